This design comes from an exercise in tuning for small area, a short achievable clock period and few clock cycles per item on the open sky130 flow, not from production work.
RTL that was checked went through simulation tests only; none was proved equivalent to the original.
Order is by start time. A run may have started before the one above it ended, and the first run may already hold edits.
The series may have gaps, and a smaller design here may also do less where the tests do not look.
No functional check of the RTL was part of runs 1 to 8, 12 to 15, 19 and 25.

==> flow/design.v <==
`default_nettype none
package vmo_pkg;
    localparam int SAMPLE_WIDTH_DEF = 16;
    localparam int MAG_WIDTH = 16;
    localparam logic [MAG_WIDTH-1:0] HALF_Q8 = 16'd128;
    localparam logic [MAG_WIDTH-1:0] MAG_MAX = 16'hFFFF;
endpackage
`default_nettype wire
`default_nettype none
module vector_magnitude_offset #(
    parameter int SAMPLE_WIDTH = 16
) (
    input  wire logic        clk,
    input  wire logic        rst_n,
    input  wire logic        pair_valid,
    output logic             pair_ready,
    input  wire logic [15:0] pair_x_value,
    input  wire logic [15:0] pair_y_value,
    input  wire logic        pair_last_in,
    output logic             result_valid,
    input  wire logic        result_ready,
    output logic [15:0]      result_magnitude,
    output logic             result_last_out
);
logic adv;
logic out_v, skid_v, ready_q, valid_q;
logic [8:0] v;
assign adv = ~skid_v;
always_ff @(posedge clk or negedge rst_n)
    if (!rst_n) v <= '0;
    else if (adv) v <= {v[7:0], pair_valid};
logic [15:0] xa, xb;
assign xa = pair_x_value[15] ? 16'(-pair_x_value) : pair_x_value;
assign xb = pair_y_value[15] ? 16'(-pair_y_value) : pair_y_value;
logic [15:0] p0_a;
logic [15:0] p0_b;
logic p0_last;
always_ff @(posedge clk) if (adv) begin
    p0_a <= xa;
    p0_b <= xb;
    p0_last <= pair_last_in;
end
logic pp1;
logic pp2;
assign pp1 = (p0_a[0] & p0_a[12]) ^ (p0_a[1] & p0_a[11]);
assign pp2 = (p0_a[0] & p0_a[12]) & (p0_a[1] & p0_a[11]);
logic pp3;
logic pp4;
assign pp3 = (p0_a[0] & p0_a[13]) ^ (p0_a[1] & p0_a[12]) ^ (p0_a[2] & p0_a[11]);
assign pp4 = ((p0_a[0] & p0_a[13]) & (p0_a[1] & p0_a[12])) | ((p0_a[0] & p0_a[13]) & (p0_a[2] & p0_a[11])) | ((p0_a[1] & p0_a[12]) & (p0_a[2] & p0_a[11]));
logic pp5;
logic pp6;
assign pp5 = (p0_a[0] & p0_a[14]) ^ (p0_a[1] & p0_a[13]) ^ (p0_a[2] & p0_a[12]);
assign pp6 = ((p0_a[0] & p0_a[14]) & (p0_a[1] & p0_a[13])) | ((p0_a[0] & p0_a[14]) & (p0_a[2] & p0_a[12])) | ((p0_a[1] & p0_a[13]) & (p0_a[2] & p0_a[12]));
logic pp7;
logic pp8;
assign pp7 = (p0_a[3] & p0_a[11]) ^ (p0_a[4] & p0_a[10]) ^ (p0_a[5] & p0_a[9]);
assign pp8 = ((p0_a[3] & p0_a[11]) & (p0_a[4] & p0_a[10])) | ((p0_a[3] & p0_a[11]) & (p0_a[5] & p0_a[9])) | ((p0_a[4] & p0_a[10]) & (p0_a[5] & p0_a[9]));
logic pp9;
logic pp10;
assign pp9 = (p0_a[1] & p0_a[14]) ^ (p0_a[2] & p0_a[13]) ^ (p0_a[3] & p0_a[12]);
assign pp10 = ((p0_a[1] & p0_a[14]) & (p0_a[2] & p0_a[13])) | ((p0_a[1] & p0_a[14]) & (p0_a[3] & p0_a[12])) | ((p0_a[2] & p0_a[13]) & (p0_a[3] & p0_a[12]));
logic pp11;
logic pp12;
assign pp11 = (p0_a[4] & p0_a[11]) ^ (p0_a[5] & p0_a[10]);
assign pp12 = (p0_a[4] & p0_a[11]) & (p0_a[5] & p0_a[10]);
logic pp13;
logic pp14;
assign pp13 = (p0_a[2] & p0_a[14]) ^ (p0_a[3] & p0_a[13]) ^ (p0_a[4] & p0_a[12]);
assign pp14 = ((p0_a[2] & p0_a[14]) & (p0_a[3] & p0_a[13])) | ((p0_a[2] & p0_a[14]) & (p0_a[4] & p0_a[12])) | ((p0_a[3] & p0_a[13]) & (p0_a[4] & p0_a[12]));
logic pp15;
logic pp16;
assign pp15 = (p0_a[5] & p0_a[11]) ^ (p0_a[6] & p0_a[10]);
assign pp16 = (p0_a[5] & p0_a[11]) & (p0_a[6] & p0_a[10]);
logic pp17;
logic pp18;
assign pp17 = (p0_a[3] & p0_a[14]) ^ (p0_a[4] & p0_a[13]);
assign pp18 = (p0_a[3] & p0_a[14]) & (p0_a[4] & p0_a[13]);
logic pp19;
logic pp20;
assign pp19 = (p0_a[0] & p0_a[8]) ^ (p0_a[1] & p0_a[7]);
assign pp20 = (p0_a[0] & p0_a[8]) & (p0_a[1] & p0_a[7]);
logic pp21;
logic pp22;
assign pp21 = (p0_a[0] & p0_a[9]) ^ (p0_a[1] & p0_a[8]) ^ (p0_a[2] & p0_a[7]);
assign pp22 = ((p0_a[0] & p0_a[9]) & (p0_a[1] & p0_a[8])) | ((p0_a[0] & p0_a[9]) & (p0_a[2] & p0_a[7])) | ((p0_a[1] & p0_a[8]) & (p0_a[2] & p0_a[7]));
logic pp23;
logic pp24;
assign pp23 = (p0_a[0] & p0_a[10]) ^ (p0_a[1] & p0_a[9]) ^ (p0_a[2] & p0_a[8]);
assign pp24 = ((p0_a[0] & p0_a[10]) & (p0_a[1] & p0_a[9])) | ((p0_a[0] & p0_a[10]) & (p0_a[2] & p0_a[8])) | ((p0_a[1] & p0_a[9]) & (p0_a[2] & p0_a[8]));
logic pp25;
logic pp26;
assign pp25 = (p0_a[3] & p0_a[7]) ^ (p0_a[4] & p0_a[6]) ^ (p0_a[4] & p0_a[5]);
assign pp26 = ((p0_a[3] & p0_a[7]) & (p0_a[4] & p0_a[6])) | ((p0_a[3] & p0_a[7]) & (p0_a[4] & p0_a[5])) | ((p0_a[4] & p0_a[6]) & (p0_a[4] & p0_a[5]));
logic pp27;
logic pp28;
assign pp27 = (p0_a[0] & p0_a[11]) ^ (p0_a[1] & p0_a[10]) ^ (p0_a[2] & p0_a[9]);
assign pp28 = ((p0_a[0] & p0_a[11]) & (p0_a[1] & p0_a[10])) | ((p0_a[0] & p0_a[11]) & (p0_a[2] & p0_a[9])) | ((p0_a[1] & p0_a[10]) & (p0_a[2] & p0_a[9]));
logic pp29;
logic pp30;
assign pp29 = (p0_a[3] & p0_a[8]) ^ (p0_a[4] & p0_a[7]) ^ (p0_a[6] & ~p0_a[5]);
assign pp30 = ((p0_a[3] & p0_a[8]) & (p0_a[4] & p0_a[7])) | ((p0_a[3] & p0_a[8]) & (p0_a[6] & ~p0_a[5])) | ((p0_a[4] & p0_a[7]) & (p0_a[6] & ~p0_a[5]));
logic pp31;
logic pp32;
assign pp31 = (p0_b[0] & p0_b[11]) ^ (p0_b[1] & p0_b[10]);
assign pp32 = (p0_b[0] & p0_b[11]) & (p0_b[1] & p0_b[10]);
logic pp33;
logic pp34;
assign pp33 = pp1 ^ (p0_a[2] & p0_a[10]) ^ (p0_a[3] & p0_a[9]);
assign pp34 = (pp1 & (p0_a[2] & p0_a[10])) | (pp1 & (p0_a[3] & p0_a[9])) | ((p0_a[2] & p0_a[10]) & (p0_a[3] & p0_a[9]));
logic pp35;
logic pp36;
assign pp35 = (p0_a[4] & p0_a[8]) ^ (p0_a[5] & p0_a[7]) ^ (p0_a[5] & p0_a[6]);
assign pp36 = ((p0_a[4] & p0_a[8]) & (p0_a[5] & p0_a[7])) | ((p0_a[4] & p0_a[8]) & (p0_a[5] & p0_a[6])) | ((p0_a[5] & p0_a[7]) & (p0_a[5] & p0_a[6]));
logic pp37;
logic pp38;
assign pp37 = (p0_b[0] & p0_b[12]) ^ (p0_b[1] & p0_b[11]) ^ (p0_b[2] & p0_b[10]);
assign pp38 = ((p0_b[0] & p0_b[12]) & (p0_b[1] & p0_b[11])) | ((p0_b[0] & p0_b[12]) & (p0_b[2] & p0_b[10])) | ((p0_b[1] & p0_b[11]) & (p0_b[2] & p0_b[10]));
logic pp39;
logic pp40;
assign pp39 = (p0_b[3] & p0_b[9]) ^ (p0_b[4] & p0_b[8]);
assign pp40 = (p0_b[3] & p0_b[9]) & (p0_b[4] & p0_b[8]);
logic pp41;
logic pp42;
assign pp41 = pp2 ^ pp3 ^ (p0_a[3] & p0_a[10]);
assign pp42 = (pp2 & pp3) | (pp2 & (p0_a[3] & p0_a[10])) | (pp3 & (p0_a[3] & p0_a[10]));
logic pp43;
logic pp44;
assign pp43 = (p0_a[4] & p0_a[9]) ^ (p0_a[5] & p0_a[8]) ^ (p0_a[7] & ~p0_a[6]);
assign pp44 = ((p0_a[4] & p0_a[9]) & (p0_a[5] & p0_a[8])) | ((p0_a[4] & p0_a[9]) & (p0_a[7] & ~p0_a[6])) | ((p0_a[5] & p0_a[8]) & (p0_a[7] & ~p0_a[6]));
logic pp45;
logic pp46;
assign pp45 = (p0_b[0] & p0_b[13]) ^ (p0_b[1] & p0_b[12]) ^ (p0_b[2] & p0_b[11]);
assign pp46 = ((p0_b[0] & p0_b[13]) & (p0_b[1] & p0_b[12])) | ((p0_b[0] & p0_b[13]) & (p0_b[2] & p0_b[11])) | ((p0_b[1] & p0_b[12]) & (p0_b[2] & p0_b[11]));
logic pp47;
logic pp48;
assign pp47 = (p0_b[3] & p0_b[10]) ^ (p0_b[4] & p0_b[9]) ^ (p0_b[5] & p0_b[8]);
assign pp48 = ((p0_b[3] & p0_b[10]) & (p0_b[4] & p0_b[9])) | ((p0_b[3] & p0_b[10]) & (p0_b[5] & p0_b[8])) | ((p0_b[4] & p0_b[9]) & (p0_b[5] & p0_b[8]));
logic pp49;
logic pp50;
assign pp49 = pp4 ^ pp5 ^ pp7;
assign pp50 = (pp4 & pp5) | (pp4 & pp7) | (pp5 & pp7);
logic pp51;
logic pp52;
assign pp51 = (p0_a[6] & p0_a[8]) ^ (p0_a[6] & p0_a[7]) ^ (p0_b[0] & p0_b[14]);
assign pp52 = ((p0_a[6] & p0_a[8]) & (p0_a[6] & p0_a[7])) | ((p0_a[6] & p0_a[8]) & (p0_b[0] & p0_b[14])) | ((p0_a[6] & p0_a[7]) & (p0_b[0] & p0_b[14]));
logic pp53;
logic pp54;
assign pp53 = (p0_b[1] & p0_b[13]) ^ (p0_b[2] & p0_b[12]) ^ (p0_b[3] & p0_b[11]);
assign pp54 = ((p0_b[1] & p0_b[13]) & (p0_b[2] & p0_b[12])) | ((p0_b[1] & p0_b[13]) & (p0_b[3] & p0_b[11])) | ((p0_b[2] & p0_b[12]) & (p0_b[3] & p0_b[11]));
logic pp55;
logic pp56;
assign pp55 = (p0_b[4] & p0_b[10]) ^ (p0_b[5] & p0_b[9]) ^ (p0_b[6] & p0_b[8]);
assign pp56 = ((p0_b[4] & p0_b[10]) & (p0_b[5] & p0_b[9])) | ((p0_b[4] & p0_b[10]) & (p0_b[6] & p0_b[8])) | ((p0_b[5] & p0_b[9]) & (p0_b[6] & p0_b[8]));
logic pp57;
logic pp58;
assign pp57 = pp6 ^ pp8 ^ pp9;
assign pp58 = (pp6 & pp8) | (pp6 & pp9) | (pp8 & pp9);
logic pp59;
logic pp60;
assign pp59 = pp11 ^ (p0_a[6] & p0_a[9]) ^ (p0_a[8] & ~p0_a[7]);
assign pp60 = (pp11 & (p0_a[6] & p0_a[9])) | (pp11 & (p0_a[8] & ~p0_a[7])) | ((p0_a[6] & p0_a[9]) & (p0_a[8] & ~p0_a[7]));
logic pp61;
logic pp62;
assign pp61 = (p0_b[1] & p0_b[14]) ^ (p0_b[2] & p0_b[13]) ^ (p0_b[3] & p0_b[12]);
assign pp62 = ((p0_b[1] & p0_b[14]) & (p0_b[2] & p0_b[13])) | ((p0_b[1] & p0_b[14]) & (p0_b[3] & p0_b[12])) | ((p0_b[2] & p0_b[13]) & (p0_b[3] & p0_b[12]));
logic pp63;
logic pp64;
assign pp63 = (p0_b[4] & p0_b[11]) ^ (p0_b[5] & p0_b[10]) ^ (p0_b[6] & p0_b[9]);
assign pp64 = ((p0_b[4] & p0_b[11]) & (p0_b[5] & p0_b[10])) | ((p0_b[4] & p0_b[11]) & (p0_b[6] & p0_b[9])) | ((p0_b[5] & p0_b[10]) & (p0_b[6] & p0_b[9]));
logic pp65;
logic pp66;
assign pp65 = pp10 ^ pp12 ^ pp13;
assign pp66 = (pp10 & pp12) | (pp10 & pp13) | (pp12 & pp13);
logic pp67;
logic pp68;
assign pp67 = pp15 ^ (p0_a[7] & p0_a[9]) ^ (p0_a[7] & p0_a[8]);
assign pp68 = (pp15 & (p0_a[7] & p0_a[9])) | (pp15 & (p0_a[7] & p0_a[8])) | ((p0_a[7] & p0_a[9]) & (p0_a[7] & p0_a[8]));
logic pp69;
logic pp70;
assign pp69 = (p0_b[2] & p0_b[14]) ^ (p0_b[3] & p0_b[13]) ^ (p0_b[4] & p0_b[12]);
assign pp70 = ((p0_b[2] & p0_b[14]) & (p0_b[3] & p0_b[13])) | ((p0_b[2] & p0_b[14]) & (p0_b[4] & p0_b[12])) | ((p0_b[3] & p0_b[13]) & (p0_b[4] & p0_b[12]));
logic pp71;
logic pp72;
assign pp71 = (p0_b[5] & p0_b[11]) ^ (p0_b[6] & p0_b[10]) ^ (p0_b[7] & p0_b[9]);
assign pp72 = ((p0_b[5] & p0_b[11]) & (p0_b[6] & p0_b[10])) | ((p0_b[5] & p0_b[11]) & (p0_b[7] & p0_b[9])) | ((p0_b[6] & p0_b[10]) & (p0_b[7] & p0_b[9]));
logic pp73;
logic pp74;
assign pp73 = pp14 ^ pp16 ^ pp17;
assign pp74 = (pp14 & pp16) | (pp14 & pp17) | (pp16 & pp17);
logic pp75;
logic pp76;
assign pp75 = (p0_a[5] & p0_a[12]) ^ (p0_a[6] & p0_a[11]) ^ (p0_a[7] & p0_a[10]);
assign pp76 = ((p0_a[5] & p0_a[12]) & (p0_a[6] & p0_a[11])) | ((p0_a[5] & p0_a[12]) & (p0_a[7] & p0_a[10])) | ((p0_a[6] & p0_a[11]) & (p0_a[7] & p0_a[10]));
logic pp77;
logic pp78;
assign pp77 = (p0_a[9] & ~p0_a[8]) ^ (p0_b[3] & p0_b[14]) ^ (p0_b[4] & p0_b[13]);
assign pp78 = ((p0_a[9] & ~p0_a[8]) & (p0_b[3] & p0_b[14])) | ((p0_a[9] & ~p0_a[8]) & (p0_b[4] & p0_b[13])) | ((p0_b[3] & p0_b[14]) & (p0_b[4] & p0_b[13]));
logic pp79;
logic pp80;
assign pp79 = (p0_b[5] & p0_b[12]) ^ (p0_b[6] & p0_b[11]) ^ (p0_b[7] & p0_b[10]);
assign pp80 = ((p0_b[5] & p0_b[12]) & (p0_b[6] & p0_b[11])) | ((p0_b[5] & p0_b[12]) & (p0_b[7] & p0_b[10])) | ((p0_b[6] & p0_b[11]) & (p0_b[7] & p0_b[10]));
logic pp81;
logic pp82;
assign pp81 = pp18 ^ (p0_a[4] & p0_a[14]) ^ (p0_a[5] & p0_a[13]);
assign pp82 = (pp18 & (p0_a[4] & p0_a[14])) | (pp18 & (p0_a[5] & p0_a[13])) | ((p0_a[4] & p0_a[14]) & (p0_a[5] & p0_a[13]));
logic pp83;
logic pp84;
assign pp83 = (p0_a[6] & p0_a[12]) ^ (p0_a[7] & p0_a[11]) ^ (p0_a[8] & p0_a[10]);
assign pp84 = ((p0_a[6] & p0_a[12]) & (p0_a[7] & p0_a[11])) | ((p0_a[6] & p0_a[12]) & (p0_a[8] & p0_a[10])) | ((p0_a[7] & p0_a[11]) & (p0_a[8] & p0_a[10]));
logic pp85;
logic pp86;
assign pp85 = (p0_a[8] & p0_a[9]) ^ (p0_b[4] & p0_b[14]) ^ (p0_b[5] & p0_b[13]);
assign pp86 = ((p0_a[8] & p0_a[9]) & (p0_b[4] & p0_b[14])) | ((p0_a[8] & p0_a[9]) & (p0_b[5] & p0_b[13])) | ((p0_b[4] & p0_b[14]) & (p0_b[5] & p0_b[13]));
logic pp87;
logic pp88;
assign pp87 = (p0_b[6] & p0_b[12]) ^ (p0_b[7] & p0_b[11]) ^ (p0_b[8] & p0_b[10]);
assign pp88 = ((p0_b[6] & p0_b[12]) & (p0_b[7] & p0_b[11])) | ((p0_b[6] & p0_b[12]) & (p0_b[8] & p0_b[10])) | ((p0_b[7] & p0_b[11]) & (p0_b[8] & p0_b[10]));
logic pp89;
logic pp90;
assign pp89 = (p0_a[5] & p0_a[14]) ^ (p0_a[6] & p0_a[13]) ^ (p0_a[7] & p0_a[12]);
assign pp90 = ((p0_a[5] & p0_a[14]) & (p0_a[6] & p0_a[13])) | ((p0_a[5] & p0_a[14]) & (p0_a[7] & p0_a[12])) | ((p0_a[6] & p0_a[13]) & (p0_a[7] & p0_a[12]));
logic pp91;
logic pp92;
assign pp91 = (p0_a[8] & p0_a[11]) ^ (p0_a[10] & ~p0_a[9]) ^ (p0_b[5] & p0_b[14]);
assign pp92 = ((p0_a[8] & p0_a[11]) & (p0_a[10] & ~p0_a[9])) | ((p0_a[8] & p0_a[11]) & (p0_b[5] & p0_b[14])) | ((p0_a[10] & ~p0_a[9]) & (p0_b[5] & p0_b[14]));
logic pp93;
logic pp94;
assign pp93 = (p0_b[6] & p0_b[13]) ^ (p0_b[7] & p0_b[12]);
assign pp94 = (p0_b[6] & p0_b[13]) & (p0_b[7] & p0_b[12]);
logic pp95;
logic pp96;
assign pp95 = (p0_a[6] & p0_a[14]) ^ (p0_a[7] & p0_a[13]) ^ (p0_a[8] & p0_a[12]);
assign pp96 = ((p0_a[6] & p0_a[14]) & (p0_a[7] & p0_a[13])) | ((p0_a[6] & p0_a[14]) & (p0_a[8] & p0_a[12])) | ((p0_a[7] & p0_a[13]) & (p0_a[8] & p0_a[12]));
logic pp97;
logic pp98;
assign pp97 = (p0_a[9] & p0_a[11]) ^ (p0_a[9] & p0_a[10]) ^ (p0_b[6] & p0_b[14]);
assign pp98 = ((p0_a[9] & p0_a[11]) & (p0_a[9] & p0_a[10])) | ((p0_a[9] & p0_a[11]) & (p0_b[6] & p0_b[14])) | ((p0_a[9] & p0_a[10]) & (p0_b[6] & p0_b[14]));
logic pp99;
logic pp100;
assign pp99 = (p0_a[7] & p0_a[14]) ^ (p0_a[8] & p0_a[13]);
assign pp100 = (p0_a[7] & p0_a[14]) & (p0_a[8] & p0_a[13]);
logic pp101;
logic pp102;
assign pp101 = (p0_a[0] & p0_a[6]) ^ (p0_a[1] & p0_a[5]) ^ (p0_a[2] & p0_a[4]);
assign pp102 = ((p0_a[0] & p0_a[6]) & (p0_a[1] & p0_a[5])) | ((p0_a[0] & p0_a[6]) & (p0_a[2] & p0_a[4])) | ((p0_a[1] & p0_a[5]) & (p0_a[2] & p0_a[4]));
logic pp103;
logic pp104;
assign pp103 = (p0_a[0] & p0_a[7]) ^ (p0_a[1] & p0_a[6]) ^ (p0_a[2] & p0_a[5]);
assign pp104 = ((p0_a[0] & p0_a[7]) & (p0_a[1] & p0_a[6])) | ((p0_a[0] & p0_a[7]) & (p0_a[2] & p0_a[5])) | ((p0_a[1] & p0_a[6]) & (p0_a[2] & p0_a[5]));
logic pp105;
logic pp106;
assign pp105 = (p0_a[4] & ~p0_a[3]) ^ (p0_b[0] & p0_b[7]);
assign pp106 = (p0_a[4] & ~p0_a[3]) & (p0_b[0] & p0_b[7]);
logic pp107;
logic pp108;
assign pp107 = pp19 ^ (p0_a[2] & p0_a[6]) ^ (p0_a[3] & p0_a[5]);
assign pp108 = (pp19 & (p0_a[2] & p0_a[6])) | (pp19 & (p0_a[3] & p0_a[5])) | ((p0_a[2] & p0_a[6]) & (p0_a[3] & p0_a[5]));
logic pp109;
logic pp110;
assign pp109 = (p0_a[3] & p0_a[4]) ^ (p0_b[0] & p0_b[8]) ^ (p0_b[1] & p0_b[7]);
assign pp110 = ((p0_a[3] & p0_a[4]) & (p0_b[0] & p0_b[8])) | ((p0_a[3] & p0_a[4]) & (p0_b[1] & p0_b[7])) | ((p0_b[0] & p0_b[8]) & (p0_b[1] & p0_b[7]));
logic pp111;
logic pp112;
assign pp111 = (p0_b[2] & p0_b[6]) ^ (p0_b[3] & p0_b[5]);
assign pp112 = (p0_b[2] & p0_b[6]) & (p0_b[3] & p0_b[5]);
logic pp113;
logic pp114;
assign pp113 = pp20 ^ pp21 ^ (p0_a[3] & p0_a[6]);
assign pp114 = (pp20 & pp21) | (pp20 & (p0_a[3] & p0_a[6])) | (pp21 & (p0_a[3] & p0_a[6]));
logic pp115;
logic pp116;
assign pp115 = (p0_a[5] & ~p0_a[4]) ^ (p0_b[0] & p0_b[9]) ^ (p0_b[1] & p0_b[8]);
assign pp116 = ((p0_a[5] & ~p0_a[4]) & (p0_b[0] & p0_b[9])) | ((p0_a[5] & ~p0_a[4]) & (p0_b[1] & p0_b[8])) | ((p0_b[0] & p0_b[9]) & (p0_b[1] & p0_b[8]));
logic pp117;
logic pp118;
assign pp117 = (p0_b[2] & p0_b[7]) ^ (p0_b[3] & p0_b[6]) ^ (p0_b[5] & ~p0_b[4]);
assign pp118 = ((p0_b[2] & p0_b[7]) & (p0_b[3] & p0_b[6])) | ((p0_b[2] & p0_b[7]) & (p0_b[5] & ~p0_b[4])) | ((p0_b[3] & p0_b[6]) & (p0_b[5] & ~p0_b[4]));
logic pp119;
logic pp120;
assign pp119 = pp22 ^ pp23 ^ pp25;
assign pp120 = (pp22 & pp23) | (pp22 & pp25) | (pp23 & pp25);
logic pp121;
logic pp122;
assign pp121 = (p0_b[0] & p0_b[10]) ^ (p0_b[1] & p0_b[9]) ^ (p0_b[2] & p0_b[8]);
assign pp122 = ((p0_b[0] & p0_b[10]) & (p0_b[1] & p0_b[9])) | ((p0_b[0] & p0_b[10]) & (p0_b[2] & p0_b[8])) | ((p0_b[1] & p0_b[9]) & (p0_b[2] & p0_b[8]));
logic pp123;
logic pp124;
assign pp123 = (p0_b[3] & p0_b[7]) ^ (p0_b[4] & p0_b[6]) ^ (p0_b[4] & p0_b[5]);
assign pp124 = ((p0_b[3] & p0_b[7]) & (p0_b[4] & p0_b[6])) | ((p0_b[3] & p0_b[7]) & (p0_b[4] & p0_b[5])) | ((p0_b[4] & p0_b[6]) & (p0_b[4] & p0_b[5]));
logic pp125;
logic pp126;
assign pp125 = pp24 ^ pp26 ^ pp27;
assign pp126 = (pp24 & pp26) | (pp24 & pp27) | (pp26 & pp27);
logic pp127;
logic pp128;
assign pp127 = pp29 ^ pp31 ^ (p0_b[2] & p0_b[9]);
assign pp128 = (pp29 & pp31) | (pp29 & (p0_b[2] & p0_b[9])) | (pp31 & (p0_b[2] & p0_b[9]));
logic pp129;
logic pp130;
assign pp129 = (p0_b[3] & p0_b[8]) ^ (p0_b[4] & p0_b[7]) ^ (p0_b[6] & ~p0_b[5]);
assign pp130 = ((p0_b[3] & p0_b[8]) & (p0_b[4] & p0_b[7])) | ((p0_b[3] & p0_b[8]) & (p0_b[6] & ~p0_b[5])) | ((p0_b[4] & p0_b[7]) & (p0_b[6] & ~p0_b[5]));
logic pp131;
logic pp132;
assign pp131 = pp28 ^ pp30 ^ pp32;
assign pp132 = (pp28 & pp30) | (pp28 & pp32) | (pp30 & pp32);
logic pp133;
logic pp134;
assign pp133 = pp33 ^ pp35 ^ pp37;
assign pp134 = (pp33 & pp35) | (pp33 & pp37) | (pp35 & pp37);
logic pp135;
logic pp136;
assign pp135 = pp39 ^ (p0_b[5] & p0_b[7]) ^ (p0_b[5] & p0_b[6]);
assign pp136 = (pp39 & (p0_b[5] & p0_b[7])) | (pp39 & (p0_b[5] & p0_b[6])) | ((p0_b[5] & p0_b[7]) & (p0_b[5] & p0_b[6]));
logic pp137;
logic pp138;
assign pp137 = pp34 ^ pp36 ^ pp38;
assign pp138 = (pp34 & pp36) | (pp34 & pp38) | (pp36 & pp38);
logic pp139;
logic pp140;
assign pp139 = pp40 ^ pp41 ^ pp43;
assign pp140 = (pp40 & pp41) | (pp40 & pp43) | (pp41 & pp43);
logic pp141;
logic pp142;
assign pp141 = pp45 ^ pp47 ^ (p0_b[7] & ~p0_b[6]);
assign pp142 = (pp45 & pp47) | (pp45 & (p0_b[7] & ~p0_b[6])) | (pp47 & (p0_b[7] & ~p0_b[6]));
logic pp143;
logic pp144;
assign pp143 = pp42 ^ pp44 ^ pp46;
assign pp144 = (pp42 & pp44) | (pp42 & pp46) | (pp44 & pp46);
logic pp145;
logic pp146;
assign pp145 = pp48 ^ pp49 ^ pp51;
assign pp146 = (pp48 & pp49) | (pp48 & pp51) | (pp49 & pp51);
logic pp147;
logic pp148;
assign pp147 = pp53 ^ pp55 ^ (p0_b[6] & p0_b[7]);
assign pp148 = (pp53 & pp55) | (pp53 & (p0_b[6] & p0_b[7])) | (pp55 & (p0_b[6] & p0_b[7]));
logic pp149;
logic pp150;
assign pp149 = pp50 ^ pp52 ^ pp54;
assign pp150 = (pp50 & pp52) | (pp50 & pp54) | (pp52 & pp54);
logic pp151;
logic pp152;
assign pp151 = pp56 ^ pp57 ^ pp59;
assign pp152 = (pp56 & pp57) | (pp56 & pp59) | (pp57 & pp59);
logic pp153;
logic pp154;
assign pp153 = pp61 ^ pp63 ^ (p0_b[8] & ~p0_b[7]);
assign pp154 = (pp61 & pp63) | (pp61 & (p0_b[8] & ~p0_b[7])) | (pp63 & (p0_b[8] & ~p0_b[7]));
logic pp155;
logic pp156;
assign pp155 = pp58 ^ pp60 ^ pp62;
assign pp156 = (pp58 & pp60) | (pp58 & pp62) | (pp60 & pp62);
logic pp157;
logic pp158;
assign pp157 = pp64 ^ pp65 ^ pp67;
assign pp158 = (pp64 & pp65) | (pp64 & pp67) | (pp65 & pp67);
logic pp159;
logic pp160;
assign pp159 = pp69 ^ pp71 ^ (p0_b[7] & p0_b[8]);
assign pp160 = (pp69 & pp71) | (pp69 & (p0_b[7] & p0_b[8])) | (pp71 & (p0_b[7] & p0_b[8]));
logic pp161;
logic pp162;
assign pp161 = pp66 ^ pp68 ^ pp70;
assign pp162 = (pp66 & pp68) | (pp66 & pp70) | (pp68 & pp70);
logic pp163;
logic pp164;
assign pp163 = pp72 ^ pp73 ^ pp75;
assign pp164 = (pp72 & pp73) | (pp72 & pp75) | (pp73 & pp75);
logic pp165;
logic pp166;
assign pp165 = pp77 ^ pp79 ^ (p0_b[9] & ~p0_b[8]);
assign pp166 = (pp77 & pp79) | (pp77 & (p0_b[9] & ~p0_b[8])) | (pp79 & (p0_b[9] & ~p0_b[8]));
logic pp167;
logic pp168;
assign pp167 = pp74 ^ pp76 ^ pp78;
assign pp168 = (pp74 & pp76) | (pp74 & pp78) | (pp76 & pp78);
logic pp169;
logic pp170;
assign pp169 = pp80 ^ pp81 ^ pp83;
assign pp170 = (pp80 & pp81) | (pp80 & pp83) | (pp81 & pp83);
logic pp171;
logic pp172;
assign pp171 = pp85 ^ pp87 ^ (p0_b[8] & p0_b[9]);
assign pp172 = (pp85 & pp87) | (pp85 & (p0_b[8] & p0_b[9])) | (pp87 & (p0_b[8] & p0_b[9]));
logic pp173;
logic pp174;
assign pp173 = pp82 ^ pp84 ^ pp86;
assign pp174 = (pp82 & pp84) | (pp82 & pp86) | (pp84 & pp86);
logic pp175;
logic pp176;
assign pp175 = pp88 ^ pp89 ^ pp91;
assign pp176 = (pp88 & pp89) | (pp88 & pp91) | (pp89 & pp91);
logic pp177;
logic pp178;
assign pp177 = pp93 ^ (p0_b[8] & p0_b[11]) ^ (p0_b[10] & ~p0_b[9]);
assign pp178 = (pp93 & (p0_b[8] & p0_b[11])) | (pp93 & (p0_b[10] & ~p0_b[9])) | ((p0_b[8] & p0_b[11]) & (p0_b[10] & ~p0_b[9]));
logic pp179;
logic pp180;
assign pp179 = pp90 ^ pp92 ^ pp94;
assign pp180 = (pp90 & pp92) | (pp90 & pp94) | (pp92 & pp94);
logic pp181;
logic pp182;
assign pp181 = pp95 ^ pp97 ^ (p0_b[7] & p0_b[13]);
assign pp182 = (pp95 & pp97) | (pp95 & (p0_b[7] & p0_b[13])) | (pp97 & (p0_b[7] & p0_b[13]));
logic pp183;
logic pp184;
assign pp183 = (p0_b[8] & p0_b[12]) ^ (p0_b[9] & p0_b[11]) ^ (p0_b[9] & p0_b[10]);
assign pp184 = ((p0_b[8] & p0_b[12]) & (p0_b[9] & p0_b[11])) | ((p0_b[8] & p0_b[12]) & (p0_b[9] & p0_b[10])) | ((p0_b[9] & p0_b[11]) & (p0_b[9] & p0_b[10]));
logic pp185;
logic pp186;
assign pp185 = pp96 ^ pp98 ^ pp99;
assign pp186 = (pp96 & pp98) | (pp96 & pp99) | (pp98 & pp99);
logic pp187;
logic pp188;
assign pp187 = (p0_a[9] & p0_a[12]) ^ (p0_a[11] & ~p0_a[10]) ^ (p0_b[7] & p0_b[14]);
assign pp188 = ((p0_a[9] & p0_a[12]) & (p0_a[11] & ~p0_a[10])) | ((p0_a[9] & p0_a[12]) & (p0_b[7] & p0_b[14])) | ((p0_a[11] & ~p0_a[10]) & (p0_b[7] & p0_b[14]));
logic pp189;
logic pp190;
assign pp189 = (p0_b[8] & p0_b[13]) ^ (p0_b[9] & p0_b[12]) ^ (p0_b[11] & ~p0_b[10]);
assign pp190 = ((p0_b[8] & p0_b[13]) & (p0_b[9] & p0_b[12])) | ((p0_b[8] & p0_b[13]) & (p0_b[11] & ~p0_b[10])) | ((p0_b[9] & p0_b[12]) & (p0_b[11] & ~p0_b[10]));
logic pp191;
logic pp192;
assign pp191 = pp100 ^ (p0_a[8] & p0_a[14]) ^ (p0_a[9] & p0_a[13]);
assign pp192 = (pp100 & (p0_a[8] & p0_a[14])) | (pp100 & (p0_a[9] & p0_a[13])) | ((p0_a[8] & p0_a[14]) & (p0_a[9] & p0_a[13]));
logic pp193;
logic pp194;
assign pp193 = (p0_a[10] & p0_a[12]) ^ (p0_a[10] & p0_a[11]) ^ (p0_b[8] & p0_b[14]);
assign pp194 = ((p0_a[10] & p0_a[12]) & (p0_a[10] & p0_a[11])) | ((p0_a[10] & p0_a[12]) & (p0_b[8] & p0_b[14])) | ((p0_a[10] & p0_a[11]) & (p0_b[8] & p0_b[14]));
logic pp195;
logic pp196;
assign pp195 = (p0_b[9] & p0_b[13]) ^ (p0_b[10] & p0_b[12]) ^ (p0_b[10] & p0_b[11]);
assign pp196 = ((p0_b[9] & p0_b[13]) & (p0_b[10] & p0_b[12])) | ((p0_b[9] & p0_b[13]) & (p0_b[10] & p0_b[11])) | ((p0_b[10] & p0_b[12]) & (p0_b[10] & p0_b[11]));
logic pp197;
logic pp198;
assign pp197 = (p0_a[9] & p0_a[14]) ^ (p0_a[10] & p0_a[13]) ^ (p0_a[12] & ~p0_a[11]);
assign pp198 = ((p0_a[9] & p0_a[14]) & (p0_a[10] & p0_a[13])) | ((p0_a[9] & p0_a[14]) & (p0_a[12] & ~p0_a[11])) | ((p0_a[10] & p0_a[13]) & (p0_a[12] & ~p0_a[11]));
logic pp199;
logic pp200;
assign pp199 = (p0_b[9] & p0_b[14]) ^ (p0_b[10] & p0_b[13]);
assign pp200 = (p0_b[9] & p0_b[14]) & (p0_b[10] & p0_b[13]);
logic pp201;
logic pp202;
assign pp201 = (p0_a[10] & p0_a[14]) ^ (p0_a[11] & p0_a[13]) ^ (p0_a[11] & p0_a[12]);
assign pp202 = ((p0_a[10] & p0_a[14]) & (p0_a[11] & p0_a[13])) | ((p0_a[10] & p0_a[14]) & (p0_a[11] & p0_a[12])) | ((p0_a[11] & p0_a[13]) & (p0_a[11] & p0_a[12]));
logic pp203;
logic pp204;
assign pp203 = (p0_a[0] & p0_a[4]) ^ (p0_a[1] & p0_a[3]) ^ (p0_a[1] & p0_a[2]);
assign pp204 = ((p0_a[0] & p0_a[4]) & (p0_a[1] & p0_a[3])) | ((p0_a[0] & p0_a[4]) & (p0_a[1] & p0_a[2])) | ((p0_a[1] & p0_a[3]) & (p0_a[1] & p0_a[2]));
logic pp205;
logic pp206;
assign pp205 = (p0_a[0] & p0_a[5]) ^ (p0_a[1] & p0_a[4]) ^ (p0_a[3] & ~p0_a[2]);
assign pp206 = ((p0_a[0] & p0_a[5]) & (p0_a[1] & p0_a[4])) | ((p0_a[0] & p0_a[5]) & (p0_a[3] & ~p0_a[2])) | ((p0_a[1] & p0_a[4]) & (p0_a[3] & ~p0_a[2]));
logic pp207;
logic pp208;
assign pp207 = (p0_b[0] & p0_b[5]) ^ (p0_b[1] & p0_b[4]);
assign pp208 = (p0_b[0] & p0_b[5]) & (p0_b[1] & p0_b[4]);
logic pp209;
logic pp210;
assign pp209 = pp101 ^ (p0_a[2] & p0_a[3]) ^ (p0_b[0] & p0_b[6]);
assign pp210 = (pp101 & (p0_a[2] & p0_a[3])) | (pp101 & (p0_b[0] & p0_b[6])) | ((p0_a[2] & p0_a[3]) & (p0_b[0] & p0_b[6]));
logic pp211;
logic pp212;
assign pp211 = (p0_b[1] & p0_b[5]) ^ (p0_b[2] & p0_b[4]) ^ (p0_b[2] & p0_b[3]);
assign pp212 = ((p0_b[1] & p0_b[5]) & (p0_b[2] & p0_b[4])) | ((p0_b[1] & p0_b[5]) & (p0_b[2] & p0_b[3])) | ((p0_b[2] & p0_b[4]) & (p0_b[2] & p0_b[3]));
logic pp213;
logic pp214;
assign pp213 = pp102 ^ pp103 ^ pp105;
assign pp214 = (pp102 & pp103) | (pp102 & pp105) | (pp103 & pp105);
logic pp215;
logic pp216;
assign pp215 = (p0_b[1] & p0_b[6]) ^ (p0_b[2] & p0_b[5]) ^ (p0_b[4] & ~p0_b[3]);
assign pp216 = ((p0_b[1] & p0_b[6]) & (p0_b[2] & p0_b[5])) | ((p0_b[1] & p0_b[6]) & (p0_b[4] & ~p0_b[3])) | ((p0_b[2] & p0_b[5]) & (p0_b[4] & ~p0_b[3]));
logic pp217;
logic pp218;
assign pp217 = pp104 ^ pp106 ^ pp107;
assign pp218 = (pp104 & pp106) | (pp104 & pp107) | (pp106 & pp107);
logic pp219;
logic pp220;
assign pp219 = pp109 ^ pp111 ^ (p0_b[3] & p0_b[4]);
assign pp220 = (pp109 & pp111) | (pp109 & (p0_b[3] & p0_b[4])) | (pp111 & (p0_b[3] & p0_b[4]));
logic pp221;
logic pp222;
assign pp221 = pp108 ^ pp110 ^ pp112;
assign pp222 = (pp108 & pp110) | (pp108 & pp112) | (pp110 & pp112);
logic pp223;
logic pp224;
assign pp223 = pp113 ^ pp115 ^ pp117;
assign pp224 = (pp113 & pp115) | (pp113 & pp117) | (pp115 & pp117);
logic pp225;
logic pp226;
assign pp225 = pp114 ^ pp116 ^ pp118;
assign pp226 = (pp114 & pp116) | (pp114 & pp118) | (pp116 & pp118);
logic pp227;
logic pp228;
assign pp227 = pp119 ^ pp121 ^ pp123;
assign pp228 = (pp119 & pp121) | (pp119 & pp123) | (pp121 & pp123);
logic pp229;
logic pp230;
assign pp229 = pp120 ^ pp122 ^ pp124;
assign pp230 = (pp120 & pp122) | (pp120 & pp124) | (pp122 & pp124);
logic pp231;
logic pp232;
assign pp231 = pp125 ^ pp127 ^ pp129;
assign pp232 = (pp125 & pp127) | (pp125 & pp129) | (pp127 & pp129);
logic pp233;
logic pp234;
assign pp233 = pp126 ^ pp128 ^ pp130;
assign pp234 = (pp126 & pp128) | (pp126 & pp130) | (pp128 & pp130);
logic pp235;
logic pp236;
assign pp235 = pp131 ^ pp133 ^ pp135;
assign pp236 = (pp131 & pp133) | (pp131 & pp135) | (pp133 & pp135);
logic pp237;
logic pp238;
assign pp237 = pp132 ^ pp134 ^ pp136;
assign pp238 = (pp132 & pp134) | (pp132 & pp136) | (pp134 & pp136);
logic pp239;
logic pp240;
assign pp239 = pp137 ^ pp139 ^ pp141;
assign pp240 = (pp137 & pp139) | (pp137 & pp141) | (pp139 & pp141);
logic pp241;
logic pp242;
assign pp241 = pp138 ^ pp140 ^ pp142;
assign pp242 = (pp138 & pp140) | (pp138 & pp142) | (pp140 & pp142);
logic pp243;
logic pp244;
assign pp243 = pp143 ^ pp145 ^ pp147;
assign pp244 = (pp143 & pp145) | (pp143 & pp147) | (pp145 & pp147);
logic pp245;
logic pp246;
assign pp245 = pp144 ^ pp146 ^ pp148;
assign pp246 = (pp144 & pp146) | (pp144 & pp148) | (pp146 & pp148);
logic pp247;
logic pp248;
assign pp247 = pp149 ^ pp151 ^ pp153;
assign pp248 = (pp149 & pp151) | (pp149 & pp153) | (pp151 & pp153);
logic pp249;
logic pp250;
assign pp249 = pp150 ^ pp152 ^ pp154;
assign pp250 = (pp150 & pp152) | (pp150 & pp154) | (pp152 & pp154);
logic pp251;
logic pp252;
assign pp251 = pp155 ^ pp157 ^ pp159;
assign pp252 = (pp155 & pp157) | (pp155 & pp159) | (pp157 & pp159);
logic pp253;
logic pp254;
assign pp253 = pp156 ^ pp158 ^ pp160;
assign pp254 = (pp156 & pp158) | (pp156 & pp160) | (pp158 & pp160);
logic pp255;
logic pp256;
assign pp255 = pp161 ^ pp163 ^ pp165;
assign pp256 = (pp161 & pp163) | (pp161 & pp165) | (pp163 & pp165);
logic pp257;
logic pp258;
assign pp257 = pp162 ^ pp164 ^ pp166;
assign pp258 = (pp162 & pp164) | (pp162 & pp166) | (pp164 & pp166);
logic pp259;
logic pp260;
assign pp259 = pp167 ^ pp169 ^ pp171;
assign pp260 = (pp167 & pp169) | (pp167 & pp171) | (pp169 & pp171);
logic pp261;
logic pp262;
assign pp261 = pp168 ^ pp170 ^ pp172;
assign pp262 = (pp168 & pp170) | (pp168 & pp172) | (pp170 & pp172);
logic pp263;
logic pp264;
assign pp263 = pp173 ^ pp175 ^ pp177;
assign pp264 = (pp173 & pp175) | (pp173 & pp177) | (pp175 & pp177);
logic pp265;
logic pp266;
assign pp265 = pp174 ^ pp176 ^ pp178;
assign pp266 = (pp174 & pp176) | (pp174 & pp178) | (pp176 & pp178);
logic pp267;
logic pp268;
assign pp267 = pp179 ^ pp181 ^ pp183;
assign pp268 = (pp179 & pp181) | (pp179 & pp183) | (pp181 & pp183);
logic pp269;
logic pp270;
assign pp269 = pp180 ^ pp182 ^ pp184;
assign pp270 = (pp180 & pp182) | (pp180 & pp184) | (pp182 & pp184);
logic pp271;
logic pp272;
assign pp271 = pp185 ^ pp187 ^ pp189;
assign pp272 = (pp185 & pp187) | (pp185 & pp189) | (pp187 & pp189);
logic pp273;
logic pp274;
assign pp273 = pp186 ^ pp188 ^ pp190;
assign pp274 = (pp186 & pp188) | (pp186 & pp190) | (pp188 & pp190);
logic pp275;
logic pp276;
assign pp275 = pp191 ^ pp193 ^ pp195;
assign pp276 = (pp191 & pp193) | (pp191 & pp195) | (pp193 & pp195);
logic pp277;
logic pp278;
assign pp277 = pp192 ^ pp194 ^ pp196;
assign pp278 = (pp192 & pp194) | (pp192 & pp196) | (pp194 & pp196);
logic pp279;
logic pp280;
assign pp279 = pp197 ^ pp199 ^ (p0_b[12] & ~p0_b[11]);
assign pp280 = (pp197 & pp199) | (pp197 & (p0_b[12] & ~p0_b[11])) | (pp199 & (p0_b[12] & ~p0_b[11]));
logic pp281;
logic pp282;
assign pp281 = pp198 ^ pp200 ^ pp201;
assign pp282 = (pp198 & pp200) | (pp198 & pp201) | (pp200 & pp201);
logic pp283;
logic pp284;
assign pp283 = (p0_b[10] & p0_b[14]) ^ (p0_b[11] & p0_b[13]) ^ (p0_b[11] & p0_b[12]);
assign pp284 = ((p0_b[10] & p0_b[14]) & (p0_b[11] & p0_b[13])) | ((p0_b[10] & p0_b[14]) & (p0_b[11] & p0_b[12])) | ((p0_b[11] & p0_b[13]) & (p0_b[11] & p0_b[12]));
logic pp285;
logic pp286;
assign pp285 = pp202 ^ (p0_a[11] & p0_a[14]) ^ (p0_a[13] & ~p0_a[12]);
assign pp286 = (pp202 & (p0_a[11] & p0_a[14])) | (pp202 & (p0_a[13] & ~p0_a[12])) | ((p0_a[11] & p0_a[14]) & (p0_a[13] & ~p0_a[12]));
logic pp287;
logic pp288;
assign pp287 = (p0_b[11] & p0_b[14]) ^ (p0_b[13] & ~p0_b[12]);
assign pp288 = (p0_b[11] & p0_b[14]) & (p0_b[13] & ~p0_b[12]);
logic pp289;
logic pp290;
assign pp289 = (p0_a[12] & p0_a[14]) ^ (p0_a[12] & p0_a[13]) ^ (p0_b[12] & p0_b[14]);
assign pp290 = ((p0_a[12] & p0_a[14]) & (p0_a[12] & p0_a[13])) | ((p0_a[12] & p0_a[14]) & (p0_b[12] & p0_b[14])) | ((p0_a[12] & p0_a[13]) & (p0_b[12] & p0_b[14]));
logic pp291;
logic pp292;
assign pp291 = (p0_a[0] & p0_a[2]) ^ (p0_a[0] & p0_a[1]);
assign pp292 = (p0_a[0] & p0_a[2]) & (p0_a[0] & p0_a[1]);
logic pp293;
logic pp294;
assign pp293 = (p0_a[0] & p0_a[3]) ^ (p0_a[2] & ~p0_a[1]) ^ (p0_b[0] & p0_b[3]);
assign pp294 = ((p0_a[0] & p0_a[3]) & (p0_a[2] & ~p0_a[1])) | ((p0_a[0] & p0_a[3]) & (p0_b[0] & p0_b[3])) | ((p0_a[2] & ~p0_a[1]) & (p0_b[0] & p0_b[3]));
logic pp295;
logic pp296;
assign pp295 = pp203 ^ (p0_b[0] & p0_b[4]) ^ (p0_b[1] & p0_b[3]);
assign pp296 = (pp203 & (p0_b[0] & p0_b[4])) | (pp203 & (p0_b[1] & p0_b[3])) | ((p0_b[0] & p0_b[4]) & (p0_b[1] & p0_b[3]));
logic pp297;
logic pp298;
assign pp297 = pp204 ^ pp205 ^ pp207;
assign pp298 = (pp204 & pp205) | (pp204 & pp207) | (pp205 & pp207);
logic pp299;
logic pp300;
assign pp299 = pp206 ^ pp208 ^ pp209;
assign pp300 = (pp206 & pp208) | (pp206 & pp209) | (pp208 & pp209);
logic pp301;
logic pp302;
assign pp301 = pp210 ^ pp212 ^ pp213;
assign pp302 = (pp210 & pp212) | (pp210 & pp213) | (pp212 & pp213);
logic pp303;
logic pp304;
assign pp303 = pp214 ^ pp216 ^ pp217;
assign pp304 = (pp214 & pp216) | (pp214 & pp217) | (pp216 & pp217);
logic pp305;
logic pp306;
assign pp305 = pp218 ^ pp220 ^ pp221;
assign pp306 = (pp218 & pp220) | (pp218 & pp221) | (pp220 & pp221);
logic pp307;
logic pp308;
assign pp307 = pp222 ^ pp224 ^ pp225;
assign pp308 = (pp222 & pp224) | (pp222 & pp225) | (pp224 & pp225);
logic pp309;
logic pp310;
assign pp309 = pp226 ^ pp228 ^ pp229;
assign pp310 = (pp226 & pp228) | (pp226 & pp229) | (pp228 & pp229);
logic pp311;
logic pp312;
assign pp311 = pp230 ^ pp232 ^ pp233;
assign pp312 = (pp230 & pp232) | (pp230 & pp233) | (pp232 & pp233);
logic pp313;
logic pp314;
assign pp313 = pp234 ^ pp236 ^ pp237;
assign pp314 = (pp234 & pp236) | (pp234 & pp237) | (pp236 & pp237);
logic pp315;
logic pp316;
assign pp315 = pp238 ^ pp240 ^ pp241;
assign pp316 = (pp238 & pp240) | (pp238 & pp241) | (pp240 & pp241);
logic pp317;
logic pp318;
assign pp317 = pp242 ^ pp244 ^ pp245;
assign pp318 = (pp242 & pp244) | (pp242 & pp245) | (pp244 & pp245);
logic pp319;
logic pp320;
assign pp319 = pp246 ^ pp248 ^ pp249;
assign pp320 = (pp246 & pp248) | (pp246 & pp249) | (pp248 & pp249);
logic pp321;
logic pp322;
assign pp321 = pp250 ^ pp252 ^ pp253;
assign pp322 = (pp250 & pp252) | (pp250 & pp253) | (pp252 & pp253);
logic pp323;
logic pp324;
assign pp323 = pp254 ^ pp256 ^ pp257;
assign pp324 = (pp254 & pp256) | (pp254 & pp257) | (pp256 & pp257);
logic pp325;
logic pp326;
assign pp325 = pp258 ^ pp260 ^ pp261;
assign pp326 = (pp258 & pp260) | (pp258 & pp261) | (pp260 & pp261);
logic pp327;
logic pp328;
assign pp327 = pp262 ^ pp264 ^ pp265;
assign pp328 = (pp262 & pp264) | (pp262 & pp265) | (pp264 & pp265);
logic pp329;
logic pp330;
assign pp329 = pp266 ^ pp268 ^ pp269;
assign pp330 = (pp266 & pp268) | (pp266 & pp269) | (pp268 & pp269);
logic pp331;
logic pp332;
assign pp331 = pp270 ^ pp272 ^ pp273;
assign pp332 = (pp270 & pp272) | (pp270 & pp273) | (pp272 & pp273);
logic pp333;
logic pp334;
assign pp333 = pp274 ^ pp276 ^ pp277;
assign pp334 = (pp274 & pp276) | (pp274 & pp277) | (pp276 & pp277);
logic pp335;
logic pp336;
assign pp335 = pp278 ^ pp280 ^ pp281;
assign pp336 = (pp278 & pp280) | (pp278 & pp281) | (pp280 & pp281);
logic pp337;
logic pp338;
assign pp337 = pp282 ^ pp284 ^ pp285;
assign pp338 = (pp282 & pp284) | (pp282 & pp285) | (pp284 & pp285);
logic pp339;
logic pp340;
assign pp339 = pp286 ^ pp288 ^ pp289;
assign pp340 = (pp286 & pp288) | (pp286 & pp289) | (pp288 & pp289);
logic pp341;
logic pp342;
assign pp341 = pp290 ^ (p0_a[14] & ~p0_a[13]);
assign pp342 = pp290 & (p0_a[14] & ~p0_a[13]);
logic [0:0] p1_m0_0;
logic [0:0] p1_m2_0;
logic [0:0] p1_m3_0;
logic [0:0] p1_m4_0;
logic [0:0] p1_m5_0;
logic [0:0] p1_m6_0;
logic [0:0] p1_m7_0;
logic [0:0] p1_m8_0;
logic [0:0] p1_m9_0;
logic [0:0] p1_m10_0;
logic [0:0] p1_m11_0;
logic [0:0] p1_m12_0;
logic [0:0] p1_m13_0;
logic [0:0] p1_m14_0;
logic [0:0] p1_m15_0;
logic [0:0] p1_m16_0;
logic [0:0] p1_m17_0;
logic [0:0] p1_m18_0;
logic [0:0] p1_m19_0;
logic [0:0] p1_m20_0;
logic [0:0] p1_m21_0;
logic [0:0] p1_m22_0;
logic [0:0] p1_m23_0;
logic [0:0] p1_m24_0;
logic [0:0] p1_m25_0;
logic [0:0] p1_m26_0;
logic [0:0] p1_m27_0;
logic [0:0] p1_m28_0;
logic [0:0] p1_m29_0;
logic [0:0] p1_m30_0;
logic [0:0] p1_m0_1;
logic [0:0] p1_m2_1;
logic [0:0] p1_m3_1;
logic [0:0] p1_m4_1;
logic [0:0] p1_m5_1;
logic [0:0] p1_m6_1;
logic [0:0] p1_m7_1;
logic [0:0] p1_m8_1;
logic [0:0] p1_m9_1;
logic [0:0] p1_m10_1;
logic [0:0] p1_m11_1;
logic [0:0] p1_m12_1;
logic [0:0] p1_m13_1;
logic [0:0] p1_m14_1;
logic [0:0] p1_m15_1;
logic [0:0] p1_m16_1;
logic [0:0] p1_m17_1;
logic [0:0] p1_m18_1;
logic [0:0] p1_m19_1;
logic [0:0] p1_m20_1;
logic [0:0] p1_m21_1;
logic [0:0] p1_m22_1;
logic [0:0] p1_m23_1;
logic [0:0] p1_m24_1;
logic [0:0] p1_m25_1;
logic [0:0] p1_m26_1;
logic [0:0] p1_m27_1;
logic [0:0] p1_m28_1;
logic [0:0] p1_m29_1;
logic [0:0] p1_m30_1;
logic [0:0] p1_m3_2;
logic [0:0] p1_m4_2;
logic [0:0] p1_m5_2;
logic [0:0] p1_m6_2;
logic [0:0] p1_m7_2;
logic [0:0] p1_m8_2;
logic [0:0] p1_m9_2;
logic [0:0] p1_m10_2;
logic [0:0] p1_m11_2;
logic [0:0] p1_m12_2;
logic [0:0] p1_m13_2;
logic [0:0] p1_m14_2;
logic [0:0] p1_m15_2;
logic [0:0] p1_m16_2;
logic [0:0] p1_m17_2;
logic [0:0] p1_m18_2;
logic [0:0] p1_m19_2;
logic [0:0] p1_m20_2;
logic [0:0] p1_m21_2;
logic [0:0] p1_m22_2;
logic [0:0] p1_m23_2;
logic [0:0] p1_m24_2;
logic [0:0] p1_m25_2;
logic [0:0] p1_m26_2;
logic [0:0] p1_m27_2;
logic [0:0] p1_m28_2;
logic [0:0] p1_m29_2;
logic p1_last;
always_ff @(posedge clk) if (adv) begin
    p1_m0_0 <= p0_a[0];
    p1_m2_0 <= (p0_a[1] & ~p0_a[0]);
    p1_m3_0 <= pp291;
    p1_m4_0 <= pp292;
    p1_m5_0 <= pp294;
    p1_m6_0 <= pp296;
    p1_m7_0 <= pp298;
    p1_m8_0 <= pp300;
    p1_m9_0 <= pp302;
    p1_m10_0 <= pp304;
    p1_m11_0 <= pp306;
    p1_m12_0 <= pp308;
    p1_m13_0 <= pp310;
    p1_m14_0 <= pp312;
    p1_m15_0 <= pp314;
    p1_m16_0 <= pp316;
    p1_m17_0 <= pp318;
    p1_m18_0 <= pp320;
    p1_m19_0 <= pp322;
    p1_m20_0 <= pp324;
    p1_m21_0 <= pp326;
    p1_m22_0 <= pp328;
    p1_m23_0 <= pp330;
    p1_m24_0 <= pp332;
    p1_m25_0 <= pp334;
    p1_m26_0 <= pp336;
    p1_m27_0 <= pp338;
    p1_m28_0 <= pp340;
    p1_m29_0 <= pp342;
    p1_m30_0 <= p0_a[15];
    p1_m0_1 <= p0_b[0];
    p1_m2_1 <= (p0_b[1] & ~p0_b[0]);
    p1_m3_1 <= (p0_b[0] & p0_b[2]);
    p1_m4_1 <= pp293;
    p1_m5_1 <= pp295;
    p1_m6_1 <= pp297;
    p1_m7_1 <= pp299;
    p1_m8_1 <= pp301;
    p1_m9_1 <= pp303;
    p1_m10_1 <= pp305;
    p1_m11_1 <= pp307;
    p1_m12_1 <= pp309;
    p1_m13_1 <= pp311;
    p1_m14_1 <= pp313;
    p1_m15_1 <= pp315;
    p1_m16_1 <= pp317;
    p1_m17_1 <= pp319;
    p1_m18_1 <= pp321;
    p1_m19_1 <= pp323;
    p1_m20_1 <= pp325;
    p1_m21_1 <= pp327;
    p1_m22_1 <= pp329;
    p1_m23_1 <= pp331;
    p1_m24_1 <= pp333;
    p1_m25_1 <= pp335;
    p1_m26_1 <= pp337;
    p1_m27_1 <= pp339;
    p1_m28_1 <= pp341;
    p1_m29_1 <= (p0_a[13] & p0_a[14]);
    p1_m30_1 <= p0_b[15];
    p1_m3_2 <= (p0_b[0] & p0_b[1]);
    p1_m4_2 <= (p0_b[2] & ~p0_b[1]);
    p1_m5_2 <= (p0_b[1] & p0_b[2]);
    p1_m6_2 <= (p0_b[3] & ~p0_b[2]);
    p1_m7_2 <= pp211;
    p1_m8_2 <= pp215;
    p1_m9_2 <= pp219;
    p1_m10_2 <= pp223;
    p1_m11_2 <= pp227;
    p1_m12_2 <= pp231;
    p1_m13_2 <= pp235;
    p1_m14_2 <= pp239;
    p1_m15_2 <= pp243;
    p1_m16_2 <= pp247;
    p1_m17_2 <= pp251;
    p1_m18_2 <= pp255;
    p1_m19_2 <= pp259;
    p1_m20_2 <= pp263;
    p1_m21_2 <= pp267;
    p1_m22_2 <= pp271;
    p1_m23_2 <= pp275;
    p1_m24_2 <= pp279;
    p1_m25_2 <= pp283;
    p1_m26_2 <= pp287;
    p1_m27_2 <= (p0_b[12] & p0_b[13]);
    p1_m28_2 <= (p0_b[14] & ~p0_b[13]);
    p1_m29_2 <= (p0_b[13] & p0_b[14]);
    p1_last <= p0_last;
end
logic pp343;
logic pp344;
assign pp343 = p1_m3_0[0] ^ p1_m3_1[0];
assign pp344 = p1_m3_0[0] & p1_m3_1[0];
logic pp345;
logic pp346;
assign pp345 = p1_m4_0[0] ^ p1_m4_1[0] ^ p1_m4_2[0];
assign pp346 = (p1_m4_0[0] & p1_m4_1[0]) | (p1_m4_0[0] & p1_m4_2[0]) | (p1_m4_1[0] & p1_m4_2[0]);
logic pp347;
logic pp348;
assign pp347 = p1_m5_0[0] ^ p1_m5_1[0] ^ p1_m5_2[0];
assign pp348 = (p1_m5_0[0] & p1_m5_1[0]) | (p1_m5_0[0] & p1_m5_2[0]) | (p1_m5_1[0] & p1_m5_2[0]);
logic pp349;
logic pp350;
assign pp349 = p1_m6_0[0] ^ p1_m6_1[0] ^ p1_m6_2[0];
assign pp350 = (p1_m6_0[0] & p1_m6_1[0]) | (p1_m6_0[0] & p1_m6_2[0]) | (p1_m6_1[0] & p1_m6_2[0]);
logic pp351;
logic pp352;
assign pp351 = p1_m7_0[0] ^ p1_m7_1[0] ^ p1_m7_2[0];
assign pp352 = (p1_m7_0[0] & p1_m7_1[0]) | (p1_m7_0[0] & p1_m7_2[0]) | (p1_m7_1[0] & p1_m7_2[0]);
logic pp353;
logic pp354;
assign pp353 = p1_m8_0[0] ^ p1_m8_1[0] ^ p1_m8_2[0];
assign pp354 = (p1_m8_0[0] & p1_m8_1[0]) | (p1_m8_0[0] & p1_m8_2[0]) | (p1_m8_1[0] & p1_m8_2[0]);
logic pp355;
logic pp356;
assign pp355 = p1_m9_0[0] ^ p1_m9_1[0] ^ p1_m9_2[0];
assign pp356 = (p1_m9_0[0] & p1_m9_1[0]) | (p1_m9_0[0] & p1_m9_2[0]) | (p1_m9_1[0] & p1_m9_2[0]);
logic pp357;
logic pp358;
assign pp357 = p1_m10_0[0] ^ p1_m10_1[0] ^ p1_m10_2[0];
assign pp358 = (p1_m10_0[0] & p1_m10_1[0]) | (p1_m10_0[0] & p1_m10_2[0]) | (p1_m10_1[0] & p1_m10_2[0]);
logic pp359;
logic pp360;
assign pp359 = p1_m11_0[0] ^ p1_m11_1[0] ^ p1_m11_2[0];
assign pp360 = (p1_m11_0[0] & p1_m11_1[0]) | (p1_m11_0[0] & p1_m11_2[0]) | (p1_m11_1[0] & p1_m11_2[0]);
logic pp361;
logic pp362;
assign pp361 = p1_m12_0[0] ^ p1_m12_1[0] ^ p1_m12_2[0];
assign pp362 = (p1_m12_0[0] & p1_m12_1[0]) | (p1_m12_0[0] & p1_m12_2[0]) | (p1_m12_1[0] & p1_m12_2[0]);
logic pp363;
logic pp364;
assign pp363 = p1_m13_0[0] ^ p1_m13_1[0] ^ p1_m13_2[0];
assign pp364 = (p1_m13_0[0] & p1_m13_1[0]) | (p1_m13_0[0] & p1_m13_2[0]) | (p1_m13_1[0] & p1_m13_2[0]);
logic pp365;
logic pp366;
assign pp365 = p1_m14_0[0] ^ p1_m14_1[0] ^ p1_m14_2[0];
assign pp366 = (p1_m14_0[0] & p1_m14_1[0]) | (p1_m14_0[0] & p1_m14_2[0]) | (p1_m14_1[0] & p1_m14_2[0]);
logic pp367;
logic pp368;
assign pp367 = p1_m15_0[0] ^ p1_m15_1[0] ^ p1_m15_2[0];
assign pp368 = (p1_m15_0[0] & p1_m15_1[0]) | (p1_m15_0[0] & p1_m15_2[0]) | (p1_m15_1[0] & p1_m15_2[0]);
logic pp369;
logic pp370;
assign pp369 = p1_m16_0[0] ^ p1_m16_1[0] ^ p1_m16_2[0];
assign pp370 = (p1_m16_0[0] & p1_m16_1[0]) | (p1_m16_0[0] & p1_m16_2[0]) | (p1_m16_1[0] & p1_m16_2[0]);
logic pp371;
logic pp372;
assign pp371 = p1_m17_0[0] ^ p1_m17_1[0] ^ p1_m17_2[0];
assign pp372 = (p1_m17_0[0] & p1_m17_1[0]) | (p1_m17_0[0] & p1_m17_2[0]) | (p1_m17_1[0] & p1_m17_2[0]);
logic pp373;
logic pp374;
assign pp373 = p1_m18_0[0] ^ p1_m18_1[0] ^ p1_m18_2[0];
assign pp374 = (p1_m18_0[0] & p1_m18_1[0]) | (p1_m18_0[0] & p1_m18_2[0]) | (p1_m18_1[0] & p1_m18_2[0]);
logic pp375;
logic pp376;
assign pp375 = p1_m19_0[0] ^ p1_m19_1[0] ^ p1_m19_2[0];
assign pp376 = (p1_m19_0[0] & p1_m19_1[0]) | (p1_m19_0[0] & p1_m19_2[0]) | (p1_m19_1[0] & p1_m19_2[0]);
logic pp377;
logic pp378;
assign pp377 = p1_m20_0[0] ^ p1_m20_1[0] ^ p1_m20_2[0];
assign pp378 = (p1_m20_0[0] & p1_m20_1[0]) | (p1_m20_0[0] & p1_m20_2[0]) | (p1_m20_1[0] & p1_m20_2[0]);
logic pp379;
logic pp380;
assign pp379 = p1_m21_0[0] ^ p1_m21_1[0] ^ p1_m21_2[0];
assign pp380 = (p1_m21_0[0] & p1_m21_1[0]) | (p1_m21_0[0] & p1_m21_2[0]) | (p1_m21_1[0] & p1_m21_2[0]);
logic pp381;
logic pp382;
assign pp381 = p1_m22_0[0] ^ p1_m22_1[0] ^ p1_m22_2[0];
assign pp382 = (p1_m22_0[0] & p1_m22_1[0]) | (p1_m22_0[0] & p1_m22_2[0]) | (p1_m22_1[0] & p1_m22_2[0]);
logic pp383;
logic pp384;
assign pp383 = p1_m23_0[0] ^ p1_m23_1[0] ^ p1_m23_2[0];
assign pp384 = (p1_m23_0[0] & p1_m23_1[0]) | (p1_m23_0[0] & p1_m23_2[0]) | (p1_m23_1[0] & p1_m23_2[0]);
logic pp385;
logic pp386;
assign pp385 = p1_m24_0[0] ^ p1_m24_1[0] ^ p1_m24_2[0];
assign pp386 = (p1_m24_0[0] & p1_m24_1[0]) | (p1_m24_0[0] & p1_m24_2[0]) | (p1_m24_1[0] & p1_m24_2[0]);
logic pp387;
logic pp388;
assign pp387 = p1_m25_0[0] ^ p1_m25_1[0] ^ p1_m25_2[0];
assign pp388 = (p1_m25_0[0] & p1_m25_1[0]) | (p1_m25_0[0] & p1_m25_2[0]) | (p1_m25_1[0] & p1_m25_2[0]);
logic pp389;
logic pp390;
assign pp389 = p1_m26_0[0] ^ p1_m26_1[0] ^ p1_m26_2[0];
assign pp390 = (p1_m26_0[0] & p1_m26_1[0]) | (p1_m26_0[0] & p1_m26_2[0]) | (p1_m26_1[0] & p1_m26_2[0]);
logic pp391;
logic pp392;
assign pp391 = p1_m27_0[0] ^ p1_m27_1[0] ^ p1_m27_2[0];
assign pp392 = (p1_m27_0[0] & p1_m27_1[0]) | (p1_m27_0[0] & p1_m27_2[0]) | (p1_m27_1[0] & p1_m27_2[0]);
logic pp393;
logic pp394;
assign pp393 = p1_m28_0[0] ^ p1_m28_1[0] ^ p1_m28_2[0];
assign pp394 = (p1_m28_0[0] & p1_m28_1[0]) | (p1_m28_0[0] & p1_m28_2[0]) | (p1_m28_1[0] & p1_m28_2[0]);
logic pp395;
logic pp396;
assign pp395 = p1_m29_0[0] ^ p1_m29_1[0] ^ p1_m29_2[0];
assign pp396 = (p1_m29_0[0] & p1_m29_1[0]) | (p1_m29_0[0] & p1_m29_2[0]) | (p1_m29_1[0] & p1_m29_2[0]);
logic pp397;
logic pp398;
assign pp397 = p1_m30_0[0] ^ p1_m30_1[0];
assign pp398 = p1_m30_0[0] & p1_m30_1[0];
logic [31:0] cs0, cs1;
assign cs0[0] = p1_m0_0[0];
assign cs1[0] = p1_m0_1[0];
assign cs0[1] = '0;
assign cs1[1] = '0;
assign cs0[2] = p1_m2_0[0];
assign cs1[2] = p1_m2_1[0];
assign cs0[3] = pp343;
assign cs1[3] = p1_m3_2[0];
assign cs0[4] = pp344;
assign cs1[4] = pp345;
assign cs0[5] = pp346;
assign cs1[5] = pp347;
assign cs0[6] = pp348;
assign cs1[6] = pp349;
assign cs0[7] = pp350;
assign cs1[7] = pp351;
assign cs0[8] = pp352;
assign cs1[8] = pp353;
assign cs0[9] = pp354;
assign cs1[9] = pp355;
assign cs0[10] = pp356;
assign cs1[10] = pp357;
assign cs0[11] = pp358;
assign cs1[11] = pp359;
assign cs0[12] = pp360;
assign cs1[12] = pp361;
assign cs0[13] = pp362;
assign cs1[13] = pp363;
assign cs0[14] = pp364;
assign cs1[14] = pp365;
assign cs0[15] = pp366;
assign cs1[15] = pp367;
assign cs0[16] = pp368;
assign cs1[16] = pp369;
assign cs0[17] = pp370;
assign cs1[17] = pp371;
assign cs0[18] = pp372;
assign cs1[18] = pp373;
assign cs0[19] = pp374;
assign cs1[19] = pp375;
assign cs0[20] = pp376;
assign cs1[20] = pp377;
assign cs0[21] = pp378;
assign cs1[21] = pp379;
assign cs0[22] = pp380;
assign cs1[22] = pp381;
assign cs0[23] = pp382;
assign cs1[23] = pp383;
assign cs0[24] = pp384;
assign cs1[24] = pp385;
assign cs0[25] = pp386;
assign cs1[25] = pp387;
assign cs0[26] = pp388;
assign cs1[26] = pp389;
assign cs0[27] = pp390;
assign cs1[27] = pp391;
assign cs0[28] = pp392;
assign cs1[28] = pp393;
assign cs0[29] = pp394;
assign cs1[29] = pp395;
assign cs0[30] = pp396;
assign cs1[30] = pp397;
assign cs0[31] = pp398;
assign cs1[31] = '0;
logic [31:0] nsum;
assign nsum = cs0 + cs1;
logic [31:0] p2_n;
logic p2_last;
always_ff @(posedge clk) if (adv) begin
    p2_n <= nsum;
    p2_last <= p1_last;
end
logic [4:0] sh7; logic [5:0] d1_7, d2_7, d3_7; logic g1_7, g2_7, g3_7;
assign sh7 = {1'b0, p2_n[31:28]};
assign d1_7 = 6'(sh7) - 6'(1);
assign d2_7 = 6'(sh7) - 6'(4);
assign d3_7 = 6'(sh7) - 6'(9);
assign g1_7 = ~d1_7[5];
assign g2_7 = ~d2_7[5];
assign g3_7 = ~d3_7[5];
logic [2:0] r7; logic [1:0] q7;
assign r7 = g3_7 ? d3_7[2:0] : g2_7 ? d2_7[2:0] : g1_7 ? d1_7[2:0] : sh7[2:0];
assign q7 = {g2_7, g3_7 | (g1_7 & ~g2_7)};
logic [6:0] sh6; logic [7:0] d1_6, d2_6, d3_6; logic g1_6, g2_6, g3_6;
assign sh6 = {r7, p2_n[27:0][27:24]};
assign d1_6 = 8'(sh6) - 8'({q7, 3'b001});
assign d2_6 = 8'(sh6) - 8'({q7, 4'b0100});
assign d3_6 = 8'(sh6) - 8'({q7, 4'b0000}) - 8'({q7, 3'b000}) - 8'(9);
assign g1_6 = ~d1_6[7];
assign g2_6 = ~d2_6[7];
assign g3_6 = ~d3_6[7];
logic [4:0] r6; logic [3:0] q6;
assign r6 = g3_6 ? d3_6[4:0] : g2_6 ? d2_6[4:0] : g1_6 ? d1_6[4:0] : sh6[4:0];
assign q6 = {q7, {g2_6, g3_6 | (g1_6 & ~g2_6)}};
logic [4:0] p3_r;
logic [3:0] p3_q;
logic [23:0] p3_n;
logic p3_last;
always_ff @(posedge clk) if (adv) begin
    p3_r <= r6;
    p3_q <= q6;
    p3_n <= p2_n[27:0][23:0];
    p3_last <= p2_last;
end
logic [8:0] sh5; logic [9:0] d1_5, d2_5, d3_5; logic g1_5, g2_5, g3_5;
assign sh5 = {p3_r, p3_n[23:20]};
assign d1_5 = 10'(sh5) - 10'({p3_q, 3'b001});
assign d2_5 = 10'(sh5) - 10'({p3_q, 4'b0100});
assign d3_5 = 10'(sh5) - 10'({p3_q, 4'b0000}) - 10'({p3_q, 3'b000}) - 10'(9);
assign g1_5 = ~d1_5[9];
assign g2_5 = ~d2_5[9];
assign g3_5 = ~d3_5[9];
logic [6:0] r5; logic [5:0] q5;
assign r5 = g3_5 ? d3_5[6:0] : g2_5 ? d2_5[6:0] : g1_5 ? d1_5[6:0] : sh5[6:0];
assign q5 = {p3_q, {g2_5, g3_5 | (g1_5 & ~g2_5)}};
logic [6:0] p4_r;
logic [5:0] p4_q;
logic [19:0] p4_n;
logic p4_last;
always_ff @(posedge clk) if (adv) begin
    p4_r <= r5;
    p4_q <= q5;
    p4_n <= p3_n[19:0];
    p4_last <= p3_last;
end
logic [10:0] sh4; logic [11:0] d1_4, d2_4, d3_4; logic g1_4, g2_4, g3_4;
assign sh4 = {p4_r, p4_n[19:16]};
assign d1_4 = 12'(sh4) - 12'({p4_q, 3'b001});
assign d2_4 = 12'(sh4) - 12'({p4_q, 4'b0100});
assign d3_4 = 12'(sh4) - 12'({p4_q, 4'b0000}) - 12'({p4_q, 3'b000}) - 12'(9);
assign g1_4 = ~d1_4[11];
assign g2_4 = ~d2_4[11];
assign g3_4 = ~d3_4[11];
logic [8:0] r4; logic [7:0] q4;
assign r4 = g3_4 ? d3_4[8:0] : g2_4 ? d2_4[8:0] : g1_4 ? d1_4[8:0] : sh4[8:0];
assign q4 = {p4_q, {g2_4, g3_4 | (g1_4 & ~g2_4)}};
logic [8:0] p5_r;
logic [7:0] p5_q;
logic [15:0] p5_n;
logic p5_last;
always_ff @(posedge clk) if (adv) begin
    p5_r <= r4;
    p5_q <= q4;
    p5_n <= p4_n[15:0];
    p5_last <= p4_last;
end
logic [12:0] sh3; logic [13:0] d1_3, d2_3, d3_3; logic g1_3, g2_3, g3_3;
assign sh3 = {p5_r, p5_n[15:12]};
assign d1_3 = 14'(sh3) - 14'({p5_q, 3'b001});
assign d2_3 = 14'(sh3) - 14'({p5_q, 4'b0100});
assign d3_3 = 14'(sh3) - 14'({p5_q, 4'b0000}) - 14'({p5_q, 3'b000}) - 14'(9);
assign g1_3 = ~d1_3[13];
assign g2_3 = ~d2_3[13];
assign g3_3 = ~d3_3[13];
logic [10:0] r3; logic [9:0] q3;
assign r3 = g3_3 ? d3_3[10:0] : g2_3 ? d2_3[10:0] : g1_3 ? d1_3[10:0] : sh3[10:0];
assign q3 = {p5_q, {g2_3, g3_3 | (g1_3 & ~g2_3)}};
logic [10:0] p6_r;
logic [9:0] p6_q;
logic [11:0] p6_n;
logic p6_last;
always_ff @(posedge clk) if (adv) begin
    p6_r <= r3;
    p6_q <= q3;
    p6_n <= p5_n[11:0];
    p6_last <= p5_last;
end
logic [14:0] sh2; logic [15:0] d1_2, d2_2, d3_2; logic g1_2, g2_2, g3_2;
assign sh2 = {p6_r, p6_n[11:8]};
assign d1_2 = 16'(sh2) - 16'({p6_q, 3'b001});
assign d2_2 = 16'(sh2) - 16'({p6_q, 4'b0100});
assign d3_2 = 16'(sh2) - 16'({p6_q, 4'b0000}) - 16'({p6_q, 3'b000}) - 16'(9);
assign g1_2 = ~d1_2[15];
assign g2_2 = ~d2_2[15];
assign g3_2 = ~d3_2[15];
logic [12:0] r2; logic [11:0] q2;
assign r2 = g3_2 ? d3_2[12:0] : g2_2 ? d2_2[12:0] : g1_2 ? d1_2[12:0] : sh2[12:0];
assign q2 = {p6_q, {g2_2, g3_2 | (g1_2 & ~g2_2)}};
logic [12:0] p7_r;
logic [11:0] p7_q;
logic [7:0] p7_n;
logic p7_last;
always_ff @(posedge clk) if (adv) begin
    p7_r <= r2;
    p7_q <= q2;
    p7_n <= p6_n[7:0];
    p7_last <= p6_last;
end
logic [16:0] sh1; logic [17:0] d1_1, d2_1, d3_1; logic g1_1, g2_1, g3_1;
assign sh1 = {p7_r, p7_n[7:4]};
assign d1_1 = 18'(sh1) - 18'({p7_q, 3'b001});
assign d2_1 = 18'(sh1) - 18'({p7_q, 4'b0100});
assign d3_1 = 18'(sh1) - 18'({p7_q, 4'b0000}) - 18'({p7_q, 3'b000}) - 18'(9);
assign g1_1 = ~d1_1[17];
assign g2_1 = ~d2_1[17];
assign g3_1 = ~d3_1[17];
logic [14:0] r1; logic [13:0] q1;
assign r1 = g3_1 ? d3_1[14:0] : g2_1 ? d2_1[14:0] : g1_1 ? d1_1[14:0] : sh1[14:0];
assign q1 = {p7_q, {g2_1, g3_1 | (g1_1 & ~g2_1)}};
logic [14:0] p8_r;
logic [13:0] p8_q;
logic [3:0] p8_n;
logic p8_last;
always_ff @(posedge clk) if (adv) begin
    p8_r <= r1;
    p8_q <= q1;
    p8_n <= p7_n[3:0];
    p8_last <= p7_last;
end
logic [18:0] sh0; logic [19:0] d1_0, d2_0, d3_0; logic g1_0, g2_0, g3_0;
assign sh0 = {p8_r, p8_n[3:0]};
assign d1_0 = 20'(sh0) - 20'({p8_q, 3'b001});
assign d2_0 = 20'(sh0) - 20'({p8_q, 4'b0100});
assign d3_0 = 20'(sh0) - 20'({p8_q, 4'b0000}) - 20'({p8_q, 3'b000}) - 20'(9);
assign g1_0 = ~d1_0[19];
assign g2_0 = ~d2_0[19];
assign g3_0 = ~d3_0[19];
logic [15:0] res_d;
assign res_d = {p8_q[13:5] + 9'd1, p8_q[4:0], {g2_0, g3_0 | (g1_0 & ~g2_0)}};
logic [15:0] out_m, skid_m;
logic out_l, skid_l;
logic out_v_n, skid_v_n;
wire in_v = v[8];
always_comb begin
    out_v_n  = out_v;
    skid_v_n = skid_v;
    if (skid_v) begin
        if (result_ready) skid_v_n = 1'b0;
    end else if (in_v) begin
        if (!out_v || result_ready) out_v_n = 1'b1;
        else skid_v_n = 1'b1;
    end else if (result_ready) begin
        out_v_n = 1'b0;
    end
end
always_ff @(posedge clk or negedge rst_n)
    if (!rst_n) begin
        out_v   <= 1'b0;
        skid_v  <= 1'b0;
        valid_q <= 1'b0;
        ready_q <= 1'b0;
    end else begin
        out_v   <= out_v_n;
        skid_v  <= skid_v_n;
        valid_q <= out_v_n;
        ready_q <= ~skid_v_n;
    end
always_ff @(posedge clk) if (!skid_v) begin
    skid_m <= res_d;
    skid_l <= p8_last;
end
always_ff @(posedge clk) if (result_ready || (!skid_v && !out_v)) begin
    out_m <= skid_v ? skid_m : res_d;
    out_l <= skid_v ? skid_l : p8_last;
end
assign pair_ready       = ready_q;
assign result_valid     = valid_q;
assign result_magnitude = out_m;
assign result_last_out  = out_l;
endmodule
`default_nettype wire
==> flow/run.sh <==
#!/bin/bash
# synth_recipe.tcl (not shown) runs the flow's synth.tcl, then flattens the netlist and writes it again
# the make line also repeats each setting of config.mk as NAME=value (left out here)
make -C /OpenROAD-flow-scripts/flow DESIGN_CONFIG=/design/flow/config.mk WORK_HOME=/design/flow/orfs CLKGATE_MAP_FILE= SYNTH_SCRIPT=/design/flow/synth_recipe.tcl finish
==> flow/config.mk <==
export PLATFORM = sky130hd
export DESIGN_NAME = vector_magnitude_offset
export DESIGN_NICKNAME = vector_magnitude_offset
export VERILOG_FILES = /design/flow/design.v
export SDC_FILE = /design/flow/constraint.sdc
export NUM_CORES = 4
export LEC_CHECK = 0
export ABC_CLOCK_PERIOD_IN_PS = 3500
export CAP_MARGIN = 20
export CORE_MARGIN = 2
export CORE_UTILIZATION = 40
export PLACE_DENSITY = 0.6
export SETUP_SLACK_MARGIN = 3.5
export SLEW_MARGIN = 20
==> flow/constraint.sdc <==
create_clock -name core_clock -period 7.0 [get_ports {clk}]
set_input_delay 1.4000 -clock core_clock [delete_from_list [all_inputs] [get_ports {clk}]]
set_output_delay 1.4000 -clock core_clock [all_outputs]
set_load 0.01 [all_outputs]
==> metrics.yaml, run 1 <==
yosysWarnings: 1
drc: 0
synth_edf_count: 375
area_delta_synth_final_pct: 13.0
avgViaCountPerCell: 4.97
port_buffers: 55
setup-tns-final_ps: 0
drt_wl_total_mm: 64.6
clock-root-buffer: "clkbuf_16"
status: "complete, no violations"
die_y_um: 286
rsz0062_at_grt: "true"
use_met2_pct: 29.2
critPathCaptureType: "flop"
design_area_um2: 35900
initial_core_util_pct: 40.3
cp_slowest_cell: "edfxtp_1"
yosysTopAreaCell: "edfxtp_1"
worstMarginPinSlew_ps: 980
die-area_um2: 81700
setup_viol: 0
crit_start: "p6_q[2]"
worst-path-max-fanout: 5
placed_area_um2: 33500
avgSynthCellArea_um2: 10.9
holdCritPathClass: "flop to flop"
grt_util_all_layers_pct: 15.8
synth_nets: 3529
yosysSeqAreaShare_pct: 37.4
r2r_slack_ps: 3600
yosys-top-cells-area: "edfxtp_1 35%, fa_1 15%, ha_1 14%"
holdWs_ps: 404
path_buf_inv: 3
fin_nets: 3649
gp_congestion: 0.838
drv_slew: 0
clock_skew_ps: 26.2
num_io_pins: 56
cts.sinks: 404
synth_cell_types: 91
mostFrequentLayoutCells: "437 x inv_1, 375 x edfxtp_1, 336 x ha_1"
path_clk_slew_ps: 80
via_count: 20400
worstSetupPathType: "flop to flop"
diodes: 0
detail_route.wl_per_cell_um: 15.7
path_delay_family: "compound AO/OA/AOI/OAI gates"
cts_tree: "done"
grt_max_degree: 171
max_freq_mhz: 294
hp-start: "p5_last"
cp.depth: 13
drive_gt1_share_pct: 8.06
grt_use_met1_pct: 19.1
required_ps: 7330
r2r_start: "p6_q[2]"
design.core.area_um2: 78900
dp_hpwl_mm: 48.6
clockBufferDepth: 3
hold_violations: 0
grt_pass1_wl_mm: 105
min_delay_path_depth: 0
yosys.area.top_type_share_pct: 35.4
rr_worst_depth: 13
worstPathArrival_ps: 3730
cts_buffers: 46
synthesis.area_um2: 31800
grtUsageMet3_pct: 1.83
ys_dominant_reg_cell: "edfxtp_1"
grt.busiest_layer: "met2"
ctsHoldBuffers: 0
die_w_um: 286
grt_pass1_vias: 21000
clkLatencyLatePin_ps: 590
firstDrtPassIters: 4
ys_async_sr_fraction_pct: 2.97
worstSetupStartpointType: "flop"
ant_nets: 0
drt_iter0_drc: 918
max_cap_violations: 0
rows: 103
min_period_ps: 3400
slowest_delay_ps: 510
syn_inst: 2906
final_common_cell: "inv_1"
grt_overflow: 0
antenna_found_initial: 1
crit_chain: "buf_6 -> ha_4 -> fa_1 -> inv_2 -> ha_4 -> o21a_1 -> o31a_1 -> o2111ai_2 -> a21boi_2 -> o31ai_2 -> a21oi_2 -> buf_6 -> mux2_4"
period_share_pct: 48.6
relSlewSlack_pct: 34.6
htreeDepth: 2
ys_ff_latch: 404
per-stage QoR:
stage	worst slack [ps]	utilization (%)	cells
after floorplan	753	-	2906
after global routing	3480	45.5	4114
final	3600	45.5	4114
after detailed placement	3250	42.5	3963
after global placement	3250	42.5	3963
after CTS	3480	44.8	4080
repair_timing:
action                     4_1_cts  5_1_grt
setup buffers                   29       32
setup endpoints to repair       34       64
gates cloned                     2        2
pin swaps                        2       22
gates resized for setup         15       50
synthesized netlist by cell type (6+ instances only):
| cell type | number |
|---|---|
| o21ai_1 | 29 |
| nor2b_1 | 36 |
| nor4_1 | 9 |
| nor2_1 | 104 |
| o21a_1 | 50 |
| o211ai_1 | 23 |
| dfxtp_1 | 17 |
| a31oi_1 | 21 |
| xor2_1 | 40 |
| nand4_1 | 9 |
| nand3_1 | 35 |
| a21boi_0 | 9 |
| inv_1 | 440 |
| o41ai_1 | 8 |
| o2111ai_1 | 6 |
| buf_2 | 6 |
| o31ai_1 | 17 |
| dfrtp_1 | 12 |
| a21o_1 | 31 |
| a21oi_1 | 111 |
| or3_1 | 15 |
| xnor2_1 | 117 |
| clkbuf_1 | 49 |
| nor3_1 | 42 |
| o21ai_0 | 95 |
| mux2_2 | 20 |
| o21bai_1 | 20 |
| or2_2 | 6 |
| and2_1 | 113 |
| mux2i_1 | 42 |
| nand2b_1 | 48 |
| nand2_1 | 232 |
| ha_1 | 350 |
| fa_1 | 236 |
| a211oi_1 | 23 |
| edfxtp_1 | 375 |
| and3_1 | 6 |
worst reg2reg max path, cell delays in order, from the launching register on:
cell       delay (ps)
edfxtp_1          510
buf_6             180
ha_4              200
fa_1              490
inv_2              50
ha_4              270
o21a_1            110
o31a_1            190
o2111ai_2         150
a21boi_2          210
o31ai_2           100
a21oi_2           240
buf_6             170
mux2_4            300
kinds of logic (layout without fill, tap and decap cells):
family	Yosys count	after routing	share of synthesized area [%]
muxes	63	63	2.08
and+or+nand+nor	678	678	10.5
xor gates and xnor gates	157	157	4.33
DFF	404	404	37.4
adders and majority gates	586	586	28.6
AOI/OAI and AO/OA	517	517	11.0
buffers and inverters	501	659	5.99
per-layer routing:
layer	vias to the layer above	wire, um
met5	-	0
met3	108	1830
met4	0	2000
met2	267	32800
li1	10200	-
met1	9855	27900
registers in the layout (all words and copies together) (netlist names), 10 cells and up:
| signal | flops |
|---|---|
| out_m | 16 |
| p0_a | 16 |
| p0_b | 16 |
| p2_n | 32 |
| p3_n | 24 |
| p4_n | 20 |
| p5_n | 16 |
| p6_n | 12 |
| p6_q | 10 |
| p6_r | 11 |
| p7_q | 12 |
| p7_r | 13 |
| p8_q | 14 |
| p8_r | 15 |
| skid_m | 16 |
area by class of cell:
| cell class | instances | area, um2 |
|---|---|---|
| Tap cell | 1050 | 1310 |
| Fill cell | 7381 | 42900 |
| Clock buffer | 56 | 1230 |
| Multi-Input combinational cell | 2001 | 18300 |
| Timing Repair Buffer | 130 | 1170 |
| Clock inverter | 30 | 313 |
| Inverter | 443 | 1670 |
| Sequential cell | 404 | 11900 |
final timing paths:
path / end
max in group asynchronous: v[6]
min in group asynchronous: v[2]
setup reg to reg: p7_r[7]
setup / recovery: p7_r[7]
hold reg to reg: p6_last
hold / removal: p6_last
Power of run 1 is left out: the tool's default activity adds up to more than one toggle a clock period on the data nets, which glitch-free logic cannot reach.
==> run 2, diff against run 1 <==
--- a/flow/design.v
+++ b/flow/design.v
@@ -724,305 +724,127 @@
 logic pp342;
 assign pp341 = pp290 ^ (p0_a[14] & ~p0_a[13]);
 assign pp342 = pp290 & (p0_a[14] & ~p0_a[13]);
-logic [0:0] p1_m0_0;
-logic [0:0] p1_m2_0;
-logic [0:0] p1_m3_0;
-logic [0:0] p1_m4_0;
-logic [0:0] p1_m5_0;
-logic [0:0] p1_m6_0;
-logic [0:0] p1_m7_0;
-logic [0:0] p1_m8_0;
-logic [0:0] p1_m9_0;
-logic [0:0] p1_m10_0;
-logic [0:0] p1_m11_0;
-logic [0:0] p1_m12_0;
-logic [0:0] p1_m13_0;
-logic [0:0] p1_m14_0;
-logic [0:0] p1_m15_0;
-logic [0:0] p1_m16_0;
-logic [0:0] p1_m17_0;
-logic [0:0] p1_m18_0;
-logic [0:0] p1_m19_0;
-logic [0:0] p1_m20_0;
-logic [0:0] p1_m21_0;
-logic [0:0] p1_m22_0;
-logic [0:0] p1_m23_0;
-logic [0:0] p1_m24_0;
-logic [0:0] p1_m25_0;
-logic [0:0] p1_m26_0;
-logic [0:0] p1_m27_0;
-logic [0:0] p1_m28_0;
-logic [0:0] p1_m29_0;
-logic [0:0] p1_m30_0;
-logic [0:0] p1_m0_1;
-logic [0:0] p1_m2_1;
-logic [0:0] p1_m3_1;
-logic [0:0] p1_m4_1;
-logic [0:0] p1_m5_1;
-logic [0:0] p1_m6_1;
-logic [0:0] p1_m7_1;
-logic [0:0] p1_m8_1;
-logic [0:0] p1_m9_1;
-logic [0:0] p1_m10_1;
-logic [0:0] p1_m11_1;
-logic [0:0] p1_m12_1;
-logic [0:0] p1_m13_1;
-logic [0:0] p1_m14_1;
-logic [0:0] p1_m15_1;
-logic [0:0] p1_m16_1;
-logic [0:0] p1_m17_1;
-logic [0:0] p1_m18_1;
-logic [0:0] p1_m19_1;
-logic [0:0] p1_m20_1;
-logic [0:0] p1_m21_1;
-logic [0:0] p1_m22_1;
-logic [0:0] p1_m23_1;
-logic [0:0] p1_m24_1;
-logic [0:0] p1_m25_1;
-logic [0:0] p1_m26_1;
-logic [0:0] p1_m27_1;
-logic [0:0] p1_m28_1;
-logic [0:0] p1_m29_1;
-logic [0:0] p1_m30_1;
-logic [0:0] p1_m3_2;
-logic [0:0] p1_m4_2;
-logic [0:0] p1_m5_2;
-logic [0:0] p1_m6_2;
-logic [0:0] p1_m7_2;
-logic [0:0] p1_m8_2;
-logic [0:0] p1_m9_2;
-logic [0:0] p1_m10_2;
-logic [0:0] p1_m11_2;
-logic [0:0] p1_m12_2;
-logic [0:0] p1_m13_2;
-logic [0:0] p1_m14_2;
-logic [0:0] p1_m15_2;
-logic [0:0] p1_m16_2;
-logic [0:0] p1_m17_2;
-logic [0:0] p1_m18_2;
-logic [0:0] p1_m19_2;
-logic [0:0] p1_m20_2;
-logic [0:0] p1_m21_2;
-logic [0:0] p1_m22_2;
-logic [0:0] p1_m23_2;
-logic [0:0] p1_m24_2;
-logic [0:0] p1_m25_2;
-logic [0:0] p1_m26_2;
-logic [0:0] p1_m27_2;
-logic [0:0] p1_m28_2;
-logic [0:0] p1_m29_2;
-logic p1_last;
-always_ff @(posedge clk) if (adv) begin
-    p1_m0_0 <= p0_a[0];
-    p1_m2_0 <= (p0_a[1] & ~p0_a[0]);
-    p1_m3_0 <= pp291;
-    p1_m4_0 <= pp292;
-    p1_m5_0 <= pp294;
-    p1_m6_0 <= pp296;
-    p1_m7_0 <= pp298;
-    p1_m8_0 <= pp300;
-    p1_m9_0 <= pp302;
-    p1_m10_0 <= pp304;
-    p1_m11_0 <= pp306;
-    p1_m12_0 <= pp308;
-    p1_m13_0 <= pp310;
-    p1_m14_0 <= pp312;
-    p1_m15_0 <= pp314;
-    p1_m16_0 <= pp316;
-    p1_m17_0 <= pp318;
-    p1_m18_0 <= pp320;
-    p1_m19_0 <= pp322;
-    p1_m20_0 <= pp324;
-    p1_m21_0 <= pp326;
-    p1_m22_0 <= pp328;
-    p1_m23_0 <= pp330;
-    p1_m24_0 <= pp332;
-    p1_m25_0 <= pp334;
-    p1_m26_0 <= pp336;
-    p1_m27_0 <= pp338;
-    p1_m28_0 <= pp340;
-    p1_m29_0 <= pp342;
-    p1_m30_0 <= p0_a[15];
-    p1_m0_1 <= p0_b[0];
-    p1_m2_1 <= (p0_b[1] & ~p0_b[0]);
-    p1_m3_1 <= (p0_b[0] & p0_b[2]);
-    p1_m4_1 <= pp293;
-    p1_m5_1 <= pp295;
-    p1_m6_1 <= pp297;
-    p1_m7_1 <= pp299;
-    p1_m8_1 <= pp301;
-    p1_m9_1 <= pp303;
-    p1_m10_1 <= pp305;
-    p1_m11_1 <= pp307;
-    p1_m12_1 <= pp309;
-    p1_m13_1 <= pp311;
-    p1_m14_1 <= pp313;
-    p1_m15_1 <= pp315;
-    p1_m16_1 <= pp317;
-    p1_m17_1 <= pp319;
-    p1_m18_1 <= pp321;
-    p1_m19_1 <= pp323;
-    p1_m20_1 <= pp325;
-    p1_m21_1 <= pp327;
-    p1_m22_1 <= pp329;
-    p1_m23_1 <= pp331;
-    p1_m24_1 <= pp333;
-    p1_m25_1 <= pp335;
-    p1_m26_1 <= pp337;
-    p1_m27_1 <= pp339;
-    p1_m28_1 <= pp341;
-    p1_m29_1 <= (p0_a[13] & p0_a[14]);
-    p1_m30_1 <= p0_b[15];
-    p1_m3_2 <= (p0_b[0] & p0_b[1]);
-    p1_m4_2 <= (p0_b[2] & ~p0_b[1]);
-    p1_m5_2 <= (p0_b[1] & p0_b[2]);
-    p1_m6_2 <= (p0_b[3] & ~p0_b[2]);
-    p1_m7_2 <= pp211;
-    p1_m8_2 <= pp215;
-    p1_m9_2 <= pp219;
-    p1_m10_2 <= pp223;
-    p1_m11_2 <= pp227;
-    p1_m12_2 <= pp231;
-    p1_m13_2 <= pp235;
-    p1_m14_2 <= pp239;
-    p1_m15_2 <= pp243;
-    p1_m16_2 <= pp247;
-    p1_m17_2 <= pp251;
-    p1_m18_2 <= pp255;
-    p1_m19_2 <= pp259;
-    p1_m20_2 <= pp263;
-    p1_m21_2 <= pp267;
-    p1_m22_2 <= pp271;
-    p1_m23_2 <= pp275;
-    p1_m24_2 <= pp279;
-    p1_m25_2 <= pp283;
-    p1_m26_2 <= pp287;
-    p1_m27_2 <= (p0_b[12] & p0_b[13]);
-    p1_m28_2 <= (p0_b[14] & ~p0_b[13]);
-    p1_m29_2 <= (p0_b[13] & p0_b[14]);
-    p1_last <= p0_last;
-end
 logic pp343;
 logic pp344;
-assign pp343 = p1_m3_0[0] ^ p1_m3_1[0];
-assign pp344 = p1_m3_0[0] & p1_m3_1[0];
+assign pp343 = pp291 ^ (p0_b[0] & p0_b[2]);
+assign pp344 = pp291 & (p0_b[0] & p0_b[2]);
 logic pp345;
 logic pp346;
-assign pp345 = p1_m4_0[0] ^ p1_m4_1[0] ^ p1_m4_2[0];
-assign pp346 = (p1_m4_0[0] & p1_m4_1[0]) | (p1_m4_0[0] & p1_m4_2[0]) | (p1_m4_1[0] & p1_m4_2[0]);
+assign pp345 = pp292 ^ pp293 ^ (p0_b[2] & ~p0_b[1]);
+assign pp346 = (pp292 & pp293) | (pp292 & (p0_b[2] & ~p0_b[1])) | (pp293 & (p0_b[2] & ~p0_b[1]));
 logic pp347;
 logic pp348;
-assign pp347 = p1_m5_0[0] ^ p1_m5_1[0] ^ p1_m5_2[0];
-assign pp348 = (p1_m5_0[0] & p1_m5_1[0]) | (p1_m5_0[0] & p1_m5_2[0]) | (p1_m5_1[0] & p1_m5_2[0]);
+assign pp347 = pp294 ^ pp295 ^ (p0_b[1] & p0_b[2]);
+assign pp348 = (pp294 & pp295) | (pp294 & (p0_b[1] & p0_b[2])) | (pp295 & (p0_b[1] & p0_b[2]));
 logic pp349;
 logic pp350;
-assign pp349 = p1_m6_0[0] ^ p1_m6_1[0] ^ p1_m6_2[0];
-assign pp350 = (p1_m6_0[0] & p1_m6_1[0]) | (p1_m6_0[0] & p1_m6_2[0]) | (p1_m6_1[0] & p1_m6_2[0]);
+assign pp349 = pp296 ^ pp297 ^ (p0_b[3] & ~p0_b[2]);
+assign pp350 = (pp296 & pp297) | (pp296 & (p0_b[3] & ~p0_b[2])) | (pp297 & (p0_b[3] & ~p0_b[2]));
 logic pp351;
 logic pp352;
-assign pp351 = p1_m7_0[0] ^ p1_m7_1[0] ^ p1_m7_2[0];
-assign pp352 = (p1_m7_0[0] & p1_m7_1[0]) | (p1_m7_0[0] & p1_m7_2[0]) | (p1_m7_1[0] & p1_m7_2[0]);
+assign pp351 = pp298 ^ pp299 ^ pp211;
+assign pp352 = (pp298 & pp299) | (pp298 & pp211) | (pp299 & pp211);
 logic pp353;
 logic pp354;
-assign pp353 = p1_m8_0[0] ^ p1_m8_1[0] ^ p1_m8_2[0];
-assign pp354 = (p1_m8_0[0] & p1_m8_1[0]) | (p1_m8_0[0] & p1_m8_2[0]) | (p1_m8_1[0] & p1_m8_2[0]);
+assign pp353 = pp300 ^ pp301 ^ pp215;
+assign pp354 = (pp300 & pp301) | (pp300 & pp215) | (pp301 & pp215);
 logic pp355;
 logic pp356;
-assign pp355 = p1_m9_0[0] ^ p1_m9_1[0] ^ p1_m9_2[0];
-assign pp356 = (p1_m9_0[0] & p1_m9_1[0]) | (p1_m9_0[0] & p1_m9_2[0]) | (p1_m9_1[0] & p1_m9_2[0]);
+assign pp355 = pp302 ^ pp303 ^ pp219;
+assign pp356 = (pp302 & pp303) | (pp302 & pp219) | (pp303 & pp219);
 logic pp357;
 logic pp358;
-assign pp357 = p1_m10_0[0] ^ p1_m10_1[0] ^ p1_m10_2[0];
-assign pp358 = (p1_m10_0[0] & p1_m10_1[0]) | (p1_m10_0[0] & p1_m10_2[0]) | (p1_m10_1[0] & p1_m10_2[0]);
+assign pp357 = pp304 ^ pp305 ^ pp223;
+assign pp358 = (pp304 & pp305) | (pp304 & pp223) | (pp305 & pp223);
 logic pp359;
 logic pp360;
-assign pp359 = p1_m11_0[0] ^ p1_m11_1[0] ^ p1_m11_2[0];
-assign pp360 = (p1_m11_0[0] & p1_m11_1[0]) | (p1_m11_0[0] & p1_m11_2[0]) | (p1_m11_1[0] & p1_m11_2[0]);
+assign pp359 = pp306 ^ pp307 ^ pp227;
+assign pp360 = (pp306 & pp307) | (pp306 & pp227) | (pp307 & pp227);
 logic pp361;
 logic pp362;
-assign pp361 = p1_m12_0[0] ^ p1_m12_1[0] ^ p1_m12_2[0];
-assign pp362 = (p1_m12_0[0] & p1_m12_1[0]) | (p1_m12_0[0] & p1_m12_2[0]) | (p1_m12_1[0] & p1_m12_2[0]);
+assign pp361 = pp308 ^ pp309 ^ pp231;
+assign pp362 = (pp308 & pp309) | (pp308 & pp231) | (pp309 & pp231);
 logic pp363;
 logic pp364;
-assign pp363 = p1_m13_0[0] ^ p1_m13_1[0] ^ p1_m13_2[0];
-assign pp364 = (p1_m13_0[0] & p1_m13_1[0]) | (p1_m13_0[0] & p1_m13_2[0]) | (p1_m13_1[0] & p1_m13_2[0]);
+assign pp363 = pp310 ^ pp311 ^ pp235;
+assign pp364 = (pp310 & pp311) | (pp310 & pp235) | (pp311 & pp235);
 logic pp365;
 logic pp366;
-assign pp365 = p1_m14_0[0] ^ p1_m14_1[0] ^ p1_m14_2[0];
-assign pp366 = (p1_m14_0[0] & p1_m14_1[0]) | (p1_m14_0[0] & p1_m14_2[0]) | (p1_m14_1[0] & p1_m14_2[0]);
+assign pp365 = pp312 ^ pp313 ^ pp239;
+assign pp366 = (pp312 & pp313) | (pp312 & pp239) | (pp313 & pp239);
 logic pp367;
 logic pp368;
-assign pp367 = p1_m15_0[0] ^ p1_m15_1[0] ^ p1_m15_2[0];
-assign pp368 = (p1_m15_0[0] & p1_m15_1[0]) | (p1_m15_0[0] & p1_m15_2[0]) | (p1_m15_1[0] & p1_m15_2[0]);
+assign pp367 = pp314 ^ pp315 ^ pp243;
+assign pp368 = (pp314 & pp315) | (pp314 & pp243) | (pp315 & pp243);
 logic pp369;
 logic pp370;
-assign pp369 = p1_m16_0[0] ^ p1_m16_1[0] ^ p1_m16_2[0];
-assign pp370 = (p1_m16_0[0] & p1_m16_1[0]) | (p1_m16_0[0] & p1_m16_2[0]) | (p1_m16_1[0] & p1_m16_2[0]);
+assign pp369 = pp316 ^ pp317 ^ pp247;
+assign pp370 = (pp316 & pp317) | (pp316 & pp247) | (pp317 & pp247);
 logic pp371;
 logic pp372;
-assign pp371 = p1_m17_0[0] ^ p1_m17_1[0] ^ p1_m17_2[0];
-assign pp372 = (p1_m17_0[0] & p1_m17_1[0]) | (p1_m17_0[0] & p1_m17_2[0]) | (p1_m17_1[0] & p1_m17_2[0]);
+assign pp371 = pp318 ^ pp319 ^ pp251;
+assign pp372 = (pp318 & pp319) | (pp318 & pp251) | (pp319 & pp251);
 logic pp373;
 logic pp374;
-assign pp373 = p1_m18_0[0] ^ p1_m18_1[0] ^ p1_m18_2[0];
-assign pp374 = (p1_m18_0[0] & p1_m18_1[0]) | (p1_m18_0[0] & p1_m18_2[0]) | (p1_m18_1[0] & p1_m18_2[0]);
+assign pp373 = pp320 ^ pp321 ^ pp255;
+assign pp374 = (pp320 & pp321) | (pp320 & pp255) | (pp321 & pp255);
 logic pp375;
 logic pp376;
-assign pp375 = p1_m19_0[0] ^ p1_m19_1[0] ^ p1_m19_2[0];
-assign pp376 = (p1_m19_0[0] & p1_m19_1[0]) | (p1_m19_0[0] & p1_m19_2[0]) | (p1_m19_1[0] & p1_m19_2[0]);
+assign pp375 = pp322 ^ pp323 ^ pp259;
+assign pp376 = (pp322 & pp323) | (pp322 & pp259) | (pp323 & pp259);
 logic pp377;
 logic pp378;
-assign pp377 = p1_m20_0[0] ^ p1_m20_1[0] ^ p1_m20_2[0];
-assign pp378 = (p1_m20_0[0] & p1_m20_1[0]) | (p1_m20_0[0] & p1_m20_2[0]) | (p1_m20_1[0] & p1_m20_2[0]);
+assign pp377 = pp324 ^ pp325 ^ pp263;
+assign pp378 = (pp324 & pp325) | (pp324 & pp263) | (pp325 & pp263);
 logic pp379;
 logic pp380;
-assign pp379 = p1_m21_0[0] ^ p1_m21_1[0] ^ p1_m21_2[0];
-assign pp380 = (p1_m21_0[0] & p1_m21_1[0]) | (p1_m21_0[0] & p1_m21_2[0]) | (p1_m21_1[0] & p1_m21_2[0]);
+assign pp379 = pp326 ^ pp327 ^ pp267;
+assign pp380 = (pp326 & pp327) | (pp326 & pp267) | (pp327 & pp267);
 logic pp381;
 logic pp382;
-assign pp381 = p1_m22_0[0] ^ p1_m22_1[0] ^ p1_m22_2[0];
-assign pp382 = (p1_m22_0[0] & p1_m22_1[0]) | (p1_m22_0[0] & p1_m22_2[0]) | (p1_m22_1[0] & p1_m22_2[0]);
+assign pp381 = pp328 ^ pp329 ^ pp271;
+assign pp382 = (pp328 & pp329) | (pp328 & pp271) | (pp329 & pp271);
 logic pp383;
 logic pp384;
-assign pp383 = p1_m23_0[0] ^ p1_m23_1[0] ^ p1_m23_2[0];
-assign pp384 = (p1_m23_0[0] & p1_m23_1[0]) | (p1_m23_0[0] & p1_m23_2[0]) | (p1_m23_1[0] & p1_m23_2[0]);
+assign pp383 = pp330 ^ pp331 ^ pp275;
+assign pp384 = (pp330 & pp331) | (pp330 & pp275) | (pp331 & pp275);
 logic pp385;
 logic pp386;
-assign pp385 = p1_m24_0[0] ^ p1_m24_1[0] ^ p1_m24_2[0];
-assign pp386 = (p1_m24_0[0] & p1_m24_1[0]) | (p1_m24_0[0] & p1_m24_2[0]) | (p1_m24_1[0] & p1_m24_2[0]);
+assign pp385 = pp332 ^ pp333 ^ pp279;
+assign pp386 = (pp332 & pp333) | (pp332 & pp279) | (pp333 & pp279);
 logic pp387;
 logic pp388;
-assign pp387 = p1_m25_0[0] ^ p1_m25_1[0] ^ p1_m25_2[0];
-assign pp388 = (p1_m25_0[0] & p1_m25_1[0]) | (p1_m25_0[0] & p1_m25_2[0]) | (p1_m25_1[0] & p1_m25_2[0]);
+assign pp387 = pp334 ^ pp335 ^ pp283;
+assign pp388 = (pp334 & pp335) | (pp334 & pp283) | (pp335 & pp283);
 logic pp389;
 logic pp390;
-assign pp389 = p1_m26_0[0] ^ p1_m26_1[0] ^ p1_m26_2[0];
-assign pp390 = (p1_m26_0[0] & p1_m26_1[0]) | (p1_m26_0[0] & p1_m26_2[0]) | (p1_m26_1[0] & p1_m26_2[0]);
+assign pp389 = pp336 ^ pp337 ^ pp287;
+assign pp390 = (pp336 & pp337) | (pp336 & pp287) | (pp337 & pp287);
 logic pp391;
 logic pp392;
-assign pp391 = p1_m27_0[0] ^ p1_m27_1[0] ^ p1_m27_2[0];
-assign pp392 = (p1_m27_0[0] & p1_m27_1[0]) | (p1_m27_0[0] & p1_m27_2[0]) | (p1_m27_1[0] & p1_m27_2[0]);
+assign pp391 = pp338 ^ pp339 ^ (p0_b[12] & p0_b[13]);
+assign pp392 = (pp338 & pp339) | (pp338 & (p0_b[12] & p0_b[13])) | (pp339 & (p0_b[12] & p0_b[13]));
 logic pp393;
 logic pp394;
-assign pp393 = p1_m28_0[0] ^ p1_m28_1[0] ^ p1_m28_2[0];
-assign pp394 = (p1_m28_0[0] & p1_m28_1[0]) | (p1_m28_0[0] & p1_m28_2[0]) | (p1_m28_1[0] & p1_m28_2[0]);
+assign pp393 = pp340 ^ pp341 ^ (p0_b[14] & ~p0_b[13]);
+assign pp394 = (pp340 & pp341) | (pp340 & (p0_b[14] & ~p0_b[13])) | (pp341 & (p0_b[14] & ~p0_b[13]));
 logic pp395;
 logic pp396;
-assign pp395 = p1_m29_0[0] ^ p1_m29_1[0] ^ p1_m29_2[0];
-assign pp396 = (p1_m29_0[0] & p1_m29_1[0]) | (p1_m29_0[0] & p1_m29_2[0]) | (p1_m29_1[0] & p1_m29_2[0]);
+assign pp395 = pp342 ^ (p0_a[13] & p0_a[14]) ^ (p0_b[13] & p0_b[14]);
+assign pp396 = (pp342 & (p0_a[13] & p0_a[14])) | (pp342 & (p0_b[13] & p0_b[14])) | ((p0_a[13] & p0_a[14]) & (p0_b[13] & p0_b[14]));
 logic pp397;
 logic pp398;
-assign pp397 = p1_m30_0[0] ^ p1_m30_1[0];
-assign pp398 = p1_m30_0[0] & p1_m30_1[0];
+assign pp397 = p0_a[15] ^ p0_b[15];
+assign pp398 = p0_a[15] & p0_b[15];
 logic [31:0] cs0, cs1;
-assign cs0[0] = p1_m0_0[0];
-assign cs1[0] = p1_m0_1[0];
+assign cs0[0] = p0_a[0];
+assign cs1[0] = p0_b[0];
 assign cs0[1] = '0;
 assign cs1[1] = '0;
-assign cs0[2] = p1_m2_0[0];
-assign cs1[2] = p1_m2_1[0];
+assign cs0[2] = (p0_a[1] & ~p0_a[0]);
+assign cs1[2] = (p0_b[1] & ~p0_b[0]);
 assign cs0[3] = pp343;
-assign cs1[3] = p1_m3_2[0];
+assign cs1[3] = (p0_b[0] & p0_b[1]);
 assign cs0[4] = pp344;
 assign cs1[4] = pp345;
 assign cs0[5] = pp346;
@@ -1079,8 +901,16 @@
 assign cs1[30] = pp397;
 assign cs0[31] = pp398;
 assign cs1[31] = '0;
+logic [31:0] p1_c0;
+logic [31:0] p1_c1;
+logic p1_last;
+always_ff @(posedge clk) if (adv) begin
+    p1_c0 <= cs0;
+    p1_c1 <= cs1;
+    p1_last <= p0_last;
+end
 logic [31:0] nsum;
-assign nsum = cs0 + cs1;
+assign nsum = p1_c0 + p1_c1;
 logic [31:0] p2_n;
 logic p2_last;
 always_ff @(posedge clk) if (adv) begin
--- a/flow/config.mk
+++ b/flow/config.mk
@@ -5,10 +5,10 @@
 export SDC_FILE = /design/flow/constraint.sdc
 export NUM_CORES = 4
 export LEC_CHECK = 0
-export ABC_CLOCK_PERIOD_IN_PS = 3500
+export ABC_CLOCK_PERIOD_IN_PS = 4000
 export CAP_MARGIN = 20
 export CORE_MARGIN = 2
 export CORE_UTILIZATION = 40
 export PLACE_DENSITY = 0.6
-export SETUP_SLACK_MARGIN = 3.5
+export SETUP_SLACK_MARGIN = 3
 export SLEW_MARGIN = 20
==> run 2 against run 1 <==
Against the previous run:
- hold slack improved by 0.73 ps
- sequential share of layout area decreased by 0.35 points
- register-to-register slack got worse by 510 ps
- setup slack got worse by 510 ps
==> metrics.yaml, run 2 <==
status: "complete, no violations"
holdCritPathClass: "flop to flop"
min_period_ps: 3910
synth-compound-area-share_pct: 10.3
clkLatencyLatePin_ps: 580
rr_endpoint: "p1_c1[19]"
ys_async_sr_fraction_pct: 3.17
rsz0062_at_grt: "false"
grt_util_all_layers_pct: 16.1
cp_slowest_cell: "fa_1"
yosysSeqAreaShare_pct: 36.5
crit_path_frequent_cell: "fa_1"
ant_nets: 0
rows: 101
drv_slew: 0
synth-simple-area-share_pct: 10.9
period_share_pct: 55.8
met3_length_mm: 1.89
required_ps: 7300
reg_top3: "p2_n: 32 flops, p1_c0: 31 flops, p1_c1: 30 flops"
avgViaCountPerCell: 5.08
cp.depth: 9
fin_nets: 3516
setup_viol: 0
ctsHoldBuffers: 0
detail_route.wl_per_cell_um: 15.7
setup-tns-final_ps: 0
synth_cell_types: 75
num_io_pins: 56
cts_tree: "done"
clock-root-buffer: "clkbuf_16"
htreeDepth: 2
max_freq_mhz: 256
drc: 0
gp_congestion: 0.863
max_cap_violations: 0
diodes: 0
initial_core_util_pct: 40.2
synth-xor-area-share_pct: 4.80
die_w_um: 280
worstMarginPinSlew_ps: 1130
clockBufferDepth: 3
path_clk_slew_ps: 70
worstSetupStartpointType: "flop"
drive_gt1_share_pct: 5.94
rr_worst_depth: 9
r2r_slack_ps: 3090
yosys-top-cells-count: "418 x inv_1, 349 x edfxtp_1, 349 x ha_1"
ys_ff_latch: 378
dp_hpwl_mm: 46.9
grt_pass1_vias: 21400
grt_max_degree: 167
largest_reg_flops: 32
avgSynthCellArea_um2: 10.9
synth_nets: 3425
ys_dominant_reg_cell: "edfxtp_1"
top_layer_used: "met4"
mostFrequentLayoutCells: "415 x inv_1, 349 x ha_1, 349 x edfxtp_1"
cts.sinks: 378
port_buffers: 55
via_count: 19800
crit_chain: "and2_1 -> fa_1 -> fa_1 -> fa_1 -> inv_1 -> fa_1 -> fa_1 -> inv_1 -> fa_1"
synthesis.area_um2: 30400
firstDrtPassIters: 8
antenna_found_initial: 0
grt_pass1_wl_mm: 104
die-area_um2: 78300
synth_edf_count: 349
yosys.area.top_type_share_pct: 34.4
relSlewSlack_pct: 24.7
cts_buffers: 45
critPathCapture: "p1_c1[19]"
worstPathArrival_ps: 4210
area_delta_synth_final_pct: 11.4
r2r_start: "p0_a[14]"
drt_wl_total_mm: 61.3
largest-register: "p2_n"
synth.most_common_cell: "inv_1"
path_buf_inv: 2
met2_length_mm: 31.7
grt_overflow: 0
final_common_cell: "inv_1"
synth_fa_ha_area_share_pct: 29.9
yosys-top-cells-area: "edfxtp_1 34%, fa_1 16%, ha_1 14%"
syn_inst: 2803
yosysWarnings: 1
design.core.area_um2: 75700
hold_violations: 0
die_y_um: 280
worstSetupPathType: "flop to flop"
worst-path-max-fanout: 5
clock_skew_ps: 27.0
drt_iter0_drc: 737
drt-met1-wl_mm: 26.0
path_delay_family: "adder cells"
synth_comb_area_leader: "adder cells"
synth.area.mux_share_pct: 1.77
slowest_delay_ps: 510
crit_start: "p0_a[14]"
critPathCaptureType: "flop"
yosysTopAreaCell: "edfxtp_1"
run 2: cell types whose count changed after synthesis, moves of 14 or more:
cell      before  now
edfxtp_1     375  349
inv_1        440  418
o21ai_1       29    9
a21oi_1      111  130
a21o_1        31   47
nor3_1        42   26
o21ai_0       95  110
mux2i_1       42   28
run 2: routing by layer:
layer | global-route usage, % | up-vias
li1 | - | 9725
met5 | 0 | -
met2 | 30.0 | 306
met1 | 19.1 | 9708
met4 | 5.39 | 0
met3 | 1.85 | 100
run 2: cells by family after synthesis:
kind of cell,Yosys count
AO/OA/AOI/OAI,485
XOR/XNOR,167
adder cells (fa/ha/maj),585
buffers and inverters,470
flip-flops,378
multiplexers,51
AND/OR/NAND/NOR,667
run 2: timing repair:
| action | CTS | global route |
|---|---|---|
| gates cloned | 0 | 0 |
| endpoints found under the setup margin | 14 | 24 |
| setup buffers | 20 | 8 |
| pin swaps | 0 | 10 |
| gates resized for setup | 1 | 15 |
| endpoints found under the hold margin | 0 | 0 |
run 2: layout make-up:
| class | instances | area, um2 |
|---|---|---|
| Fill cell | 6962 | 41800 |
| Clock inverter | 29 | 320 |
| Multi-Input combinational cell | 1955 | 17600 |
| Tap cell | 978 | 1220 |
| Sequential cell | 378 | 11100 |
| Inverter | 418 | 1570 |
| Timing Repair Buffer | 96 | 872 |
| Clock buffer | 54 | 1210 |
run 2: worst min-delay path by stage:
stage               end  slack [ps]  startpoint  cells past startpoint
6_report       p3_n[12]         400    p2_n[12]                      0
5_1_grt         p4_n[5]         420     p3_n[5]                      0
4_1_cts         p4_n[2]         410     p3_n[2]                      0
3_5_place_dp    p3_n[0]         400     p2_n[0]                      0
3_3_place_gp   p3_n[21]         400    p2_n[21]                      0
2_1_floorplan   p1_last         400     p0_last                      0
run 2: through the flow:
step / utilization [%] / worst slack, ps / hold WS, ps / cells / area, um2
floorplan: - / 1140 / 400 / 2803 / 30500
global placement: 42.5 / 2880 / 402 / 3797 / 32100
detailed placement: 42.5 / 2830 / 405 / 3797 / 32100
CTS: 44.7 / 3020 / 406 / 3900 / 33800
global route: 44.8 / 3000 / 418 / 3908 / 33900
finish: 44.8 / 3090 / 405 / 3908 / 33900
Power of run 2 is left out for the same reason.
==> run 3, diff against run 2 <==
==> flow/design.v: back to that of run 1 <==
--- a/flow/config.mk
+++ b/flow/config.mk
@@ -5,10 +5,10 @@
 export SDC_FILE = /design/flow/constraint.sdc
 export NUM_CORES = 4
 export LEC_CHECK = 0
-export ABC_CLOCK_PERIOD_IN_PS = 4000
+export ABC_CLOCK_PERIOD_IN_PS = 3000
 export CAP_MARGIN = 20
 export CORE_MARGIN = 2
 export CORE_UTILIZATION = 40
 export PLACE_DENSITY = 0.6
-export SETUP_SLACK_MARGIN = 3
+export SETUP_SLACK_MARGIN = 4.0
 export SLEW_MARGIN = 20
==> run 3 against run 2 <==
Against the previous run:
- still clean on timing, DRC and antenna
- non-clock buffer count rose by 145
- synthesized area is 4.4% higher
- global-route usage rose by 0.59 points
- clock skew is 5.8 ps lower
- highest routed layer unchanged
- hold slack gained 3.5 ps
- utilization up 3.8 points
- via count rose by 8.9%
- sequential cell count is 26 higher
==> metrics.yaml, run 3 <==
status: "complete, no violations"
grt_overflow: 0
area_delta_synth_final_pct: 20.6
hold_violations: 0
clock_skew_ps: 21.2
reg_top3: "p2_n: 32 flops, p3_n: 24 flops, p4_n: 20 flops"
mostFrequentLayoutCells: "389 x inv_1, 375 x edfxtp_1, 302 x ha_1"
drt_iter0_drc: 1118
ys_dominant_reg_cell: "edfxtp_1"
die_w_um: 286
synth_edf_count: 375
dp_hpwl_mm: 48.7
drv_slew: 0
period_share_pct: 48.0
grt_max_degree: 165
rows: 103
worstMarginPinSlew_ps: 915
required_ps: 7310
worstSetupPathType: "flop to flop"
holdWs_ps: 408
yosys-top-cells-count: "440 x inv_1, 375 x edfxtp_1, 350 x ha_1"
ys_async_sr_fraction_pct: 2.97
largest_reg_flops: 32
htreeDepth: 2
max_freq_mhz: 298
drt_wl_total_mm: 68.9
largest-register: "p2_n"
diodes: 0
worstPathArrival_ps: 3670
worst-path-max-fanout: 5
cts_tree: "done"
clockBufferDepth: 3
syn_inst: 2906
setup-tns-final_ps: 0
drive_gt1_share_pct: 19.3
die-area_um2: 81700
max_cap_violations: 0
design.core.area_um2: 78900
antenna_found_initial: 0
clkLatencyLatePin_ps: 580
detail_route.wl_per_cell_um: 16.3
ant_nets: 0
path_clk_slew_ps: 60
drc: 0
yosysSeqAreaShare_pct: 37.4
initial_core_util_pct: 40.3
port_buffers: 55
setup_viol: 0
gp_congestion: 0.858
yosysWarnings: 1
min_period_ps: 3360
cts.sinks: 404
holdCritPathClass: "flop to flop"
die_y_um: 286
yosys.area.top_type_share_pct: 35.4
synth_nets: 3529
fin_nets: 3764
avgViaCountPerCell: 5.11
grt_util_all_layers_pct: 16.7
clock-root-buffer: "clkbuf_16"
via_count: 21600
worstSetupStartpointType: "flop"
grt_pass1_wl_mm: 113
final_common_cell: "inv_1"
yosys-top-cells-area: "edfxtp_1 35%, fa_1 15%, ha_1 14%"
num_io_pins: 56
synth_cell_types: 91
firstDrtPassIters: 5
ctsHoldBuffers: 0
relSlewSlack_pct: 39.0
ys_ff_latch: 404
avgSynthCellArea_um2: 10.9
synth.most_common_cell: "inv_1"
cts_buffers: 47
synthesis.area_um2: 31800
grt_pass1_vias: 22500
rsz0062_at_grt: "true"
yosysTopAreaCell: "edfxtp_1"
critPathCaptureType: "flop"
run 3: cell types whose count changed in the layout (fill, tap and decap cells not counted), sizes merged, moves of 14 or more:
cell,before,now
nor3,26,43
a31oi,10,25
edfxtp,349,375
a21oi,135,114
a21o,47,31
inv,418,444
mux2i,28,42
buf,40,186
run 3: worst max-delay path, cell delays in order (launching register included):
cell and delay, ps:
edfxtp_1 500, and2_1 240, fa_2 440, fa_2 550
inv_2 40, fa_2 520, inv_2 40, fa_2 330
fa_2 430
run 3: layout make-up:
cell class / instances / area (um2)
timing repair buffer: 241 / 2280
tap: 1050 / 1310
fill: 6953 / 40500
inverter: 443 / 1670
multi-input combinational: 2004 / 19600
clock inverter: 29 / 293
sequential: 404 / 11900
clock buffer: 56 / 1270
run 3: cells by family after synthesis:
family / share of synthesized area (%)
adders and majority gates: 28.6
buffers and inverters: 5.99
xor gates and xnor gates: 4.33
DFF: 37.4
muxes: 2.08
and+or+nand+nor: 10.5
AOI/OAI and AO/OA: 11.0
run 3: metal layers:
layer  global-route usage [%]  share of wire, %
met5                        0                 0
met4                     4.57               2.2
met3                     2.02               3.6
met2                     29.1                49
met1                     21.8                45
run 3: worst paths after layout:
kind | slack (ps) | start | end | cells after the start
max reg2reg | 3640 | p0_a[3] | p1_m18_1 | 8
min in group asynchronous | 1180 | rst_n | skid_v | 1
min reg2reg | 410 | p4_n[6] | p5_n[6] | 0
max in group asynchronous | 5460 | rst_n | v[3] | 1
min | 410 | p4_n[6] | p5_n[6] | 0
max | 3640 | p0_a[3] | p1_m18_1 | 8
run 3: what timing repair did:
action / 4_1_cts / 5_1_grt
pin swaps: 102 / 109
resized for setup: 228 / 111
setup buffers: 134 / 42
gates cloned: 6 / 0
setup endpoints to repair: 114 / 120
run 3: metrics by stage:
stage,cell area [um2],worst slack [ps],instances,utilization [%]
2_1_floorplan,32200,753,2906,-
3_3_place_gp,33800,3300,3960,42.8
3_5_place_dp,33800,3240,3960,42.8
4_1_cts,37500,3680,4185,47.5
5_1_grt,38300,3560,4227,48.6
6_report,38300,3640,4227,48.6
Power of run 3 is left out for the same reason.
==> run 4, diff against run 3 <==
--- a/flow/config.mk
+++ b/flow/config.mk
@@ -5,10 +5,10 @@
 export SDC_FILE = /design/flow/constraint.sdc
 export NUM_CORES = 4
 export LEC_CHECK = 0
-export ABC_CLOCK_PERIOD_IN_PS = 3000
+export ABC_CLOCK_PERIOD_IN_PS = 4000
 export CAP_MARGIN = 20
 export CORE_MARGIN = 2
 export CORE_UTILIZATION = 40
 export PLACE_DENSITY = 0.6
-export SETUP_SLACK_MARGIN = 4.0
+export SETUP_SLACK_MARGIN = 3.0
 export SLEW_MARGIN = 20
==> run 4 against run 3 <==
Against the previous run:
- still clean on timing, DRC and antenna
- die area unchanged
- maximum frequency shrank 8.2%
- final cell count decreased by 4.2%
- hold slack worse by 4.3 ps
- critical path depth up 4
- utilization is 4.2 points lower
- critical path type unchanged
==> metrics.yaml, run 4 <==
status: "complete, no violations"
r2r_slack_ps: 3340
worstSetupPathType: "flop to flop"
yosysWarnings: 1
port_buffers: 55
antenna_found_initial: 1
use_met2_pct: 28.6
area_delta_synth_final_pct: 10.3
design.core.area_um2: 78900
path_clk_slew_ps: 80
worstMarginPinSlew_ps: 985
cp_slowest_cell: "fa_1"
die-area_um2: 81700
rsz0062_at_grt: "false"
grt.busiest_layer: "met2"
yosysSeqAreaShare_pct: 37.4
diodes: 0
hp-start: "p5_last"
via_count: 20100
drt_wl_total_mm: 62.9
gp_congestion: 0.838
setup_viol: 0
clockBufferDepth: 3
cts_buffers: 46
ys_dominant_reg_cell: "edfxtp_1"
clock_skew_ps: 27.2
path_buf_inv: 2
relSlewSlack_pct: 34.3
cts_tree: "done"
synth_cell_types: 91
crit_start: "p7_q[2]"
grt_pass1_vias: 20800
yosysTopAreaCell: "edfxtp_1"
postCtsSetupRepairBufs: 0
ys_async_sr_fraction_pct: 2.97
place_ws_ps: 3250
ys_ff_latch: 404
syn_inst: 2906
die_w_um: 286
ant_nets: 0
mostFrequentLayoutCells: "439 x inv_1, 375 x edfxtp_1, 350 x ha_1"
required_ps: 7310
r2r_start: "p7_q[2]"
yosys-top-cells-count: "440 x inv_1, 375 x edfxtp_1, 350 x ha_1"
grt_pass1_wl_mm: 104
min_period_ps: 3660
drive_gt1_share_pct: 4.70
max_cap_violations: 0
num_io_pins: 56
clkLatencyLatePin_ps: 590
worstPathArrival_ps: 3970
avgSynthCellArea_um2: 10.9
dp_hpwl_mm: 48.6
detail_route.wl_per_cell_um: 15.5
hold_violations: 0
synth.most_common_cell: "inv_1"
largest-register: "p2_n"
setup_ws_ps: 3340
holdCritPathClass: "flop to flop"
yosys-top-cells-area: "edfxtp_1 35%, fa_1 15%, ha_1 14%"
slowest_delay_ps: 500
grt_use_met1_pct: 19.0
grtUsageMet3_pct: 1.83
crit_path_frequent_cell: "ha_1"
grt_max_degree: 171
grt_overflow: 0
final_common_cell: "inv_1"
cts.sinks: 404
ctsHoldBuffers: 0
fin_nets: 3584
max_freq_mhz: 273
worstSetupStartpointType: "flop"
grt_util_all_layers_pct: 15.6
synth_nets: 3529
path_delay_family: "adder cells"
crit_chain: "ha_1 -> fa_1 -> inv_1 -> ha_1 -> or3_1 -> o211a_1 -> o21ai_1 -> nand3_1 -> a31oi_2 -> buf_4 -> a21boi_2 -> mux2i_1"
drt_iter0_drc: 926
period_share_pct: 52.3
firstDrtPassIters: 5
worst-path-max-fanout: 25
reg_top3: "p2_n: 32 flops, p3_n: 24 flops, p4_n: 20 flops"
largest_reg_flops: 32
synthesis.area_um2: 31800
htreeDepth: 2
yosys.area.top_type_share_pct: 35.4
synth_edf_count: 375
drc: 0
avgViaCountPerCell: 4.97
initial_core_util_pct: 40.3
setup-tns-final_ps: 0
clock-root-buffer: "clkbuf_16"
drv_slew: 0
critPathCaptureType: "flop"
rows: 103
die_y_um: 286
## run 4: worst paths after layout
kind	end	cells past startpoint
setup / recovery	p8_r[1]	12
hold / removal	p6_last	0
setup reg to reg	p8_r[1]	12
hold reg to reg	p6_last	0
max in group asynchronous	v[6]	1
min in group asynchronous	v[2]	1
## run 4: repair_timing
action / CTS / global route
endpoints found under the setup margin: 0 / 2
resized for setup: 0 / 1
endpoints found under the hold margin: 0 / 0
## run 4: routing by layer
metal  wire length [um]  up-vias  part of all wire, %
met3               1770      108                  2.8
met4               2010        0                  3.2
li1                   -    10100                    -
met1              27500     9662                   44
met2              31600      277                   50
met5                  0        -                    0
## run 4: logic make-up (layout without fill, tap and decap cells)
kind of cell    count (synthesis)  count (layout)  synth area share, %
compound gates                517             517                 11.0
xor+xnor                      157             157                 4.33
fa+ha+maj                     586             586                 28.6
buf+inv                       501             594                 5.99
flops                         404             404                 37.4
mux                            63              63                 2.08
simple gates                  678             678                 10.5
## run 4: layout make-up
type | instances | area (um2)
inverter | 443 | 1670
multi-input combinational | 2001 | 18000
clock buffer | 56 | 1230
timing repair buffer | 65 | 638
clock inverter | 30 | 313
sequential | 404 | 11900
tap | 1050 | 1310
fill | 7450 | 43800
## run 4: through the flow
step	instance area, um2	cells	utilization, %	hold WS (ps)
after floorplan	31800	2906	-	400
after global placement	33500	3963	42.5	401
after detailed placement	33500	3963	42.5	405
after CTS	35000	4049	44.4	403
after global routing	35000	4049	44.4	419
final	35000	4049	44.4	404
Power of run 4 is left out for the same reason.
==> run 5, diff against run 4 <==
==> flow/config.mk (replaced) <==
export PLATFORM = sky130hd
export DESIGN_NAME = vector_magnitude_offset
export DESIGN_NICKNAME = vector_magnitude_offset
export VERILOG_FILES = /design/flow/design.v
export SDC_FILE = /design/flow/constraint.sdc
export NUM_CORES = 4
export LEC_CHECK = 0
export ABC_CLOCK_PERIOD_IN_PS = 3500
export CAP_MARGIN = 20
export CORE_MARGIN = 2
export CORE_UTILIZATION = 55
export PLACE_DENSITY = 0.75
export SETUP_SLACK_MARGIN = 3.5
export SLEW_MARGIN = 20
==> run 5 against run 4 <==
Against the previous run:
- final area up 1.2%
- synthesized area unchanged
- routed wire length up 2.6%
- sequential cell count unchanged
- critical endpoint is now p8_r[10]
==> metrics.yaml, run 5 <==
cts.sinks: 404
drt_iter0_drc: 1280
ctsHoldBuffers: 0
via_count: 21400
holdCritPathClass: "flop to flop"
rr_worst_depth: 13
rr_endpoint: "p8_r[10]"
worstSetupPathType: "flop to flop"
num_io_pins: 56
ys_async_sr_fraction_pct: 2.97
synth.most_common_cell: "inv_1"
ys_dominant_reg_cell: "edfxtp_1"
initial_core_util_pct: 55.4
yosys-top-cells-count: "440 x inv_1, 375 x edfxtp_1, 350 x ha_1"
synth_cell_types: 91
worstSetupStartpointType: "flop"
clkLatencyLatePin_ps: 590
fillCellCount: 4381
worstMarginPinSlew_ps: 1050
path_clk_slew_ps: 60
min_period_ps: 3480
yosysTopAreaCell: "edfxtp_1"
htreeDepth: 2
largest_reg_flops: 32
die-area_um2: 59700
grt_max_degree: 192
path_delay_family: "adder cells"
clock-root-buffer: "clkbuf_16"
cts_buffers: 45
drive_gt1_share_pct: 8.21
firstDrtPassIters: 6
avgSynthCellArea_um2: 10.9
status: "complete, no violations"
grt_util_all_layers_pct: 21.7
clockBufferDepth: 3
clock_skew_ps: 29.7
drv_slew: 0
diodes: 0
synthesis.area_um2: 31800
critPathCaptureType: "flop"
design_area_um2: 35500
area_delta_synth_final_pct: 11.6
placed_area_um2: 33100
final_common_cell: "inv_1"
cts_tree: "done"
ant_nets: 0
r2r_start: "p7_q[3]"
cp.depth: 13
synth_edf_count: 375
avgViaCountPerCell: 5.59
yosys.area.top_type_share_pct: 35.4
drt_wl_total_mm: 64.5
die_w_um: 244
synth_nets: 3529
required_ps: 7390
worstPathArrival_ps: 3870
dp_hpwl_mm: 47.5
place_ws_ps: 3210
design.core.area_um2: 57400
largest-register: "p2_n"
max_freq_mhz: 287
rsz0062_at_grt: "true"
crit_start: "p7_q[3]"
relSlewSlack_pct: 30.2
drc: 0
yosys-top-cells-area: "edfxtp_1 35%, fa_1 15%, ha_1 14%"
grt_overflow: 0
die_y_um: 244
rows: 88
detail_route.wl_per_cell_um: 16.9
setup-tns-final_ps: 0
port_buffers: 55
grt_pass1_wl_mm: 107
syn_inst: 2906
mostFrequentLayoutCells: "436 x inv_1, 375 x edfxtp_1, 334 x ha_1"
critPathCapture: "p8_r[10]"
cp_slowest_cell: "edfxtp_1"
fin_nets: 3646
setup_ws_ps: 3520
crit_chain: "ha_1 -> fa_1 -> inv_1 -> ha_2 -> or3_4 -> o211a_1 -> o21ai_2 -> nand3_2 -> a31oi_4 -> buf_6 -> buf_4 -> nor2_1 -> a31oi_1"
ys_ff_latch: 404
slowest_delay_ps: 510
worst-path-max-fanout: 5
max_cap_violations: 0
setup_viol: 0
hold_violations: 0
antenna_found_initial: 0
period_share_pct: 49.7
grt_pass1_vias: 22300
yosysSeqAreaShare_pct: 37.4
yosysWarnings: 1
r2r_slack_ps: 3520
path_buf_inv: 3
reg_top3: "p2_n: 32 flops, p3_n: 24 flops, p4_n: 20 flops"
gp_congestion: 0.893
==> run 5: cell counts after synthesis <==
Identical to the previous run, type by type.
==> run 5: worst register-to-register path: cells and delay by family (launching register included) <==
family          cells  cell delay [ps]
buf+inv             3              350
flops               1              510
compound gates      4              920
simple gates        3              490
fa+ha+maj           3             1030
==> run 5: worst min-delay path by stage <==
stage / cells after the start / slack, ps / from / to
final: 0 / 410 / p6_n[1] / p7_n[1]
after global placement: 0 / 400 / p6_last / p7_last
after global routing: 0 / 420 / p2_n[19] / p3_n[19]
after floorplan: 0 / 400 / p0_last / p1_last
after detailed placement: 0 / 400 / p2_n[12] / p3_n[12]
after CTS: 0 / 420 / p3_n[8] / p4_n[8]
==> run 5: what timing repair did <==
| action | CTS | global route |
|---|---|---|
| setup buffers | 27 | 32 |
| pin swaps | 6 | 27 |
| endpoints found under the setup margin | 42 | 59 |
| cloned | 3 | 3 |
| resized for setup | 21 | 56 |
==> run 5: cell families (layout without fill, tap and decap cells) <==
| logic type | count (synthesis) | after routing | share of synthesized area (%) |
|---|---|---|---|
| simple gates | 678 | 678 | 10.5 |
| flops | 404 | 404 | 37.4 |
| compound gates | 517 | 518 | 11.0 |
| buf+inv | 501 | 653 | 5.99 |
| fa+ha+maj | 586 | 586 | 28.6 |
| xor+xnor | 157 | 157 | 4.33 |
| mux | 63 | 63 | 2.08 |
==> run 5: area by class of cell <==
| class | count | area, um2 | area share [%] |
|---|---|---|---|
| flip-flops and latches | 404 | 11900 | 33.5 |
| repair buffers | 127 | 1160 | 3.28 |
| inverters | 443 | 1670 | 4.70 |
| clock inverters | 27 | 253 | 0.712 |
| clock buffers | 56 | 1200 | 3.38 |
| well taps | 765 | 957 | 2.70 |
| multi-input cells | 2002 | 18300 | 51.7 |
==> run 5: routing by layer <==
layer | vias up | share of wire, % | GRT usage, %
met5 | - | 0 | 0
met3 | 123 | 4.3 | 2.84
met1 | 10500 | 43 | 27.3
li1 | 10200 | - | -
met4 | 0 | 2.6 | 6.98
met2 | 553 | 50 | 38.6
==> run 5: stage by stage <==
stage / hold WS [ps] / cells / utilization (%)
CTS: 416 / 3789 / 60.9
global route: 422 / 3824 / 61.8
detailed placement: 405 / 3676 / 57.8
floorplan: 400 / 2906 / -
finish: 409 / 3824 / 61.8
global placement: 401 / 3676 / 57.8
Power of run 5 is left out for the same reason.
==> run 6, diff against run 5 <==
==> flow/config.mk (replaced) <==
export PLATFORM = sky130hd
export DESIGN_NAME = vector_magnitude_offset
export DESIGN_NICKNAME = vector_magnitude_offset
export VERILOG_FILES = /design/flow/design.v
export SDC_FILE = /design/flow/constraint.sdc
export NUM_CORES = 4
export LEC_CHECK = 0
export ABC_CLOCK_PERIOD_IN_PS = 3300
export CAP_MARGIN = 20
export CORE_MARGIN = 2
export CORE_UTILIZATION = 40
export PLACE_DENSITY = 0.6
export SETUP_SLACK_MARGIN = 3.7
export SLEW_MARGIN = 20
==> run 6 against run 5 <==
Against the previous run:
- clock skew about the same
- synthesized cell count stayed put
- count of clock-buffer cells in the layout is 2 lower
- utilization shrank 15 points
- routed wire length up 10%
==> metrics.yaml, run 6 <==
syn_inst: 2906
critPathCaptureType: "flop"
drive_gt1_share_pct: 12.9
drc: 0
yosysSeqAreaShare_pct: 37.4
dp.cells: 3960
synth-simple-area-share_pct: 10.5
yosysWarnings: 1
path_clk_slew_ps: 60
crit_path_frequent_cell: "fa_2"
path_buf_inv: 2
drv_slew: 0
yosys.area.top_type_share_pct: 35.4
mostFrequentLayoutCells: "419 x inv_1, 375 x edfxtp_1, 324 x ha_1"
path_delay_family: "adder cells"
yosysTopAreaCell: "edfxtp_1"
multi_input_area_um2: 18800
ctsHoldBuffers: 0
avgViaCountPerCell: 5.15
crit_chain: "and2_4 -> fa_2 -> fa_2 -> inv_2 -> fa_2 -> inv_2 -> fa_2 -> fa_2"
reg_top3: "p2_n: 32 flops, p3_n: 24 flops, p4_n: 20 flops"
cts.sinks: 404
place_ws_ps: 3160
worstSetupStartpointType: "flop"
grt_max_degree: 168
worstPathArrival_ps: 3750
worstSetupPathType: "flop to flop"
clkLatencyLatePin_ps: 590
synth.most_common_cell: "inv_1"
required_ps: 7340
avgSynthCellArea_um2: 10.9
synth_cell_types: 91
relSlewSlack_pct: 28.7
layout.cells.non_filler: 4161
die-area_um2: 81700
ys_ff_latch: 404
diodes: 0
clock_skew_ps: 29.7
max_freq_mhz: 293
setup_ws_ps: 3590
clock-root-buffer: "clkbuf_16"
synthesis.area_um2: 31800
synth.area.mux_share_pct: 2.08
largest_reg_flops: 32
grt_pass1_wl_mm: 115
cp_slowest_cell: "edfxtp_1"
rsz0062_at_grt: "true"
area_delta_synth_final_pct: 16.1
fin_nets: 3699
ant_nets: 0
yosys-top-cells-area: "edfxtp_1 35%, fa_1 15%, ha_1 14%"
ys_async_sr_fraction_pct: 2.97
rows: 103
largest-register: "p2_n"
worst-path-max-fanout: 5
synth_nets: 3529
grt_overflow: 0
synth_comb_area_leader: "adder cells"
ys_dominant_reg_cell: "edfxtp_1"
drt_iter0_drc: 1249
port_buffers: 55
r2r_slack_ps: 3590
max_cap_violations: 0
setup-tns-final_ps: 0
holdCritPathClass: "flop to flop"
dp_hpwl_mm: 51.3
die_y_um: 286
clockBufferDepth: 3
synth_edf_count: 375
initial_core_util_pct: 40.3
yosys-top-cells-count: "440 x inv_1, 375 x edfxtp_1, 350 x ha_1"
worstMarginPinSlew_ps: 1070
final_common_cell: "inv_1"
grt_util_all_layers_pct: 17.2
period_share_pct: 48.7
drt_wl_total_mm: 71.2
slowest_delay_ps: 560
min_period_ps: 3410
firstDrtPassIters: 5
ff_latch_area_um2: 11900
gp_congestion: 0.884
cts_buffers: 47
design.core.area_um2: 78900
detail_route.wl_per_cell_um: 17.1
synth-compound-area-share_pct: 11.0
antenna_found_initial: 0
setup_viol: 0
cts_tree: "done"
via_count: 21400
synth-xor-area-share_pct: 4.33
grt_pass1_vias: 22700
synth_fa_ha_area_share_pct: 28.6
die_w_um: 286
num_io_pins: 56
status: "complete, no violations"
hold_violations: 0
fillCellCount: 7154
htreeDepth: 2
[run 6: changes by cell type in the layout (fill, tap and decap cells not counted), sizes merged]
cell,change
buf,+49
clkbuf,-1
clkinv,+6
clkinvlp,+3
inv,-6
o2bb2ai,+1
[run 6: worst paths after layout]
path                              start  endpoint  cells after the start
worst max-delay path            p0_a[4]  p1_m18_1                      8
worst min-delay path            p4_n[7]   p5_n[7]                      0
worst max register to register  p0_a[4]  p1_m18_1                      8
worst min register to register  p4_n[7]   p5_n[7]                      0
max in group asynchronous         rst_n   valid_q                      1
min in group asynchronous         rst_n      v[7]                      1
[run 6: cell type report]
| type | instances | area share (%) |
|---|---|---|
| Clock buffer | 54 | 3.40 |
| Clock inverter | 30 | 0.759 |
| Inverter | 443 | 4.51 |
| Multi-Input combinational cell | 2003 | 50.9 |
| Sequential cell | 404 | 32.2 |
| Tap cell | 1050 | 3.56 |
| Timing Repair Buffer | 177 | 4.58 |
[run 6: per-stage QoR]
stage	cell area (um2)	hold slack, ps	utilization (%)
2_1_floorplan	31900	400	-
3_3_place_gp	33500	400	42.5
3_5_place_dp	33500	405	42.5
4_1_cts	36100	415	45.7
5_1_grt	36900	420	46.8
6_report	36900	413	46.8
[run 6: routing by layer]
metal  routed length, um  global-route usage, %  vias to the layer above
li1                    -                      -                    10300
met1               28800                   19.7                    10600
met2               38000                   32.8                      389
met3                2230                   2.15                      145
met4                2260                   6.14                        0
met5                   0                      0                        -
[run 6: repair_timing]
item,CTS,global route
resized for setup,101,96
endpoints found under the setup margin,83,79
setup buffers,62,50
pin swaps,50,49
cloned,3,2
[run 6: cell families (layout without fill, tap and decap cells)]
kind of cell             Yosys count  in the layout
adder cells (fa/ha/maj)          586            586
buffers and inverters            501            704
AO/OA/AOI/OAI                    517            519
multiplexers                      63             63
AND/OR/NAND/NOR                  678            678
flip-flops                       404            404
XOR/XNOR                         157            157
Power of run 6 is left out for the same reason.
## Run 7: large edit since run 6, in outline
flow/design.v: 1278 -> 4380 lines; modules unchanged: 0
  vector_magnitude_offset: edited, 1268 -> 4370 lines, shown in part
==> module vector_magnitude_offset, changes in run 7, first 48 of 3202 lines <==
@@ -1071,7 +1071,343 @@
 assign cs0[31] = pp398;
 assign cs1[31] = '0;
 logic [31:0] nsum;
-assign nsum = cs0 + cs1;
+logic [31:0] nsum_p, nsum_g;
+assign nsum_p[0] = cs0[0] ^ cs1[0];
+assign nsum_g[0] = cs0[0] & cs1[0];
+assign nsum_p[1] = cs0[1] ^ cs1[1];
+assign nsum_g[1] = cs0[1] & cs1[1];
+assign nsum_p[2] = cs0[2] ^ cs1[2];
+assign nsum_g[2] = cs0[2] & cs1[2];
+assign nsum_p[3] = cs0[3] ^ cs1[3];
+assign nsum_g[3] = cs0[3] & cs1[3];
+assign nsum_p[4] = cs0[4] ^ cs1[4];
+assign nsum_g[4] = cs0[4] & cs1[4];
+assign nsum_p[5] = cs0[5] ^ cs1[5];
+assign nsum_g[5] = cs0[5] & cs1[5];
+assign nsum_p[6] = cs0[6] ^ cs1[6];
+assign nsum_g[6] = cs0[6] & cs1[6];
+assign nsum_p[7] = cs0[7] ^ cs1[7];
+assign nsum_g[7] = cs0[7] & cs1[7];
+assign nsum_p[8] = cs0[8] ^ cs1[8];
+assign nsum_g[8] = cs0[8] & cs1[8];
+assign nsum_p[9] = cs0[9] ^ cs1[9];
+assign nsum_g[9] = cs0[9] & cs1[9];
+assign nsum_p[10] = cs0[10] ^ cs1[10];
+assign nsum_g[10] = cs0[10] & cs1[10];
+assign nsum_p[11] = cs0[11] ^ cs1[11];
+assign nsum_g[11] = cs0[11] & cs1[11];
+assign nsum_p[12] = cs0[12] ^ cs1[12];
+assign nsum_g[12] = cs0[12] & cs1[12];
+assign nsum_p[13] = cs0[13] ^ cs1[13];
+assign nsum_g[13] = cs0[13] & cs1[13];
+assign nsum_p[14] = cs0[14] ^ cs1[14];
+assign nsum_g[14] = cs0[14] & cs1[14];
+assign nsum_p[15] = cs0[15] ^ cs1[15];
+assign nsum_g[15] = cs0[15] & cs1[15];
+assign nsum_p[16] = cs0[16] ^ cs1[16];
+assign nsum_g[16] = cs0[16] & cs1[16];
+assign nsum_p[17] = cs0[17] ^ cs1[17];
+assign nsum_g[17] = cs0[17] & cs1[17];
+assign nsum_p[18] = cs0[18] ^ cs1[18];
+assign nsum_g[18] = cs0[18] & cs1[18];
+assign nsum_p[19] = cs0[19] ^ cs1[19];
+assign nsum_g[19] = cs0[19] & cs1[19];
+assign nsum_p[20] = cs0[20] ^ cs1[20];
+assign nsum_g[20] = cs0[20] & cs1[20];
--- a/flow/config.mk
+++ b/flow/config.mk
@@ -5,10 +5,10 @@
 export SDC_FILE = /design/flow/constraint.sdc
 export NUM_CORES = 4
 export LEC_CHECK = 0
-export ABC_CLOCK_PERIOD_IN_PS = 3300
+export ABC_CLOCK_PERIOD_IN_PS = 3500
 export CAP_MARGIN = 20
 export CORE_MARGIN = 2
 export CORE_UTILIZATION = 40
 export PLACE_DENSITY = 0.6
-export SETUP_SLACK_MARGIN = 3.7
+export SETUP_SLACK_MARGIN = 3.5
 export SLEW_MARGIN = 20
==> run 7 against run 6 <==
Against the previous run:
- clock skew shrank 12 ps
- largest cell class unchanged
- final area shrank 11%
- synthesized area shrank 8.4%
- still clean
==> metrics.yaml, run 7 <==
clockBufferDepth: 3
die_y_um: 274
grt_pass1_vias: 19100
drt_iter0_drc: 858
grt_util_all_layers_pct: 15.4
ys_ff_latch: 404
clock_skew_ps: 18.1
drt_wl_total_mm: 56.6
die-area_um2: 74900
cts.sinks: 404
diodes: 0
worst-path-max-fanout: 3
yosys-top-cells-area: "edfxtp_1 39%, fa_1 18%, ha_1 11%"
status: "complete, no violations"
worstSetupStartpointType: "flop"
avgViaCountPerCell: 5.04
syn_inst: 2506
cts_buffers: 47
detail_route.wl_per_cell_um: 15.7
layout.cells.non_filler: 3599
ys_dominant_reg_cell: "edfxtp_1"
dp_hpwl_mm: 43.1
htreeDepth: 2
drive_gt1_share_pct: 8.15
area_delta_synth_final_pct: 12.9
dp.cells: 3471
synth_nets: 3058
yosysWarnings: 1
ys_async_sr_fraction_pct: 2.97
max_freq_mhz: 293
grt_pass1_wl_mm: 95.1
hold_violations: 0
yosysSeqAreaShare_pct: 40.9
synth.most_common_cell: "edfxtp_1"
final_common_cell: "edfxtp_1"
port_buffers: 55
largest-register: "p2_n"
ant_nets: 0
reg_top3: "p2_n: 32 flops, p3_n: 24 flops, p4_n: 20 flops"
synth_edf_count: 375
period_share_pct: 48.7
via_count: 18100
relSlewSlack_pct: 38.1
path_clk_slew_ps: 60
setup-tns-final_ps: 0
max_cap_violations: 0
grt_overflow: 0
largest_reg_flops: 32
worstPathArrival_ps: 3710
num_io_pins: 56
setup_viol: 0
design.core.area_um2: 71700
clkLatencyLatePin_ps: 580
fin_nets: 3165
mostFrequentLayoutCells: "375 x edfxtp_1, 347 x inv_1, 258 x ha_1"
yosys-top-cells-count: "375 x edfxtp_1, 358 x inv_1, 258 x ha_1"
yosysTopAreaCell: "edfxtp_1"
firstDrtPassIters: 5
worstMarginPinSlew_ps: 929
gp_congestion: 0.843
synth_cell_types: 85
antenna_found_initial: 0
clock-root-buffer: "clkbuf_16"
synthesis.area_um2: 29100
holdCritPathClass: "flop to flop"
critPathCaptureType: "flop"
rows: 98
avgSynthCellArea_um2: 11.6
die_w_um: 274
required_ps: 7300
initial_core_util_pct: 40.6
cts_tree: "done"
yosys.area.top_type_share_pct: 38.7
grt_max_degree: 141
drv_slew: 0
rsz0062_at_grt: "true"
ctsHoldBuffers: 0
min_period_ps: 3410
drc: 0
worstSetupPathType: "flop to flop"
==> run 7: kinds of logic after synthesis <==
family | share of synthesized area (%)
mux | 1.86
simple gates | 10.6
fa+ha+maj | 28.8
xor+xnor | 3.88
buf+inv | 5.31
flops | 40.9
compound gates | 8.74
==> run 7: path summary, 6_finish.rpt <==
| check | end | slack [ps] | cells past startpoint | from |
|---|---|---|---|---|
| worst max register to register | p1_m16_1 | 3590 | 8 | p0_a[0] |
| worst max-delay path | p1_m16_1 | 3590 | 8 | p0_a[0] |
| worst min register to register | p3_n[4] | 400 | 0 | p2_n[4] |
| max in group asynchronous | v[5] | 5480 | 1 | rst_n |
| min in group asynchronous | ready_q | 1170 | 1 | rst_n |
| worst min-delay path | p3_n[4] | 400 | 0 | p2_n[4] |
==> run 7: layer usage <==
layer  vias to the layer above  track usage, %  share of wire [%]
met5                         -               0                  0
met1                      9000            20.3                 46
li1                       8803               -                  -
met3                        91            2.05                3.1
met4                         0            4.67                2.4
met2                       236            26.5                 49
==> run 7: final cells by class <==
| class | count | area [um2] |
|---|---|---|
| fill | 6416 | 38900 |
| clock buffer | 55 | 1250 |
| timing repair buffer | 109 | 990 |
| inverter | 359 | 1350 |
| sequential | 404 | 11900 |
| clock inverter | 30 | 355 |
| tap | 950 | 1190 |
| multi-input combinational | 1692 | 15800 |
==> run 7: metrics by stage <==
stage               setup WS [ps]  util, %  hold WS (ps)  cell area, um2
finish                       3590     45.8           400           32900
global route                 3490     45.8           401           32900
CTS                          3460     45.5           398           32600
detailed placement           3110     42.9           405           30700
global placement             3190     42.9           401           30700
floorplan                     743        -           400           29100
==> run 7: timing repair <==
item,CTS,global route
endpoints found under the setup margin,51,44
resized for setup,14,31
setup buffers,25,17
cloned,0,1
pin swaps,5,9
==> run 7: critical path, cell delays in order (launching register included) <==
cell and delay (ps):
edfxtp_1 390, buf_4 120, nand2_1 60, fa_1 580
fa_1 460, fa_1 450, fa_1 550, inv_1 60
fa_1 470
Power of run 7 is left out for the same reason.
--- run 8: outline of the changes from run 7 ---
flow/design.v: 4380 -> 4365 lines; modules unchanged: 0
  vector_magnitude_offset: edited, 4370 -> 4355 lines, shown in part
==> module vector_magnitude_offset, changes in run 8, first 34 of 1713 lines <==
@@ -14,9 +14,9 @@
     output logic             result_last_out
 );
 logic adv;
-logic out_v, skid_v, ready_q, valid_q;
 logic [8:0] v;
-assign adv = ~skid_v;
+logic out_v;
+assign adv = ~out_v | result_ready;
 always_ff @(posedge clk or negedge rst_n)
     if (!rst_n) v <= '0;
     else if (adv) v <= {v[7:0], pair_valid};
@@ -33,688 +33,824 @@
 end
 logic pp1;
 logic pp2;
-assign pp1 = (p0_a[0] & p0_a[12]) ^ (p0_a[1] & p0_a[11]);
-assign pp2 = (p0_a[0] & p0_a[12]) & (p0_a[1] & p0_a[11]);
+assign pp1 = (p0_a[0] & p0_a[2]) ^ (p0_a[0] & p0_a[1]) ^ (p0_b[0] & p0_b[2]);
+assign pp2 = ((p0_a[0] & p0_a[2]) & (p0_a[0] & p0_a[1])) | ((p0_a[0] & p0_a[2]) & (p0_b[0] & p0_b[2])) | ((p0_a[0] & p0_a[1]) & (p0_b[0] & p0_b[2]));
 logic pp3;
 logic pp4;
-assign pp3 = (p0_a[0] & p0_a[13]) ^ (p0_a[1] & p0_a[12]) ^ (p0_a[2] & p0_a[11]);
-assign pp4 = ((p0_a[0] & p0_a[13]) & (p0_a[1] & p0_a[12])) | ((p0_a[0] & p0_a[13]) & (p0_a[2] & p0_a[11])) | ((p0_a[1] & p0_a[12]) & (p0_a[2] & p0_a[11]));
+assign pp3 = (p0_a[0] & p0_a[3]) ^ (p0_a[2] & ~p0_a[1]) ^ (p0_b[0] & p0_b[3]);
+assign pp4 = ((p0_a[0] & p0_a[3]) & (p0_a[2] & ~p0_a[1])) | ((p0_a[0] & p0_a[3]) & (p0_b[0] & p0_b[3])) | ((p0_a[2] & ~p0_a[1]) & (p0_b[0] & p0_b[3]));
 logic pp5;
 logic pp6;
-assign pp5 = (p0_a[0] & p0_a[14]) ^ (p0_a[1] & p0_a[13]) ^ (p0_a[2] & p0_a[12]);
-assign pp6 = ((p0_a[0] & p0_a[14]) & (p0_a[1] & p0_a[13])) | ((p0_a[0] & p0_a[14]) & (p0_a[2] & p0_a[12])) | ((p0_a[1] & p0_a[13]) & (p0_a[2] & p0_a[12]));
+assign pp5 = (p0_a[0] & p0_a[4]) ^ (p0_a[1] & p0_a[3]) ^ (p0_a[1] & p0_a[2]);
+assign pp6 = ((p0_a[0] & p0_a[4]) & (p0_a[1] & p0_a[3])) | ((p0_a[0] & p0_a[4]) & (p0_a[1] & p0_a[2])) | ((p0_a[1] & p0_a[3]) & (p0_a[1] & p0_a[2]));
 logic pp7;
 logic pp8;
==> run 8 against run 7 <==
Against the previous run:
- maximum frequency fell by 4.1%
- synthesized area decreased by 4.5%
- highest routed layer unchanged
- still clean
- first-iteration DRC count fell by 1.5%
- final cell count is 2.1% lower
==> metrics.yaml, run 8 <==
status: "complete, no violations"
ctsHoldBuffers: 0
reg_top3: "p2_n: 32 flops, p3_n: 24 flops, p4_n: 20 flops"
design.core.area_um2: 68700
relSlewSlack_pct: 38.9
num_io_pins: 56
avgViaCountPerCell: 4.96
grt_pass1_wl_mm: 92.8
synth_nets: 2961
worstSetupPathType: "flop to flop"
die-area_um2: 71600
synth-compound-area-share_pct: 8.51
min_period_ps: 3550
synth_comb_area_leader: "adder cells"
yosysSeqAreaShare_pct: 38.4
ys_dominant_reg_cell: "edfxtp_1"
diodes: 0
min_delay_path_depth: 0
setup-tns-final_ps: 0
via_count: 17500
drt_wl_total_mm: 55.5
worstSetupStartpointType: "flop"
drt-met1-wl_mm: 25.2
port_buffers: 55
cp_slowest_cell: "fa_2"
synth_fa_ha_area_share_pct: 30.7
critPathCapture: "p1_m13_1"
fin_nets: 3126
synth-xor-area-share_pct: 4.16
clock_skew_ps: 19.0
syn_inst: 2398
rows: 96
worstMarginPinSlew_ps: 893
drc: 0
crit_start: "p0_a[5]"
synth.area.mux_share_pct: 1.63
ant_nets: 0
critPathCaptureType: "flop"
hold_violations: 0
detail_route.wl_per_cell_um: 15.8
rr_endpoint: "p1_m13_1"
yosys.area.top_type_share_pct: 37.5
met3_length_mm: 1.83
antenna_found_initial: 0
grt_pass1_vias: 18700
yosysWarnings: 1
grt_max_degree: 94
worstPathArrival_ps: 3860
rsz0062_at_grt: "true"
setup_viol: 0
largest-register: "p2_n"
r2r_slack_ps: 3450
synth_edf_count: 347
top_layer_used: "met4"
path_buf_inv: 3
synth-simple-area-share_pct: 11.0
clkLatencyLatePin_ps: 570
path_delay_family: "adder cells"
max_freq_mhz: 282
dp.cells: 3343
rr_worst_depth: 9
cts_buffers: 41
yosys-top-cells-area: "edfxtp_1 37%, fa_1 19%, ha_1 12%"
largest_reg_flops: 32
grt_overflow: 0
max_cap_violations: 0
synth.most_common_cell: "inv_1"
firstDrtPassIters: 5
drive_gt1_share_pct: 12.5
die_w_um: 268
worst-path-max-fanout: 5
area_delta_synth_final_pct: 15.7
cts_tree: "done"
holdCritPathClass: "flop to flop"
mostFrequentLayoutCells: "347 x edfxtp_1, 331 x inv_1, 262 x ha_1"
r2r_start: "p0_a[5]"
drt_iter0_drc: 845
ys_ff_latch: 357
crit_chain: "buf_6 -> buf_6 -> nand2b_1 -> fa_1 -> fa_2 -> fa_2 -> inv_1 -> fa_2 -> fa_1"
crit_path_frequent_cell: "fa_2"
initial_core_util_pct: 40.5
final_common_cell: "edfxtp_1"
grt_util_all_layers_pct: 15.9
path_clk_slew_ps: 60
fillCellCount: 6222
gp_congestion: 0.833
synth_cell_types: 88
cp.depth: 9
dp_hpwl_mm: 40.6
synthesis.area_um2: 27800
die_y_um: 268
slowest_delay_ps: 530
clock-root-buffer: "clkbuf_16"
drv_slew: 0
cts.sinks: 357
ys_async_sr_fraction_pct: 2.80
yosys-top-cells-count: "360 x inv_1, 347 x edfxtp_1, 265 x ha_1"
yosysTopAreaCell: "edfxtp_1"
period_share_pct: 50.7
avgSynthCellArea_um2: 11.6
htreeDepth: 2
required_ps: 7300
clockBufferDepth: 3
holdWs_ps: 405
layout.cells.non_filler: 3525
met2_length_mm: 27.2
-- run 8: metal layers --
metal  GRT usage (%)  vias up
met2            27.7      276
met5               0        -
met1            20.7     8588
met3            2.08      101
li1                -     8530
met4            4.65        0
-- run 8: worst min-delay path by stage --
stage / from / to
global route: p5_n[0] / p6_n[0]
floorplan: p8_last / out_l
detailed placement: p2_n[1] / p3_n[1]
finish: p4_n[2] / p5_n[2]
global placement: p2_n[5] / p3_n[5]
CTS: p4_n[2] / p5_n[2]
-- run 8: logic make-up (layout without fill, tap and decap cells) --
logic type,after synthesis,count (layout)
flops,357,357
buf+inv,411,606
mux,43,43
compound gates,342,342
simple gates,587,588
fa+ha+maj,526,526
xor+xnor,132,132
-- run 8: layout make-up --
| cell class | count | area [um2] | area share (%) |
|---|---|---|---|
| multi-input cells | 1631 | 15900 | 49.3 |
| repair buffers | 168 | 1740 | 5.41 |
| clock inverters | 27 | 298 | 0.926 |
| well taps | 931 | 1160 | 3.62 |
| inverters | 364 | 1370 | 4.26 |
| flip-flops and latches | 357 | 10700 | 33.2 |
| clock buffers | 47 | 1050 | 3.26 |
-- run 8: repair_timing --
action | 4_1_cts | 5_1_grt
setup endpoints to repair | 253 | 156
gates cloned | 4 | 0
pin swaps | 11 | 35
gates resized for setup | 52 | 80
setup buffers | 72 | 32
-- run 8: metrics by stage --
| stage | setup WS, ps | utilization, % | instance area, um2 |
|---|---|---|---|
| 6_report | 3450 | 46.8 | 32100 |
| 5_1_grt | 3360 | 46.8 | 32100 |
| 4_1_cts | 3360 | 46.2 | 31700 |
| 3_5_place_dp | 2520 | 42.8 | 29400 |
| 3_3_place_gp | 2630 | 42.8 | 29400 |
| 2_1_floorplan | 3140 | - | 27800 |
Power of run 8 is left out for the same reason.
--- run 9: outline of the changes from run 8 ---
flow/design.v: 4365 -> 4353 lines; modules unchanged: 0
  vector_magnitude_offset: edited, 4355 -> 4343 lines, shown in part
==> module vector_magnitude_offset, changes in run 9, first 25 of 1647 lines <==
@@ -33,824 +33,688 @@
 end
 logic pp1;
 logic pp2;
-assign pp1 = (p0_a[0] & p0_a[2]) ^ (p0_a[0] & p0_a[1]) ^ (p0_b[0] & p0_b[2]);
-assign pp2 = ((p0_a[0] & p0_a[2]) & (p0_a[0] & p0_a[1])) | ((p0_a[0] & p0_a[2]) & (p0_b[0] & p0_b[2])) | ((p0_a[0] & p0_a[1]) & (p0_b[0] & p0_b[2]));
+assign pp1 = (p0_a[0] & p0_a[12]) ^ (p0_a[1] & p0_a[11]);
+assign pp2 = (p0_a[0] & p0_a[12]) & (p0_a[1] & p0_a[11]);
 logic pp3;
 logic pp4;
-assign pp3 = (p0_a[0] & p0_a[3]) ^ (p0_a[2] & ~p0_a[1]) ^ (p0_b[0] & p0_b[3]);
-assign pp4 = ((p0_a[0] & p0_a[3]) & (p0_a[2] & ~p0_a[1])) | ((p0_a[0] & p0_a[3]) & (p0_b[0] & p0_b[3])) | ((p0_a[2] & ~p0_a[1]) & (p0_b[0] & p0_b[3]));
+assign pp3 = (p0_a[0] & p0_a[13]) ^ (p0_a[1] & p0_a[12]) ^ (p0_a[2] & p0_a[11]);
+assign pp4 = ((p0_a[0] & p0_a[13]) & (p0_a[1] & p0_a[12])) | ((p0_a[0] & p0_a[13]) & (p0_a[2] & p0_a[11])) | ((p0_a[1] & p0_a[12]) & (p0_a[2] & p0_a[11]));
 logic pp5;
 logic pp6;
-assign pp5 = (p0_a[0] & p0_a[4]) ^ (p0_a[1] & p0_a[3]) ^ (p0_a[1] & p0_a[2]);
-assign pp6 = ((p0_a[0] & p0_a[4]) & (p0_a[1] & p0_a[3])) | ((p0_a[0] & p0_a[4]) & (p0_a[1] & p0_a[2])) | ((p0_a[1] & p0_a[3]) & (p0_a[1] & p0_a[2]));
+assign pp5 = (p0_a[0] & p0_a[14]) ^ (p0_a[1] & p0_a[13]) ^ (p0_a[2] & p0_a[12]);
+assign pp6 = ((p0_a[0] & p0_a[14]) & (p0_a[1] & p0_a[13])) | ((p0_a[0] & p0_a[14]) & (p0_a[2] & p0_a[12])) | ((p0_a[1] & p0_a[13]) & (p0_a[2] & p0_a[12]));
 logic pp7;
 logic pp8;
-assign pp7 = (p0_b[0] & p0_b[4]) ^ (p0_b[1] & p0_b[3]) ^ (p0_b[1] & p0_b[2]);
-assign pp8 = ((p0_b[0] & p0_b[4]) & (p0_b[1] & p0_b[3])) | ((p0_b[0] & p0_b[4]) & (p0_b[1] & p0_b[2])) | ((p0_b[1] & p0_b[3]) & (p0_b[1] & p0_b[2]));
+assign pp7 = (p0_a[3] & p0_a[11]) ^ (p0_a[4] & p0_a[10]) ^ (p0_a[5] & p0_a[9]);
==> run 9 against run 8 <==
Against the previous run:
- register-to-register slack better by 110 ps
- via count about the same
- non-clock buffer count fell by 64
- critical path depth decreased by 6
- critical endpoint is now pair_ready
- largest cell class unchanged
- highest routed layer unchanged
==> metrics.yaml, run 9 <==
die-area_um2: 73300
firstDrtPassIters: 5
reg_top3: "p2_n: 32 flops, p3_n: 24 flops, p4_n: 20 flops"
dp_hpwl_mm: 40.8
yosys-top-cells-area: "edfxtp_1 40%, fa_1 18%, ha_1 11%"
yosysWarnings: 1
port_buffers: 55
max_cap_violations: 0
ctsHoldBuffers: 0
clockBufferDepth: 3
yosysTopAreaCell: "edfxtp_1"
grt_pass1_vias: 18400
relSlewSlack_pct: 36.9
max_freq_mhz: 290
grt_pass1_wl_mm: 91.7
required_ps: 5600
place_ws_ps: 2710
yosys.area.top_type_share_pct: 39.6
cp_slowest_cell: "dlygate4sd2_1"
grt_util_all_layers_pct: 15.1
crit_chain: "dlygate4sd2_1 -> nand2b_4 -> clkbuf_2"
setup_ws_ps: 3560
worstSetupStartpointType: "primary input"
worstMarginPinSlew_ps: 947
syn_inst: 2418
antenna_found_initial: 0
worst-path-max-fanout: 2
drt_wl_total_mm: 54.8
yosysSeqAreaShare_pct: 40.5
setup-tns-final_ps: 0
gp_congestion: 0.820
area_delta_synth_final_pct: 12.7
num_io_pins: 56
htreeDepth: 2
path_clk_slew_ps: 60
fillCellCount: 6310
utilization_pct: 45.7
holdCritPathClass: "flop to flop"
largest_reg_flops: 32
drt_iter0_drc: 936
min_period_ps: 3440
synth-xor-area-share_pct: 4.16
rsz0062_at_grt: "false"
final_common_cell: "edfxtp_1"
design.core.area_um2: 70300
synthesis.area_um2: 28500
synth-simple-area-share_pct: 10.2
synth.most_common_cell: "edfxtp_1"
status: "complete, no violations"
ys_dominant_reg_cell: "edfxtp_1"
largest-register: "p2_n"
synth_cell_types: 80
period_share_pct: 49.2
synth_nets: 2970
synth_comb_area_leader: "adder cells"
clock_skew_ps: 17.6
drive_gt1_share_pct: 8.01
setup_viol: 0
mostFrequentLayoutCells: "375 x edfxtp_1, 331 x inv_1, 256 x ha_1"
hold_violations: 0
clock-root-buffer: "clkbuf_16"
slowest_delay_ps: 290
drc: 0
synth.area.mux_share_pct: 1.75
cts_buffers: 47
ys_ff_latch: 385
ys_async_sr_fraction_pct: 2.60
worstSetupPathType: "primary input to primary output"
synth-compound-area-share_pct: 8.66
die_y_um: 271
critPathCaptureType: "primary output"
yosys-top-cells-count: "375 x edfxtp_1, 338 x inv_1, 258 x ha_1"
ant_nets: 0
grt_max_degree: 166
avgSynthCellArea_um2: 11.8
grt_overflow: 0
rows: 97
cts.sinks: 385
drv_slew: 0
via_count: 17500
synth_edf_count: 375
detail_route.wl_per_cell_um: 15.7
diodes: 0
synth_fa_ha_area_share_pct: 29.4
worstPathArrival_ps: 2040
clkLatencyLatePin_ps: 590
die_w_um: 271
cts_tree: "done"
initial_core_util_pct: 40.5
fin_nets: 3074
avgViaCountPerCell: 5.00
==> run 9: changes by cell type after synthesis, moves of 10 or more <==
cell,previous run,this run
a21o_1,12,26
xnor2_1,86,96
inv_1,360,338
and2_1,143,112
edfxtp_1,347,375
nand2_1,160,189
==> run 9: kinds of logic after synthesis <==
kind of cell               Yosys count
adders and majority gates          515
AOI/OAI and AO/OA                  356
xor gates and xnor gates           135
buffers and inverters              396
muxes                               48
and+or+nand+nor                    583
DFF                                385
==> run 9: cell type report <==
| class | count | area (um2) | area share, % |
|---|---|---|---|
| clock buffer | 62 | 1280 | 4.00 |
| timing repair buffer | 104 | 928 | 2.89 |
| multi-input combinational | 1639 | 15600 | 48.7 |
| clock inverter | 25 | 274 | 0.854 |
| inverter | 345 | 1300 | 4.04 |
| sequential | 385 | 11500 | 35.9 |
| tap | 940 | 1180 | 3.67 |
==> run 9: per-stage QoR <==
| stage | cells | area (um2) | hold slack (ps) |
|---|---|---|---|
| after floorplan | 2418 | 28500 | 400 |
| after global placement | 3372 | 30100 | 401 |
| after detailed placement | 3372 | 30100 | 405 |
| after CTS | 3483 | 31800 | 404 |
| after global routing | 3500 | 32100 | 412 |
| final | 3500 | 32100 | 400 |
==> run 9: timing repair <==
action                                 CTS  global route
resized for setup                       12            36
endpoints found under the hold margin    0             0
setup endpoints to repair               27            56
gates cloned                             1             1
pin swaps                                2             7
setup buffers                           23            16
==> run 9: worst max-delay path, delay by kind of cell <==
kind                   cells  cell delay [ps]
buffers and inverters      2              430
AND/OR/NAND/NOR            1              210
==> run 9: worst paths after layout <==
kind | from | endpoint | slack, ps | cells after the start
worst max-delay path | result_ready | pair_ready | 3560 | 3
worst min-delay path | p4_n[13] | p5_n[13] | 400 | 0
worst max register to register | p0_a[3] | p1_m17_1 | 3560 | 8
worst min register to register | p4_n[13] | p5_n[13] | 400 | 0
max in group asynchronous | rst_n | v[1] | 5570 | 1
min in group asynchronous | rst_n | v[0] | 1120 | 1
==> run 9: per-layer routing <==
layer  up-vias  share of wire (%)  GRT usage (%)
li1       8511                  -              -
met3        93                3.0           2.11
met4         0                2.6           4.49
met2       241                 50           26.6
met1      8642                 45           19.2
met5         -                  0              0
Testbench counts for the RTL of run 9, summed over its fixed seeds: cycles 16,080, items 16,000.
Power of run 9 is left out for the same reason.
==> run 10, diff against run 9 <==
--- a/flow/config.mk
+++ b/flow/config.mk
@@ -5,6 +5,7 @@
 export SDC_FILE = /design/flow/constraint.sdc
 export NUM_CORES = 4
 export LEC_CHECK = 0
+export ABC_AREA = 1
 export ABC_CLOCK_PERIOD_IN_PS = 3500
 export CAP_MARGIN = 20
 export CORE_MARGIN = 2
==> run 10 against run 9 <==
Against the previous run:
- synthesized cell count grew 26%
- count of clock-buffer cells in the layout shrank 9
- synthesized area grew 4.3%
- die area grew 4.3%
- critical endpoint unchanged
- register-to-register slack is essentially flat
- final cell count grew 17%
- critical path type unchanged
- utilization shrank 0.67 points
==> metrics.yaml, run 10 <==
path_buf_inv: 3
period_share_pct: 49.5
cp_slowest_cell: "dlygate4sd2_1"
area_delta_synth_final_pct: 10.9
grt_util_all_layers_pct: 15.2
grt.busiest_layer: "met2"
largest_reg_flops: 32
cp.depth: 4
drc: 0
ys_async_sr_fraction_pct: 2.60
die-area_um2: 76400
path_clk_slew_ps: 50
ctsHoldBuffers: 0
antenna_found_initial: 1
grt_overflow: 0
critPathCapture: "pair_ready"
avgViaCountPerCell: 4.68
worstMarginPinSlew_ps: 1040
setup_viol: 0
num_io_pins: 56
critPathCaptureType: "primary output"
clockBufferDepth: 3
port_buffers: 55
synth_edf_count: 375
grtUsageMet3_pct: 1.92
fin_nets: 3663
clock_skew_ps: 14.3
ys_dominant_reg_cell: "edfxtp_1"
grt_pass1_wl_mm: 96.5
ant_nets: 0
largest-register: "p2_n"
rows: 99
syn_inst: 3038
avgSynthCellArea_um2: 9.77
synthesis.area_um2: 29700
worstSetupPathType: "primary input to primary output"
dp_hpwl_mm: 42.4
grt_pass1_vias: 20000
rr_worst_depth: 9
firstDrtPassIters: 5
yosys-top-cells-area: "edfxtp_1 38%, fa_1 17%, ha_1 11%"
yosysWarnings: 1
synth.most_common_cell: "nand2_1"
min_period_ps: 3460
synth_cell_types: 47
design_area_um2: 32900
worstSetupStartpointType: "primary input"
initial_core_util_pct: 40.6
setup-tns-final_ps: 0
die_y_um: 276
htreeDepth: 2
r2r_start: "p0_a[2]"
drive_gt1_share_pct: 6.13
drt_wl_total_mm: 55.9
via_count: 19200
final_common_cell: "nand2_1"
detail_route.wl_per_cell_um: 13.6
hold_violations: 0
clock-root-buffer: "clkbuf_16"
dp.cells: 3999
worstPathArrival_ps: 2060
holdCritPathClass: "flop to flop"
reg_top3: "p2_n: 32 flops, p3_n: 24 flops, p4_n: 20 flops"
yosysTopAreaCell: "edfxtp_1"
use_met2_pct: 28.0
cts_tree: "done"
cts.sinks: 385
yosys-top-cells-count: "653 x nand2_1, 617 x inv_1, 375 x edfxtp_1"
design.core.area_um2: 73200
crit_start: "result_ready"
mostFrequentLayoutCells: "652 x nand2_1, 616 x inv_1, 375 x edfxtp_1"
grt_use_met1_pct: 18.6
worst-path-max-fanout: 4
cts_buffers: 45
path_delay_family: "buffers and inverters"
synth_nets: 3590
relSlewSlack_pct: 30.0
gp_congestion: 0.828
layout.cells.non_filler: 4108
grt_max_degree: 77
max_cap_violations: 0
drt_iter0_drc: 853
r2r_slack_ps: 3560
rsz0062_at_grt: "true"
required_ps: 5600
ys_ff_latch: 385
die_w_um: 276
rr_endpoint: "p1_m17_1"
max_freq_mhz: 289
placed_area_um2: 31200
crit_chain: "dlygate4sd2_1 -> inv_8 -> nand2_8 -> buf_6"
yosysSeqAreaShare_pct: 38.8
status: "complete, no violations"
slowest_delay_ps: 290
drv_slew: 0
clkLatencyLatePin_ps: 580
yosys.area.top_type_share_pct: 37.9
## run 10: cell types whose count changed in the layout (fill, tap and decap cells not counted), moves of 55 or more
cell | before | now
inv_1 | 331 | 616
nand2_1 | 189 | 652
a21oi_1 | 73 | 136
and2_1 | 106 | 0
nand3_1 | 23 | 157
xnor2_1 | 96 | 41
## run 10: cells by family (layout without fill, tap and decap cells)
family | after synthesis | count (layout) | share of synthesized area [%]
other | 0 | 1 | 0
DFF | 385 | 385 | 38.8
adders and majority gates | 515 | 515 | 28.2
buffers and inverters | 689 | 797 | 8.94
AOI/OAI and AO/OA | 283 | 283 | 5.64
xor gates and xnor gates | 110 | 110 | 3.24
and+or+nand+nor | 1056 | 1058 | 15.2
## run 10: per-layer routing
metal | wire length (um) | vias up
li1 | - | 9851
met1 | 24700 | 9102
met2 | 28500 | 206
met3 | 1520 | 73
met4 | 1200 | 0
met5 | 0 | -
## run 10: per-stage QoR
| stage | setup WS (ps) | utilization, % | hold slack [ps] |
|---|---|---|---|
| after detailed placement | 2500 | 42.7 | 405 |
| after global routing | 3490 | 45.0 | 411 |
| after floorplan | 3130 | - | 400 |
| after global placement | 2480 | 42.7 | 401 |
| after CTS | 3440 | 44.9 | 406 |
| final | 3540 | 45.0 | 413 |
## run 10: area by class of cell
| cell class | count | area (um2) |
|---|---|---|
| fill | 6903 | 40300 |
| multi-input combinational | 1966 | 15600 |
| sequential | 385 | 11500 |
| inverter | 626 | 2360 |
| tap | 959 | 1200 |
| clock buffer | 53 | 1180 |
| timing repair buffer | 87 | 811 |
| clock inverter | 31 | 292 |
| antenna | 1 | 2.50 |
## run 10: worst min-delay path by stage
stage / startpoint / endpoint / slack (ps) / depth (start not counted)
after CTS: p3_n[0] / p4_n[0] / 410 / 0
after detailed placement: p3_n[11] / p4_n[11] / 400 / 0
after global placement: p5_n[9] / p6_n[9] / 400 / 0
after global routing: p3_n[0] / p4_n[0] / 410 / 0
after floorplan: p8_last / out_l / 400 / 0
final: p3_n[0] / p4_n[0] / 410 / 0
## run 10: what timing repair did
item,in CTS,in global routing
gates cloned,2,0
gates resized for setup,5,6
setup buffers,18,4
endpoints found under the setup margin,144,141
pin swaps,1,1
Power of run 10 is left out for the same reason.
==> run 11, diff against run 10 <==
--- a/flow/config.mk
+++ b/flow/config.mk
@@ -5,11 +5,12 @@
 export SDC_FILE = /design/flow/constraint.sdc
 export NUM_CORES = 4
 export LEC_CHECK = 0
-export ABC_AREA = 1
 export ABC_CLOCK_PERIOD_IN_PS = 3500
 export CAP_MARGIN = 20
 export CORE_MARGIN = 2
 export CORE_UTILIZATION = 40
+export CTS_BUF_LIST = sky130_fd_sc_hd__clkbuf_4 sky130_fd_sc_hd__clkbuf_8
+export CTS_CLUSTER_SIZE = 25
 export PLACE_DENSITY = 0.6
 export SETUP_SLACK_MARGIN = 3.5
 export SLEW_MARGIN = 20
==> run 11 against run 10 <==
Against the previous run:
- sequential cell count stayed put
- setup slack better by 14 ps
- synthesized area is 4.2% lower
- final cell count is 14% lower
- hold slack worse by 17 ps
- count of clock-buffer cells in the layout is 44 higher
- global-route usage is 0.15 points higher
- routed wire length is 0.54% lower
- critical path depth is 4 higher
==> metrics.yaml, run 11 <==
largest-register: "p2_n"
drt_iter0_drc: 1066
holdCritPathClass: "flop to flop"
mostFrequentLayoutCells: "375 x edfxtp_1, 331 x inv_1, 256 x ha_1"
max_cap_violations: 0
detail_route.wl_per_cell_um: 15.7
port_buffers: 55
dp_hpwl_mm: 40.8
ant_nets: 0
ys_ff_latch: 385
die_w_um: 271
num_io_pins: 56
grtUsageMet3_pct: 2.75
synth_cell_types: 80
cts_tree: "done"
synth_comb_area_leader: "adder cells"
path_clk_slew_ps: 60
setup-tns-final_ps: 0
gp_congestion: 0.820
drv_slew: 0
area_delta_synth_final_pct: 12.5
period_share_pct: 49.3
synth_nets: 2970
via_count: 17700
clockBufferDepth: 3
clock_skew_ps: 25.9
grt_util_all_layers_pct: 15.4
max_freq_mhz: 290
drt_wl_total_mm: 55.6
setup_viol: 0
critPathCaptureType: "flop"
crit_start: "p0_a[2]"
avgSynthCellArea_um2: 11.8
grt_max_degree: 166
firstDrtPassIters: 5
die-area_um2: 73300
ff_latch_area_um2: 11500
fin_nets: 3099
synth.area.mux_share_pct: 1.75
synth_edf_count: 375
relSlewSlack_pct: 37.1
reg_top3: "p2_n: 32 flops, p3_n: 24 flops, p4_n: 20 flops"
r2r_start: "p0_a[2]"
multi_input_area_um2: 15600
clock-root-buffer: "clkbuf_8"
yosysWarnings: 1
antenna_found_initial: 1
ys_dominant_reg_cell: "edfxtp_1"
ys_async_sr_fraction_pct: 2.60
required_ps: 7380
rows: 97
drive_gt1_share_pct: 9.62
hold_violations: 0
yosys.area.top_type_share_pct: 39.6
grt_use_met1_pct: 19.4
syn_inst: 2418
synth_fa_ha_area_share_pct: 29.4
ctsHoldBuffers: 0
final_common_cell: "edfxtp_1"
htreeDepth: 3
worstPathArrival_ps: 3830
initial_core_util_pct: 40.5
synth-simple-area-share_pct: 10.2
avgViaCountPerCell: 5.01
worstMarginPinSlew_ps: 944
grt_pass1_wl_mm: 92.7
worstSetupStartpointType: "flop"
status: "complete, no violations"
synth-compound-area-share_pct: 8.66
drc: 0
rsz0062_at_grt: "true"
synth.most_common_cell: "edfxtp_1"
worst-path-max-fanout: 5
cts_buffers: 72
clkLatencyLatePin_ps: 650
largest_reg_flops: 32
worstSetupPathType: "flop to flop"
yosys-top-cells-count: "375 x edfxtp_1, 338 x inv_1, 258 x ha_1"
grt_overflow: 0
synth-xor-area-share_pct: 4.16
hp-start: "p6_n[5]"
synthesis.area_um2: 28500
grt.busiest_layer: "met2"
diodes: 0
grt_pass1_vias: 18600
yosys-top-cells-area: "edfxtp_1 40%, fa_1 18%, ha_1 11%"
yosysSeqAreaShare_pct: 40.5
use_met2_pct: 26.9
yosysTopAreaCell: "edfxtp_1"
r2r_slack_ps: 3550
min_period_ps: 3450
die_y_um: 271
cts.sinks: 385
design.core.area_um2: 70300
fillCellCount: 6342
run 11: per-stage QoR:
stage / hold WS, ps / instance area [um2] / std cells / setup slack, ps / util (%)
finish: 396 / 32000 / 3539 / 3550 / 45.5
global route: 414 / 32000 / 3539 / 3400 / 45.5
CTS: 401 / 31800 / 3523 / 3410 / 45.2
detailed placement: 405 / 30100 / 3372 / 2710 / 42.8
global placement: 401 / 30100 / 3372 / 2720 / 42.8
floorplan: 400 / 28500 / 2418 / 3070 / -
run 11: layout make-up:
cell class	count	share of cell area, %
clock buffer	97	3.72
clock inverter	29	0.895
inverter	345	4.05
multi-input combinational	1639	48.8
sequential	385	36.0
tap	940	3.67
timing repair buffer	104	2.91
run 11: kinds of logic after synthesis:
kind of cell / count (synthesis)
multiplexers: 48
buffers and inverters: 396
flip-flops: 385
AND/OR/NAND/NOR: 583
XOR/XNOR: 135
adder cells (fa/ha/maj): 515
AO/OA/AOI/OAI: 356
run 11: repair_timing:
action                                  in CTS  in global routing
pin swaps                                    2                 20
setup buffers                               24                 15
gates cloned                                 1                  1
endpoints found under the hold margin        0                  0
gates resized for setup                     11                 41
endpoints found under the setup margin      25                 53
run 11: critical path: stages, from the launching register on:
cell	delay [ps]
edfxtp_1	490
and2_4	210
fa_1	500
inv_1	50
fa_1	520
fa_2	590
inv_1	60
fa_2	340
fa_1	440
run 11: path summary, 6_finish.rpt:
kind,end,cells after the start
min in group asynchronous,v[0],1
setup reg to reg,p1_m17_1,8
max in group asynchronous,v[1],1
setup / recovery,p1_m17_1,8
hold reg to reg,p7_n[5],0
hold / removal,p7_n[5],0
run 11: per-layer routing:
metal | vias up | part of all wire (%)
met3 | 109 | 3.6
met2 | 312 | 50
met4 | 0 | 2.5
met1 | 8758 | 44
li1 | 8567 | -
met5 | - | 0
Power of run 11 is left out for the same reason.
--- run 12: outline of the changes from run 11 ---
flow/design.v: 4353 -> 4371 lines; modules unchanged: 0
  vector_magnitude_offset: edited, 4343 -> 4361 lines, shown in part
==> module vector_magnitude_offset, changes in run 12, first 25 of 1992 lines <==
@@ -33,688 +33,824 @@
 end
 logic pp1;
 logic pp2;
-assign pp1 = (p0_a[0] & p0_a[12]) ^ (p0_a[1] & p0_a[11]);
-assign pp2 = (p0_a[0] & p0_a[12]) & (p0_a[1] & p0_a[11]);
+assign pp1 = (p0_a[0] & p0_a[2]) ^ (p0_a[0] & p0_a[1]) ^ (p0_b[0] & p0_b[2]);
+assign pp2 = (((p0_a[0] & p0_a[2]) & (p0_a[0] & p0_a[1])) | ((p0_a[0] & p0_a[2]) & (p0_b[0] & p0_b[2])) | ((p0_a[0] & p0_a[1]) & (p0_b[0] & p0_b[2])));
 logic pp3;
 logic pp4;
-assign pp3 = (p0_a[0] & p0_a[13]) ^ (p0_a[1] & p0_a[12]) ^ (p0_a[2] & p0_a[11]);
-assign pp4 = ((p0_a[0] & p0_a[13]) & (p0_a[1] & p0_a[12])) | ((p0_a[0] & p0_a[13]) & (p0_a[2] & p0_a[11])) | ((p0_a[1] & p0_a[12]) & (p0_a[2] & p0_a[11]));
+assign pp3 = (p0_a[0] & p0_a[3]) ^ (p0_a[2] & ~p0_a[1]) ^ (p0_b[0] & p0_b[3]);
+assign pp4 = (((p0_a[0] & p0_a[3]) & (p0_a[2] & ~p0_a[1])) | ((p0_a[0] & p0_a[3]) & (p0_b[0] & p0_b[3])) | ((p0_a[2] & ~p0_a[1]) & (p0_b[0] & p0_b[3])));
 logic pp5;
 logic pp6;
-assign pp5 = (p0_a[0] & p0_a[14]) ^ (p0_a[1] & p0_a[13]) ^ (p0_a[2] & p0_a[12]);
-assign pp6 = ((p0_a[0] & p0_a[14]) & (p0_a[1] & p0_a[13])) | ((p0_a[0] & p0_a[14]) & (p0_a[2] & p0_a[12])) | ((p0_a[1] & p0_a[13]) & (p0_a[2] & p0_a[12]));
+assign pp5 = (p0_a[0] & p0_a[4]) ^ (p0_a[1] & p0_a[3]) ^ (p0_a[1] & p0_a[2]);
+assign pp6 = (((p0_a[0] & p0_a[4]) & (p0_a[1] & p0_a[3])) | ((p0_a[0] & p0_a[4]) & (p0_a[1] & p0_a[2])) | ((p0_a[1] & p0_a[3]) & (p0_a[1] & p0_a[2])));
 logic pp7;
 logic pp8;
-assign pp7 = (p0_a[3] & p0_a[11]) ^ (p0_a[4] & p0_a[10]) ^ (p0_a[5] & p0_a[9]);
-assign pp8 = ((p0_a[3] & p0_a[11]) & (p0_a[4] & p0_a[10])) | ((p0_a[3] & p0_a[11]) & (p0_a[5] & p0_a[9])) | ((p0_a[4] & p0_a[10]) & (p0_a[5] & p0_a[9]));
+assign pp7 = (p0_b[0] & p0_b[4]) ^ (p0_b[1] & p0_b[3]) ^ (p0_b[1] & p0_b[2]);
--- a/flow/config.mk
+++ b/flow/config.mk
@@ -9,8 +9,6 @@
 export CAP_MARGIN = 20
 export CORE_MARGIN = 2
 export CORE_UTILIZATION = 40
-export CTS_BUF_LIST = sky130_fd_sc_hd__clkbuf_4 sky130_fd_sc_hd__clkbuf_8
-export CTS_CLUSTER_SIZE = 25
 export PLACE_DENSITY = 0.6
 export SETUP_SLACK_MARGIN = 3.5
 export SLEW_MARGIN = 20
==> run 12 against run 11 <==
Against the previous run:
- setup slack worse by 80 ps
- routed wire length is 3.1% lower
- sequential share of layout area is 3.0 points lower
- hold slack better by 18 ps
- highest routed layer unchanged
==> metrics.yaml, run 12 <==
yosysSeqAreaShare_pct: 38.3
area_delta_synth_final_pct: 16.2
min_period_ps: 3530
min_delay_path_depth: 0
holdPathEnd: "p5_n[1]"
cts.sinks: 357
ys_dominant_reg_cell: "edfxtp_1"
relSlewSlack_pct: 32.3
rsz0062_at_grt: "true"
clkLatencyLatePin_ps: 570
utilization_pct: 47.0
yosysTopAreaCell: "edfxtp_1"
avgViaCountPerCell: 4.96
drive_gt1_share_pct: 13.4
syn_inst: 2393
yosys-top-cells-area: "edfxtp_1 37%, fa_1 19%, ha_1 12%"
yosys-top-cells-count: "347 x edfxtp_1, 327 x inv_1, 264 x ha_1"
avgSynthCellArea_um2: 11.6
synth_edf_count: 347
die_y_um: 268
reg_top3: "p2_n: 32 flops, p3_n: 24 flops, p4_n: 20 flops"
synthesis.area_um2: 27900
setup-tns-final_ps: 0
worstMarginPinSlew_ps: 1020
dp_hpwl_mm: 38.9
status: "complete, no violations"
ys_async_sr_fraction_pct: 2.80
worstSetupPathType: "flop to flop"
fin_nets: 3143
antenna_found_initial: 0
synth_nets: 2956
grt_pass1_vias: 18400
die-area_um2: 71800
drt_iter0_drc: 907
largest-register: "p2_n"
grt_util_all_layers_pct: 15.2
hp-start: "p4_n[1]"
mostFrequentLayoutCells: "347 x edfxtp_1, 310 x inv_1, 262 x ha_1"
cts_buffers: 43
final_common_cell: "edfxtp_1"
yosysWarnings: 1
rr_worst_depth: 10
rr_endpoint: "p1_m26_0"
worstSetupStartpointType: "flop"
critPathCaptureType: "flop"
holdCritPathClass: "flop to flop"
cts_tree: "done"
yosys.area.top_type_share_pct: 37.4
drv_slew: 0
diodes: 0
drt_wl_total_mm: 53.9
die_w_um: 268
clockBufferDepth: 3
period_share_pct: 50.4
port_buffers: 55
ys_ff_latch: 357
synth.most_common_cell: "edfxtp_1"
synth_cell_types: 93
max_cap_violations: 0
r2r_slack_ps: 3470
gp_congestion: 0.802
num_io_pins: 56
grt_max_degree: 182
r2r_start: "p0_a[10]"
grt_pass1_wl_mm: 89.5
setup_viol: 0
grt_overflow: 0
ant_nets: 0
initial_core_util_pct: 40.5
hold_violations: 0
clock_skew_ps: 19.5
largest_reg_flops: 32
design.core.area_um2: 68800
path_clk_slew_ps: 70
worst-path-max-fanout: 12
max_freq_mhz: 283
firstDrtPassIters: 5
detail_route.wl_per_cell_um: 15.2
layout.cells.non_filler: 3543
dp.cells: 3339
rows: 96
required_ps: 7300
worstPathArrival_ps: 3830
drc: 0
via_count: 17600
clock-root-buffer: "clkbuf_16"
htreeDepth: 2
==> run 12: kinds of logic (layout without fill, tap and decap cells) <==
logic type      Yosys count  after routing  synth area share (%)
mux                      52             52                  1.96
xor+xnor                133            133                  4.18
compound gates          362            362                  8.81
buf+inv                 377            594                  5.18
fa+ha+maj               526            526                  30.7
simple gates            586            588                  10.9
flops                   357            357                  38.3
==> run 12: how the worst max path moves through the flow <==
stage                       startpoint         end  slack [ps]  cells past startpoint
after floorplan           result_ready  pair_ready        3140                      2
after global placement    result_ready    p2_n[31]        2660                      4
after detailed placement  result_ready    p2_n[30]        2620                      4
after CTS                     p0_a[10]    p1_m15_1        3420                     11
after global routing          p0_a[11]    p1_m26_0        3360                     10
final                         p0_a[10]    p1_m26_0        3470                     10
==> run 12: repair_timing <==
| action | in CTS | in global routing |
|---|---|---|
| resized for setup | 24 | 95 |
| cloned | 1 | 3 |
| hold buffers | 0 | 0 |
| pin swaps | 7 | 60 |
| setup endpoints to repair | 232 | 116 |
| setup buffers | 82 | 41 |
==> run 12: metrics by stage <==
| step | area [um2] | hold WS (ps) | setup slack, ps |
|---|---|---|---|
| after floorplan | 27900 | 400 | 3140 |
| after global placement | 29500 | 402 | 2660 |
| after detailed placement | 29500 | 405 | 2620 |
| after CTS | 31800 | 418 | 3420 |
| after global routing | 32400 | 420 | 3360 |
| final | 32400 | 414 | 3470 |
==> run 12: layout make-up <==
class                      instances  area (um2)
clock inverter                    29         328
timing repair buffer             187        1810
inverter                         330        1240
multi-input combinational       1661       16000
sequential                       357       10700
tap                              931        1160
fill                            6137       36500
clock buffer                      48        1120
==> run 12: layer usage <==
metal / track usage, % / wire, um / part of all wire (%) / vias up
met1: 19.4 / 23600 / 44 / 8664
met3: 1.87 / 1700 / 3.2 / 79
met4: 4.68 / 1220 / 2.3 / 0
li1: - / - / - / 8581
met2: 26.9 / 27300 / 51 / 262
met5: 0 / 0 / 0 / -
==> run 12: critical path: stages (launching register included) <==
cell and delay, ps:
edfxtp_1 410, buf_12 170, buf_4 130, and2_1 170, fa_1 500, fa_1 510, inv_1 50, fa_1 470
inv_1 50, fa_2 340, fa_1 470
Power of run 12 is left out for the same reason.
## Run 13: large edit since run 12, in outline
flow/design.v: 4371 -> 4359 lines; modules unchanged: 0
  vector_magnitude_offset: edited, 4361 -> 4349 lines, shown in part
==> module vector_magnitude_offset, changes in run 13, first 25 of 1647 lines <==
@@ -33,824 +33,688 @@
 end
 logic pp1;
 logic pp2;
-assign pp1 = (p0_a[0] & p0_a[2]) ^ (p0_a[0] & p0_a[1]) ^ (p0_b[0] & p0_b[2]);
-assign pp2 = (((p0_a[0] & p0_a[2]) & (p0_a[0] & p0_a[1])) | ((p0_a[0] & p0_a[2]) & (p0_b[0] & p0_b[2])) | ((p0_a[0] & p0_a[1]) & (p0_b[0] & p0_b[2])));
+assign pp1 = (p0_a[0] & p0_a[12]) ^ (p0_a[1] & p0_a[11]);
+assign pp2 = (p0_a[0] & p0_a[12]) & (p0_a[1] & p0_a[11]);
 logic pp3;
 logic pp4;
-assign pp3 = (p0_a[0] & p0_a[3]) ^ (p0_a[2] & ~p0_a[1]) ^ (p0_b[0] & p0_b[3]);
-assign pp4 = (((p0_a[0] & p0_a[3]) & (p0_a[2] & ~p0_a[1])) | ((p0_a[0] & p0_a[3]) & (p0_b[0] & p0_b[3])) | ((p0_a[2] & ~p0_a[1]) & (p0_b[0] & p0_b[3])));
+assign pp3 = (p0_a[0] & p0_a[13]) ^ (p0_a[1] & p0_a[12]) ^ (p0_a[2] & p0_a[11]);
+assign pp4 = (((p0_a[0] & p0_a[13]) & (p0_a[1] & p0_a[12])) | ((p0_a[0] & p0_a[13]) & (p0_a[2] & p0_a[11])) | ((p0_a[1] & p0_a[12]) & (p0_a[2] & p0_a[11])));
 logic pp5;
 logic pp6;
-assign pp5 = (p0_a[0] & p0_a[4]) ^ (p0_a[1] & p0_a[3]) ^ (p0_a[1] & p0_a[2]);
-assign pp6 = (((p0_a[0] & p0_a[4]) & (p0_a[1] & p0_a[3])) | ((p0_a[0] & p0_a[4]) & (p0_a[1] & p0_a[2])) | ((p0_a[1] & p0_a[3]) & (p0_a[1] & p0_a[2])));
+assign pp5 = (p0_a[0] & p0_a[14]) ^ (p0_a[1] & p0_a[13]) ^ (p0_a[2] & p0_a[12]);
+assign pp6 = (((p0_a[0] & p0_a[14]) & (p0_a[1] & p0_a[13])) | ((p0_a[0] & p0_a[14]) & (p0_a[2] & p0_a[12])) | ((p0_a[1] & p0_a[13]) & (p0_a[2] & p0_a[12])));
 logic pp7;
 logic pp8;
-assign pp7 = (p0_b[0] & p0_b[4]) ^ (p0_b[1] & p0_b[3]) ^ (p0_b[1] & p0_b[2]);
-assign pp8 = (((p0_b[0] & p0_b[4]) & (p0_b[1] & p0_b[3])) | ((p0_b[0] & p0_b[4]) & (p0_b[1] & p0_b[2])) | ((p0_b[1] & p0_b[3]) & (p0_b[1] & p0_b[2])));
+assign pp7 = (p0_a[3] & p0_a[11]) ^ (p0_a[4] & p0_a[10]) ^ (p0_a[5] & p0_a[9]);
==> run 13 against run 12 <==
Against the previous run:
- still clean
- critical path depth is 7 lower
- non-clock buffer count shrank 77
- count of clock-buffer cells in the layout is 8 higher
- final cell count fell by 2.3%
- global-route usage shrank 0.56 points
- sequential share of layout area rose by 3.0 points
- setup slack lost 80 ps
- synthesized cell count fell by 1.0%
- via count down 1.5%
- die area is 1.5% higher
- utilization is 1.3 points lower
- critical path type is now primary input to primary output
- critical endpoint is now pair_ready
- largest cell class unchanged
==> metrics.yaml, run 13 <==
rsz0062_at_grt: "true"
dp_hpwl_mm: 39.1
detail_route.wl_per_cell_um: 15.3
hold_violations: 0
period_share_pct: 51.5
ctsHoldBuffers: 0
avgViaCountPerCell: 5.01
synth_nets: 2920
max_cap_violations: 0
ant_nets: 0
ys_ff_latch: 385
via_count: 17300
max_freq_mhz: 277
gp_congestion: 0.824
area_delta_synth_final_pct: 13.2
rr_worst_depth: 8
clkLatencyLatePin_ps: 580
num_io_pins: 56
yosys.area.top_type_share_pct: 39.8
yosys-top-cells-count: "375 x edfxtp_1, 302 x inv_1, 257 x fa_1, 257 x ha_1, 186 x nand2_1"
yosysTopAreaCell: "edfxtp_1"
grt_overflow: 0
yosysSeqAreaShare_pct: 40.7
final_common_cell: "edfxtp_1"
clock_skew_ps: 14.0
reg_top3: "p2_n: 32 flops, p3_n: 24 flops, p4_n: 20 flops"
worst-path-max-fanout: 2
drc: 0
avgSynthCellArea_um2: 11.9
port_buffers: 55
worstSetupPathType: "primary input to primary output"
ys_async_sr_fraction_pct: 2.60
fin_nets: 3032
drt_iter0_drc: 859
setup-tns-final_ps: 0
grt.busiest_layer: "met2"
ys_dominant_reg_cell: "edfxtp_1"
grt_pass1_vias: 18600
die-area_um2: 72900
die_y_um: 270
synth_cell_types: 81
cts_tree: "done"
largest-register: "p2_n"
rows: 97
synthesis.area_um2: 28300
htreeDepth: 2
status: "complete, no violations"
grtUsageMet3_pct: 2.18
setup_viol: 0
grt_pass1_wl_mm: 89.3
critPathCaptureType: "primary output"
antenna_found_initial: 0
path_clk_slew_ps: 60
relSlewSlack_pct: 47.3
dp.cells: 3325
grt_max_degree: 98
worstMarginPinSlew_ps: 791
synth_edf_count: 375
min_period_ps: 3610
worstPathArrival_ps: 2210
mostFrequentLayoutCells: "375 x edfxtp_1, 302 x inv_1, 256 x ha_1"
largest_reg_flops: 32
drt_wl_total_mm: 52.9
worstSetupStartpointType: "primary input"
yosys-top-cells-area: "edfxtp_1 40%, fa_1 18%, ha_1 11%"
grt_use_met1_pct: 17.7
drive_gt1_share_pct: 8.37
grt_util_all_layers_pct: 14.6
cts_buffers: 47
layout.cells.non_filler: 3460
clock-root-buffer: "clkbuf_16"
synth.most_common_cell: "edfxtp_1"
utilization_pct: 45.8
holdCritPathClass: "flop to flop"
design.core.area_um2: 70000
required_ps: 5600
cts.sinks: 385
syn_inst: 2369
fillCellCount: 6304
use_met2_pct: 26.5
firstDrtPassIters: 5
drv_slew: 0
initial_core_util_pct: 40.4
yosysWarnings: 1
clockBufferDepth: 3
die_w_um: 270
min_delay_path_depth: 0
diodes: 0
==> run 13: layout make-up <==
| class | count | area, um2 | share of cell area (%) |
|---|---|---|---|
| multi-input cells | 1634 | 15600 | 48.7 |
| flip-flops and latches | 385 | 11500 | 35.9 |
| clock buffers | 56 | 1280 | 4.00 |
| well taps | 940 | 1180 | 3.67 |
| inverters | 303 | 1140 | 3.55 |
| repair buffers | 110 | 1030 | 3.21 |
| clock inverters | 32 | 317 | 0.988 |
==> run 13: per-layer routing <==
metal	wire length (um)	vias to the layer above
met4	1320	0
met2	26800	225
li1	-	8430
met1	23100	8592
met5	0	-
met3	1600	83
==> run 13: repair_timing <==
item                                    4_1_cts  5_1_grt
gates cloned                                  2        1
gates resized for setup                       9       33
endpoints found under the setup margin       45      174
pin swaps                                     1        8
setup buffers                                20       24
==> run 13: worst paths after layout <==
kind / from / to / slack (ps)
max: result_ready / pair_ready / 3390
min: p2_n[9] / p3_n[9] / 410
max reg2reg: p0_a[2] / p1_m19_1 / 3590
min reg2reg: p2_n[9] / p3_n[9] / 410
max in group asynchronous: rst_n / v[7] / 5550
min in group asynchronous: rst_n / v[0] / 1140
==> run 13: logic make-up after synthesis <==
family | after synthesis | synth area share (%)
AOI/OAI and AO/OA | 375 | 9.11
muxes | 50 | 1.84
adders and majority gates | 514 | 29.5
DFF | 385 | 40.7
xor gates and xnor gates | 138 | 4.27
and+or+nand+nor | 555 | 9.81
buffers and inverters | 352 | 4.75
==> run 13: worst max-delay path: stages <==
cell and delay [ps]:
clkdlybuf4s50_1 490, nand2b_4 170, clkbuf_2 140
==> run 13: stage by stage <==
stage / worst slack, ps / cell area [um2] / hold WS (ps)
after floorplan: 3070 / 28300 / 400
after global placement: 2780 / 29900 / 401
after detailed placement: 2780 / 29900 / 405
after CTS: 3240 / 31700 / 410
after global routing: 3360 / 32000 / 414
final: 3390 / 32000 / 413
Power of run 13 is left out for the same reason.
==> run 14, diff against run 13 <==
--- a/flow/design.v
+++ b/flow/design.v
@@ -24,8 +24,8 @@
 );
 logic adv;
 logic [8:0] v;
-logic out_v;
-assign adv = ~out_v | result_ready;
+logic out_v, skid_v, ready_q, valid_q;
+assign adv = ~skid_v;
 always_ff @(posedge clk or negedge rst_n)
     if (!rst_n) v <= '0;
     else if (adv) v <= {v[7:0], pair_valid};
@@ -4342,17 +4342,44 @@
 assign g3_0 = ~d3_0[19];
 logic [15:0] res_d;
 assign res_d = {p8_q[13:5] + 9'd1, p8_q[4:0], {g2_0, g3_0 | (g1_0 & ~g2_0)}};
-logic [15:0] out_m;
-logic out_l;
+logic [15:0] out_m, skid_m;
+logic out_l, skid_l;
+logic out_v_n, skid_v_n;
+wire in_v = v[8];
+always_comb begin
+    out_v_n  = out_v;
+    skid_v_n = skid_v;
+    if (skid_v) begin
+        if (result_ready) skid_v_n = 1'b0;
+    end else if (in_v) begin
+        if (!out_v || result_ready) out_v_n = 1'b1;
+        else skid_v_n = 1'b1;
+    end else if (result_ready) begin
+        out_v_n = 1'b0;
+    end
+end
 always_ff @(posedge clk or negedge rst_n)
-    if (!rst_n) out_v <= 1'b0;
-    else if (adv) out_v <= v[8];
-always_ff @(posedge clk) if (adv) begin
-    out_m <= res_d;
-    out_l <= p8_last;
+    if (!rst_n) begin
+        out_v   <= 1'b0;
+        skid_v  <= 1'b0;
+        valid_q <= 1'b0;
+        ready_q <= 1'b0;
+    end else begin
+        out_v   <= out_v_n;
+        skid_v  <= skid_v_n;
+        valid_q <= out_v_n;
+        ready_q <= ~skid_v_n;
+    end
+always_ff @(posedge clk) if (!skid_v) begin
+    skid_m <= res_d;
+    skid_l <= p8_last;
+end
+always_ff @(posedge clk) if (result_ready || (!skid_v && !out_v)) begin
+    out_m <= skid_v ? skid_m : res_d;
+    out_l <= skid_v ? skid_l : p8_last;
 end
-assign pair_ready       = adv;
-assign result_valid     = out_v;
+assign pair_ready       = ready_q;
+assign result_valid     = valid_q;
 assign result_magnitude = out_m;
 assign result_last_out  = out_l;
 endmodule
==> run 14 against run 13 <==
Against the previous run:
- final cell count is 1.5% higher
- maximum frequency is 4.7% higher
- non-clock buffer count up 1
- hold slack worse by 19 ps
- die area is 1.8% higher
- sequential share of layout area is 0.78 points higher
- still clean on timing, DRC and antenna
- global-route usage fell by 0.11 points
- sequential cell count up 19
- critical path depth grew 5
- first-iteration DRC count down 4.3%
==> metrics.yaml, run 14 <==
status: "complete, no violations"
synth_edf_count: 375
relSlewSlack_pct: 31.2
grt_pass1_wl_mm: 90.1
die_w_um: 272
crit_path_frequent_cell: "fa_1"
diodes: 0
rows: 98
clock_skew_ps: 26.5
firstDrtPassIters: 4
synth-xor-area-share_pct: 4.28
synth_fa_ha_area_share_pct: 29.0
die-area_um2: 74200
synth_cell_types: 83
yosys.area.top_type_share_pct: 39.1
worstSetupPathType: "flop to flop"
largest-register: "p2_n"
yosysWarnings: 1
crit_chain: "and2_1 -> fa_2 -> inv_1 -> fa_1 -> fa_1 -> inv_1 -> fa_1 -> fa_1"
max_freq_mhz: 290
max_cap_violations: 0
largest_reg_flops: 32
mostFrequentLayoutCells: "375 x edfxtp_1, 306 x inv_1, 256 x fa_1, 256 x ha_1, 199 x nand2_1"
clockBufferDepth: 3
initial_core_util_pct: 40.4
rsz0062_at_grt: "true"
yosys-top-cells-area: "edfxtp_1 39%, fa_1 18%, ha_1 11%"
cts_buffers: 45
rr_endpoint: "p1_m17_1"
crit_start: "p0_a[1]"
utilization_pct: 45.4
cts.sinks: 404
avgViaCountPerCell: 4.97
gp_congestion: 0.831
synth.area.mux_share_pct: 2.00
worstMarginPinSlew_ps: 1010
synth_comb_area_leader: "adder cells"
drc: 0
synth_nets: 2973
synthesis.area_um2: 28800
worstSetupStartpointType: "flop"
cp_slowest_cell: "fa_2"
final_common_cell: "edfxtp_1"
hold_violations: 0
synth-compound-area-share_pct: 8.64
synth-simple-area-share_pct: 9.98
slowest_delay_ps: 560
r2r_slack_ps: 3550
htreeDepth: 2
yosys-top-cells-count: "375 x edfxtp_1, 307 x inv_1, 257 x fa_1, 257 x ha_1, 200 x nand2_1"
worstPathArrival_ps: 3760
path_clk_slew_ps: 60
drv_slew: 0
worst-path-max-fanout: 5
ant_nets: 0
layout.cells.non_filler: 3511
port_buffers: 55
ys_async_sr_fraction_pct: 2.97
drive_gt1_share_pct: 7.42
setup-tns-final_ps: 0
grt_pass1_vias: 18500
required_ps: 7320
grt_max_degree: 118
reg_top3: "p2_n: 32 flops, p3_n: 24 flops, p4_n: 20 flops"
yosysSeqAreaShare_pct: 41.3
dp.cells: 3386
grt_util_all_layers_pct: 14.5
min_period_ps: 3450
drt_wl_total_mm: 52.9
synth.most_common_cell: "edfxtp_1"
via_count: 17500
drt_iter0_drc: 822
design.core.area_um2: 71400
r2r_start: "p0_a[1]"
grt_overflow: 0
setup_viol: 0
detail_route.wl_per_cell_um: 15.1
period_share_pct: 49.2
ys_ff_latch: 404
critPathCapture: "p1_m17_1"
critPathCaptureType: "flop"
area_delta_synth_final_pct: 12.5
dp_hpwl_mm: 39.5
holdCritPathClass: "flop to flop"
clock-root-buffer: "clkbuf_16"
antenna_found_initial: 0
cts_tree: "done"
clkLatencyLatePin_ps: 580
rr_worst_depth: 8
avgSynthCellArea_um2: 11.9
num_io_pins: 56
ys_dominant_reg_cell: "edfxtp_1"
die_y_um: 272
syn_inst: 2422
yosysTopAreaCell: "edfxtp_1"
fin_nets: 3080
-- run 14: cell count changes after synthesis, moves of 6 or more --
cell / change
o21ai_1: +33
dfxtp_1: +17
xnor2_1: +15
nand2_1: +14
xor2_1: -12
a21o_1: -11
a31oi_1: -10
o21ai_0: -10
a21oi_1: +9
and3_1: -7
o21a_1: -7
nor2_1: +6
nor2b_1: +6
o31a_1: -6
-- run 14: kinds of logic (layout without fill, tap and decap cells) --
family,after synthesis,in the layout
DFF,404,404
adders and majority gates,514,514
xor gates and xnor gates,141,141
AOI/OAI and AO/OA,366,367
muxes,55,55
buffers and inverters,363,501
and+or+nand+nor,579,579
-- run 14: repair_timing --
item | CTS | global route
setup buffers | 22 | 23
endpoints found under the setup margin | 33 | 48
pin swaps | 0 | 10
gates cloned | 0 | 1
hold buffers | 0 | 0
gates resized for setup | 11 | 18
-- run 14: worst min path at each step --
stage	end	from	slack (ps)	depth (start not counted)
floorplan	p1_last	p0_last	400	0
global placement	p4_n[3]	p3_n[3]	400	0
detailed placement	p1_last	p0_last	400	0
CTS	p4_n[7]	p3_n[7]	390	0
global route	p6_n[2]	p5_n[2]	390	0
finish	p4_n[7]	p3_n[7]	390	0
-- run 14: layout make-up --
| class | instances | area [um2] |
|---|---|---|
| clock buffer | 55 | 1220 |
| clock inverter | 24 | 205 |
| fill | 6414 | 38900 |
| inverter | 311 | 1170 |
| multi-input combinational | 1656 | 15700 |
| sequential | 404 | 11900 |
| tap | 950 | 1190 |
| timing repair buffer | 111 | 1040 |
-- run 14: critical path, delay by kind of cell, from the launching register on --
kind                     cells  cell delay [ps]
adder cells (fa/ha/maj)      5             2440
flip-flops                   1              460
buffers and inverters        2              100
AND/OR/NAND/NOR              1              200
-- run 14: through the flow --
| step | setup WS [ps] | hold WS (ps) | instance area, um2 |
|---|---|---|---|
| 5_1_grt | 3440 | 393 | 32400 |
| 3_3_place_gp | 3160 | 401 | 30500 |
| 4_1_cts | 3380 | 386 | 32100 |
| 2_1_floorplan | 750 | 400 | 28800 |
| 3_5_place_dp | 3090 | 405 | 30500 |
| 6_report | 3550 | 394 | 32400 |
-- run 14: routing by layer --
| layer | track usage [%] | up-vias | wire (um) |
|---|---|---|---|
| met1 | 19.1 | 8610 | 24600 |
| li1 | - | 8524 | - |
| met4 | 4.28 | 0 | 1070 |
| met3 | 2.04 | 84 | 1650 |
| met5 | 0 | - | 0 |
| met2 | 24.9 | 233 | 25600 |
Power of run 14 is left out for the same reason.
==> run 15, diff against run 14 <==
--- a/flow/design.v
+++ b/flow/design.v
@@ -106,116 +106,116 @@
 assign pp32 = (p0_b[0] & p0_b[11]) & (p0_b[1] & p0_b[10]);
 logic pp33;
 logic pp34;
-assign pp33 = pp1 ^ (p0_a[2] & p0_a[10]) ^ (p0_a[3] & p0_a[9]);
-assign pp34 = ((pp1 & (p0_a[2] & p0_a[10])) | (pp1 & (p0_a[3] & p0_a[9])) | ((p0_a[2] & p0_a[10]) & (p0_a[3] & p0_a[9])));
+assign pp33 = (p0_a[2] & p0_a[10]) ^ (p0_a[3] & p0_a[9]) ^ (p0_a[4] & p0_a[8]);
+assign pp34 = (((p0_a[2] & p0_a[10]) & (p0_a[3] & p0_a[9])) | ((p0_a[2] & p0_a[10]) & (p0_a[4] & p0_a[8])) | ((p0_a[3] & p0_a[9]) & (p0_a[4] & p0_a[8])));
 logic pp35;
 logic pp36;
-assign pp35 = (p0_a[4] & p0_a[8]) ^ (p0_a[5] & p0_a[7]) ^ (p0_a[5] & p0_a[6]);
-assign pp36 = (((p0_a[4] & p0_a[8]) & (p0_a[5] & p0_a[7])) | ((p0_a[4] & p0_a[8]) & (p0_a[5] & p0_a[6])) | ((p0_a[5] & p0_a[7]) & (p0_a[5] & p0_a[6])));
+assign pp35 = (p0_a[5] & p0_a[7]) ^ (p0_a[5] & p0_a[6]) ^ (p0_b[0] & p0_b[12]);
+assign pp36 = (((p0_a[5] & p0_a[7]) & (p0_a[5] & p0_a[6])) | ((p0_a[5] & p0_a[7]) & (p0_b[0] & p0_b[12])) | ((p0_a[5] & p0_a[6]) & (p0_b[0] & p0_b[12])));
 logic pp37;
 logic pp38;
-assign pp37 = (p0_b[0] & p0_b[12]) ^ (p0_b[1] & p0_b[11]) ^ (p0_b[2] & p0_b[10]);
-assign pp38 = (((p0_b[0] & p0_b[12]) & (p0_b[1] & p0_b[11])) | ((p0_b[0] & p0_b[12]) & (p0_b[2] & p0_b[10])) | ((p0_b[1] & p0_b[11]) & (p0_b[2] & p0_b[10])));
+assign pp37 = (p0_b[1] & p0_b[11]) ^ (p0_b[2] & p0_b[10]) ^ (p0_b[3] & p0_b[9]);
+assign pp38 = (((p0_b[1] & p0_b[11]) & (p0_b[2] & p0_b[10])) | ((p0_b[1] & p0_b[11]) & (p0_b[3] & p0_b[9])) | ((p0_b[2] & p0_b[10]) & (p0_b[3] & p0_b[9])));
 logic pp39;
 logic pp40;
-assign pp39 = (p0_b[3] & p0_b[9]) ^ (p0_b[4] & p0_b[8]);
-assign pp40 = (p0_b[3] & p0_b[9]) & (p0_b[4] & p0_b[8]);
+assign pp39 = (p0_b[4] & p0_b[8]) ^ (p0_b[5] & p0_b[7]);
+assign pp40 = (p0_b[4] & p0_b[8]) & (p0_b[5] & p0_b[7]);
 logic pp41;
 logic pp42;
-assign pp41 = pp2 ^ pp3 ^ (p0_a[3] & p0_a[10]);
-assign pp42 = ((pp2 & pp3) | (pp2 & (p0_a[3] & p0_a[10])) | (pp3 & (p0_a[3] & p0_a[10])));
+assign pp41 = (p0_a[3] & p0_a[10]) ^ (p0_a[4] & p0_a[9]) ^ (p0_a[5] & p0_a[8]);
+assign pp42 = (((p0_a[3] & p0_a[10]) & (p0_a[4] & p0_a[9])) | ((p0_a[3] & p0_a[10]) & (p0_a[5] & p0_a[8])) | ((p0_a[4] & p0_a[9]) & (p0_a[5] & p0_a[8])));
 logic pp43;
 logic pp44;
-assign pp43 = (p0_a[4] & p0_a[9]) ^ (p0_a[5] & p0_a[8]) ^ (p0_a[7] & ~p0_a[6]);
-assign pp44 = (((p0_a[4] & p0_a[9]) & (p0_a[5] & p0_a[8])) | ((p0_a[4] & p0_a[9]) & (p0_a[7] & ~p0_a[6])) | ((p0_a[5] & p0_a[8]) & (p0_a[7] & ~p0_a[6])));
+assign pp43 = (p0_a[7] & ~p0_a[6]) ^ (p0_b[0] & p0_b[13]) ^ (p0_b[1] & p0_b[12]);
+assign pp44 = (((p0_a[7] & ~p0_a[6]) & (p0_b[0] & p0_b[13])) | ((p0_a[7] & ~p0_a[6]) & (p0_b[1] & p0_b[12])) | ((p0_b[0] & p0_b[13]) & (p0_b[1] & p0_b[12])));
 logic pp45;
 logic pp46;
-assign pp45 = (p0_b[0] & p0_b[13]) ^ (p0_b[1] & p0_b[12]) ^ (p0_b[2] & p0_b[11]);
-assign pp46 = (((p0_b[0] & p0_b[13]) & (p0_b[1] & p0_b[12])) | ((p0_b[0] & p0_b[13]) & (p0_b[2] & p0_b[11])) | ((p0_b[1] & p0_b[12]) & (p0_b[2] & p0_b[11])));
+assign pp45 = (p0_b[2] & p0_b[11]) ^ (p0_b[3] & p0_b[10]) ^ (p0_b[4] & p0_b[9]);
+assign pp46 = (((p0_b[2] & p0_b[11]) & (p0_b[3] & p0_b[10])) | ((p0_b[2] & p0_b[11]) & (p0_b[4] & p0_b[9])) | ((p0_b[3] & p0_b[10]) & (p0_b[4] & p0_b[9])));
 logic pp47;
 logic pp48;
-assign pp47 = (p0_b[3] & p0_b[10]) ^ (p0_b[4] & p0_b[9]) ^ (p0_b[5] & p0_b[8]);
-assign pp48 = (((p0_b[3] & p0_b[10]) & (p0_b[4] & p0_b[9])) | ((p0_b[3] & p0_b[10]) & (p0_b[5] & p0_b[8])) | ((p0_b[4] & p0_b[9]) & (p0_b[5] & p0_b[8])));
+assign pp47 = (p0_b[5] & p0_b[8]) ^ (p0_b[7] & ~p0_b[6]) ^ pp2;
+assign pp48 = (((p0_b[5] & p0_b[8]) & (p0_b[7] & ~p0_b[6])) | ((p0_b[5] & p0_b[8]) & pp2) | ((p0_b[7] & ~p0_b[6]) & pp2));
 logic pp49;
 logic pp50;
-assign pp49 = pp4 ^ pp5 ^ pp7;
-assign pp50 = ((pp4 & pp5) | (pp4 & pp7) | (pp5 & pp7));
+assign pp49 = (p0_a[6] & p0_a[8]) ^ (p0_a[6] & p0_a[7]) ^ (p0_b[0] & p0_b[14]);
+assign pp50 = (((p0_a[6] & p0_a[8]) & (p0_a[6] & p0_a[7])) | ((p0_a[6] & p0_a[8]) & (p0_b[0] & p0_b[14])) | ((p0_a[6] & p0_a[7]) & (p0_b[0] & p0_b[14])));
 logic pp51;
 logic pp52;
-assign pp51 = (p0_a[6] & p0_a[8]) ^ (p0_a[6] & p0_a[7]) ^ (p0_b[0] & p0_b[14]);
-assign pp52 = (((p0_a[6] & p0_a[8]) & (p0_a[6] & p0_a[7])) | ((p0_a[6] & p0_a[8]) & (p0_b[0] & p0_b[14])) | ((p0_a[6] & p0_a[7]) & (p0_b[0] & p0_b[14])));
+assign pp51 = (p0_b[1] & p0_b[13]) ^ (p0_b[2] & p0_b[12]) ^ (p0_b[3] & p0_b[11]);
+assign pp52 = (((p0_b[1] & p0_b[13]) & (p0_b[2] & p0_b[12])) | ((p0_b[1] & p0_b[13]) & (p0_b[3] & p0_b[11])) | ((p0_b[2] & p0_b[12]) & (p0_b[3] & p0_b[11])));
 logic pp53;
 logic pp54;
-assign pp53 = (p0_b[1] & p0_b[13]) ^ (p0_b[2] & p0_b[12]) ^ (p0_b[3] & p0_b[11]);
-assign pp54 = (((p0_b[1] & p0_b[13]) & (p0_b[2] & p0_b[12])) | ((p0_b[1] & p0_b[13]) & (p0_b[3] & p0_b[11])) | ((p0_b[2] & p0_b[12]) & (p0_b[3] & p0_b[11])));
+assign pp53 = (p0_b[4] & p0_b[10]) ^ (p0_b[5] & p0_b[9]) ^ (p0_b[6] & p0_b[8]);
+assign pp54 = (((p0_b[4] & p0_b[10]) & (p0_b[5] & p0_b[9])) | ((p0_b[4] & p0_b[10]) & (p0_b[6] & p0_b[8])) | ((p0_b[5] & p0_b[9]) & (p0_b[6] & p0_b[8])));
 logic pp55;
 logic pp56;
-assign pp55 = (p0_b[4] & p0_b[10]) ^ (p0_b[5] & p0_b[9]) ^ (p0_b[6] & p0_b[8]);
-assign pp56 = (((p0_b[4] & p0_b[10]) & (p0_b[5] & p0_b[9])) | ((p0_b[4] & p0_b[10]) & (p0_b[6] & p0_b[8])) | ((p0_b[5] & p0_b[9]) & (p0_b[6] & p0_b[8])));
+assign pp55 = (p0_b[6] & p0_b[7]) ^ pp4 ^ pp5;
+assign pp56 = (((p0_b[6] & p0_b[7]) & pp4) | ((p0_b[6] & p0_b[7]) & pp5) | (pp4 & pp5));
 logic pp57;
 logic pp58;
-assign pp57 = pp6 ^ pp8 ^ pp9;
-assign pp58 = ((pp6 & pp8) | (pp6 & pp9) | (pp8 & pp9));
+assign pp57 = (p0_a[6] & p0_a[9]) ^ (p0_a[8] & ~p0_a[7]) ^ (p0_b[1] & p0_b[14]);
+assign pp58 = (((p0_a[6] & p0_a[9]) & (p0_a[8] & ~p0_a[7])) | ((p0_a[6] & p0_a[9]) & (p0_b[1] & p0_b[14])) | ((p0_a[8] & ~p0_a[7]) & (p0_b[1] & p0_b[14])));
 logic pp59;
 logic pp60;
-assign pp59 = pp11 ^ (p0_a[6] & p0_a[9]) ^ (p0_a[8] & ~p0_a[7]);
-assign pp60 = ((pp11 & (p0_a[6] & p0_a[9])) | (pp11 & (p0_a[8] & ~p0_a[7])) | ((p0_a[6] & p0_a[9]) & (p0_a[8] & ~p0_a[7])));
+assign pp59 = (p0_b[2] & p0_b[13]) ^ (p0_b[3] & p0_b[12]) ^ (p0_b[4] & p0_b[11]);
+assign pp60 = (((p0_b[2] & p0_b[13]) & (p0_b[3] & p0_b[12])) | ((p0_b[2] & p0_b[13]) & (p0_b[4] & p0_b[11])) | ((p0_b[3] & p0_b[12]) & (p0_b[4] & p0_b[11])));
 logic pp61;
 logic pp62;
-assign pp61 = (p0_b[1] & p0_b[14]) ^ (p0_b[2] & p0_b[13]) ^ (p0_b[3] & p0_b[12]);
-assign pp62 = (((p0_b[1] & p0_b[14]) & (p0_b[2] & p0_b[13])) | ((p0_b[1] & p0_b[14]) & (p0_b[3] & p0_b[12])) | ((p0_b[2] & p0_b[13]) & (p0_b[3] & p0_b[12])));
+assign pp61 = (p0_b[5] & p0_b[10]) ^ (p0_b[6] & p0_b[9]) ^ (p0_b[8] & ~p0_b[7]);
+assign pp62 = (((p0_b[5] & p0_b[10]) & (p0_b[6] & p0_b[9])) | ((p0_b[5] & p0_b[10]) & (p0_b[8] & ~p0_b[7])) | ((p0_b[6] & p0_b[9]) & (p0_b[8] & ~p0_b[7])));
 logic pp63;
 logic pp64;
-assign pp63 = (p0_b[4] & p0_b[11]) ^ (p0_b[5] & p0_b[10]) ^ (p0_b[6] & p0_b[9]);
-assign pp64 = (((p0_b[4] & p0_b[11]) & (p0_b[5] & p0_b[10])) | ((p0_b[4] & p0_b[11]) & (p0_b[6] & p0_b[9])) | ((p0_b[5] & p0_b[10]) & (p0_b[6] & p0_b[9])));
+assign pp63 = pp6 ^ pp8 ^ pp9;
+assign pp64 = ((pp6 & pp8) | (pp6 & pp9) | (pp8 & pp9));
 logic pp65;
 logic pp66;
-assign pp65 = pp10 ^ pp12 ^ pp13;
-assign pp66 = ((pp10 & pp12) | (pp10 & pp13) | (pp12 & pp13));
+assign pp65 = (p0_a[7] & p0_a[9]) ^ (p0_a[7] & p0_a[8]) ^ (p0_b[2] & p0_b[14]);
+assign pp66 = (((p0_a[7] & p0_a[9]) & (p0_a[7] & p0_a[8])) | ((p0_a[7] & p0_a[9]) & (p0_b[2] & p0_b[14])) | ((p0_a[7] & p0_a[8]) & (p0_b[2] & p0_b[14])));
 logic pp67;
 logic pp68;
-assign pp67 = pp15 ^ (p0_a[7] & p0_a[9]) ^ (p0_a[7] & p0_a[8]);
-assign pp68 = ((pp15 & (p0_a[7] & p0_a[9])) | (pp15 & (p0_a[7] & p0_a[8])) | ((p0_a[7] & p0_a[9]) & (p0_a[7] & p0_a[8])));
+assign pp67 = (p0_b[3] & p0_b[13]) ^ (p0_b[4] & p0_b[12]) ^ (p0_b[5] & p0_b[11]);
+assign pp68 = (((p0_b[3] & p0_b[13]) & (p0_b[4] & p0_b[12])) | ((p0_b[3] & p0_b[13]) & (p0_b[5] & p0_b[11])) | ((p0_b[4] & p0_b[12]) & (p0_b[5] & p0_b[11])));
 logic pp69;
 logic pp70;
-assign pp69 = (p0_b[2] & p0_b[14]) ^ (p0_b[3] & p0_b[13]) ^ (p0_b[4] & p0_b[12]);
-assign pp70 = (((p0_b[2] & p0_b[14]) & (p0_b[3] & p0_b[13])) | ((p0_b[2] & p0_b[14]) & (p0_b[4] & p0_b[12])) | ((p0_b[3] & p0_b[13]) & (p0_b[4] & p0_b[12])));
+assign pp69 = (p0_b[6] & p0_b[10]) ^ (p0_b[7] & p0_b[9]) ^ (p0_b[7] & p0_b[8]);
+assign pp70 = (((p0_b[6] & p0_b[10]) & (p0_b[7] & p0_b[9])) | ((p0_b[6] & p0_b[10]) & (p0_b[7] & p0_b[8])) | ((p0_b[7] & p0_b[9]) & (p0_b[7] & p0_b[8])));
 logic pp71;
 logic pp72;
-assign pp71 = (p0_b[5] & p0_b[11]) ^ (p0_b[6] & p0_b[10]) ^ (p0_b[7] & p0_b[9]);
-assign pp72 = (((p0_b[5] & p0_b[11]) & (p0_b[6] & p0_b[10])) | ((p0_b[5] & p0_b[11]) & (p0_b[7] & p0_b[9])) | ((p0_b[6] & p0_b[10]) & (p0_b[7] & p0_b[9])));
+assign pp71 = pp10 ^ pp12 ^ pp13;
+assign pp72 = ((pp10 & pp12) | (pp10 & pp13) | (pp12 & pp13));
 logic pp73;
 logic pp74;
-assign pp73 = pp14 ^ pp16 ^ pp17;
-assign pp74 = ((pp14 & pp16) | (pp14 & pp17) | (pp16 & pp17));
+assign pp73 = (p0_a[5] & p0_a[12]) ^ (p0_a[6] & p0_a[11]) ^ (p0_a[7] & p0_a[10]);
+assign pp74 = (((p0_a[5] & p0_a[12]) & (p0_a[6] & p0_a[11])) | ((p0_a[5] & p0_a[12]) & (p0_a[7] & p0_a[10])) | ((p0_a[6] & p0_a[11]) & (p0_a[7] & p0_a[10])));
 logic pp75;
 logic pp76;
-assign pp75 = (p0_a[5] & p0_a[12]) ^ (p0_a[6] & p0_a[11]) ^ (p0_a[7] & p0_a[10]);
-assign pp76 = (((p0_a[5] & p0_a[12]) & (p0_a[6] & p0_a[11])) | ((p0_a[5] & p0_a[12]) & (p0_a[7] & p0_a[10])) | ((p0_a[6] & p0_a[11]) & (p0_a[7] & p0_a[10])));
+assign pp75 = (p0_a[9] & ~p0_a[8]) ^ (p0_b[3] & p0_b[14]) ^ (p0_b[4] & p0_b[13]);
+assign pp76 = (((p0_a[9] & ~p0_a[8]) & (p0_b[3] & p0_b[14])) | ((p0_a[9] & ~p0_a[8]) & (p0_b[4] & p0_b[13])) | ((p0_b[3] & p0_b[14]) & (p0_b[4] & p0_b[13])));
 logic pp77;
 logic pp78;
-assign pp77 = (p0_a[9] & ~p0_a[8]) ^ (p0_b[3] & p0_b[14]) ^ (p0_b[4] & p0_b[13]);
-assign pp78 = (((p0_a[9] & ~p0_a[8]) & (p0_b[3] & p0_b[14])) | ((p0_a[9] & ~p0_a[8]) & (p0_b[4] & p0_b[13])) | ((p0_b[3] & p0_b[14]) & (p0_b[4] & p0_b[13])));
+assign pp77 = (p0_b[5] & p0_b[12]) ^ (p0_b[6] & p0_b[11]) ^ (p0_b[7] & p0_b[10]);
+assign pp78 = (((p0_b[5] & p0_b[12]) & (p0_b[6] & p0_b[11])) | ((p0_b[5] & p0_b[12]) & (p0_b[7] & p0_b[10])) | ((p0_b[6] & p0_b[11]) & (p0_b[7] & p0_b[10])));
 logic pp79;
 logic pp80;
-assign pp79 = (p0_b[5] & p0_b[12]) ^ (p0_b[6] & p0_b[11]) ^ (p0_b[7] & p0_b[10]);
-assign pp80 = (((p0_b[5] & p0_b[12]) & (p0_b[6] & p0_b[11])) | ((p0_b[5] & p0_b[12]) & (p0_b[7] & p0_b[10])) | ((p0_b[6] & p0_b[11]) & (p0_b[7] & p0_b[10])));
+assign pp79 = (p0_b[9] & ~p0_b[8]) ^ pp14 ^ pp16;
+assign pp80 = (((p0_b[9] & ~p0_b[8]) & pp14) | ((p0_b[9] & ~p0_b[8]) & pp16) | (pp14 & pp16));
 logic pp81;
 logic pp82;
-assign pp81 = pp18 ^ (p0_a[4] & p0_a[14]) ^ (p0_a[5] & p0_a[13]);
-assign pp82 = ((pp18 & (p0_a[4] & p0_a[14])) | (pp18 & (p0_a[5] & p0_a[13])) | ((p0_a[4] & p0_a[14]) & (p0_a[5] & p0_a[13])));
+assign pp81 = (p0_a[4] & p0_a[14]) ^ (p0_a[5] & p0_a[13]) ^ (p0_a[6] & p0_a[12]);
+assign pp82 = (((p0_a[4] & p0_a[14]) & (p0_a[5] & p0_a[13])) | ((p0_a[4] & p0_a[14]) & (p0_a[6] & p0_a[12])) | ((p0_a[5] & p0_a[13]) & (p0_a[6] & p0_a[12])));
 logic pp83;
 logic pp84;
-assign pp83 = (p0_a[6] & p0_a[12]) ^ (p0_a[7] & p0_a[11]) ^ (p0_a[8] & p0_a[10]);
-assign pp84 = (((p0_a[6] & p0_a[12]) & (p0_a[7] & p0_a[11])) | ((p0_a[6] & p0_a[12]) & (p0_a[8] & p0_a[10])) | ((p0_a[7] & p0_a[11]) & (p0_a[8] & p0_a[10])));
+assign pp83 = (p0_a[7] & p0_a[11]) ^ (p0_a[8] & p0_a[10]) ^ (p0_a[8] & p0_a[9]);
+assign pp84 = (((p0_a[7] & p0_a[11]) & (p0_a[8] & p0_a[10])) | ((p0_a[7] & p0_a[11]) & (p0_a[8] & p0_a[9])) | ((p0_a[8] & p0_a[10]) & (p0_a[8] & p0_a[9])));
 logic pp85;
 logic pp86;
-assign pp85 = (p0_a[8] & p0_a[9]) ^ (p0_b[4] & p0_b[14]) ^ (p0_b[5] & p0_b[13]);
-assign pp86 = (((p0_a[8] & p0_a[9]) & (p0_b[4] & p0_b[14])) | ((p0_a[8] & p0_a[9]) & (p0_b[5] & p0_b[13])) | ((p0_b[4] & p0_b[14]) & (p0_b[5] & p0_b[13])));
+assign pp85 = (p0_b[4] & p0_b[14]) ^ (p0_b[5] & p0_b[13]) ^ (p0_b[6] & p0_b[12]);
+assign pp86 = (((p0_b[4] & p0_b[14]) & (p0_b[5] & p0_b[13])) | ((p0_b[4] & p0_b[14]) & (p0_b[6] & p0_b[12])) | ((p0_b[5] & p0_b[13]) & (p0_b[6] & p0_b[12])));
 logic pp87;
 logic pp88;
-assign pp87 = (p0_b[6] & p0_b[12]) ^ (p0_b[7] & p0_b[11]) ^ (p0_b[8] & p0_b[10]);
-assign pp88 = (((p0_b[6] & p0_b[12]) & (p0_b[7] & p0_b[11])) | ((p0_b[6] & p0_b[12]) & (p0_b[8] & p0_b[10])) | ((p0_b[7] & p0_b[11]) & (p0_b[8] & p0_b[10])));
+assign pp87 = (p0_b[7] & p0_b[11]) ^ (p0_b[8] & p0_b[10]) ^ (p0_b[8] & p0_b[9]);
+assign pp88 = (((p0_b[7] & p0_b[11]) & (p0_b[8] & p0_b[10])) | ((p0_b[7] & p0_b[11]) & (p0_b[8] & p0_b[9])) | ((p0_b[8] & p0_b[10]) & (p0_b[8] & p0_b[9])));
 logic pp89;
 logic pp90;
 assign pp89 = (p0_a[5] & p0_a[14]) ^ (p0_a[6] & p0_a[13]) ^ (p0_a[7] & p0_a[12]);
@@ -254,64 +254,64 @@
 assign pp106 = (p0_a[4] & ~p0_a[3]) & (p0_b[0] & p0_b[7]);
 logic pp107;
 logic pp108;
-assign pp107 = pp19 ^ (p0_a[2] & p0_a[6]) ^ (p0_a[3] & p0_a[5]);
-assign pp108 = ((pp19 & (p0_a[2] & p0_a[6])) | (pp19 & (p0_a[3] & p0_a[5])) | ((p0_a[2] & p0_a[6]) & (p0_a[3] & p0_a[5])));
+assign pp107 = (p0_a[2] & p0_a[6]) ^ (p0_a[3] & p0_a[5]) ^ (p0_a[3] & p0_a[4]);
+assign pp108 = (((p0_a[2] & p0_a[6]) & (p0_a[3] & p0_a[5])) | ((p0_a[2] & p0_a[6]) & (p0_a[3] & p0_a[4])) | ((p0_a[3] & p0_a[5]) & (p0_a[3] & p0_a[4])));
 logic pp109;
 logic pp110;
-assign pp109 = (p0_a[3] & p0_a[4]) ^ (p0_b[0] & p0_b[8]) ^ (p0_b[1] & p0_b[7]);
-assign pp110 = (((p0_a[3] & p0_a[4]) & (p0_b[0] & p0_b[8])) | ((p0_a[3] & p0_a[4]) & (p0_b[1] & p0_b[7])) | ((p0_b[0] & p0_b[8]) & (p0_b[1] & p0_b[7])));
+assign pp109 = (p0_b[0] & p0_b[8]) ^ (p0_b[1] & p0_b[7]) ^ (p0_b[2] & p0_b[6]);
+assign pp110 = (((p0_b[0] & p0_b[8]) & (p0_b[1] & p0_b[7])) | ((p0_b[0] & p0_b[8]) & (p0_b[2] & p0_b[6])) | ((p0_b[1] & p0_b[7]) & (p0_b[2] & p0_b[6])));
 logic pp111;
 logic pp112;
-assign pp111 = (p0_b[2] & p0_b[6]) ^ (p0_b[3] & p0_b[5]);
-assign pp112 = (p0_b[2] & p0_b[6]) & (p0_b[3] & p0_b[5]);
+assign pp111 = (p0_b[3] & p0_b[5]) ^ (p0_b[3] & p0_b[4]);
+assign pp112 = (p0_b[3] & p0_b[5]) & (p0_b[3] & p0_b[4]);
 logic pp113;
 logic pp114;
-assign pp113 = pp20 ^ pp21 ^ (p0_a[3] & p0_a[6]);
-assign pp114 = ((pp20 & pp21) | (pp20 & (p0_a[3] & p0_a[6])) | (pp21 & (p0_a[3] & p0_a[6])));
+assign pp113 = (p0_a[3] & p0_a[6]) ^ (p0_a[5] & ~p0_a[4]) ^ (p0_b[0] & p0_b[9]);
+assign pp114 = (((p0_a[3] & p0_a[6]) & (p0_a[5] & ~p0_a[4])) | ((p0_a[3] & p0_a[6]) & (p0_b[0] & p0_b[9])) | ((p0_a[5] & ~p0_a[4]) & (p0_b[0] & p0_b[9])));
 logic pp115;
 logic pp116;
-assign pp115 = (p0_a[5] & ~p0_a[4]) ^ (p0_b[0] & p0_b[9]) ^ (p0_b[1] & p0_b[8]);
-assign pp116 = (((p0_a[5] & ~p0_a[4]) & (p0_b[0] & p0_b[9])) | ((p0_a[5] & ~p0_a[4]) & (p0_b[1] & p0_b[8])) | ((p0_b[0] & p0_b[9]) & (p0_b[1] & p0_b[8])));
+assign pp115 = (p0_b[1] & p0_b[8]) ^ (p0_b[2] & p0_b[7]) ^ (p0_b[3] & p0_b[6]);
+assign pp116 = (((p0_b[1] & p0_b[8]) & (p0_b[2] & p0_b[7])) | ((p0_b[1] & p0_b[8]) & (p0_b[3] & p0_b[6])) | ((p0_b[2] & p0_b[7]) & (p0_b[3] & p0_b[6])));
 logic pp117;
 logic pp118;
-assign pp117 = (p0_b[2] & p0_b[7]) ^ (p0_b[3] & p0_b[6]) ^ (p0_b[5] & ~p0_b[4]);
-assign pp118 = (((p0_b[2] & p0_b[7]) & (p0_b[3] & p0_b[6])) | ((p0_b[2] & p0_b[7]) & (p0_b[5] & ~p0_b[4])) | ((p0_b[3] & p0_b[6]) & (p0_b[5] & ~p0_b[4])));
+assign pp117 = (p0_b[5] & ~p0_b[4]) ^ pp20 ^ pp21;
+assign pp118 = (((p0_b[5] & ~p0_b[4]) & pp20) | ((p0_b[5] & ~p0_b[4]) & pp21) | (pp20 & pp21));
 logic pp119;
 logic pp120;
-assign pp119 = pp22 ^ pp23 ^ pp25;
-assign pp120 = ((pp22 & pp23) | (pp22 & pp25) | (pp23 & pp25));
+assign pp119 = (p0_b[0] & p0_b[10]) ^ (p0_b[1] & p0_b[9]) ^ (p0_b[2] & p0_b[8]);
+assign pp120 = (((p0_b[0] & p0_b[10]) & (p0_b[1] & p0_b[9])) | ((p0_b[0] & p0_b[10]) & (p0_b[2] & p0_b[8])) | ((p0_b[1] & p0_b[9]) & (p0_b[2] & p0_b[8])));
 logic pp121;
 logic pp122;
-assign pp121 = (p0_b[0] & p0_b[10]) ^ (p0_b[1] & p0_b[9]) ^ (p0_b[2] & p0_b[8]);
-assign pp122 = (((p0_b[0] & p0_b[10]) & (p0_b[1] & p0_b[9])) | ((p0_b[0] & p0_b[10]) & (p0_b[2] & p0_b[8])) | ((p0_b[1] & p0_b[9]) & (p0_b[2] & p0_b[8])));
+assign pp121 = (p0_b[3] & p0_b[7]) ^ (p0_b[4] & p0_b[6]) ^ (p0_b[4] & p0_b[5]);
+assign pp122 = (((p0_b[3] & p0_b[7]) & (p0_b[4] & p0_b[6])) | ((p0_b[3] & p0_b[7]) & (p0_b[4] & p0_b[5])) | ((p0_b[4] & p0_b[6]) & (p0_b[4] & p0_b[5])));
 logic pp123;
 logic pp124;
-assign pp123 = (p0_b[3] & p0_b[7]) ^ (p0_b[4] & p0_b[6]) ^ (p0_b[4] & p0_b[5]);
-assign pp124 = (((p0_b[3] & p0_b[7]) & (p0_b[4] & p0_b[6])) | ((p0_b[3] & p0_b[7]) & (p0_b[4] & p0_b[5])) | ((p0_b[4] & p0_b[6]) & (p0_b[4] & p0_b[5])));
+assign pp123 = pp22 ^ pp23 ^ pp25;
+assign pp124 = ((pp22 & pp23) | (pp22 & pp25) | (pp23 & pp25));
 logic pp125;
 logic pp126;
-assign pp125 = pp24 ^ pp26 ^ pp27;
-assign pp126 = ((pp24 & pp26) | (pp24 & pp27) | (pp26 & pp27));
+assign pp125 = (p0_b[2] & p0_b[9]) ^ (p0_b[3] & p0_b[8]) ^ (p0_b[4] & p0_b[7]);
+assign pp126 = (((p0_b[2] & p0_b[9]) & (p0_b[3] & p0_b[8])) | ((p0_b[2] & p0_b[9]) & (p0_b[4] & p0_b[7])) | ((p0_b[3] & p0_b[8]) & (p0_b[4] & p0_b[7])));
 logic pp127;
 logic pp128;
-assign pp127 = pp29 ^ pp31 ^ (p0_b[2] & p0_b[9]);
-assign pp128 = ((pp29 & pp31) | (pp29 & (p0_b[2] & p0_b[9])) | (pp31 & (p0_b[2] & p0_b[9])));
+assign pp127 = (p0_b[6] & ~p0_b[5]) ^ pp24 ^ pp26;
+assign pp128 = (((p0_b[6] & ~p0_b[5]) & pp24) | ((p0_b[6] & ~p0_b[5]) & pp26) | (pp24 & pp26));
 logic pp129;
 logic pp130;
-assign pp129 = (p0_b[3] & p0_b[8]) ^ (p0_b[4] & p0_b[7]) ^ (p0_b[6] & ~p0_b[5]);
-assign pp130 = (((p0_b[3] & p0_b[8]) & (p0_b[4] & p0_b[7])) | ((p0_b[3] & p0_b[8]) & (p0_b[6] & ~p0_b[5])) | ((p0_b[4] & p0_b[7]) & (p0_b[6] & ~p0_b[5])));
+assign pp129 = pp27 ^ pp29 ^ pp31;
+assign pp130 = ((pp27 & pp29) | (pp27 & pp31) | (pp29 & pp31));
 logic pp131;
 logic pp132;
-assign pp131 = pp28 ^ pp30 ^ pp32;
-assign pp132 = ((pp28 & pp30) | (pp28 & pp32) | (pp30 & pp32));
+assign pp131 = (p0_b[5] & p0_b[6]) ^ pp28 ^ pp30;
+assign pp132 = (((p0_b[5] & p0_b[6]) & pp28) | ((p0_b[5] & p0_b[6]) & pp30) | (pp28 & pp30));
 logic pp133;
 logic pp134;
-assign pp133 = pp33 ^ pp35 ^ pp37;
-assign pp134 = ((pp33 & pp35) | (pp33 & pp37) | (pp35 & pp37));
+assign pp133 = pp32 ^ pp33 ^ pp35;
+assign pp134 = ((pp32 & pp33) | (pp32 & pp35) | (pp33 & pp35));
 logic pp135;
 logic pp136;
-assign pp135 = pp39 ^ (p0_b[5] & p0_b[7]) ^ (p0_b[5] & p0_b[6]);
-assign pp136 = ((pp39 & (p0_b[5] & p0_b[7])) | (pp39 & (p0_b[5] & p0_b[6])) | ((p0_b[5] & p0_b[7]) & (p0_b[5] & p0_b[6])));
+assign pp135 = pp37 ^ pp39 ^ pp1;
+assign pp136 = ((pp37 & pp39) | (pp37 & pp1) | (pp39 & pp1));
 logic pp137;
 logic pp138;
 assign pp137 = pp34 ^ pp36 ^ pp38;
@@ -322,116 +322,116 @@
 assign pp140 = ((pp40 & pp41) | (pp40 & pp43) | (pp41 & pp43));
 logic pp141;
 logic pp142;
-assign pp141 = pp45 ^ pp47 ^ (p0_b[7] & ~p0_b[6]);
-assign pp142 = ((pp45 & pp47) | (pp45 & (p0_b[7] & ~p0_b[6])) | (pp47 & (p0_b[7] & ~p0_b[6])));
+assign pp141 = pp45 ^ pp3 ^ pp47;
+assign pp142 = ((pp45 & pp3) | (pp45 & pp47) | (pp3 & pp47));
 logic pp143;
 logic pp144;
 assign pp143 = pp42 ^ pp44 ^ pp46;
 assign pp144 = ((pp42 & pp44) | (pp42 & pp46) | (pp44 & pp46));
 logic pp145;
 logic pp146;
-assign pp145 = pp48 ^ pp49 ^ pp51;
-assign pp146 = ((pp48 & pp49) | (pp48 & pp51) | (pp49 & pp51));
+assign pp145 = pp49 ^ pp51 ^ pp53;
+assign pp146 = ((pp49 & pp51) | (pp49 & pp53) | (pp51 & pp53));
 logic pp147;
 logic pp148;
-assign pp147 = pp53 ^ pp55 ^ (p0_b[6] & p0_b[7]);
-assign pp148 = ((pp53 & pp55) | (pp53 & (p0_b[6] & p0_b[7])) | (pp55 & (p0_b[6] & p0_b[7])));
+assign pp147 = pp7 ^ pp48 ^ pp55;
+assign pp148 = ((pp7 & pp48) | (pp7 & pp55) | (pp48 & pp55));
 logic pp149;
 logic pp150;
 assign pp149 = pp50 ^ pp52 ^ pp54;
 assign pp150 = ((pp50 & pp52) | (pp50 & pp54) | (pp52 & pp54));
 logic pp151;
 logic pp152;
-assign pp151 = pp56 ^ pp57 ^ pp59;
-assign pp152 = ((pp56 & pp57) | (pp56 & pp59) | (pp57 & pp59));
+assign pp151 = pp57 ^ pp59 ^ pp61;
+assign pp152 = ((pp57 & pp59) | (pp57 & pp61) | (pp59 & pp61));
 logic pp153;
 logic pp154;
-assign pp153 = pp61 ^ pp63 ^ (p0_b[8] & ~p0_b[7]);
-assign pp154 = ((pp61 & pp63) | (pp61 & (p0_b[8] & ~p0_b[7])) | (pp63 & (p0_b[8] & ~p0_b[7])));
+assign pp153 = pp11 ^ pp56 ^ pp63;
+assign pp154 = ((pp11 & pp56) | (pp11 & pp63) | (pp56 & pp63));
 logic pp155;
 logic pp156;
 assign pp155 = pp58 ^ pp60 ^ pp62;
 assign pp156 = ((pp58 & pp60) | (pp58 & pp62) | (pp60 & pp62));
 logic pp157;
 logic pp158;
-assign pp157 = pp64 ^ pp65 ^ pp67;
-assign pp158 = ((pp64 & pp65) | (pp64 & pp67) | (pp65 & pp67));
+assign pp157 = pp65 ^ pp67 ^ pp69;
+assign pp158 = ((pp65 & pp67) | (pp65 & pp69) | (pp67 & pp69));
 logic pp159;
 logic pp160;
-assign pp159 = pp69 ^ pp71 ^ (p0_b[7] & p0_b[8]);
-assign pp160 = ((pp69 & pp71) | (pp69 & (p0_b[7] & p0_b[8])) | (pp71 & (p0_b[7] & p0_b[8])));
+assign pp159 = pp15 ^ pp64 ^ pp71;
+assign pp160 = ((pp15 & pp64) | (pp15 & pp71) | (pp64 & pp71));
 logic pp161;
 logic pp162;
 assign pp161 = pp66 ^ pp68 ^ pp70;
 assign pp162 = ((pp66 & pp68) | (pp66 & pp70) | (pp68 & pp70));
 logic pp163;
 logic pp164;
-assign pp163 = pp72 ^ pp73 ^ pp75;
-assign pp164 = ((pp72 & pp73) | (pp72 & pp75) | (pp73 & pp75));
+assign pp163 = pp73 ^ pp75 ^ pp77;
+assign pp164 = ((pp73 & pp75) | (pp73 & pp77) | (pp75 & pp77));
 logic pp165;
 logic pp166;
-assign pp165 = pp77 ^ pp79 ^ (p0_b[9] & ~p0_b[8]);
-assign pp166 = ((pp77 & pp79) | (pp77 & (p0_b[9] & ~p0_b[8])) | (pp79 & (p0_b[9] & ~p0_b[8])));
+assign pp165 = pp17 ^ pp72 ^ pp79;
+assign pp166 = ((pp17 & pp72) | (pp17 & pp79) | (pp72 & pp79));
 logic pp167;
 logic pp168;
 assign pp167 = pp74 ^ pp76 ^ pp78;
 assign pp168 = ((pp74 & pp76) | (pp74 & pp78) | (pp76 & pp78));
 logic pp169;
 logic pp170;
-assign pp169 = pp80 ^ pp81 ^ pp83;
-assign pp170 = ((pp80 & pp81) | (pp80 & pp83) | (pp81 & pp83));
+assign pp169 = pp81 ^ pp83 ^ pp85;
+assign pp170 = ((pp81 & pp83) | (pp81 & pp85) | (pp83 & pp85));
 logic pp171;
 logic pp172;
-assign pp171 = pp85 ^ pp87 ^ (p0_b[8] & p0_b[9]);
-assign pp172 = ((pp85 & pp87) | (pp85 & (p0_b[8] & p0_b[9])) | (pp87 & (p0_b[8] & p0_b[9])));
+assign pp171 = pp87 ^ pp18 ^ pp80;
+assign pp172 = ((pp87 & pp18) | (pp87 & pp80) | (pp18 & pp80));
 logic pp173;
 logic pp174;
-assign pp173 = pp82 ^ pp84 ^ pp86;
-assign pp174 = ((pp82 & pp84) | (pp82 & pp86) | (pp84 & pp86));
+assign pp173 = (p0_b[8] & p0_b[11]) ^ (p0_b[10] & ~p0_b[9]) ^ pp82;
+assign pp174 = (((p0_b[8] & p0_b[11]) & (p0_b[10] & ~p0_b[9])) | ((p0_b[8] & p0_b[11]) & pp82) | ((p0_b[10] & ~p0_b[9]) & pp82));
 logic pp175;
 logic pp176;
-assign pp175 = pp88 ^ pp89 ^ pp91;
-assign pp176 = ((pp88 & pp89) | (pp88 & pp91) | (pp89 & pp91));
+assign pp175 = pp84 ^ pp86 ^ pp88;
+assign pp176 = ((pp84 & pp86) | (pp84 & pp88) | (pp86 & pp88));
 logic pp177;
 logic pp178;
-assign pp177 = pp93 ^ (p0_b[8] & p0_b[11]) ^ (p0_b[10] & ~p0_b[9]);
-assign pp178 = ((pp93 & (p0_b[8] & p0_b[11])) | (pp93 & (p0_b[10] & ~p0_b[9])) | ((p0_b[8] & p0_b[11]) & (p0_b[10] & ~p0_b[9])));
+assign pp177 = pp89 ^ pp91 ^ pp93;
+assign pp178 = ((pp89 & pp91) | (pp89 & pp93) | (pp91 & pp93));
 logic pp179;
 logic pp180;
-assign pp179 = pp90 ^ pp92 ^ pp94;
-assign pp180 = ((pp90 & pp92) | (pp90 & pp94) | (pp92 & pp94));
+assign pp179 = (p0_b[7] & p0_b[13]) ^ (p0_b[8] & p0_b[12]) ^ (p0_b[9] & p0_b[11]);
+assign pp180 = (((p0_b[7] & p0_b[13]) & (p0_b[8] & p0_b[12])) | ((p0_b[7] & p0_b[13]) & (p0_b[9] & p0_b[11])) | ((p0_b[8] & p0_b[12]) & (p0_b[9] & p0_b[11])));
 logic pp181;
 logic pp182;
-assign pp181 = pp95 ^ pp97 ^ (p0_b[7] & p0_b[13]);
-assign pp182 = ((pp95 & pp97) | (pp95 & (p0_b[7] & p0_b[13])) | (pp97 & (p0_b[7] & p0_b[13])));
+assign pp181 = (p0_b[9] & p0_b[10]) ^ pp90 ^ pp92;
+assign pp182 = (((p0_b[9] & p0_b[10]) & pp90) | ((p0_b[9] & p0_b[10]) & pp92) | (pp90 & pp92));
 logic pp183;
 logic pp184;
-assign pp183 = (p0_b[8] & p0_b[12]) ^ (p0_b[9] & p0_b[11]) ^ (p0_b[9] & p0_b[10]);
-assign pp184 = (((p0_b[8] & p0_b[12]) & (p0_b[9] & p0_b[11])) | ((p0_b[8] & p0_b[12]) & (p0_b[9] & p0_b[10])) | ((p0_b[9] & p0_b[11]) & (p0_b[9] & p0_b[10])));
+assign pp183 = pp94 ^ pp95 ^ pp97;
+assign pp184 = ((pp94 & pp95) | (pp94 & pp97) | (pp95 & pp97));
 logic pp185;
 logic pp186;
-assign pp185 = pp96 ^ pp98 ^ pp99;
-assign pp186 = ((pp96 & pp98) | (pp96 & pp99) | (pp98 & pp99));
+assign pp185 = (p0_a[9] & p0_a[12]) ^ (p0_a[11] & ~p0_a[10]) ^ (p0_b[7] & p0_b[14]);
+assign pp186 = (((p0_a[9] & p0_a[12]) & (p0_a[11] & ~p0_a[10])) | ((p0_a[9] & p0_a[12]) & (p0_b[7] & p0_b[14])) | ((p0_a[11] & ~p0_a[10]) & (p0_b[7] & p0_b[14])));
 logic pp187;
 logic pp188;
-assign pp187 = (p0_a[9] & p0_a[12]) ^ (p0_a[11] & ~p0_a[10]) ^ (p0_b[7] & p0_b[14]);
-assign pp188 = (((p0_a[9] & p0_a[12]) & (p0_a[11] & ~p0_a[10])) | ((p0_a[9] & p0_a[12]) & (p0_b[7] & p0_b[14])) | ((p0_a[11] & ~p0_a[10]) & (p0_b[7] & p0_b[14])));
+assign pp187 = (p0_b[8] & p0_b[13]) ^ (p0_b[9] & p0_b[12]) ^ (p0_b[11] & ~p0_b[10]);
+assign pp188 = (((p0_b[8] & p0_b[13]) & (p0_b[9] & p0_b[12])) | ((p0_b[8] & p0_b[13]) & (p0_b[11] & ~p0_b[10])) | ((p0_b[9] & p0_b[12]) & (p0_b[11] & ~p0_b[10])));
 logic pp189;
 logic pp190;
-assign pp189 = (p0_b[8] & p0_b[13]) ^ (p0_b[9] & p0_b[12]) ^ (p0_b[11] & ~p0_b[10]);
-assign pp190 = (((p0_b[8] & p0_b[13]) & (p0_b[9] & p0_b[12])) | ((p0_b[8] & p0_b[13]) & (p0_b[11] & ~p0_b[10])) | ((p0_b[9] & p0_b[12]) & (p0_b[11] & ~p0_b[10])));
+assign pp189 = pp96 ^ pp98 ^ pp99;
+assign pp190 = ((pp96 & pp98) | (pp96 & pp99) | (pp98 & pp99));
 logic pp191;
 logic pp192;
-assign pp191 = pp100 ^ (p0_a[8] & p0_a[14]) ^ (p0_a[9] & p0_a[13]);
-assign pp192 = ((pp100 & (p0_a[8] & p0_a[14])) | (pp100 & (p0_a[9] & p0_a[13])) | ((p0_a[8] & p0_a[14]) & (p0_a[9] & p0_a[13])));
+assign pp191 = (p0_a[8] & p0_a[14]) ^ (p0_a[9] & p0_a[13]) ^ (p0_a[10] & p0_a[12]);
+assign pp192 = (((p0_a[8] & p0_a[14]) & (p0_a[9] & p0_a[13])) | ((p0_a[8] & p0_a[14]) & (p0_a[10] & p0_a[12])) | ((p0_a[9] & p0_a[13]) & (p0_a[10] & p0_a[12])));
 logic pp193;
 logic pp194;
-assign pp193 = (p0_a[10] & p0_a[12]) ^ (p0_a[10] & p0_a[11]) ^ (p0_b[8] & p0_b[14]);
-assign pp194 = (((p0_a[10] & p0_a[12]) & (p0_a[10] & p0_a[11])) | ((p0_a[10] & p0_a[12]) & (p0_b[8] & p0_b[14])) | ((p0_a[10] & p0_a[11]) & (p0_b[8] & p0_b[14])));
+assign pp193 = (p0_a[10] & p0_a[11]) ^ (p0_b[8] & p0_b[14]) ^ (p0_b[9] & p0_b[13]);
+assign pp194 = (((p0_a[10] & p0_a[11]) & (p0_b[8] & p0_b[14])) | ((p0_a[10] & p0_a[11]) & (p0_b[9] & p0_b[13])) | ((p0_b[8] & p0_b[14]) & (p0_b[9] & p0_b[13])));
 logic pp195;
 logic pp196;
-assign pp195 = (p0_b[9] & p0_b[13]) ^ (p0_b[10] & p0_b[12]) ^ (p0_b[10] & p0_b[11]);
-assign pp196 = (((p0_b[9] & p0_b[13]) & (p0_b[10] & p0_b[12])) | ((p0_b[9] & p0_b[13]) & (p0_b[10] & p0_b[11])) | ((p0_b[10] & p0_b[12]) & (p0_b[10] & p0_b[11])));
+assign pp195 = (p0_b[10] & p0_b[12]) ^ (p0_b[10] & p0_b[11]) ^ pp100;
+assign pp196 = (((p0_b[10] & p0_b[12]) & (p0_b[10] & p0_b[11])) | ((p0_b[10] & p0_b[12]) & pp100) | ((p0_b[10] & p0_b[11]) & pp100));
 logic pp197;
 logic pp198;
 assign pp197 = (p0_a[9] & p0_a[14]) ^ (p0_a[10] & p0_a[13]) ^ (p0_a[12] & ~p0_a[11]);
@@ -458,28 +458,28 @@
 assign pp208 = (p0_b[0] & p0_b[5]) & (p0_b[1] & p0_b[4]);
 logic pp209;
 logic pp210;
-assign pp209 = pp101 ^ (p0_a[2] & p0_a[3]) ^ (p0_b[0] & p0_b[6]);
-assign pp210 = ((pp101 & (p0_a[2] & p0_a[3])) | (pp101 & (p0_b[0] & p0_b[6])) | ((p0_a[2] & p0_a[3]) & (p0_b[0] & p0_b[6])));
+assign pp209 = (p0_a[2] & p0_a[3]) ^ (p0_b[0] & p0_b[6]) ^ (p0_b[1] & p0_b[5]);
+assign pp210 = (((p0_a[2] & p0_a[3]) & (p0_b[0] & p0_b[6])) | ((p0_a[2] & p0_a[3]) & (p0_b[1] & p0_b[5])) | ((p0_b[0] & p0_b[6]) & (p0_b[1] & p0_b[5])));
 logic pp211;
 logic pp212;
-assign pp211 = (p0_b[1] & p0_b[5]) ^ (p0_b[2] & p0_b[4]) ^ (p0_b[2] & p0_b[3]);
-assign pp212 = (((p0_b[1] & p0_b[5]) & (p0_b[2] & p0_b[4])) | ((p0_b[1] & p0_b[5]) & (p0_b[2] & p0_b[3])) | ((p0_b[2] & p0_b[4]) & (p0_b[2] & p0_b[3])));
+assign pp211 = (p0_b[2] & p0_b[4]) ^ (p0_b[2] & p0_b[3]) ^ pp101;
+assign pp212 = (((p0_b[2] & p0_b[4]) & (p0_b[2] & p0_b[3])) | ((p0_b[2] & p0_b[4]) & pp101) | ((p0_b[2] & p0_b[3]) & pp101));
 logic pp213;
 logic pp214;
-assign pp213 = pp102 ^ pp103 ^ pp105;
-assign pp214 = ((pp102 & pp103) | (pp102 & pp105) | (pp103 & pp105));
+assign pp213 = (p0_b[1] & p0_b[6]) ^ (p0_b[2] & p0_b[5]) ^ (p0_b[4] & ~p0_b[3]);
+assign pp214 = (((p0_b[1] & p0_b[6]) & (p0_b[2] & p0_b[5])) | ((p0_b[1] & p0_b[6]) & (p0_b[4] & ~p0_b[3])) | ((p0_b[2] & p0_b[5]) & (p0_b[4] & ~p0_b[3])));
 logic pp215;
 logic pp216;
-assign pp215 = (p0_b[1] & p0_b[6]) ^ (p0_b[2] & p0_b[5]) ^ (p0_b[4] & ~p0_b[3]);
-assign pp216 = (((p0_b[1] & p0_b[6]) & (p0_b[2] & p0_b[5])) | ((p0_b[1] & p0_b[6]) & (p0_b[4] & ~p0_b[3])) | ((p0_b[2] & p0_b[5]) & (p0_b[4] & ~p0_b[3])));
+assign pp215 = pp102 ^ pp103 ^ pp105;
+assign pp216 = ((pp102 & pp103) | (pp102 & pp105) | (pp103 & pp105));
 logic pp217;
 logic pp218;
 assign pp217 = pp104 ^ pp106 ^ pp107;
 assign pp218 = ((pp104 & pp106) | (pp104 & pp107) | (pp106 & pp107));
 logic pp219;
 logic pp220;
-assign pp219 = pp109 ^ pp111 ^ (p0_b[3] & p0_b[4]);
-assign pp220 = ((pp109 & pp111) | (pp109 & (p0_b[3] & p0_b[4])) | (pp111 & (p0_b[3] & p0_b[4])));
+assign pp219 = pp109 ^ pp111 ^ pp19;
+assign pp220 = ((pp109 & pp111) | (pp109 & pp19) | (pp111 & pp19));
 logic pp221;
 logic pp222;
 assign pp221 = pp108 ^ pp110 ^ pp112;
@@ -490,20 +490,20 @@
 assign pp224 = ((pp113 & pp115) | (pp113 & pp117) | (pp115 & pp117));
 logic pp225;
 logic pp226;
-assign pp225 = pp114 ^ pp116 ^ pp118;
-assign pp226 = ((pp114 & pp116) | (pp114 & pp118) | (pp116 & pp118));
+assign pp225 = pp114 ^ pp116 ^ pp119;
+assign pp226 = ((pp114 & pp116) | (pp114 & pp119) | (pp116 & pp119));
 logic pp227;
 logic pp228;
-assign pp227 = pp119 ^ pp121 ^ pp123;
-assign pp228 = ((pp119 & pp121) | (pp119 & pp123) | (pp121 & pp123));
+assign pp227 = pp121 ^ pp118 ^ pp123;
+assign pp228 = ((pp121 & pp118) | (pp121 & pp123) | (pp118 & pp123));
 logic pp229;
 logic pp230;
-assign pp229 = pp120 ^ pp122 ^ pp124;
-assign pp230 = ((pp120 & pp122) | (pp120 & pp124) | (pp122 & pp124));
+assign pp229 = pp120 ^ pp122 ^ pp125;
+assign pp230 = ((pp120 & pp122) | (pp120 & pp125) | (pp122 & pp125));
 logic pp231;
 logic pp232;
-assign pp231 = pp125 ^ pp127 ^ pp129;
-assign pp232 = ((pp125 & pp127) | (pp125 & pp129) | (pp127 & pp129));
+assign pp231 = pp124 ^ pp127 ^ pp129;
+assign pp232 = ((pp124 & pp127) | (pp124 & pp129) | (pp127 & pp129));
 logic pp233;
 logic pp234;
 assign pp233 = pp126 ^ pp128 ^ pp130;
@@ -522,100 +522,100 @@
 assign pp240 = ((pp137 & pp139) | (pp137 & pp141) | (pp139 & pp141));
 logic pp241;
 logic pp242;
-assign pp241 = pp138 ^ pp140 ^ pp142;
-assign pp242 = ((pp138 & pp140) | (pp138 & pp142) | (pp140 & pp142));
+assign pp241 = pp138 ^ pp140 ^ pp143;
+assign pp242 = ((pp138 & pp140) | (pp138 & pp143) | (pp140 & pp143));
 logic pp243;
 logic pp244;
-assign pp243 = pp143 ^ pp145 ^ pp147;
-assign pp244 = ((pp143 & pp145) | (pp143 & pp147) | (pp145 & pp147));
+assign pp243 = pp145 ^ pp142 ^ pp147;
+assign pp244 = ((pp145 & pp142) | (pp145 & pp147) | (pp142 & pp147));
 logic pp245;
 logic pp246;
-assign pp245 = pp144 ^ pp146 ^ pp148;
-assign pp246 = ((pp144 & pp146) | (pp144 & pp148) | (pp146 & pp148));
+assign pp245 = pp144 ^ pp146 ^ pp149;
+assign pp246 = ((pp144 & pp146) | (pp144 & pp149) | (pp146 & pp149));
 logic pp247;
 logic pp248;
-assign pp247 = pp149 ^ pp151 ^ pp153;
-assign pp248 = ((pp149 & pp151) | (pp149 & pp153) | (pp151 & pp153));
+assign pp247 = pp151 ^ pp148 ^ pp153;
+assign pp248 = ((pp151 & pp148) | (pp151 & pp153) | (pp148 & pp153));
 logic pp249;
 logic pp250;
-assign pp249 = pp150 ^ pp152 ^ pp154;
-assign pp250 = ((pp150 & pp152) | (pp150 & pp154) | (pp152 & pp154));
+assign pp249 = pp150 ^ pp152 ^ pp155;
+assign pp250 = ((pp150 & pp152) | (pp150 & pp155) | (pp152 & pp155));
 logic pp251;
 logic pp252;
-assign pp251 = pp155 ^ pp157 ^ pp159;
-assign pp252 = ((pp155 & pp157) | (pp155 & pp159) | (pp157 & pp159));
+assign pp251 = pp157 ^ pp154 ^ pp159;
+assign pp252 = ((pp157 & pp154) | (pp157 & pp159) | (pp154 & pp159));
 logic pp253;
 logic pp254;
-assign pp253 = pp156 ^ pp158 ^ pp160;
-assign pp254 = ((pp156 & pp158) | (pp156 & pp160) | (pp158 & pp160));
+assign pp253 = pp156 ^ pp158 ^ pp161;
+assign pp254 = ((pp156 & pp158) | (pp156 & pp161) | (pp158 & pp161));
 logic pp255;
 logic pp256;
-assign pp255 = pp161 ^ pp163 ^ pp165;
-assign pp256 = ((pp161 & pp163) | (pp161 & pp165) | (pp163 & pp165));
+assign pp255 = pp163 ^ pp160 ^ pp165;
+assign pp256 = ((pp163 & pp160) | (pp163 & pp165) | (pp160 & pp165));
 logic pp257;
 logic pp258;
-assign pp257 = pp162 ^ pp164 ^ pp166;
-assign pp258 = ((pp162 & pp164) | (pp162 & pp166) | (pp164 & pp166));
+assign pp257 = pp162 ^ pp164 ^ pp167;
+assign pp258 = ((pp162 & pp164) | (pp162 & pp167) | (pp164 & pp167));
 logic pp259;
 logic pp260;
-assign pp259 = pp167 ^ pp169 ^ pp171;
-assign pp260 = ((pp167 & pp169) | (pp167 & pp171) | (pp169 & pp171));
+assign pp259 = pp169 ^ pp166 ^ pp171;
+assign pp260 = ((pp169 & pp166) | (pp169 & pp171) | (pp166 & pp171));
 logic pp261;
 logic pp262;
-assign pp261 = pp168 ^ pp170 ^ pp172;
-assign pp262 = ((pp168 & pp170) | (pp168 & pp172) | (pp170 & pp172));
+assign pp261 = pp168 ^ pp170 ^ pp173;
+assign pp262 = ((pp168 & pp170) | (pp168 & pp173) | (pp170 & pp173));
 logic pp263;
 logic pp264;
-assign pp263 = pp173 ^ pp175 ^ pp177;
-assign pp264 = ((pp173 & pp175) | (pp173 & pp177) | (pp175 & pp177));
+assign pp263 = pp175 ^ pp177 ^ pp172;
+assign pp264 = ((pp175 & pp177) | (pp175 & pp172) | (pp177 & pp172));
 logic pp265;
 logic pp266;
-assign pp265 = pp174 ^ pp176 ^ pp178;
-assign pp266 = ((pp174 & pp176) | (pp174 & pp178) | (pp176 & pp178));
+assign pp265 = pp179 ^ pp174 ^ pp176;
+assign pp266 = ((pp179 & pp174) | (pp179 & pp176) | (pp174 & pp176));
 logic pp267;
 logic pp268;
-assign pp267 = pp179 ^ pp181 ^ pp183;
-assign pp268 = ((pp179 & pp181) | (pp179 & pp183) | (pp181 & pp183));
+assign pp267 = pp178 ^ pp181 ^ pp183;
+assign pp268 = ((pp178 & pp181) | (pp178 & pp183) | (pp181 & pp183));
 logic pp269;
 logic pp270;
-assign pp269 = pp180 ^ pp182 ^ pp184;
-assign pp270 = ((pp180 & pp182) | (pp180 & pp184) | (pp182 & pp184));
+assign pp269 = pp180 ^ pp185 ^ pp187;
+assign pp270 = ((pp180 & pp185) | (pp180 & pp187) | (pp185 & pp187));
 logic pp271;
 logic pp272;
-assign pp271 = pp185 ^ pp187 ^ pp189;
-assign pp272 = ((pp185 & pp187) | (pp185 & pp189) | (pp187 & pp189));
+assign pp271 = pp182 ^ pp184 ^ pp189;
+assign pp272 = ((pp182 & pp184) | (pp182 & pp189) | (pp184 & pp189));
 logic pp273;
 logic pp274;
-assign pp273 = pp186 ^ pp188 ^ pp190;
-assign pp274 = ((pp186 & pp188) | (pp186 & pp190) | (pp188 & pp190));
+assign pp273 = pp186 ^ pp188 ^ pp191;
+assign pp274 = ((pp186 & pp188) | (pp186 & pp191) | (pp188 & pp191));
 logic pp275;
 logic pp276;
-assign pp275 = pp191 ^ pp193 ^ pp195;
-assign pp276 = ((pp191 & pp193) | (pp191 & pp195) | (pp193 & pp195));
+assign pp275 = pp193 ^ pp190 ^ pp195;
+assign pp276 = ((pp193 & pp190) | (pp193 & pp195) | (pp190 & pp195));
 logic pp277;
 logic pp278;
-assign pp277 = pp192 ^ pp194 ^ pp196;
-assign pp278 = ((pp192 & pp194) | (pp192 & pp196) | (pp194 & pp196));
+assign pp277 = (p0_b[12] & ~p0_b[11]) ^ pp192 ^ pp194;
+assign pp278 = (((p0_b[12] & ~p0_b[11]) & pp192) | ((p0_b[12] & ~p0_b[11]) & pp194) | (pp192 & pp194));
 logic pp279;
 logic pp280;
-assign pp279 = pp197 ^ pp199 ^ (p0_b[12] & ~p0_b[11]);
-assign pp280 = ((pp197 & pp199) | (pp197 & (p0_b[12] & ~p0_b[11])) | (pp199 & (p0_b[12] & ~p0_b[11])));
+assign pp279 = pp197 ^ pp199 ^ pp196;
+assign pp280 = ((pp197 & pp199) | (pp197 & pp196) | (pp199 & pp196));
 logic pp281;
 logic pp282;
-assign pp281 = pp198 ^ pp200 ^ pp201;
-assign pp282 = ((pp198 & pp200) | (pp198 & pp201) | (pp200 & pp201));
+assign pp281 = (p0_b[10] & p0_b[14]) ^ (p0_b[11] & p0_b[13]) ^ (p0_b[11] & p0_b[12]);
+assign pp282 = (((p0_b[10] & p0_b[14]) & (p0_b[11] & p0_b[13])) | ((p0_b[10] & p0_b[14]) & (p0_b[11] & p0_b[12])) | ((p0_b[11] & p0_b[13]) & (p0_b[11] & p0_b[12])));
 logic pp283;
 logic pp284;
-assign pp283 = (p0_b[10] & p0_b[14]) ^ (p0_b[11] & p0_b[13]) ^ (p0_b[11] & p0_b[12]);
-assign pp284 = (((p0_b[10] & p0_b[14]) & (p0_b[11] & p0_b[13])) | ((p0_b[10] & p0_b[14]) & (p0_b[11] & p0_b[12])) | ((p0_b[11] & p0_b[13]) & (p0_b[11] & p0_b[12])));
+assign pp283 = pp198 ^ pp200 ^ pp201;
+assign pp284 = ((pp198 & pp200) | (pp198 & pp201) | (pp200 & pp201));
 logic pp285;
 logic pp286;
-assign pp285 = pp202 ^ (p0_a[11] & p0_a[14]) ^ (p0_a[13] & ~p0_a[12]);
-assign pp286 = ((pp202 & (p0_a[11] & p0_a[14])) | (pp202 & (p0_a[13] & ~p0_a[12])) | ((p0_a[11] & p0_a[14]) & (p0_a[13] & ~p0_a[12])));
+assign pp285 = (p0_a[11] & p0_a[14]) ^ (p0_a[13] & ~p0_a[12]) ^ (p0_b[11] & p0_b[14]);
+assign pp286 = (((p0_a[11] & p0_a[14]) & (p0_a[13] & ~p0_a[12])) | ((p0_a[11] & p0_a[14]) & (p0_b[11] & p0_b[14])) | ((p0_a[13] & ~p0_a[12]) & (p0_b[11] & p0_b[14])));
 logic pp287;
 logic pp288;
-assign pp287 = (p0_b[11] & p0_b[14]) ^ (p0_b[13] & ~p0_b[12]);
-assign pp288 = (p0_b[11] & p0_b[14]) & (p0_b[13] & ~p0_b[12]);
+assign pp287 = (p0_b[13] & ~p0_b[12]) ^ pp202;
+assign pp288 = (p0_b[13] & ~p0_b[12]) & pp202;
 logic pp289;
 logic pp290;
 assign pp289 = (p0_a[12] & p0_a[14]) ^ (p0_a[12] & p0_a[13]) ^ (p0_b[12] & p0_b[14]);
@@ -630,20 +630,20 @@
 assign pp294 = (((p0_a[0] & p0_a[3]) & (p0_a[2] & ~p0_a[1])) | ((p0_a[0] & p0_a[3]) & (p0_b[0] & p0_b[3])) | ((p0_a[2] & ~p0_a[1]) & (p0_b[0] & p0_b[3])));
 logic pp295;
 logic pp296;
-assign pp295 = pp203 ^ (p0_b[0] & p0_b[4]) ^ (p0_b[1] & p0_b[3]);
-assign pp296 = ((pp203 & (p0_b[0] & p0_b[4])) | (pp203 & (p0_b[1] & p0_b[3])) | ((p0_b[0] & p0_b[4]) & (p0_b[1] & p0_b[3])));
+assign pp295 = (p0_b[0] & p0_b[4]) ^ (p0_b[1] & p0_b[3]) ^ (p0_b[1] & p0_b[2]);
+assign pp296 = (((p0_b[0] & p0_b[4]) & (p0_b[1] & p0_b[3])) | ((p0_b[0] & p0_b[4]) & (p0_b[1] & p0_b[2])) | ((p0_b[1] & p0_b[3]) & (p0_b[1] & p0_b[2])));
 logic pp297;
 logic pp298;
-assign pp297 = pp204 ^ pp205 ^ pp207;
-assign pp298 = ((pp204 & pp205) | (pp204 & pp207) | (pp205 & pp207));
+assign pp297 = (p0_b[3] & ~p0_b[2]) ^ pp204 ^ pp205;
+assign pp298 = (((p0_b[3] & ~p0_b[2]) & pp204) | ((p0_b[3] & ~p0_b[2]) & pp205) | (pp204 & pp205));
 logic pp299;
 logic pp300;
 assign pp299 = pp206 ^ pp208 ^ pp209;
 assign pp300 = ((pp206 & pp208) | (pp206 & pp209) | (pp208 & pp209));
 logic pp301;
 logic pp302;
-assign pp301 = pp210 ^ pp212 ^ pp213;
-assign pp302 = ((pp210 & pp212) | (pp210 & pp213) | (pp212 & pp213));
+assign pp301 = pp210 ^ pp213 ^ pp212;
+assign pp302 = ((pp210 & pp213) | (pp210 & pp212) | (pp213 & pp212));
 logic pp303;
 logic pp304;
 assign pp303 = pp214 ^ pp216 ^ pp217;
@@ -654,12 +654,12 @@
 assign pp306 = ((pp218 & pp220) | (pp218 & pp221) | (pp220 & pp221));
 logic pp307;
 logic pp308;
-assign pp307 = pp222 ^ pp224 ^ pp225;
-assign pp308 = ((pp222 & pp224) | (pp222 & pp225) | (pp224 & pp225));
+assign pp307 = pp222 ^ pp225 ^ pp224;
+assign pp308 = ((pp222 & pp225) | (pp222 & pp224) | (pp225 & pp224));
 logic pp309;
 logic pp310;
-assign pp309 = pp226 ^ pp228 ^ pp229;
-assign pp310 = ((pp226 & pp228) | (pp226 & pp229) | (pp228 & pp229));
+assign pp309 = pp226 ^ pp229 ^ pp228;
+assign pp310 = ((pp226 & pp229) | (pp226 & pp228) | (pp229 & pp228));
 logic pp311;
 logic pp312;
 assign pp311 = pp230 ^ pp232 ^ pp233;
@@ -670,60 +670,96 @@
 assign pp314 = ((pp234 & pp236) | (pp234 & pp237) | (pp236 & pp237));
 logic pp315;
 logic pp316;
-assign pp315 = pp238 ^ pp240 ^ pp241;
-assign pp316 = ((pp238 & pp240) | (pp238 & pp241) | (pp240 & pp241));
+assign pp315 = pp238 ^ pp241 ^ pp240;
+assign pp316 = ((pp238 & pp241) | (pp238 & pp240) | (pp241 & pp240));
 logic pp317;
 logic pp318;
-assign pp317 = pp242 ^ pp244 ^ pp245;
-assign pp318 = ((pp242 & pp244) | (pp242 & pp245) | (pp244 & pp245));
+assign pp317 = pp242 ^ pp245 ^ pp244;
+assign pp318 = ((pp242 & pp245) | (pp242 & pp244) | (pp245 & pp244));
 logic pp319;
 logic pp320;
-assign pp319 = pp246 ^ pp248 ^ pp249;
-assign pp320 = ((pp246 & pp248) | (pp246 & pp249) | (pp248 & pp249));
+assign pp319 = pp246 ^ pp249 ^ pp248;
+assign pp320 = ((pp246 & pp249) | (pp246 & pp248) | (pp249 & pp248));
 logic pp321;
 logic pp322;
-assign pp321 = pp250 ^ pp252 ^ pp253;
-assign pp322 = ((pp250 & pp252) | (pp250 & pp253) | (pp252 & pp253));
+assign pp321 = pp250 ^ pp253 ^ pp252;
+assign pp322 = ((pp250 & pp253) | (pp250 & pp252) | (pp253 & pp252));
 logic pp323;
 logic pp324;
-assign pp323 = pp254 ^ pp256 ^ pp257;
-assign pp324 = ((pp254 & pp256) | (pp254 & pp257) | (pp256 & pp257));
+assign pp323 = pp254 ^ pp257 ^ pp256;
+assign pp324 = ((pp254 & pp257) | (pp254 & pp256) | (pp257 & pp256));
 logic pp325;
 logic pp326;
-assign pp325 = pp258 ^ pp260 ^ pp261;
-assign pp326 = ((pp258 & pp260) | (pp258 & pp261) | (pp260 & pp261));
+assign pp325 = pp258 ^ pp261 ^ pp260;
+assign pp326 = ((pp258 & pp261) | (pp258 & pp260) | (pp261 & pp260));
 logic pp327;
 logic pp328;
-assign pp327 = pp262 ^ pp264 ^ pp265;
-assign pp328 = ((pp262 & pp264) | (pp262 & pp265) | (pp264 & pp265));
+assign pp327 = pp262 ^ pp265 ^ pp267;
+assign pp328 = ((pp262 & pp265) | (pp262 & pp267) | (pp265 & pp267));
 logic pp329;
 logic pp330;
-assign pp329 = pp266 ^ pp268 ^ pp269;
-assign pp330 = ((pp266 & pp268) | (pp266 & pp269) | (pp268 & pp269));
+assign pp329 = pp269 ^ pp266 ^ pp268;
+assign pp330 = ((pp269 & pp266) | (pp269 & pp268) | (pp266 & pp268));
 logic pp331;
 logic pp332;
-assign pp331 = pp270 ^ pp272 ^ pp273;
-assign pp332 = ((pp270 & pp272) | (pp270 & pp273) | (pp272 & pp273));
+assign pp331 = pp270 ^ pp273 ^ pp272;
+assign pp332 = ((pp270 & pp273) | (pp270 & pp272) | (pp273 & pp272));
 logic pp333;
 logic pp334;
-assign pp333 = pp274 ^ pp276 ^ pp277;
-assign pp334 = ((pp274 & pp276) | (pp274 & pp277) | (pp276 & pp277));
+assign pp333 = pp274 ^ pp277 ^ pp276;
+assign pp334 = ((pp274 & pp277) | (pp274 & pp276) | (pp277 & pp276));
 logic pp335;
 logic pp336;
-assign pp335 = pp278 ^ pp280 ^ pp281;
-assign pp336 = ((pp278 & pp280) | (pp278 & pp281) | (pp280 & pp281));
+assign pp335 = pp281 ^ pp278 ^ pp283;
+assign pp336 = ((pp281 & pp278) | (pp281 & pp283) | (pp278 & pp283));
 logic pp337;
 logic pp338;
-assign pp337 = pp282 ^ pp284 ^ pp285;
-assign pp338 = ((pp282 & pp284) | (pp282 & pp285) | (pp284 & pp285));
+assign pp337 = pp282 ^ pp285 ^ pp284;
+assign pp338 = ((pp282 & pp285) | (pp282 & pp284) | (pp285 & pp284));
 logic pp339;
 logic pp340;
-assign pp339 = pp286 ^ pp288 ^ pp289;
-assign pp340 = ((pp286 & pp288) | (pp286 & pp289) | (pp288 & pp289));
+assign pp339 = (p0_b[12] & p0_b[13]) ^ pp286 ^ pp289;
+assign pp340 = (((p0_b[12] & p0_b[13]) & pp286) | ((p0_b[12] & p0_b[13]) & pp289) | (pp286 & pp289));
 logic pp341;
 logic pp342;
-assign pp341 = pp290 ^ (p0_a[14] & ~p0_a[13]);
-assign pp342 = pp290 & (p0_a[14] & ~p0_a[13]);
+assign pp341 = (p0_a[14] & ~p0_a[13]) ^ (p0_b[14] & ~p0_b[13]);
+assign pp342 = (p0_a[14] & ~p0_a[13]) & (p0_b[14] & ~p0_b[13]);
+logic pp343;
+logic pp344;
+assign pp343 = pp271 ^ pp328 ^ pp329;
+assign pp344 = ((pp271 & pp328) | (pp271 & pp329) | (pp328 & pp329));
+logic pp345;
+logic pp346;
+assign pp345 = pp275 ^ pp330 ^ pp331;
+assign pp346 = ((pp275 & pp330) | (pp275 & pp331) | (pp330 & pp331));
+logic pp347;
+logic pp348;
+assign pp347 = pp279 ^ pp332 ^ pp333;
+assign pp348 = ((pp279 & pp332) | (pp279 & pp333) | (pp332 & pp333));
+logic pp349;
+logic pp350;
+assign pp349 = pp335 ^ pp280 ^ pp334;
+assign pp350 = ((pp335 & pp280) | (pp335 & pp334) | (pp280 & pp334));
+logic pp351;
+logic pp352;
+assign pp351 = pp287 ^ pp336 ^ pp337;
+assign pp352 = ((pp287 & pp336) | (pp287 & pp337) | (pp336 & pp337));
+logic pp353;
+logic pp354;
+assign pp353 = pp339 ^ pp288 ^ pp338;
+assign pp354 = ((pp339 & pp288) | (pp339 & pp338) | (pp288 & pp338));
+logic pp355;
+logic pp356;
+assign pp355 = pp341 ^ pp290 ^ pp340;
+assign pp356 = ((pp341 & pp290) | (pp341 & pp340) | (pp290 & pp340));
+logic pp357;
+logic pp358;
+assign pp357 = (p0_a[13] & p0_a[14]) ^ (p0_b[13] & p0_b[14]) ^ pp342;
+assign pp358 = (((p0_a[13] & p0_a[14]) & (p0_b[13] & p0_b[14])) | ((p0_a[13] & p0_a[14]) & pp342) | ((p0_b[13] & p0_b[14]) & pp342));
+logic pp359;
+logic pp360;
+assign pp359 = p0_a[15] ^ p0_b[15] ^ pp358;
+assign pp360 = ((p0_a[15] & p0_b[15]) | (p0_a[15] & pp358) | (p0_b[15] & pp358));
 logic [0:0] p1_m0_0;
 logic [0:0] p1_m2_0;
 logic [0:0] p1_m3_0;
@@ -754,6 +790,7 @@
 logic [0:0] p1_m28_0;
 logic [0:0] p1_m29_0;
 logic [0:0] p1_m30_0;
+logic [0:0] p1_m31_0;
 logic [0:0] p1_m0_1;
 logic [0:0] p1_m2_1;
 logic [0:0] p1_m3_1;
@@ -775,7 +812,6 @@
 logic [0:0] p1_m19_1;
 logic [0:0] p1_m20_1;
 logic [0:0] p1_m21_1;
-logic [0:0] p1_m22_1;
 logic [0:0] p1_m23_1;
 logic [0:0] p1_m24_1;
 logic [0:0] p1_m25_1;
@@ -783,7 +819,6 @@
 logic [0:0] p1_m27_1;
 logic [0:0] p1_m28_1;
 logic [0:0] p1_m29_1;
-logic [0:0] p1_m30_1;
 logic [0:0] p1_m3_2;
 logic [0:0] p1_m4_2;
 logic [0:0] p1_m5_2;
@@ -803,217 +838,164 @@
 logic [0:0] p1_m19_2;
 logic [0:0] p1_m20_2;
 logic [0:0] p1_m21_2;
-logic [0:0] p1_m22_2;
-logic [0:0] p1_m23_2;
-logic [0:0] p1_m24_2;
-logic [0:0] p1_m25_2;
-logic [0:0] p1_m26_2;
-logic [0:0] p1_m27_2;
-logic [0:0] p1_m28_2;
-logic [0:0] p1_m29_2;
 logic p1_last;
 always_ff @(posedge clk) if (adv) begin
     p1_m0_0 <= p0_a[0];
     p1_m2_0 <= (p0_a[1] & ~p0_a[0]);
-    p1_m3_0 <= pp291;
-    p1_m4_0 <= pp292;
+    p1_m3_0 <= (p0_b[0] & p0_b[2]);
+    p1_m4_0 <= (p0_b[2] & ~p0_b[1]);
     p1_m5_0 <= pp294;
     p1_m6_0 <= pp296;
     p1_m7_0 <= pp298;
     p1_m8_0 <= pp300;
-    p1_m9_0 <= pp302;
+    p1_m9_0 <= pp219;
     p1_m10_0 <= pp304;
     p1_m11_0 <= pp306;
-    p1_m12_0 <= pp308;
-    p1_m13_0 <= pp310;
+    p1_m12_0 <= pp231;
+    p1_m13_0 <= pp235;
     p1_m14_0 <= pp312;
     p1_m15_0 <= pp314;
-    p1_m16_0 <= pp316;
-    p1_m17_0 <= pp318;
-    p1_m18_0 <= pp320;
-    p1_m19_0 <= pp322;
-    p1_m20_0 <= pp324;
-    p1_m21_0 <= pp326;
-    p1_m22_0 <= pp328;
-    p1_m23_0 <= pp330;
-    p1_m24_0 <= pp332;
-    p1_m25_0 <= pp334;
-    p1_m26_0 <= pp336;
-    p1_m27_0 <= pp338;
-    p1_m28_0 <= pp340;
-    p1_m29_0 <= pp342;
-    p1_m30_0 <= p0_a[15];
+    p1_m16_0 <= pp247;
+    p1_m17_0 <= pp251;
+    p1_m18_0 <= pp255;
+    p1_m19_0 <= pp259;
+    p1_m20_0 <= pp263;
+    p1_m21_0 <= pp327;
+    p1_m22_0 <= pp343;
+    p1_m23_0 <= pp344;
+    p1_m24_0 <= pp346;
+    p1_m25_0 <= pp348;
+    p1_m26_0 <= pp351;
+    p1_m27_0 <= pp352;
+    p1_m28_0 <= pp355;
+    p1_m29_0 <= pp357;
+    p1_m30_0 <= pp359;
+    p1_m31_0 <= pp360;
     p1_m0_1 <= p0_b[0];
     p1_m2_1 <= (p0_b[1] & ~p0_b[0]);
-    p1_m3_1 <= (p0_b[0] & p0_b[2]);
-    p1_m4_1 <= pp293;
+    p1_m3_1 <= (p0_b[0] & p0_b[1]);
+    p1_m4_1 <= pp292;
     p1_m5_1 <= pp295;
-    p1_m6_1 <= pp297;
+    p1_m6_1 <= pp207;
     p1_m7_1 <= pp299;
-    p1_m8_1 <= pp301;
-    p1_m9_1 <= pp303;
+    p1_m8_1 <= pp215;
+    p1_m9_1 <= pp302;
     p1_m10_1 <= pp305;
-    p1_m11_1 <= pp307;
-    p1_m12_1 <= pp309;
-    p1_m13_1 <= pp311;
+    p1_m11_1 <= pp227;
+    p1_m12_1 <= pp308;
+    p1_m13_1 <= pp310;
     p1_m14_1 <= pp313;
-    p1_m15_1 <= pp315;
-    p1_m16_1 <= pp317;
-    p1_m17_1 <= pp319;
-    p1_m18_1 <= pp321;
-    p1_m19_1 <= pp323;
-    p1_m20_1 <= pp325;
-    p1_m21_1 <= pp327;
-    p1_m22_1 <= pp329;
-    p1_m23_1 <= pp331;
-    p1_m24_1 <= pp333;
-    p1_m25_1 <= pp335;
-    p1_m26_1 <= pp337;
-    p1_m27_1 <= pp339;
-    p1_m28_1 <= pp341;
-    p1_m29_1 <= (p0_a[13] & p0_a[14]);
-    p1_m30_1 <= p0_b[15];
-    p1_m3_2 <= (p0_b[0] & p0_b[1]);
-    p1_m4_2 <= (p0_b[2] & ~p0_b[1]);
-    p1_m5_2 <= (p0_b[1] & p0_b[2]);
-    p1_m6_2 <= (p0_b[3] & ~p0_b[2]);
+    p1_m15_1 <= pp243;
+    p1_m16_1 <= pp316;
+    p1_m17_1 <= pp318;
+    p1_m18_1 <= pp320;
+    p1_m19_1 <= pp322;
+    p1_m20_1 <= pp324;
+    p1_m21_1 <= pp264;
+    p1_m23_1 <= pp345;
+    p1_m24_1 <= pp347;
+    p1_m25_1 <= pp349;
+    p1_m26_1 <= pp350;
+    p1_m27_1 <= pp353;
+    p1_m28_1 <= pp354;
+    p1_m29_1 <= pp356;
+    p1_m3_2 <= pp291;
+    p1_m4_2 <= pp293;
+    p1_m5_2 <= pp203;
+    p1_m6_2 <= pp297;
     p1_m7_2 <= pp211;
-    p1_m8_2 <= pp215;
-    p1_m9_2 <= pp219;
+    p1_m8_2 <= pp301;
+    p1_m9_2 <= pp303;
     p1_m10_2 <= pp223;
-    p1_m11_2 <= pp227;
-    p1_m12_2 <= pp231;
-    p1_m13_2 <= pp235;
+    p1_m11_2 <= pp307;
+    p1_m12_2 <= pp309;
+    p1_m13_2 <= pp311;
     p1_m14_2 <= pp239;
-    p1_m15_2 <= pp243;
-    p1_m16_2 <= pp247;
-    p1_m17_2 <= pp251;
-    p1_m18_2 <= pp255;
-    p1_m19_2 <= pp259;
-    p1_m20_2 <= pp263;
-    p1_m21_2 <= pp267;
-    p1_m22_2 <= pp271;
-    p1_m23_2 <= pp275;
-    p1_m24_2 <= pp279;
-    p1_m25_2 <= pp283;
-    p1_m26_2 <= pp287;
-    p1_m27_2 <= (p0_b[12] & p0_b[13]);
-    p1_m28_2 <= (p0_b[14] & ~p0_b[13]);
-    p1_m29_2 <= (p0_b[13] & p0_b[14]);
+    p1_m15_2 <= pp315;
+    p1_m16_2 <= pp317;
+    p1_m17_2 <= pp319;
+    p1_m18_2 <= pp321;
+    p1_m19_2 <= pp323;
+    p1_m20_2 <= pp325;
+    p1_m21_2 <= pp326;
     p1_last <= p0_last;
 end
-logic pp343;
-logic pp344;
-assign pp343 = p1_m3_0[0] ^ p1_m3_1[0];
-assign pp344 = p1_m3_0[0] & p1_m3_1[0];
-logic pp345;
-logic pp346;
-assign pp345 = p1_m4_0[0] ^ p1_m4_1[0] ^ p1_m4_2[0];
-assign pp346 = ((p1_m4_0[0] & p1_m4_1[0]) | (p1_m4_0[0] & p1_m4_2[0]) | (p1_m4_1[0] & p1_m4_2[0]));
-logic pp347;
-logic pp348;
-assign pp347 = p1_m5_0[0] ^ p1_m5_1[0] ^ p1_m5_2[0];
-assign pp348 = ((p1_m5_0[0] & p1_m5_1[0]) | (p1_m5_0[0] & p1_m5_2[0]) | (p1_m5_1[0] & p1_m5_2[0]));
-logic pp349;
-logic pp350;
-assign pp349 = p1_m6_0[0] ^ p1_m6_1[0] ^ p1_m6_2[0];
-assign pp350 = ((p1_m6_0[0] & p1_m6_1[0]) | (p1_m6_0[0] & p1_m6_2[0]) | (p1_m6_1[0] & p1_m6_2[0]));
-logic pp351;
-logic pp352;
-assign pp351 = p1_m7_0[0] ^ p1_m7_1[0] ^ p1_m7_2[0];
-assign pp352 = ((p1_m7_0[0] & p1_m7_1[0]) | (p1_m7_0[0] & p1_m7_2[0]) | (p1_m7_1[0] & p1_m7_2[0]));
-logic pp353;
-logic pp354;
-assign pp353 = p1_m8_0[0] ^ p1_m8_1[0] ^ p1_m8_2[0];
-assign pp354 = ((p1_m8_0[0] & p1_m8_1[0]) | (p1_m8_0[0] & p1_m8_2[0]) | (p1_m8_1[0] & p1_m8_2[0]));
-logic pp355;
-logic pp356;
-assign pp355 = p1_m9_0[0] ^ p1_m9_1[0] ^ p1_m9_2[0];
-assign pp356 = ((p1_m9_0[0] & p1_m9_1[0]) | (p1_m9_0[0] & p1_m9_2[0]) | (p1_m9_1[0] & p1_m9_2[0]));
-logic pp357;
-logic pp358;
-assign pp357 = p1_m10_0[0] ^ p1_m10_1[0] ^ p1_m10_2[0];
-assign pp358 = ((p1_m10_0[0] & p1_m10_1[0]) | (p1_m10_0[0] & p1_m10_2[0]) | (p1_m10_1[0] & p1_m10_2[0]));
-logic pp359;
-logic pp360;
-assign pp359 = p1_m11_0[0] ^ p1_m11_1[0] ^ p1_m11_2[0];
-assign pp360 = ((p1_m11_0[0] & p1_m11_1[0]) | (p1_m11_0[0] & p1_m11_2[0]) | (p1_m11_1[0] & p1_m11_2[0]));
 logic pp361;
 logic pp362;
-assign pp361 = p1_m12_0[0] ^ p1_m12_1[0] ^ p1_m12_2[0];
-assign pp362 = ((p1_m12_0[0] & p1_m12_1[0]) | (p1_m12_0[0] & p1_m12_2[0]) | (p1_m12_1[0] & p1_m12_2[0]));
+assign pp361 = p1_m3_0[0] ^ p1_m3_1[0];
+assign pp362 = p1_m3_0[0] & p1_m3_1[0];
 logic pp363;
 logic pp364;
-assign pp363 = p1_m13_0[0] ^ p1_m13_1[0] ^ p1_m13_2[0];
-assign pp364 = ((p1_m13_0[0] & p1_m13_1[0]) | (p1_m13_0[0] & p1_m13_2[0]) | (p1_m13_1[0] & p1_m13_2[0]));
+assign pp363 = p1_m4_0[0] ^ p1_m4_1[0] ^ p1_m4_2[0];
+assign pp364 = ((p1_m4_0[0] & p1_m4_1[0]) | (p1_m4_0[0] & p1_m4_2[0]) | (p1_m4_1[0] & p1_m4_2[0]));
 logic pp365;
 logic pp366;
-assign pp365 = p1_m14_0[0] ^ p1_m14_1[0] ^ p1_m14_2[0];
-assign pp366 = ((p1_m14_0[0] & p1_m14_1[0]) | (p1_m14_0[0] & p1_m14_2[0]) | (p1_m14_1[0] & p1_m14_2[0]));
+assign pp365 = p1_m5_0[0] ^ p1_m5_1[0] ^ p1_m5_2[0];
+assign pp366 = ((p1_m5_0[0] & p1_m5_1[0]) | (p1_m5_0[0] & p1_m5_2[0]) | (p1_m5_1[0] & p1_m5_2[0]));
 logic pp367;
 logic pp368;
-assign pp367 = p1_m15_0[0] ^ p1_m15_1[0] ^ p1_m15_2[0];
-assign pp368 = ((p1_m15_0[0] & p1_m15_1[0]) | (p1_m15_0[0] & p1_m15_2[0]) | (p1_m15_1[0] & p1_m15_2[0]));
+assign pp367 = p1_m6_0[0] ^ p1_m6_1[0] ^ p1_m6_2[0];
+assign pp368 = ((p1_m6_0[0] & p1_m6_1[0]) | (p1_m6_0[0] & p1_m6_2[0]) | (p1_m6_1[0] & p1_m6_2[0]));
 logic pp369;
 logic pp370;
-assign pp369 = p1_m16_0[0] ^ p1_m16_1[0] ^ p1_m16_2[0];
-assign pp370 = ((p1_m16_0[0] & p1_m16_1[0]) | (p1_m16_0[0] & p1_m16_2[0]) | (p1_m16_1[0] & p1_m16_2[0]));
+assign pp369 = p1_m7_0[0] ^ p1_m7_1[0] ^ p1_m7_2[0];
+assign pp370 = ((p1_m7_0[0] & p1_m7_1[0]) | (p1_m7_0[0] & p1_m7_2[0]) | (p1_m7_1[0] & p1_m7_2[0]));
 logic pp371;
 logic pp372;
-assign pp371 = p1_m17_0[0] ^ p1_m17_1[0] ^ p1_m17_2[0];
-assign pp372 = ((p1_m17_0[0] & p1_m17_1[0]) | (p1_m17_0[0] & p1_m17_2[0]) | (p1_m17_1[0] & p1_m17_2[0]));
+assign pp371 = p1_m8_0[0] ^ p1_m8_1[0] ^ p1_m8_2[0];
+assign pp372 = ((p1_m8_0[0] & p1_m8_1[0]) | (p1_m8_0[0] & p1_m8_2[0]) | (p1_m8_1[0] & p1_m8_2[0]));
 logic pp373;
 logic pp374;
-assign pp373 = p1_m18_0[0] ^ p1_m18_1[0] ^ p1_m18_2[0];
-assign pp374 = ((p1_m18_0[0] & p1_m18_1[0]) | (p1_m18_0[0] & p1_m18_2[0]) | (p1_m18_1[0] & p1_m18_2[0]));
+assign pp373 = p1_m9_0[0] ^ p1_m9_1[0] ^ p1_m9_2[0];
+assign pp374 = ((p1_m9_0[0] & p1_m9_1[0]) | (p1_m9_0[0] & p1_m9_2[0]) | (p1_m9_1[0] & p1_m9_2[0]));
 logic pp375;
 logic pp376;
-assign pp375 = p1_m19_0[0] ^ p1_m19_1[0] ^ p1_m19_2[0];
-assign pp376 = ((p1_m19_0[0] & p1_m19_1[0]) | (p1_m19_0[0] & p1_m19_2[0]) | (p1_m19_1[0] & p1_m19_2[0]));
+assign pp375 = p1_m10_0[0] ^ p1_m10_1[0] ^ p1_m10_2[0];
+assign pp376 = ((p1_m10_0[0] & p1_m10_1[0]) | (p1_m10_0[0] & p1_m10_2[0]) | (p1_m10_1[0] & p1_m10_2[0]));
 logic pp377;
 logic pp378;
-assign pp377 = p1_m20_0[0] ^ p1_m20_1[0] ^ p1_m20_2[0];
-assign pp378 = ((p1_m20_0[0] & p1_m20_1[0]) | (p1_m20_0[0] & p1_m20_2[0]) | (p1_m20_1[0] & p1_m20_2[0]));
+assign pp377 = p1_m11_0[0] ^ p1_m11_1[0] ^ p1_m11_2[0];
+assign pp378 = ((p1_m11_0[0] & p1_m11_1[0]) | (p1_m11_0[0] & p1_m11_2[0]) | (p1_m11_1[0] & p1_m11_2[0]));
 logic pp379;
 logic pp380;
-assign pp379 = p1_m21_0[0] ^ p1_m21_1[0] ^ p1_m21_2[0];
-assign pp380 = ((p1_m21_0[0] & p1_m21_1[0]) | (p1_m21_0[0] & p1_m21_2[0]) | (p1_m21_1[0] & p1_m21_2[0]));
+assign pp379 = p1_m12_0[0] ^ p1_m12_1[0] ^ p1_m12_2[0];
+assign pp380 = ((p1_m12_0[0] & p1_m12_1[0]) | (p1_m12_0[0] & p1_m12_2[0]) | (p1_m12_1[0] & p1_m12_2[0]));
 logic pp381;
 logic pp382;
-assign pp381 = p1_m22_0[0] ^ p1_m22_1[0] ^ p1_m22_2[0];
-assign pp382 = ((p1_m22_0[0] & p1_m22_1[0]) | (p1_m22_0[0] & p1_m22_2[0]) | (p1_m22_1[0] & p1_m22_2[0]));
+assign pp381 = p1_m13_0[0] ^ p1_m13_1[0] ^ p1_m13_2[0];
+assign pp382 = ((p1_m13_0[0] & p1_m13_1[0]) | (p1_m13_0[0] & p1_m13_2[0]) | (p1_m13_1[0] & p1_m13_2[0]));
 logic pp383;
 logic pp384;
-assign pp383 = p1_m23_0[0] ^ p1_m23_1[0] ^ p1_m23_2[0];
-assign pp384 = ((p1_m23_0[0] & p1_m23_1[0]) | (p1_m23_0[0] & p1_m23_2[0]) | (p1_m23_1[0] & p1_m23_2[0]));
+assign pp383 = p1_m14_0[0] ^ p1_m14_1[0] ^ p1_m14_2[0];
+assign pp384 = ((p1_m14_0[0] & p1_m14_1[0]) | (p1_m14_0[0] & p1_m14_2[0]) | (p1_m14_1[0] & p1_m14_2[0]));
 logic pp385;
 logic pp386;
-assign pp385 = p1_m24_0[0] ^ p1_m24_1[0] ^ p1_m24_2[0];
-assign pp386 = ((p1_m24_0[0] & p1_m24_1[0]) | (p1_m24_0[0] & p1_m24_2[0]) | (p1_m24_1[0] & p1_m24_2[0]));
+assign pp385 = p1_m15_0[0] ^ p1_m15_1[0] ^ p1_m15_2[0];
+assign pp386 = ((p1_m15_0[0] & p1_m15_1[0]) | (p1_m15_0[0] & p1_m15_2[0]) | (p1_m15_1[0] & p1_m15_2[0]));
 logic pp387;
 logic pp388;
-assign pp387 = p1_m25_0[0] ^ p1_m25_1[0] ^ p1_m25_2[0];
-assign pp388 = ((p1_m25_0[0] & p1_m25_1[0]) | (p1_m25_0[0] & p1_m25_2[0]) | (p1_m25_1[0] & p1_m25_2[0]));
+assign pp387 = p1_m16_0[0] ^ p1_m16_1[0] ^ p1_m16_2[0];
+assign pp388 = ((p1_m16_0[0] & p1_m16_1[0]) | (p1_m16_0[0] & p1_m16_2[0]) | (p1_m16_1[0] & p1_m16_2[0]));
 logic pp389;
 logic pp390;
-assign pp389 = p1_m26_0[0] ^ p1_m26_1[0] ^ p1_m26_2[0];
-assign pp390 = ((p1_m26_0[0] & p1_m26_1[0]) | (p1_m26_0[0] & p1_m26_2[0]) | (p1_m26_1[0] & p1_m26_2[0]));
+assign pp389 = p1_m17_0[0] ^ p1_m17_1[0] ^ p1_m17_2[0];
+assign pp390 = ((p1_m17_0[0] & p1_m17_1[0]) | (p1_m17_0[0] & p1_m17_2[0]) | (p1_m17_1[0] & p1_m17_2[0]));
 logic pp391;
 logic pp392;
-assign pp391 = p1_m27_0[0] ^ p1_m27_1[0] ^ p1_m27_2[0];
-assign pp392 = ((p1_m27_0[0] & p1_m27_1[0]) | (p1_m27_0[0] & p1_m27_2[0]) | (p1_m27_1[0] & p1_m27_2[0]));
+assign pp391 = p1_m18_0[0] ^ p1_m18_1[0] ^ p1_m18_2[0];
+assign pp392 = ((p1_m18_0[0] & p1_m18_1[0]) | (p1_m18_0[0] & p1_m18_2[0]) | (p1_m18_1[0] & p1_m18_2[0]));
 logic pp393;
 logic pp394;
-assign pp393 = p1_m28_0[0] ^ p1_m28_1[0] ^ p1_m28_2[0];
-assign pp394 = ((p1_m28_0[0] & p1_m28_1[0]) | (p1_m28_0[0] & p1_m28_2[0]) | (p1_m28_1[0] & p1_m28_2[0]));
+assign pp393 = p1_m19_0[0] ^ p1_m19_1[0] ^ p1_m19_2[0];
+assign pp394 = ((p1_m19_0[0] & p1_m19_1[0]) | (p1_m19_0[0] & p1_m19_2[0]) | (p1_m19_1[0] & p1_m19_2[0]));
 logic pp395;
 logic pp396;
-assign pp395 = p1_m29_0[0] ^ p1_m29_1[0] ^ p1_m29_2[0];
-assign pp396 = ((p1_m29_0[0] & p1_m29_1[0]) | (p1_m29_0[0] & p1_m29_2[0]) | (p1_m29_1[0] & p1_m29_2[0]));
+assign pp395 = p1_m20_0[0] ^ p1_m20_1[0] ^ p1_m20_2[0];
+assign pp396 = ((p1_m20_0[0] & p1_m20_1[0]) | (p1_m20_0[0] & p1_m20_2[0]) | (p1_m20_1[0] & p1_m20_2[0]));
 logic pp397;
 logic pp398;
-assign pp397 = p1_m30_0[0] ^ p1_m30_1[0];
-assign pp398 = p1_m30_0[0] & p1_m30_1[0];
+assign pp397 = p1_m21_0[0] ^ p1_m21_1[0] ^ p1_m21_2[0];
+assign pp398 = ((p1_m21_0[0] & p1_m21_1[0]) | (p1_m21_0[0] & p1_m21_2[0]) | (p1_m21_1[0] & p1_m21_2[0]));
 logic [31:0] cs0, cs1;
 assign cs0[0] = p1_m0_0[0];
 assign cs1[0] = p1_m0_1[0];
@@ -1021,63 +1003,63 @@
 assign cs1[1] = '0;
 assign cs0[2] = p1_m2_0[0];
 assign cs1[2] = p1_m2_1[0];
-assign cs0[3] = pp343;
+assign cs0[3] = pp361;
 assign cs1[3] = p1_m3_2[0];
-assign cs0[4] = pp344;
-assign cs1[4] = pp345;
-assign cs0[5] = pp346;
-assign cs1[5] = pp347;
-assign cs0[6] = pp348;
-assign cs1[6] = pp349;
-assign cs0[7] = pp350;
-assign cs1[7] = pp351;
-assign cs0[8] = pp352;
-assign cs1[8] = pp353;
-assign cs0[9] = pp354;
-assign cs1[9] = pp355;
-assign cs0[10] = pp356;
-assign cs1[10] = pp357;
-assign cs0[11] = pp358;
-assign cs1[11] = pp359;
-assign cs0[12] = pp360;
-assign cs1[12] = pp361;
-assign cs0[13] = pp362;
-assign cs1[13] = pp363;
-assign cs0[14] = pp364;
-assign cs1[14] = pp365;
-assign cs0[15] = pp366;
-assign cs1[15] = pp367;
-assign cs0[16] = pp368;
-assign cs1[16] = pp369;
-assign cs0[17] = pp370;
-assign cs1[17] = pp371;
-assign cs0[18] = pp372;
-assign cs1[18] = pp373;
-assign cs0[19] = pp374;
-assign cs1[19] = pp375;
-assign cs0[20] = pp376;
-assign cs1[20] = pp377;
-assign cs0[21] = pp378;
-assign cs1[21] = pp379;
-assign cs0[22] = pp380;
-assign cs1[22] = pp381;
-assign cs0[23] = pp382;
-assign cs1[23] = pp383;
-assign cs0[24] = pp384;
-assign cs1[24] = pp385;
-assign cs0[25] = pp386;
-assign cs1[25] = pp387;
-assign cs0[26] = pp388;
-assign cs1[26] = pp389;
-assign cs0[27] = pp390;
-assign cs1[27] = pp391;
-assign cs0[28] = pp392;
-assign cs1[28] = pp393;
-assign cs0[29] = pp394;
-assign cs1[29] = pp395;
-assign cs0[30] = pp396;
-assign cs1[30] = pp397;
-assign cs0[31] = pp398;
+assign cs0[4] = pp362;
+assign cs1[4] = pp363;
+assign cs0[5] = pp364;
+assign cs1[5] = pp365;
+assign cs0[6] = pp366;
+assign cs1[6] = pp367;
+assign cs0[7] = pp368;
+assign cs1[7] = pp369;
+assign cs0[8] = pp370;
+assign cs1[8] = pp371;
+assign cs0[9] = pp372;
+assign cs1[9] = pp373;
+assign cs0[10] = pp374;
+assign cs1[10] = pp375;
+assign cs0[11] = pp376;
+assign cs1[11] = pp377;
+assign cs0[12] = pp378;
+assign cs1[12] = pp379;
+assign cs0[13] = pp380;
+assign cs1[13] = pp381;
+assign cs0[14] = pp382;
+assign cs1[14] = pp383;
+assign cs0[15] = pp384;
+assign cs1[15] = pp385;
+assign cs0[16] = pp386;
+assign cs1[16] = pp387;
+assign cs0[17] = pp388;
+assign cs1[17] = pp389;
+assign cs0[18] = pp390;
+assign cs1[18] = pp391;
+assign cs0[19] = pp392;
+assign cs1[19] = pp393;
+assign cs0[20] = pp394;
+assign cs1[20] = pp395;
+assign cs0[21] = pp396;
+assign cs1[21] = pp397;
+assign cs0[22] = pp398;
+assign cs1[22] = p1_m22_0[0];
+assign cs0[23] = p1_m23_0[0];
+assign cs1[23] = p1_m23_1[0];
+assign cs0[24] = p1_m24_0[0];
+assign cs1[24] = p1_m24_1[0];
+assign cs0[25] = p1_m25_0[0];
+assign cs1[25] = p1_m25_1[0];
+assign cs0[26] = p1_m26_0[0];
+assign cs1[26] = p1_m26_1[0];
+assign cs0[27] = p1_m27_0[0];
+assign cs1[27] = p1_m27_1[0];
+assign cs0[28] = p1_m28_0[0];
+assign cs1[28] = p1_m28_1[0];
+assign cs0[29] = p1_m29_0[0];
+assign cs1[29] = p1_m29_1[0];
+assign cs0[30] = p1_m30_0[0];
+assign cs1[30] = '0;
+assign cs0[31] = p1_m31_0[0];
 assign cs1[31] = '0;
 logic [31:0] nsum;
 logic [31:0] nsum_p, nsum_g;
==> run 15 against run 14 <==
Against the previous run:
- routed wire length increased by 3.9%
- first-iteration DRC count decreased by 3.5%
- final cell count increased by 1.1%
- setup slack got worse by 130 ps
- sequential share of layout area decreased by 1.1 points
- register-to-register slack got worse by 130 ps
- utilization increased by 1.0 points
- clock skew decreased by 10 ps
- critical endpoint is now p2_n[31]
==> metrics.yaml, run 15 <==
yosys-top-cells-area: "edfxtp_1 39%, fa_1 18%, ha_1 11%"
yosysTopAreaCell: "edfxtp_1"
r2r_slack_ps: 3420
rsz0062_at_grt: "true"
crit_start: "p1_m4_0"
avgSynthCellArea_um2: 11.8
hold_violations: 0
largest_reg_flops: 32
synth_comb_area_leader: "adder cells"
final_common_cell: "edfxtp_1"
synth-compound-area-share_pct: 9.28
clkLatencyLatePin_ps: 590
drc: 0
grt_max_degree: 176
diodes: 0
firstDrtPassIters: 5
antenna_found_initial: 0
ctsHoldBuffers: 0
synthesis.area_um2: 28500
multi_input_area_um2: 15700
worstSetupStartpointType: "flop"
status: "complete, no violations"
gp_congestion: 0.842
cts_tree: "done"
drive_gt1_share_pct: 10.0
synth-simple-area-share_pct: 10.1
required_ps: 7330
crit_chain: "fa_1 -> ha_4 -> a211oi_2 -> o21bai_2 -> and3_4 -> o2111ai_4 -> o211ai_1 -> a211o_1 -> a221o_1 -> a41o_1 -> xor2_1"
synth_nets: 2962
avgViaCountPerCell: 5.03
cp_slowest_cell: "fa_1"
worstMarginPinSlew_ps: 1030
die_w_um: 271
largest-register: "p2_n"
holdCritPathClass: "flop to flop"
area_delta_synth_final_pct: 14.6
design.core.area_um2: 70300
synth.most_common_cell: "edfxtp_1"
yosysWarnings: 1
ant_nets: 0
setup_viol: 0
ys_async_sr_fraction_pct: 3.04
dp_hpwl_mm: 39.8
worstPathArrival_ps: 3910
port_buffers: 55
critPathCaptureType: "flop"
synth_edf_count: 366
grt_util_all_layers_pct: 15.1
grt_pass1_vias: 18800
fillCellCount: 6271
grt_overflow: 0
rr_endpoint: "p2_n[31]"
syn_inst: 2411
synth-xor-area-share_pct: 4.09
detail_route.wl_per_cell_um: 15.5
die-area_um2: 73400
rows: 97
ff_latch_area_um2: 11600
worst-path-max-fanout: 3
slowest_delay_ps: 630
clock-root-buffer: "clkbuf_16"
period_share_pct: 51.1
cts.sinks: 395
initial_core_util_pct: 40.6
ys_ff_latch: 395
synth_fa_ha_area_share_pct: 29.4
htreeDepth: 2
r2r_start: "p1_m4_0"
cts_buffers: 47
drv_slew: 0
yosys.area.top_type_share_pct: 38.5
reg_top3: "p2_n: 32 flops, p3_n: 24 flops, p4_n: 20 flops"
max_cap_violations: 0
max_freq_mhz: 279
worstSetupPathType: "flop to flop"
relSlewSlack_pct: 30.8
yosysSeqAreaShare_pct: 40.8
clockBufferDepth: 3
clock_skew_ps: 16.6
synth_cell_types: 83
drt_wl_total_mm: 55.0
fin_nets: 3125
critPathCapture: "p2_n[31]"
drt_iter0_drc: 793
ys_dominant_reg_cell: "edfxtp_1"
via_count: 17800
setup-tns-final_ps: 0
path_clk_slew_ps: 60
grt_pass1_wl_mm: 92.3
rr_worst_depth: 11
min_period_ps: 3580
yosys-top-cells-count: "366 x edfxtp_1, 322 x inv_1, 259 x fa_1"
die_y_um: 271
mostFrequentLayoutCells: "366 x edfxtp_1, 320 x inv_1, 258 x fa_1"
synth.area.mux_share_pct: 1.42
num_io_pins: 56
[run 15: cell types whose count changed after synthesis, sizes merged, moves of 10 or more]
cell	delta
nor2	-12
xnor2	-11
nand2	-29
o21ai	+11
and2	+19
inv	+11
mux2	-10
[run 15: worst max-delay path, delay by kind of cell, from the launching register on]
family | cells | cell delay (ps)
compound gates | 7 | 1740
fa+ha+maj | 2 | 860
flops | 1 | 400
simple gates | 1 | 180
xor+xnor | 1 | 140
[run 15: layout make-up]
type	instances	share of cell area [%]
multi-input cells	1645	48.1
flip-flops and latches	395	35.6
repair buffers	163	4.32
inverters	322	3.71
clock buffers	49	3.62
well taps	940	3.60
clock inverters	37	0.981
[run 15: worst min-delay path by stage]
| stage | from | endpoint | slack [ps] | cells past startpoint |
|---|---|---|---|---|
| 2_1_floorplan | p0_last | p1_last | 400 | 0 |
| 3_3_place_gp | p6_last | p7_last | 400 | 0 |
| 3_5_place_dp | p4_n[5] | p5_n[5] | 400 | 0 |
| 5_1_grt | p2_n[23] | p3_n[23] | 420 | 0 |
| 6_report | p2_n[14] | p3_n[14] | 410 | 0 |
| 4_1_cts | p2_n[14] | p3_n[14] | 410 | 0 |
[run 15: layer usage]
| layer | vias up | part of all wire, % | global-route usage, % | wire length, um |
|---|---|---|---|---|
| met5 | - | 0 | 0 | 0 |
| met4 | 0 | 2.4 | 4.94 | 1300 |
| met3 | 93 | 3.1 | 2.02 | 1700 |
| met2 | 266 | 50 | 26.5 | 27600 |
| met1 | 8866 | 44 | 19.3 | 24400 |
| li1 | 8619 | - | - | - |
[run 15: logic make-up (layout without fill, tap and decap cells)]
logic type	count (synthesis)	after routing
buf+inv	372	571
xor+xnor	133	133
simple gates	561	561
mux	39	39
compound gates	397	398
fa+ha+maj	514	514
flops	395	395
[run 15: stage by stage]
| stage | instance area (um2) | utilization [%] | std cells | worst slack (ps) | hold slack [ps] |
|---|---|---|---|---|---|
| floorplan | 28500 | - | 2411 | 890 | 400 |
| global placement | 30100 | 42.9 | 3364 | 3110 | 401 |
| finish | 32700 | 46.5 | 3551 | 3420 | 409 |
| CTS | 32100 | 45.7 | 3500 | 3340 | 412 |
| global route | 32700 | 46.5 | 3551 | 3290 | 418 |
| detailed placement | 30100 | 42.9 | 3364 | 3020 | 405 |
[run 15: repair_timing]
| action | in CTS | in global routing |
|---|---|---|
| cloned | 0 | 1 |
| pin swaps | 14 | 17 |
| gates resized for setup | 25 | 29 |
| setup buffers | 50 | 50 |
| endpoints found under the setup margin | 47 | 50 |
Power of run 15 is left out for the same reason.
==> run 16, diff against run 15 <==
--- a/flow/design.v
+++ b/flow/design.v
@@ -24,8 +24,8 @@
 );
 logic adv;
 logic [8:0] v;
-logic out_v, skid_v, ready_q, valid_q;
-assign adv = ~skid_v;
+logic out_v;
+assign adv = ~out_v | result_ready;
 always_ff @(posedge clk or negedge rst_n)
     if (!rst_n) v <= '0;
     else if (adv) v <= {v[7:0], pair_valid};
@@ -4324,44 +4324,17 @@
 assign g3_0 = ~d3_0[19];
 logic [15:0] res_d;
 assign res_d = {p8_q[13:5] + 9'd1, p8_q[4:0], {g2_0, g3_0 | (g1_0 & ~g2_0)}};
-logic [15:0] out_m, skid_m;
-logic out_l, skid_l;
-logic out_v_n, skid_v_n;
-wire in_v = v[8];
-always_comb begin
-    out_v_n  = out_v;
-    skid_v_n = skid_v;
-    if (skid_v) begin
-        if (result_ready) skid_v_n = 1'b0;
-    end else if (in_v) begin
-        if (!out_v || result_ready) out_v_n = 1'b1;
-        else skid_v_n = 1'b1;
-    end else if (result_ready) begin
-        out_v_n = 1'b0;
-    end
-end
+logic [15:0] out_m;
+logic out_l;
 always_ff @(posedge clk or negedge rst_n)
-    if (!rst_n) begin
-        out_v   <= 1'b0;
-        skid_v  <= 1'b0;
-        valid_q <= 1'b0;
-        ready_q <= 1'b0;
-    end else begin
-        out_v   <= out_v_n;
-        skid_v  <= skid_v_n;
-        valid_q <= out_v_n;
-        ready_q <= ~skid_v_n;
-    end
-always_ff @(posedge clk) if (!skid_v) begin
-    skid_m <= res_d;
-    skid_l <= p8_last;
-end
-always_ff @(posedge clk) if (result_ready || (!skid_v && !out_v)) begin
-    out_m <= skid_v ? skid_m : res_d;
-    out_l <= skid_v ? skid_l : p8_last;
+    if (!rst_n) out_v <= 1'b0;
+    else if (adv) out_v <= v[8];
+always_ff @(posedge clk) if (adv) begin
+    out_m <= res_d;
+    out_l <= p8_last;
 end
-assign pair_ready       = ready_q;
-assign result_valid     = valid_q;
+assign pair_ready       = adv;
+assign result_valid     = out_v;
 assign result_magnitude = out_m;
 assign result_last_out  = out_l;
 endmodule
==> run 16 against run 15 <==
Against the previous run:
- clock skew grew 29 ps
- sequential cell count is 19 lower
- sequential share of layout area decreased by 0.60 points
- utilization shrank 0.63 points
- first-iteration DRC count shrank 2.0%
- final cell count fell by 1.4%
- synthesized area is 0.92% lower
==> metrics.yaml, run 16 <==
r2r_start: "p0_a[14]"
min_period_ps: 3450
antenna_found_initial: 0
setup_ws_ps: 3550
avgViaCountPerCell: 5.00
cts_tree: "done"
holdPathEnd: "p5_n[7]"
clock_skew_ps: 45.8
path_clk_slew_ps: 60
dp_hpwl_mm: 39.5
yosysSeqAreaShare_pct: 39.8
setup_viol: 0
synth_edf_count: 366
rr_worst_depth: 10
ys_ff_latch: 376
rows: 97
setup-tns-final_ps: 0
required_ps: 5600
hold_violations: 0
port_buffers: 55
drt-met1-wl_mm: 22.7
min_delay_path_depth: 0
largest-register: "p2_n"
via_count: 17500
hp-start: "p4_n[7]"
final_common_cell: "edfxtp_1"
max_cap_violations: 0
ant_nets: 0
initial_core_util_pct: 40.3
grt_max_degree: 153
die_y_um: 270
ys_async_sr_fraction_pct: 2.66
rsz0062_at_grt: "false"
gp_congestion: 0.818
synth.most_common_cell: "edfxtp_1"
placed_area_um2: 29800
ys_dominant_reg_cell: "edfxtp_1"
num_io_pins: 56
synth_cell_types: 85
clkLatencyLatePin_ps: 590
cts.sinks: 376
drc: 0
clock-root-buffer: "clkbuf_16"
yosys-top-cells-count: "366 x edfxtp_1, 307 x inv_1, 259 x fa_1"
worstSetupPathType: "primary input to primary output"
diodes: 0
top_layer_used: "met4"
synth_nets: 2933
detail_route.wl_per_cell_um: 15.6
yosys.area.top_type_share_pct: 38.9
holdCritPathClass: "flop to flop"
layout.cells.non_filler: 3502
yosysWarnings: 1
synthesis.area_um2: 28200
met2_length_mm: 28.8
grt_pass1_wl_mm: 91.9
status: "complete, no violations"
drt_wl_total_mm: 54.6
relSlewSlack_pct: 43.8
syn_inst: 2382
grt_pass1_vias: 18800
area_delta_synth_final_pct: 13.7
met3_length_mm: 1.82
worst-path-max-fanout: 2
fin_nets: 3077
design.core.area_um2: 70000
die_w_um: 270
critPathCaptureType: "primary output"
period_share_pct: 49.3
design_area_um2: 32100
max_freq_mhz: 290
die-area_um2: 72800
grt_overflow: 0
firstDrtPassIters: 5
worstMarginPinSlew_ps: 842
dp.cells: 3333
r2r_slack_ps: 3580
grt_util_all_layers_pct: 15.2
clockBufferDepth: 3
mostFrequentLayoutCells: "366 x edfxtp_1, 307 x inv_1, 259 x fa_1"
drt_iter0_drc: 777
drive_gt1_share_pct: 9.56
reg_top3: "p2_n: 32 flops, p3_n: 24 flops, p4_n: 20 flops"
avgSynthCellArea_um2: 11.9
rr_endpoint: "p1_m23_1"
yosysTopAreaCell: "edfxtp_1"
cts_buffers: 45
yosys-top-cells-area: "edfxtp_1 39%, fa_1 18%, ha_1 11%"
worstSetupStartpointType: "primary input"
worstPathArrival_ps: 2050
drv_slew: 0
largest_reg_flops: 32
place_ws_ps: 2750
htreeDepth: 2
ctsHoldBuffers: 0
==> run 16: worst max path at each step <==
stage                      start    endpoint  slack, ps  cells past startpoint
floorplan           result_ready  pair_ready       3100                      2
finish              result_ready  pair_ready       3550                      3
CTS                 result_ready  pair_ready       3390                      3
global placement    result_ready    p0_b[12]       2780                      4
global route            p0_a[14]    p1_m23_1       3490                     10
detailed placement  result_ready    p0_b[15]       2750                      4
==> run 16: routing by layer <==
| layer | vias up | GRT usage (%) |
|---|---|---|
| met5 | - | 0 |
| met2 | 279 | 28.2 |
| met1 | 8648 | 18.2 |
| met4 | 0 | 4.63 |
| li1 | 8496 | - |
| met3 | 91 | 2.13 |
==> run 16: critical path: stages <==
cell and delay [ps]:
dlygate4sd2_1 290, nand2b_4 210, clkbuf_2 160
==> run 16: final cells by class <==
type,instances,area (um2)
inverter,308,1160
timing repair buffer,146,1270
clock buffer,50,1140
fill,6326,37900
sequential,376,11200
tap,940,1180
clock inverter,33,379
multi-input combinational,1649,15700
==> run 16: metrics by stage <==
stage	hold slack (ps)	utilization, %
2_1_floorplan	400	-
3_3_place_gp	401	42.6
3_5_place_dp	405	42.6
4_1_cts	398	45.3
5_1_grt	406	45.8
6_report	405	45.8
==> run 16: what timing repair did <==
item,in CTS,in global routing
gates cloned,2,0
resized for setup,13,15
endpoints found under the setup margin,148,112
pin swaps,1,3
setup buffers,40,44
==> run 16: cell families after synthesis <==
kind of cell    synth area share [%]
compound gates                  9.00
buf+inv                         4.90
xor+xnor                        4.12
mux                             1.87
fa+ha+maj                       29.6
simple gates                    10.7
flops                           39.8
Testbench counts for the RTL of run 16, summed over its fixed seeds: cycles 16,080, items 16,000.
Power of run 16 is left out for the same reason.
==> run 17, diff against run 16 <==
--- a/flow/config.mk
+++ b/flow/config.mk
@@ -5,10 +5,10 @@
 export SDC_FILE = /design/flow/constraint.sdc
 export NUM_CORES = 4
 export LEC_CHECK = 0
-export ABC_CLOCK_PERIOD_IN_PS = 3500
+export ABC_CLOCK_PERIOD_IN_PS = 3000
 export CAP_MARGIN = 20
 export CORE_MARGIN = 2
 export CORE_UTILIZATION = 40
 export PLACE_DENSITY = 0.6
-export SETUP_SLACK_MARGIN = 3.5
+export SETUP_SLACK_MARGIN = 3.6
 export SLEW_MARGIN = 20
==> run 17 against run 16 <==
Against the previous run:
- non-clock buffer count grew 15
- setup slack gained 51 ps
- synthesized cell count is the same
- sequential cell count is the same
- hold slack gained 9.5 ps
- final area grew 0.78%
- global-route usage grew 0.087 points
- synthesized area is the same
==> metrics.yaml, run 17 <==
status: "complete, no violations"
yosysSeqAreaShare_pct: 39.8
ys_dominant_reg_cell: "edfxtp_1"
largest_reg_flops: 32
ys_ff_latch: 376
max_cap_violations: 0
die-area_um2: 72800
path_clk_slew_ps: 60
clock_skew_ps: 27.9
setup-tns-final_ps: 0
slowest_delay_ps: 570
reg_top3: "p2_n: 32 flops, p3_n: 24 flops, p4_n: 20 flops"
worstSetupStartpointType: "flop"
antenna_found_initial: 1
yosys-top-cells-area: "edfxtp_1 39%, fa_1 18%, ha_1 11%"
drive_gt1_share_pct: 10.6
design.core.area_um2: 70000
worstMarginPinSlew_ps: 845
clkLatencyLatePin_ps: 590
diodes: 0
synth_cell_types: 85
synth_edf_count: 366
place_ws_ps: 2730
grt_pass1_wl_mm: 92.3
die_w_um: 270
firstDrtPassIters: 5
final_common_cell: "edfxtp_1"
relSlewSlack_pct: 43.3
min_delay_path_depth: 0
utilization_pct: 46.2
path_buf_inv: 2
yosysWarnings: 1
r2r_start: "p0_a[2]"
drc: 0
rr_endpoint: "p1_m17_2"
port_buffers: 55
avgViaCountPerCell: 5.02
rr_worst_depth: 8
cp_slowest_cell: "fa_1"
clockBufferDepth: 3
fin_nets: 3093
worstSetupPathType: "flop to flop"
clock-root-buffer: "clkbuf_16"
gp_congestion: 0.829
avgSynthCellArea_um2: 11.9
syn_inst: 2382
setup_viol: 0
synth.most_common_cell: "edfxtp_1"
synth_nets: 2933
design_area_um2: 32400
drt_wl_total_mm: 55.0
path_delay_family: "adder cells"
yosysTopAreaCell: "edfxtp_1"
min_period_ps: 3400
hold_violations: 0
r2r_slack_ps: 3600
required_ps: 7320
critPathCaptureType: "flop"
setup_ws_ps: 3600
cts.sinks: 376
worst-path-max-fanout: 4
num_io_pins: 56
placed_area_um2: 29800
holdCritPathClass: "flop to flop"
area_delta_synth_final_pct: 14.5
grt_util_all_layers_pct: 15.3
ctsHoldBuffers: 0
fillCellCount: 6287
crit_path_frequent_cell: "fa_1"
period_share_pct: 48.6
dp_hpwl_mm: 39.6
drv_slew: 0
max_freq_mhz: 294
mostFrequentLayoutCells: "366 x edfxtp_1, 305 x inv_1, 254 x fa_1, 254 x ha_1, 177 x nand2_1"
crit_chain: "and2_1 -> fa_1 -> inv_1 -> fa_1 -> fa_1 -> inv_1 -> fa_2 -> fa_1"
cts_buffers: 45
drt_iter0_drc: 729
grt_pass1_vias: 19100
grt_max_degree: 153
htreeDepth: 2
rows: 97
initial_core_util_pct: 40.3
ys_async_sr_fraction_pct: 2.66
detail_route.wl_per_cell_um: 15.6
grt_overflow: 0
largest-register: "p2_n"
yosys-top-cells-count: "366 x edfxtp_1, 307 x inv_1, 259 x fa_1"
via_count: 17600
die_y_um: 270
ant_nets: 0
worstPathArrival_ps: 3730
hp-start: "p5_n[3]"
yosys.area.top_type_share_pct: 38.9
cts_tree: "done"
holdPathEnd: "p6_n[3]"
synthesis.area_um2: 28200
rsz0062_at_grt: "true"
## run 17: changes by cell type in the layout (fill, tap and decap cells not counted), moves of 4 or more
cell,before,now
buf_4,85,93
buf_6,2,7
clkbuf_1,5,9
clkbuf_8,0,4
clkinv_2,10,4
fa_1,259,254
fa_2,0,5
## run 17: final cells by class
class	instances	area [um2]	share of cell area, %
inverters	308	1160	3.58
repair inverters	1	5.00	0.0155
repair buffers	161	1430	4.42
multi-input cells	1649	15800	49.0
clock inverters	22	283	0.874
flip-flops and latches	376	11200	34.7
clock buffers	58	1210	3.76
well taps	940	1180	3.64
## run 17: logic make-up (layout without fill, tap and decap cells)
| logic type | Yosys count | after routing | share of synthesized area (%) |
|---|---|---|---|
| AOI/OAI and AO/OA | 361 | 362 | 9.00 |
| xor gates and xnor gates | 133 | 133 | 4.12 |
| adders and majority gates | 514 | 514 | 29.6 |
| buffers and inverters | 359 | 550 | 4.90 |
| DFF | 376 | 376 | 39.8 |
| muxes | 50 | 50 | 1.87 |
| and+or+nand+nor | 589 | 590 | 10.7 |
## run 17: worst max path at each step
stage	from	to	cells past startpoint
final	p0_a[2]	p1_m17_2	8
after global routing	p0_a[1]	p1_m16_2	9
after floorplan	result_ready	pair_ready	2
after global placement	result_ready	p0_b[12]	4
after CTS	result_ready	pair_ready	3
after detailed placement	result_ready	p0_b[13]	4
## run 17: worst register-to-register path, stage by stage (launching register included)
cell	delay, ps
edfxtp_1	490
and2_1	210
fa_1	510
inv_1	50
fa_1	470
fa_1	570
inv_1	70
fa_2	340
fa_1	420
## run 17: routing by layer
layer | up-vias | wire length, um | track usage (%)
li1 | 8526 | - | -
met1 | 8732 | 22500 | 17.6
met2 | 276 | 29100 | 28.8
met3 | 102 | 1680 | 1.99
met4 | 0 | 1620 | 5.51
met5 | - | 0 | 0
## run 17: what timing repair did
item	4_1_cts	5_1_grt
setup endpoints to repair	286	307
pin swaps	2	15
setup buffers	70	29
gates cloned	2	1
gates resized for setup	25	36
## run 17: through the flow
step / hold slack [ps] / instances
6_report: 415 / 3515
5_1_grt: 421 / 3515
4_1_cts: 415 / 3485
3_5_place_dp: 405 / 3333
3_3_place_gp: 401 / 3333
2_1_floorplan: 400 / 2382
Power of run 17 is left out for the same reason.
==> run 18, diff against run 17 <==
==> flow/config.mk (replaced) <==
export PLATFORM = sky130hd
export DESIGN_NAME = vector_magnitude_offset
export DESIGN_NICKNAME = vector_magnitude_offset
export VERILOG_FILES = /design/flow/design.v
export SDC_FILE = /design/flow/constraint.sdc
export NUM_CORES = 4
export LEC_CHECK = 0
export ABC_CLOCK_PERIOD_IN_PS = 3500
export CAP_MARGIN = 20
export CORE_MARGIN = 2
export CORE_UTILIZATION = 45
export PLACE_DENSITY = 0.65
export SETUP_SLACK_MARGIN = 3.6
export SLEW_MARGIN = 20
export TNS_END_PERCENT = 100
==> run 18 against run 17 <==
Against the previous run:
- still clean
- final cell count decreased by 2.7%
- first-iteration DRC count up 40%
- count of clock-buffer cells in the layout decreased by 10
- largest cell class unchanged
==> metrics.yaml, run 18 <==
ys_dominant_reg_cell: "edfxtp_1"
yosys-top-cells-area: "edfxtp_1 39%, fa_1 18%, ha_1 11%"
avgViaCountPerCell: 5.18
synthesis.area_um2: 28200
fin_nets: 3100
antenna_found_initial: 1
die-area_um2: 64800
final_common_cell: "edfxtp_1"
min_period_ps: 3370
worstSetupStartpointType: "flop"
design.core.area_um2: 61900
required_ps: 7320
clockBufferDepth: 3
htreeDepth: 2
status: "complete, no violations"
hp-start: "p4_n[13]"
largest-register: "p2_n"
rr_worst_depth: 9
cts_tree: "done"
diodes: 0
port_buffers: 55
ys_ff_latch: 376
grt_max_degree: 86
min_delay_path_depth: 0
grt_pass1_wl_mm: 92.2
synth_edf_count: 366
die_w_um: 255
grt_util_all_layers_pct: 17.6
clkLatencyLatePin_ps: 580
rsz0062_at_grt: "true"
drc: 0
yosys.area.top_type_share_pct: 38.9
mostFrequentLayoutCells: "366 x edfxtp_1, 305 x inv_1, 255 x ha_1"
yosysTopAreaCell: "edfxtp_1"
yosysWarnings: 1
die_y_um: 255
ys_async_sr_fraction_pct: 2.66
syn_inst: 2382
worstSetupPathType: "flop to flop"
hold_violations: 0
detail_route.wl_per_cell_um: 16.3
initial_core_util_pct: 45.6
clock-root-buffer: "clkbuf_16"
period_share_pct: 48.1
worstMarginPinSlew_ps: 761
yosys-top-cells-count: "366 x edfxtp_1, 307 x inv_1, 259 x fa_1"
synth.most_common_cell: "edfxtp_1"
holdPathEnd: "p5_n[13]"
cts_buffers: 43
synth_nets: 2933
gp_congestion: 0.835
critPathCaptureType: "flop"
grt_overflow: 0
yosysSeqAreaShare_pct: 39.8
multi_input_area_um2: 15800
worst-path-max-fanout: 6
max_freq_mhz: 297
ant_nets: 0
grt_pass1_vias: 18600
ff_latch_area_um2: 11200
firstDrtPassIters: 6
setup-tns-final_ps: 0
num_io_pins: 56
via_count: 17700
largest_reg_flops: 32
drv_slew: 0
avgSynthCellArea_um2: 11.9
r2r_slack_ps: 3630
fillCellCount: 5315
holdCritPathClass: "flop to flop"
rows: 91
dp_hpwl_mm: 39.3
r2r_start: "p0_a[7]"
setup_viol: 0
reg_top3: "p2_n: 32 flops, p3_n: 24 flops, p4_n: 20 flops"
drt_wl_total_mm: 55.6
max_cap_violations: 0
area_delta_synth_final_pct: 14.0
synth_cell_types: 85
ctsHoldBuffers: 0
clock_skew_ps: 19.2
rr_endpoint: "p1_m22_0"
cts.sinks: 376
worstPathArrival_ps: 3690
drt_iter0_drc: 1017
relSlewSlack_pct: 49.3
drive_gt1_share_pct: 10.9
path_clk_slew_ps: 60
run 18: cell counts after synthesis:
Identical to the previous run, type by type.
run 18: cell type report:
type                            count  area share [%]
Clock buffer                       48            3.40
Clock inverter                     31            1.17
Inverter                          308            3.60
Multi-Input combinational cell   1650            49.2
Sequential cell                   376            34.9
Tap cell                          837            3.25
Timing Repair Buffer              170            4.51
run 18: worst max path at each step:
stage / depth (start not counted) / startpoint / to / slack (ps)
floorplan: 2 / result_ready / pair_ready / 3100
global placement: 4 / result_ready / p2_n[30] / 2320
detailed placement: 4 / result_ready / p2_n[30] / 2240
CTS: 3 / result_ready / pair_ready / 3460
global route: 12 / p5_q_n[0] / p6_r[3] / 3500
finish: 9 / p0_a[7] / p1_m22_0 / 3630
run 18: timing repair:
item | in CTS | in global routing
setup buffers | 78 | 29
gates cloned | 3 | 0
endpoints found under the setup margin | 245 | 116
pin swaps | 8 | 12
gates resized for setup | 27 | 32
run 18: kinds of logic after synthesis:
logic type      Yosys count  share of synthesized area (%)
compound gates          361                           9.00
xor+xnor                133                           4.12
fa+ha+maj               514                           29.6
buf+inv                 359                           4.90
flops                   376                           39.8
mux                      50                           1.87
simple gates            589                           10.7
run 18: critical path, stage by stage, from the launching register on:
cell and delay (ps):
edfxtp_1 570, nand2_1 130, fa_1 500, inv_1 50, fa_1 500, inv_1 50
fa_2 330, fa_1 500, inv_1 50, fa_1 430
run 18: through the flow:
stage | area [um2] | instances | hold slack [ps] | utilization, % | setup slack [ps]
floorplan | 28300 | 2382 | 400 | - | 3100
global placement | 29700 | 3231 | 400 | 47.9 | 2320
detailed placement | 29700 | 3231 | 405 | 47.9 | 2240
CTS | 31900 | 3391 | 414 | 51.5 | 3460
global route | 32200 | 3420 | 421 | 52.0 | 3500
finish | 32200 | 3420 | 411 | 52.0 | 3630
run 18: per-layer routing:
metal,vias up,track usage [%],share of wire (%)
met5,-,0,0
met4,0,6.25,3.2
met3,103,2.44,3.9
met2,328,30.0,48
met1,8725,23.0,45
li1,8554,-,-
Power of run 18 is left out for the same reason.
## Run 19: large edit since run 18, in outline
flow/design.v: 4341 -> 4353 lines; modules unchanged: 0
  vector_magnitude_offset: edited, 4331 -> 4343 lines, shown in part
==> module vector_magnitude_offset, changes in run 19, first 26 of 1390 lines <==
@@ -97,116 +97,116 @@
 assign pp32 = (p0_b[0] & p0_b[11]) & (p0_b[1] & p0_b[10]);
 logic pp33;
 logic pp34;
-assign pp33 = (p0_a[2] & p0_a[10]) ^ (p0_a[3] & p0_a[9]) ^ (p0_a[4] & p0_a[8]);
-assign pp34 = (((p0_a[2] & p0_a[10]) & (p0_a[3] & p0_a[9])) | ((p0_a[2] & p0_a[10]) & (p0_a[4] & p0_a[8])) | ((p0_a[3] & p0_a[9]) & (p0_a[4] & p0_a[8])));
+assign pp33 = pp1 ^ (p0_a[2] & p0_a[10]) ^ (p0_a[3] & p0_a[9]);
+assign pp34 = ((pp1 & (p0_a[2] & p0_a[10])) | (pp1 & (p0_a[3] & p0_a[9])) | ((p0_a[2] & p0_a[10]) & (p0_a[3] & p0_a[9])));
 logic pp35;
 logic pp36;
-assign pp35 = (p0_a[5] & p0_a[7]) ^ (p0_a[5] & p0_a[6]) ^ (p0_b[0] & p0_b[12]);
-assign pp36 = (((p0_a[5] & p0_a[7]) & (p0_a[5] & p0_a[6])) | ((p0_a[5] & p0_a[7]) & (p0_b[0] & p0_b[12])) | ((p0_a[5] & p0_a[6]) & (p0_b[0] & p0_b[12])));
+assign pp35 = (p0_a[4] & p0_a[8]) ^ (p0_a[5] & p0_a[7]) ^ (p0_a[5] & p0_a[6]);
+assign pp36 = (((p0_a[4] & p0_a[8]) & (p0_a[5] & p0_a[7])) | ((p0_a[4] & p0_a[8]) & (p0_a[5] & p0_a[6])) | ((p0_a[5] & p0_a[7]) & (p0_a[5] & p0_a[6])));
 logic pp37;
 logic pp38;
-assign pp37 = (p0_b[1] & p0_b[11]) ^ (p0_b[2] & p0_b[10]) ^ (p0_b[3] & p0_b[9]);
-assign pp38 = (((p0_b[1] & p0_b[11]) & (p0_b[2] & p0_b[10])) | ((p0_b[1] & p0_b[11]) & (p0_b[3] & p0_b[9])) | ((p0_b[2] & p0_b[10]) & (p0_b[3] & p0_b[9])));
+assign pp37 = (p0_b[0] & p0_b[12]) ^ (p0_b[1] & p0_b[11]) ^ (p0_b[2] & p0_b[10]);
+assign pp38 = (((p0_b[0] & p0_b[12]) & (p0_b[1] & p0_b[11])) | ((p0_b[0] & p0_b[12]) & (p0_b[2] & p0_b[10])) | ((p0_b[1] & p0_b[11]) & (p0_b[2] & p0_b[10])));
 logic pp39;
 logic pp40;
-assign pp39 = (p0_b[4] & p0_b[8]) ^ (p0_b[5] & p0_b[7]);
-assign pp40 = (p0_b[4] & p0_b[8]) & (p0_b[5] & p0_b[7]);
+assign pp39 = (p0_b[3] & p0_b[9]) ^ (p0_b[4] & p0_b[8]);
+assign pp40 = (p0_b[3] & p0_b[9]) & (p0_b[4] & p0_b[8]);
--- a/flow/config.mk
+++ b/flow/config.mk
@@ -8,8 +8,8 @@
 export ABC_CLOCK_PERIOD_IN_PS = 3500
 export CAP_MARGIN = 20
 export CORE_MARGIN = 2
-export CORE_UTILIZATION = 45
-export PLACE_DENSITY = 0.65
-export SETUP_SLACK_MARGIN = 3.6
+export CORE_UTILIZATION = 40
+export GPL_ROUTABILITY_DRIVEN = 0
+export PLACE_DENSITY = 0.6
+export SETUP_SLACK_MARGIN = 3.5
 export SLEW_MARGIN = 20
-export TNS_END_PERCENT = 100
==> run 19 against run 18 <==
Against the previous run:
- global-route usage is 2.5 points lower
- count of clock-buffer cells in the layout is 4 higher
- final cell count is 2.1% higher
- final area is 0.29% lower
- critical path depth is 1 lower
- die area is 13% higher
- critical endpoint is now p1_m18_1
==> metrics.yaml, run 19 <==
status: "complete, no violations"
grt_pass1_wl_mm: 92.0
worstSetupStartpointType: "flop"
r2r_slack_ps: 3540
mostFrequentLayoutCells: "375 x edfxtp_1, 331 x inv_1, 257 x ha_1"
largest_reg_flops: 32
synth.most_common_cell: "edfxtp_1"
yosys.area.top_type_share_pct: 39.6
drt-met1-wl_mm: 24.1
worstMarginPinSlew_ps: 947
crit_chain: "and2_1 -> fa_1 -> fa_1 -> inv_1 -> fa_1 -> inv_1 -> fa_1 -> fa_1"
relSlewSlack_pct: 36.8
syn_inst: 2418
drt_iter0_drc: 662
final_common_cell: "edfxtp_1"
antenna_found_initial: 1
worst-path-max-fanout: 4
drive_gt1_share_pct: 7.56
cts_tree: "done"
required_ps: 7320
port_buffers: 55
met3_length_mm: 1.61
die_y_um: 271
ant_nets: 0
ys_dominant_reg_cell: "edfxtp_1"
avgSynthCellArea_um2: 11.8
path_clk_slew_ps: 60
grt_overflow: 0
drv_slew: 0
cts_buffers: 46
htreeDepth: 2
max_freq_mhz: 289
firstDrtPassIters: 5
clock-root-buffer: "clkbuf_16"
yosysWarnings: 1
yosys-top-cells-area: "edfxtp_1 40%, fa_1 18%, ha_1 11%"
clkLatencyLatePin_ps: 590
cp_slowest_cell: "fa_1"
synth_cell_types: 80
worstSetupPathType: "flop to flop"
clockBufferDepth: 3
yosysTopAreaCell: "edfxtp_1"
period_share_pct: 49.4
design.core.area_um2: 70300
num_io_pins: 56
yosys-top-cells-count: "375 x edfxtp_1, 338 x inv_1, 258 x ha_1"
via_count: 17500
met2_length_mm: 27.0
setup_viol: 0
path_buf_inv: 2
ys_ff_latch: 385
largest-register: "p2_n"
crit_path_frequent_cell: "fa_1"
slowest_delay_ps: 560
synthesis.area_um2: 28500
die-area_um2: 73300
max_cap_violations: 0
clock_skew_ps: 23.4
drc: 0
worstPathArrival_ps: 3780
drt_wl_total_mm: 53.9
area_delta_synth_final_pct: 12.9
synth_edf_count: 375
critPathCaptureType: "flop"
diodes: 0
initial_core_util_pct: 40.5
hold_violations: 0
setup-tns-final_ps: 0
yosysSeqAreaShare_pct: 40.5
rsz0062_at_grt: "true"
ctsHoldBuffers: 0
dp_hpwl_mm: 40.7
rows: 97
synth_nets: 2970
min_period_ps: 3460
grt_max_degree: 84
avgViaCountPerCell: 5.01
fillCellCount: 6294
fin_nets: 3067
grt_pass1_vias: 18800
path_delay_family: "adder cells"
cts.sinks: 385
grt_util_all_layers_pct: 15.1
reg_top3: "p2_n: 32 flops, p3_n: 24 flops, p4_n: 20 flops"
top_layer_used: "met4"
detail_route.wl_per_cell_um: 15.4
holdCritPathClass: "flop to flop"
die_w_um: 271
ys_async_sr_fraction_pct: 2.60
[run 19: final cells by class]
class | instances | area [um2] | area share, %
multi-input cells | 1638 | 15600 | 48.5
well taps | 940 | 1180 | 3.66
inverters | 345 | 1290 | 4.03
clock buffers | 52 | 1180 | 3.69
clock inverters | 34 | 503 | 1.57
flip-flops and latches | 385 | 11500 | 35.8
repair buffers | 99 | 886 | 2.76
[run 19: timing repair]
item,4_1_cts,5_1_grt
resized for setup,18,25
setup buffers,21,13
endpoints found under the setup margin,204,123
pin swaps,3,2
cloned,1,0
[run 19: kinds of logic (layout without fill, tap and decap cells)]
group / after synthesis / count (layout) / synth area share, %
flip-flops: 385 / 385 / 40.5
multiplexers: 48 / 48 / 1.75
AO/OA/AOI/OAI: 356 / 356 / 8.66
adder cells (fa/ha/maj): 515 / 515 / 29.4
buffers and inverters: 396 / 530 / 5.31
XOR/XNOR: 135 / 135 / 4.16
AND/OR/NAND/NOR: 583 / 584 / 10.2
[run 19: worst reg2reg max path, stage by stage, from the launching register on]
cell and delay [ps]:
edfxtp_1 490, and2_1 210, fa_1 460, fa_1 560
inv_1 60, fa_1 490, inv_1 50, fa_1 410
fa_1 460
[run 19: path summary, 6_finish.rpt]
check                        start  endpoint  depth (start not counted)
max                        p0_a[1]  p1_m18_1                          8
min in group asynchronous    rst_n     out_v                          1
max reg2reg                p0_a[1]  p1_m18_1                          8
max in group asynchronous    rst_n      v[5]                          1
min reg2reg                p5_n[9]   p6_n[9]                          0
min                        p5_n[9]   p6_n[9]                          0
[run 19: metrics by stage]
step / instance area, um2 / utilization, % / hold WS [ps] / cells / worst slack [ps]
global route: 32100 / 45.7 / 419 / 3493 / 3430
detailed placement: 30100 / 42.8 / 405 / 3372 / 2600
CTS: 31900 / 45.5 / 413 / 3480 / 3490
global placement: 30100 / 42.8 / 401 / 3372 / 2640
floorplan: 28500 / - / 400 / 2418 / 3070
finish: 32100 / 45.7 / 414 / 3493 / 3540
[run 19: layer usage]
layer  global-route usage (%)  vias to the layer above
li1                         -                     8487
met1                     19.1                     8670
met2                     27.0                      259
met3                     2.09                       82
met4                     4.16                        0
met5                        0                        -
Power of run 19 is left out for the same reason.
==> run 20, diff against run 19 <==
==> flow/design.v: back to that of run 16 <==
--- a/flow/config.mk
+++ b/flow/config.mk
@@ -8,8 +8,7 @@
 export ABC_CLOCK_PERIOD_IN_PS = 3500
 export CAP_MARGIN = 20
 export CORE_MARGIN = 2
-export CORE_UTILIZATION = 40
-export GPL_ROUTABILITY_DRIVEN = 0
-export PLACE_DENSITY = 0.6
-export SETUP_SLACK_MARGIN = 3.5
+export CORE_UTILIZATION = 50
+export PLACE_DENSITY = 0.7
+export SETUP_SLACK_MARGIN = 3.55
 export SLEW_MARGIN = 20
==> run 20 against run 19 <==
Against the previous run:
- critical path depth grew 2
- critical path type unchanged
- non-clock buffer count grew 48
- setup slack gained 6.4 ps
- still clean
- highest routed layer unchanged
- synthesized area shrank 0.73%
- count of clock-buffer cells in the layout grew 2
- via count grew 1.2%
- global-route usage grew 3.4 points
- register-to-register slack is essentially flat
- final area shrank 0.97%
==> metrics.yaml, run 20 <==
ys_async_sr_fraction_pct: 2.66
synth_nets: 2933
critPathCaptureType: "flop"
worstPathArrival_ps: 3750
largest-register: "p2_n"
final_common_cell: "edfxtp_1"
die-area_um2: 58400
setup_viol: 0
area_delta_synth_final_pct: 12.6
yosys.area.top_type_share_pct: 38.9
grt_util_all_layers_pct: 18.5
syn_inst: 2382
worst-path-max-fanout: 11
synthesis.area_um2: 28200
holdCritPathClass: "flop to flop"
diodes: 0
grt_pass1_vias: 18700
status: "complete, no violations"
place_ws_ps: 2980
clkLatencyLatePin_ps: 560
rsz0062_at_grt: "true"
antenna_found_initial: 0
yosysWarnings: 1
yosys-top-cells-count: "366 x edfxtp_1, 307 x inv_1, 259 x fa_1"
ys_ff_latch: 376
drc: 0
reg_top3: "p2_n: 32 flops, p3_n: 24 flops, p4_n: 20 flops"
path_clk_slew_ps: 60
drt_wl_total_mm: 53.6
avgViaCountPerCell: 5.34
synth_edf_count: 366
worstSetupPathType: "flop to flop"
ant_nets: 0
grt_max_degree: 156
synth_cell_types: 85
dp_hpwl_mm: 38.5
gp_congestion: 0.849
ctsHoldBuffers: 0
grt_overflow: 0
min_period_ps: 3450
worstMarginPinSlew_ps: 936
clock-root-buffer: "clkbuf_16"
holdWs_ps: 414
ys_dominant_reg_cell: "edfxtp_1"
crit_chain: "buf_4 -> buf_4 -> and2_1 -> ha_1 -> fa_1 -> inv_1 -> fa_1 -> inv_1 -> fa_1 -> fa_1"
htreeDepth: 2
clock_skew_ps: 12.6
period_share_pct: 49.3
ff_latch_area_um2: 11200
synth.most_common_cell: "edfxtp_1"
setup_ws_ps: 3550
r2r_slack_ps: 3550
mostFrequentLayoutCells: "366 x edfxtp_1, 306 x inv_1, 255 x fa_1, 255 x ha_1, 177 x nand2_1"
worstSetupStartpointType: "flop"
avgSynthCellArea_um2: 11.9
die_w_um: 242
die_y_um: 242
detail_route.wl_per_cell_um: 16.2
max_cap_violations: 0
multi_input_area_um2: 15800
cts.sinks: 376
cts_buffers: 43
relSlewSlack_pct: 37.6
largest_reg_flops: 32
yosysSeqAreaShare_pct: 39.8
crit_path_frequent_cell: "fa_1"
cp_slowest_cell: "edfxtp_1"
drive_gt1_share_pct: 9.58
port_buffers: 55
design.core.area_um2: 56200
drt_iter0_drc: 1054
drv_slew: 0
num_io_pins: 56
max_freq_mhz: 290
grt_pass1_wl_mm: 90.2
firstDrtPassIters: 5
hold_violations: 0
yosys-top-cells-area: "edfxtp_1 39%, fa_1 18%, ha_1 11%"
clockBufferDepth: 3
required_ps: 7300
cts_tree: "done"
yosysTopAreaCell: "edfxtp_1"
fin_nets: 3075
fillCellCount: 4607
setup-tns-final_ps: 0
rows: 87
slowest_delay_ps: 550
initial_core_util_pct: 50.3
via_count: 17700
run 20: area by class of cell:
class                           instances  area share (%)
Tap cell                              756            2.97
Multi-Input combinational cell       1648            49.6
Clock buffer                           54            3.61
Clock inverter                         25           0.783
Inverter                              308            3.65
Sequential cell                       376            35.3
Timing Repair Buffer                  147            4.03
run 20: through the flow:
stage,std cells,utilization (%),cell area (um2)
detailed placement,3149,52.7,29600
finish,3314,56.6,31800
CTS,3277,55.9,31400
global placement,3149,52.7,29600
global route,3314,56.6,31800
floorplan,2382,-,28300
run 20: worst paths after layout:
kind,startpoint,cells past startpoint,end
min in group asynchronous,rst_n,1,v[1]
worst min register to register,p2_n[13],0,p3_n[13]
max in group asynchronous,rst_n,1,v[3]
worst min-delay path,p2_n[13],0,p3_n[13]
worst max register to register,p0_a[6],10,p1_m19_2
worst max-delay path,p0_a[6],10,p1_m19_2
run 20: repair_timing:
item,CTS,global route
setup buffers,48,37
pin swaps,2,10
gates resized for setup,15,26
cloned,1,0
setup endpoints to repair,52,52
run 20: cell families after synthesis:
family / synth area share [%]
AO/OA/AOI/OAI: 9.00
buffers and inverters: 4.90
AND/OR/NAND/NOR: 10.7
adder cells (fa/ha/maj): 29.6
multiplexers: 1.87
XOR/XNOR: 4.12
flip-flops: 39.8
run 20: worst max-delay path: cells and delay by family (launching register included):
| kind | cells | cell delay [ps] |
|---|---|---|
| fa+ha+maj | 5 | 1980 |
| simple gates | 1 | 170 |
| buf+inv | 4 | 500 |
| flops | 1 | 550 |
run 20: per-layer routing:
metal	global-route usage, %	vias up	share of wire [%]
met5	0	-	0
met4	5.39	0	2.3
met3	2.81	96	4.0
met2	32.8	346	50
met1	23.5	8765	43
li1	-	8496	-
Testbench counts for the RTL of run 20, summed over its fixed seeds: cycles 16,080, items 16,000.
Power of run 20 is left out for the same reason.
==> run 21, diff against run 20 <==
==> flow/config.mk (replaced) <==
export PLATFORM = sky130hd
export DESIGN_NAME = vector_magnitude_offset
export DESIGN_NICKNAME = vector_magnitude_offset
export VERILOG_FILES = /design/flow/design.v
export SDC_FILE = /design/flow/constraint.sdc
export NUM_CORES = 4
export LEC_CHECK = 0
export ABC_CLOCK_PERIOD_IN_PS = 3000
export CAP_MARGIN = 20
export CORE_MARGIN = 2
export CORE_UTILIZATION = 40
export PLACE_DENSITY = 0.6
export SETUP_SLACK_MARGIN = 3.75
export SLEW_MARGIN = 20
==> run 21 against run 20 <==
Against the previous run:
- synthesized cell count did not move
- via count is 2.2% higher
- final cell count rose by 8.0%
- final area grew 5.1%
- critical endpoint is now p1_m22_0
- global-route usage down 3.0 points
- hold slack got worse by 5.3 ps
- critical path type unchanged
- maximum frequency up 3.6%
- sequential share of layout area decreased by 1.7 points
- utilization fell by 8.9 points
- die area increased by 25%
==> metrics.yaml, run 21 <==
holdWs_ps: 408
hold_violations: 0
rows: 97
worstSetupStartpointType: "flop"
clock-root-buffer: "clkbuf_16"
setup_viol: 0
placed_area_um2: 29800
yosys.area.top_type_share_pct: 38.9
largest-register: "p2_n"
path_delay_family: "adder cells"
cp_slowest_cell: "edfxtp_1"
design_area_um2: 33400
period_share_pct: 47.6
min_delay_path_depth: 0
antenna_found_initial: 0
design.core.area_um2: 70000
rr_worst_depth: 9
holdCritPathClass: "flop to flop"
final_common_cell: "edfxtp_1"
max_freq_mhz: 300
worstPathArrival_ps: 3650
max_cap_violations: 0
yosysTopAreaCell: "edfxtp_1"
r2r_slack_ps: 3670
die_w_um: 270
synth_nets: 2933
fin_nets: 3157
dp.cells: 3333
grt_use_met1_pct: 19.6
worstSetupPathType: "flop to flop"
cts_tree: "done"
reg_top3: "p2_n: 32 flops, p3_n: 24 flops, p4_n: 20 flops"
die-area_um2: 72800
avgSynthCellArea_um2: 11.9
num_io_pins: 56
slowest_delay_ps: 520
yosys-top-cells-count: "366 x edfxtp_1, 307 x inv_1, 259 x fa_1"
synthesis.area_um2: 28200
gp_congestion: 0.837
firstDrtPassIters: 5
synth.most_common_cell: "edfxtp_1"
yosysSeqAreaShare_pct: 39.8
required_ps: 7310
ys_dominant_reg_cell: "edfxtp_1"
grt_pass1_vias: 18700
syn_inst: 2382
htreeDepth: 2
cts_buffers: 45
drv_slew: 0
hp-start: "p2_n[3]"
avgViaCountPerCell: 5.05
drive_gt1_share_pct: 16.1
via_count: 18100
mostFrequentLayoutCells: "366 x edfxtp_1, 294 x inv_1, 241 x ha_1"
grt_pass1_wl_mm: 93.9
relSlewSlack_pct: 43.2
drt_wl_total_mm: 57.0
synth_cell_types: 85
layout.cells.non_filler: 3579
r2r_start: "p0_a[9]"
dp_hpwl_mm: 39.0
die_y_um: 270
yosys-top-cells-area: "edfxtp_1 39%, fa_1 18%, ha_1 11%"
grt_util_all_layers_pct: 15.5
largest_reg_flops: 32
clock_skew_ps: 14.2
ctsHoldBuffers: 0
port_buffers: 55
setup-tns-final_ps: 0
ant_nets: 0
grt.busiest_layer: "met2"
clockBufferDepth: 3
worst-path-max-fanout: 6
drt_iter0_drc: 946
min_period_ps: 3330
detail_route.wl_per_cell_um: 15.9
rr_endpoint: "p1_m22_0"
ys_async_sr_fraction_pct: 2.66
grtUsageMet3_pct: 1.88
critPathCaptureType: "flop"
status: "complete, no violations"
drc: 0
cts.sinks: 376
path_clk_slew_ps: 60
holdPathEnd: "p3_n[3]"
yosysWarnings: 1
area_delta_synth_final_pct: 18.3
use_met2_pct: 27.7
crit_chain: "buf_4 -> and2_1 -> fa_2 -> inv_1 -> fa_2 -> fa_2 -> fa_2 -> inv_1 -> fa_1"
rsz0062_at_grt: "true"
clkLatencyLatePin_ps: 580
worstMarginPinSlew_ps: 851
initial_core_util_pct: 40.3
path_buf_inv: 3
synth_edf_count: 366
ys_ff_latch: 376
grt_overflow: 0
crit_path_frequent_cell: "fa_2"
grt_max_degree: 99
[run 21: cell types whose count changed in the layout (fill, tap and decap cells not counted), moves of 11 or more]
cell | previous run | this run
and2_1 | 130 | 119
and2_4 | 0 | 12
buf_4 | 88 | 143
buf_6 | 2 | 18
fa_1 | 255 | 233
fa_2 | 4 | 26
ha_1 | 255 | 241
inv_1 | 306 | 294
inv_2 | 1 | 12
o21ai_0 | 68 | 55
[run 21: final cells by class]
class | count | area [um2]
Fill cell | 6201 | 36600
Antenna cell | 1 | 2.50
Tap cell | 940 | 1180
Multi-Input combinational cell | 1649 | 16300
Inverter | 308 | 1160
Clock buffer | 55 | 1160
Clock inverter | 24 | 318
Sequential cell | 376 | 11200
Timing Repair Buffer | 226 | 2040
[run 21: cells by family after synthesis]
kind of cell    count (synthesis)  share of synthesized area, %
simple gates                  589                          10.7
buf+inv                       359                          4.90
xor+xnor                      133                          4.12
mux                            50                          1.87
flops                         376                          39.8
fa+ha+maj                     514                          29.6
compound gates                361                          9.00
[run 21: how the worst max path moves through the flow]
| stage | cells after the start | slack (ps) | startpoint | endpoint |
|---|---|---|---|---|
| after detailed placement | 4 | 2760 | result_ready | p1_m30_0 |
| final | 9 | 3670 | p0_a[9] | p1_m22_0 |
| after global routing | 9 | 3590 | p0_a[9] | p1_m22_0 |
| after floorplan | 2 | 3100 | result_ready | pair_ready |
| after CTS | 3 | 3620 | result_ready | pair_ready |
| after global placement | 4 | 2830 | result_ready | p2_n[30] |
[run 21: through the flow]
step	setup WS (ps)	util, %
2_1_floorplan	3100	-
3_3_place_gp	2830	42.6
3_5_place_dp	2760	42.6
4_1_cts	3620	46.2
5_1_grt	3590	47.7
6_report	3670	47.7
[run 21: worst register-to-register path: stages, from the launching register on]
cell	delay [ps]
edfxtp_1	520
buf_4	220
and2_1	160
fa_2	510
inv_1	50
fa_2	360
fa_2	380
fa_2	380
inv_1	80
fa_1	410
[run 21: per-layer routing]
metal	wire length, um	up-vias
met5	0	-
met4	1690	0
met3	1890	105
met2	28700	322
met1	24700	9011
li1	-	8649
[run 21: timing repair]
item / 4_1_cts / 5_1_grt
pin swaps: 17 / 62
endpoints found under the setup margin: 301 / 107
setup buffers: 97 / 63
gates resized for setup: 59 / 128
gates cloned: 3 / 3
Power of run 21 is left out for the same reason.
==> run 22, diff against run 21 <==
--- a/flow/config.mk
+++ b/flow/config.mk
@@ -5,10 +5,10 @@
 export SDC_FILE = /design/flow/constraint.sdc
 export NUM_CORES = 4
 export LEC_CHECK = 0
-export ABC_CLOCK_PERIOD_IN_PS = 3000
+export ABC_CLOCK_PERIOD_IN_PS = 3300
 export CAP_MARGIN = 20
 export CORE_MARGIN = 2
 export CORE_UTILIZATION = 40
 export PLACE_DENSITY = 0.6
-export SETUP_SLACK_MARGIN = 3.75
+export SETUP_SLACK_MARGIN = 3.65
 export SLEW_MARGIN = 20
==> run 22 against run 21 <==
Against the previous run:
- still clean on timing, DRC and antenna
- register-to-register slack worse by 20 ps
- maximum frequency down 0.59%
- hold slack lost 4.7 ps
- final area is 2.8% lower
- critical path depth down 1
- via count down 1.6%
- critical endpoint is now p1_m17_2
- setup slack worse by 20 ps
- synthesized area did not move
- synthesized cell count unchanged
==> metrics.yaml, run 22 <==
status: "complete, no violations"
min_period_ps: 3350
cts.sinks: 376
largest_reg_flops: 32
synth.most_common_cell: "edfxtp_1"
avgViaCountPerCell: 5.03
drc: 0
setup-tns-final_ps: 0
worstSetupStartpointType: "flop"
die_w_um: 270
rsz0062_at_grt: "true"
ys_ff_latch: 376
clkLatencyLatePin_ps: 580
synth_nets: 2933
reg_top3: "p2_n: 32 flops, p3_n: 24 flops, p4_n: 20 flops"
initial_core_util_pct: 40.3
path_clk_slew_ps: 60
grt_pass1_wl_mm: 93.0
critPathCaptureType: "flop"
gp_congestion: 0.833
ant_nets: 0
ys_async_sr_fraction_pct: 2.66
syn_inst: 2382
synth_edf_count: 366
antenna_found_initial: 0
num_io_pins: 56
cts_tree: "done"
yosysWarnings: 1
utilization_pct: 46.4
port_buffers: 55
holdWs_ps: 404
largest-register: "p2_n"
fillCellCount: 6254
grt_overflow: 0
die_y_um: 270
setup_viol: 0
drt_wl_total_mm: 55.2
grt_pass1_vias: 18700
yosysSeqAreaShare_pct: 39.8
layout.cells.non_filler: 3538
required_ps: 7310
fin_nets: 3116
dp_hpwl_mm: 38.8
die-area_um2: 72800
mostFrequentLayoutCells: "366 x edfxtp_1, 302 x inv_1, 253 x ha_1"
clock-root-buffer: "clkbuf_16"
rows: 97
max_cap_violations: 0
holdCritPathClass: "flop to flop"
relSlewSlack_pct: 41.3
drv_slew: 0
area_delta_synth_final_pct: 15.0
worstMarginPinSlew_ps: 881
htreeDepth: 2
worstSetupPathType: "flop to flop"
detail_route.wl_per_cell_um: 15.6
clockBufferDepth: 3
yosysTopAreaCell: "edfxtp_1"
synthesis.area_um2: 28200
cts_buffers: 45
yosys.area.top_type_share_pct: 38.9
synth_cell_types: 85
period_share_pct: 47.9
firstDrtPassIters: 5
final_common_cell: "edfxtp_1"
clock_skew_ps: 15.2
ctsHoldBuffers: 0
design.core.area_um2: 70000
max_freq_mhz: 298
r2r_slack_ps: 3650
drive_gt1_share_pct: 12.1
grt_max_degree: 170
via_count: 17800
avgSynthCellArea_um2: 11.9
yosys-top-cells-area: "edfxtp_1 39%, fa_1 18%, ha_1 11%"
drt_iter0_drc: 921
yosys-top-cells-count: "366 x edfxtp_1, 307 x inv_1, 259 x fa_1"
worstPathArrival_ps: 3660
grt_util_all_layers_pct: 15.3
dp.cells: 3331
diodes: 0
worst-path-max-fanout: 5
hold_violations: 0
ys_dominant_reg_cell: "edfxtp_1"
-- run 22: cell counts after synthesis --
No cell type changed its count.
-- run 22: metrics by stage --
| stage | cell area [um2] | worst slack [ps] |
|---|---|---|
| 6_report | 32500 | 3650 |
| 5_1_grt | 32500 | 3590 |
| 4_1_cts | 32100 | 3590 |
| 3_5_place_dp | 29800 | 2260 |
| 3_3_place_gp | 29800 | 2240 |
| 2_1_floorplan | 28300 | 3100 |
-- run 22: worst max-delay path, cell delays in order, from the launching register on --
cell	delay (ps)
edfxtp_1	520
and2_4	230
fa_1	490
inv_1	50
fa_1	450
fa_1	490
inv_1	80
fa_2	360
fa_1	440
-- run 22: routing by layer --
layer  share of wire, %  vias up  GRT usage (%)
met5                  0        -              0
met4                2.2        0           4.56
met3                4.1       90           2.13
met2                 51      333           27.2
met1                 43     8808           19.4
li1                   -     8573              -
-- run 22: final cells by class --
cell class / instances / area (um2) / share of cell area, %
clock buffer: 55 / 1160 / 3.58
clock inverter: 25 / 225 / 0.694
inverter: 308 / 1160 / 3.57
multi-input combinational: 1650 / 15900 / 49.0
sequential: 376 / 11200 / 34.6
tap: 940 / 1180 / 3.62
timing repair buffer: 183 / 1580 / 4.86
timing repair inverter: 1 / 7.51 / 0.0231
-- run 22: path summary, 6_finish.rpt --
kind                               from  endpoint  cells past startpoint
max in group asynchronous         rst_n      v[5]                      1
worst max register to register  p0_a[2]  p1_m17_2                      8
worst min register to register  p2_n[3]   p3_n[3]                      0
min in group asynchronous         rst_n     out_v                      1
worst max-delay path            p0_a[2]  p1_m17_2                      8
worst min-delay path            p2_n[3]   p3_n[3]                      0
-- run 22: what timing repair did --
action                                 4_1_cts  5_1_grt
setup buffers                               91       32
endpoints found under the hold margin        0        0
gates cloned                                 3        1
pin swaps                                   12       21
setup endpoints to repair                   60       57
resized for setup                           39       50
-- run 22: cell families after synthesis --
kind of cell,share of synthesized area (%)
AOI/OAI and AO/OA,9.00
adders and majority gates,29.6
xor gates and xnor gates,4.12
buffers and inverters,4.90
DFF,39.8
muxes,1.87
and+or+nand+nor,10.7
Power of run 22 is left out for the same reason.
==> run 23, diff against run 22 <==
--- a/flow/config.mk
+++ b/flow/config.mk
@@ -10,5 +10,5 @@
 export CORE_MARGIN = 2
 export CORE_UTILIZATION = 40
 export PLACE_DENSITY = 0.6
-export SETUP_SLACK_MARGIN = 3.65
+export SETUP_SLACK_MARGIN = 3.6
 export SLEW_MARGIN = 20
==> run 23 against run 22 <==
Against the previous run:
- still clean
- register-to-register slack lost 50 ps
- hold slack gained 11 ps
- first-iteration DRC count fell by 21%
- clock skew is 13 ps higher
- die area unchanged
- synthesized cell count unchanged
==> metrics.yaml, run 23 <==
num_io_pins: 56
status: "complete, no violations"
avgSynthCellArea_um2: 11.9
worstPathArrival_ps: 3730
ys_ff_latch: 376
diodes: 0
worst-path-max-fanout: 4
grt_pass1_vias: 19100
min_delay_path_depth: 0
holdWs_ps: 415
reg_top3: "p2_n: 32 flops, p3_n: 24 flops, p4_n: 20 flops"
synth_edf_count: 366
final_common_cell: "edfxtp_1"
area_delta_synth_final_pct: 14.5
die_w_um: 270
grt_pass1_wl_mm: 92.3
required_ps: 7320
grt_util_all_layers_pct: 15.3
period_share_pct: 48.6
detail_route.wl_per_cell_um: 15.6
largest-register: "p2_n"
ctsHoldBuffers: 0
cts_buffers: 45
ys_dominant_reg_cell: "edfxtp_1"
rr_endpoint: "p1_m17_2"
min_period_ps: 3400
die_y_um: 270
gp_congestion: 0.829
drc: 0
placed_area_um2: 29800
drt_wl_total_mm: 55.0
setup_ws_ps: 3600
yosys-top-cells-count: "366 x edfxtp_1, 307 x inv_1, 259 x fa_1"
yosys-top-cells-area: "edfxtp_1 39%, fa_1 18%, ha_1 11%"
design_area_um2: 32400
setup_viol: 0
avgViaCountPerCell: 5.02
via_count: 17600
initial_core_util_pct: 40.3
synth_nets: 2933
ff_latch_area_um2: 11200
rr_worst_depth: 8
drt_iter0_drc: 729
clock_skew_ps: 27.9
multi_input_area_um2: 15800
syn_inst: 2382
clockBufferDepth: 3
synth_cell_types: 85
rows: 97
dp_hpwl_mm: 39.6
antenna_found_initial: 1
die-area_um2: 72800
critPathCaptureType: "flop"
ys_async_sr_fraction_pct: 2.66
fillCellCount: 6287
place_ws_ps: 2730
ant_nets: 0
worstMarginPinSlew_ps: 845
rsz0062_at_grt: "true"
cts_tree: "done"
drv_slew: 0
design.core.area_um2: 70000
htreeDepth: 2
worstSetupStartpointType: "flop"
synthesis.area_um2: 28200
port_buffers: 55
max_freq_mhz: 294
firstDrtPassIters: 5
grt_max_degree: 153
cts.sinks: 376
worstSetupPathType: "flop to flop"
yosysSeqAreaShare_pct: 39.8
fin_nets: 3093
relSlewSlack_pct: 43.3
yosysTopAreaCell: "edfxtp_1"
yosysWarnings: 1
hold_violations: 0
setup-tns-final_ps: 0
holdPathEnd: "p6_n[3]"
clkLatencyLatePin_ps: 590
synth.most_common_cell: "edfxtp_1"
r2r_slack_ps: 3600
grt_overflow: 0
yosys.area.top_type_share_pct: 38.9
r2r_start: "p0_a[2]"
drive_gt1_share_pct: 10.6
mostFrequentLayoutCells: "366 x edfxtp_1, 305 x inv_1, 254 x fa_1, 254 x ha_1, 177 x nand2_1"
largest_reg_flops: 32
max_cap_violations: 0
path_clk_slew_ps: 60
clock-root-buffer: "clkbuf_16"
hp-start: "p5_n[3]"
holdCritPathClass: "flop to flop"
==> run 23: cell type report <==
class | instances | share of cell area, %
Multi-Input combinational cell | 1649 | 49.0
Sequential cell | 376 | 34.7
Timing Repair Buffer | 161 | 4.42
Clock buffer | 58 | 3.76
Tap cell | 940 | 3.64
Inverter | 308 | 3.58
Clock inverter | 22 | 0.874
Timing Repair inverter | 1 | 0.0155
==> run 23: worst max-delay path, cell delays in order (launching register included) <==
cell and delay (ps):
edfxtp_1 490, and2_1 210, fa_1 510, inv_1 50, fa_1 470, fa_1 570, inv_1 70, fa_2 340
fa_1 420
==> run 23: routing by layer <==
metal	global-route usage [%]	vias up	part of all wire (%)
li1	-	8526	-
met1	17.6	8732	41
met2	28.8	276	53
met3	1.99	102	3.1
met4	5.51	0	2.9
met5	0	-	0
==> run 23: worst max-delay path by stage <==
stage                             to    startpoint
after floorplan           pair_ready  result_ready
after global placement      p0_b[12]  result_ready
after detailed placement    p0_b[13]  result_ready
after CTS                 pair_ready  result_ready
after global routing        p1_m16_2       p0_a[1]
final                       p1_m17_2       p0_a[2]
==> run 23: timing repair <==
action | CTS | global route
setup endpoints to repair | 286 | 307
setup buffers | 70 | 29
pin swaps | 2 | 15
cloned | 2 | 1
resized for setup | 25 | 36
==> run 23: per-stage QoR <==
| stage | cells | util, % |
|---|---|---|
| finish | 3515 | 46.2 |
| global route | 3515 | 46.2 |
| CTS | 3485 | 45.6 |
| detailed placement | 3333 | 42.6 |
| global placement | 3333 | 42.6 |
| floorplan | 2382 | - |
==> run 23: kinds of logic (layout without fill, tap and decap cells) <==
family	Yosys count	count (layout)	synth area share, %
simple gates	589	590	10.7
flops	376	376	39.8
buf+inv	359	550	4.90
fa+ha+maj	514	514	29.6
mux	50	50	1.87
compound gates	361	362	9.00
xor+xnor	133	133	4.12
Power of run 23 is left out for the same reason.
==> run 24, diff against run 23 <==
--- a/flow/config.mk
+++ b/flow/config.mk
@@ -5,10 +5,10 @@
 export SDC_FILE = /design/flow/constraint.sdc
 export NUM_CORES = 4
 export LEC_CHECK = 0
-export ABC_CLOCK_PERIOD_IN_PS = 3300
+export ABC_CLOCK_PERIOD_IN_PS = 3500
 export CAP_MARGIN = 20
 export CORE_MARGIN = 2
 export CORE_UTILIZATION = 40
 export PLACE_DENSITY = 0.6
-export SETUP_SLACK_MARGIN = 3.6
+export SETUP_SLACK_MARGIN = 3.62
 export SLEW_MARGIN = 20
==> run 24 against run 23 <==
Against the previous run:
- still clean on timing, DRC and antenna
- die area stayed put
- register-to-register slack better by 30 ps
- utilization is 0.18 points higher
- non-clock buffer count is 17 higher
- global-route usage hardly changed
- final cell count is 0.57% higher
==> metrics.yaml, run 24 <==
status: "complete, no violations"
path_clk_slew_ps: 50
drv_slew: 0
diodes: 0
worstSetupPathType: "flop to flop"
reg_top3: "p2_n: 32 flops, p3_n: 24 flops, p4_n: 20 flops"
drc: 0
grt_max_degree: 188
largest-register: "p2_n"
place_ws_ps: 2760
setup-tns-final_ps: 0
cts_tree: "done"
clock_skew_ps: 15.7
grt_pass1_vias: 18800
worstPathArrival_ps: 3710
synthesis.area_um2: 28200
htreeDepth: 2
synth_cell_types: 85
layout.cells.non_filler: 3535
ys_ff_latch: 376
worstMarginPinSlew_ps: 1040
synth_edf_count: 366
gp_congestion: 0.825
die_w_um: 270
min_period_ps: 3370
cts.sinks: 376
design.core.area_um2: 70000
rows: 97
required_ps: 7330
max_freq_mhz: 296
setup_viol: 0
yosys-top-cells-area: "edfxtp_1 39%, fa_1 18%, ha_1 11%"
dp.cells: 3331
mostFrequentLayoutCells: "366 x edfxtp_1, 304 x inv_1, 251 x fa_1, 251 x ha_1, 177 x nand2_1"
dp_hpwl_mm: 39.2
setup_ws_ps: 3630
ctsHoldBuffers: 0
ant_nets: 0
cts_buffers: 46
grt.busiest_layer: "met2"
avgViaCountPerCell: 5.01
relSlewSlack_pct: 30.6
max_cap_violations: 0
synth_nets: 2933
drt_iter0_drc: 783
grt_overflow: 0
drt_wl_total_mm: 55.4
synth.most_common_cell: "edfxtp_1"
yosysSeqAreaShare_pct: 39.8
rsz0062_at_grt: "true"
grt_use_met1_pct: 18.7
fillCellCount: 6290
clkLatencyLatePin_ps: 590
num_io_pins: 56
worstSetupStartpointType: "flop"
yosysWarnings: 1
die-area_um2: 72800
area_delta_synth_final_pct: 15.0
yosys.area.top_type_share_pct: 38.9
yosysTopAreaCell: "edfxtp_1"
firstDrtPassIters: 5
grt_pass1_wl_mm: 92.8
final_common_cell: "edfxtp_1"
hold_violations: 0
period_share_pct: 48.2
largest_reg_flops: 32
antenna_found_initial: 0
utilization_pct: 46.4
yosys-top-cells-count: "366 x edfxtp_1, 307 x inv_1, 259 x fa_1"
critPathCaptureType: "flop"
avgSynthCellArea_um2: 11.9
die_y_um: 270
ys_dominant_reg_cell: "edfxtp_1"
use_met2_pct: 28.0
fin_nets: 3111
clock-root-buffer: "clkbuf_16"
grtUsageMet3_pct: 2.01
holdCritPathClass: "flop to flop"
detail_route.wl_per_cell_um: 15.7
worst-path-max-fanout: 7
via_count: 17700
ys_async_sr_fraction_pct: 2.66
clockBufferDepth: 3
drive_gt1_share_pct: 11.8
initial_core_util_pct: 40.3
port_buffers: 55
grt_util_all_layers_pct: 15.3
syn_inst: 2382
-- run 24: cell counts after synthesis --
No cell type changed its count.
-- run 24: logic make-up after synthesis --
| family | share of synthesized area (%) |
|---|---|
| AND/OR/NAND/NOR | 10.7 |
| multiplexers | 1.87 |
| AO/OA/AOI/OAI | 9.00 |
| adder cells (fa/ha/maj) | 29.6 |
| buffers and inverters | 4.90 |
| XOR/XNOR | 4.12 |
| flip-flops | 39.8 |
-- run 24: timing repair --
| item | 4_1_cts | 5_1_grt |
|---|---|---|
| setup buffers | 75 | 43 |
| gates cloned | 3 | 0 |
| gates resized for setup | 29 | 46 |
| pin swaps | 3 | 17 |
| setup endpoints to repair | 59 | 58 |
-- run 24: area by class of cell --
cell class	count	area (um2)	share of cell area, %
Multi-Input combinational cell	1650	15900	49.0
Sequential cell	376	11200	34.6
Timing Repair Buffer	178	1550	4.77
Clock buffer	58	1220	3.74
Tap cell	940	1180	3.62
Inverter	308	1160	3.57
Clock inverter	25	238	0.732
-- run 24: final timing paths --
check / start / end / slack (ps) / cells past startpoint
worst max-delay path: p0_a[13] / p1_m22_0 / 3630 / 10
worst min-delay path: p3_n[12] / p4_n[12] / 410 / 0
worst max register to register: p0_a[13] / p1_m22_0 / 3630 / 10
worst min register to register: p3_n[12] / p4_n[12] / 410 / 0
max in group asynchronous: rst_n / v[0] / 5550 / 1
min in group asynchronous: rst_n / out_v / 1140 / 1
-- run 24: stage by stage --
stage / area, um2 / hold slack, ps
6_report: 32500 / 411
5_1_grt: 32500 / 422
4_1_cts: 32000 / 414
3_5_place_dp: 29800 / 405
3_3_place_gp: 29800 / 400
2_1_floorplan: 28300 / 400
-- run 24: critical path: stages (launching register included) --
cell,delay [ps]
edfxtp_1,520
buf_6,150
nand2_1,70
fa_1,500
inv_1,50
fa_1,510
inv_2,40
fa_2,340
fa_1,480
inv_1,50
fa_1,410
-- run 24: metal layers --
| metal | vias to the layer above | wire length (um) |
|---|---|---|
| met4 | 0 | 1470 |
| met3 | 97 | 1850 |
| met2 | 292 | 29000 |
| li1 | 8572 | - |
| met1 | 8758 | 23100 |
| met5 | - | 0 |
Power of run 24 is left out for the same reason.
==> run 25, diff against run 24 <==
--- a/flow/design.v
+++ b/flow/design.v
@@ -36,274 +36,277 @@
 logic [15:0] p0_b;
 logic p0_last;
 always_ff @(posedge clk) if (adv) begin
-    p0_a <= xa;
-    p0_b <= xb;
+    p0_a <= ~xa;
+    p0_b <= ~xb;
     p0_last <= pair_last_in;
 end
+logic [15:0] ia, ib;
+assign ia = 16'(~p0_a);
+assign ib = 16'(~p0_b);
 logic pp1;
 logic pp2;
-assign pp1 = (p0_a[0] & p0_a[12]) ^ (p0_a[1] & p0_a[11]);
-assign pp2 = (p0_a[0] & p0_a[12]) & (p0_a[1] & p0_a[11]);
+assign pp1 = (ia[0] & ia[12]) ^ (ia[1] & ia[11]);
+assign pp2 = (ia[0] & ia[12]) & (ia[1] & ia[11]);
 logic pp3;
 logic pp4;
-assign pp3 = (p0_a[0] & p0_a[13]) ^ (p0_a[1] & p0_a[12]) ^ (p0_a[2] & p0_a[11]);
-assign pp4 = (((p0_a[0] & p0_a[13]) & (p0_a[1] & p0_a[12])) | ((p0_a[0] & p0_a[13]) & (p0_a[2] & p0_a[11])) | ((p0_a[1] & p0_a[12]) & (p0_a[2] & p0_a[11])));
+assign pp3 = (ia[0] & ia[13]) ^ (ia[1] & ia[12]) ^ (ia[2] & ia[11]);
+assign pp4 = (((ia[0] & ia[13]) & (ia[1] & ia[12])) | ((ia[0] & ia[13]) & (ia[2] & ia[11])) | ((ia[1] & ia[12]) & (ia[2] & ia[11])));
 logic pp5;
 logic pp6;
-assign pp5 = (p0_a[0] & p0_a[14]) ^ (p0_a[1] & p0_a[13]) ^ (p0_a[2] & p0_a[12]);
-assign pp6 = (((p0_a[0] & p0_a[14]) & (p0_a[1] & p0_a[13])) | ((p0_a[0] & p0_a[14]) & (p0_a[2] & p0_a[12])) | ((p0_a[1] & p0_a[13]) & (p0_a[2] & p0_a[12])));
+assign pp5 = (ia[0] & ia[14]) ^ (ia[1] & ia[13]) ^ (ia[2] & ia[12]);
+assign pp6 = (((ia[0] & ia[14]) & (ia[1] & ia[13])) | ((ia[0] & ia[14]) & (ia[2] & ia[12])) | ((ia[1] & ia[13]) & (ia[2] & ia[12])));
 logic pp7;
 logic pp8;
-assign pp7 = (p0_a[3] & p0_a[11]) ^ (p0_a[4] & p0_a[10]) ^ (p0_a[5] & p0_a[9]);
-assign pp8 = (((p0_a[3] & p0_a[11]) & (p0_a[4] & p0_a[10])) | ((p0_a[3] & p0_a[11]) & (p0_a[5] & p0_a[9])) | ((p0_a[4] & p0_a[10]) & (p0_a[5] & p0_a[9])));
+assign pp7 = (ia[3] & ia[11]) ^ (ia[4] & ia[10]) ^ (ia[5] & ia[9]);
+assign pp8 = (((ia[3] & ia[11]) & (ia[4] & ia[10])) | ((ia[3] & ia[11]) & (ia[5] & ia[9])) | ((ia[4] & ia[10]) & (ia[5] & ia[9])));
 logic pp9;
 logic pp10;
-assign pp9 = (p0_a[1] & p0_a[14]) ^ (p0_a[2] & p0_a[13]) ^ (p0_a[3] & p0_a[12]);
-assign pp10 = (((p0_a[1] & p0_a[14]) & (p0_a[2] & p0_a[13])) | ((p0_a[1] & p0_a[14]) & (p0_a[3] & p0_a[12])) | ((p0_a[2] & p0_a[13]) & (p0_a[3] & p0_a[12])));
+assign pp9 = (ia[1] & ia[14]) ^ (ia[2] & ia[13]) ^ (ia[3] & ia[12]);
+assign pp10 = (((ia[1] & ia[14]) & (ia[2] & ia[13])) | ((ia[1] & ia[14]) & (ia[3] & ia[12])) | ((ia[2] & ia[13]) & (ia[3] & ia[12])));
 logic pp11;
 logic pp12;
-assign pp11 = (p0_a[4] & p0_a[11]) ^ (p0_a[5] & p0_a[10]);
-assign pp12 = (p0_a[4] & p0_a[11]) & (p0_a[5] & p0_a[10]);
+assign pp11 = (ia[4] & ia[11]) ^ (ia[5] & ia[10]);
+assign pp12 = (ia[4] & ia[11]) & (ia[5] & ia[10]);
 logic pp13;
 logic pp14;
-assign pp13 = (p0_a[2] & p0_a[14]) ^ (p0_a[3] & p0_a[13]) ^ (p0_a[4] & p0_a[12]);
-assign pp14 = (((p0_a[2] & p0_a[14]) & (p0_a[3] & p0_a[13])) | ((p0_a[2] & p0_a[14]) & (p0_a[4] & p0_a[12])) | ((p0_a[3] & p0_a[13]) & (p0_a[4] & p0_a[12])));
+assign pp13 = (ia[2] & ia[14]) ^ (ia[3] & ia[13]) ^ (ia[4] & ia[12]);
+assign pp14 = (((ia[2] & ia[14]) & (ia[3] & ia[13])) | ((ia[2] & ia[14]) & (ia[4] & ia[12])) | ((ia[3] & ia[13]) & (ia[4] & ia[12])));
 logic pp15;
 logic pp16;
-assign pp15 = (p0_a[5] & p0_a[11]) ^ (p0_a[6] & p0_a[10]);
-assign pp16 = (p0_a[5] & p0_a[11]) & (p0_a[6] & p0_a[10]);
+assign pp15 = (ia[5] & ia[11]) ^ (ia[6] & ia[10]);
+assign pp16 = (ia[5] & ia[11]) & (ia[6] & ia[10]);
 logic pp17;
 logic pp18;
-assign pp17 = (p0_a[3] & p0_a[14]) ^ (p0_a[4] & p0_a[13]);
-assign pp18 = (p0_a[3] & p0_a[14]) & (p0_a[4] & p0_a[13]);
+assign pp17 = (ia[3] & ia[14]) ^ (ia[4] & ia[13]);
+assign pp18 = (ia[3] & ia[14]) & (ia[4] & ia[13]);
 logic pp19;
 logic pp20;
-assign pp19 = (p0_a[0] & p0_a[8]) ^ (p0_a[1] & p0_a[7]);
-assign pp20 = (p0_a[0] & p0_a[8]) & (p0_a[1] & p0_a[7]);
+assign pp19 = (ia[0] & ia[8]) ^ (ia[1] & ia[7]);
+assign pp20 = (ia[0] & ia[8]) & (ia[1] & ia[7]);
 logic pp21;
 logic pp22;
-assign pp21 = (p0_a[0] & p0_a[9]) ^ (p0_a[1] & p0_a[8]) ^ (p0_a[2] & p0_a[7]);
-assign pp22 = (((p0_a[0] & p0_a[9]) & (p0_a[1] & p0_a[8])) | ((p0_a[0] & p0_a[9]) & (p0_a[2] & p0_a[7])) | ((p0_a[1] & p0_a[8]) & (p0_a[2] & p0_a[7])));
+assign pp21 = (ia[0] & ia[9]) ^ (ia[1] & ia[8]) ^ (ia[2] & ia[7]);
+assign pp22 = (((ia[0] & ia[9]) & (ia[1] & ia[8])) | ((ia[0] & ia[9]) & (ia[2] & ia[7])) | ((ia[1] & ia[8]) & (ia[2] & ia[7])));
 logic pp23;
 logic pp24;
-assign pp23 = (p0_a[0] & p0_a[10]) ^ (p0_a[1] & p0_a[9]) ^ (p0_a[2] & p0_a[8]);
-assign pp24 = (((p0_a[0] & p0_a[10]) & (p0_a[1] & p0_a[9])) | ((p0_a[0] & p0_a[10]) & (p0_a[2] & p0_a[8])) | ((p0_a[1] & p0_a[9]) & (p0_a[2] & p0_a[8])));
+assign pp23 = (ia[0] & ia[10]) ^ (ia[1] & ia[9]) ^ (ia[2] & ia[8]);
+assign pp24 = (((ia[0] & ia[10]) & (ia[1] & ia[9])) | ((ia[0] & ia[10]) & (ia[2] & ia[8])) | ((ia[1] & ia[9]) & (ia[2] & ia[8])));
 logic pp25;
 logic pp26;
-assign pp25 = (p0_a[3] & p0_a[7]) ^ (p0_a[4] & p0_a[6]) ^ (p0_a[4] & p0_a[5]);
-assign pp26 = (((p0_a[3] & p0_a[7]) & (p0_a[4] & p0_a[6])) | ((p0_a[3] & p0_a[7]) & (p0_a[4] & p0_a[5])) | ((p0_a[4] & p0_a[6]) & (p0_a[4] & p0_a[5])));
+assign pp25 = (ia[3] & ia[7]) ^ (ia[4] & ia[6]) ^ (ia[4] & ia[5]);
+assign pp26 = (((ia[3] & ia[7]) & (ia[4] & ia[6])) | ((ia[3] & ia[7]) & (ia[4] & ia[5])) | ((ia[4] & ia[6]) & (ia[4] & ia[5])));
 logic pp27;
 logic pp28;
-assign pp27 = (p0_a[0] & p0_a[11]) ^ (p0_a[1] & p0_a[10]) ^ (p0_a[2] & p0_a[9]);
-assign pp28 = (((p0_a[0] & p0_a[11]) & (p0_a[1] & p0_a[10])) | ((p0_a[0] & p0_a[11]) & (p0_a[2] & p0_a[9])) | ((p0_a[1] & p0_a[10]) & (p0_a[2] & p0_a[9])));
+assign pp27 = (ia[0] & ia[11]) ^ (ia[1] & ia[10]) ^ (ia[2] & ia[9]);
+assign pp28 = (((ia[0] & ia[11]) & (ia[1] & ia[10])) | ((ia[0] & ia[11]) & (ia[2] & ia[9])) | ((ia[1] & ia[10]) & (ia[2] & ia[9])));
 logic pp29;
 logic pp30;
-assign pp29 = (p0_a[3] & p0_a[8]) ^ (p0_a[4] & p0_a[7]) ^ (p0_a[6] & ~p0_a[5]);
-assign pp30 = (((p0_a[3] & p0_a[8]) & (p0_a[4] & p0_a[7])) | ((p0_a[3] & p0_a[8]) & (p0_a[6] & ~p0_a[5])) | ((p0_a[4] & p0_a[7]) & (p0_a[6] & ~p0_a[5])));
+assign pp29 = (ia[3] & ia[8]) ^ (ia[4] & ia[7]) ^ (ia[6] & ~ia[5]);
+assign pp30 = (((ia[3] & ia[8]) & (ia[4] & ia[7])) | ((ia[3] & ia[8]) & (ia[6] & ~ia[5])) | ((ia[4] & ia[7]) & (ia[6] & ~ia[5])));
 logic pp31;
 logic pp32;
-assign pp31 = (p0_b[0] & p0_b[11]) ^ (p0_b[1] & p0_b[10]);
-assign pp32 = (p0_b[0] & p0_b[11]) & (p0_b[1] & p0_b[10]);
+assign pp31 = (ib[0] & ib[11]) ^ (ib[1] & ib[10]);
+assign pp32 = (ib[0] & ib[11]) & (ib[1] & ib[10]);
 logic pp33;
 logic pp34;
-assign pp33 = (p0_a[2] & p0_a[10]) ^ (p0_a[3] & p0_a[9]) ^ (p0_a[4] & p0_a[8]);
-assign pp34 = (((p0_a[2] & p0_a[10]) & (p0_a[3] & p0_a[9])) | ((p0_a[2] & p0_a[10]) & (p0_a[4] & p0_a[8])) | ((p0_a[3] & p0_a[9]) & (p0_a[4] & p0_a[8])));
+assign pp33 = (ia[2] & ia[10]) ^ (ia[3] & ia[9]) ^ (ia[4] & ia[8]);
+assign pp34 = (((ia[2] & ia[10]) & (ia[3] & ia[9])) | ((ia[2] & ia[10]) & (ia[4] & ia[8])) | ((ia[3] & ia[9]) & (ia[4] & ia[8])));
 logic pp35;
 logic pp36;
-assign pp35 = (p0_a[5] & p0_a[7]) ^ (p0_a[5] & p0_a[6]) ^ (p0_b[0] & p0_b[12]);
-assign pp36 = (((p0_a[5] & p0_a[7]) & (p0_a[5] & p0_a[6])) | ((p0_a[5] & p0_a[7]) & (p0_b[0] & p0_b[12])) | ((p0_a[5] & p0_a[6]) & (p0_b[0] & p0_b[12])));
+assign pp35 = (ia[5] & ia[7]) ^ (ia[5] & ia[6]) ^ (ib[0] & ib[12]);
+assign pp36 = (((ia[5] & ia[7]) & (ia[5] & ia[6])) | ((ia[5] & ia[7]) & (ib[0] & ib[12])) | ((ia[5] & ia[6]) & (ib[0] & ib[12])));
 logic pp37;
 logic pp38;
-assign pp37 = (p0_b[1] & p0_b[11]) ^ (p0_b[2] & p0_b[10]) ^ (p0_b[3] & p0_b[9]);
-assign pp38 = (((p0_b[1] & p0_b[11]) & (p0_b[2] & p0_b[10])) | ((p0_b[1] & p0_b[11]) & (p0_b[3] & p0_b[9])) | ((p0_b[2] & p0_b[10]) & (p0_b[3] & p0_b[9])));
+assign pp37 = (ib[1] & ib[11]) ^ (ib[2] & ib[10]) ^ (ib[3] & ib[9]);
+assign pp38 = (((ib[1] & ib[11]) & (ib[2] & ib[10])) | ((ib[1] & ib[11]) & (ib[3] & ib[9])) | ((ib[2] & ib[10]) & (ib[3] & ib[9])));
 logic pp39;
 logic pp40;
-assign pp39 = (p0_b[4] & p0_b[8]) ^ (p0_b[5] & p0_b[7]);
-assign pp40 = (p0_b[4] & p0_b[8]) & (p0_b[5] & p0_b[7]);
+assign pp39 = (ib[4] & ib[8]) ^ (ib[5] & ib[7]);
+assign pp40 = (ib[4] & ib[8]) & (ib[5] & ib[7]);
 logic pp41;
 logic pp42;
-assign pp41 = (p0_a[3] & p0_a[10]) ^ (p0_a[4] & p0_a[9]) ^ (p0_a[5] & p0_a[8]);
-assign pp42 = (((p0_a[3] & p0_a[10]) & (p0_a[4] & p0_a[9])) | ((p0_a[3] & p0_a[10]) & (p0_a[5] & p0_a[8])) | ((p0_a[4] & p0_a[9]) & (p0_a[5] & p0_a[8])));
+assign pp41 = (ia[3] & ia[10]) ^ (ia[4] & ia[9]) ^ (ia[5] & ia[8]);
+assign pp42 = (((ia[3] & ia[10]) & (ia[4] & ia[9])) | ((ia[3] & ia[10]) & (ia[5] & ia[8])) | ((ia[4] & ia[9]) & (ia[5] & ia[8])));
 logic pp43;
 logic pp44;
-assign pp43 = (p0_a[7] & ~p0_a[6]) ^ (p0_b[0] & p0_b[13]) ^ (p0_b[1] & p0_b[12]);
-assign pp44 = (((p0_a[7] & ~p0_a[6]) & (p0_b[0] & p0_b[13])) | ((p0_a[7] & ~p0_a[6]) & (p0_b[1] & p0_b[12])) | ((p0_b[0] & p0_b[13]) & (p0_b[1] & p0_b[12])));
+assign pp43 = (ia[7] & ~ia[6]) ^ (ib[0] & ib[13]) ^ (ib[1] & ib[12]);
+assign pp44 = (((ia[7] & ~ia[6]) & (ib[0] & ib[13])) | ((ia[7] & ~ia[6]) & (ib[1] & ib[12])) | ((ib[0] & ib[13]) & (ib[1] & ib[12])));
 logic pp45;
 logic pp46;
-assign pp45 = (p0_b[2] & p0_b[11]) ^ (p0_b[3] & p0_b[10]) ^ (p0_b[4] & p0_b[9]);
-assign pp46 = (((p0_b[2] & p0_b[11]) & (p0_b[3] & p0_b[10])) | ((p0_b[2] & p0_b[11]) & (p0_b[4] & p0_b[9])) | ((p0_b[3] & p0_b[10]) & (p0_b[4] & p0_b[9])));
+assign pp45 = (ib[2] & ib[11]) ^ (ib[3] & ib[10]) ^ (ib[4] & ib[9]);
+assign pp46 = (((ib[2] & ib[11]) & (ib[3] & ib[10])) | ((ib[2] & ib[11]) & (ib[4] & ib[9])) | ((ib[3] & ib[10]) & (ib[4] & ib[9])));
 logic pp47;
 logic pp48;
-assign pp47 = (p0_b[5] & p0_b[8]) ^ (p0_b[7] & ~p0_b[6]) ^ pp2;
-assign pp48 = (((p0_b[5] & p0_b[8]) & (p0_b[7] & ~p0_b[6])) | ((p0_b[5] & p0_b[8]) & pp2) | ((p0_b[7] & ~p0_b[6]) & pp2));
+assign pp47 = (ib[5] & ib[8]) ^ (ib[7] & ~ib[6]) ^ pp2;
+assign pp48 = (((ib[5] & ib[8]) & (ib[7] & ~ib[6])) | ((ib[5] & ib[8]) & pp2) | ((ib[7] & ~ib[6]) & pp2));
 logic pp49;
 logic pp50;
-assign pp49 = (p0_a[6] & p0_a[8]) ^ (p0_a[6] & p0_a[7]) ^ (p0_b[0] & p0_b[14]);
-assign pp50 = (((p0_a[6] & p0_a[8]) & (p0_a[6] & p0_a[7])) | ((p0_a[6] & p0_a[8]) & (p0_b[0] & p0_b[14])) | ((p0_a[6] & p0_a[7]) & (p0_b[0] & p0_b[14])));
+assign pp49 = (ia[6] & ia[8]) ^ (ia[6] & ia[7]) ^ (ib[0] & ib[14]);
+assign pp50 = (((ia[6] & ia[8]) & (ia[6] & ia[7])) | ((ia[6] & ia[8]) & (ib[0] & ib[14])) | ((ia[6] & ia[7]) & (ib[0] & ib[14])));
 logic pp51;
 logic pp52;
-assign pp51 = (p0_b[1] & p0_b[13]) ^ (p0_b[2] & p0_b[12]) ^ (p0_b[3] & p0_b[11]);
-assign pp52 = (((p0_b[1] & p0_b[13]) & (p0_b[2] & p0_b[12])) | ((p0_b[1] & p0_b[13]) & (p0_b[3] & p0_b[11])) | ((p0_b[2] & p0_b[12]) & (p0_b[3] & p0_b[11])));
+assign pp51 = (ib[1] & ib[13]) ^ (ib[2] & ib[12]) ^ (ib[3] & ib[11]);
+assign pp52 = (((ib[1] & ib[13]) & (ib[2] & ib[12])) | ((ib[1] & ib[13]) & (ib[3] & ib[11])) | ((ib[2] & ib[12]) & (ib[3] & ib[11])));
 logic pp53;
 logic pp54;
-assign pp53 = (p0_b[4] & p0_b[10]) ^ (p0_b[5] & p0_b[9]) ^ (p0_b[6] & p0_b[8]);
-assign pp54 = (((p0_b[4] & p0_b[10]) & (p0_b[5] & p0_b[9])) | ((p0_b[4] & p0_b[10]) & (p0_b[6] & p0_b[8])) | ((p0_b[5] & p0_b[9]) & (p0_b[6] & p0_b[8])));
+assign pp53 = (ib[4] & ib[10]) ^ (ib[5] & ib[9]) ^ (ib[6] & ib[8]);
+assign pp54 = (((ib[4] & ib[10]) & (ib[5] & ib[9])) | ((ib[4] & ib[10]) & (ib[6] & ib[8])) | ((ib[5] & ib[9]) & (ib[6] & ib[8])));
 logic pp55;
 logic pp56;
-assign pp55 = (p0_b[6] & p0_b[7]) ^ pp4 ^ pp5;
-assign pp56 = (((p0_b[6] & p0_b[7]) & pp4) | ((p0_b[6] & p0_b[7]) & pp5) | (pp4 & pp5));
+assign pp55 = (ib[6] & ib[7]) ^ pp4 ^ pp5;
+assign pp56 = (((ib[6] & ib[7]) & pp4) | ((ib[6] & ib[7]) & pp5) | (pp4 & pp5));
 logic pp57;
 logic pp58;
-assign pp57 = (p0_a[6] & p0_a[9]) ^ (p0_a[8] & ~p0_a[7]) ^ (p0_b[1] & p0_b[14]);
-assign pp58 = (((p0_a[6] & p0_a[9]) & (p0_a[8] & ~p0_a[7])) | ((p0_a[6] & p0_a[9]) & (p0_b[1] & p0_b[14])) | ((p0_a[8] & ~p0_a[7]) & (p0_b[1] & p0_b[14])));
+assign pp57 = (ia[6] & ia[9]) ^ (ia[8] & ~ia[7]) ^ (ib[1] & ib[14]);
+assign pp58 = (((ia[6] & ia[9]) & (ia[8] & ~ia[7])) | ((ia[6] & ia[9]) & (ib[1] & ib[14])) | ((ia[8] & ~ia[7]) & (ib[1] & ib[14])));
 logic pp59;
 logic pp60;
-assign pp59 = (p0_b[2] & p0_b[13]) ^ (p0_b[3] & p0_b[12]) ^ (p0_b[4] & p0_b[11]);
-assign pp60 = (((p0_b[2] & p0_b[13]) & (p0_b[3] & p0_b[12])) | ((p0_b[2] & p0_b[13]) & (p0_b[4] & p0_b[11])) | ((p0_b[3] & p0_b[12]) & (p0_b[4] & p0_b[11])));
+assign pp59 = (ib[2] & ib[13]) ^ (ib[3] & ib[12]) ^ (ib[4] & ib[11]);
+assign pp60 = (((ib[2] & ib[13]) & (ib[3] & ib[12])) | ((ib[2] & ib[13]) & (ib[4] & ib[11])) | ((ib[3] & ib[12]) & (ib[4] & ib[11])));
 logic pp61;
 logic pp62;
-assign pp61 = (p0_b[5] & p0_b[10]) ^ (p0_b[6] & p0_b[9]) ^ (p0_b[8] & ~p0_b[7]);
-assign pp62 = (((p0_b[5] & p0_b[10]) & (p0_b[6] & p0_b[9])) | ((p0_b[5] & p0_b[10]) & (p0_b[8] & ~p0_b[7])) | ((p0_b[6] & p0_b[9]) & (p0_b[8] & ~p0_b[7])));
+assign pp61 = (ib[5] & ib[10]) ^ (ib[6] & ib[9]) ^ (ib[8] & ~ib[7]);
+assign pp62 = (((ib[5] & ib[10]) & (ib[6] & ib[9])) | ((ib[5] & ib[10]) & (ib[8] & ~ib[7])) | ((ib[6] & ib[9]) & (ib[8] & ~ib[7])));
 logic pp63;
 logic pp64;
 assign pp63 = pp6 ^ pp8 ^ pp9;
 assign pp64 = ((pp6 & pp8) | (pp6 & pp9) | (pp8 & pp9));
 logic pp65;
 logic pp66;
-assign pp65 = (p0_a[7] & p0_a[9]) ^ (p0_a[7] & p0_a[8]) ^ (p0_b[2] & p0_b[14]);
-assign pp66 = (((p0_a[7] & p0_a[9]) & (p0_a[7] & p0_a[8])) | ((p0_a[7] & p0_a[9]) & (p0_b[2] & p0_b[14])) | ((p0_a[7] & p0_a[8]) & (p0_b[2] & p0_b[14])));
+assign pp65 = (ia[7] & ia[9]) ^ (ia[7] & ia[8]) ^ (ib[2] & ib[14]);
+assign pp66 = (((ia[7] & ia[9]) & (ia[7] & ia[8])) | ((ia[7] & ia[9]) & (ib[2] & ib[14])) | ((ia[7] & ia[8]) & (ib[2] & ib[14])));
 logic pp67;
 logic pp68;
-assign pp67 = (p0_b[3] & p0_b[13]) ^ (p0_b[4] & p0_b[12]) ^ (p0_b[5] & p0_b[11]);
-assign pp68 = (((p0_b[3] & p0_b[13]) & (p0_b[4] & p0_b[12])) | ((p0_b[3] & p0_b[13]) & (p0_b[5] & p0_b[11])) | ((p0_b[4] & p0_b[12]) & (p0_b[5] & p0_b[11])));
+assign pp67 = (ib[3] & ib[13]) ^ (ib[4] & ib[12]) ^ (ib[5] & ib[11]);
+assign pp68 = (((ib[3] & ib[13]) & (ib[4] & ib[12])) | ((ib[3] & ib[13]) & (ib[5] & ib[11])) | ((ib[4] & ib[12]) & (ib[5] & ib[11])));
 logic pp69;
 logic pp70;
-assign pp69 = (p0_b[6] & p0_b[10]) ^ (p0_b[7] & p0_b[9]) ^ (p0_b[7] & p0_b[8]);
-assign pp70 = (((p0_b[6] & p0_b[10]) & (p0_b[7] & p0_b[9])) | ((p0_b[6] & p0_b[10]) & (p0_b[7] & p0_b[8])) | ((p0_b[7] & p0_b[9]) & (p0_b[7] & p0_b[8])));
+assign pp69 = (ib[6] & ib[10]) ^ (ib[7] & ib[9]) ^ (ib[7] & ib[8]);
+assign pp70 = (((ib[6] & ib[10]) & (ib[7] & ib[9])) | ((ib[6] & ib[10]) & (ib[7] & ib[8])) | ((ib[7] & ib[9]) & (ib[7] & ib[8])));
 logic pp71;
 logic pp72;
 assign pp71 = pp10 ^ pp12 ^ pp13;
 assign pp72 = ((pp10 & pp12) | (pp10 & pp13) | (pp12 & pp13));
 logic pp73;
 logic pp74;
-assign pp73 = (p0_a[5] & p0_a[12]) ^ (p0_a[6] & p0_a[11]) ^ (p0_a[7] & p0_a[10]);
-assign pp74 = (((p0_a[5] & p0_a[12]) & (p0_a[6] & p0_a[11])) | ((p0_a[5] & p0_a[12]) & (p0_a[7] & p0_a[10])) | ((p0_a[6] & p0_a[11]) & (p0_a[7] & p0_a[10])));
+assign pp73 = (ia[5] & ia[12]) ^ (ia[6] & ia[11]) ^ (ia[7] & ia[10]);
+assign pp74 = (((ia[5] & ia[12]) & (ia[6] & ia[11])) | ((ia[5] & ia[12]) & (ia[7] & ia[10])) | ((ia[6] & ia[11]) & (ia[7] & ia[10])));
 logic pp75;
 logic pp76;
-assign pp75 = (p0_a[9] & ~p0_a[8]) ^ (p0_b[3] & p0_b[14]) ^ (p0_b[4] & p0_b[13]);
-assign pp76 = (((p0_a[9] & ~p0_a[8]) & (p0_b[3] & p0_b[14])) | ((p0_a[9] & ~p0_a[8]) & (p0_b[4] & p0_b[13])) | ((p0_b[3] & p0_b[14]) & (p0_b[4] & p0_b[13])));
+assign pp75 = (ia[9] & ~ia[8]) ^ (ib[3] & ib[14]) ^ (ib[4] & ib[13]);
+assign pp76 = (((ia[9] & ~ia[8]) & (ib[3] & ib[14])) | ((ia[9] & ~ia[8]) & (ib[4] & ib[13])) | ((ib[3] & ib[14]) & (ib[4] & ib[13])));
 logic pp77;
 logic pp78;
-assign pp77 = (p0_b[5] & p0_b[12]) ^ (p0_b[6] & p0_b[11]) ^ (p0_b[7] & p0_b[10]);
-assign pp78 = (((p0_b[5] & p0_b[12]) & (p0_b[6] & p0_b[11])) | ((p0_b[5] & p0_b[12]) & (p0_b[7] & p0_b[10])) | ((p0_b[6] & p0_b[11]) & (p0_b[7] & p0_b[10])));
+assign pp77 = (ib[5] & ib[12]) ^ (ib[6] & ib[11]) ^ (ib[7] & ib[10]);
+assign pp78 = (((ib[5] & ib[12]) & (ib[6] & ib[11])) | ((ib[5] & ib[12]) & (ib[7] & ib[10])) | ((ib[6] & ib[11]) & (ib[7] & ib[10])));
 logic pp79;
 logic pp80;
-assign pp79 = (p0_b[9] & ~p0_b[8]) ^ pp14 ^ pp16;
-assign pp80 = (((p0_b[9] & ~p0_b[8]) & pp14) | ((p0_b[9] & ~p0_b[8]) & pp16) | (pp14 & pp16));
+assign pp79 = (ib[9] & ~ib[8]) ^ pp14 ^ pp16;
+assign pp80 = (((ib[9] & ~ib[8]) & pp14) | ((ib[9] & ~ib[8]) & pp16) | (pp14 & pp16));
 logic pp81;
 logic pp82;
-assign pp81 = (p0_a[4] & p0_a[14]) ^ (p0_a[5] & p0_a[13]) ^ (p0_a[6] & p0_a[12]);
-assign pp82 = (((p0_a[4] & p0_a[14]) & (p0_a[5] & p0_a[13])) | ((p0_a[4] & p0_a[14]) & (p0_a[6] & p0_a[12])) | ((p0_a[5] & p0_a[13]) & (p0_a[6] & p0_a[12])));
+assign pp81 = (ia[4] & ia[14]) ^ (ia[5] & ia[13]) ^ (ia[6] & ia[12]);
+assign pp82 = (((ia[4] & ia[14]) & (ia[5] & ia[13])) | ((ia[4] & ia[14]) & (ia[6] & ia[12])) | ((ia[5] & ia[13]) & (ia[6] & ia[12])));
 logic pp83;
 logic pp84;
-assign pp83 = (p0_a[7] & p0_a[11]) ^ (p0_a[8] & p0_a[10]) ^ (p0_a[8] & p0_a[9]);
-assign pp84 = (((p0_a[7] & p0_a[11]) & (p0_a[8] & p0_a[10])) | ((p0_a[7] & p0_a[11]) & (p0_a[8] & p0_a[9])) | ((p0_a[8] & p0_a[10]) & (p0_a[8] & p0_a[9])));
+assign pp83 = (ia[7] & ia[11]) ^ (ia[8] & ia[10]) ^ (ia[8] & ia[9]);
+assign pp84 = (((ia[7] & ia[11]) & (ia[8] & ia[10])) | ((ia[7] & ia[11]) & (ia[8] & ia[9])) | ((ia[8] & ia[10]) & (ia[8] & ia[9])));
 logic pp85;
 logic pp86;
-assign pp85 = (p0_b[4] & p0_b[14]) ^ (p0_b[5] & p0_b[13]) ^ (p0_b[6] & p0_b[12]);
-assign pp86 = (((p0_b[4] & p0_b[14]) & (p0_b[5] & p0_b[13])) | ((p0_b[4] & p0_b[14]) & (p0_b[6] & p0_b[12])) | ((p0_b[5] & p0_b[13]) & (p0_b[6] & p0_b[12])));
+assign pp85 = (ib[4] & ib[14]) ^ (ib[5] & ib[13]) ^ (ib[6] & ib[12]);
+assign pp86 = (((ib[4] & ib[14]) & (ib[5] & ib[13])) | ((ib[4] & ib[14]) & (ib[6] & ib[12])) | ((ib[5] & ib[13]) & (ib[6] & ib[12])));
 logic pp87;
 logic pp88;
-assign pp87 = (p0_b[7] & p0_b[11]) ^ (p0_b[8] & p0_b[10]) ^ (p0_b[8] & p0_b[9]);
-assign pp88 = (((p0_b[7] & p0_b[11]) & (p0_b[8] & p0_b[10])) | ((p0_b[7] & p0_b[11]) & (p0_b[8] & p0_b[9])) | ((p0_b[8] & p0_b[10]) & (p0_b[8] & p0_b[9])));
+assign pp87 = (ib[7] & ib[11]) ^ (ib[8] & ib[10]) ^ (ib[8] & ib[9]);
+assign pp88 = (((ib[7] & ib[11]) & (ib[8] & ib[10])) | ((ib[7] & ib[11]) & (ib[8] & ib[9])) | ((ib[8] & ib[10]) & (ib[8] & ib[9])));
 logic pp89;
 logic pp90;
-assign pp89 = (p0_a[5] & p0_a[14]) ^ (p0_a[6] & p0_a[13]) ^ (p0_a[7] & p0_a[12]);
-assign pp90 = (((p0_a[5] & p0_a[14]) & (p0_a[6] & p0_a[13])) | ((p0_a[5] & p0_a[14]) & (p0_a[7] & p0_a[12])) | ((p0_a[6] & p0_a[13]) & (p0_a[7] & p0_a[12])));
+assign pp89 = (ia[5] & ia[14]) ^ (ia[6] & ia[13]) ^ (ia[7] & ia[12]);
+assign pp90 = (((ia[5] & ia[14]) & (ia[6] & ia[13])) | ((ia[5] & ia[14]) & (ia[7] & ia[12])) | ((ia[6] & ia[13]) & (ia[7] & ia[12])));
 logic pp91;
 logic pp92;
-assign pp91 = (p0_a[8] & p0_a[11]) ^ (p0_a[10] & ~p0_a[9]) ^ (p0_b[5] & p0_b[14]);
-assign pp92 = (((p0_a[8] & p0_a[11]) & (p0_a[10] & ~p0_a[9])) | ((p0_a[8] & p0_a[11]) & (p0_b[5] & p0_b[14])) | ((p0_a[10] & ~p0_a[9]) & (p0_b[5] & p0_b[14])));
+assign pp91 = (ia[8] & ia[11]) ^ (ia[10] & ~ia[9]) ^ (ib[5] & ib[14]);
+assign pp92 = (((ia[8] & ia[11]) & (ia[10] & ~ia[9])) | ((ia[8] & ia[11]) & (ib[5] & ib[14])) | ((ia[10] & ~ia[9]) & (ib[5] & ib[14])));
 logic pp93;
 logic pp94;
-assign pp93 = (p0_b[6] & p0_b[13]) ^ (p0_b[7] & p0_b[12]);
-assign pp94 = (p0_b[6] & p0_b[13]) & (p0_b[7] & p0_b[12]);
+assign pp93 = (ib[6] & ib[13]) ^ (ib[7] & ib[12]);
+assign pp94 = (ib[6] & ib[13]) & (ib[7] & ib[12]);
 logic pp95;
 logic pp96;
-assign pp95 = (p0_a[6] & p0_a[14]) ^ (p0_a[7] & p0_a[13]) ^ (p0_a[8] & p0_a[12]);
-assign pp96 = (((p0_a[6] & p0_a[14]) & (p0_a[7] & p0_a[13])) | ((p0_a[6] & p0_a[14]) & (p0_a[8] & p0_a[12])) | ((p0_a[7] & p0_a[13]) & (p0_a[8] & p0_a[12])));
+assign pp95 = (ia[6] & ia[14]) ^ (ia[7] & ia[13]) ^ (ia[8] & ia[12]);
+assign pp96 = (((ia[6] & ia[14]) & (ia[7] & ia[13])) | ((ia[6] & ia[14]) & (ia[8] & ia[12])) | ((ia[7] & ia[13]) & (ia[8] & ia[12])));
 logic pp97;
 logic pp98;
-assign pp97 = (p0_a[9] & p0_a[11]) ^ (p0_a[9] & p0_a[10]) ^ (p0_b[6] & p0_b[14]);
-assign pp98 = (((p0_a[9] & p0_a[11]) & (p0_a[9] & p0_a[10])) | ((p0_a[9] & p0_a[11]) & (p0_b[6] & p0_b[14])) | ((p0_a[9] & p0_a[10]) & (p0_b[6] & p0_b[14])));
+assign pp97 = (ia[9] & ia[11]) ^ (ia[9] & ia[10]) ^ (ib[6] & ib[14]);
+assign pp98 = (((ia[9] & ia[11]) & (ia[9] & ia[10])) | ((ia[9] & ia[11]) & (ib[6] & ib[14])) | ((ia[9] & ia[10]) & (ib[6] & ib[14])));
 logic pp99;
 logic pp100;
-assign pp99 = (p0_a[7] & p0_a[14]) ^ (p0_a[8] & p0_a[13]);
-assign pp100 = (p0_a[7] & p0_a[14]) & (p0_a[8] & p0_a[13]);
+assign pp99 = (ia[7] & ia[14]) ^ (ia[8] & ia[13]);
+assign pp100 = (ia[7] & ia[14]) & (ia[8] & ia[13]);
 logic pp101;
 logic pp102;
-assign pp101 = (p0_a[0] & p0_a[6]) ^ (p0_a[1] & p0_a[5]) ^ (p0_a[2] & p0_a[4]);
-assign pp102 = (((p0_a[0] & p0_a[6]) & (p0_a[1] & p0_a[5])) | ((p0_a[0] & p0_a[6]) & (p0_a[2] & p0_a[4])) | ((p0_a[1] & p0_a[5]) & (p0_a[2] & p0_a[4])));
+assign pp101 = (ia[0] & ia[6]) ^ (ia[1] & ia[5]) ^ (ia[2] & ia[4]);
+assign pp102 = (((ia[0] & ia[6]) & (ia[1] & ia[5])) | ((ia[0] & ia[6]) & (ia[2] & ia[4])) | ((ia[1] & ia[5]) & (ia[2] & ia[4])));
 logic pp103;
 logic pp104;
-assign pp103 = (p0_a[0] & p0_a[7]) ^ (p0_a[1] & p0_a[6]) ^ (p0_a[2] & p0_a[5]);
-assign pp104 = (((p0_a[0] & p0_a[7]) & (p0_a[1] & p0_a[6])) | ((p0_a[0] & p0_a[7]) & (p0_a[2] & p0_a[5])) | ((p0_a[1] & p0_a[6]) & (p0_a[2] & p0_a[5])));
+assign pp103 = (ia[0] & ia[7]) ^ (ia[1] & ia[6]) ^ (ia[2] & ia[5]);
+assign pp104 = (((ia[0] & ia[7]) & (ia[1] & ia[6])) | ((ia[0] & ia[7]) & (ia[2] & ia[5])) | ((ia[1] & ia[6]) & (ia[2] & ia[5])));
 logic pp105;
 logic pp106;
-assign pp105 = (p0_a[4] & ~p0_a[3]) ^ (p0_b[0] & p0_b[7]);
-assign pp106 = (p0_a[4] & ~p0_a[3]) & (p0_b[0] & p0_b[7]);
+assign pp105 = (ia[4] & ~ia[3]) ^ (ib[0] & ib[7]);
+assign pp106 = (ia[4] & ~ia[3]) & (ib[0] & ib[7]);
 logic pp107;
 logic pp108;
-assign pp107 = (p0_a[2] & p0_a[6]) ^ (p0_a[3] & p0_a[5]) ^ (p0_a[3] & p0_a[4]);
-assign pp108 = (((p0_a[2] & p0_a[6]) & (p0_a[3] & p0_a[5])) | ((p0_a[2] & p0_a[6]) & (p0_a[3] & p0_a[4])) | ((p0_a[3] & p0_a[5]) & (p0_a[3] & p0_a[4])));
+assign pp107 = (ia[2] & ia[6]) ^ (ia[3] & ia[5]) ^ (ia[3] & ia[4]);
+assign pp108 = (((ia[2] & ia[6]) & (ia[3] & ia[5])) | ((ia[2] & ia[6]) & (ia[3] & ia[4])) | ((ia[3] & ia[5]) & (ia[3] & ia[4])));
 logic pp109;
 logic pp110;
-assign pp109 = (p0_b[0] & p0_b[8]) ^ (p0_b[1] & p0_b[7]) ^ (p0_b[2] & p0_b[6]);
-assign pp110 = (((p0_b[0] & p0_b[8]) & (p0_b[1] & p0_b[7])) | ((p0_b[0] & p0_b[8]) & (p0_b[2] & p0_b[6])) | ((p0_b[1] & p0_b[7]) & (p0_b[2] & p0_b[6])));
+assign pp109 = (ib[0] & ib[8]) ^ (ib[1] & ib[7]) ^ (ib[2] & ib[6]);
+assign pp110 = (((ib[0] & ib[8]) & (ib[1] & ib[7])) | ((ib[0] & ib[8]) & (ib[2] & ib[6])) | ((ib[1] & ib[7]) & (ib[2] & ib[6])));
 logic pp111;
 logic pp112;
-assign pp111 = (p0_b[3] & p0_b[5]) ^ (p0_b[3] & p0_b[4]);
-assign pp112 = (p0_b[3] & p0_b[5]) & (p0_b[3] & p0_b[4]);
+assign pp111 = (ib[3] & ib[5]) ^ (ib[3] & ib[4]);
+assign pp112 = (ib[3] & ib[5]) & (ib[3] & ib[4]);
 logic pp113;
 logic pp114;
-assign pp113 = (p0_a[3] & p0_a[6]) ^ (p0_a[5] & ~p0_a[4]) ^ (p0_b[0] & p0_b[9]);
-assign pp114 = (((p0_a[3] & p0_a[6]) & (p0_a[5] & ~p0_a[4])) | ((p0_a[3] & p0_a[6]) & (p0_b[0] & p0_b[9])) | ((p0_a[5] & ~p0_a[4]) & (p0_b[0] & p0_b[9])));
+assign pp113 = (ia[3] & ia[6]) ^ (ia[5] & ~ia[4]) ^ (ib[0] & ib[9]);
+assign pp114 = (((ia[3] & ia[6]) & (ia[5] & ~ia[4])) | ((ia[3] & ia[6]) & (ib[0] & ib[9])) | ((ia[5] & ~ia[4]) & (ib[0] & ib[9])));
 logic pp115;
 logic pp116;
-assign pp115 = (p0_b[1] & p0_b[8]) ^ (p0_b[2] & p0_b[7]) ^ (p0_b[3] & p0_b[6]);
-assign pp116 = (((p0_b[1] & p0_b[8]) & (p0_b[2] & p0_b[7])) | ((p0_b[1] & p0_b[8]) & (p0_b[3] & p0_b[6])) | ((p0_b[2] & p0_b[7]) & (p0_b[3] & p0_b[6])));
+assign pp115 = (ib[1] & ib[8]) ^ (ib[2] & ib[7]) ^ (ib[3] & ib[6]);
+assign pp116 = (((ib[1] & ib[8]) & (ib[2] & ib[7])) | ((ib[1] & ib[8]) & (ib[3] & ib[6])) | ((ib[2] & ib[7]) & (ib[3] & ib[6])));
 logic pp117;
 logic pp118;
-assign pp117 = (p0_b[5] & ~p0_b[4]) ^ pp20 ^ pp21;
-assign pp118 = (((p0_b[5] & ~p0_b[4]) & pp20) | ((p0_b[5] & ~p0_b[4]) & pp21) | (pp20 & pp21));
+assign pp117 = (ib[5] & ~ib[4]) ^ pp20 ^ pp21;
+assign pp118 = (((ib[5] & ~ib[4]) & pp20) | ((ib[5] & ~ib[4]) & pp21) | (pp20 & pp21));
 logic pp119;
 logic pp120;
-assign pp119 = (p0_b[0] & p0_b[10]) ^ (p0_b[1] & p0_b[9]) ^ (p0_b[2] & p0_b[8]);
-assign pp120 = (((p0_b[0] & p0_b[10]) & (p0_b[1] & p0_b[9])) | ((p0_b[0] & p0_b[10]) & (p0_b[2] & p0_b[8])) | ((p0_b[1] & p0_b[9]) & (p0_b[2] & p0_b[8])));
+assign pp119 = (ib[0] & ib[10]) ^ (ib[1] & ib[9]) ^ (ib[2] & ib[8]);
+assign pp120 = (((ib[0] & ib[10]) & (ib[1] & ib[9])) | ((ib[0] & ib[10]) & (ib[2] & ib[8])) | ((ib[1] & ib[9]) & (ib[2] & ib[8])));
 logic pp121;
 logic pp122;
-assign pp121 = (p0_b[3] & p0_b[7]) ^ (p0_b[4] & p0_b[6]) ^ (p0_b[4] & p0_b[5]);
-assign pp122 = (((p0_b[3] & p0_b[7]) & (p0_b[4] & p0_b[6])) | ((p0_b[3] & p0_b[7]) & (p0_b[4] & p0_b[5])) | ((p0_b[4] & p0_b[6]) & (p0_b[4] & p0_b[5])));
+assign pp121 = (ib[3] & ib[7]) ^ (ib[4] & ib[6]) ^ (ib[4] & ib[5]);
+assign pp122 = (((ib[3] & ib[7]) & (ib[4] & ib[6])) | ((ib[3] & ib[7]) & (ib[4] & ib[5])) | ((ib[4] & ib[6]) & (ib[4] & ib[5])));
 logic pp123;
 logic pp124;
 assign pp123 = pp22 ^ pp23 ^ pp25;
 assign pp124 = ((pp22 & pp23) | (pp22 & pp25) | (pp23 & pp25));
 logic pp125;
 logic pp126;
-assign pp125 = (p0_b[2] & p0_b[9]) ^ (p0_b[3] & p0_b[8]) ^ (p0_b[4] & p0_b[7]);
-assign pp126 = (((p0_b[2] & p0_b[9]) & (p0_b[3] & p0_b[8])) | ((p0_b[2] & p0_b[9]) & (p0_b[4] & p0_b[7])) | ((p0_b[3] & p0_b[8]) & (p0_b[4] & p0_b[7])));
+assign pp125 = (ib[2] & ib[9]) ^ (ib[3] & ib[8]) ^ (ib[4] & ib[7]);
+assign pp126 = (((ib[2] & ib[9]) & (ib[3] & ib[8])) | ((ib[2] & ib[9]) & (ib[4] & ib[7])) | ((ib[3] & ib[8]) & (ib[4] & ib[7])));
 logic pp127;
 logic pp128;
-assign pp127 = (p0_b[6] & ~p0_b[5]) ^ pp24 ^ pp26;
-assign pp128 = (((p0_b[6] & ~p0_b[5]) & pp24) | ((p0_b[6] & ~p0_b[5]) & pp26) | (pp24 & pp26));
+assign pp127 = (ib[6] & ~ib[5]) ^ pp24 ^ pp26;
+assign pp128 = (((ib[6] & ~ib[5]) & pp24) | ((ib[6] & ~ib[5]) & pp26) | (pp24 & pp26));
 logic pp129;
 logic pp130;
 assign pp129 = pp27 ^ pp29 ^ pp31;
 assign pp130 = ((pp27 & pp29) | (pp27 & pp31) | (pp29 & pp31));
 logic pp131;
 logic pp132;
-assign pp131 = (p0_b[5] & p0_b[6]) ^ pp28 ^ pp30;
-assign pp132 = (((p0_b[5] & p0_b[6]) & pp28) | ((p0_b[5] & p0_b[6]) & pp30) | (pp28 & pp30));
+assign pp131 = (ib[5] & ib[6]) ^ pp28 ^ pp30;
+assign pp132 = (((ib[5] & ib[6]) & pp28) | ((ib[5] & ib[6]) & pp30) | (pp28 & pp30));
 logic pp133;
 logic pp134;
 assign pp133 = pp32 ^ pp33 ^ pp35;
@@ -386,8 +389,8 @@
 assign pp172 = ((pp87 & pp18) | (pp87 & pp80) | (pp18 & pp80));
 logic pp173;
 logic pp174;
-assign pp173 = (p0_b[8] & p0_b[11]) ^ (p0_b[10] & ~p0_b[9]) ^ pp82;
-assign pp174 = (((p0_b[8] & p0_b[11]) & (p0_b[10] & ~p0_b[9])) | ((p0_b[8] & p0_b[11]) & pp82) | ((p0_b[10] & ~p0_b[9]) & pp82));
+assign pp173 = (ib[8] & ib[11]) ^ (ib[10] & ~ib[9]) ^ pp82;
+assign pp174 = (((ib[8] & ib[11]) & (ib[10] & ~ib[9])) | ((ib[8] & ib[11]) & pp82) | ((ib[10] & ~ib[9]) & pp82));
 logic pp175;
 logic pp176;
 assign pp175 = pp84 ^ pp86 ^ pp88;
@@ -398,76 +401,76 @@
 assign pp178 = ((pp89 & pp91) | (pp89 & pp93) | (pp91 & pp93));
 logic pp179;
 logic pp180;
-assign pp179 = (p0_b[7] & p0_b[13]) ^ (p0_b[8] & p0_b[12]) ^ (p0_b[9] & p0_b[11]);
-assign pp180 = (((p0_b[7] & p0_b[13]) & (p0_b[8] & p0_b[12])) | ((p0_b[7] & p0_b[13]) & (p0_b[9] & p0_b[11])) | ((p0_b[8] & p0_b[12]) & (p0_b[9] & p0_b[11])));
+assign pp179 = (ib[7] & ib[13]) ^ (ib[8] & ib[12]) ^ (ib[9] & ib[11]);
+assign pp180 = (((ib[7] & ib[13]) & (ib[8] & ib[12])) | ((ib[7] & ib[13]) & (ib[9] & ib[11])) | ((ib[8] & ib[12]) & (ib[9] & ib[11])));
 logic pp181;
 logic pp182;
-assign pp181 = (p0_b[9] & p0_b[10]) ^ pp90 ^ pp92;
-assign pp182 = (((p0_b[9] & p0_b[10]) & pp90) | ((p0_b[9] & p0_b[10]) & pp92) | (pp90 & pp92));
+assign pp181 = (ib[9] & ib[10]) ^ pp90 ^ pp92;
+assign pp182 = (((ib[9] & ib[10]) & pp90) | ((ib[9] & ib[10]) & pp92) | (pp90 & pp92));
 logic pp183;
 logic pp184;
 assign pp183 = pp94 ^ pp95 ^ pp97;
 assign pp184 = ((pp94 & pp95) | (pp94 & pp97) | (pp95 & pp97));
 logic pp185;
 logic pp186;
-assign pp185 = (p0_a[9] & p0_a[12]) ^ (p0_a[11] & ~p0_a[10]) ^ (p0_b[7] & p0_b[14]);
-assign pp186 = (((p0_a[9] & p0_a[12]) & (p0_a[11] & ~p0_a[10])) | ((p0_a[9] & p0_a[12]) & (p0_b[7] & p0_b[14])) | ((p0_a[11] & ~p0_a[10]) & (p0_b[7] & p0_b[14])));
+assign pp185 = (ia[9] & ia[12]) ^ (ia[11] & ~ia[10]) ^ (ib[7] & ib[14]);
+assign pp186 = (((ia[9] & ia[12]) & (ia[11] & ~ia[10])) | ((ia[9] & ia[12]) & (ib[7] & ib[14])) | ((ia[11] & ~ia[10]) & (ib[7] & ib[14])));
 logic pp187;
 logic pp188;
-assign pp187 = (p0_b[8] & p0_b[13]) ^ (p0_b[9] & p0_b[12]) ^ (p0_b[11] & ~p0_b[10]);
-assign pp188 = (((p0_b[8] & p0_b[13]) & (p0_b[9] & p0_b[12])) | ((p0_b[8] & p0_b[13]) & (p0_b[11] & ~p0_b[10])) | ((p0_b[9] & p0_b[12]) & (p0_b[11] & ~p0_b[10])));
+assign pp187 = (ib[8] & ib[13]) ^ (ib[9] & ib[12]) ^ (ib[11] & ~ib[10]);
+assign pp188 = (((ib[8] & ib[13]) & (ib[9] & ib[12])) | ((ib[8] & ib[13]) & (ib[11] & ~ib[10])) | ((ib[9] & ib[12]) & (ib[11] & ~ib[10])));
 logic pp189;
 logic pp190;
 assign pp189 = pp96 ^ pp98 ^ pp99;
 assign pp190 = ((pp96 & pp98) | (pp96 & pp99) | (pp98 & pp99));
 logic pp191;
 logic pp192;
-assign pp191 = (p0_a[8] & p0_a[14]) ^ (p0_a[9] & p0_a[13]) ^ (p0_a[10] & p0_a[12]);
-assign pp192 = (((p0_a[8] & p0_a[14]) & (p0_a[9] & p0_a[13])) | ((p0_a[8] & p0_a[14]) & (p0_a[10] & p0_a[12])) | ((p0_a[9] & p0_a[13]) & (p0_a[10] & p0_a[12])));
+assign pp191 = (ia[8] & ia[14]) ^ (ia[9] & ia[13]) ^ (ia[10] & ia[12]);
+assign pp192 = (((ia[8] & ia[14]) & (ia[9] & ia[13])) | ((ia[8] & ia[14]) & (ia[10] & ia[12])) | ((ia[9] & ia[13]) & (ia[10] & ia[12])));
 logic pp193;
 logic pp194;
-assign pp193 = (p0_a[10] & p0_a[11]) ^ (p0_b[8] & p0_b[14]) ^ (p0_b[9] & p0_b[13]);
-assign pp194 = (((p0_a[10] & p0_a[11]) & (p0_b[8] & p0_b[14])) | ((p0_a[10] & p0_a[11]) & (p0_b[9] & p0_b[13])) | ((p0_b[8] & p0_b[14]) & (p0_b[9] & p0_b[13])));
+assign pp193 = (ia[10] & ia[11]) ^ (ib[8] & ib[14]) ^ (ib[9] & ib[13]);
+assign pp194 = (((ia[10] & ia[11]) & (ib[8] & ib[14])) | ((ia[10] & ia[11]) & (ib[9] & ib[13])) | ((ib[8] & ib[14]) & (ib[9] & ib[13])));
 logic pp195;
 logic pp196;
-assign pp195 = (p0_b[10] & p0_b[12]) ^ (p0_b[10] & p0_b[11]) ^ pp100;
-assign pp196 = (((p0_b[10] & p0_b[12]) & (p0_b[10] & p0_b[11])) | ((p0_b[10] & p0_b[12]) & pp100) | ((p0_b[10] & p0_b[11]) & pp100));
+assign pp195 = (ib[10] & ib[12]) ^ (ib[10] & ib[11]) ^ pp100;
+assign pp196 = (((ib[10] & ib[12]) & (ib[10] & ib[11])) | ((ib[10] & ib[12]) & pp100) | ((ib[10] & ib[11]) & pp100));
 logic pp197;
 logic pp198;
-assign pp197 = (p0_a[9] & p0_a[14]) ^ (p0_a[10] & p0_a[13]) ^ (p0_a[12] & ~p0_a[11]);
-assign pp198 = (((p0_a[9] & p0_a[14]) & (p0_a[10] & p0_a[13])) | ((p0_a[9] & p0_a[14]) & (p0_a[12] & ~p0_a[11])) | ((p0_a[10] & p0_a[13]) & (p0_a[12] & ~p0_a[11])));
+assign pp197 = (ia[9] & ia[14]) ^ (ia[10] & ia[13]) ^ (ia[12] & ~ia[11]);
+assign pp198 = (((ia[9] & ia[14]) & (ia[10] & ia[13])) | ((ia[9] & ia[14]) & (ia[12] & ~ia[11])) | ((ia[10] & ia[13]) & (ia[12] & ~ia[11])));
 logic pp199;
 logic pp200;
-assign pp199 = (p0_b[9] & p0_b[14]) ^ (p0_b[10] & p0_b[13]);
-assign pp200 = (p0_b[9] & p0_b[14]) & (p0_b[10] & p0_b[13]);
+assign pp199 = (ib[9] & ib[14]) ^ (ib[10] & ib[13]);
+assign pp200 = (ib[9] & ib[14]) & (ib[10] & ib[13]);
 logic pp201;
 logic pp202;
-assign pp201 = (p0_a[10] & p0_a[14]) ^ (p0_a[11] & p0_a[13]) ^ (p0_a[11] & p0_a[12]);
-assign pp202 = (((p0_a[10] & p0_a[14]) & (p0_a[11] & p0_a[13])) | ((p0_a[10] & p0_a[14]) & (p0_a[11] & p0_a[12])) | ((p0_a[11] & p0_a[13]) & (p0_a[11] & p0_a[12])));
+assign pp201 = (ia[10] & ia[14]) ^ (ia[11] & ia[13]) ^ (ia[11] & ia[12]);
+assign pp202 = (((ia[10] & ia[14]) & (ia[11] & ia[13])) | ((ia[10] & ia[14]) & (ia[11] & ia[12])) | ((ia[11] & ia[13]) & (ia[11] & ia[12])));
 logic pp203;
 logic pp204;
-assign pp203 = (p0_a[0] & p0_a[4]) ^ (p0_a[1] & p0_a[3]) ^ (p0_a[1] & p0_a[2]);
-assign pp204 = (((p0_a[0] & p0_a[4]) & (p0_a[1] & p0_a[3])) | ((p0_a[0] & p0_a[4]) & (p0_a[1] & p0_a[2])) | ((p0_a[1] & p0_a[3]) & (p0_a[1] & p0_a[2])));
+assign pp203 = (ia[0] & ia[4]) ^ (ia[1] & ia[3]) ^ (ia[1] & ia[2]);
+assign pp204 = (((ia[0] & ia[4]) & (ia[1] & ia[3])) | ((ia[0] & ia[4]) & (ia[1] & ia[2])) | ((ia[1] & ia[3]) & (ia[1] & ia[2])));
 logic pp205;
 logic pp206;
-assign pp205 = (p0_a[0] & p0_a[5]) ^ (p0_a[1] & p0_a[4]) ^ (p0_a[3] & ~p0_a[2]);
-assign pp206 = (((p0_a[0] & p0_a[5]) & (p0_a[1] & p0_a[4])) | ((p0_a[0] & p0_a[5]) & (p0_a[3] & ~p0_a[2])) | ((p0_a[1] & p0_a[4]) & (p0_a[3] & ~p0_a[2])));
+assign pp205 = (ia[0] & ia[5]) ^ (ia[1] & ia[4]) ^ (ia[3] & ~ia[2]);
+assign pp206 = (((ia[0] & ia[5]) & (ia[1] & ia[4])) | ((ia[0] & ia[5]) & (ia[3] & ~ia[2])) | ((ia[1] & ia[4]) & (ia[3] & ~ia[2])));
 logic pp207;
 logic pp208;
-assign pp207 = (p0_b[0] & p0_b[5]) ^ (p0_b[1] & p0_b[4]);
-assign pp208 = (p0_b[0] & p0_b[5]) & (p0_b[1] & p0_b[4]);
+assign pp207 = (ib[0] & ib[5]) ^ (ib[1] & ib[4]);
+assign pp208 = (ib[0] & ib[5]) & (ib[1] & ib[4]);
 logic pp209;
 logic pp210;
-assign pp209 = (p0_a[2] & p0_a[3]) ^ (p0_b[0] & p0_b[6]) ^ (p0_b[1] & p0_b[5]);
-assign pp210 = (((p0_a[2] & p0_a[3]) & (p0_b[0] & p0_b[6])) | ((p0_a[2] & p0_a[3]) & (p0_b[1] & p0_b[5])) | ((p0_b[0] & p0_b[6]) & (p0_b[1] & p0_b[5])));
+assign pp209 = (ia[2] & ia[3]) ^ (ib[0] & ib[6]) ^ (ib[1] & ib[5]);
+assign pp210 = (((ia[2] & ia[3]) & (ib[0] & ib[6])) | ((ia[2] & ia[3]) & (ib[1] & ib[5])) | ((ib[0] & ib[6]) & (ib[1] & ib[5])));
 logic pp211;
 logic pp212;
-assign pp211 = (p0_b[2] & p0_b[4]) ^ (p0_b[2] & p0_b[3]) ^ pp101;
-assign pp212 = (((p0_b[2] & p0_b[4]) & (p0_b[2] & p0_b[3])) | ((p0_b[2] & p0_b[4]) & pp101) | ((p0_b[2] & p0_b[3]) & pp101));
+assign pp211 = (ib[2] & ib[4]) ^ (ib[2] & ib[3]) ^ pp101;
+assign pp212 = (((ib[2] & ib[4]) & (ib[2] & ib[3])) | ((ib[2] & ib[4]) & pp101) | ((ib[2] & ib[3]) & pp101));
 logic pp213;
 logic pp214;
-assign pp213 = (p0_b[1] & p0_b[6]) ^ (p0_b[2] & p0_b[5]) ^ (p0_b[4] & ~p0_b[3]);
-assign pp214 = (((p0_b[1] & p0_b[6]) & (p0_b[2] & p0_b[5])) | ((p0_b[1] & p0_b[6]) & (p0_b[4] & ~p0_b[3])) | ((p0_b[2] & p0_b[5]) & (p0_b[4] & ~p0_b[3])));
+assign pp213 = (ib[1] & ib[6]) ^ (ib[2] & ib[5]) ^ (ib[4] & ~ib[3]);
+assign pp214 = (((ib[1] & ib[6]) & (ib[2] & ib[5])) | ((ib[1] & ib[6]) & (ib[4] & ~ib[3])) | ((ib[2] & ib[5]) & (ib[4] & ~ib[3])));
 logic pp215;
 logic pp216;
 assign pp215 = pp102 ^ pp103 ^ pp105;
@@ -594,48 +597,48 @@
 assign pp276 = ((pp193 & pp190) | (pp193 & pp195) | (pp190 & pp195));
 logic pp277;
 logic pp278;
-assign pp277 = (p0_b[12] & ~p0_b[11]) ^ pp192 ^ pp194;
-assign pp278 = (((p0_b[12] & ~p0_b[11]) & pp192) | ((p0_b[12] & ~p0_b[11]) & pp194) | (pp192 & pp194));
+assign pp277 = (ib[12] & ~ib[11]) ^ pp192 ^ pp194;
+assign pp278 = (((ib[12] & ~ib[11]) & pp192) | ((ib[12] & ~ib[11]) & pp194) | (pp192 & pp194));
 logic pp279;
 logic pp280;
 assign pp279 = pp197 ^ pp199 ^ pp196;
 assign pp280 = ((pp197 & pp199) | (pp197 & pp196) | (pp199 & pp196));
 logic pp281;
 logic pp282;
-assign pp281 = (p0_b[10] & p0_b[14]) ^ (p0_b[11] & p0_b[13]) ^ (p0_b[11] & p0_b[12]);
-assign pp282 = (((p0_b[10] & p0_b[14]) & (p0_b[11] & p0_b[13])) | ((p0_b[10] & p0_b[14]) & (p0_b[11] & p0_b[12])) | ((p0_b[11] & p0_b[13]) & (p0_b[11] & p0_b[12])));
+assign pp281 = (ib[10] & ib[14]) ^ (ib[11] & ib[13]) ^ (ib[11] & ib[12]);
+assign pp282 = (((ib[10] & ib[14]) & (ib[11] & ib[13])) | ((ib[10] & ib[14]) & (ib[11] & ib[12])) | ((ib[11] & ib[13]) & (ib[11] & ib[12])));
 logic pp283;
 logic pp284;
 assign pp283 = pp198 ^ pp200 ^ pp201;
 assign pp284 = ((pp198 & pp200) | (pp198 & pp201) | (pp200 & pp201));
 logic pp285;
 logic pp286;
-assign pp285 = (p0_a[11] & p0_a[14]) ^ (p0_a[13] & ~p0_a[12]) ^ (p0_b[11] & p0_b[14]);
-assign pp286 = (((p0_a[11] & p0_a[14]) & (p0_a[13] & ~p0_a[12])) | ((p0_a[11] & p0_a[14]) & (p0_b[11] & p0_b[14])) | ((p0_a[13] & ~p0_a[12]) & (p0_b[11] & p0_b[14])));
+assign pp285 = (ia[11] & ia[14]) ^ (ia[13] & ~ia[12]) ^ (ib[11] & ib[14]);
+assign pp286 = (((ia[11] & ia[14]) & (ia[13] & ~ia[12])) | ((ia[11] & ia[14]) & (ib[11] & ib[14])) | ((ia[13] & ~ia[12]) & (ib[11] & ib[14])));
 logic pp287;
 logic pp288;
-assign pp287 = (p0_b[13] & ~p0_b[12]) ^ pp202;
-assign pp288 = (p0_b[13] & ~p0_b[12]) & pp202;
+assign pp287 = (ib[13] & ~ib[12]) ^ pp202;
+assign pp288 = (ib[13] & ~ib[12]) & pp202;
 logic pp289;
 logic pp290;
-assign pp289 = (p0_a[12] & p0_a[14]) ^ (p0_a[12] & p0_a[13]) ^ (p0_b[12] & p0_b[14]);
-assign pp290 = (((p0_a[12] & p0_a[14]) & (p0_a[12] & p0_a[13])) | ((p0_a[12] & p0_a[14]) & (p0_b[12] & p0_b[14])) | ((p0_a[12] & p0_a[13]) & (p0_b[12] & p0_b[14])));
+assign pp289 = (ia[12] & ia[14]) ^ (ia[12] & ia[13]) ^ (ib[12] & ib[14]);
+assign pp290 = (((ia[12] & ia[14]) & (ia[12] & ia[13])) | ((ia[12] & ia[14]) & (ib[12] & ib[14])) | ((ia[12] & ia[13]) & (ib[12] & ib[14])));
 logic pp291;
 logic pp292;
-assign pp291 = (p0_a[0] & p0_a[2]) ^ (p0_a[0] & p0_a[1]);
-assign pp292 = (p0_a[0] & p0_a[2]) & (p0_a[0] & p0_a[1]);
+assign pp291 = (ia[0] & ia[2]) ^ (ia[0] & ia[1]);
+assign pp292 = (ia[0] & ia[2]) & (ia[0] & ia[1]);
 logic pp293;
 logic pp294;
-assign pp293 = (p0_a[0] & p0_a[3]) ^ (p0_a[2] & ~p0_a[1]) ^ (p0_b[0] & p0_b[3]);
-assign pp294 = (((p0_a[0] & p0_a[3]) & (p0_a[2] & ~p0_a[1])) | ((p0_a[0] & p0_a[3]) & (p0_b[0] & p0_b[3])) | ((p0_a[2] & ~p0_a[1]) & (p0_b[0] & p0_b[3])));
+assign pp293 = (ia[0] & ia[3]) ^ (ia[2] & ~ia[1]) ^ (ib[0] & ib[3]);
+assign pp294 = (((ia[0] & ia[3]) & (ia[2] & ~ia[1])) | ((ia[0] & ia[3]) & (ib[0] & ib[3])) | ((ia[2] & ~ia[1]) & (ib[0] & ib[3])));
 logic pp295;
 logic pp296;
-assign pp295 = (p0_b[0] & p0_b[4]) ^ (p0_b[1] & p0_b[3]) ^ (p0_b[1] & p0_b[2]);
-assign pp296 = (((p0_b[0] & p0_b[4]) & (p0_b[1] & p0_b[3])) | ((p0_b[0] & p0_b[4]) & (p0_b[1] & p0_b[2])) | ((p0_b[1] & p0_b[3]) & (p0_b[1] & p0_b[2])));
+assign pp295 = (ib[0] & ib[4]) ^ (ib[1] & ib[3]) ^ (ib[1] & ib[2]);
+assign pp296 = (((ib[0] & ib[4]) & (ib[1] & ib[3])) | ((ib[0] & ib[4]) & (ib[1] & ib[2])) | ((ib[1] & ib[3]) & (ib[1] & ib[2])));
 logic pp297;
 logic pp298;
-assign pp297 = (p0_b[3] & ~p0_b[2]) ^ pp204 ^ pp205;
-assign pp298 = (((p0_b[3] & ~p0_b[2]) & pp204) | ((p0_b[3] & ~p0_b[2]) & pp205) | (pp204 & pp205));
+assign pp297 = (ib[3] & ~ib[2]) ^ pp204 ^ pp205;
+assign pp298 = (((ib[3] & ~ib[2]) & pp204) | ((ib[3] & ~ib[2]) & pp205) | (pp204 & pp205));
 logic pp299;
 logic pp300;
 assign pp299 = pp206 ^ pp208 ^ pp209;
@@ -718,12 +721,12 @@
 assign pp338 = ((pp282 & pp285) | (pp282 & pp284) | (pp285 & pp284));
 logic pp339;
 logic pp340;
-assign pp339 = (p0_b[12] & p0_b[13]) ^ pp286 ^ pp289;
-assign pp340 = (((p0_b[12] & p0_b[13]) & pp286) | ((p0_b[12] & p0_b[13]) & pp289) | (pp286 & pp289));
+assign pp339 = (ib[12] & ib[13]) ^ pp286 ^ pp289;
+assign pp340 = (((ib[12] & ib[13]) & pp286) | ((ib[12] & ib[13]) & pp289) | (pp286 & pp289));
 logic pp341;
 logic pp342;
-assign pp341 = (p0_a[14] & ~p0_a[13]) ^ (p0_b[14] & ~p0_b[13]);
-assign pp342 = (p0_a[14] & ~p0_a[13]) & (p0_b[14] & ~p0_b[13]);
+assign pp341 = (ia[14] & ~ia[13]) ^ (ib[14] & ~ib[13]);
+assign pp342 = (ia[14] & ~ia[13]) & (ib[14] & ~ib[13]);
 logic pp343;
 logic pp344;
 assign pp343 = pp271 ^ pp328 ^ pp329;
@@ -754,12 +757,12 @@
 assign pp356 = ((pp341 & pp290) | (pp341 & pp340) | (pp290 & pp340));
 logic pp357;
 logic pp358;
-assign pp357 = (p0_a[13] & p0_a[14]) ^ (p0_b[13] & p0_b[14]) ^ pp342;
-assign pp358 = (((p0_a[13] & p0_a[14]) & (p0_b[13] & p0_b[14])) | ((p0_a[13] & p0_a[14]) & pp342) | ((p0_b[13] & p0_b[14]) & pp342));
+assign pp357 = (ia[13] & ia[14]) ^ (ib[13] & ib[14]) ^ pp342;
+assign pp358 = (((ia[13] & ia[14]) & (ib[13] & ib[14])) | ((ia[13] & ia[14]) & pp342) | ((ib[13] & ib[14]) & pp342));
 logic pp359;
 logic pp360;
-assign pp359 = p0_a[15] ^ p0_b[15] ^ pp358;
-assign pp360 = ((p0_a[15] & p0_b[15]) | (p0_a[15] & pp358) | (p0_b[15] & pp358));
+assign pp359 = ia[15] ^ ib[15] ^ pp358;
+assign pp360 = ((ia[15] & ib[15]) | (ia[15] & pp358) | (ib[15] & pp358));
 logic [0:0] p1_m0_0;
 logic [0:0] p1_m2_0;
 logic [0:0] p1_m3_0;
@@ -840,10 +843,10 @@
 logic [0:0] p1_m21_2;
 logic p1_last;
 always_ff @(posedge clk) if (adv) begin
-    p1_m0_0 <= p0_a[0];
-    p1_m2_0 <= (p0_a[1] & ~p0_a[0]);
-    p1_m3_0 <= (p0_b[0] & p0_b[2]);
-    p1_m4_0 <= (p0_b[2] & ~p0_b[1]);
+    p1_m0_0 <= ia[0];
+    p1_m2_0 <= (ia[1] & ~ia[0]);
+    p1_m3_0 <= (ib[0] & ib[2]);
+    p1_m4_0 <= (ib[2] & ~ib[1]);
     p1_m5_0 <= pp294;
     p1_m6_0 <= pp296;
     p1_m7_0 <= pp298;
@@ -871,9 +874,9 @@
     p1_m29_0 <= pp357;
     p1_m30_0 <= pp359;
     p1_m31_0 <= pp360;
-    p1_m0_1 <= p0_b[0];
-    p1_m2_1 <= (p0_b[1] & ~p0_b[0]);
-    p1_m3_1 <= (p0_b[0] & p0_b[1]);
+    p1_m0_1 <= ib[0];
+    p1_m2_1 <= (ib[1] & ~ib[0]);
+    p1_m3_1 <= (ib[0] & ib[1]);
     p1_m4_1 <= pp292;
     p1_m5_1 <= pp295;
     p1_m6_1 <= pp207;
--- a/flow/config.mk
+++ b/flow/config.mk
@@ -5,10 +5,10 @@
 export SDC_FILE = /design/flow/constraint.sdc
 export NUM_CORES = 4
 export LEC_CHECK = 0
-export ABC_CLOCK_PERIOD_IN_PS = 3500
+export ABC_CLOCK_PERIOD_IN_PS = 3300
 export CAP_MARGIN = 20
 export CORE_MARGIN = 2
 export CORE_UTILIZATION = 40
 export PLACE_DENSITY = 0.6
-export SETUP_SLACK_MARGIN = 3.62
+export SETUP_SLACK_MARGIN = 3.65
 export SLEW_MARGIN = 20
==> run 25 against run 24 <==
Against the previous run:
- routed wire length up 4.3%
- final area rose by 1.2%
- clock skew rose by 23 ps
- non-clock buffer count is 46 higher
- sequential share of layout area down 0.40 points
- sequential cell count is the same
- hold slack gained 1.7 ps
- via count up 1.4%
- first-iteration DRC count up 20%
- die area decreased by 1.3%
- critical path type unchanged
==> metrics.yaml, run 25 <==
via_count: 18000
die-area_um2: 71800
port_buffers: 55
grt.busiest_layer: "met2"
max_cap_violations: 0
grt_overflow: 0
synth_cell_types: 78
diodes: 0
yosysWarnings: 1
hold_violations: 0
ys_ff_latch: 376
avgViaCountPerCell: 5.06
die_y_um: 268
status: "complete, no violations"
r2r_slack_ps: 3470
htreeDepth: 2
clockBufferDepth: 3
rr_endpoint: "p1_m18_2"
yosysTopAreaCell: "edfxtp_1"
reg_top3: "p2_n: 32 flops, p3_n: 24 flops, p4_n: 20 flops"
period_share_pct: 50.4
synth_nets: 2908
crit_start: "p0_a[4]"
cts.sinks: 376
mostFrequentLayoutCells: "366 x edfxtp_1, 293 x inv_1, 251 x ha_1"
path_clk_slew_ps: 60
setup-tns-final_ps: 0
path_delay_family: "adder cells"
critPathCaptureType: "flop"
worst-path-max-fanout: 5
dp_hpwl_mm: 39.6
avgSynthCellArea_um2: 11.8
relSlewSlack_pct: 37.5
clock-root-buffer: "clkbuf_16"
required_ps: 7330
setup_viol: 0
yosysSeqAreaShare_pct: 40.3
r2r_start: "p0_a[4]"
drt_wl_total_mm: 57.8
fin_nets: 3135
yosys-top-cells-count: "366 x edfxtp_1, 313 x inv_1, 259 x fa_1"
gp_congestion: 0.839
use_met2_pct: 28.8
min_period_ps: 3530
worstMarginPinSlew_ps: 931
crit_path_frequent_cell: "fa_2"
cp_slowest_cell: "fa_1"
synth.most_common_cell: "edfxtp_1"
final_common_cell: "edfxtp_1"
rsz0062_at_grt: "true"
antenna_found_initial: 0
ant_nets: 0
min_delay_path_depth: 0
grtUsageMet3_pct: 2.60
largest_reg_flops: 32
clock_skew_ps: 38.4
dp.cells: 3303
drc: 0
max_freq_mhz: 283
design.core.area_um2: 68800
worstSetupStartpointType: "flop"
die_w_um: 268
firstDrtPassIters: 5
cts_tree: "done"
rr_worst_depth: 7
grt_pass1_vias: 18900
ys_dominant_reg_cell: "edfxtp_1"
path_buf_inv: 1
cp.depth: 7
initial_core_util_pct: 40.5
worstSetupPathType: "flop to flop"
grt_util_all_layers_pct: 16.4
crit_chain: "or2_4 -> fa_1 -> fa_2 -> fa_1 -> inv_2 -> fa_2 -> fa_2"
grt_pass1_wl_mm: 95.3
yosys-top-cells-area: "edfxtp_1 39%, fa_1 19%, ha_1 11%"
synth_edf_count: 366
critPathCapture: "p1_m18_2"
drt_iter0_drc: 938
layout.cells.non_filler: 3549
largest-register: "p2_n"
synthesis.area_um2: 27900
area_delta_synth_final_pct: 17.9
yosys.area.top_type_share_pct: 39.4
grt_use_met1_pct: 20.4
detail_route.wl_per_cell_um: 16.3
cts_buffers: 45
worstPathArrival_ps: 3860
syn_inst: 2357
grt_max_degree: 191
slowest_delay_ps: 580
drive_gt1_share_pct: 17.8
clkLatencyLatePin_ps: 600
holdCritPathClass: "flop to flop"
rows: 96
drv_slew: 0
ys_async_sr_fraction_pct: 2.66
num_io_pins: 56
run 25: worst register-to-register path: stages, from the launching register on:
cell and delay, ps:
edfxtp_1 510, or2_4 300, fa_1 560, fa_2 450, fa_1 580, inv_2 60, fa_2 370, fa_2 430
run 25: area by class of cell:
cell class,count,area [um2]
Fill cell,5993,36000
Multi-Input combinational cell,1620,15700
Sequential cell,376,11200
Timing Repair Buffer,224,2060
Inverter,315,1190
Tap cell,931,1160
Clock buffer,51,1150
Clock inverter,30,325
Timing Repair inverter,2,13.8
run 25: what timing repair did:
action	in CTS	in global routing
pin swaps	35	49
gates resized for setup	92	99
setup endpoints to repair	246	184
setup buffers	93	63
cloned	7	2
hold buffers	0	0
run 25: metrics by stage:
step / instance area (um2) / util, % / setup WS (ps) / hold slack [ps]
after detailed placement: 29500 / 42.8 / 2450 / 405
after global placement: 29500 / 42.8 / 2500 / 401
after global routing: 32900 / 47.7 / 3420 / 416
after CTS: 32100 / 46.6 / 3460 / 411
final: 32900 / 47.7 / 3470 / 413
after floorplan: 28000 / - / 3100 / 400
run 25: cells by family after synthesis:
family | share of synthesized area (%)
compound gates | 8.48
xor+xnor | 4.27
fa+ha+maj | 30.1
buf+inv | 4.93
flops | 40.3
mux | 1.92
simple gates | 10.0
run 25: how the worst min path moves through the flow:
stage	slack, ps	end	startpoint
final	410	p5_n[10]	p4_n[10]
after global routing	420	p4_n[12]	p3_n[12]
after CTS	410	p5_n[10]	p4_n[10]
after detailed placement	400	p3_n[1]	p2_n[1]
after global placement	400	p3_n[4]	p2_n[4]
after floorplan	400	out_l	p8_last
run 25: routing by layer:
layer	up-vias	wire length, um
li1	8563	-
met1	8980	24900
met2	307	29000
met3	115	2120
met4	0	1860
met5	-	0
Power of run 25 is left out for the same reason.

==> afterwards: timing with drivers on the ports <==
The flow's constraints put no driver on any port. The routed layouts listed below were extracted and timed again, unchanged, in two steps.
Step 1 sets driving cells, clkbuf_16 on the clock port and buf_2 on the other inputs (assumed; they add their load-dependent delay and slew).
Step 2 adds t to the input delays and takes it off the output delays; t is the mean of the earliest and latest rising clock arrival at the registers after step 1. Input paths then give back, and output paths get back, about the clock's delay inside the block.
Three values: ideal, step 1, step 2; two values: the first two.
run	t (ns)	setup WS [ns]	hold WS [ns]	clock arrival spread, ns	worst slew at a driven data input, ns
run 1	0.641	3.598 / 3.598 / 3.231	0.404 / 0.404 / 0.404	0.029 / 0.030	0.05
run 2	0.629	3.091 / 3.091 / 3.091	0.405 / 0.405 / 0.405	0.030 / 0.030	0.06
run 3	0.627	3.643 / 3.643 / 3.518	0.408 / 0.408 / 0.408	0.021 / 0.021	0.04
run 4	0.641	3.341 / 3.341 / 3.234	0.404 / 0.404 / 0.404	0.031 / 0.030	0.04
run 5	0.633	3.520 / 3.520 / 3.258	0.409 / 0.409 / 0.409	0.031 / 0.031	0.04
run 6	0.647	3.590 / 3.590 / 3.295	0.413 / 0.413 / 0.413	0.030 / 0.030	0.06
run 7	0.630	3.593 / 3.593 / 3.189	0.400 / 0.400 / 0.400	0.023 / 0.022	0.07
run 8	0.615	3.448 / 3.448 / 3.401	0.405 / 0.405 / 0.405	0.021 / 0.021	0.04
run 9	0.641	3.557 / 3.528 / 3.321	0.400 / 0.400 / 0.400	0.018 / 0.018	0.03
run 10	0.641	3.538 / 3.520 / 3.240	0.413 / 0.413 / 0.413	0.015 / 0.016	0.06
run 11	0.683	3.552 / 3.552 / 3.307	0.396 / 0.396 / 0.396	0.029 / 0.029	0.03
run 12	0.617	3.472 / 3.472 / 3.053	0.414 / 0.414 / 0.414	0.021 / 0.021	0.04
run 13	0.633	3.392 / 3.339 / 3.187	0.413 / 0.413 / 0.413	0.016 / 0.016	0.05
run 14	0.626	3.554 / 3.554 / 3.309	0.394 / 0.394 / 0.394	0.032 / 0.032	0.06
run 15	0.647	3.422 / 3.422 / 3.422	0.409 / 0.409 / 0.409	0.019 / 0.019	0.04
run 16	0.629	3.546 / 3.523 / 3.071	0.405 / 0.405 / 0.405	0.045 / 0.046	0.04
run 17	0.632	3.597 / 3.597 / 3.220	0.415 / 0.415 / 0.415	0.028 / 0.028	0.04
run 18	0.625	3.630 / 3.630 / 3.234	0.411 / 0.411 / 0.411	0.019 / 0.020	0.04
run 19	0.635	3.540 / 3.540 / 3.109	0.414 / 0.414 / 0.414	0.025 / 0.025	0.04
run 20	0.611	3.546 / 3.546 / 3.197	0.414 / 0.414 / 0.414	0.015 / 0.015	0.03
run 21	0.631	3.666 / 3.666 / 3.287	0.408 / 0.408 / 0.408	0.018 / 0.017	0.03
run 22	0.629	3.646 / 3.646 / 3.274	0.404 / 0.404 / 0.404	0.017 / 0.018	0.04
run 23	0.632	3.597 / 3.597 / 3.220	0.415 / 0.415 / 0.415	0.028 / 0.028	0.04
run 24	0.639	3.626 / 3.626 / 3.295	0.411 / 0.411 / 0.411	0.017 / 0.017	0.04
run 25	0.637	3.470 / 3.470 / 3.231	0.413 / 0.413 / 0.413	0.046 / 0.045	0.05
After both steps every run listed still meets setup and hold. For run 16, which loses most, drivers alone change the setup slack by -0.023 ns; drivers and shift together by -0.475 ns.
